Background: an optimization exercise with open tools, aiming at small area, a short achievable clock period and few clock cycles per item. Do not read the settings as production practice.
At most, simulation tests tie the RTL to the original design; equivalence was not proved.
Order is by start time. A run may have started before the one above it ended, and the first run may already hold edits.
Not every run is shown, and edits may drop behaviour that the tests do not exercise.
Only the layout flow was run in runs 19, 21, 26 and 27; the RTL was not checked for function there.

==> design/flow/config.mk <==
export PLATFORM = sky130hd
export DESIGN_NAME = midpoint_ellipse_point_generator_unit
export DESIGN_NICKNAME = midpoint_ellipse_point_generator_unit
export VERILOG_FILES = /design/flow/design.v
export SDC_FILE = /design/flow/constraint.sdc
export NUM_CORES = 4
export LEC_CHECK = 0
export CAP_MARGIN = 20
export CORE_MARGIN = 2
export CORE_UTILIZATION = 40
export SLEW_MARGIN = 20
==> design/flow/constraint.sdc <==
create_clock -name core_clock -period 11.0 [get_ports {clk}]
set_input_delay 2.2000 -clock core_clock [delete_from_list [all_inputs] [get_ports {clk}]]
set_output_delay 2.2000 -clock core_clock [all_outputs]
set_load 0.01 [all_outputs]
==> design/flow/design.v <==
`timescale 1ns / 1ps
`default_nettype none
package mepg_pkg;
	typedef enum logic [3:0] {
		ST_IDLE,
		ST_SQ_RX,
		ST_SQ_RY,
		ST_A_RY,
		ST_INIT,
		ST_RC_TX,
		ST_RC_TY,
		ST_RC_BT,
		ST_RC_AT,
		ST_RC_AB,
		ST_RC_FIN,
		ST_EMIT
	} state_t;
	typedef enum logic [3:0] {
		MUL_NONE,
		MUL_RX_RX,
		MUL_RY_RY,
		MUL_A_RY,
		MUL_TX_TX,
		MUL_TY_TY,
		MUL_B_T1,
		MUL_A_T2,
		MUL_A_B
	} mul_sel_t;
	typedef enum logic [3:0] {
		OP_NONE,
		OP_LATCH,
		OP_STORE_A,
		OP_STORE_B,
		OP_INIT,
		OP_STORE_T1,
		OP_STORE_T2,
		OP_ACC_LOAD,
		OP_ACC_ADD,
		OP_RC_FIN,
		OP_EMIT
	} dp_op_t;
	typedef enum logic [1:0] {
		RGN_IDLE   = 2'd0,
		RGN_FIRST  = 2'd1,
		RGN_SECOND = 2'd2,
		RGN_DONE   = 2'd3
	} region_t;
	typedef struct packed {
		mul_sel_t mul_sel;
		dp_op_t   op;
	} cmd_t;
	typedef struct packed {
		logic region_change;
		logic out_free;
	} status_t;
	localparam int unsigned CFG_UPPER_HALF = 0;
	localparam int unsigned CFG_SKIP       = 1;
endpackage
`default_nettype wire
`timescale 1ns / 1ps
`default_nettype none
import mepg_pkg::*;
module mepg_ctrl
(
	input  wire     clk,
	input  wire     arst_n,
	input  wire     in_valid,
	input  wire     in_command,
	output logic    in_ready,
	input  mepg_pkg::status_t status,
	output mepg_pkg::cmd_t    cmd
);
	mepg_pkg::state_t state_q, state_d;
	always_ff @(posedge clk or negedge arst_n) begin
		if (!arst_n) begin
			state_q <= ST_IDLE;
		end else begin
			state_q <= state_d;
		end
	end
	always_comb begin
		state_d     = state_q;
		cmd.mul_sel = MUL_NONE;
		cmd.op      = OP_NONE;
		in_ready    = 1'b0;
		unique case (state_q)
			ST_IDLE: begin
				in_ready = 1'b1;
				if (in_valid) begin
					if (!in_command) begin
						cmd.op  = OP_LATCH;
						state_d = ST_SQ_RX;
					end else if (status.region_change) begin
						state_d = ST_RC_TX;
					end else begin
						state_d = ST_EMIT;
					end
				end
			end
			ST_SQ_RX: begin
				cmd.mul_sel = MUL_RX_RX;
				state_d     = ST_SQ_RY;
			end
			ST_SQ_RY: begin
				cmd.op      = OP_STORE_A;
				cmd.mul_sel = MUL_RY_RY;
				state_d     = ST_A_RY;
			end
			ST_A_RY: begin
				cmd.op      = OP_STORE_B;
				cmd.mul_sel = MUL_A_RY;
				state_d     = ST_INIT;
			end
			ST_INIT: begin
				cmd.op  = OP_INIT;
				state_d = ST_IDLE;
			end
			ST_RC_TX: begin
				cmd.mul_sel = MUL_TX_TX;
				state_d     = ST_RC_TY;
			end
			ST_RC_TY: begin
				cmd.op      = OP_STORE_T1;
				cmd.mul_sel = MUL_TY_TY;
				state_d     = ST_RC_BT;
			end
			ST_RC_BT: begin
				cmd.op      = OP_STORE_T2;
				cmd.mul_sel = MUL_B_T1;
				state_d     = ST_RC_AT;
			end
			ST_RC_AT: begin
				cmd.op      = OP_ACC_LOAD;
				cmd.mul_sel = MUL_A_T2;
				state_d     = ST_RC_AB;
			end
			ST_RC_AB: begin
				cmd.op      = OP_ACC_ADD;
				cmd.mul_sel = MUL_A_B;
				state_d     = ST_RC_FIN;
			end
			ST_RC_FIN: begin
				cmd.op  = OP_RC_FIN;
				state_d = ST_EMIT;
			end
			ST_EMIT: begin
				if (status.out_free) begin
					cmd.op  = OP_EMIT;
					state_d = ST_IDLE;
				end
			end
			default: begin
				state_d = ST_IDLE;
			end
		endcase
	end
endmodule
`default_nettype wire
`timescale 1ns / 1ps
`default_nettype none
import mepg_pkg::*;
module mepg_datapath
#(
	parameter int RADIUS_BITS = 10,
	parameter int COORD_BITS  = 12
) (
	input  wire                          clk,
	input  wire                          arst_n,
	input  mepg_pkg::cmd_t                         cmd,
	output mepg_pkg::status_t                      status,
	input  wire                          upper_half_only,
	input  wire  [7:0]                   skip_leading,
	input  wire  [RADIUS_BITS-1:0]       radius_x,
	input  wire  [RADIUS_BITS-1:0]       radius_y,
	input  wire  signed [COORD_BITS-1:0] centre_x,
	input  wire  signed [COORD_BITS-1:0] centre_y,
	output logic                         out_valid,
	input  wire                          out_ready,
	output logic signed [COORD_BITS:0]   right_x,
	output logic signed [COORD_BITS:0]   left_x,
	output logic signed [COORD_BITS:0]   upper_y,
	output logic signed [COORD_BITS:0]   lower_y,
	output logic                         lower_valid,
	output logic                         visible,
	output logic                         done_res
);
	localparam int R  = RADIUS_BITS;
	localparam int AW = 2 * R;
	localparam int BW = 2 * R + 4;
	localparam int PW = AW + BW;
	localparam int SW = 3 * R + 6;
	localparam int DW = 4 * R + 8;
	localparam int XW = R + 1;
	localparam int YW = R + 2;
	localparam int EW = ((COORD_BITS > YW) ? COORD_BITS : YW) + 1;
	mepg_pkg::region_t                 region_q;
	logic        [XW-1:0]    x_q;
	logic signed [YW-1:0]    y_q;
	logic signed [SW-1:0]    sx_q, sy_q;
	logic signed [DW-1:0]    dec_q, acc_q;
	logic        [7:0]       count_q;
	logic        [R-1:0]     rx_q, ry_q;
	logic signed [COORD_BITS-1:0] cx_q, cy_q;
	logic        [AW-1:0]    a_q, b_q;
	logic        [BW-1:0]    t1_q, t2_q;
	logic        [PW-1:0]    p_q;
	logic                    out_valid_q;
	logic        [AW-1:0]    mul_a;
	logic        [BW-1:0]    mul_b;
	logic        [PW-1:0]    prod;
	logic        [YW-1:0]    tx;
	logic signed [YW-1:0]    ty;
	logic        [YW-1:0]    ty_abs;
	logic signed [SW-1:0]    sx_inc, sy_dec;
	logic signed [DW-1:0]    a_ext, b_ext, p_ext, sx_inc_ext, sy_dec_ext;
	logic                    dec_neg, live, vis;
	logic signed [EW-1:0]    cx_e, cy_e, x_e, y_e, rx_sum, lx_sum, uy_sum, ly_sum;
	assign tx     = {x_q, 1'b1};
	assign ty     = y_q - YW'(1);
	assign ty_abs = ty[YW-1] ? YW'(-ty) : YW'(ty);
	always_comb begin
		mul_a = '0;
		mul_b = '0;
		unique case (cmd.mul_sel)
			MUL_RX_RX: begin
				mul_a = AW'(rx_q);
				mul_b = BW'(rx_q);
			end
			MUL_RY_RY: begin
				mul_a = AW'(ry_q);
				mul_b = BW'(ry_q);
			end
			MUL_A_RY: begin
				mul_a = a_q;
				mul_b = BW'(ry_q);
			end
			MUL_TX_TX: begin
				mul_a = AW'(tx);
				mul_b = BW'(tx);
			end
			MUL_TY_TY: begin
				mul_a = AW'(ty_abs);
				mul_b = BW'(ty_abs);
			end
			MUL_B_T1: begin
				mul_a = b_q;
				mul_b = t1_q;
			end
			MUL_A_T2: begin
				mul_a = a_q;
				mul_b = t2_q;
			end
			MUL_A_B: begin
				mul_a = a_q;
				mul_b = BW'(b_q);
			end
			default: begin
				mul_a = '0;
				mul_b = '0;
			end
		endcase
	end
	assign prod = PW'(mul_a) * PW'(mul_b);
	assign a_ext      = DW'(signed'({1'b0, a_q}));
	assign b_ext      = DW'(signed'({1'b0, b_q}));
	assign p_ext      = DW'(signed'({1'b0, p_q}));
	assign sx_inc     = sx_q + SW'(signed'({1'b0, b_q, 1'b0}));
	assign sy_dec     = sy_q - SW'(signed'({1'b0, a_q, 1'b0}));
	assign sx_inc_ext = DW'(sx_inc);
	assign sy_dec_ext = DW'(sy_dec);
	assign dec_neg    = dec_q[DW-1];
	assign live = (region_q == RGN_FIRST) || ((region_q == RGN_SECOND) && !y_q[YW-1]);
	assign vis  = count_q >= skip_leading;
	assign cx_e   = EW'(cx_q);
	assign cy_e   = EW'(cy_q);
	assign x_e    = EW'(signed'({1'b0, x_q}));
	assign y_e    = EW'(y_q);
	assign rx_sum = cx_e + x_e;
	assign lx_sum = cx_e - x_e;
	assign uy_sum = cy_e + y_e;
	assign ly_sum = cy_e - y_e;
	assign status.region_change = (region_q == RGN_FIRST) && !(sx_q < sy_q);
	assign status.out_free      = !out_valid_q || out_ready;
	always_ff @(posedge clk) begin
		p_q <= prod;
		unique case (cmd.op)
			OP_LATCH: begin
				rx_q <= radius_x;
				ry_q <= radius_y;
				cx_q <= centre_x;
				cy_q <= centre_y;
			end
			OP_STORE_A: a_q <= AW'(p_q);
			OP_STORE_B: b_q <= AW'(p_q);
			OP_INIT: begin
				x_q   <= '0;
				y_q   <= YW'(signed'({1'b0, ry_q}));
				sx_q  <= '0;
				sy_q  <= signed'(SW'({p_q, 1'b0}));
				dec_q <= (b_ext <<< 2) - (p_ext <<< 2) + a_ext;
			end
			OP_STORE_T1: t1_q <= BW'(p_q);
			OP_STORE_T2: t2_q <= BW'(p_q);
			OP_ACC_LOAD: acc_q <= p_ext;
			OP_ACC_ADD:  acc_q <= acc_q + (p_ext <<< 2);
			OP_RC_FIN:   dec_q <= acc_q - (p_ext <<< 2);
			OP_EMIT: begin
				if (live) begin
					right_x <= rx_sum[COORD_BITS:0];
					left_x  <= lx_sum[COORD_BITS:0];
					upper_y <= uy_sum[COORD_BITS:0];
					lower_y <= ly_sum[COORD_BITS:0];
					lower_valid <= vis && !upper_half_only;
					visible  <= vis;
					done_res <= 1'b0;
					if (region_q == RGN_FIRST) begin
						x_q  <= x_q + XW'(1);
						sx_q <= sx_inc;
						if (dec_neg) begin
							dec_q <= dec_q + ((sx_inc_ext + b_ext) <<< 2);
						end else begin
							y_q   <= y_q - YW'(1);
							sy_q  <= sy_dec;
							dec_q <= dec_q + ((sx_inc_ext - sy_dec_ext + b_ext) <<< 2);
						end
					end else begin
						y_q  <= y_q - YW'(1);
						sy_q <= sy_dec;
						if (!dec_neg && (dec_q != '0)) begin
							dec_q <= dec_q + ((a_ext - sy_dec_ext) <<< 2);
						end else begin
							x_q   <= x_q + XW'(1);
							sx_q  <= sx_inc;
							dec_q <= dec_q + ((sx_inc_ext - sy_dec_ext + b_ext) <<< 2);
						end
					end
				end else begin
					right_x     <= '0;
					left_x      <= '0;
					upper_y     <= '0;
					lower_y     <= '0;
					lower_valid <= 1'b0;
					visible     <= 1'b0;
					done_res    <= 1'b1;
				end
			end
			default: begin
			end
		endcase
	end
	always_ff @(posedge clk or negedge arst_n) begin
		if (!arst_n) begin
			region_q    <= RGN_IDLE;
			count_q     <= '0;
			out_valid_q <= 1'b0;
		end else begin
			if (cmd.op == OP_EMIT) begin
				out_valid_q <= 1'b1;
			end else if (out_ready) begin
				out_valid_q <= 1'b0;
			end
			priority if (cmd.op == OP_INIT) begin
				region_q <= RGN_FIRST;
				count_q  <= '0;
			end else if (cmd.op == OP_RC_FIN) begin
				region_q <= RGN_SECOND;
				count_q  <= '0;
			end else if (cmd.op == OP_EMIT) begin
				if (live) begin
					if (count_q != 8'hFF) begin
						count_q <= count_q + 8'd1;
					end
				end else if (region_q == RGN_SECOND) begin
					region_q <= RGN_DONE;
				end
			end else begin
			end
		end
	end
	assign out_valid = out_valid_q;
endmodule
`default_nettype wire
`timescale 1ns / 1ps
`default_nettype none
import mepg_pkg::*;
module midpoint_ellipse_point_generator_unit
#(
	parameter int RADIUS_BITS = 10,
	parameter int COORD_BITS  = 12
) (
	input  wire                          clk,
	input  wire                          arst_n,
	input  wire                          psel,
	input  wire                          penable,
	input  wire                          pwrite,
	input  wire  [2:0]                   paddr,
	input  wire  [31:0]                  pwdata,
	output logic [31:0]                  prdata,
	output logic                         pready,
	input  wire                          item_valid,
	output logic                         item_ready,
	input  wire                          item_command,
	input  wire  [RADIUS_BITS-1:0]       item_radius_x,
	input  wire  [RADIUS_BITS-1:0]       item_radius_y,
	input  wire  signed [COORD_BITS-1:0] item_centre_x,
	input  wire  signed [COORD_BITS-1:0] item_centre_y,
	output logic                         result_valid,
	input  wire                          result_ready,
	output logic signed [COORD_BITS:0]   result_right_x,
	output logic signed [COORD_BITS:0]   result_left_x,
	output logic signed [COORD_BITS:0]   result_upper_y,
	output logic signed [COORD_BITS:0]   result_lower_y,
	output logic                         result_lower_valid,
	output logic                         result_visible,
	output logic                         result_done_res
);
	logic       upper_q;
	logic [7:0] skip_q;
	logic       cfg_write;
	mepg_pkg::cmd_t       cmd;
	mepg_pkg::status_t    status;
	assign pready    = 1'b1;
	assign cfg_write = psel && penable && pwrite && pready;
	always_ff @(posedge clk or negedge arst_n) begin
		if (!arst_n) begin
			upper_q <= 1'b0;
			skip_q  <= '0;
		end else if (cfg_write) begin
			if (32'(paddr[2]) == CFG_UPPER_HALF) begin
				upper_q <= pwdata[0];
			end else begin
				skip_q <= pwdata[7:0];
			end
		end
	end
	assign prdata = (32'(paddr[2]) == CFG_SKIP) ? {24'b0, skip_q} : {31'b0, upper_q};
	mepg_ctrl u_ctrl (
		.clk        (clk),
		.arst_n     (arst_n),
		.in_valid   (item_valid),
		.in_command (item_command),
		.in_ready   (item_ready),
		.status     (status),
		.cmd        (cmd)
	);
	mepg_datapath #(
		.RADIUS_BITS (RADIUS_BITS),
		.COORD_BITS  (COORD_BITS)
	) u_datapath (
		.clk             (clk),
		.arst_n          (arst_n),
		.cmd             (cmd),
		.status          (status),
		.upper_half_only (upper_q),
		.skip_leading    (skip_q),
		.radius_x        (item_radius_x),
		.radius_y        (item_radius_y),
		.centre_x        (item_centre_x),
		.centre_y        (item_centre_y),
		.out_valid       (result_valid),
		.out_ready       (result_ready),
		.right_x         (result_right_x),
		.left_x          (result_left_x),
		.upper_y         (result_upper_y),
		.lower_y         (result_lower_y),
		.lower_valid     (result_lower_valid),
		.visible         (result_visible),
		.done_res        (result_done_res)
	);
endmodule
`default_nettype wire
==> design/flow/run.sh <==
#!/bin/bash
# synth_recipe.tcl (not shown) runs the flow's synth.tcl, then flattens the netlist and writes it again
# the make line also repeats each setting of config.mk as NAME=value (left out here)
make -C /OpenROAD-flow-scripts/flow DESIGN_CONFIG=/design/flow/config.mk WORK_HOME=/design/flow/orfs CLKGATE_MAP_FILE= SYNTH_SCRIPT=/design/flow/synth_recipe.tcl finish
==> implementation parameters, run 1 <==
Parameter                              Value

Synth
  Post-synth top flop ... sky130_fd_sc_hd__edfxtp_1
  Proportion of synthesized chip area in sequential cells ... 21.9%
  Area fraction in and, or, nand and nor cells after synthesis ... 16.0%
  Post-synthesis compound-gate area fraction ... between 10% and 20%
  Async set-or-reset flop fraction in the synthesized netlist ... 5.43%
  Fraction of synthesized area in multiplexers ... 0.631%
  Share of the synthesized netlist area taken by xor and xnor gates ... 8.50%
  Unique masters post-synth ... ~100
  Largest family of logic cells by synthesized area ... adder cells
  Synthesized area divided by synthesized cell count ... approximately 8.6 sq um
  Flip-flop and latch count after synthesis ... ~440
  Synthesis Warnings ... 3
  Adder-cell share of the synthesized area ... 27.8%
  EDFF count, synth ... 374
  Post-synthesis cell area ... 58100 sq um
  Synthesized instance count ... 6782

Worst hold path
  Startpoint of the worst hold path ... u_datapath.acc_q[1]
  Min-Delay Endpoint ... u_datapath.dec_q[1]
  Number of cells traversed by the worst hold path ... 2
  HP Class ... reg -> reg

Place
  GP Congestion ... 0.974
  Post-detailed-placement half-perimeter wirelength ... roughly 150000 um
  Dpl cells ... 8676
  Setup slack at placement ... 425 ps
  Total of buffers placed on input and output ports ... around 130

Setup path
  Flop2flop setup slack ... 640 ps
  Slowest cell on the critical path ... sky130_fd_sc_hd__fa_1
  Req. time, crit path ... 11490 ps
  CP bufs+invs ... 5
  Crit Path Max Fanout ... 24
  Kind of cell adding the most delay to the critical path ... adder cells
  Largest stage delay on the critical path ... 570 ps
  Destination of the worst register-to-register timing path ... u_datapath.p_q[42]
  Critical path launch point ... u_datapath.y_q[0]
  Reg-to-reg startpoint ... u_datapath.y_q[0]
  Critical path type ... reg -> reg
  CP Launch Type ... register
  Critical Path End Type ... register
  Depth of the most critical reg-to-reg path ... 36
  Critical Path Most Common Cell ... sky130_fd_sc_hd__fa_1
  Arrival time at the worst endpoint ... around 11000 ps

Timing
  Setup violations, final ... 0
  Endpoints failing hold ... 0
  Worst slew margin relative to its limit ... 25.6%
  Maximum clock frequency ... around 96 MHz
  Slew Limit Fails ... 0
  Clock period minus final worst setup slack ... 10360 ps
  Worst Clk Skew ... around 76 ps
  Final WS setup ... 637 ps
  Final-layout setup total negative slack ... 0 ps
  Worst Tran Pin Value ... 1110 ps
  Final worst-path cycle share ... 94.2%

Die
  Site row count ... 139
  Die Footprint ... ~150000 sq um
  Core ar. ... 144000 sq um
  # IOs ... about 180
  Die height ... just under 400 um
  Initial standard-cell utilization of the core ... 40.4%
  Horizontal extent of the die ... between 300 and 400 um

Clock network
  Clk Tree Root Cell ... sky130_fd_sc_hd__clkbuf_16
  CTS tree ... done
  Total number of H-tree levels ... 2
  Clock-pin transition on the worst setup and hold timing paths ... 60 ps
  Setup Buffers After CTS ... 0
  Num Clock Sinks ... 442
  Bufs on Longest Clock Path ... 3
  Source-to-sink clock delay at the later pin of the worst-skew pair ... 670 ps
  Inserted Clock Buffers ... 51

Cells and area
  Post-route core utilization ... between 40 and 50%
  # diodes ... 0
  Net total in the final layout ... 7960
  Share of final-layout standard cells stronger than drive strength 1 ... 4.18%
  Layout-stage area growth over the synthesis result ... 9.09%
  Count of fill cells added during filler insertion ... 14200
  Post-layout instance count excluding filler cells ... 8771

GRT
  GRT Total Usage ... 25.0%
  First-pass GRT wire length ... 288000 um
  Number of antenna violations at the first check in global routing ... 4
  Overflow left after global routing ... 0
  Number of global-route vias before repair ... 49400
  Maximum number of pins on one net before global-route repair ... 143

Route
  Post-route DRC ... 0
  Violation count after the first detailed-routing iteration ... between 4000 and 5000
  Number of nets still failing antenna checks after routing ... 0
  Number of iterations in the first detailed-routing pass ... 6
  Routed Wire Length ... 187000 um
  Via-per-instance ratio ... 5.66
  Wirelength per Cell ... 21.3 um
  Number of vias after detailed routing ... 49600

Run
  Max_cap viols ... 0

Outcome
  Status ... no timing/DRC/antenna violations
[Yosys cell counts (100+ instances only)]
cell type	number	area, sq um
sky130_fd_sc_hd__a21o_1	198	1490
sky130_fd_sc_hd__a21oi_1	474	2370
sky130_fd_sc_hd__clkbuf_1	215	807
sky130_fd_sc_hd__edfxtp_1	374	11200
sky130_fd_sc_hd__fa_1	409	8190
sky130_fd_sc_hd__ha_1	638	7980
sky130_fd_sc_hd__inv_1	756	2840
sky130_fd_sc_hd__nand2_1	664	2490
sky130_fd_sc_hd__nand3_1	105	526
sky130_fd_sc_hd__nor2_1	624	2340
sky130_fd_sc_hd__nor3_1	100	500
sky130_fd_sc_hd__o21ai_0	385	1930
sky130_fd_sc_hd__xnor2_1	396	3470
sky130_fd_sc_hd__xor2_1	164	1440
[placed cells by master, fill, tap and decap left out, types with 77 or more instances in the layout]
cell type / n
sky130_fd_sc_hd__xnor2_1: 396
sky130_fd_sc_hd__nor3_1: 99
sky130_fd_sc_hd__a21o_1: 198
sky130_fd_sc_hd__ha_1: 638
sky130_fd_sc_hd__nand2_1: 663
sky130_fd_sc_hd__and2_1: 77
sky130_fd_sc_hd__fa_1: 409
sky130_fd_sc_hd__xor2_1: 164
sky130_fd_sc_hd__clkdlybuf4s50_1: 125
sky130_fd_sc_hd__a21oi_1: 473
sky130_fd_sc_hd__nand3_1: 104
sky130_fd_sc_hd__inv_1: 755
sky130_fd_sc_hd__buf_4: 103
sky130_fd_sc_hd__edfxtp_1: 374
sky130_fd_sc_hd__nor2_1: 621
sky130_fd_sc_hd__o21ai_0: 374
sky130_fd_sc_hd__nand2b_1: 92
sky130_fd_sc_hd__nor2b_1: 78
[state kept, by name, summed over array words and instances (netlist names), 11 cells and up]
signal              cells
u_datapath.acc_q       48
u_datapath.t1_q        24
u_datapath.right_x     13
u_datapath.sx_q        35
u_datapath.lower_y     13
u_datapath.a_q         20
u_datapath.left_x      12
u_datapath.y_q         12
u_datapath.b_q         20
u_datapath.upper_y     12
u_datapath.p_q         44
u_datapath.cx_q        12
u_datapath.dec_q       48
u_datapath.cy_q        12
u_datapath.t2_q        24
u_datapath.sy_q        35
u_datapath.x_q         11
[area by class of cell]
type | count | area, sq um | area share (%)
clock buffers | 67 | 1430 | 2.26
clock inverters | 28 | 325 | 0.513
inverters | 757 | 2840 | 4.49
multi-input cells | 5345 | 41600 | 65.7
flip-flops and latches | 442 | 12700 | 20.1
well taps | 1903 | 2380 | 3.76
repair buffers | 229 | 2040 | 3.23
[worst min-delay path: stages, from the launching register on]
cell                       delay [ps]
sky130_fd_sc_hd__edfxtp_1         320
sky130_fd_sc_hd__nand2_1           50
sky130_fd_sc_hd__o31ai_1           60
[how the worst max path moves through the flow]
stage                                    end  slack (ps)  cells after the start
after global routing      u_datapath.p_q[42]          -7                     36
after floorplan           u_datapath.p_q[42]         950                     34
after detailed placement  u_datapath.p_q[42]         420                     34
after global placement    u_datapath.p_q[42]         470                     36
after CTS                 u_datapath.p_q[42]         310                     34
final                     u_datapath.p_q[42]         640                     36
[through the flow]
stage	hold WS, ps	cell area, sq um
2_1_floorplan	449	58200
3_3_place_gp	516	61600
3_5_place_dp	508	61600
4_1_cts	530	63300
5_1_grt	552	63400
6_report	534	63400
[cell families (layout without fill, tap and decap cells)]
logic type / Yosys count / in the layout
flip-flops: 442 / 442
XOR/XNOR: 562 / 562
buffers and inverters: 1018 / 1081
multiplexers: 35 / 35
AO/OA/AOI/OAI: 1657 / 1657
adder cells (fa/ha/maj): 1047 / 1047
other: 2 / 25
AND/OR/NAND/NOR: 2019 / 2019
[what timing repair did]
action / in CTS / in global routing
resized for setup: 0 / 11
hold buffers: 0 / 0
setup endpoints to repair: 0 / 5
[layer usage]
metal,part of all wire (%),track usage (%)
met4,2.6,6.19
met5,0.012,0
met1,47,36.3
met2,44,39.7
met3,6.6,2.49
Testbench counts, summed over its fixed seeds: cycles 93,606, items 46,359.
Power of run 1 is not shown: default switching activity piles up to over one toggle a cycle in this logic, so the estimate is an artifact.
==> inputs of run 2 (changes only) <==
==> design/flow/design.v (replaced) <==
`timescale 1ns / 1ps
package mepg_pkg;
	localparam int unsigned CFG_UPPER_HALF = 0;
	localparam int unsigned CFG_SKIP       = 1;
endpackage
`timescale 1ns / 1ps
`default_nettype none
module midpoint_ellipse_point_generator_unit
#(
	parameter int RADIUS_BITS = 10,
	parameter int COORD_BITS  = 12
) (
	input  wire                          clk,
	input  wire                          arst_n,
	input  wire                          psel,
	input  wire                          penable,
	input  wire                          pwrite,
	input  wire  [2:0]                   paddr,
	input  wire  [31:0]                  pwdata,
	output logic [31:0]                  prdata,
	output logic                         pready,
	input  wire                          item_valid,
	output logic                         item_ready,
	input  wire                          item_command,
	input  wire  [RADIUS_BITS-1:0]       item_radius_x,
	input  wire  [RADIUS_BITS-1:0]       item_radius_y,
	input  wire  signed [COORD_BITS-1:0] item_centre_x,
	input  wire  signed [COORD_BITS-1:0] item_centre_y,
	output logic                         result_valid,
	input  wire                          result_ready,
	output logic signed [COORD_BITS:0]   result_right_x,
	output logic signed [COORD_BITS:0]   result_left_x,
	output logic signed [COORD_BITS:0]   result_upper_y,
	output logic signed [COORD_BITS:0]   result_lower_y,
	output logic                         result_lower_valid,
	output logic                         result_visible,
	output logic                         result_done_res
);
	localparam int DW = 34;    
	localparam int MW = 32;    
	localparam int AW = 20;    
	localparam int KW = 24;    
	localparam int OW = COORD_BITS + 1;
	logic       upper_q;
	logic [7:0] skip_q;
	assign pready = 1'b1;
	always_ff @(posedge clk or negedge arst_n) begin
		if (!arst_n) begin
			upper_q <= 1'b0;
			skip_q  <= '0;
		end else if (psel && penable && pwrite) begin
			if (!paddr[2]) upper_q <= pwdata[0];
			else           skip_q  <= pwdata[7:0];
		end
	end
	assign prdata = paddr[2] ? {24'b0, skip_q} : {31'b0, upper_q};
	localparam logic [1:0] RG_IDLE = 2'd0, RG_FIRST = 2'd1, RG_SECOND = 2'd2, RG_DONE = 2'd3;
	localparam logic [2:0] PH_NONE = 3'd0, PH_I0 = 3'd1, PH_P1 = 3'd2, PH_I1 = 3'd3,
	                       PH_I2 = 3'd4, PH_P2 = 3'd5, PH_F1 = 3'd6, PH_F2 = 3'd7;
	logic [1:0] region_q;
	logic [2:0] ph_q;
	logic [3:0] cnt_q;
	logic [1:0] tr_q;          
	logic [1:0] pcnt_q;        
	logic       spend_q;       
	logic       rdy_q;
	logic       ov_q;          
	logic [RADIUS_BITS-1:0] crx_q, cry_q;
	logic [COORD_BITS-1:0]  ccx_q, ccy_q;
	logic signed [DW-1:0] D_q;
	logic signed [MW-1:0] M_q, W_q;
	logic        [AW-1:0] a_q, b_q;
	logic        [KW-1:0] CK_q;
	logic        [7:0]    n_q;
	logic                 dx_q, dy_q;
	logic        [OW-1:0] rxo_q, lxo_q, uyo_q, lyo_q;
	logic                 lv_q, vis_q, done_q;
	wire acc       = item_valid && rdy_q;
	wire acc_step  = acc && item_command;
	wire acc_start = acc && !item_command;
	wire out_free  = !ov_q || result_ready;
	wire [MW+1:0] tsum = {{2{M_q[MW-1]}}, M_q} + {{2{W_q[MW-1]}}, W_q} - {{(MW+2-KW){1'b0}}, CK_q};
	wire test = !tsum[MW+1];
	wire init_go    = (ph_q == PH_NONE) && spend_q && (pcnt_q == 2'd0);
	wire init_act   = (ph_q != PH_NONE);
	wire tr_go      = !init_act && !init_go && (tr_q == 2'd0) && (region_q == RG_FIRST) && test;
	wire emit       = !init_act && !init_go && (tr_q == 2'd0) && !tr_go && (pcnt_q != 2'd0) && out_free;
	wire live_rg    = (region_q == RG_FIRST) || (region_q == RG_SECOND);
	wire y_zero     = (uyo_q == lyo_q);
	wire done_now   = !live_rg || ((region_q == RG_SECOND) && dy_q && y_zero);
	wire step_live  = emit && !done_now;
	wire dneg       = D_q[DW-1];
	wire diag       = (region_q == RG_FIRST) ? !dneg : dneg;
	wire mv_x       = (region_q == RG_FIRST) || diag;
	wire mv_y       = (region_q == RG_SECOND) || diag;
	wire bx = crx_q[cnt_q];
	wire by = cry_q[cnt_q];
	logic signed [DW-1:0] xop, yop;
	logic                 cin;
	logic                 d_en, d_clr;
	always_comb begin
		xop = '0;
		yop = '0;
		cin = 1'b0;
		d_en = 1'b0;
		d_clr = 1'b0;
		if (init_act) begin
			unique case (ph_q)
				PH_I0: d_clr = 1'b1;
				PH_P1: begin
					xop  = DW'({a_q, 2'b00});
					d_en = bx;
				end
				PH_I1: begin
					xop  = DW'({M_q, 2'b00});
					d_en = 1'b1;
				end
				PH_I2: begin
					d_clr = 1'b1;    
				end
				PH_P2: begin
					xop  = D_q;
					yop  = by ? ~(DW'({a_q, 2'b00})) : '0;
					cin  = by;
					d_en = 1'b1;
				end
				PH_F1: begin
					xop  = DW'({M_q, 2'b00});
					yop  = DW'(a_q);
					d_en = 1'b1;
				end
				default: ;
			endcase
		end else if (tr_q != 2'd0) begin
			d_en = 1'b1;
			unique case (tr_q)
				2'd1: begin
					xop = ~(DW'(signed'(M_q)) <<< 1);
					yop = DW'(signed'(W_q)) <<< 1;
				end
				2'd2: begin
					xop = DW'(CK_q);
					yop = ~(DW'({a_q, 2'b00}));
					cin = 1'b1;
				end
				default: begin
					yop = DW'(a_q);
				end
			endcase
		end else if (step_live) begin
			d_en = 1'b1;
			if (region_q == RG_FIRST) begin
				xop = DW'(signed'(M_q)) <<< 2;
				yop = diag ? (DW'(signed'(W_q)) <<< 2) : '0;
			end else begin
				xop = diag ? (DW'(signed'(M_q)) <<< 2) : DW'({a_q, 2'b00});
				yop = DW'(signed'(W_q)) <<< 2;
			end
		end
	end
	wire signed [DW-1:0] xop_i2 = DW'({M_q, 2'b00});
	wire signed [DW-1:0] dsum   = D_q + ((ph_q == PH_I2) ? xop_i2 : xop)
	                                  + ((ph_q == PH_I2) ? (DW'(signed'(W_q)) <<< 1) : yop)
	                                  + DW'(cin);
	always_ff @(posedge clk) begin
		if (acc_start) begin
			crx_q <= item_radius_x;
			cry_q <= item_radius_y;
			ccx_q <= item_centre_x;
			ccy_q <= item_centre_y;
		end
		if (d_clr)     D_q <= '0;
		else if (d_en) D_q <= dsum;
		if (init_act) begin
			unique case (ph_q)
				PH_I0: M_q <= '0;
				PH_P1: if (by) M_q <= M_q + MW'({b_q, 1'b0});
				PH_I1: M_q <= M_q >>> 1;
				PH_F1: M_q <= M_q + MW'({b_q, 1'b0});
				default: ;
			endcase
		end else if (step_live && mv_x) begin
			M_q <= M_q + MW'({b_q, 1'b0});
		end
		if (init_act) begin
			unique case (ph_q)
				PH_I0: W_q <= '0;
				PH_P1: if (bx) W_q <= W_q + MW'({a_q, 1'b0});
				PH_F1: W_q <= MW'(D_q >>> 1);
				PH_F2: if (out_free) W_q <= W_q + MW'({a_q, 1'b0});
				default: ;
			endcase
		end else if (step_live && mv_y) begin
			W_q <= W_q + MW'({a_q, 1'b0});
		end
		if (init_act) begin
			unique case (ph_q)
				PH_I0: begin
					a_q <= AW'(crx_q);
					b_q <= AW'(cry_q);
				end
				PH_P1: begin
					a_q <= a_q << 1;
					b_q <= b_q << 1;
				end
				PH_I1: begin
					a_q <= AW'(W_q >>> 1);
					b_q <= AW'(M_q >>> 1);
				end
				default: ;
			endcase
		end
		if (ph_q == PH_I2) CK_q <= KW'(dsum >>> 2);
		if ((ph_q == PH_F2) && out_free) begin
			rxo_q <= OW'(signed'(ccx_q));
			lxo_q <= OW'(signed'(ccx_q));
			uyo_q <= OW'(signed'(ccy_q)) + OW'(cry_q);
			lyo_q <= OW'(signed'(ccy_q)) - OW'(cry_q);
			dx_q  <= 1'b0;
			dy_q  <= 1'b0;
		end else if (emit) begin
			if (done_now) begin
				rxo_q  <= '0;
				lxo_q  <= '0;
				uyo_q  <= '0;
				lyo_q  <= '0;
				lv_q   <= 1'b0;
				vis_q  <= 1'b0;
				done_q <= 1'b1;
			end else begin
				rxo_q  <= rxo_q + OW'(dx_q);
				lxo_q  <= lxo_q - OW'(dx_q);
				uyo_q  <= uyo_q - OW'(dy_q);
				lyo_q  <= lyo_q + OW'(dy_q);
				vis_q  <= (n_q >= skip_q);
				lv_q   <= (n_q >= skip_q) && !upper_q;
				done_q <= 1'b0;
				dx_q   <= mv_x;
				dy_q   <= mv_y;
			end
		end
		if (((ph_q == PH_F2) && out_free) || (tr_q == 2'd3)) begin
			n_q <= '0;
		end else if (step_live && (n_q != 8'hFF)) begin
			n_q <= n_q + 8'd1;
		end
	end
	logic [1:0] pcnt_d;
	logic       spend_d;
	logic [2:0] ph_d;
	always_comb begin
		pcnt_d = pcnt_q + {1'b0, acc_step} - {1'b0, emit};
		spend_d = (spend_q && !init_go) || acc_start;
		ph_d = ph_q;
		unique case (ph_q)
			PH_NONE: if (init_go) ph_d = PH_I0;
			PH_I0:   ph_d = PH_P1;
			PH_P1:   if (cnt_q == 4'd9) ph_d = PH_I1;
			PH_I1:   ph_d = PH_I2;
			PH_I2:   ph_d = PH_P2;
			PH_P2:   if (cnt_q == 4'd0) ph_d = PH_F1;
			PH_F1:   ph_d = PH_F2;
			PH_F2:   if (out_free) ph_d = PH_NONE;
			default: ph_d = PH_NONE;
		endcase
	end
	always_ff @(posedge clk or negedge arst_n) begin
		if (!arst_n) begin
			region_q <= RG_IDLE;
			ph_q     <= PH_NONE;
			cnt_q    <= '0;
			tr_q     <= '0;
			pcnt_q   <= '0;
			spend_q  <= 1'b0;
			rdy_q    <= 1'b1;
			ov_q     <= 1'b0;
		end else begin
			pcnt_q  <= pcnt_d;
			spend_q <= spend_d;
			ph_q    <= ph_d;
			rdy_q   <= !spend_d && (ph_d == PH_NONE) && (pcnt_d != 2'd2);
			if (ph_q == PH_I0)      cnt_q <= 4'd0;
			else if (ph_q == PH_P1) cnt_q <= (cnt_q == 4'd9) ? 4'd9 : cnt_q + 4'd1;
			else if (ph_q == PH_P2) cnt_q <= cnt_q - 4'd1;
			if (init_go || init_act)  tr_q <= 2'd0;
			else if (tr_go)           tr_q <= 2'd1;
			else if (tr_q != 2'd0)    tr_q <= tr_q + 2'd1;
			if ((ph_q == PH_F2) && out_free) region_q <= RG_FIRST;
			else if (tr_q == 2'd3)           region_q <= RG_SECOND;
			else if (emit && done_now && (region_q == RG_SECOND)) region_q <= RG_DONE;
			if (emit)              ov_q <= 1'b1;
			else if (result_ready) ov_q <= 1'b0;
		end
	end
	assign item_ready         = rdy_q;
	assign result_valid       = ov_q;
	assign result_right_x     = rxo_q;
	assign result_left_x      = lxo_q;
	assign result_upper_y     = uyo_q;
	assign result_lower_y     = lyo_q;
	assign result_lower_valid = lv_q;
	assign result_visible     = vis_q;
	assign result_done_res    = done_q;
endmodule
`default_nettype wire
==> run 2 against run 1 <==
Compared with the run above:
- sequential share of layout area rose by 11 points
- critical path type unchanged
- worst setup slack improved by 1700 ps
- critical endpoint is now D_q[33]
- first-iteration DRC count fell by 53%
- sequential cell count fell by 146
- clock skew fell by 39 ps
- die area fell by 60%
- core utilization rose by 2.0 points
- global-route usage fell by 0.90 points
- area after synthesis fell by 60%
==> implementation parameters, run 2 <==
Parameter                              Value

Setup path
  Arrival time at the worst endpoint ... 9130 ps (-1720 ps)
  Reg-to-reg startpoint ... M_q[2]
  Req. time, crit path ... 11480 ps (about the same)
  Critical path launch point ... M_q[2]
  Critical Path End Type ... register
  Critical path type ... reg -> reg
  Flop2flop setup slack ... 2350 ps (+1710 ps)
  CP Launch Type ... register
  Largest stage delay on the critical path ... 630 ps (+60 ps)
  Kind of cell adding the most delay to the critical path ... compound AO/OA/AOI/OAI gates
  Slowest cell on the critical path ... sky130_fd_sc_hd__nor2_2
  Crit Path Max Fanout ... 19 (-21%)
  CP bufs+invs ... 4 (-1)

Clock network
  Inserted Clock Buffers ... 39 (-24%)
  CTS tree ... done
  Clk Tree Root Cell ... sky130_fd_sc_hd__clkbuf_16
  Num Clock Sinks ... 296 (-33%)
  Source-to-sink clock delay at the later pin of the worst-skew pair ... 590 ps (-80 ps)
  Number of resized instances in the post-cts repair step ... 0 (unchanged)
  CTS hold repair buffers ... 0 (unchanged)
  Clock-pin transition on the worst setup and hold timing paths ... 60 ps (about the same)
  Total number of H-tree levels ... 2 (unchanged)
  Setup Buffers After CTS ... 0 (unchanged)
  Bufs on Longest Clock Path ... 3 (unchanged)

Worst hold path
  HP Class ... reg -> reg
  Startpoint of the worst hold path ... D_q[10]

Die
  Die Footprint ... 59800 sq um (-60%)
  Site row count ... 88 (-37%)
  Horizontal extent of the die ... 244 um (-37%)
  Initial standard-cell utilization of the core ... 40.2% (-0.15 points)
  Die height ... 244 um (-37%)
  # IOs ... 177 (unchanged)
  Core ar. ... 57500 sq um (-60%)

Synth
  Post-synth top flop ... sky130_fd_sc_hd__edfxtp_1
  Proportion of synthesized chip area in sequential cells ... 36.0% (+14 points)
  Synthesized instance count ... 2577 (-62%)
  Post-synthesis cell area ... 23100 sq um (-60%)
  Synthesis Warnings ... 1 (-2)
  Unique masters post-synth ... 88 (-13%)
  Main area contributors after synthesis ... sky130_fd_sc_hd__edfxtp_1, sky130_fd_sc_hd__ha_1, sky130_fd_sc_hd__fa_1, sky130_fd_sc_hd__nand2_1, sky130_fd_sc_hd__o21ai_0
  Synthesized area divided by synthesized cell count ... 8.97 sq um (+4.8%)
  Flip-flop and latch count after synthesis ... 296 (-33%)
  Top-area cell type share of the netlist area ... 29.5% (+10 points)
  Async set-or-reset flop fraction in the synthesized netlist ... 8.45% (+3.0 points)
  Synth top cells by count ... sky130_fd_sc_hd__nand2_1, sky130_fd_sc_hd__inv_1, sky130_fd_sc_hd__edfxtp_1, sky130_fd_sc_hd__o21ai_0, sky130_fd_sc_hd__a21oi_1
  Cell taking the most area after synthesis ... sky130_fd_sc_hd__edfxtp_1
  EDFF count, synth ... 227 (-39%)
  Most repeated cell in the gate-level netlist after synthesis ... sky130_fd_sc_hd__nand2_1

Cells and area
  Layout-stage area growth over the synthesis result ... 14.4%
  Share of final-layout standard cells stronger than drive strength 1 ... 5.66% (+1.5 points)
  Number of flip-flops in the largest register ... 34
  Count of fill cells added during filler insertion ... 5491 (-61%)
  Most common cell after layout, fill and taps aside ... sky130_fd_sc_hd__nand2_1
  Highest-count cells in the layout ignoring fill and taps ... sky130_fd_sc_hd__nand2_1, sky130_fd_sc_hd__inv_1, sky130_fd_sc_hd__edfxtp_1
  # diodes ... 0 (unchanged)
  Largest registers ... D_q (34), M_q (32), W_q (32)
  Final Instance Area ... 26500 sq um (-58%)
  Register bank with the most flops ... D_q
  Net total in the final layout ... 2963 (-63%)
  Post-route core utilization ... 46.0% (+2.0 points)

Route
  Routed Wire Length ... 73500 um (-61%)
  Wirelength per Cell ... 21.3 um (-0.11%)
  Number of iterations in the first detailed-routing pass ... 6 (unchanged)
  Via-per-instance ratio ... 5.86 (+3.5%)
  Number of nets still failing antenna checks after routing ... 0 (unchanged)
  Violation count after the first detailed-routing iteration ... 2031 (-53%)
  Post-route DRC ... 0 (unchanged)
  Number of vias after detailed routing ... 20200 (-59%)

GRT
  Number of global-route vias before repair ... 19800 (-60%)
  Overflow left after global routing ... 0 (unchanged)
  First-pass GRT wire length ... 114000 um (-60%)
  Number of antenna violations at the first check in global routing ... 0 (-4)
  Maximum number of pins on one net before global-route repair ... 60 (-58%)
  GRT Total Usage ... 24.1% (-0.90 points)

Timing
  Setup repair after global routing missed its margin ... no
  Final-layout setup total negative slack ... 0 ps (unchanged)
  Post-route worst hold slack ... 492 ps (-42.1 ps)
  Maximum clock frequency ... 116 MHz (+20%)
  Worst Clk Skew ... 37.3 ps (-38.8 ps)
  Final worst-path cycle share ... 78.6% (-16 points)
  Endpoints failing hold ... 0 (unchanged)
  Worst slew margin relative to its limit ... 21.6% (-3.9 points)
  Setup violations, final ... 0 (unchanged)
  Clock period minus final worst setup slack ... 8650 ps (-1710 ps)
  Slew Limit Fails ... 0 (unchanged)
  Worst Tran Pin Value ... 1170 ps (+60.1 ps)

Place
  Total of buffers placed on input and output ports ... 125 (unchanged)
  Post-detailed-placement half-perimeter wirelength ... 50100 um (-67%)
  Area after detailed placement ... 25100 sq um (-59%)
  GP Congestion ... 0.917 (-5.9%)

Outcome
  Status ... no timing/DRC/antenna violations

Run
  Max_cap viols ... 0 (unchanged)
-- run 2: cell count changes after synthesis, sizes merged, moves of 111 or more --
cell and delta:
a21o -168, xnor2 -302, nor2 -496, edfxtp -147
a21oi -282, ha -476, o21ai -186, clkbuf -111
fa -348, inv -494, nand2 -346
-- run 2: path summary, 6_finish.rpt --
kind	end	depth (start not counted)
max in group asynchronous	rdy_q	2
min	D_q[10]	2
max reg2reg	D_q[33]	29
min in group asynchronous	cnt_q[2]	2
max	D_q[33]	29
min reg2reg	D_q[10]	2
-- run 2: final cells by class --
type | instances | area, sq um | share of cell area, %
clock buffers | 47 | 1050 | 3.95
clock inverters | 25 | 278 | 1.05
inverters | 264 | 991 | 3.75
multi-input cells | 1892 | 13300 | 50.4
flip-flops and latches | 296 | 8330 | 31.5
well taps | 765 | 957 | 3.62
repair buffers | 160 | 1510 | 5.72
-- run 2: metrics by stage --
| step | instances | worst slack (ps) |
|---|---|---|
| detailed placement | 3377 | 2160 |
| global route | 3449 | 1980 |
| global placement | 3377 | 2190 |
| CTS | 3449 | 2590 |
| finish | 3449 | 2350 |
| floorplan | 2600 | 4500 |
-- run 2: routing by layer --
| layer | wire (um) | vias up | track usage [%] |
|---|---|---|---|
| met3 | 6820 | 165 | 5.36 |
| met1 | 30900 | 9738 | 31.8 |
| met2 | 33400 | 973 | 38.9 |
| li1 | - | 9324 | - |
| met4 | 2450 | 0 | 8.48 |
| met5 | 0 | - | 0 |
-- run 2: cell families after synthesis --
kind of cell	count (synthesis)	synth area share [%]
adders and majority gates	223	14.0
other	2	0.0325
AOI/OAI and AO/OA	754	20.8
xor gates and xnor gates	161	6.13
buffers and inverters	412	7.16
muxes	59	2.83
DFF	296	36.0
and+or+nand+nor	670	13.0
-- run 2: worst min-delay path: cells and delay by family (launching register included) --
kind / cells / cell delay [ps]
AO/OA/AOI/OAI: 1 / 50
flip-flops: 1 / 330
AND/OR/NAND/NOR: 1 / 60
Testbench counts for the RTL of run 2, summed over its fixed seeds: cycles 48,855, items 46,359.
Power of run 2 is not shown: the default activity estimate is doubtful for this run.
==> inputs of run 3 (changes only) <==
--- a/design/flow/design.v
+++ b/design/flow/design.v
@@ -57,4 +57,4 @@
 	localparam logic [1:0] RG_IDLE = 2'd0, RG_FIRST = 2'd1, RG_SECOND = 2'd2, RG_DONE = 2'd3;
-	localparam logic [2:0] PH_NONE = 3'd0, PH_I0 = 3'd1, PH_P1 = 3'd2, PH_I1 = 3'd3,
-	                       PH_I2 = 3'd4, PH_P2 = 3'd5, PH_F1 = 3'd6, PH_F2 = 3'd7;
+	localparam logic [2:0] PH_NONE = 3'd0, PH_P1 = 3'd1, PH_I1 = 3'd2, PH_I2 = 3'd3,
+	                       PH_P2 = 3'd4, PH_F1 = 3'd5;
 	logic [1:0] region_q;
@@ -70,3 +70,3 @@
 	logic signed [DW-1:0] D_q;
-	logic signed [MW-1:0] M_q, W_q;
+	logic signed [MW-1:0] M_q, G_q;
 	logic        [AW-1:0] a_q, b_q;
@@ -81,21 +81,25 @@
 	wire out_free  = !ov_q || result_ready;
-	wire [MW+1:0] tsum = {{2{M_q[MW-1]}}, M_q} + {{2{W_q[MW-1]}}, W_q} - {{(MW+2-KW){1'b0}}, CK_q};
-	wire test = !tsum[MW+1];
+	wire r1         = (region_q == RG_FIRST);
+	wire r2         = (region_q == RG_SECOND);
 	wire init_go    = (ph_q == PH_NONE) && spend_q && (pcnt_q == 2'd0);
 	wire init_act   = (ph_q != PH_NONE);
-	wire tr_go      = !init_act && !init_go && (tr_q == 2'd0) && (region_q == RG_FIRST) && test;
-	wire emit       = !init_act && !init_go && (tr_q == 2'd0) && !tr_go && (pcnt_q != 2'd0) && out_free;
-	wire live_rg    = (region_q == RG_FIRST) || (region_q == RG_SECOND);
+	wire seq_free   = !init_act && !init_go && (tr_q == 2'd0);
+	wire tr_go      = seq_free && r1 && !G_q[MW-1];
+	wire emit       = seq_free && !tr_go && (pcnt_q != 2'd0) && out_free;
 	wire y_zero     = (uyo_q == lyo_q);
-	wire done_now   = !live_rg || ((region_q == RG_SECOND) && dy_q && y_zero);
+	wire done_now   = !(r1 || r2) || (r2 && dy_q && y_zero);
 	wire step_live  = emit && !done_now;
 	wire dneg       = D_q[DW-1];
-	wire diag       = (region_q == RG_FIRST) ? !dneg : dneg;
-	wire mv_x       = (region_q == RG_FIRST) || diag;
-	wire mv_y       = (region_q == RG_SECOND) || diag;
+	wire diag       = r1 ? !dneg : dneg;
+	wire mv_x       = r1 || diag;
+	wire mv_y       = r2 || diag;
+	wire f1_load    = (ph_q == PH_F1) && out_free;
 	wire bx = crx_q[cnt_q];
 	wire by = cry_q[cnt_q];
+	wire signed [DW-1:0] m4  = DW'(signed'(M_q)) <<< 2;
+	wire signed [DW-1:0] g4  = DW'(signed'(G_q)) <<< 2;
+	wire signed [DW-1:0] a4  = DW'({a_q, 2'b00});
+	wire signed [DW-1:0] ck4 = DW'({CK_q, 2'b00});
 	logic signed [DW-1:0] xop, yop;
 	logic                 cin;
-	logic                 d_en, d_clr;
 	always_comb begin
@@ -104,28 +108,18 @@
 		cin = 1'b0;
-		d_en = 1'b0;
-		d_clr = 1'b0;
 		if (init_act) begin
 			unique case (ph_q)
-				PH_I0: d_clr = 1'b1;
-				PH_P1: begin
-					xop  = DW'({a_q, 2'b00});
-					d_en = bx;
-				end
-				PH_I1: begin
-					xop  = DW'({M_q, 2'b00});
-					d_en = 1'b1;
-				end
+				PH_P1: xop = a4;
+				PH_I1: xop = m4;
 				PH_I2: begin
-					d_clr = 1'b1;    
+					xop = m4;
+					yop = DW'(signed'(G_q)) <<< 1;
 				end
 				PH_P2: begin
-					xop  = D_q;
-					yop  = by ? ~(DW'({a_q, 2'b00})) : '0;
-					cin  = by;
-					d_en = 1'b1;
+					xop = D_q;
+					yop = by ? ~a4 : '0;
+					cin = by;
 				end
 				PH_F1: begin
-					xop  = DW'({M_q, 2'b00});
-					yop  = DW'(a_q);
-					d_en = 1'b1;
+					xop = m4;
+					yop = DW'(a_q);
 				end
@@ -133,33 +127,45 @@
 			endcase
-		end else if (tr_q != 2'd0) begin
-			d_en = 1'b1;
-			unique case (tr_q)
-				2'd1: begin
-					xop = ~(DW'(signed'(M_q)) <<< 1);
-					yop = DW'(signed'(W_q)) <<< 1;
-				end
-				2'd2: begin
-					xop = DW'(CK_q);
-					yop = ~(DW'({a_q, 2'b00}));
-					cin = 1'b1;
-				end
-				default: begin
-					yop = DW'(a_q);
-				end
-			endcase
-		end else if (step_live) begin
-			d_en = 1'b1;
-			if (region_q == RG_FIRST) begin
-				xop = DW'(signed'(M_q)) <<< 2;
-				yop = diag ? (DW'(signed'(W_q)) <<< 2) : '0;
-			end else begin
-				xop = diag ? (DW'(signed'(M_q)) <<< 2) : DW'({a_q, 2'b00});
-				yop = DW'(signed'(W_q)) <<< 2;
-			end
-		end
-	end
-	wire signed [DW-1:0] xop_i2 = DW'({M_q, 2'b00});
-	wire signed [DW-1:0] dsum   = D_q + ((ph_q == PH_I2) ? xop_i2 : xop)
-	                                  + ((ph_q == PH_I2) ? (DW'(signed'(W_q)) <<< 1) : yop)
-	                                  + DW'(cin);
+		end else if (tr_q == 2'd1) begin
+			xop = DW'(CK_q);
+			yop = ~a4;
+			cin = 1'b1;
+		end else if (tr_q == 2'd2) begin
+			yop = DW'(a_q);
+		end else if (tr_q == 2'd3) begin
+			xop = ~(DW'(signed'(M_q)) <<< 1);
+			yop = DW'(signed'(G_q)) <<< 1;
+		end else if (r1) begin
+			xop = diag ? g4 : m4;
+			yop = diag ? ck4 : '0;
+		end else begin
+			xop = diag ? m4 : a4;
+			yop = g4;
+		end
+	end
+	wire signed [DW-1:0] dsum = D_q + xop + yop + DW'(cin);
+	wire d_clr = init_go || (ph_q == PH_I2);
+	wire d_en  = (init_act && (ph_q != PH_P1) && (ph_q != PH_F1)) || ((ph_q == PH_P1) && bx) || f1_load
+	                  || (tr_q != 2'd0) || step_live;
+	logic signed [MW-1:0] z1, z2;
+	logic                 gcin;
+	always_comb begin
+		z1 = '0;
+		z2 = '0;
+		gcin = 1'b0;
+		if (init_act) begin
+			z2 = MW'({a_q, 1'b0});
+		end else if (tr_q == 2'd1) begin
+			z1 = MW'(CK_q);
+		end else if (tr_q == 2'd2) begin
+			z1 = ~M_q;
+			gcin = 1'b1;
+		end else if (r1) begin
+			z1 = MW'({b_q, 1'b0});
+			z2 = diag ? MW'({a_q, 1'b0}) : '0;
+		end else begin
+			z2 = MW'({a_q, 1'b0});
+		end
+	end
+	wire signed [MW-1:0] gsum = G_q + z1 + z2 + MW'(gcin);
+	wire signed [MW-1:0] msum = M_q + MW'({b_q, 1'b0});
 	always_ff @(posedge clk) begin
@@ -173,43 +179,24 @@
 		else if (d_en) D_q <= dsum;
-		if (init_act) begin
-			unique case (ph_q)
-				PH_I0: M_q <= '0;
-				PH_P1: if (by) M_q <= M_q + MW'({b_q, 1'b0});
-				PH_I1: M_q <= M_q >>> 1;
-				PH_F1: M_q <= M_q + MW'({b_q, 1'b0});
-				default: ;
-			endcase
-		end else if (step_live && mv_x) begin
-			M_q <= M_q + MW'({b_q, 1'b0});
-		end
-		if (init_act) begin
-			unique case (ph_q)
-				PH_I0: W_q <= '0;
-				PH_P1: if (bx) W_q <= W_q + MW'({a_q, 1'b0});
-				PH_F1: W_q <= MW'(D_q >>> 1);
-				PH_F2: if (out_free) W_q <= W_q + MW'({a_q, 1'b0});
-				default: ;
-			endcase
-		end else if (step_live && mv_y) begin
-			W_q <= W_q + MW'({a_q, 1'b0});
-		end
-		if (init_act) begin
-			unique case (ph_q)
-				PH_I0: begin
-					a_q <= AW'(crx_q);
-					b_q <= AW'(cry_q);
-				end
-				PH_P1: begin
-					a_q <= a_q << 1;
-					b_q <= b_q << 1;
-				end
-				PH_I1: begin
-					a_q <= AW'(W_q >>> 1);
-					b_q <= AW'(M_q >>> 1);
-				end
-				default: ;
-			endcase
+		if (init_go)                                   M_q <= '0;
+		else if ((ph_q == PH_P1) && by)                M_q <= msum;
+		else if (ph_q == PH_I1)                        M_q <= M_q >>> 1;
+		else if (f1_load)                              M_q <= msum;
+		else if (!init_act && step_live && mv_x)       M_q <= msum;
+		if (init_go)                                   G_q <= '0;
+		else if ((ph_q == PH_P1) && bx)                G_q <= gsum;
+		else if (f1_load)                              G_q <= MW'(D_q >>> 1);
+		else if ((tr_q == 2'd1) || (tr_q == 2'd2))     G_q <= gsum;
+		else if (!init_act && step_live)               G_q <= gsum;
+		if (init_go) begin
+			a_q <= AW'(crx_q);
+			b_q <= AW'(cry_q);
+		end else if (ph_q == PH_P1) begin
+			a_q <= a_q << 1;
+			b_q <= b_q << 1;
+		end else if (ph_q == PH_I1) begin
+			a_q <= AW'(G_q >>> 1);
+			b_q <= AW'(M_q >>> 1);
 		end
 		if (ph_q == PH_I2) CK_q <= KW'(dsum >>> 2);
-		if ((ph_q == PH_F2) && out_free) begin
+		if (f1_load) begin
 			rxo_q <= OW'(signed'(ccx_q));
@@ -241,3 +228,3 @@
 		end
-		if (((ph_q == PH_F2) && out_free) || (tr_q == 2'd3)) begin
+		if (f1_load || (tr_q == 2'd3)) begin
 			n_q <= '0;
@@ -255,4 +242,3 @@
 		unique case (ph_q)
-			PH_NONE: if (init_go) ph_d = PH_I0;
-			PH_I0:   ph_d = PH_P1;
+			PH_NONE: if (init_go) ph_d = PH_P1;
 			PH_P1:   if (cnt_q == 4'd9) ph_d = PH_I1;
@@ -261,4 +247,3 @@
 			PH_P2:   if (cnt_q == 4'd0) ph_d = PH_F1;
-			PH_F1:   ph_d = PH_F2;
-			PH_F2:   if (out_free) ph_d = PH_NONE;
+			PH_F1:   if (out_free) ph_d = PH_NONE;
 			default: ph_d = PH_NONE;
@@ -281,3 +266,3 @@
 			rdy_q   <= !spend_d && (ph_d == PH_NONE) && (pcnt_d != 2'd2);
-			if (ph_q == PH_I0)      cnt_q <= 4'd0;
+			if (init_go)            cnt_q <= 4'd0;
 			else if (ph_q == PH_P1) cnt_q <= (cnt_q == 4'd9) ? 4'd9 : cnt_q + 4'd1;
@@ -287,5 +272,5 @@
 			else if (tr_q != 2'd0)    tr_q <= tr_q + 2'd1;
-			if ((ph_q == PH_F2) && out_free) region_q <= RG_FIRST;
-			else if (tr_q == 2'd3)           region_q <= RG_SECOND;
-			else if (emit && done_now && (region_q == RG_SECOND)) region_q <= RG_DONE;
+			if (f1_load)                      region_q <= RG_FIRST;
+			else if (tr_q == 2'd3)            region_q <= RG_SECOND;
+			else if (emit && done_now && r2)  region_q <= RG_DONE;
 			if (emit)              ov_q <= 1'b1;
--- a/design/flow/config.mk
+++ b/design/flow/config.mk
@@ -10,2 +10,3 @@
 export CORE_UTILIZATION = 40
+export SETUP_SLACK_MARGIN = 5
 export SLEW_MARGIN = 20
==> run 3 against run 2 <==
Compared with the run above:
- core utilization is 0.23 points lower
- worst hold slack worse by 24 ps
- count of clock-buffer cells in the layout is 8 higher
- worst setup slack better by 2700 ps
- clock skew is 15 ps lower
- maximum frequency is 46% higher
- critical endpoint is now prdata[0]
==> implementation parameters, run 3 <==
Parameter                              Value

Outcome
  Status ... no timing/DRC/antenna violations

Route
  Violation count after the first detailed-routing iteration ... 2100 (+3.4%)
  Number of nets still failing antenna checks after routing ... 0 (unchanged)
  Number of iterations in the first detailed-routing pass ... 7 (+1)
  Wl on met1 ... 32100 um (+3.8%)
  Post-route DRC ... 0 (unchanged)
  Number of vias after detailed routing ... 21200 (+5.1%)
  Routed Wire Length ... 75900 um (+3.3%)
  Highest Signal Layer ... met4
  Via-per-instance ratio ... 5.95 (+1.5%)
  Detail Route met2 WL ... 34900 um (+4.5%)
  Met3 Routed Length ... 5980 um (-12%)
  Wirelength per Cell ... 21.3 um (-0.18%)

Timing
  Worst Tran Pin Value ... 1130 ps (-43.7 ps)
  Worst slew margin relative to its limit ... 24.7% (+3.0 points)
  Slew Limit Fails ... 0 (unchanged)
  Setup repair after global routing missed its margin ... no
  Worst Clk Skew ... 22.4 ps (-14.9 ps)
  Endpoints failing hold ... 0 (unchanged)
  Maximum clock frequency ... 169 MHz (+46%)
  Clock period minus final worst setup slack ... 5920 ps (-2730 ps)
  Setup violations, final ... 0 (unchanged)
  Final-layout setup total negative slack ... 0 ps (unchanged)
  Final worst-path cycle share ... 53.8% (-25 points)

Clock network
  Num Clock Sinks ... 296 (unchanged)
  Inserted Clock Buffers ... 38 (-2.6%)
  Bufs on Longest Clock Path ... 3 (unchanged)
  CTS tree ... done
  Clock-pin transition on the worst setup and hold timing paths ... 50 ps (about the same)
  Total number of H-tree levels ... 2 (unchanged)
  Source-to-sink clock delay at the later pin of the worst-skew pair ... 570 ps (-20 ps)
  Clk Tree Root Cell ... sky130_fd_sc_hd__clkbuf_16

Setup path
  CP Launch Type ... input port
  Kind of cell adding the most delay to the critical path ... buffers and inverters
  CP bufs+invs ... 2 (-2)
  Cell breakdown of the critical path ... clkdlybuf4s50_1 > mux2_2 > clkdlybuf4s50_1
  Req. time, crit path ... 8800 ps (-2680 ps)
  Critical Path End Type ... primary output
  Critical Path Most Common Cell ... sky130_fd_sc_hd__clkdlybuf4s50_1
  Critical path type ... in -> out
  Arrival time at the worst endpoint ... 3720 ps (-5410 ps)
  Slowest cell on the critical path ... sky130_fd_sc_hd__clkdlybuf4s50_1
  Largest stage delay on the critical path ... 670 ps (+40 ps)
  Crit Path Max Fanout ... 10 (-9)

Cells and area
  Post-layout instance count excluding filler cells ... 3569 (+3.5%)
  Layout-stage area growth over the synthesis result ... 13.6%
  Final Instance Area ... 26300 sq um (-0.51%)
  Largest registers ... D_q (34), G_q (32), M_q (32)
  Register bank with the most flops ... D_q
  Highest-count cells in the layout ignoring fill and taps ... sky130_fd_sc_hd__nand2_1, sky130_fd_sc_hd__a21oi_1, sky130_fd_sc_hd__nor2_1
  Post-route core utilization ... 45.8% (-0.23 points)
  Share of final-layout standard cells stronger than drive strength 1 ... 6.88% (+1.2 points)
  Count of fill cells added during filler insertion ... 5584 (+1.7%)
  Number of flip-flops in the largest register ... 34 (unchanged)
  Net total in the final layout ... 3064 (+3.4%)
  Sequential Area ... 7480 sq um (-10%)
  # diodes ... 0 (unchanged)
  Area of the multi-input gates ... 14400 sq um (+8.0%)
  Most common cell after layout, fill and taps aside ... sky130_fd_sc_hd__nand2_1

GRT
  Number of global-route vias before repair ... 20600 (+4.3%)
  GRT Total Usage ... 24.6% (+0.49 points)
  Overflow left after global routing ... 0 (unchanged)
  Maximum number of pins on one net before global-route repair ... 91 (+52%)
  First-pass GRT wire length ... 117000 um (+2.7%)
  Number of antenna violations at the first check in global routing ... 0 (unchanged)

Synth
  Post-synthesis cell area ... 23200 sq um (+0.21%)
  Main area contributors after synthesis ... sky130_fd_sc_hd__edfxtp_1, sky130_fd_sc_hd__dfxtp_1, sky130_fd_sc_hd__ha_1, sky130_fd_sc_hd__fa_1, sky130_fd_sc_hd__nand2_1
  Proportion of synthesized chip area in sequential cells ... 32.3% (-3.7 points)
  Synthesized area divided by synthesized cell count ... 8.49 sq um (-5.4%)
  Synthesized instance count ... 2729 (+5.9%)
  Async set-or-reset flop fraction in the synthesized netlist ... 8.45% (unchanged)
  Synth top cells by count ... sky130_fd_sc_hd__nand2_1, sky130_fd_sc_hd__a21oi_1, sky130_fd_sc_hd__nor2_1, sky130_fd_sc_hd__inv_1, sky130_fd_sc_hd__o21ai_0
  Most repeated cell in the gate-level netlist after synthesis ... sky130_fd_sc_hd__nand2_1
  Top-area cell type share of the netlist area ... 18.5% (-11 points)
  Synthesis Warnings ... 1 (unchanged)
  Cell taking the most area after synthesis ... sky130_fd_sc_hd__edfxtp_1
  EDFF count, synth ... 143 (-37%)
  Flip-flop and latch count after synthesis ... 296 (unchanged)
  Post-synth top flop ... sky130_fd_sc_hd__edfxtp_1
  Unique masters post-synth ... 86 (-2.3%)

Worst hold path
  HP Class ... reg -> reg

Die
  Die Footprint ... 59900 sq um (+0.20%)
  Core ar. ... 57500 sq um (unchanged)
  # IOs ... 177 (unchanged)
  Horizontal extent of the die ... 245 um (+0.10%)
  Die height ... 245 um (+0.10%)
  Initial standard-cell utilization of the core ... 40.3% (+0.085 points)
  Site row count ... 88 (unchanged)

Place
  Post-detailed-placement half-perimeter wirelength ... 52900 um (+5.4%)
  GP Congestion ... 0.929 (+1.3%)
  Area after detailed placement ... 25000 sq um (-0.54%)
  Dpl cells ... 3492 (+3.4%)
  Total of buffers placed on input and output ports ... 125 (unchanged)

Run
  Max_cap viols ... 0 (unchanged)
run 3: changes by cell type in the layout (fill, tap and decap cells not counted), moves of 18 or more:
cell / change
sky130_fd_sc_hd__a21oi_1: +25
sky130_fd_sc_hd__a222oi_1: +30
sky130_fd_sc_hd__a31o_2: +18
sky130_fd_sc_hd__a31oi_1: +28
sky130_fd_sc_hd__dfxtp_1: +84
sky130_fd_sc_hd__edfxtp_1: -84
sky130_fd_sc_hd__ha_1: -19
sky130_fd_sc_hd__inv_1: -83
sky130_fd_sc_hd__mux2i_1: -24
sky130_fd_sc_hd__nor2_1: +77
sky130_fd_sc_hd__nor2b_1: +36
sky130_fd_sc_hd__o21a_1: +19
sky130_fd_sc_hd__o21ai_0: -45
sky130_fd_sc_hd__o22ai_1: +18
run 3: what timing repair did:
item / 4_1_cts / 5_1_grt
gates cloned: 0 / 2
hold buffers: 0 / 0
setup buffers: 0 / 5
hold endpoints to repair: 0 / 0
pin swaps: 0 / 2
resized for setup: 8 / 17
setup endpoints to repair: 20 / 34
run 3: kinds of logic after synthesis:
group,Yosys count,synth area share [%]
and+or+nand+nor,824,16.4
muxes,34,1.74
adders and majority gates,203,12.9
AOI/OAI and AO/OA,835,23.8
xor gates and xnor gates,164,6.26
buffers and inverters,371,6.61
DFF,296,32.3
other,2,0.0324
run 3: through the flow:
step | setup slack (ps) | hold WS, ps
after floorplan | 5180 | 445
after global placement | 4490 | 454
after detailed placement | 4410 | 461
after CTS | 4900 | 468
after global routing | 4980 | 482
final | 5080 | 468
run 3: path summary, 6_finish.rpt:
path,cells past startpoint,endpoint,from,slack [ps]
worst max register to register,22,G_q[28],region_q[1],5200
worst min-delay path,2,D_q[0],D_q[0],470
worst min register to register,2,D_q[0],D_q[0],470
max in group asynchronous,2,rdy_q,arst_n,8600
worst max-delay path,3,prdata[0],paddr[2],5080
min in group asynchronous,2,cnt_q[1],arst_n,2060
run 3: worst min-delay path: stages (launching register included):
cell and delay [ps]:
sky130_fd_sc_hd__dfxtp_1 310, sky130_fd_sc_hd__nand2_1 50, sky130_fd_sc_hd__a21oi_1 50
run 3: layout make-up:
cell class / count / area share (%)
flip-flops and latches: 296 / 28.4
multi-input cells: 2086 / 54.8
clock inverters: 15 / 0.423
repair buffers: 171 / 6.11
clock buffers: 55 / 4.05
well taps: 765 / 3.64
inverters: 181 / 2.59
run 3: layer usage:
layer	up-vias	GRT usage (%)
li1	9903	-
met5	-	0
met4	0	10.4
met2	925	39.8
met1	10200	32.8
met3	178	3.53
Testbench counts for the RTL of run 3, summed over its fixed seeds: cycles 48,695, items 46,359.
Power of run 3 is left out: the tool's default activity adds up to more than one toggle a clock period on the data nets, which glitch-free logic cannot reach.
==> inputs of run 4 (changes only) <==
--- a/design/flow/config.mk
+++ b/design/flow/config.mk
@@ -10,3 +10,2 @@
 export CORE_UTILIZATION = 40
-export SETUP_SLACK_MARGIN = 5
 export SLEW_MARGIN = 20
==> run 4 against run 3 <==
Compared with the run above:
- global-route usage barely moved
- worst setup slack lost 810 ps
- area after synthesis unchanged
- non-clock buffer count fell by 6
- sequential share of layout area increased by 0.16 points
- critical path depth is 20 higher
- count of clock-buffer cells in the layout is the same
- clock skew hardly changed
- die area did not move
- critical path type is now reg -> reg
==> implementation parameters, run 4 <==
Parameter                              Value

Clock network
  Num Clock Sinks ... 296 (unchanged)
  Number of resized instances in the post-cts repair step ... 0 (-8)
  Setup Buffers After CTS ... 0 (unchanged)
  Clk Tree Root Cell ... sky130_fd_sc_hd__clkbuf_16
  Bufs on Longest Clock Path ... 3 (unchanged)
  Clock-pin transition on the worst setup and hold timing paths ... 60 ps (about the same)
  Source-to-sink clock delay at the later pin of the worst-skew pair ... 570 ps (about the same)
  Inserted Clock Buffers ... 38 (unchanged)
  CTS tree ... done
  CTS hold repair buffers ... 0 (unchanged)
  Total number of H-tree levels ... 2 (unchanged)

Route
  Post-route DRC ... 0 (unchanged)
  Violation count after the first detailed-routing iteration ... 1985 (-5.5%)
  Wirelength per Cell ... 21.2 um (-0.50%)
  Routed Wire Length ... 75400 um (-0.69%)
  Via-per-instance ratio ... 5.95 (about the same)
  Number of iterations in the first detailed-routing pass ... 6 (-1)
  Number of nets still failing antenna checks after routing ... 0 (unchanged)
  Number of vias after detailed routing ... 21200 (-0.19%)

Synth
  Proportion of synthesized chip area in sequential cells ... 32.3% (unchanged)
  Post-synthesis cell area ... 23200 sq um (unchanged)
  EDFF count, synth ... 143 (unchanged)
  Flip-flop and latch count after synthesis ... 296 (unchanged)
  Synthesized instance count ... 2729 (unchanged)
  Top-area cell type share of the netlist area ... 18.5% (unchanged)
  Synth top cells by count ... sky130_fd_sc_hd__nand2_1, sky130_fd_sc_hd__a21oi_1, sky130_fd_sc_hd__nor2_1, sky130_fd_sc_hd__inv_1, sky130_fd_sc_hd__o21ai_0
  Cell taking the most area after synthesis ... sky130_fd_sc_hd__edfxtp_1
  Post-synth top flop ... sky130_fd_sc_hd__edfxtp_1
  Most repeated cell in the gate-level netlist after synthesis ... sky130_fd_sc_hd__nand2_1
  Async set-or-reset flop fraction in the synthesized netlist ... 8.45% (unchanged)
  Main area contributors after synthesis ... sky130_fd_sc_hd__edfxtp_1, sky130_fd_sc_hd__dfxtp_1, sky130_fd_sc_hd__ha_1, sky130_fd_sc_hd__fa_1, sky130_fd_sc_hd__nand2_1
  Unique masters post-synth ... 86 (unchanged)
  Synthesized area divided by synthesized cell count ... 8.49 sq um (unchanged)
  Synthesis Warnings ... 1 (unchanged)

Setup path
  CP Launch Type ... register
  Crit Path Max Fanout ... 26 (+16)
  Critical path type ... reg -> reg
  Critical Path Most Common Cell ... sky130_fd_sc_hd__ha_1
  Flop2flop setup slack ... 4270 ps (-930 ps)
  Largest stage delay on the critical path ... 680 ps (about the same)
  Critical Path End Type ... register
  Slowest cell on the critical path ... sky130_fd_sc_hd__and2_1
  Arrival time at the worst endpoint ... 7160 ps (+3440 ps)
  Cell breakdown of the critical path ... inv_1 > ha_1 > buf_4 > clkinv_1 > buf_4 > ha_1 > and2_1 > a22oi_1 > o21ai_0 > a222oi_1 > o21a_1 > fa_1 > inv_1 > ha_1 > a21o_1 > a21oi_1 > a21oi_1 > or2_2 > o2bb2ai_1 > o21ai_0 > nor2_1 > a2111oi_0 > o32ai_1
  Req. time, crit path ... 11430 ps (+2630 ps)

Die
  Horizontal extent of the die ... 245 um (unchanged)
  Die height ... 245 um (unchanged)
  Site row count ... 88 (unchanged)
  Core ar. ... 57500 sq um (unchanged)
  # IOs ... 177 (unchanged)
  Initial standard-cell utilization of the core ... 40.3% (unchanged)
  Die Footprint ... 59900 sq um (unchanged)

Place
  GP Congestion ... 0.929 (unchanged)
  Post-detailed-placement half-perimeter wirelength ... 52900 um (unchanged)
  Area after detailed placement ... 25000 sq um (unchanged)
  Total of buffers placed on input and output ports ... 125 (unchanged)

GRT
  Number of antenna violations at the first check in global routing ... 0 (unchanged)
  Maximum number of pins on one net before global-route repair ... 91 (unchanged)
  Number of global-route vias before repair ... 20600 (-0.029%)
  First-pass GRT wire length ... 117000 um (about the same)
  Overflow left after global routing ... 0 (unchanged)
  GRT Total Usage ... 24.6% (about the same)

Timing
  Worst Clk Skew ... 22.7 ps (+0.265 ps)
  Worst slew margin relative to its limit ... 25.8% (+1.2 points)
  Worst Tran Pin Value ... 1110 ps (-17.5 ps)
  Setup violations, final ... 0 (unchanged)
  Clock period minus final worst setup slack ... 6730 ps (+806 ps)
  Maximum clock frequency ... 149 MHz (-12%)
  Setup repair after global routing missed its margin ... no
  Slew Limit Fails ... 0 (unchanged)
  Endpoints failing hold ... 0 (unchanged)
  Final worst-path cycle share ... 61.2% (+7.3 points)
  Final-layout setup total negative slack ... 0 ps (unchanged)

Cells and area
  # diodes ... 0 (unchanged)
  Net total in the final layout ... 3057 (-0.23%)
  Largest registers ... D_q (34), G_q (32), M_q (32)
  Highest-count cells in the layout ignoring fill and taps ... sky130_fd_sc_hd__nand2_1, sky130_fd_sc_hd__a21oi_1, sky130_fd_sc_hd__nor2_1
  Share of final-layout standard cells stronger than drive strength 1 ... 6.11% (-0.77 points)
  Final Instance Area ... 26200 sq um (-0.57%)
  Most common cell after layout, fill and taps aside ... sky130_fd_sc_hd__nand2_1
  Number of flip-flops in the largest register ... 34 (unchanged)
  Layout-stage area growth over the synthesis result ... 12.9%
  Register bank with the most flops ... D_q

Worst hold path
  HP Class ... reg -> reg

Run
  Max_cap viols ... 0 (unchanged)

Outcome
  Status ... no timing/DRC/antenna violations
==> run 4: per-stage QoR <==
| stage | util (%) | worst slack, ps | std cells | hold WS (ps) |
|---|---|---|---|---|
| floorplan | - | 5180 | 2752 | 445 |
| global placement | 43.5 | 4490 | 3492 | 454 |
| detailed placement | 43.5 | 4410 | 3492 | 461 |
| global route | 45.5 | 3930 | 3562 | 482 |
| finish | 45.5 | 4270 | 3562 | 468 |
| CTS | 45.5 | 4380 | 3562 | 468 |
==> run 4: final timing paths <==
check,end,start,cells after the start
min in group asynchronous,cnt_q[1],arst_n,2
worst max-delay path,D_q[31],region_q[1],23
max in group asynchronous,rdy_q,arst_n,2
worst min-delay path,D_q[0],D_q[0],2
worst min register to register,D_q[0],D_q[0],2
worst max register to register,D_q[31],region_q[1],23
==> run 4: area by class of cell <==
type,instances,area [sq um]
fillers,5598,31300
multi-input cells,2085,14300
clock inverters,15,111
inverters,181,681
flip-flops and latches,296,7480
well taps,765,957
repair buffers,165,1550
clock buffers,55,1060
==> run 4: layer usage <==
| layer | track usage, % | part of all wire (%) |
|---|---|---|
| met1 | 32.7 | 43 |
| met2 | 39.9 | 46 |
| met3 | 3.56 | 7.5 |
| met4 | 10.3 | 4.1 |
| met5 | 0 | 0 |
==> run 4: kinds of logic after synthesis <==
logic type               after synthesis  synth area share (%)
adder cells (fa/ha/maj)              203                  12.9
AO/OA/AOI/OAI                        835                  23.8
other                                  2                0.0324
flip-flops                           296                  32.3
buffers and inverters                371                  6.61
AND/OR/NAND/NOR                      824                  16.4
XOR/XNOR                             164                  6.26
multiplexers                          34                  1.74
==> run 4: worst max-delay path, delay by kind of cell (launching register included) <==
kind	cells	cell delay, ps
flops	1	380
fa+ha+maj	4	1550
compound gates	11	2680
buf+inv	5	790
simple gates	3	1140
Power of run 4 is left out for the same reason.
==> inputs of run 5 (changes only) <==
==> design/flow/flow/run.sh (new file) <==
#!/bin/bash
set -euo pipefail
MARGIN=$(cat flow/margin.txt)
bash standard.sh synth > synth.log 2>&1
bash standard.sh SETUP_SLACK_MARGIN=$MARGIN finish > layout.log 2>&1
==> design/flow/flow/margin.txt (new file) <==
7
==> design/flow/standard.sh (new file) <==
#!/bin/bash
# synth_recipe.tcl (not shown) runs the flow's synth.tcl, then flattens the netlist and writes it again
# the make line also repeats each setting of config.mk as NAME=value (left out here)
make -C /OpenROAD-flow-scripts/flow DESIGN_CONFIG=/design/flow/config.mk WORK_HOME=/design/flow/orfs CLKGATE_MAP_FILE= SYNTH_SCRIPT=/design/flow/synth_recipe.tcl "${@:-finish}"
removed: design/flow/run.sh
==> run 5 against run 4 <==
Compared with the run above:
- still clean on timing, DRC and antenna
- maximum frequency grew 37%
- synthesized cell count unchanged
- worst hold slack lost 0.71 ps
- global-route usage rose by 2.7 points
- register-to-register slack better by 1900 ps
- die area is the same
- area after synthesis did not move
- sequential cell count is the same
- highest routed layer unchanged
==> implementation parameters, run 5 <==
Parameter                              Value

Outcome
  Status ... no timing/DRC/antenna violations

Cells and area
  Highest-count cells in the layout ignoring fill and taps ... sky130_fd_sc_hd__nand2_1, sky130_fd_sc_hd__nor2_1, sky130_fd_sc_hd__a21oi_1
  Register bank with the most flops ... D_q
  Number of flip-flops in the largest register ... 34 (unchanged)
  Most common cell after layout, fill and taps aside ... sky130_fd_sc_hd__nand2_1
  Net total in the final layout ... 3216 (+5.2%)
  Share of final-layout standard cells stronger than drive strength 1 ... 20.9% (+15 points)
  # diodes ... 0 (unchanged)
  Largest registers ... D_q (34), G_q (32), M_q (32)
  Layout-stage area growth over the synthesis result ... 30.5%

Clock network
  Clk Tree Root Cell ... sky130_fd_sc_hd__clkbuf_16
  CTS tree ... done
  Clock-pin transition on the worst setup and hold timing paths ... 60 ps (about the same)
  Inserted Clock Buffers ... 37 (-2.6%)
  Source-to-sink clock delay at the later pin of the worst-skew pair ... 580 ps (about the same)
  Num Clock Sinks ... 296 (unchanged)
  Bufs on Longest Clock Path ... 3 (unchanged)
  CTS hold repair buffers ... 0 (unchanged)
  Total number of H-tree levels ... 2 (unchanged)

Setup path
  Reg-to-reg startpoint ... region_q[1]
  CP Launch Type ... input port
  Depth of the most critical reg-to-reg path ... 24 (+4.3%)
  Critical Path End Type ... primary output
  Req. time, crit path ... 8800 ps (-2630 ps)
  Critical path type ... in -> out
  Arrival time at the worst endpoint ... 2720 ps (-4440 ps)
  Critical path launch point ... paddr[2]
  Destination of the worst register-to-register timing path ... D_q[32]
  Flop2flop setup slack ... 6180 ps (+1910 ps)
  Crit Path Max Fanout ... 5 (-81%)
  Critical Path Sink ... prdata[0]

Synth
  Flip-flop and latch count after synthesis ... 296 (unchanged)
  Post-synth top flop ... sky130_fd_sc_hd__edfxtp_1
  Top-area cell type share of the netlist area ... 18.5% (unchanged)
  Synth top cells by count ... sky130_fd_sc_hd__nand2_1, sky130_fd_sc_hd__a21oi_1, sky130_fd_sc_hd__nor2_1, sky130_fd_sc_hd__inv_1, sky130_fd_sc_hd__o21ai_0
  Synthesis Warnings ... 1 (unchanged)
  Unique masters post-synth ... 86 (unchanged)
  Most repeated cell in the gate-level netlist after synthesis ... sky130_fd_sc_hd__nand2_1
  Synthesized area divided by synthesized cell count ... 8.49 sq um (unchanged)
  Cell taking the most area after synthesis ... sky130_fd_sc_hd__edfxtp_1
  Proportion of synthesized chip area in sequential cells ... 32.3% (unchanged)
  Async set-or-reset flop fraction in the synthesized netlist ... 8.45% (unchanged)
  Main area contributors after synthesis ... sky130_fd_sc_hd__edfxtp_1, sky130_fd_sc_hd__dfxtp_1, sky130_fd_sc_hd__ha_1, sky130_fd_sc_hd__fa_1, sky130_fd_sc_hd__nand2_1
  Synthesized instance count ... 2729 (unchanged)
  Post-synthesis cell area ... 23200 sq um (unchanged)
  EDFF count, synth ... 143 (unchanged)

Die
  Core ar. ... 57500 sq um (unchanged)
  Horizontal extent of the die ... 245 um (unchanged)
  Initial standard-cell utilization of the core ... 40.3% (unchanged)
  Site row count ... 88 (unchanged)
  Die height ... 245 um (unchanged)
  Die Footprint ... 59900 sq um (unchanged)
  # IOs ... 177 (unchanged)

Timing
  Endpoints failing hold ... 0 (unchanged)
  Maximum clock frequency ... 203 MHz (+37%)
  Worst slew margin relative to its limit ... 22.2% (-3.6 points)
  Worst Tran Pin Value ... 1170 ps (+56.9 ps)
  Setup repair after global routing missed its margin ... yes
  Worst Clk Skew ... 21.1 ps (-1.61 ps)
  Setup violations, final ... 0 (unchanged)
  Final-layout setup total negative slack ... 0 ps (unchanged)
  Final worst-path cycle share ... 44.7% (-16 points)
  Slew Limit Fails ... 0 (unchanged)
  Clock period minus final worst setup slack ... 4920 ps (-1810 ps)

GRT
  Number of global-route vias before repair ... 21800 (+5.8%)
  Maximum number of pins on one net before global-route repair ... 76 (-16%)
  Overflow left after global routing ... 0 (unchanged)
  Number of antenna violations at the first check in global routing ... 0 (unchanged)
  GRT Total Usage ... 27.2% (+2.7 points)
  First-pass GRT wire length ... 128000 um (+9.2%)

Route
  Post-route DRC ... 0 (unchanged)
  Via-per-instance ratio ... 6.04 (+1.5%)
  Number of nets still failing antenna checks after routing ... 0 (unchanged)
  Violation count after the first detailed-routing iteration ... 2150 (+8.3%)
  Number of vias after detailed routing ... 22400 (+5.9%)
  Number of iterations in the first detailed-routing pass ... 9 (+3)
  Routed Wire Length ... 84700 um (+12%)
  Wirelength per Cell ... 22.8 um (+7.7%)

Worst hold path
  HP Class ... reg -> reg

Place
  Total of buffers placed on input and output ports ... 125 (unchanged)
  GP Congestion ... 0.907 (-2.4%)
  Post-detailed-placement half-perimeter wirelength ... 53800 um (+1.9%)

Run
  Max_cap viols ... 0 (unchanged)
## run 5: cell counts after synthesis
No cell type changed its count.
## run 5: per-layer routing
layer | GRT usage, % | vias to the layer above | routed length (um)
met5 | 0 | - | 0
met1 | 35.0 | 10900 | 34200
met2 | 44.9 | 1094 | 39300
met3 | 4.31 | 268 | 6900
met4 | 12.7 | 0 | 4400
li1 | - | 10200 | -
## run 5: layout make-up
cell class,count,area [sq um]
well taps,765,957
inverters,181,717
clock buffers,45,976
multi-input cells,2092,16500
clock inverters,20,305
flip-flops and latches,296,7490
repair inverters,1,8.76
fillers,5111,27200
repair buffers,317,3330
## run 5: worst max-delay path, cell delays in order
cell and delay, ps:
sky130_fd_sc_hd__buf_12 110, sky130_fd_sc_hd__mux2_4 290, sky130_fd_sc_hd__buf_6 120
## run 5: what timing repair did
item,CTS,global route
pin swaps,157,126
cloned,16,3
setup buffers,103,47
endpoints found under the setup margin,191,85
gates resized for setup,300,134
## run 5: how the worst min path moves through the flow
stage | startpoint | to | slack [ps] | cells past startpoint
after CTS | D_q[0] | D_q[0] | 470 | 2
after floorplan | D_q[2] | D_q[2] | 450 | 2
after global placement | D_q[0] | D_q[0] | 450 | 2
final | D_q[0] | D_q[0] | 470 | 2
after detailed placement | D_q[0] | D_q[0] | 460 | 2
after global routing | D_q[2] | D_q[2] | 480 | 2
## run 5: cell families (layout without fill, tap and decap cells)
logic type      Yosys count  in the layout  synth area share (%)
compound gates          835            835                  23.8
xor+xnor                164            165                  6.26
fa+ha+maj               203            203                  12.9
buf+inv                 371            564                  6.61
flops                   296            296                  32.3
mux                      34             34                  1.74
other cells               2             25                0.0324
simple gates            824            830                  16.4
## run 5: stage by stage
stage | setup WS (ps) | hold slack, ps | util [%] | instances | instance area [sq um]
after floorplan | 6170 | 445 | - | 2752 | 24000
after global placement | 5010 | 454 | 44.2 | 3482 | 25400
after detailed placement | 4980 | 460 | 44.3 | 3483 | 25400
after CTS | 6080 | 468 | 50.7 | 3667 | 29200
after global routing | 6070 | 484 | 52.6 | 3717 | 30200
final | 6080 | 467 | 52.6 | 3717 | 30200
Power of run 5 is left out for the same reason.
==> inputs of run 6 (changes only) <==
--- a/design/flow/design.v
+++ b/design/flow/design.v
@@ -7,2 +7,55 @@
 `default_nettype none
+module mepg_add
+#(
+	parameter int W  = 34,
+	parameter int BK = 1
+) (
+	input  wire  [W-1:0] a,
+	input  wire  [W-1:0] b,
+	output logic [W-1:0] s
+);
+	localparam int L = 6;    
+	logic [W-1:0] g0, p0, gg, pp;
+	always_comb begin
+		g0 = a & b;
+		p0 = a ^ b;
+		gg = g0;
+		pp = p0;
+		for (int l = 1; l <= L; l++) begin
+			for (int i = 0; i < W; i++) begin
+				if ((((i + 1) % (1 << l)) == 0) && (i >= (1 << (l - 1)))) begin
+					gg[i] = gg[i] | (pp[i] & gg[i - (1 << (l - 1))]);
+					pp[i] = pp[i] & pp[i - (1 << (l - 1))];
+				end
+			end
+		end
+		for (int l = L - 1; l >= 1; l--) begin
+			for (int i = 0; i < W; i++) begin
+				if ((((i + 1) % (1 << l)) == (1 << (l - 1))) && (i >= (1 << l))) begin
+					gg[i] = gg[i] | (pp[i] & gg[i - (1 << (l - 1))]);
+					pp[i] = pp[i] & pp[i - (1 << (l - 1))];
+				end
+			end
+		end
+		s = BK ? (p0 ^ {gg[W-2:0], 1'b0}) : (a + b);
+	end
+endmodule
+module mepg_add3
+#(
+	parameter int W  = 34,
+	parameter int BK = 1
+) (
+	input  wire  [W-1:0] a,
+	input  wire  [W-1:0] b,
+	input  wire  [W-1:0] c,
+	input  wire          ci,
+	output logic [W-1:0] s
+);
+	wire [W-1:0] sv = a ^ b ^ c;
+	wire [W-1:0] cv = (a & b) | (a & c) | (b & c);
+	mepg_add #(.W(W), .BK(BK)) u_add (.a(sv), .b({cv[W-2:0], ci}), .s(s));
+endmodule
+`default_nettype wire
+`timescale 1ns / 1ps
+`default_nettype none
 module midpoint_ellipse_point_generator_unit
@@ -43,2 +96,3 @@
 	localparam int OW = COORD_BITS + 1;
+	localparam int DBK = 1, GBK = 1, MBK = 1;    
 	logic       upper_q;
@@ -102,45 +156,12 @@
 	wire signed [DW-1:0] ck4 = DW'({CK_q, 2'b00});
-	logic signed [DW-1:0] xop, yop;
-	logic                 cin;
-	always_comb begin
-		xop = '0;
-		yop = '0;
-		cin = 1'b0;
-		if (init_act) begin
-			unique case (ph_q)
-				PH_P1: xop = a4;
-				PH_I1: xop = m4;
-				PH_I2: begin
-					xop = m4;
-					yop = DW'(signed'(G_q)) <<< 1;
-				end
-				PH_P2: begin
-					xop = D_q;
-					yop = by ? ~a4 : '0;
-					cin = by;
-				end
-				PH_F1: begin
-					xop = m4;
-					yop = DW'(a_q);
-				end
-				default: ;
-			endcase
-		end else if (tr_q == 2'd1) begin
-			xop = DW'(CK_q);
-			yop = ~a4;
-			cin = 1'b1;
-		end else if (tr_q == 2'd2) begin
-			yop = DW'(a_q);
-		end else if (tr_q == 2'd3) begin
-			xop = ~(DW'(signed'(M_q)) <<< 1);
-			yop = DW'(signed'(G_q)) <<< 1;
-		end else if (r1) begin
-			xop = diag ? g4 : m4;
-			yop = diag ? ck4 : '0;
-		end else begin
-			xop = diag ? m4 : a4;
-			yop = g4;
-		end
-	end
-	wire signed [DW-1:0] dsum = D_q + xop + yop + DW'(cin);
+	logic s_xm4, s_diag1, s_xa4, s_xd, s_xck, s_xnm2, s_yg4, s_yg2, s_yna4, s_ya;
+	logic s_z1b, s_z1ck, s_z1nm, s_z2a;
+	wire signed [DW-1:0] xop = ({DW{s_xm4}} & m4) | ({DW{s_diag1}} & g4) | ({DW{s_xa4}} & a4)
+	                         | ({DW{s_xd}} & D_q) | ({DW{s_xck}} & DW'(CK_q))
+	                         | ({DW{s_xnm2}} & ~(DW'(signed'(M_q)) <<< 1));
+	wire signed [DW-1:0] yop = ({DW{s_diag1}} & ck4) | ({DW{s_yg4}} & g4)
+	                         | ({DW{s_yg2}} & (DW'(signed'(G_q)) <<< 1))
+	                         | ({DW{s_yna4}} & ~a4) | ({DW{s_ya}} & DW'(a_q));
+	logic signed [DW-1:0] dsum;
+	mepg_add3 #(.W(DW), .BK(DBK)) u_dadd (.a(D_q), .b(xop), .c(yop), .ci(s_yna4), .s(dsum));
 	wire d_clr = init_go || (ph_q == PH_I2);
@@ -148,24 +169,8 @@
 	                  || (tr_q != 2'd0) || step_live;
-	logic signed [MW-1:0] z1, z2;
-	logic                 gcin;
-	always_comb begin
-		z1 = '0;
-		z2 = '0;
-		gcin = 1'b0;
-		if (init_act) begin
-			z2 = MW'({a_q, 1'b0});
-		end else if (tr_q == 2'd1) begin
-			z1 = MW'(CK_q);
-		end else if (tr_q == 2'd2) begin
-			z1 = ~M_q;
-			gcin = 1'b1;
-		end else if (r1) begin
-			z1 = MW'({b_q, 1'b0});
-			z2 = diag ? MW'({a_q, 1'b0}) : '0;
-		end else begin
-			z2 = MW'({a_q, 1'b0});
-		end
-	end
-	wire signed [MW-1:0] gsum = G_q + z1 + z2 + MW'(gcin);
-	wire signed [MW-1:0] msum = M_q + MW'({b_q, 1'b0});
+	wire signed [MW-1:0] z1 = ({MW{s_z1b}} & MW'({b_q, 1'b0})) | ({MW{s_z1ck}} & MW'(CK_q))
+	                        | ({MW{s_z1nm}} & ~M_q);
+	wire signed [MW-1:0] z2 = {MW{s_z2a}} & MW'({a_q, 1'b0});
+	logic signed [MW-1:0] gsum, msum;
+	mepg_add3 #(.W(MW), .BK(GBK)) u_gadd (.a(G_q), .b(z1), .c(z2), .ci(s_z1nm), .s(gsum));
+	mepg_add  #(.W(MW), .BK(MBK)) u_madd (.a(M_q), .b(MW'({b_q, 1'b0})), .s(msum));
 	always_ff @(posedge clk) begin
@@ -234,5 +239,6 @@
 	end
-	logic [1:0] pcnt_d;
+	logic [1:0] pcnt_d, tr_d, region_d;
 	logic       spend_d;
 	logic [2:0] ph_d;
+	logic [3:0] cnt_d;
 	always_comb begin
@@ -250,2 +256,34 @@
 		endcase
+		cnt_d = cnt_q;
+		if (init_go)            cnt_d = 4'd0;
+		else if (ph_q == PH_P1) cnt_d = (cnt_q == 4'd9) ? 4'd9 : cnt_q + 4'd1;
+		else if (ph_q == PH_P2) cnt_d = cnt_q - 4'd1;
+		if (init_go || init_act)  tr_d = 2'd0;
+		else if (tr_go)           tr_d = 2'd1;
+		else                      tr_d = (tr_q != 2'd0) ? tr_q + 2'd1 : 2'd0;
+		region_d = region_q;
+		if (f1_load)                      region_d = RG_FIRST;
+		else if (tr_q == 2'd3)            region_d = RG_SECOND;
+		else if (emit && done_now && r2)  region_d = RG_DONE;
+	end
+	wire dneg_d = d_clr ? 1'b0 : (d_en ? dsum[DW-1] : D_q[DW-1]);
+	wire st_d   = (ph_d == PH_NONE) && (tr_d == 2'd0);
+	wire r1_d   = (region_d == RG_FIRST);
+	wire diag_d = r1_d ? !dneg_d : dneg_d;
+	wire by_d   = cry_q[cnt_d];
+	always_ff @(posedge clk) begin
+		s_xm4   <= (ph_d == PH_I1) || (ph_d == PH_I2) || (ph_d == PH_F1) || (st_d && (r1_d ? !diag_d : diag_d));
+		s_diag1 <= st_d && r1_d && diag_d;
+		s_xa4   <= (ph_d == PH_P1) || (st_d && !r1_d && !diag_d);
+		s_xd    <= (ph_d == PH_P2);
+		s_xck   <= (tr_d == 2'd1);
+		s_xnm2  <= (tr_d == 2'd3);
+		s_yg4   <= st_d && !r1_d;
+		s_yg2   <= (ph_d == PH_I2) || (tr_d == 2'd3);
+		s_yna4  <= (tr_d == 2'd1) || ((ph_d == PH_P2) && by_d);
+		s_ya    <= (ph_d == PH_F1) || (tr_d == 2'd2);
+		s_z1b   <= st_d && r1_d;
+		s_z1ck  <= (tr_d == 2'd1);
+		s_z1nm  <= (tr_d == 2'd2);
+		s_z2a   <= (ph_d != PH_NONE) || (st_d && (!r1_d || diag_d));
 	end
@@ -262,15 +300,9 @@
 		end else begin
-			pcnt_q  <= pcnt_d;
-			spend_q <= spend_d;
-			ph_q    <= ph_d;
-			rdy_q   <= !spend_d && (ph_d == PH_NONE) && (pcnt_d != 2'd2);
-			if (init_go)            cnt_q <= 4'd0;
-			else if (ph_q == PH_P1) cnt_q <= (cnt_q == 4'd9) ? 4'd9 : cnt_q + 4'd1;
-			else if (ph_q == PH_P2) cnt_q <= cnt_q - 4'd1;
-			if (init_go || init_act)  tr_q <= 2'd0;
-			else if (tr_go)           tr_q <= 2'd1;
-			else if (tr_q != 2'd0)    tr_q <= tr_q + 2'd1;
-			if (f1_load)                      region_q <= RG_FIRST;
-			else if (tr_q == 2'd3)            region_q <= RG_SECOND;
-			else if (emit && done_now && r2)  region_q <= RG_DONE;
+			pcnt_q   <= pcnt_d;
+			spend_q  <= spend_d;
+			ph_q     <= ph_d;
+			cnt_q    <= cnt_d;
+			tr_q     <= tr_d;
+			region_q <= region_d;
+			rdy_q    <= !spend_d && (ph_d == PH_NONE) && (pcnt_d != 2'd2);
 			if (emit)              ov_q <= 1'b1;
==> design/flow/flow/margin.txt (replaced) <==
6.15
==> run 6 against run 5 <==
Compared with the run above:
- synthesized cell count is 15% lower
- worst setup slack lost 560 ps
- critical path depth increased by 19
- core utilization fell by 4.5 points
- die area shrank 6.8%
- via count shrank 17%
- still clean
==> implementation parameters, run 6 <==
Parameter                              Value

Outcome
  Status ... no timing/DRC/antenna violations

Setup path
  Cell breakdown of the critical path ... a222oi_1 > o211ai_1 > fa_1 > ha_1 > o21ai_2 > nor2_2 > a311oi_2 > buf_4 > a21oi_4 > o21ai_4 > o22ai_2 > o41a_1 > a31o_2 > fa_2 > xor2_2 > xnor2_2 > buf_4 > xor2_2 > a311oi_1 > ha_2 > xnor2_1 > o21ai_1
  Reg-to-reg startpoint ... s_ya
  Crit Path Max Fanout ... 11 (+6)
  Critical path type ... reg -> reg
  Req. time, crit path ... 11450 ps (+2650 ps)
  Largest stage delay on the critical path ... 510 ps (+220 ps)
  Critical Path End Type ... register
  CP bufs+invs ... 2 (unchanged)
  CP Launch Type ... register
  Slowest cell on the critical path ... sky130_fd_sc_hd__fa_1
  Kind of cell adding the most delay to the critical path ... compound AO/OA/AOI/OAI gates
  Critical path launch point ... s_ya
  Arrival time at the worst endpoint ... 5930 ps (+3210 ps)

GRT
  Number of antenna violations at the first check in global routing ... 0 (unchanged)
  Overflow left after global routing ... 0 (unchanged)
  Number of global-route vias before repair ... 18400 (-16%)
  Maximum number of pins on one net before global-route repair ... 72 (-5.3%)
  GRT Total Usage ... 23.9% (-3.3 points)
  First-pass GRT wire length ... 106000 um (-17%)

Route
  Via-per-instance ratio ... 5.87 (-2.8%)
  Number of nets still failing antenna checks after routing ... 0 (unchanged)
  Routed Wire Length ... 67500 um (-20%)
  Wirelength per Cell ... 21.3 um (-6.5%)
  Number of vias after detailed routing ... 18600 (-17%)
  Post-route DRC ... 0 (unchanged)
  Number of iterations in the first detailed-routing pass ... 6 (-3)
  Violation count after the first detailed-routing iteration ... 1990 (-7.4%)

Timing
  Endpoints failing hold ... 0 (unchanged)
  Maximum clock frequency ... 183 MHz (-10%)
  Slew Limit Fails ... 0 (unchanged)
  Setup repair after global routing missed its margin ... yes
  Worst Clk Skew ... 28.9 ps (+7.86 ps)
  Final worst-path cycle share ... 49.8% (+5.1 points)
  Worst slew margin relative to its limit ... 36.3% (+14 points)
  Clock period minus final worst setup slack ... 5480 ps (+561 ps)
  Setup violations, final ... 0 (unchanged)
  Final-layout setup total negative slack ... 0 ps (unchanged)
  Worst Tran Pin Value ... 955 ps (-212 ps)

Worst hold path
  HP Class ... reg -> reg
  Startpoint of the worst hold path ... pcnt_q[1]

Die
  # IOs ... 177 (unchanged)
  Die Footprint ... 55800 sq um (-6.8%)
  Core ar. ... 53600 sq um (-6.7%)
  Initial standard-cell utilization of the core ... 40.3% (-0.060 points)
  Die height ... 236 um (-3.4%)
  Horizontal extent of the die ... 236 um (-3.4%)
  Site row count ... 85 (-3.4%)

Synth
  Unique masters post-synth ... 68 (-21%)
  Synth top cells by count ... sky130_fd_sc_hd__nand2_1, sky130_fd_sc_hd__inv_1, sky130_fd_sc_hd__nor2_1, sky130_fd_sc_hd__ha_1, sky130_fd_sc_hd__edfxtp_1
  Flip-flop and latch count after synthesis ... 309 (+4.4%)
  Async set-or-reset flop fraction in the synthesized netlist ... 8.09% (-0.36 points)
  Top-area cell type share of the netlist area ... 19.9% (+1.4 points)
  Proportion of synthesized chip area in sequential cells ... 35.9% (+3.6 points)
  Main area contributors after synthesis ... sky130_fd_sc_hd__edfxtp_1, sky130_fd_sc_hd__dfxtp_1, sky130_fd_sc_hd__fa_1, sky130_fd_sc_hd__ha_1, sky130_fd_sc_hd__nand2_1
  Synthesized area divided by synthesized cell count ... 9.31 sq um (+9.6%)
  Most repeated cell in the gate-level netlist after synthesis ... sky130_fd_sc_hd__nand2_1
  Cell taking the most area after synthesis ... sky130_fd_sc_hd__edfxtp_1
  Synthesized instance count ... 2318 (-15%)
  EDFF count, synth ... 143 (unchanged)
  Post-synth top flop ... sky130_fd_sc_hd__edfxtp_1
  Synthesis Warnings ... 3 (+2)
  Post-synthesis cell area ... 21600 sq um (-6.9%)

Cells and area
  Count of fill cells added during filler insertion ... 4997 (-2.2%)
  Share of final-layout standard cells stronger than drive strength 1 ... 10.5% (-10 points)
  Highest-count cells in the layout ignoring fill and taps ... sky130_fd_sc_hd__nand2_1, sky130_fd_sc_hd__inv_1, sky130_fd_sc_hd__nor2_1
  Number of flip-flops in the largest register ... 34 (unchanged)
  Register bank with the most flops ... D_q
  Most common cell after layout, fill and taps aside ... sky130_fd_sc_hd__nand2_1
  Post-layout instance count excluding filler cells ... 3167 (-15%)
  Layout-stage area growth over the synthesis result ... 19.5%
  Largest registers ... D_q (34), G_q (32), M_q (32)
  Net total in the final layout ... 2773 (-14%)
  # diodes ... 0 (unchanged)

Clock network
  CTS hold repair buffers ... 0 (unchanged)
  Num Clock Sinks ... 309 (+4.4%)
  CTS tree ... done
  Total number of H-tree levels ... 2 (unchanged)
  Clk Tree Root Cell ... sky130_fd_sc_hd__clkbuf_16
  Clock-pin transition on the worst setup and hold timing paths ... 60 ps (about the same)
  Source-to-sink clock delay at the later pin of the worst-skew pair ... 570 ps (about the same)
  Bufs on Longest Clock Path ... 3 (unchanged)
  Inserted Clock Buffers ... 38 (+2.7%)

Place
  Dpl cells ... 3040 (-13%)
  Post-detailed-placement half-perimeter wirelength ... 44200 um (-18%)
  Total of buffers placed on input and output ports ... 125 (unchanged)
  GP Congestion ... 0.884 (-2.5%)

Run
  Max_cap viols ... 0 (unchanged)
run 6: changes by cell type after synthesis, moves of 22 or more:
cell,delta
sky130_fd_sc_hd__o21a_1,-30
sky130_fd_sc_hd__xnor2_1,-26
sky130_fd_sc_hd__mux2i_1,+22
sky130_fd_sc_hd__nor2b_1,-30
sky130_fd_sc_hd__nand2_1,-45
sky130_fd_sc_hd__inv_1,+23
sky130_fd_sc_hd__clkbuf_1,-30
sky130_fd_sc_hd__o21ai_0,-41
sky130_fd_sc_hd__o22ai_1,-25
sky130_fd_sc_hd__a21oi_1,-99
sky130_fd_sc_hd__nor2_1,-34
sky130_fd_sc_hd__fa_1,+39
run 6: cells by family (layout without fill, tap and decap cells):
logic type	after synthesis	after routing	share of synthesized area, %
XOR/XNOR	134	134	5.44
adder cells (fa/ha/maj)	244	244	17.6
AND/OR/NAND/NOR	633	633	12.9
other	2	25	0.0348
multiplexers	57	57	2.95
AO/OA/AOI/OAI	587	587	18.6
flip-flops	309	309	35.9
buffers and inverters	352	482	6.67
run 6: repair_timing:
item | in CTS | in global routing
setup buffers | 41 | 12
pin swaps | 28 | 22
setup endpoints to repair | 76 | 41
gates cloned | 5 | 0
gates resized for setup | 135 | 20
run 6: cell type report:
type | instances | area, sq um | area share, %
inverters | 201 | 783 | 3.04
flip-flops and latches | 309 | 7780 | 30.1
well taps | 696 | 871 | 3.38
clock inverters | 12 | 194 | 0.752
repair inverters | 1 | 6.26 | 0.0242
multi-input cells | 1680 | 13000 | 50.2
repair buffers | 211 | 2150 | 8.32
clock buffers | 57 | 1070 | 4.16
run 6: final timing paths:
| path | to | slack [ps] | depth (start not counted) |
|---|---|---|---|
| hold reg to reg | pcnt_q[1] | 500 | 1 |
| setup reg to reg | s_xm4 | 5520 | 22 |
| hold / removal | pcnt_q[1] | 500 | 1 |
| max in group asynchronous | rdy_q | 8660 | 2 |
| setup / recovery | s_xm4 | 5520 | 22 |
| min in group asynchronous | skip_q[4] | 2010 | 2 |
run 6: stage by stage:
stage	utilization, %	worst slack (ps)	area, sq um	hold WS [ps]
floorplan	-	6010	21800	456
global placement	43.8	4380	23500	486
detailed placement	43.8	4290	23500	489
CTS	47.8	5540	25600	502
global route	48.1	5340	25800	520
finish	48.1	5520	25800	503
run 6: metal layers:
layer	wire length (um)	global-route usage, %	up-vias
met5	0	0	-
met4	2780	9.30	0
met3	4970	3.74	166
met2	30600	38.3	770
met1	29200	32.6	9141
li1	-	-	8508
Testbench counts for the RTL of run 6, summed over its fixed seeds: cycles 48,695, items 46,359.
Power of run 6 is left out for the same reason.
==> inputs of run 7 (changes only) <==
--- a/design/flow/design.v
+++ b/design/flow/design.v
@@ -96,3 +96,3 @@
 	localparam int OW = COORD_BITS + 1;
-	localparam int DBK = 1, GBK = 1, MBK = 1;    
+	localparam int DBK = 0, GBK = 1, MBK = 1;    
 	logic       upper_q;
==> run 7 against run 6 <==
Compared with the run above:
- cell area up 0.37%
- core utilization decreased by 0.11 points
- still clean
- highest routed layer unchanged
- largest cell class unchanged
- global-route usage fell by 0.30 points
==> implementation parameters, run 7 <==
Parameter                              Value

Outcome
  Status ... no timing/DRC/antenna violations

Synth
  Proportion of synthesized chip area in sequential cells ... 35.4% (-0.51 points)
  Top-area cell type share of the netlist area ... 19.6% (-0.28 points)
  Async set-or-reset flop fraction in the synthesized netlist ... 8.09% (unchanged)
  Most repeated cell in the gate-level netlist after synthesis ... sky130_fd_sc_hd__nand2_1
  Cell taking the most area after synthesis ... sky130_fd_sc_hd__edfxtp_1
  Synthesized instance count ... 2417 (+4.3%)
  Synthesized area divided by synthesized cell count ... 9.06 sq um (-2.7%)
  EDFF count, synth ... 143 (unchanged)
  Synthesis Warnings ... 3 (unchanged)
  Post-synthesis cell area ... 21900 sq um (+1.4%)
  Synth top cells by count ... sky130_fd_sc_hd__nand2_1, sky130_fd_sc_hd__inv_1, sky130_fd_sc_hd__a21oi_1, sky130_fd_sc_hd__ha_1, sky130_fd_sc_hd__o21ai_0
  Unique masters post-synth ... 78 (+15%)
  Flip-flop and latch count after synthesis ... 309 (unchanged)
  Post-synth top flop ... sky130_fd_sc_hd__edfxtp_1
  Main area contributors after synthesis ... sky130_fd_sc_hd__edfxtp_1, sky130_fd_sc_hd__dfxtp_1, sky130_fd_sc_hd__ha_1, sky130_fd_sc_hd__fa_1, sky130_fd_sc_hd__nand2_1

Setup path
  Critical Path End Type ... primary output
  Req. time, crit path ... 8800 ps (-2650 ps)
  CP Launch Type ... input port
  Critical path type ... in -> out
  Arrival time at the worst endpoint ... 2720 ps (-3210 ps)
  Slowest cell on the critical path ... sky130_fd_sc_hd__mux2_4
  Largest stage delay on the critical path ... 290 ps (-220 ps)
  Cell breakdown of the critical path ... buf_12 > mux2_4 > buf_6
  Crit Path Max Fanout ... 5 (-6)

Timing
  Endpoints failing hold ... 0 (unchanged)
  Final-layout setup total negative slack ... 0 ps (unchanged)
  Maximum clock frequency ... 203 MHz (+11%)
  Final worst-path cycle share ... 44.7% (-5.1 points)
  Slew Limit Fails ... 0 (unchanged)
  Worst Clk Skew ... 22.1 ps (-6.79 ps)
  Setup repair after global routing missed its margin ... yes
  Worst Tran Pin Value ... 972 ps (+16.8 ps)
  Post-route worst hold slack ... 498 ps (-5.21 ps)
  Clock period minus final worst setup slack ... 4920 ps (-560 ps)
  Setup violations, final ... 0 (unchanged)
  Worst slew margin relative to its limit ... 35.1% (-1.2 points)

Run
  Max_cap viols ... 0 (unchanged)

Die
  Site row count ... 85 (unchanged)
  Initial standard-cell utilization of the core ... 40.6% (+0.34 points)
  Die Footprint ... 56600 sq um (+1.4%)
  Die height ... 238 um (+0.70%)
  Horizontal extent of the die ... 238 um (+0.70%)
  Core ar. ... 53900 sq um (+0.60%)
  # IOs ... 177 (unchanged)

Cells and area
  Count of fill cells added during filler insertion ... 5053 (+1.1%)
  Register bank with the most flops ... D_q
  Most common cell after layout, fill and taps aside ... sky130_fd_sc_hd__nand2_1
  Layout-stage area growth over the synthesis result ... 18.3%
  Number of flip-flops in the largest register ... 34 (unchanged)
  # diodes ... 0 (unchanged)
  Highest-count cells in the layout ignoring fill and taps ... sky130_fd_sc_hd__nand2_1, sky130_fd_sc_hd__inv_1, sky130_fd_sc_hd__a21oi_1
  Share of final-layout standard cells stronger than drive strength 1 ... 10.1% (-0.43 points)
  Net total in the final layout ... 2843 (+2.5%)
  Largest registers ... D_q (34), G_q (32), M_q (32)
  Area of the multi-input gates ... 13300 sq um (+2.5%)
  Sequential Area ... 7760 sq um (-0.16%)

Clock network
  Num Clock Sinks ... 309 (unchanged)
  Inserted Clock Buffers ... 39 (+2.6%)
  CTS hold repair buffers ... 0 (unchanged)
  Clk Tree Root Cell ... sky130_fd_sc_hd__clkbuf_16
  Clock-pin transition on the worst setup and hold timing paths ... 60 ps (about the same)
  Total number of H-tree levels ... 2 (unchanged)
  Source-to-sink clock delay at the later pin of the worst-skew pair ... 570 ps (about the same)
  CTS tree ... done
  Bufs on Longest Clock Path ... 3 (unchanged)

GRT
  Number of antenna violations at the first check in global routing ... 0 (unchanged)
  Number of global-route vias before repair ... 18600 (+1.4%)
  Maximum number of pins on one net before global-route repair ... 61 (-15%)
  First-pass GRT wire length ... 106000 um (about the same)
  GRT Total Usage ... 23.6% (-0.30 points)
  Overflow left after global routing ... 0 (unchanged)

Place
  Post-detailed-placement half-perimeter wirelength ... 44300 um (+0.42%)
  Total of buffers placed on input and output ports ... 125 (unchanged)
  GP Congestion ... 0.875 (-1.1%)

Worst hold path
  HP Class ... reg -> reg

Route
  Wirelength per Cell ... 21.1 um (-1.0%)
  Number of iterations in the first detailed-routing pass ... 9 (+3)
  Number of nets still failing antenna checks after routing ... 0 (unchanged)
  Routed Wire Length ... 68700 um (+1.7%)
  Violation count after the first detailed-routing iteration ... 2008 (+0.90%)
  Number of vias after detailed routing ... 19000 (+2.2%)
  Post-route DRC ... 0 (unchanged)
  Via-per-instance ratio ... 5.84 (-0.46%)
-- run 7: cell types whose count changed after synthesis, sizes merged, moves of 15 or more --
| cell | before | now |
|---|---|---|
| o221ai | 24 | 2 |
| o211a | 0 | 17 |
| o21ai | 123 | 150 |
| a22oi | 41 | 12 |
| a21oi | 121 | 165 |
| fa | 98 | 82 |
| nor2 | 169 | 142 |
| a221o | 19 | 34 |
| nand2 | 266 | 320 |
-- run 7: area by class of cell --
cell class / instances / share of cell area (%)
Clock buffer: 58 / 4.47
Clock inverter: 14 / 0.343
Inverter: 202 / 2.97
Multi-Input combinational cell: 1780 / 51.2
Sequential cell: 309 / 30.0
Tap cell: 696 / 3.36
Timing Repair Buffer: 193 / 7.60
Timing Repair inverter: 1 / 0.0290
-- run 7: logic make-up after synthesis --
kind of cell	after synthesis	share of synthesized area, %
AND/OR/NAND/NOR	675	13.8
XOR/XNOR	139	5.56
adder cells (fa/ha/maj)	230	16.0
buffers and inverters	354	6.61
AO/OA/AOI/OAI	665	20.4
other	2	0.0343
flip-flops	309	35.4
multiplexers	43	2.26
-- run 7: path summary, 6_finish.rpt --
kind	start	end	slack, ps	cells past startpoint
min reg2reg	D_q[15]	D_q[15]	500	2
max reg2reg	s_z1ck	G_q[31]	6330	20
min	D_q[15]	D_q[15]	500	2
max in group asynchronous	arst_n	rdy_q	8660	2
min in group asynchronous	arst_n	ov_q	2030	2
max	paddr[2]	prdata[0]	6080	3
-- run 7: critical path: cells and delay by family --
kind / cells / cell delay [ps]
buf+inv: 2 / 230
mux: 1 / 290
-- run 7: repair_timing --
| action | in CTS | in global routing |
|---|---|---|
| endpoints found under the hold margin | 0 | 0 |
| pin swaps | 12 | 32 |
| setup endpoints to repair | 61 | 19 |
| gates cloned | 6 | 5 |
| resized for setup | 84 | 72 |
| setup buffers | 16 | 16 |
-- run 7: through the flow --
step | worst slack [ps] | utilization [%] | area (sq um) | std cells
finish | 6080 | 48.0 | 25900 | 3253
global route | 6070 | 48.0 | 25900 | 3253
CTS | 6080 | 47.0 | 25400 | 3232
detailed placement | 5000 | 44.0 | 23700 | 3138
global placement | 5070 | 44.0 | 23700 | 3137
floorplan | 6140 | - | 22000 | 2440
-- run 7: per-layer routing --
metal,vias to the layer above,track usage [%],share of wire [%]
li1,8829,-,-
met1,9295,32.5,43
met2,753,38.2,46
met3,125,3.54,7.6
met4,0,7.70,2.7
met5,-,0,0
Testbench counts for the RTL of run 7, summed over its fixed seeds: cycles 48,695, items 46,359.
Power of run 7 is left out for the same reason.
==> inputs of run 8 (changes only) <==
--- a/design/flow/design.v
+++ b/design/flow/design.v
@@ -14,2 +14,3 @@
 	input  wire  [W-1:0] b,
+	input  wire          ci,
 	output logic [W-1:0] s
@@ -21,2 +22,3 @@
 		p0 = a ^ b;
+		g0[0] = g0[0] | (p0[0] & ci);
 		gg = g0;
@@ -39,3 +41,3 @@
 		end
-		s = BK ? (p0 ^ {gg[W-2:0], 1'b0}) : (a + b);
+		s = BK ? (p0 ^ {gg[W-2:0], ci}) : (a + b + W'(ci));
 	end
@@ -55,3 +57,3 @@
 	wire [W-1:0] cv = (a & b) | (a & c) | (b & c);
-	mepg_add #(.W(W), .BK(BK)) u_add (.a(sv), .b({cv[W-2:0], ci}), .s(s));
+	mepg_add #(.W(W), .BK(BK)) u_add (.a(sv), .b({cv[W-2:0], ci}), .ci(1'b0), .s(s));
 endmodule
@@ -96,3 +98,3 @@
 	localparam int OW = COORD_BITS + 1;
-	localparam int DBK = 0, GBK = 1, MBK = 1;    
+	localparam int DBK = 0, GBK = 1, MBK = 1, OBK = 1;    
 	logic       upper_q;
@@ -118,3 +120,2 @@
 	logic [1:0] pcnt_q;        
-	logic       spend_q;       
 	logic       rdy_q;
@@ -122,3 +123,2 @@
 	logic [RADIUS_BITS-1:0] crx_q, cry_q;
-	logic [COORD_BITS-1:0]  ccx_q, ccy_q;
 	logic signed [DW-1:0] D_q;
@@ -129,16 +129,16 @@
 	logic                 dx_q, dy_q;
-	logic        [OW-1:0] rxo_q, lxo_q, uyo_q, lyo_q;
+	logic signed [COORD_BITS-1:0] cx_q, cy_q;       
+	logic        [RADIUS_BITS-1:0] x_q, y_q;        
 	logic                 lv_q, vis_q, done_q;
-	wire acc       = item_valid && rdy_q;
-	wire acc_step  = acc && item_command;
-	wire acc_start = acc && !item_command;
 	wire out_free  = !ov_q || result_ready;
+	wire start_ok  = (pcnt_q == 2'd0) && out_free;
+	wire acc_step  = item_valid && rdy_q && item_command;
+	wire acc_start = item_valid && rdy_q && !item_command && start_ok;
 	wire r1         = (region_q == RG_FIRST);
 	wire r2         = (region_q == RG_SECOND);
-	wire init_go    = (ph_q == PH_NONE) && spend_q && (pcnt_q == 2'd0);
+	wire init_go    = acc_start;    
 	wire init_act   = (ph_q != PH_NONE);
-	wire seq_free   = !init_act && !init_go && (tr_q == 2'd0);
-	wire tr_go      = seq_free && r1 && !G_q[MW-1];
-	wire emit       = seq_free && !tr_go && (pcnt_q != 2'd0) && out_free;
-	wire y_zero     = (uyo_q == lyo_q);
+	wire seq_free   = !init_act && (tr_q == 2'd0);
+	wire emit       = seq_free && ((pcnt_q != 2'd0) || acc_step) && out_free;
+	wire y_zero     = (y_q == '0);
 	wire done_now   = !(r1 || r2) || (r2 && dy_q && y_zero);
@@ -149,3 +149,3 @@
 	wire mv_y       = r2 || diag;
-	wire f1_load    = (ph_q == PH_F1) && out_free;
+	wire f1_load    = (ph_q == PH_F1);
 	wire bx = crx_q[cnt_q];
@@ -174,3 +174,12 @@
 	mepg_add3 #(.W(MW), .BK(GBK)) u_gadd (.a(G_q), .b(z1), .c(z2), .ci(s_z1nm), .s(gsum));
-	mepg_add  #(.W(MW), .BK(MBK)) u_madd (.a(M_q), .b(MW'({b_q, 1'b0})), .s(msum));
+	mepg_add  #(.W(MW), .BK(MBK)) u_madd (.a(M_q), .b(MW'({b_q, 1'b0})), .ci(1'b0), .s(msum));
+	logic signed [MW-1:0] G_d;
+	always_comb begin
+		G_d = G_q;
+		if (init_go)                                   G_d = '0;
+		else if ((ph_q == PH_P1) && bx)                G_d = gsum;
+		else if (f1_load)                              G_d = MW'(D_q >>> 1);
+		else if ((tr_q == 2'd1) || (tr_q == 2'd2))     G_d = gsum;
+		else if (!init_act && step_live)               G_d = gsum;
+	end
 	always_ff @(posedge clk) begin
@@ -179,4 +188,2 @@
 			cry_q <= item_radius_y;
-			ccx_q <= item_centre_x;
-			ccy_q <= item_centre_y;
 		end
@@ -189,10 +196,6 @@
 		else if (!init_act && step_live && mv_x)       M_q <= msum;
-		if (init_go)                                   G_q <= '0;
-		else if ((ph_q == PH_P1) && bx)                G_q <= gsum;
-		else if (f1_load)                              G_q <= MW'(D_q >>> 1);
-		else if ((tr_q == 2'd1) || (tr_q == 2'd2))     G_q <= gsum;
-		else if (!init_act && step_live)               G_q <= gsum;
+		G_q <= G_d;
 		if (init_go) begin
-			a_q <= AW'(crx_q);
-			b_q <= AW'(cry_q);
+			a_q <= AW'(item_radius_x);
+			b_q <= AW'(item_radius_y);
 		end else if (ph_q == PH_P1) begin
@@ -205,7 +208,7 @@
 		if (ph_q == PH_I2) CK_q <= KW'(dsum >>> 2);
-		if (f1_load) begin
-			rxo_q <= OW'(signed'(ccx_q));
-			lxo_q <= OW'(signed'(ccx_q));
-			uyo_q <= OW'(signed'(ccy_q)) + OW'(cry_q);
-			lyo_q <= OW'(signed'(ccy_q)) - OW'(cry_q);
+		if (acc_start) begin
+			cx_q  <= item_centre_x;
+			cy_q  <= item_centre_y;
+			x_q   <= '0;
+			y_q   <= item_radius_y;
 			dx_q  <= 1'b0;
@@ -214,6 +217,6 @@
 			if (done_now) begin
-				rxo_q  <= '0;
-				lxo_q  <= '0;
-				uyo_q  <= '0;
-				lyo_q  <= '0;
+				cx_q   <= '0;
+				cy_q   <= '0;
+				x_q    <= '0;
+				y_q    <= '0;
 				lv_q   <= 1'b0;
@@ -222,6 +225,4 @@
 			end else begin
-				rxo_q  <= rxo_q + OW'(dx_q);
-				lxo_q  <= lxo_q - OW'(dx_q);
-				uyo_q  <= uyo_q - OW'(dy_q);
-				lyo_q  <= lyo_q + OW'(dy_q);
+				x_q    <= x_q + RADIUS_BITS'(dx_q);
+				y_q    <= y_q - RADIUS_BITS'(dy_q);
 				vis_q  <= (n_q >= skip_q);
@@ -240,3 +241,2 @@
 	logic [1:0] pcnt_d, tr_d, region_d;
-	logic       spend_d;
 	logic [2:0] ph_d;
@@ -245,3 +245,2 @@
 		pcnt_d = pcnt_q + {1'b0, acc_step} - {1'b0, emit};
-		spend_d = (spend_q && !init_go) || acc_start;
 		ph_d = ph_q;
@@ -253,3 +252,3 @@
 			PH_P2:   if (cnt_q == 4'd0) ph_d = PH_F1;
-			PH_F1:   if (out_free) ph_d = PH_NONE;
+			PH_F1:   ph_d = PH_NONE;
 			default: ph_d = PH_NONE;
@@ -260,5 +259,5 @@
 		else if (ph_q == PH_P2) cnt_d = cnt_q - 4'd1;
-		if (init_go || init_act)  tr_d = 2'd0;
-		else if (tr_go)           tr_d = 2'd1;
-		else                      tr_d = (tr_q != 2'd0) ? tr_q + 2'd1 : 2'd0;
+		if (init_go || (init_act && !f1_load)) tr_d = 2'd0;
+		else if (tr_q != 2'd0)    tr_d = tr_q + 2'd1;
+		else                      tr_d = {1'b0, (region_d == RG_FIRST) && !G_d[MW-1]};
 		region_d = region_q;
@@ -296,3 +295,2 @@
 			pcnt_q   <= '0;
-			spend_q  <= 1'b0;
 			rdy_q    <= 1'b1;
@@ -301,3 +299,2 @@
 			pcnt_q   <= pcnt_d;
-			spend_q  <= spend_d;
 			ph_q     <= ph_d;
@@ -306,3 +303,3 @@
 			region_q <= region_d;
-			rdy_q    <= !spend_d && (ph_d == PH_NONE) && (pcnt_d != 2'd2);
+			rdy_q    <= (ph_d == PH_NONE) && (pcnt_d != 2'd2);
 			if (emit)              ov_q <= 1'b1;
@@ -311,8 +308,12 @@
 	end
-	assign item_ready         = rdy_q;
+	assign item_ready         = rdy_q && (item_command || start_ok);
 	assign result_valid       = ov_q;
-	assign result_right_x     = rxo_q;
-	assign result_left_x      = lxo_q;
-	assign result_upper_y     = uyo_q;
-	assign result_lower_y     = lyo_q;
+	wire [OW-1:0] cx_e = OW'(cx_q);
+	wire [OW-1:0] cy_e = OW'(cy_q);
+	wire [OW-1:0] x_e  = OW'(x_q);
+	wire [OW-1:0] y_e  = OW'(y_q);
+	mepg_add #(.W(OW), .BK(OBK)) u_rx (.a(cx_e), .b(x_e),  .ci(1'b0), .s(result_right_x));
+	mepg_add #(.W(OW), .BK(OBK)) u_lx (.a(cx_e), .b(~x_e), .ci(1'b1), .s(result_left_x));
+	mepg_add #(.W(OW), .BK(OBK)) u_uy (.a(cy_e), .b(y_e),  .ci(1'b0), .s(result_upper_y));
+	mepg_add #(.W(OW), .BK(OBK)) u_ly (.a(cy_e), .b(~y_e), .ci(1'b1), .s(result_lower_y));
 	assign result_lower_valid = lv_q;
==> run 8 against run 7 <==
Compared with the run above:
- clock skew down 4.8 ps
- global-route usage up 0.67 points
- largest cell class unchanged
- worst setup slack worse by 430 ps
- critical path depth up 9
- first-iteration DRC count down 8.1%
- cell area down 3.9%
- synthesized cell count down 3.9%
- sequential cell count down 33
- non-clock buffer count up 13
- critical endpoint is now result_upper_y[8]
==> implementation parameters, run 8 <==
Parameter                              Value

Cells and area
  Share of final-layout standard cells stronger than drive strength 1 ... 14.6% (+4.5 points)
  Register bank with the most flops ... D_q
  # diodes ... 0 (unchanged)
  Largest registers ... D_q (34), G_q (32), M_q (32)
  Post-route core utilization ... 48.4% (+0.40 points)
  Number of flip-flops in the largest register ... 34 (unchanged)
  Final Instance Area ... 24900 sq um (-3.9%)
  Most common cell after layout, fill and taps aside ... sky130_fd_sc_hd__nand2_1
  Highest-count cells in the layout ignoring fill and taps ... sky130_fd_sc_hd__nand2_1, sky130_fd_sc_hd__nor2_1, sky130_fd_sc_hd__inv_1
  Net total in the final layout ... 2798 (-1.6%)
  Layout-stage area growth over the synthesis result ... 19.4%

Synth
  Post-synthesis cell area ... 20900 sq um (-4.7%)
  Synthesized area divided by synthesized cell count ... 8.98 sq um (-0.90%)
  EDFF count, synth ... 101 (-29%)
  Proportion of synthesized chip area in sequential cells ... 31.9% (-3.4 points)
  Top-area cell type share of the netlist area ... 14.5% (-5.1 points)
  Cell taking the most area after synthesis ... sky130_fd_sc_hd__edfxtp_1
  Most repeated cell in the gate-level netlist after synthesis ... sky130_fd_sc_hd__nand2_1
  Unique masters post-synth ... 94 (+21%)
  Synthesized instance count ... 2323 (-3.9%)
  Async set-or-reset flop fraction in the synthesized netlist ... 8.70% (+0.61 points)
  Main area contributors after synthesis ... sky130_fd_sc_hd__edfxtp_1, sky130_fd_sc_hd__dfxtp_1, sky130_fd_sc_hd__ha_1, sky130_fd_sc_hd__fa_1, sky130_fd_sc_hd__nand2_1
  Synthesis Warnings ... 4 (+1)
  Flip-flop and latch count after synthesis ... 276 (-11%)
  Synth top cells by count ... sky130_fd_sc_hd__nand2_1, sky130_fd_sc_hd__nor2_1, sky130_fd_sc_hd__inv_1, sky130_fd_sc_hd__ha_1, sky130_fd_sc_hd__dfxtp_1
  Post-synth top flop ... sky130_fd_sc_hd__dfxtp_1

GRT
  Overflow left after global routing ... 0 (unchanged)
  First-pass GRT wire length ... 103000 um (-2.8%)
  GRT Total Usage ... 24.3% (+0.67 points)
  Number of global-route vias before repair ... 17900 (-3.7%)
  Number of antenna violations at the first check in global routing ... 2 (+2)
  Maximum number of pins on one net before global-route repair ... 92 (+51%)

Timing
  Setup repair after global routing missed its margin ... yes
  Endpoints failing hold ... 0 (unchanged)
  Maximum clock frequency ... 187 MHz (-8.1%)
  Worst Clk Skew ... 17.3 ps (-4.84 ps)
  Clock period minus final worst setup slack ... 5350 ps (+432 ps)
  Setup violations, final ... 0 (unchanged)
  Worst Tran Pin Value ... 1130 ps (+155 ps)
  Final worst-path cycle share ... 48.6% (+3.9 points)
  Worst slew margin relative to its limit ... 24.7% (-10 points)
  Slew Limit Fails ... 0 (unchanged)
  Final-layout setup total negative slack ... 0 ps (unchanged)

Place
  GP Congestion ... 0.888 (+1.5%)
  Post-detailed-placement half-perimeter wirelength ... 45200 um (+2.0%)
  Total of buffers placed on input and output ports ... 125 (unchanged)
  Area after detailed placement ... 22600 sq um (-4.9%)

Die
  Die height ... 232 um (-2.4%)
  Initial standard-cell utilization of the core ... 40.6% (about the same)
  Core ar. ... 51400 sq um (-4.7%)
  Horizontal extent of the die ... 232 um (-2.4%)
  # IOs ... 177 (unchanged)
  Die Footprint ... 54000 sq um (-4.7%)
  Site row count ... 83 (-2.4%)

Route
  Number of nets still failing antenna checks after routing ... 0 (unchanged)
  Number of iterations in the first detailed-routing pass ... 9 (unchanged)
  Violation count after the first detailed-routing iteration ... 1845 (-8.1%)
  Routed Wire Length ... 65700 um (-4.3%)
  Number of vias after detailed routing ... 18300 (-3.8%)
  Wirelength per Cell ... 20.8 um (-1.3%)
  Via-per-instance ratio ... 5.79 (-0.80%)
  Post-route DRC ... 0 (unchanged)

Clock network
  CTS hold repair buffers ... 0 (unchanged)
  Num Clock Sinks ... 276 (-11%)
  Clk Tree Root Cell ... sky130_fd_sc_hd__clkbuf_16
  Clock-pin transition on the worst setup and hold timing paths ... 60 ps (about the same)
  CTS tree ... done
  Total number of H-tree levels ... 2 (unchanged)
  Bufs on Longest Clock Path ... 3 (unchanged)
  Inserted Clock Buffers ... 36 (-7.7%)
  Source-to-sink clock delay at the later pin of the worst-skew pair ... 560 ps (about the same)

Run
  Max_cap viols ... 0 (unchanged)

Setup path
  Critical Path End Type ... primary output
  CP Launch Type ... register
  Arrival time at the worst endpoint ... 3150 ps (+430 ps)
  Reg-to-reg startpoint ... s_z1nm
  Req. time, crit path ... 8800 ps (about the same)
  Critical path launch point ... y_q[0]
  Critical path type ... reg -> out
  Crit Path Max Fanout ... 3 (-2)
  Flop2flop setup slack ... 5720 ps (-610 ps)

Worst hold path
  Startpoint of the worst hold path ... x_q[2]
  HP Class ... reg -> reg

Outcome
  Status ... no timing/DRC/antenna violations
## run 8: changes by cell type after synthesis, moves of 20 or more
cell	delta
sky130_fd_sc_hd__nand2_1	-37
sky130_fd_sc_hd__inv_1	-20
sky130_fd_sc_hd__nor2_1	+47
sky130_fd_sc_hd__edfxtp_1	-42
sky130_fd_sc_hd__xor2_1	-24
sky130_fd_sc_hd__xnor2_1	-21
sky130_fd_sc_hd__and2_1	+30
sky130_fd_sc_hd__a22oi_1	+24
sky130_fd_sc_hd__a21oi_1	-25
## run 8: final cells by class
| cell class | instances | area [sq um] |
|---|---|---|
| Timing Repair Buffer | 206 | 1870 |
| Multi-Input combinational cell | 1741 | 13500 |
| Sequential cell | 276 | 6690 |
| Clock buffer | 56 | 1160 |
| Clock inverter | 10 | 65.1 |
| Fill cell | 4785 | 26500 |
| Timing Repair inverter | 2 | 15.0 |
| Inverter | 185 | 737 |
| Tap cell | 680 | 851 |
## run 8: cells by family after synthesis
logic type               Yosys count  share of synthesized area [%]
adder cells (fa/ha/maj)          263                           19.4
flip-flops                       276                           31.9
buffers and inverters            330                           6.58
XOR/XNOR                          94                           3.95
other                              2                         0.0360
multiplexers                      37                           2.11
AO/OA/AOI/OAI                    635                           21.1
AND/OR/NAND/NOR                  686                           14.9
## run 8: routing by layer
metal | vias up | wire length [um] | track usage (%)
li1 | 8503 | - | -
met1 | 8978 | 28800 | 33.5
met3 | 98 | 5150 | 3.93
met2 | 708 | 30000 | 38.8
met5 | - | 0 | 0
met4 | 0 | 1800 | 7.93
## run 8: final timing paths
kind	endpoint	cells after the start
setup / recovery	result_upper_y[8]	12
hold / removal	x_q[2]	2
setup reg to reg	s_yna4	24
hold reg to reg	x_q[2]	2
max in group asynchronous	rdy_q	2
min in group asynchronous	skip_q[4]	2
## run 8: stage by stage
step / hold WS [ps] / setup WS, ps / instances
4_1_cts: 499 / 5670 / 3130
3_3_place_gp: 486 / 4580 / 3029
3_5_place_dp: 490 / 4540 / 3029
5_1_grt: 505 / 5470 / 3156
2_1_floorplan: 460 / 6170 / 2346
6_report: 485 / 5650 / 3156
## run 8: critical path: stages (launching register included)
cell                       delay [ps]
sky130_fd_sc_hd__edfxtp_1         430
sky130_fd_sc_hd__ha_2             210
sky130_fd_sc_hd__inv_2             30
sky130_fd_sc_hd__fa_2             350
sky130_fd_sc_hd__o21ba_4          210
sky130_fd_sc_hd__o21bai_4         150
sky130_fd_sc_hd__a21oi_2           70
sky130_fd_sc_hd__o21bai_1         180
sky130_fd_sc_hd__a21oi_1           90
sky130_fd_sc_hd__o21bai_1         190
sky130_fd_sc_hd__buf_4            150
sky130_fd_sc_hd__fa_1             370
sky130_fd_sc_hd__buf_2            160
## run 8: what timing repair did
action / 4_1_cts / 5_1_grt
hold endpoints to repair: 0 / 0
resized for setup: 341 / 53
setup buffers: 30 / 26
cloned: 5 / 0
pin swaps: 87 / 61
endpoints found under the setup margin: 109 / 60
Testbench counts for the RTL of run 8, summed over its fixed seeds: cycles 48,527, items 46,359.
Power of run 8 is left out for the same reason.
==> inputs of run 9 (changes only) <==
--- a/design/flow/design.v
+++ b/design/flow/design.v
@@ -98,5 +98,8 @@
 	localparam int OW = COORD_BITS + 1;
-	localparam int DBK = 0, GBK = 1, MBK = 1, OBK = 1;    
-	logic       upper_q;
-	logic [7:0] skip_q;
+	localparam int DBK = 0, GBK = 1, MBK = 1;    
+	logic       upper_n_q;     
+	logic       skip0_n_q;     
+	logic [7:1] skip_h_q;      
+	wire        upper_q = !upper_n_q;
+	wire  [7:0] skip_q  = {skip_h_q, !skip0_n_q};
 	assign pready = 1'b1;
@@ -104,10 +107,15 @@
 		if (!arst_n) begin
-			upper_q <= 1'b0;
-			skip_q  <= '0;
+			upper_n_q <= 1'b1;
+			skip0_n_q <= 1'b1;
+			skip_h_q  <= '0;
 		end else if (psel && penable && pwrite) begin
-			if (!paddr[2]) upper_q <= pwdata[0];
-			else           skip_q  <= pwdata[7:0];
+			if (!paddr[2]) begin
+				upper_n_q <= !pwdata[0];
+			end else begin
+				skip0_n_q <= !pwdata[0];
+				skip_h_q  <= pwdata[7:1];
+			end
 		end
 	end
-	assign prdata = paddr[2] ? {24'b0, skip_q} : {31'b0, upper_q};
+	assign prdata = {24'b0, skip_h_q & {7{paddr[2]}}, !(paddr[2] ? skip0_n_q : upper_n_q)};
 	localparam logic [1:0] RG_IDLE = 2'd0, RG_FIRST = 2'd1, RG_SECOND = 2'd2, RG_DONE = 2'd3;
@@ -122,3 +130,2 @@
 	logic       ov_q;          
-	logic [RADIUS_BITS-1:0] crx_q, cry_q;
 	logic signed [DW-1:0] D_q;
@@ -129,4 +136,3 @@
 	logic                 dx_q, dy_q;
-	logic signed [COORD_BITS-1:0] cx_q, cy_q;       
-	logic        [RADIUS_BITS-1:0] x_q, y_q;        
+	logic        [OW-1:0] rxo_q, lxo_q, uyo_q, lyo_q;
 	logic                 lv_q, vis_q, done_q;
@@ -142,3 +148,3 @@
 	wire emit       = seq_free && ((pcnt_q != 2'd0) || acc_step) && out_free;
-	wire y_zero     = (y_q == '0);
+	wire y_zero     = (uyo_q == lyo_q);
 	wire done_now   = !(r1 || r2) || (r2 && dy_q && y_zero);
@@ -150,4 +156,4 @@
 	wire f1_load    = (ph_q == PH_F1);
-	wire bx = crx_q[cnt_q];
-	wire by = cry_q[cnt_q];
+	wire bx = lxo_q[cnt_q];
+	wire by = lyo_q[cnt_q];
 	wire signed [DW-1:0] m4  = DW'(signed'(M_q)) <<< 2;
@@ -185,6 +191,2 @@
 	always_ff @(posedge clk) begin
-		if (acc_start) begin
-			crx_q <= item_radius_x;
-			cry_q <= item_radius_y;
-		end
 		if (d_clr)     D_q <= '0;
@@ -209,14 +211,18 @@
 		if (acc_start) begin
-			cx_q  <= item_centre_x;
-			cy_q  <= item_centre_y;
-			x_q   <= '0;
-			y_q   <= item_radius_y;
+			rxo_q <= OW'(item_centre_x);
+			lxo_q <= OW'(item_radius_x);
+			uyo_q <= OW'(item_centre_y);
+			lyo_q <= OW'(item_radius_y);
 			dx_q  <= 1'b0;
 			dy_q  <= 1'b0;
+		end else if (f1_load) begin
+			lxo_q <= rxo_q;
+			uyo_q <= uyo_q + lyo_q;
+			lyo_q <= uyo_q - lyo_q;
 		end else if (emit) begin
 			if (done_now) begin
-				cx_q   <= '0;
-				cy_q   <= '0;
-				x_q    <= '0;
-				y_q    <= '0;
+				rxo_q  <= '0;
+				lxo_q  <= '0;
+				uyo_q  <= '0;
+				lyo_q  <= '0;
 				lv_q   <= 1'b0;
@@ -225,4 +231,6 @@
 			end else begin
-				x_q    <= x_q + RADIUS_BITS'(dx_q);
-				y_q    <= y_q - RADIUS_BITS'(dy_q);
+				rxo_q  <= rxo_q + OW'(dx_q);
+				lxo_q  <= lxo_q - OW'(dx_q);
+				uyo_q  <= uyo_q - OW'(dy_q);
+				lyo_q  <= lyo_q + OW'(dy_q);
 				vis_q  <= (n_q >= skip_q);
@@ -271,3 +279,3 @@
 	wire diag_d = r1_d ? !dneg_d : dneg_d;
-	wire by_d   = cry_q[cnt_d];
+	wire by_d   = lyo_q[cnt_d];
 	always_ff @(posedge clk) begin
@@ -310,10 +318,6 @@
 	assign result_valid       = ov_q;
-	wire [OW-1:0] cx_e = OW'(cx_q);
-	wire [OW-1:0] cy_e = OW'(cy_q);
-	wire [OW-1:0] x_e  = OW'(x_q);
-	wire [OW-1:0] y_e  = OW'(y_q);
-	mepg_add #(.W(OW), .BK(OBK)) u_rx (.a(cx_e), .b(x_e),  .ci(1'b0), .s(result_right_x));
-	mepg_add #(.W(OW), .BK(OBK)) u_lx (.a(cx_e), .b(~x_e), .ci(1'b1), .s(result_left_x));
-	mepg_add #(.W(OW), .BK(OBK)) u_uy (.a(cy_e), .b(y_e),  .ci(1'b0), .s(result_upper_y));
-	mepg_add #(.W(OW), .BK(OBK)) u_ly (.a(cy_e), .b(~y_e), .ci(1'b1), .s(result_lower_y));
+	assign result_right_x     = rxo_q;
+	assign result_left_x      = lxo_q;
+	assign result_upper_y     = uyo_q;
+	assign result_lower_y     = lyo_q;
 	assign result_lower_valid = lv_q;
==> run 9 against run 8 <==
Compared with the run above:
- still clean on timing, DRC and antenna
- sequential cell count decreased by 12
- count of clock-buffer cells in the layout is 1 higher
- routed wire length up 0.65%
- sequential share of layout area is 0.74 points lower
- area after synthesis shrank 1.6%
- worst setup slack worse by 210 ps
- final cell count grew 1.5%
- via count grew 1.5%
- global-route usage is 0.36 points higher
- core utilization down 0.66 points
- critical endpoint is now s_xm4
==> implementation parameters, run 9 <==
Parameter                              Value

Outcome
  Status ... no timing/DRC/antenna violations

Clock network
  Num Clock Sinks ... 264 (-4.3%)
  Total number of H-tree levels ... 2 (unchanged)
  Source-to-sink clock delay at the later pin of the worst-skew pair ... 550 ps (about the same)
  Inserted Clock Buffers ... 35 (-2.8%)
  CTS tree ... done
  Clk Tree Root Cell ... sky130_fd_sc_hd__clkbuf_16
  Clock-pin transition on the worst setup and hold timing paths ... 60 ps (about the same)
  CTS hold repair buffers ... 0 (unchanged)
  Bufs on Longest Clock Path ... 3 (unchanged)

Die
  Die Footprint ... 53100 sq um (-1.5%)
  Core ar. ... 51000 sq um (-0.81%)
  Horizontal extent of the die ... 231 um (-0.77%)
  Die height ... 231 um (-0.77%)
  Initial standard-cell utilization of the core ... 40.3% (-0.31 points)
  # IOs ... 177 (unchanged)
  Site row count ... 83 (unchanged)

Synth
  Proportion of synthesized chip area in sequential cells ... 30.9% (-1.0 points)
  EDFF count, synth ... 93 (-7.9%)
  Synthesized instance count ... 2390 (+2.9%)
  Flip-flop and latch count after synthesis ... 264 (-4.3%)
  Most repeated cell in the gate-level netlist after synthesis ... sky130_fd_sc_hd__nand2_1
  Post-synthesis cell area ... 20500 sq um (-1.6%)
  Synth top cells by count ... sky130_fd_sc_hd__nand2_1, sky130_fd_sc_hd__nor2_1, sky130_fd_sc_hd__a21oi_1, sky130_fd_sc_hd__ha_1, sky130_fd_sc_hd__inv_1
  Synthesis Warnings ... 3 (-1)
  Post-synth top flop ... sky130_fd_sc_hd__dfxtp_1
  Unique masters post-synth ... 86 (-8.5%)
  Cell taking the most area after synthesis ... sky130_fd_sc_hd__dfxtp_1
  Synthesized area divided by synthesized cell count ... 8.59 sq um (-4.3%)
  Top-area cell type share of the netlist area ... 14.3% (-0.21 points)
  Async set-or-reset flop fraction in the synthesized netlist ... 9.09% (+0.40 points)
  Main area contributors after synthesis ... sky130_fd_sc_hd__dfxtp_1, sky130_fd_sc_hd__edfxtp_1, sky130_fd_sc_hd__ha_1, sky130_fd_sc_hd__fa_1, sky130_fd_sc_hd__nand2_1

Route
  Post-route DRC ... 0 (unchanged)
  Routed Wire Length ... 66200 um (+0.65%)
  Violation count after the first detailed-routing iteration ... 1588 (-14%)
  Number of iterations in the first detailed-routing pass ... 8 (-1)
  Via-per-instance ratio ... 5.80 (about the same)
  Number of nets still failing antenna checks after routing ... 0 (unchanged)
  Number of vias after detailed routing ... 18600 (+1.5%)
  Wirelength per Cell ... 20.7 um (-0.83%)

Setup path
  Critical Path End Type ... register
  Depth of the most critical reg-to-reg path ... 31 (+29%)
  Reg-to-reg startpoint ... s_z1ck
  Slowest cell on the critical path ... sky130_fd_sc_hd__fa_1
  Arrival time at the worst endpoint ... 6030 ps (+2880 ps)
  Largest stage delay on the critical path ... 590 ps (+160 ps)
  Crit Path Max Fanout ... 6 (+3)
  CP Launch Type ... register
  Critical path launch point ... s_z1ck
  Req. time, crit path ... 11470 ps (+2670 ps)
  Critical path type ... reg -> reg

Cells and area
  Share of final-layout standard cells stronger than drive strength 1 ... 11.1% (-3.5 points)
  Register bank with the most flops ... D_q
  Area of the multi-input gates ... 13500 sq um (-0.32%)
  Highest-count cells in the layout ignoring fill and taps ... sky130_fd_sc_hd__nand2_1, sky130_fd_sc_hd__nor2_1, sky130_fd_sc_hd__a21oi_1
  # diodes ... 0 (unchanged)
  Largest registers ... D_q (34), G_q (32), M_q (32)
  Net total in the final layout ... 2818 (+0.71%)
  Number of flip-flops in the largest register ... 34 (unchanged)
  Layout-stage area growth over the synthesis result ... 18.7%
  Count of fill cells added during filler insertion ... 4857 (+1.5%)
  Most common cell after layout, fill and taps aside ... sky130_fd_sc_hd__nand2_1
  Sequential Area ... 6360 sq um (-4.9%)

GRT
  Number of antenna violations at the first check in global routing ... 0 (-2)
  Overflow left after global routing ... 0 (unchanged)
  First-pass GRT wire length ... 105000 um (+2.2%)
  GRT Total Usage ... 24.7% (+0.36 points)
  Number of global-route vias before repair ... 18900 (+5.3%)
  Maximum number of pins on one net before global-route repair ... 72 (-22%)

Timing
  Final worst-path cycle share ... 50.5% (+1.9 points)
  Endpoints failing hold ... 0 (unchanged)
  Slew Limit Fails ... 0 (unchanged)
  Maximum clock frequency ... 180 MHz (-3.8%)
  Final WS setup ... 5440 ps (-210 ps)
  Worst Tran Pin Value ... 963 ps (-164 ps)
  Clock period minus final worst setup slack ... 5560 ps (+210 ps)
  Final-layout setup total negative slack ... 0 ps (unchanged)
  Worst slew margin relative to its limit ... 35.6% (+11 points)
  Setup violations, final ... 0 (unchanged)
  Setup repair after global routing missed its margin ... yes
  Worst Clk Skew ... 18.1 ps (+0.757 ps)

Place
  Total of buffers placed on input and output ports ... 125 (unchanged)
  Setup slack at placement ... 4470 ps (-65.5 ps)
  GP Congestion ... 0.917 (+3.3%)
  Post-detailed-placement half-perimeter wirelength ... 44300 um (-1.9%)

Worst hold path
  Number of cells traversed by the worst hold path ... 2 (unchanged)
  Startpoint of the worst hold path ... D_q[0]
  HP Class ... reg -> reg

Run
  Max_cap viols ... 0 (unchanged)
## run 9: changes by cell type in the layout (fill, tap and decap cells not counted), sizes merged, moves of 28 or more
cell           previous run  this run
clkdlybuf4s50            71       113
nor2                    191       232
buf                     125        86
inv                     183       150
nand2                   284       313
and2                     48        20
## run 9: worst paths after layout
kind	end	slack, ps
max in group asynchronous	rdy_q	8650
min in group asynchronous	skip_h_q[6]	2030
hold reg to reg	D_q[0]	500
setup reg to reg	s_xm4	5440
setup / recovery	s_xm4	5440
hold / removal	D_q[0]	500
## run 9: stage by stage
stage          hold WS (ps)  std cells  utilization (%)  cell area [sq um]
2_1_floorplan           460       2413                -              20700
3_3_place_gp            478       3096             43.9              22400
3_5_place_dp            492       3096             43.9              22400
4_1_cts                 500       3191             47.2              24100
5_1_grt                 528       3203             47.8              24400
6_report                500       3203             47.8              24400
## run 9: cells by family after synthesis
| logic type | after synthesis | share of synthesized area, % |
|---|---|---|
| buf+inv | 304 | 6.14 |
| compound gates | 662 | 21.7 |
| other cells | 2 | 0.0366 |
| mux | 32 | 2.05 |
| xor+xnor | 127 | 5.42 |
| fa+ha+maj | 233 | 17.2 |
| flops | 264 | 30.9 |
| simple gates | 766 | 16.5 |
## run 9: timing repair
action,in CTS,in global routing
pin swaps,29,29
setup endpoints to repair,66,41
resized for setup,135,35
gates cloned,5,0
setup buffers,28,11
## run 9: worst max-delay path, delay by kind of cell (launching register included)
kind / cells / cell delay (ps)
buffers and inverters: 3 / 350
xor gates and xnor gates: 3 / 400
and+or+nand+nor: 5 / 630
DFF: 1 / 360
AOI/OAI and AO/OA: 17 / 2690
adders and majority gates: 3 / 1040
## run 9: routing by layer
layer  GRT usage, %  part of all wire, %
met3           3.61                  6.9
met4           9.27                  3.3
met2           41.7                   47
met1           31.9                   43
met5              0                    0
## run 9: area by class of cell
class                      instances  share of cell area (%)
clock buffer                      57                    4.48
clock inverter                     5                   0.113
inverter                         149                    2.36
multi-input combinational       1845                    55.3
sequential                       264                    26.1
tap                              680                    3.49
timing repair buffer             201                    8.10
timing repair inverter             2                  0.0719
Testbench counts for the RTL of run 9, summed over its fixed seeds: cycles 48,527, items 46,359.
Power of run 9 is left out for the same reason.
==> inputs of run 10 (changes only) <==
--- a/design/flow/config.mk
+++ b/design/flow/config.mk
@@ -7,5 +7,5 @@
 export LEC_CHECK = 0
-export CAP_MARGIN = 20
+export CAP_MARGIN = 0
 export CORE_MARGIN = 2
 export CORE_UTILIZATION = 40
-export SLEW_MARGIN = 20
+export SLEW_MARGIN = 0
==> run 10 against run 9 <==
Compared with the run above:
- still clean on timing, DRC and antenna
- via count rose by 0.68%
- worst setup slack got worse by 17 ps
- global-route usage did not move
- final cell count barely moved
- synthesized cell count did not move
- area after synthesis did not move
- non-clock buffer count fell by 1
- count of clock-buffer cells in the layout did not move
==> implementation parameters, run 10 <==
Parameter                              Value

Synth
  Synthesis Warnings ... 3 (unchanged)
  Synthesized area divided by synthesized cell count ... 8.59 sq um (unchanged)
  Synthesized instance count ... 2390 (unchanged)
  Cell taking the most area after synthesis ... sky130_fd_sc_hd__dfxtp_1
  Flip-flop and latch count after synthesis ... 264 (unchanged)
  Top-area cell type share of the netlist area ... 14.3% (unchanged)
  EDFF count, synth ... 93 (unchanged)
  Post-synth top flop ... sky130_fd_sc_hd__dfxtp_1
  Synth top cells by count ... sky130_fd_sc_hd__nand2_1, sky130_fd_sc_hd__nor2_1, sky130_fd_sc_hd__a21oi_1, sky130_fd_sc_hd__ha_1, sky130_fd_sc_hd__inv_1
  Most repeated cell in the gate-level netlist after synthesis ... sky130_fd_sc_hd__nand2_1
  Proportion of synthesized chip area in sequential cells ... 30.9% (unchanged)
  Async set-or-reset flop fraction in the synthesized netlist ... 9.09% (unchanged)
  Main area contributors after synthesis ... sky130_fd_sc_hd__dfxtp_1, sky130_fd_sc_hd__edfxtp_1, sky130_fd_sc_hd__ha_1, sky130_fd_sc_hd__fa_1, sky130_fd_sc_hd__nand2_1
  Post-synthesis cell area ... 20500 sq um (unchanged)
  Unique masters post-synth ... 86 (unchanged)

GRT
  Number of antenna violations at the first check in global routing ... 0 (unchanged)
  Maximum number of pins on one net before global-route repair ... 72 (unchanged)
  First-pass GRT wire length ... 105000 um (unchanged)
  Number of global-route vias before repair ... 18900 (unchanged)
  GRT Total Usage ... 24.7% (unchanged)
  Overflow left after global routing ... 0 (unchanged)

Setup path
  CP Launch Type ... register
  Critical Path End Type ... register
  Largest stage delay on the critical path ... 590 ps (about the same)
  Depth of the most critical reg-to-reg path ... 31 (unchanged)
  Kind of cell adding the most delay to the critical path ... compound AO/OA/AOI/OAI gates
  Crit. path cell count ... 31 (unchanged)
  Slowest cell on the critical path ... sky130_fd_sc_hd__fa_1
  Critical path type ... reg -> reg
  CP bufs+invs ... 3 (unchanged)
  Req. time, crit path ... 11460 ps (about the same)
  Crit Path Max Fanout ... 6 (unchanged)
  Arrival time at the worst endpoint ... 6040 ps (about the same)

Place
  Dpl cells ... 3096 (unchanged)
  GP Congestion ... 0.917 (unchanged)
  Total of buffers placed on input and output ports ... 125 (unchanged)
  Setup slack at placement ... 4470 ps (unchanged)
  Post-detailed-placement half-perimeter wirelength ... 44300 um (unchanged)

Timing
  Worst slew margin relative to its limit ... 26.3% (-9.3 points)
  Final-layout setup total negative slack ... 0 ps (unchanged)
  Final WS setup ... 5420 ps (-17.0 ps)
  Maximum clock frequency ... 179 MHz (-0.30%)
  Clock period minus final worst setup slack ... 5580 ps (+17.0 ps)
  Worst Tran Pin Value ... 1100 ps (+140 ps)
  Endpoints failing hold ... 0 (unchanged)
  Setup repair after global routing missed its margin ... yes
  Final worst-path cycle share ... 50.7% (+0.15 points)
  Slew Limit Fails ... 0 (unchanged)
  Setup violations, final ... 0 (unchanged)
  Worst Clk Skew ... 19.2 ps (+1.15 ps)

Clock network
  Bufs on Longest Clock Path ... 3 (unchanged)
  CTS tree ... done
  Num Clock Sinks ... 264 (unchanged)
  Source-to-sink clock delay at the later pin of the worst-skew pair ... 550 ps (about the same)
  Inserted Clock Buffers ... 35 (unchanged)
  Clock-pin transition on the worst setup and hold timing paths ... 60 ps (about the same)
  Clk Tree Root Cell ... sky130_fd_sc_hd__clkbuf_16
  Total number of H-tree levels ... 2 (unchanged)

Cells and area
  Post-layout instance count excluding filler cells ... 3202 (-0.031%)
  # diodes ... 0 (unchanged)
  Register bank with the most flops ... D_q
  Net total in the final layout ... 2817 (-0.035%)
  Highest-count cells in the layout ignoring fill and taps ... sky130_fd_sc_hd__nand2_1, sky130_fd_sc_hd__nor2_1, sky130_fd_sc_hd__a21oi_1
  Most common cell after layout, fill and taps aside ... sky130_fd_sc_hd__nand2_1
  Number of flip-flops in the largest register ... 34 (unchanged)
  Count of fill cells added during filler insertion ... 4859 (+0.041%)
  Largest registers ... D_q (34), G_q (32), M_q (32)
  Share of final-layout standard cells stronger than drive strength 1 ... 11.0% (-0.035 points)
  Layout-stage area growth over the synthesis result ... 18.6% (about the same)

Route
  Routed Wire Length ... 66300 um (+0.17%)
  Via-per-instance ratio ... 5.84 (+0.71%)
  Violation count after the first detailed-routing iteration ... 1590 (+0.13%)
  Number of vias after detailed routing ... 18700 (+0.68%)
  Number of iterations in the first detailed-routing pass ... 7 (-1)
  Post-route DRC ... 0 (unchanged)
  Number of nets still failing antenna checks after routing ... 0 (unchanged)
  Wirelength per Cell ... 20.7 um (+0.21%)

Die
  Core ar. ... 51000 sq um (unchanged)
  Die height ... 231 um (unchanged)
  # IOs ... 177 (unchanged)
  Site row count ... 83 (unchanged)
  Initial standard-cell utilization of the core ... 40.3% (unchanged)
  Horizontal extent of the die ... 231 um (unchanged)
  Die Footprint ... 53100 sq um (unchanged)

Worst hold path
  Number of cells traversed by the worst hold path ... 2 (unchanged)
  HP Class ... reg -> reg

Outcome
  Status ... no timing/DRC/antenna violations

Run
  Max_cap viols ... 0 (unchanged)
run 10: stage by stage:
| step | util [%] | hold slack (ps) | instance area, sq um |
|---|---|---|---|
| after floorplan | - | 460 | 20700 |
| after global placement | 43.9 | 478 | 22400 |
| after detailed placement | 43.9 | 492 | 22400 |
| after CTS | 47.2 | 500 | 24100 |
| after global routing | 47.7 | 528 | 24300 |
| final | 47.7 | 500 | 24300 |
run 10: metal layers:
layer / global-route usage, % / vias to the layer above / part of all wire, %
li1: - / 8699 / -
met1: 31.9 / 9096 / 43
met2: 41.7 / 745 / 47
met3: 3.61 / 155 / 6.8
met4: 9.27 / 0 / 3.5
met5: 0 / - / 0
run 10: timing repair:
| item | CTS | global route |
|---|---|---|
| setup buffers | 28 | 11 |
| resized for setup | 135 | 35 |
| endpoints found under the setup margin | 66 | 61 |
| hold buffers | 0 | 0 |
| gates cloned | 5 | 0 |
| pin swaps | 29 | 29 |
run 10: cell type report:
class / instances / area (sq um) / area share [%]
Sequential cell: 264 / 6360 / 26.1
Clock buffer: 57 / 1090 / 4.48
Inverter: 149 / 576 / 2.36
Tap cell: 680 / 851 / 3.49
Timing Repair Buffer: 200 / 1960 / 8.04
Timing Repair inverter: 2 / 17.5 / 0.0719
Clock inverter: 5 / 27.5 / 0.113
Multi-Input combinational cell: 1845 / 13500 / 55.3
run 10: worst reg2reg max path: cells and delay by family, from the launching register on:
| family | cells | cell delay (ps) |
|---|---|---|
| AOI/OAI and AO/OA | 17 | 2700 |
| adders and majority gates | 3 | 1040 |
| DFF | 1 | 360 |
| xor gates and xnor gates | 3 | 400 |
| buffers and inverters | 3 | 350 |
| and+or+nand+nor | 5 | 630 |
run 10: logic make-up (layout without fill, tap and decap cells):
family	after synthesis	after routing	share of synthesized area (%)
multiplexers	32	32	2.05
AND/OR/NAND/NOR	766	766	16.5
adder cells (fa/ha/maj)	233	233	17.2
flip-flops	264	264	30.9
AO/OA/AOI/OAI	662	662	21.7
XOR/XNOR	127	127	5.42
other	2	25	0.0366
buffers and inverters	304	413	6.14
run 10: path summary, 6_finish.rpt:
check	start	end	slack (ps)
min in group asynchronous	arst_n	skip_h_q[6]	2030
worst max-delay path	s_z1ck	s_xm4	5420
worst min-delay path	D_q[0]	D_q[0]	500
worst max register to register	s_z1ck	s_xm4	5420
max in group asynchronous	arst_n	rdy_q	8650
worst min register to register	D_q[0]	D_q[0]	500
Power of run 10 is left out for the same reason.
==> inputs of run 11 (changes only) <==
--- a/design/flow/design.v
+++ b/design/flow/design.v
@@ -128,3 +128,5 @@
 	logic [1:0] pcnt_q;        
-	logic       rdy_q;
+	logic       rdy_q;         
+	logic       sok1_q;        
+	logic       sok2_q;        
 	logic       ov_q;          
@@ -139,5 +141,6 @@
 	wire out_free  = !ov_q || result_ready;
-	wire start_ok  = (pcnt_q == 2'd0) && out_free;
+	logic ov_d;
+	wire start_ok  = sok1_q || (sok2_q && result_ready);
 	wire acc_step  = item_valid && rdy_q && item_command;
-	wire acc_start = item_valid && rdy_q && !item_command && start_ok;
+	wire acc_start = item_valid && !item_command && start_ok;
 	wire r1         = (region_q == RG_FIRST);
@@ -275,4 +278,6 @@
 	end
+	assign ov_d = emit || (ov_q && !result_ready);
 	wire dneg_d = d_clr ? 1'b0 : (d_en ? dsum[DW-1] : D_q[DW-1]);
-	wire st_d   = (ph_d == PH_NONE) && (tr_d == 2'd0);
+	wire st_d   = (ph_d == PH_NONE);
+	wire ntr_d  = (tr_d == 2'd0);
 	wire r1_d   = (region_d == RG_FIRST);
@@ -281,5 +286,5 @@
 	always_ff @(posedge clk) begin
-		s_xm4   <= (ph_d == PH_I1) || (ph_d == PH_I2) || (ph_d == PH_F1) || (st_d && (r1_d ? !diag_d : diag_d));
-		s_diag1 <= st_d && r1_d && diag_d;
-		s_xa4   <= (ph_d == PH_P1) || (st_d && !r1_d && !diag_d);
+		s_xm4   <= (ph_d == PH_I1) || (ph_d == PH_I2) || (ph_d == PH_F1) || (st_d && (r1_d ? !diag_d : diag_d) && ntr_d);
+		s_diag1 <= st_d && r1_d && diag_d && ntr_d;
+		s_xa4   <= (ph_d == PH_P1) || (st_d && !r1_d && !diag_d && ntr_d);
 		s_xd    <= (ph_d == PH_P2);
@@ -287,3 +292,3 @@
 		s_xnm2  <= (tr_d == 2'd3);
-		s_yg4   <= st_d && !r1_d;
+		s_yg4   <= st_d && !r1_d && ntr_d;
 		s_yg2   <= (ph_d == PH_I2) || (tr_d == 2'd3);
@@ -291,6 +296,6 @@
 		s_ya    <= (ph_d == PH_F1) || (tr_d == 2'd2);
-		s_z1b   <= st_d && r1_d;
+		s_z1b   <= st_d && r1_d && ntr_d;
 		s_z1ck  <= (tr_d == 2'd1);
 		s_z1nm  <= (tr_d == 2'd2);
-		s_z2a   <= (ph_d != PH_NONE) || (st_d && (!r1_d || diag_d));
+		s_z2a   <= (ph_d != PH_NONE) || (st_d && (!r1_d || diag_d) && ntr_d);
 	end
@@ -304,2 +309,4 @@
 			rdy_q    <= 1'b1;
+			sok1_q   <= 1'b1;
+			sok2_q   <= 1'b1;
 			ov_q     <= 1'b0;
@@ -312,7 +319,8 @@
 			rdy_q    <= (ph_d == PH_NONE) && (pcnt_d != 2'd2);
-			if (emit)              ov_q <= 1'b1;
-			else if (result_ready) ov_q <= 1'b0;
+			sok2_q   <= (ph_d == PH_NONE) && (pcnt_d == 2'd0);
+			sok1_q   <= (ph_d == PH_NONE) && (pcnt_d == 2'd0) && !ov_d;
+			ov_q     <= ov_d;
 		end
 	end
-	assign item_ready         = rdy_q && (item_command || start_ok);
+	assign item_ready         = (rdy_q && item_command) || start_ok;
 	assign result_valid       = ov_q;
--- a/design/flow/config.mk
+++ b/design/flow/config.mk
@@ -7,5 +7,5 @@
 export LEC_CHECK = 0
-export CAP_MARGIN = 0
+export CAP_MARGIN = 20
 export CORE_MARGIN = 2
 export CORE_UTILIZATION = 40
-export SLEW_MARGIN = 0
+export SLEW_MARGIN = 20
==> run 11 against run 10 <==
Compared with the run above:
- maximum frequency grew 11%
- global-route usage is essentially flat
- via count grew 0.91%
- highest routed layer unchanged
- count of clock-buffer cells in the layout shrank 4
==> implementation parameters, run 11 <==
Parameter                              Value

Outcome
  Status ... no timing/DRC/antenna violations

Clock network
  Source-to-sink clock delay at the later pin of the worst-skew pair ... 560 ps (about the same)
  Bufs on Longest Clock Path ... 3 (unchanged)
  Clk Tree Root Cell ... sky130_fd_sc_hd__clkbuf_16
  Num Clock Sinks ... 266 (+0.76%)
  Total number of H-tree levels ... 2 (unchanged)
  CTS tree ... done
  CTS hold repair buffers ... 0 (unchanged)
  Inserted Clock Buffers ... 35 (unchanged)
  Clock-pin transition on the worst setup and hold timing paths ... 60 ps (about the same)

Setup path
  Crit Path Max Fanout ... 15 (+9)
  Critical path type ... reg -> reg
  Arrival time at the worst endpoint ... 5480 ps (-560 ps)
  CP Launch Type ... register
  Critical Path End Type ... register
  Req. time, crit path ... 11450 ps (about the same)

Synth
  Top-area cell type share of the netlist area ... 14.3% (-0.046 points)
  Post-synth top flop ... sky130_fd_sc_hd__dfxtp_1
  Main area contributors after synthesis ... sky130_fd_sc_hd__dfxtp_1, sky130_fd_sc_hd__edfxtp_1, sky130_fd_sc_hd__ha_1, sky130_fd_sc_hd__fa_1, sky130_fd_sc_hd__nand2_1
  Synthesized instance count ... 2370 (-0.84%)
  Synthesis Warnings ... 3 (unchanged)
  Unique masters post-synth ... 80 (-7.0%)
  EDFF count, synth ... 93 (unchanged)
  Proportion of synthesized chip area in sequential cells ... 31.0% (+0.16 points)
  Most repeated cell in the gate-level netlist after synthesis ... sky130_fd_sc_hd__nand2_1
  Post-synthesis cell area ... 20600 sq um (+0.32%)
  Cell taking the most area after synthesis ... sky130_fd_sc_hd__dfxtp_1
  Synthesized area divided by synthesized cell count ... 8.69 sq um (+1.2%)
  Flip-flop and latch count after synthesis ... 266 (+0.76%)
  Async set-or-reset flop fraction in the synthesized netlist ... 9.77% (+0.68 points)
  Synth top cells by count ... sky130_fd_sc_hd__nand2_1, sky130_fd_sc_hd__nor2_1, sky130_fd_sc_hd__a21oi_1, sky130_fd_sc_hd__ha_1, sky130_fd_sc_hd__dfxtp_1

Die
  Initial standard-cell utilization of the core ... 40.3% (+0.048 points)
  # IOs ... 177 (unchanged)
  Site row count ... 83 (unchanged)
  Horizontal extent of the die ... 231 um (+0.16%)
  Die Footprint ... 53300 sq um (+0.32%)
  Die height ... 231 um (+0.16%)
  Core ar. ... 51100 sq um (+0.20%)

GRT
  First-pass GRT wire length ... 104000 um (-0.90%)
  Number of antenna violations at the first check in global routing ... 0 (unchanged)
  GRT Total Usage ... 24.7% (about the same)
  Overflow left after global routing ... 0 (unchanged)
  Number of global-route vias before repair ... 18400 (-2.5%)
  Maximum number of pins on one net before global-route repair ... 64 (-11%)

Timing
  Worst slew margin relative to its limit ... 28.9% (+2.6 points)
  Worst Tran Pin Value ... 1060 ps (-38.9 ps)
  Endpoints failing hold ... 0 (unchanged)
  Setup violations, final ... 0 (unchanged)
  Final-layout setup total negative slack ... 0 ps (unchanged)
  Slew Limit Fails ... 0 (unchanged)
  Worst Clk Skew ... 21.9 ps (+2.66 ps)
  Setup repair after global routing missed its margin ... yes
  Clock period minus final worst setup slack ... 5030 ps (-550 ps)
  Final worst-path cycle share ... 45.7% (-5.0 points)
  Post-route worst hold slack ... 503 ps (+2.68 ps)
  Maximum clock frequency ... 199 MHz (+11%)

Route
  Via-per-instance ratio ... 5.95 (+1.9%)
  Wirelength per Cell ... 21.2 um (+2.6%)
  Violation count after the first detailed-routing iteration ... 2039 (+28%)
  Number of vias after detailed routing ... 18900 (+0.91%)
  Number of iterations in the first detailed-routing pass ... 9 (+2)
  Number of nets still failing antenna checks after routing ... 0 (unchanged)
  Routed Wire Length ... 67400 um (+1.6%)
  Post-route DRC ... 0 (unchanged)

Cells and area
  Highest-count cells in the layout ignoring fill and taps ... sky130_fd_sc_hd__nand2_1, sky130_fd_sc_hd__nor2_1, sky130_fd_sc_hd__a21oi_1
  Net total in the final layout ... 2784 (-1.2%)
  Count of fill cells added during filler insertion ... 4858 (-0.021%)
  Largest registers ... D_q (34), G_q (32), M_q (32)
  Most common cell after layout, fill and taps aside ... sky130_fd_sc_hd__nand2_1
  Layout-stage area growth over the synthesis result ... 17.7%
  Share of final-layout standard cells stronger than drive strength 1 ... 9.59% (-1.4 points)
  Number of flip-flops in the largest register ... 34 (unchanged)
  Register bank with the most flops ... D_q

Worst hold path
  HP Class ... reg -> reg

Place
  GP Congestion ... 0.889 (-3.0%)
  Total of buffers placed on input and output ports ... 125 (unchanged)
  Post-detailed-placement half-perimeter wirelength ... 45900 um (+3.5%)

Run
  Max_cap viols ... 0 (unchanged)
run 11: cell types whose count changed in the layout (fill, tap and decap cells not counted), sizes merged, moves of 13 or more:
cell    change
a211oi     -30
a222oi     +16
a22oi      -24
buf        -14
inv        -19
mux2i      +13
nand2      +20
nor2       -31
xnor2      +17
run 11: path summary, 6_finish.rpt:
check | endpoint | slack, ps | depth (start not counted) | from
hold reg to reg | D_q[32] | 500 | 2 | D_q[32]
max in group asynchronous | rdy_q | 8670 | 2 | arst_n
setup / recovery | s_yg2 | 5970 | 23 | s_z1nm
min in group asynchronous | skip_h_q[3] | 2020 | 2 | arst_n
hold / removal | D_q[32] | 500 | 2 | D_q[32]
setup reg to reg | s_yg2 | 5970 | 23 | s_z1nm
run 11: per-layer routing:
layer / vias up / global-route usage, % / part of all wire (%)
li1: 8718 / - / -
met1: 9215 / 32.3 / 43
met2: 794 / 39.9 / 46
met3: 139 / 4.94 / 7.8
met4: 0 / 9.72 / 3.8
met5: - / 0 / 0
run 11: stage by stage:
stage | cell area (sq um) | cells | util [%] | setup slack, ps
floorplan | 20700 | 2393 | - | 6120
global placement | 22300 | 3073 | 43.7 | 4980
detailed placement | 22300 | 3073 | 43.7 | 4990
CTS | 23900 | 3155 | 46.7 | 6060
global route | 24200 | 3171 | 47.5 | 5750
finish | 24200 | 3172 | 47.5 | 5970
run 11: worst max-delay path: stages (launching register included):
cell,delay (ps)
sky130_fd_sc_hd__dfxtp_4,370
sky130_fd_sc_hd__clkinvlp_4,150
sky130_fd_sc_hd__buf_12,170
sky130_fd_sc_hd__bufbuf_16,280
sky130_fd_sc_hd__o21ai_2,120
sky130_fd_sc_hd__a21oi_1,60
sky130_fd_sc_hd__fa_1,530
sky130_fd_sc_hd__inv_1,60
sky130_fd_sc_hd__ha_1,290
sky130_fd_sc_hd__nand3_1,70
sky130_fd_sc_hd__or2_2,280
sky130_fd_sc_hd__o211a_4,260
sky130_fd_sc_hd__o31ai_4,230
sky130_fd_sc_hd__a21oi_2,110
sky130_fd_sc_hd__o21ai_2,260
sky130_fd_sc_hd__o41ai_4,110
sky130_fd_sc_hd__fa_2,390
sky130_fd_sc_hd__xnor2_2,140
sky130_fd_sc_hd__xnor2_1,120
sky130_fd_sc_hd__nor2_1,110
sky130_fd_sc_hd__a32oi_2,110
sky130_fd_sc_hd__a31o_2,340
sky130_fd_sc_hd__and2_4,150
sky130_fd_sc_hd__or2_1,190
run 11: area by class of cell:
| type | count | area (sq um) | area share [%] |
|---|---|---|---|
| Inverter | 132 | 503 | 2.07 |
| Timing Repair Buffer | 188 | 1860 | 7.68 |
| Sequential cell | 266 | 6410 | 26.5 |
| Clock buffer | 53 | 1110 | 4.58 |
| Antenna cell | 1 | 2.50 | 0.0103 |
| Tap cell | 680 | 851 | 3.51 |
| Clock inverter | 11 | 98.8 | 0.408 |
| Timing Repair inverter | 1 | 7.51 | 0.0310 |
| Multi-Input combinational cell | 1840 | 13400 | 55.3 |
run 11: kinds of logic (layout without fill, tap and decap cells):
kind of cell             after synthesis  after routing  share of synthesized area (%)
buffers and inverters                287            385                           5.83
adder cells (fa/ha/maj)              233            233                           17.1
flip-flops                           266            266                           31.0
AND/OR/NAND/NOR                      740            740                           15.9
multiplexers                          42             42                           2.57
AO/OA/AOI/OAI                        665            665                           21.8
other                                  2             26                         0.0365
XOR/XNOR                             135            135                           5.74
run 11: timing repair:
item	CTS	global route
gates resized for setup	95	57
cloned	2	3
endpoints found under the setup margin	69	40
setup buffers	16	13
pin swaps	14	22
Testbench counts for the RTL of run 11, summed over its fixed seeds: cycles 48,527, items 46,359.
Power of run 11 is left out for the same reason.
==> inputs of run 12 (changes only) <==
--- a/design/flow/config.mk
+++ b/design/flow/config.mk
@@ -10,2 +10,4 @@
 export CORE_UTILIZATION = 40
+export CTS_CLUSTER_DIAMETER = 100
+export CTS_CLUSTER_SIZE = 20
 export SLEW_MARGIN = 20
==> run 12 against run 11 <==
Compared with the run above:
- global-route usage fell by 0.42 points
- register-to-register slack about the same
- sequential cell count unchanged
- still clean
- first-iteration DRC count is 3.8% higher
- sequential share of layout area rose by 0.78 points
- highest routed layer unchanged
- cell area down 2.9%
==> implementation parameters, run 12 <==
Parameter                              Value

Place
  Post-detailed-placement half-perimeter wirelength ... 45900 um (unchanged)
  Dpl cells ... 3073 (unchanged)
  Total of buffers placed on input and output ports ... 125 (unchanged)
  GP Congestion ... 0.889 (unchanged)

Timing
  Final worst-path cycle share ... 45.7% (about the same)
  Maximum clock frequency ... 199 MHz (about the same)
  Final-layout setup total negative slack ... 0 ps (unchanged)
  Worst slew margin relative to its limit ... 25.8% (-3.1 points)
  Setup violations, final ... 0 (unchanged)
  Slew Limit Fails ... 0 (unchanged)
  Clock period minus final worst setup slack ... 5030 ps (+1.16 ps)
  Worst Tran Pin Value ... 1110 ps (+46.1 ps)
  Endpoints failing hold ... 0 (unchanged)
  Setup repair after global routing missed its margin ... yes
  Worst Clk Skew ... 24.6 ps (+2.79 ps)

Cells and area
  Net total in the final layout ... 2763 (-0.75%)
  Largest registers ... D_q (34), G_q (32), M_q (32)
  Highest-count cells in the layout ignoring fill and taps ... sky130_fd_sc_hd__nand2_1, sky130_fd_sc_hd__nor2_1, sky130_fd_sc_hd__a21oi_1
  Layout-stage area growth over the synthesis result ... 14.3%
  Share of final-layout standard cells stronger than drive strength 1 ... 8.48% (-1.1 points)
  Post-route core utilization ... 46.1% (-1.4 points)
  Number of flip-flops in the largest register ... 34 (unchanged)
  Post-layout instance count excluding filler cells ... 3134 (-1.2%)
  Most common cell after layout, fill and taps aside ... sky130_fd_sc_hd__nand2_1
  Register bank with the most flops ... D_q

Synth
  Share of the synthesized netlist area taken by xor and xnor gates ... 5.74% (unchanged)
  Flip-flop and latch count after synthesis ... 266 (unchanged)
  EDFF count, synth ... 93 (unchanged)
  Most repeated cell in the gate-level netlist after synthesis ... sky130_fd_sc_hd__nand2_1
  Top-area cell type share of the netlist area ... 14.3% (unchanged)
  Adder-cell share of the synthesized area ... 17.1% (unchanged)
  Synthesis Warnings ... 3 (unchanged)
  Cell taking the most area after synthesis ... sky130_fd_sc_hd__dfxtp_1
  Synth top cells by count ... sky130_fd_sc_hd__nand2_1, sky130_fd_sc_hd__nor2_1, sky130_fd_sc_hd__a21oi_1, sky130_fd_sc_hd__ha_1, sky130_fd_sc_hd__dfxtp_1
  Async set-or-reset flop fraction in the synthesized netlist ... 9.77% (unchanged)
  Main area contributors after synthesis ... sky130_fd_sc_hd__dfxtp_1, sky130_fd_sc_hd__edfxtp_1, sky130_fd_sc_hd__ha_1, sky130_fd_sc_hd__fa_1, sky130_fd_sc_hd__nand2_1
  Fraction of synthesized area in multiplexers ... 2.57% (unchanged)
  Area fraction in and, or, nand and nor cells after synthesis ... 15.9% (unchanged)
  Proportion of synthesized chip area in sequential cells ... 31.0% (unchanged)
  Post-synthesis compound-gate area fraction ... 21.8% (unchanged)
  Synthesized instance count ... 2370 (unchanged)
  Post-synth top flop ... sky130_fd_sc_hd__dfxtp_1
  Largest family of logic cells by synthesized area ... compound AO/OA/AOI/OAI gates
  Post-synthesis cell area ... 20600 sq um (unchanged)
  Unique masters post-synth ... 80 (unchanged)
  Synthesized area divided by synthesized cell count ... 8.69 sq um (unchanged)

Clock network
  Source-to-sink clock delay at the later pin of the worst-skew pair ... 540 ps (-20 ps)
  CTS tree ... done
  Bufs on Longest Clock Path ... 3 (unchanged)
  Inserted Clock Buffers ... 17 (-51%)
  Clk Tree Root Cell ... sky130_fd_sc_hd__clkbuf_16
  Total number of H-tree levels ... 1 (-1)
  Num Clock Sinks ... 266 (unchanged)
  Clock-pin transition on the worst setup and hold timing paths ... 100 ps (+40 ps)

Route
  Routed Wire Length ... 66200 um (-1.6%)
  Number of iterations in the first detailed-routing pass ... 9 (unchanged)
  Violation count after the first detailed-routing iteration ... 2116 (+3.8%)
  Number of nets still failing antenna checks after routing ... 0 (unchanged)
  Number of vias after detailed routing ... 18600 (-1.2%)
  Post-route DRC ... 0 (unchanged)
  Wirelength per Cell ... 21.1 um (-0.45%)
  Via-per-instance ratio ... 5.95 (about the same)

Die
  Site row count ... 83 (unchanged)
  Horizontal extent of the die ... 231 um (unchanged)
  Die height ... 231 um (unchanged)
  Die Footprint ... 53300 sq um (unchanged)
  # IOs ... 177 (unchanged)
  Core ar. ... 51100 sq um (unchanged)
  Initial standard-cell utilization of the core ... 40.3% (unchanged)

Setup path
  Slowest cell on the critical path ... sky130_fd_sc_hd__fa_1
  Cell breakdown of the critical path ... clkinvlp_4 > buf_12 > bufbuf_16 > o21ai_2 > a21oi_1 > fa_1 > inv_1 > ha_4 > nand3_1 > or2_2 > o211a_4 > o31ai_4 > a21oi_2 > o21ai_2 > o41ai_4 > fa_2 > xnor2_2 > xnor2_1 > nor2_1 > a32oi_2 > a31o_2 > and2_4 > or2_1
  Kind of cell adding the most delay to the critical path ... compound AO/OA/AOI/OAI gates
  Critical Path Most Common Cell ... sky130_fd_sc_hd__o21ai_2
  Critical Path End Type ... register
  Crit Path Max Fanout ... 15 (unchanged)
  Req. time, crit path ... 11430 ps (-20 ps)
  Flop2flop setup slack ... 5970 ps (about the same)
  CP bufs+invs ... 4 (unchanged)
  Depth of the most critical reg-to-reg path ... 23 (unchanged)
  CP Launch Type ... register
  Crit. path cell count ... 23 (unchanged)
  Largest stage delay on the critical path ... 550 ps (+20 ps)
  Critical path type ... reg -> reg
  Arrival time at the worst endpoint ... 5460 ps (-20 ps)

Outcome
  Status ... no timing/DRC/antenna violations

GRT
  Overflow left after global routing ... 0 (unchanged)
  Number of global-route vias before repair ... 18200 (-0.82%)
  Maximum number of pins on one net before global-route repair ... 64 (unchanged)
  First-pass GRT wire length ... 103000 um (-0.95%)
  GRT Total Usage ... 24.3% (-0.42 points)
  Number of antenna violations at the first check in global routing ... 2 (+2)

Worst hold path
  Number of cells traversed by the worst hold path ... 2 (unchanged)
  HP Class ... reg -> reg

Run
  Max_cap viols ... 0 (unchanged)
[run 12: area by class of cell]
| type | instances | area, sq um |
|---|---|---|
| fill | 4936 | 27500 |
| multi-input combinational | 1840 | 13400 |
| clock inverter | 3 | 37.5 |
| tap | 680 | 851 |
| inverter | 132 | 503 |
| clock buffer | 26 | 469 |
| timing repair inverter | 1 | 7.51 |
| antenna | 1 | 2.50 |
| timing repair buffer | 185 | 1830 |
| sequential | 266 | 6410 |
[run 12: final timing paths]
check	start	end
max	s_z1nm	s_yg2
min	D_q[32]	D_q[32]
max reg2reg	s_z1nm	s_yg2
min reg2reg	D_q[32]	D_q[32]
max in group asynchronous	arst_n	rdy_q
min in group asynchronous	arst_n	skip_h_q[3]
[run 12: worst min-delay path, delay by kind of cell (launching register included)]
family	cells	cell delay (ps)
DFF	1	330
AOI/OAI and AO/OA	1	70
and+or+nand+nor	1	60
[run 12: cells by family after synthesis]
group           after synthesis
compound gates              665
xor+xnor                    135
fa+ha+maj                   233
buf+inv                     287
flops                       266
mux                          42
other cells                   2
simple gates                740
[run 12: timing repair]
item | 4_1_cts | 5_1_grt
setup buffers | 15 | 12
resized for setup | 95 | 67
endpoints found under the setup margin | 69 | 42
hold buffers | 0 | 0
pin swaps | 14 | 29
gates cloned | 2 | 2
[run 12: layer usage]
| metal | routed length [um] | track usage [%] |
|---|---|---|
| met1 | 28300 | 32.1 |
| met2 | 30200 | 39.7 |
| met3 | 5120 | 3.93 |
| met4 | 2640 | 9.46 |
| met5 | 0 | 0 |
[run 12: metrics by stage]
| stage | area, sq um | hold WS (ps) | setup WS [ps] |
|---|---|---|---|
| after floorplan | 20700 | 460 | 6120 |
| after global placement | 22300 | 483 | 4980 |
| after detailed placement | 22300 | 489 | 4990 |
| after CTS | 23100 | 501 | 6050 |
| after global routing | 23500 | 535 | 5780 |
| final | 23500 | 505 | 5970 |
Power of run 12 is left out for the same reason.
==> inputs of run 13 (changes only) <==
--- a/design/flow/design.v
+++ b/design/flow/design.v
@@ -126,3 +126,3 @@
 	logic [3:0] cnt_q;
-	logic [1:0] tr_q;          
+	logic [2:0] tr_q;          
 	logic [1:0] pcnt_q;        
@@ -149,3 +149,3 @@
 	wire init_act   = (ph_q != PH_NONE);
-	wire seq_free   = !init_act && (tr_q == 2'd0);
+	wire seq_free   = !init_act && (tr_q == 3'd0);
 	wire emit       = seq_free && ((pcnt_q != 2'd0) || acc_step) && out_free;
@@ -177,3 +177,3 @@
 	wire d_en  = (init_act && (ph_q != PH_P1) && (ph_q != PH_F1)) || ((ph_q == PH_P1) && bx) || f1_load
-	                  || (tr_q != 2'd0) || step_live;
+	                  || (tr_q >= 3'd2) || step_live;
 	wire signed [MW-1:0] z1 = ({MW{s_z1b}} & MW'({b_q, 1'b0})) | ({MW{s_z1ck}} & MW'(CK_q))
@@ -190,3 +190,3 @@
 		else if (f1_load)                              G_d = MW'(D_q >>> 1);
-		else if ((tr_q == 2'd1) || (tr_q == 2'd2))     G_d = gsum;
+		else if ((tr_q == 3'd2) || (tr_q == 3'd3))     G_d = gsum;
 		else if (!init_act && step_live)               G_d = gsum;
@@ -245,3 +245,3 @@
 		end
-		if (f1_load || (tr_q == 2'd3)) begin
+		if (f1_load || (tr_q == 3'd4)) begin
 			n_q <= '0;
@@ -251,3 +251,4 @@
 	end
-	logic [1:0] pcnt_d, tr_d, region_d;
+	logic [1:0] pcnt_d, region_d;
+	logic [2:0] tr_d;
 	logic [2:0] ph_d;
@@ -270,8 +271,9 @@
 		else if (ph_q == PH_P2) cnt_d = cnt_q - 4'd1;
-		if (init_go || (init_act && !f1_load)) tr_d = 2'd0;
-		else if (tr_q != 2'd0)    tr_d = tr_q + 2'd1;
-		else                      tr_d = {1'b0, (region_d == RG_FIRST) && !G_d[MW-1]};
+		if (init_go || (init_act && !f1_load)) tr_d = 3'd0;
+		else if (tr_q == 3'd4)    tr_d = 3'd0;
+		else if (tr_q != 3'd0)    tr_d = tr_q + 3'd1;
+		else                      tr_d = {2'b0, (region_d == RG_FIRST) && !G_d[MW-1]};
 		region_d = region_q;
 		if (f1_load)                      region_d = RG_FIRST;
-		else if (tr_q == 2'd3)            region_d = RG_SECOND;
+		else if (tr_q == 3'd4)            region_d = RG_SECOND;
 		else if (emit && done_now && r2)  region_d = RG_DONE;
@@ -281,3 +283,3 @@
 	wire st_d   = (ph_d == PH_NONE);
-	wire ntr_d  = (tr_d == 2'd0);
+	wire ntr_d  = (tr_q == 3'd0) || (tr_q == 3'd4);    
 	wire r1_d   = (region_d == RG_FIRST);
@@ -290,11 +292,11 @@
 		s_xd    <= (ph_d == PH_P2);
-		s_xck   <= (tr_d == 2'd1);
-		s_xnm2  <= (tr_d == 2'd3);
+		s_xck   <= (tr_q == 3'd1) && !init_go;
+		s_xnm2  <= (tr_q == 3'd3) && !init_go;
 		s_yg4   <= st_d && !r1_d && ntr_d;
-		s_yg2   <= (ph_d == PH_I2) || (tr_d == 2'd3);
-		s_yna4  <= (tr_d == 2'd1) || ((ph_d == PH_P2) && by_d);
-		s_ya    <= (ph_d == PH_F1) || (tr_d == 2'd2);
+		s_yg2   <= (ph_d == PH_I2) || ((tr_q == 3'd3) && !init_go);
+		s_yna4  <= ((tr_q == 3'd1) && !init_go) || ((ph_d == PH_P2) && by_d);
+		s_ya    <= (ph_d == PH_F1) || ((tr_q == 3'd2) && !init_go);
 		s_z1b   <= st_d && r1_d && ntr_d;
-		s_z1ck  <= (tr_d == 2'd1);
-		s_z1nm  <= (tr_d == 2'd2);
+		s_z1ck  <= (tr_q == 3'd1) && !init_go;
+		s_z1nm  <= (tr_q == 3'd2) && !init_go;
 		s_z2a   <= (ph_d != PH_NONE) || (st_d && (!r1_d || diag_d) && ntr_d);
--- a/design/flow/config.mk
+++ b/design/flow/config.mk
@@ -10,4 +10,2 @@
 export CORE_UTILIZATION = 40
-export CTS_CLUSTER_DIAMETER = 100
-export CTS_CLUSTER_SIZE = 20
 export SLEW_MARGIN = 20
==> run 13 against run 12 <==
Compared with the run above:
- still clean
- non-clock buffer count unchanged
- area after synthesis is 1.3% higher
- clock skew up 14 ps
==> implementation parameters, run 13 <==
Parameter                              Value

Outcome
  Status ... no timing/DRC/antenna violations

Setup path
  Critical Path Most Common Cell ... sky130_fd_sc_hd__buf_6
  Largest stage delay on the critical path ... 130 ps (-420 ps)
  Arrival time at the worst endpoint ... 2630 ps (-2830 ps)
  Crit Path Max Fanout ... 2 (-13)
  Critical path type ... in -> out
  Flop2flop setup slack ... 6230 ps (+260 ps)
  Cell breakdown of the critical path ... buf_6 > a21oi_4 > nand2_2 > buf_6
  CP Launch Type ... input port
  CP bufs+invs ... 2 (-2)
  Kind of cell adding the most delay to the critical path ... buffers and inverters
  Req. time, crit path ... 8800 ps (-2630 ps)
  Critical Path End Type ... primary output
  Slowest cell on the critical path ... sky130_fd_sc_hd__a21oi_4

Route
  Number of iterations in the first detailed-routing pass ... 9 (unchanged)
  Post-route DRC ... 0 (unchanged)
  Number of vias after detailed routing ... 19200 (+3.1%)
  Routed Wire Length ... 69000 um (+4.2%)
  Via-per-instance ratio ... 6.01 (+1.0%)
  Wirelength per Cell ... 21.6 um (+2.1%)
  Number of nets still failing antenna checks after routing ... 0 (unchanged)
  Violation count after the first detailed-routing iteration ... 2059 (-2.7%)

Clock network
  CTS tree ... done
  CTS hold repair buffers ... 0 (unchanged)
  Bufs on Longest Clock Path ... 3 (unchanged)
  Clock-pin transition on the worst setup and hold timing paths ... 60 ps (-40 ps)
  Clk Tree Root Cell ... sky130_fd_sc_hd__clkbuf_16
  Source-to-sink clock delay at the later pin of the worst-skew pair ... 580 ps (+40 ps)
  Total number of H-tree levels ... 2 (+1)
  Inserted Clock Buffers ... 35 (+18)
  Num Clock Sinks ... 267 (+0.38%)

GRT
  Number of antenna violations at the first check in global routing ... 0 (-2)
  Maximum number of pins on one net before global-route repair ... 145 (+130%)
  First-pass GRT wire length ... 106000 um (+2.7%)
  Number of global-route vias before repair ... 18800 (+3.1%)
  Overflow left after global routing ... 0 (unchanged)
  GRT Total Usage ... 24.9% (+0.60 points)

Timing
  Slew Limit Fails ... 0 (unchanged)
  Endpoints failing hold ... 0 (unchanged)
  Worst Clk Skew ... 38.8 ps (+14.1 ps)
  Maximum clock frequency ... 207 MHz (+4.0%)
  Worst Tran Pin Value ... 1020 ps (-90.8 ps)
  Final worst-path cycle share ... 43.9% (-1.8 points)
  Setup repair after global routing missed its margin ... yes
  Clock period minus final worst setup slack ... 4830 ps (-194 ps)
  Setup violations, final ... 0 (unchanged)
  Final-layout setup total negative slack ... 0 ps (unchanged)
  Worst slew margin relative to its limit ... 32.1% (+6.2 points)

Synth
  Post-synth top flop ... sky130_fd_sc_hd__dfxtp_1
  Main area contributors after synthesis ... sky130_fd_sc_hd__dfxtp_1, sky130_fd_sc_hd__edfxtp_1, sky130_fd_sc_hd__ha_1, sky130_fd_sc_hd__fa_1, sky130_fd_sc_hd__nand2_1
  Synthesis Warnings ... 3 (unchanged)
  Synthesized area divided by synthesized cell count ... 8.68 sq um (-0.11%)
  Most repeated cell in the gate-level netlist after synthesis ... sky130_fd_sc_hd__nand2_1
  Cell taking the most area after synthesis ... sky130_fd_sc_hd__dfxtp_1
  Synth top cells by count ... sky130_fd_sc_hd__nand2_1, sky130_fd_sc_hd__nor2_1, sky130_fd_sc_hd__a21oi_1, sky130_fd_sc_hd__ha_1, sky130_fd_sc_hd__dfxtp_1
  Top-area cell type share of the netlist area ... 14.1% (-0.18 points)
  Proportion of synthesized chip area in sequential cells ... 30.8% (-0.27 points)
  Synthesized instance count ... 2403 (+1.4%)
  Async set-or-reset flop fraction in the synthesized netlist ... 10.1% (+0.34 points)
  Post-synthesis cell area ... 20900 sq um (+1.3%)
  Unique masters post-synth ... 79 (-1.3%)
  Flip-flop and latch count after synthesis ... 267 (+0.38%)
  EDFF count, synth ... 93 (unchanged)

Cells and area
  Number of flip-flops in the largest register ... 34 (unchanged)
  Net total in the final layout ... 2814 (+1.8%)
  Most common cell after layout, fill and taps aside ... sky130_fd_sc_hd__nand2_1
  Largest registers ... D_q (34), G_q (32), M_q (32)
  Post-route core utilization ... 47.3% (+1.2 points)
  Share of final-layout standard cells stronger than drive strength 1 ... 9.09% (+0.62 points)
  Layout-stage area growth over the synthesis result ... 16.6%
  Highest-count cells in the layout ignoring fill and taps ... sky130_fd_sc_hd__nand2_1, sky130_fd_sc_hd__nor2_1, sky130_fd_sc_hd__a21oi_1
  # diodes ... 0 (-1)
  Register bank with the most flops ... D_q

Die
  Die Footprint ... 54000 sq um (+1.3%)
  Initial standard-cell utilization of the core ... 40.6% (+0.27 points)
  Site row count ... 83 (unchanged)
  # IOs ... 177 (unchanged)
  Die height ... 232 um (+0.63%)
  Horizontal extent of the die ... 232 um (+0.63%)
  Core ar. ... 51400 sq um (+0.61%)

Place
  Post-detailed-placement half-perimeter wirelength ... 45300 um (-1.3%)
  Total of buffers placed on input and output ports ... 125 (unchanged)
  GP Congestion ... 0.846 (-4.8%)

Worst hold path
  HP Class ... reg -> reg

Run
  Max_cap viols ... 0 (unchanged)
[run 13: worst paths after layout]
path | from | end | cells after the start
max | result_ready | item_ready | 4
min | D_q[5] | D_q[5] | 2
max reg2reg | s_z1ck | tr_q[0] | 24
min reg2reg | D_q[5] | D_q[5] | 2
max in group asynchronous | arst_n | sok2_q | 2
min in group asynchronous | arst_n | tr_q[1] | 2
[run 13: per-stage QoR]
| stage | hold slack [ps] | cell area (sq um) | instances | worst slack, ps |
|---|---|---|---|---|
| 2_1_floorplan | 445 | 20900 | 2426 | 6180 |
| 3_3_place_gp | 461 | 22500 | 3097 | 4290 |
| 3_5_place_dp | 467 | 22500 | 3097 | 4380 |
| 4_1_cts | 474 | 23900 | 3179 | 6100 |
| 5_1_grt | 493 | 24300 | 3198 | 6020 |
| 6_report | 479 | 24300 | 3198 | 6170 |
[run 13: cells by family (layout without fill, tap and decap cells)]
family,after synthesis,count (layout),share of synthesized area [%]
AOI/OAI and AO/OA,653,653,21.6
xor gates and xnor gates,128,128,5.37
adders and majority gates,236,236,17.1
buffers and inverters,304,396,6.12
DFF,267,267,30.8
muxes,45,45,2.71
other,2,25,0.0360
and+or+nand+nor,768,768,16.3
[run 13: layout make-up]
class	count	area [sq um]
tap	680	851
timing repair buffer	185	1780
timing repair inverter	3	23.8
clock buffer	46	997
sequential	267	6440
inverter	144	561
clock inverter	18	154
multi-input combinational	1855	13500
fill	5015	27100
[run 13: what timing repair did]
item	CTS	global route
setup buffers	16	15
setup endpoints to repair	60	44
pin swaps	9	35
cloned	2	4
gates resized for setup	95	48
[run 13: worst register-to-register path: cells and delay by family, from the launching register on]
| family | cells | cell delay (ps) |
|---|---|---|
| compound gates | 13 | 2420 |
| xor+xnor | 2 | 250 |
| fa+ha+maj | 3 | 960 |
| buf+inv | 3 | 340 |
| flops | 1 | 370 |
| simple gates | 3 | 300 |
[run 13: metal layers]
| metal | GRT usage [%] | up-vias | wire length (um) |
|---|---|---|---|
| met4 | 10.2 | 0 | 2630 |
| met1 | 32.4 | 9337 | 28900 |
| met2 | 41.2 | 893 | 31900 |
| li1 | - | 8814 | - |
| met5 | 0 | - | 0 |
| met3 | 3.63 | 166 | 5620 |
Testbench counts for the RTL of run 13, summed over its fixed seeds: cycles 48,607, items 46,359.
Power of run 13 is left out for the same reason.
==> inputs of run 14 (changes only) <==
--- a/design/flow/config.mk
+++ b/design/flow/config.mk
@@ -9,3 +9,3 @@
 export CORE_MARGIN = 2
-export CORE_UTILIZATION = 40
+export CORE_UTILIZATION = 65
 export SLEW_MARGIN = 20
==> run 14 against run 13 <==
Compared with the run above:
- final cell count shrank 9.3%
- highest routed layer unchanged
- sequential cell count stayed put
- cell area shrank 2.4%
- maximum frequency down 0.99%
- critical path type is now reg -> reg
- global-route usage grew 13 points
==> implementation parameters, run 14 <==
Parameter                              Value

Outcome
  Status ... no timing/DRC/antenna violations

Synth
  Unique masters post-synth ... 79 (unchanged)
  Synthesized instance count ... 2403 (unchanged)
  Synthesis Warnings ... 3 (unchanged)
  Proportion of synthesized chip area in sequential cells ... 30.8% (unchanged)
  Flip-flop and latch count after synthesis ... 267 (unchanged)
  Async set-or-reset flop fraction in the synthesized netlist ... 10.1% (unchanged)
  Synthesized area divided by synthesized cell count ... 8.68 sq um (unchanged)
  Cell taking the most area after synthesis ... sky130_fd_sc_hd__dfxtp_1
  Most repeated cell in the gate-level netlist after synthesis ... sky130_fd_sc_hd__nand2_1
  Post-synthesis cell area ... 20900 sq um (unchanged)
  Top-area cell type share of the netlist area ... 14.1% (unchanged)
  Post-synth top flop ... sky130_fd_sc_hd__dfxtp_1
  Synth top cells by count ... sky130_fd_sc_hd__nand2_1, sky130_fd_sc_hd__nor2_1, sky130_fd_sc_hd__a21oi_1, sky130_fd_sc_hd__ha_1, sky130_fd_sc_hd__dfxtp_1
  Main area contributors after synthesis ... sky130_fd_sc_hd__dfxtp_1, sky130_fd_sc_hd__edfxtp_1, sky130_fd_sc_hd__ha_1, sky130_fd_sc_hd__fa_1, sky130_fd_sc_hd__nand2_1
  EDFF count, synth ... 93 (unchanged)

Setup path
  Slowest cell on the critical path ... sky130_fd_sc_hd__fa_1
  Destination of the worst register-to-register timing path ... tr_q[0]
  Arrival time at the worst endpoint ... 5320 ps (+2690 ps)
  CP Launch Type ... register
  Req. time, crit path ... 11440 ps (+2640 ps)
  Largest stage delay on the critical path ... 480 ps (+350 ps)
  Critical Path End Type ... register
  Reg-to-reg startpoint ... s_z1nm
  Critical Path Sink ... tr_q[0]
  Depth of the most critical reg-to-reg path ... 23 (-4.2%)
  Critical path type ... reg -> reg
  Cell breakdown of the critical path ... clkinv_4 > buf_8 > o21ai_1 > a21oi_1 > fa_1 > inv_1 > ha_1 > o21ai_2 > a21oi_2 > o21ai_2 > a21oi_4 > a41o_4 > a2111o_1 > a31o_2 > a21o_1 > a31oi_4 > fa_2 > xnor2_2 > xnor2_1 > nand2_1 > a21oi_2 > o22ai_1 > nor2b_1
  Crit Path Max Fanout ... 19 (+17)
  Flop2flop setup slack ... 6120 ps (-110 ps)
  Critical path launch point ... s_z1nm

Timing
  Worst Clk Skew ... 9.65 ps (-29.1 ps)
  Setup violations, final ... 0 (unchanged)
  Post-route worst hold slack ... 473 ps (-5.56 ps)
  Slew Limit Fails ... 0 (unchanged)
  Final-layout setup total negative slack ... 0 ps (unchanged)
  Maximum clock frequency ... 205 MHz (-0.99%)
  Worst slew margin relative to its limit ... 18.6% (-13 points)
  Final worst-path cycle share ... 44.4% (+0.44 points)
  Setup repair after global routing missed its margin ... yes
  Endpoints failing hold ... 0 (unchanged)
  Final WS setup ... 6120 ps (-48.5 ps)
  Worst Tran Pin Value ... 1220 ps (+197 ps)
  Clock period minus final worst setup slack ... 4880 ps (+48.5 ps)

Route
  Wirelength per Cell ... 22.3 um (+3.1%)
  Number of vias after detailed routing ... 19500 (+1.5%)
  Via-per-instance ratio ... 6.72 (+12%)
  Number of iterations in the first detailed-routing pass ... 9 (unchanged)
  Post-route DRC ... 0 (unchanged)
  Number of nets still failing antenna checks after routing ... 0 (unchanged)
  Routed Wire Length ... 64600 um (-6.5%)
  Violation count after the first detailed-routing iteration ... 2266 (+10%)

Cells and area
  Post-route core utilization ... 75.2% (+28 points)
  Highest-count cells in the layout ignoring fill and taps ... sky130_fd_sc_hd__nand2_1, sky130_fd_sc_hd__nor2_1, sky130_fd_sc_hd__ha_1
  Net total in the final layout ... 2796 (-0.64%)
  Sequential Area ... 6440 sq um (about the same)
  Number of flip-flops in the largest register ... 34 (unchanged)
  Most common cell after layout, fill and taps aside ... sky130_fd_sc_hd__nand2_1
  Count of fill cells added during filler insertion ... 2355 (-53%)
  Layout-stage area growth over the synthesis result ... 13.8%
  Area of the multi-input gates ... 13400 sq um (-0.63%)
  Register bank with the most flops ... D_q
  Largest registers ... D_q (34), G_q (32), M_q (32)
  Share of final-layout standard cells stronger than drive strength 1 ... 7.81% (-1.3 points)
  # diodes ... 0 (unchanged)

Clock network
  CTS tree ... done
  Total number of H-tree levels ... 1 (-1)
  Num Clock Sinks ... 267 (unchanged)
  Source-to-sink clock delay at the later pin of the worst-skew pair ... 560 ps (-20 ps)
  Bufs on Longest Clock Path ... 3 (unchanged)
  Clock-pin transition on the worst setup and hold timing paths ... 70 ps (about the same)
  Clk Tree Root Cell ... sky130_fd_sc_hd__clkbuf_16
  Inserted Clock Buffers ... 30 (-14%)
  CTS hold repair buffers ... 0 (unchanged)

Die
  Initial standard-cell utilization of the core ... 66.1% (+26 points)
  Site row count ... 65 (-22%)
  Horizontal extent of the die ... 183 um (-21%)
  Core ar. ... 31600 sq um (-39%)
  Die Footprint ... 33500 sq um (-38%)
  Die height ... 183 um (-21%)
  # IOs ... 177 (unchanged)

GRT
  Number of global-route vias before repair ... 19100 (+1.5%)
  Maximum number of pins on one net before global-route repair ... 83 (-43%)
  GRT Total Usage ... 38.2% (+13 points)
  Number of antenna violations at the first check in global routing ... 0 (unchanged)
  Overflow left after global routing ... 0 (unchanged)
  First-pass GRT wire length ... 102000 um (-3.6%)

Run
  Max_cap viols ... 0 (unchanged)

Place
  Post-detailed-placement half-perimeter wirelength ... 43200 um (-4.6%)
  Setup slack at placement ... 5050 ps (+672 ps)
  GP Congestion ... 0.931 (+10%)
  Total of buffers placed on input and output ports ... 125 (unchanged)

Worst hold path
  HP Class ... reg -> reg
==> run 14: cell counts after synthesis <==
Identical to the previous run, type by type.
==> run 14: worst min-delay path by stage <==
stage | cells past startpoint | startpoint | to
3_5_place_dp | 2 | D_q[5] | D_q[5]
5_1_grt | 2 | D_q[5] | D_q[5]
6_report | 2 | D_q[5] | D_q[5]
2_1_floorplan | 2 | D_q[2] | D_q[2]
4_1_cts | 2 | D_q[5] | D_q[5]
3_3_place_gp | 2 | D_q[3] | D_q[3]
==> run 14: kinds of logic after synthesis <==
| logic type | after synthesis | share of synthesized area (%) |
|---|---|---|
| AO/OA/AOI/OAI | 653 | 21.6 |
| XOR/XNOR | 128 | 5.37 |
| adder cells (fa/ha/maj) | 236 | 17.1 |
| buffers and inverters | 304 | 6.12 |
| flip-flops | 267 | 30.8 |
| multiplexers | 45 | 2.71 |
| other | 2 | 0.0360 |
| AND/OR/NAND/NOR | 768 | 16.3 |
==> run 14: cell type report <==
type / count / share of cell area (%)
clock inverter: 10 / 0.538
clock buffer: 46 / 4.16
sequential: 267 / 27.1
timing repair inverter: 1 / 0.0316
tap: 402 / 2.12
timing repair buffer: 174 / 7.11
inverter: 144 / 2.33
multi-input combinational: 1855 / 56.6
==> run 14: stage by stage <==
stage	cell area (sq um)	instances
after floorplan	20900	2426
after global placement	22200	2822
after detailed placement	22200	2822
after CTS	23500	2889
after global routing	23700	2899
final	23700	2899
==> run 14: critical path, delay by kind of cell, from the launching register on <==
kind	cells	cell delay [ps]
buf+inv	3	390
flops	1	420
simple gates	2	210
xor+xnor	2	240
fa+ha+maj	3	1050
compound gates	13	2430
==> run 14: repair_timing <==
item | 4_1_cts | 5_1_grt
setup buffers | 10 | 8
endpoints found under the setup margin | 44 | 16
resized for setup | 84 | 36
pin swaps | 14 | 23
gates cloned | 1 | 2
==> run 14: routing by layer <==
layer	vias up	global-route usage, %	share of wire (%)	wire, um
met2	1170	63.1	46	29900
met4	0	18.0	5.1	3280
met3	255	5.74	10	6450
met1	9310	49.4	39	24900
li1	8754	-	-	-
met5	-	0	0	0
Power of run 14 is left out for the same reason.
==> inputs of run 15 (changes only) <==
--- a/design/flow/config.mk
+++ b/design/flow/config.mk
@@ -9,3 +9,5 @@
 export CORE_MARGIN = 2
-export CORE_UTILIZATION = 65
+export CORE_UTILIZATION = 40
+export CTS_CLUSTER_DIAMETER = 100
+export CTS_CLUSTER_SIZE = 20
 export SLEW_MARGIN = 20
==> run 15 against run 14 <==
Compared with the run above:
- via count shrank 3.1%
- global-route usage shrank 14 points
- non-clock buffer count shrank 4
- first-iteration DRC count shrank 17%
- count of clock-buffer cells in the layout shrank 19
- die area grew 61%
- largest cell class unchanged
- highest routed layer unchanged
- sequential cell count is the same
- final cell count grew 8.7%
- cell area shrank 1.1%
==> implementation parameters, run 15 <==
Parameter                              Value

Clock network
  Clock-pin transition on the worst setup and hold timing paths ... 100 ps (+30 ps)
  Inserted Clock Buffers ... 18 (-40%)
  CTS tree ... done
  Num Clock Sinks ... 267 (unchanged)
  Source-to-sink clock delay at the later pin of the worst-skew pair ... 540 ps (-20 ps)
  Clk Tree Root Cell ... sky130_fd_sc_hd__clkbuf_16
  CTS hold repair buffers ... 0 (unchanged)
  Bufs on Longest Clock Path ... 3 (unchanged)
  Total number of H-tree levels ... 1 (unchanged)

GRT
  Overflow left after global routing ... 0 (unchanged)
  Number of global-route vias before repair ... 18600 (-2.8%)
  Maximum number of pins on one net before global-route repair ... 145 (+75%)
  Number of antenna violations at the first check in global routing ... 0 (unchanged)
  GRT Total Usage ... 24.5% (-14 points)
  First-pass GRT wire length ... 105000 um (+3.0%)

Synth
  Proportion of synthesized chip area in sequential cells ... 30.8% (unchanged)
  Synthesized area divided by synthesized cell count ... 8.68 sq um (unchanged)
  Synth top cells by count ... sky130_fd_sc_hd__nand2_1, sky130_fd_sc_hd__nor2_1, sky130_fd_sc_hd__a21oi_1, sky130_fd_sc_hd__ha_1, sky130_fd_sc_hd__dfxtp_1
  EDFF count, synth ... 93 (unchanged)
  Synthesis Warnings ... 3 (unchanged)
  Post-synthesis cell area ... 20900 sq um (unchanged)
  Unique masters post-synth ... 79 (unchanged)
  Cell taking the most area after synthesis ... sky130_fd_sc_hd__dfxtp_1
  Synthesized instance count ... 2403 (unchanged)
  Flip-flop and latch count after synthesis ... 267 (unchanged)
  Most repeated cell in the gate-level netlist after synthesis ... sky130_fd_sc_hd__nand2_1
  Main area contributors after synthesis ... sky130_fd_sc_hd__dfxtp_1, sky130_fd_sc_hd__edfxtp_1, sky130_fd_sc_hd__ha_1, sky130_fd_sc_hd__fa_1, sky130_fd_sc_hd__nand2_1
  Post-synth top flop ... sky130_fd_sc_hd__dfxtp_1
  Top-area cell type share of the netlist area ... 14.1% (unchanged)
  Async set-or-reset flop fraction in the synthesized netlist ... 10.1% (unchanged)

Run
  Max_cap viols ... 0 (unchanged)

Die
  Core ar. ... 51400 sq um (+63%)
  Initial standard-cell utilization of the core ... 40.6% (-26 points)
  Horizontal extent of the die ... 232 um (+27%)
  Die height ... 232 um (+27%)
  Die Footprint ... 54000 sq um (+61%)
  Site row count ... 83 (+28%)
  # IOs ... 177 (unchanged)

Route
  Number of nets still failing antenna checks after routing ... 0 (unchanged)
  Violation count after the first detailed-routing iteration ... 1871 (-17%)
  Number of iterations in the first detailed-routing pass ... 6 (-3)
  Wirelength per Cell ... 21.3 um (-4.2%)
  Post-route DRC ... 0 (unchanged)
  Number of vias after detailed routing ... 18900 (-3.1%)
  Via-per-instance ratio ... 6.00 (-11%)
  Routed Wire Length ... 67200 um (+4.1%)

Place
  Post-detailed-placement half-perimeter wirelength ... 45300 um (+4.8%)
  Total of buffers placed on input and output ports ... 125 (unchanged)
  GP Congestion ... 0.846 (-9.1%)

Timing
  Worst Clk Skew ... 23.5 ps (+13.8 ps)
  Final-layout setup total negative slack ... 0 ps (unchanged)
  Maximum clock frequency ... 207 MHz (+0.93%)
  Slew Limit Fails ... 0 (unchanged)
  Worst slew margin relative to its limit ... 27.4% (+8.8 points)
  Endpoints failing hold ... 0 (unchanged)
  Setup violations, final ... 0 (unchanged)
  Final worst-path cycle share ... 44.0% (-0.41 points)
  Clock period minus final worst setup slack ... 4840 ps (-44.9 ps)
  Worst Tran Pin Value ... 1090 ps (-129 ps)
  Setup repair after global routing missed its margin ... yes

Cells and area
  Register bank with the most flops ... D_q
  Most common cell after layout, fill and taps aside ... sky130_fd_sc_hd__nand2_1
  Share of final-layout standard cells stronger than drive strength 1 ... 6.72% (-1.1 points)
  # diodes ... 0 (unchanged)
  Count of fill cells added during filler insertion ... 5092 (+120%)
  Layout-stage area growth over the synthesis result ... 12.6%
  Net total in the final layout ... 2781 (-0.54%)
  Largest registers ... D_q (34), G_q (32), M_q (32)
  Highest-count cells in the layout ignoring fill and taps ... sky130_fd_sc_hd__nand2_1, sky130_fd_sc_hd__nor2_1, sky130_fd_sc_hd__a21oi_1, sky130_fd_sc_hd__ha_1, sky130_fd_sc_hd__inv_1
  Number of flip-flops in the largest register ... 34 (unchanged)

Setup path
  Critical Path End Type ... primary output
  Crit Path Max Fanout ... 2 (-17)
  Arrival time at the worst endpoint ... 2640 ps (-2680 ps)
  Critical path type ... in -> out
  Req. time, crit path ... 8800 ps (-2640 ps)
  CP Launch Type ... input port

Outcome
  Status ... no timing/DRC/antenna violations

Worst hold path
  HP Class ... reg -> reg
==> run 15: cell types whose count changed in the layout (fill, tap and decap cells not counted), sizes merged <==
cell | before | now
buf | 59 | 56
bufinv | 3 | 1
clkbuf | 48 | 28
clkinv | 6 | 1
clkinvlp | 3 | 4
inv | 143 | 145
==> run 15: final timing paths <==
path                         startpoint  slack (ps)  cells after the start          to
max                        result_ready        6160                      4  item_ready
min                              D_q[3]         480                      2      D_q[3]
max reg2reg                      s_z1ck        6190                     21     tr_q[0]
min reg2reg                      D_q[3]         480                      2      D_q[3]
max in group asynchronous        arst_n        8620                      2      sok2_q
min in group asynchronous        arst_n        2060                      2    cnt_q[1]
==> run 15: critical path: stages <==
cell,delay [ps]
sky130_fd_sc_hd__buf_6,100
sky130_fd_sc_hd__a21oi_4,130
sky130_fd_sc_hd__nand2_2,80
sky130_fd_sc_hd__buf_6,120
==> run 15: metrics by stage <==
stage | instances | cell area, sq um | setup slack (ps) | hold WS, ps | utilization (%)
4_1_cts | 3148 | 23400 | 6090 | 479 | 45.4
6_report | 3150 | 23500 | 6160 | 485 | 45.7
5_1_grt | 3150 | 23500 | 5990 | 499 | 45.7
2_1_floorplan | 2426 | 20900 | 6180 | 445 | -
3_3_place_gp | 3097 | 22500 | 4290 | 461 | 43.9
3_5_place_dp | 3097 | 22500 | 4380 | 467 | 43.9
==> run 15: final cells by class <==
type	count	area, sq um	area share, %
well taps	680	851	3.62
repair inverters	2	15.0	0.0640
clock inverters	5	65.1	0.277
inverters	144	561	2.39
flip-flops and latches	267	6440	27.4
repair buffers	170	1620	6.91
multi-input cells	1855	13400	57.2
clock buffers	27	505	2.15
==> run 15: cells by family (layout without fill, tap and decap cells) <==
group,count (synthesis),count (layout),share of synthesized area (%)
XOR/XNOR,128,128,5.37
buffers and inverters,304,348,6.12
adder cells (fa/ha/maj),236,236,17.1
AND/OR/NAND/NOR,768,768,16.3
flip-flops,267,267,30.8
multiplexers,45,45,2.71
AO/OA/AOI/OAI,653,653,21.6
other,2,25,0.0360
==> run 15: timing repair <==
action / CTS / global route
pin swaps: 9 / 13
setup endpoints to repair: 59 / 48
gates resized for setup: 95 / 23
cloned: 2 / 1
setup buffers: 17 / 1
==> run 15: metal layers <==
| layer | routed length (um) | vias up | global-route usage [%] |
|---|---|---|---|
| met5 | 0 | - | 0 |
| met4 | 2310 | 0 | 8.03 |
| met3 | 5050 | 130 | 3.24 |
| met2 | 31400 | 807 | 41.1 |
| met1 | 28400 | 9242 | 32.5 |
| li1 | - | 8711 | - |
Power of run 15 is left out for the same reason.
==> inputs of run 16 (changes only) <==
==> design/flow/flow/margin.txt (replaced) <==
6.35
==> run 16 against run 15 <==
Compared with the run above:
- critical path type unchanged
- sequential share of layout area down 0.67 points
- critical endpoint is now prdata[0]
- area after synthesis stayed put
- highest routed layer unchanged
- register-to-register slack improved by 50 ps
- global-route usage hardly changed
- die area is the same
- worst setup slack gained 1.5 ps
==> implementation parameters, run 16 <==
Parameter                              Value

Synth
  Synthesized instance count ... 2403 (unchanged)
  EDFF count, synth ... 93 (unchanged)
  Area fraction in and, or, nand and nor cells after synthesis ... 16.3% (unchanged)
  Unique masters post-synth ... 79 (unchanged)
  Adder-cell share of the synthesized area ... 17.1% (unchanged)
  Main area contributors after synthesis ... sky130_fd_sc_hd__dfxtp_1, sky130_fd_sc_hd__edfxtp_1, sky130_fd_sc_hd__ha_1, sky130_fd_sc_hd__fa_1, sky130_fd_sc_hd__nand2_1
  Largest family of logic cells by synthesized area ... compound AO/OA/AOI/OAI gates
  Proportion of synthesized chip area in sequential cells ... 30.8% (unchanged)
  Synthesized area divided by synthesized cell count ... 8.68 sq um (unchanged)
  Async set-or-reset flop fraction in the synthesized netlist ... 10.1% (unchanged)
  Synthesis Warnings ... 3 (unchanged)
  Post-synthesis cell area ... 20900 sq um (unchanged)
  Post-synthesis compound-gate area fraction ... 21.6% (unchanged)
  Most repeated cell in the gate-level netlist after synthesis ... sky130_fd_sc_hd__nand2_1
  Fraction of synthesized area in multiplexers ... 2.71% (unchanged)
  Cell taking the most area after synthesis ... sky130_fd_sc_hd__dfxtp_1
  Top-area cell type share of the netlist area ... 14.1% (unchanged)
  Share of the synthesized netlist area taken by xor and xnor gates ... 5.37% (unchanged)
  Post-synth top flop ... sky130_fd_sc_hd__dfxtp_1
  Flip-flop and latch count after synthesis ... 267 (unchanged)
  Synth top cells by count ... sky130_fd_sc_hd__nand2_1, sky130_fd_sc_hd__nor2_1, sky130_fd_sc_hd__a21oi_1, sky130_fd_sc_hd__ha_1, sky130_fd_sc_hd__dfxtp_1

Outcome
  Status ... no timing/DRC/antenna violations

Setup path
  Arrival time at the worst endpoint ... 2640 ps (about the same)
  CP Launch Type ... input port
  Critical Path End Type ... primary output
  Reg-to-reg startpoint ... s_z1ck
  Crit Path Max Fanout ... 5 (+3)
  Flop2flop setup slack ... 6240 ps (+50 ps)
  Req. time, crit path ... 8800 ps (about the same)
  Critical path type ... in -> out
  Destination of the worst register-to-register timing path ... tr_q[0]
  Depth of the most critical reg-to-reg path ... 22 (+4.8%)

Route
  Number of nets still failing antenna checks after routing ... 0 (unchanged)
  Number of iterations in the first detailed-routing pass ... 8 (+2)
  Violation count after the first detailed-routing iteration ... 1939 (+3.6%)
  Via-per-instance ratio ... 5.96 (-0.62%)
  Wirelength per Cell ... 21.2 um (-0.76%)
  Post-route DRC ... 0 (unchanged)
  Routed Wire Length ... 67100 um (about the same)
  Number of vias after detailed routing ... 18900 (+0.074%)

Timing
  Final worst-path cycle share ... 44.0% (about the same)
  Worst Clk Skew ... 30.5 ps (+7.00 ps)
  Clock period minus final worst setup slack ... 4840 ps (-1.51 ps)
  Endpoints failing hold ... 0 (unchanged)
  Worst Tran Pin Value ... 1140 ps (+54.2 ps)
  Final-layout setup total negative slack ... 0 ps (unchanged)
  Setup violations, final ... 0 (unchanged)
  Setup repair after global routing missed its margin ... yes
  Worst slew margin relative to its limit ... 23.7% (-3.8 points)
  Final WS setup ... 6160 ps (+1.51 ps)
  Maximum clock frequency ... 207 MHz (about the same)
  Slew Limit Fails ... 0 (unchanged)

Place
  GP Congestion ... 0.885 (+4.7%)
  Setup slack at placement ... 4690 ps (+319 ps)
  Post-detailed-placement half-perimeter wirelength ... 45800 um (+1.0%)
  Total of buffers placed on input and output ports ... 125 (unchanged)

Worst hold path
  HP Class ... reg -> reg
  Number of cells traversed by the worst hold path ... 2 (unchanged)
  Min-Delay Endpoint ... D_q[2]
  Startpoint of the worst hold path ... D_q[2]

GRT
  Number of global-route vias before repair ... 18700 (+0.95%)
  GRT Total Usage ... 24.5% (about the same)
  First-pass GRT wire length ... 106000 um (+0.45%)
  Number of antenna violations at the first check in global routing ... 0 (unchanged)
  Maximum number of pins on one net before global-route repair ... 145 (unchanged)
  Overflow left after global routing ... 0 (unchanged)

Die
  Horizontal extent of the die ... 232 um (unchanged)
  Die height ... 232 um (unchanged)
  Core ar. ... 51400 sq um (unchanged)
  Site row count ... 83 (unchanged)
  Die Footprint ... 54000 sq um (unchanged)
  Initial standard-cell utilization of the core ... 40.6% (unchanged)
  # IOs ... 177 (unchanged)

Cells and area
  Number of flip-flops in the largest register ... 34 (unchanged)
  Share of final-layout standard cells stronger than drive strength 1 ... 9.47% (+2.7 points)
  Count of fill cells added during filler insertion ... 4918 (-3.4%)
  Register bank with the most flops ... D_q
  Post-route core utilization ... 46.8% (+1.2 points)
  Net total in the final layout ... 2803 (+0.79%)
  Layout-stage area growth over the synthesis result ... 15.5%
  Highest-count cells in the layout ignoring fill and taps ... sky130_fd_sc_hd__nand2_1, sky130_fd_sc_hd__nor2_1, sky130_fd_sc_hd__a21oi_1
  # diodes ... 0 (unchanged)
  Most common cell after layout, fill and taps aside ... sky130_fd_sc_hd__nand2_1
  Largest registers ... D_q (34), G_q (32), M_q (32)

Clock network
  Clk Tree Root Cell ... sky130_fd_sc_hd__clkbuf_16
  Inserted Clock Buffers ... 18 (unchanged)
  Total number of H-tree levels ... 1 (unchanged)
  Bufs on Longest Clock Path ... 3 (unchanged)
  CTS hold repair buffers ... 0 (unchanged)
  Clock-pin transition on the worst setup and hold timing paths ... 80 ps (-20 ps)
  Source-to-sink clock delay at the later pin of the worst-skew pair ... 540 ps (about the same)
  Num Clock Sinks ... 267 (unchanged)
  CTS tree ... done

Run
  Max_cap viols ... 0 (unchanged)
run 16: cell counts after synthesis:
No cell type changed its count.
run 16: through the flow:
step	area (sq um)	hold WS, ps	std cells
3_3_place_gp	22600	459	3096
5_1_grt	24100	501	3172
2_1_floorplan	21000	445	2426
6_report	24100	473	3172
3_5_place_dp	22600	461	3096
4_1_cts	23700	472	3158
run 16: worst max-delay path, stage by stage:
cell	delay [ps]
sky130_fd_sc_hd__buf_12	90
sky130_fd_sc_hd__mux2i_4	200
sky130_fd_sc_hd__buf_2	150
run 16: per-layer routing:
metal  track usage (%)  routed length, um  vias to the layer above
li1                  -                  -                     8778
met1              33.0              28900                     9184
met2              40.8              31600                      809
met3              3.28               4790                      133
met4              7.25               1820                        0
met5                 0                  0                        -
run 16: logic make-up (layout without fill, tap and decap cells):
kind of cell | count (synthesis) | in the layout
simple gates | 768 | 768
buf+inv | 304 | 370
xor+xnor | 128 | 128
fa+ha+maj | 236 | 236
flops | 267 | 267
other cells | 2 | 25
compound gates | 653 | 653
mux | 45 | 45
run 16: cell type report:
| class | instances | area, sq um | share of cell area, % |
|---|---|---|---|
| Sequential cell | 267 | 6440 | 26.7 |
| Multi-Input combinational cell | 1855 | 13800 | 57.1 |
| Clock buffer | 29 | 544 | 2.26 |
| Tap cell | 680 | 851 | 3.53 |
| Timing Repair inverter | 2 | 15.0 | 0.0623 |
| Clock inverter | 3 | 33.8 | 0.140 |
| Inverter | 144 | 561 | 2.33 |
| Timing Repair Buffer | 192 | 1890 | 7.83 |
run 16: worst max-delay path by stage:
| stage | from | end | slack [ps] | depth (start not counted) |
|---|---|---|---|---|
| after detailed placement | s_z1nm | tr_q[0] | 4690 | 23 |
| after global routing | s_z1ck | tr_q[0] | 6000 | 21 |
| final | paddr[2] | prdata[0] | 6160 | 3 |
| after floorplan | paddr[2] | prdata[0] | 6250 | 2 |
| after global placement | s_z1nm | tr_q[0] | 4710 | 23 |
| after CTS | result_ready | item_ready | 6160 | 4 |
run 16: repair_timing:
action,in CTS,in global routing
setup endpoints to repair,94,67
setup buffers,26,14
resized for setup,136,58
pin swaps,32,50
endpoints found under the hold margin,0,0
gates cloned,4,0
Power of run 16 is left out for the same reason.
==> inputs of run 17 (changes only) <==
==> design/flow/flow/margin.txt (replaced) <==
6.15
--- a/design/flow/config.mk
+++ b/design/flow/config.mk
@@ -10,4 +10,4 @@
 export CORE_UTILIZATION = 40
-export CTS_CLUSTER_DIAMETER = 100
-export CTS_CLUSTER_SIZE = 20
+export CTS_CLUSTER_DIAMETER = 120
+export CTS_CLUSTER_SIZE = 26
 export SLEW_MARGIN = 20
==> run 17 against run 16 <==
Compared with the run above:
- largest cell class unchanged
- global-route usage about the same
- first-iteration DRC count increased by 1.4%
- still clean on timing, DRC and antenna
- critical path depth increased by 1
- clock skew increased by 23 ps
- sequential cell count unchanged
- routed wire length increased by 1.6%
- worst setup slack got worse by 9.1 ps
- count of clock-buffer cells in the layout decreased by 11
- cell area decreased by 1.7%
==> implementation parameters, run 17 <==
Parameter                              Value

Outcome
  Status ... no timing/DRC/antenna violations

GRT
  Number of global-route vias before repair ... 18600 (-0.82%)
  First-pass GRT wire length ... 105000 um (-0.67%)
  GRT Total Usage ... 24.5% (-0.029 points)
  Number of antenna violations at the first check in global routing ... 0 (unchanged)
  Overflow left after global routing ... 0 (unchanged)
  Maximum number of pins on one net before global-route repair ... 145 (unchanged)

Die
  Core ar. ... 51400 sq um (unchanged)
  Die height ... 232 um (unchanged)
  # IOs ... 177 (unchanged)
  Die Footprint ... 54000 sq um (unchanged)
  Horizontal extent of the die ... 232 um (unchanged)
  Site row count ... 83 (unchanged)
  Initial standard-cell utilization of the core ... 40.6% (unchanged)

Route
  Number of vias after detailed routing ... 19000 (+0.73%)
  Routed Wire Length ... 68200 um (+1.6%)
  Wirelength per Cell ... 21.5 um (+1.8%)
  Wl on met1 ... 28600 um (-1.1%)
  Post-route DRC ... 0 (unchanged)
  Violation count after the first detailed-routing iteration ... 1967 (+1.4%)
  Number of nets still failing antenna checks after routing ... 0 (unchanged)
  Met3 Routed Length ... 5460 um (+14%)
  Via-per-instance ratio ... 6.02 (+0.95%)
  Detail Route met2 WL ... 31700 um (+0.35%)
  Number of iterations in the first detailed-routing pass ... 8 (unchanged)
  Highest Signal Layer ... met4

Cells and area
  Count of fill cells added during filler insertion ... 5080 (+3.3%)
  # diodes ... 0 (unchanged)
  Most common cell after layout, fill and taps aside ... sky130_fd_sc_hd__nand2_1
  Highest-count cells in the layout ignoring fill and taps ... sky130_fd_sc_hd__nand2_1, sky130_fd_sc_hd__nor2_1, sky130_fd_sc_hd__a21oi_1
  Number of flip-flops in the largest register ... 34 (unchanged)
  Share of final-layout standard cells stronger than drive strength 1 ... 8.21% (-1.3 points)
  Layout-stage area growth over the synthesis result ... 13.5%
  Area of the multi-input gates ... 13500 sq um (-1.7%)
  Register bank with the most flops ... D_q
  Sequential Area ... 6440 sq um (about the same)
  Largest registers ... D_q (34), G_q (32), M_q (32)
  Net total in the final layout ... 2799 (-0.14%)

Place
  Post-detailed-placement half-perimeter wirelength ... 45300 um (-1.0%)
  Total of buffers placed on input and output ports ... 125 (unchanged)
  GP Congestion ... 0.846 (-4.5%)

Synth
  Async set-or-reset flop fraction in the synthesized netlist ... 10.1% (unchanged)
  EDFF count, synth ... 93 (unchanged)
  Synthesized instance count ... 2403 (unchanged)
  Synthesis Warnings ... 3 (unchanged)
  Post-synthesis cell area ... 20900 sq um (unchanged)
  Post-synth top flop ... sky130_fd_sc_hd__dfxtp_1
  Top-area cell type share of the netlist area ... 14.1% (unchanged)
  Main area contributors after synthesis ... sky130_fd_sc_hd__dfxtp_1, sky130_fd_sc_hd__edfxtp_1, sky130_fd_sc_hd__ha_1, sky130_fd_sc_hd__fa_1, sky130_fd_sc_hd__nand2_1
  Unique masters post-synth ... 79 (unchanged)
  Most repeated cell in the gate-level netlist after synthesis ... sky130_fd_sc_hd__nand2_1
  Flip-flop and latch count after synthesis ... 267 (unchanged)
  Synthesized area divided by synthesized cell count ... 8.68 sq um (unchanged)
  Cell taking the most area after synthesis ... sky130_fd_sc_hd__dfxtp_1
  Proportion of synthesized chip area in sequential cells ... 30.8% (unchanged)
  Synth top cells by count ... sky130_fd_sc_hd__nand2_1, sky130_fd_sc_hd__nor2_1, sky130_fd_sc_hd__a21oi_1, sky130_fd_sc_hd__ha_1, sky130_fd_sc_hd__dfxtp_1

Timing
  Worst Clk Skew ... 53.9 ps (+23.5 ps)
  Maximum clock frequency ... 206 MHz (-0.19%)
  Endpoints failing hold ... 0 (unchanged)
  Setup repair after global routing missed its margin ... yes
  Slew Limit Fails ... 0 (unchanged)
  Final-layout setup total negative slack ... 0 ps (unchanged)
  Final worst-path cycle share ... 44.0% (+0.082 points)
  Worst Tran Pin Value ... 1110 ps (-26.5 ps)
  Clock period minus final worst setup slack ... 4840 ps (+9.07 ps)
  Setup violations, final ... 0 (unchanged)
  Worst slew margin relative to its limit ... 25.6% (+1.9 points)

Setup path
  Critical path launch point ... result_ready
  Critical path type ... in -> out
  Crit Path Max Fanout ... 2 (-3)
  Reg-to-reg startpoint ... CK_q[9]
  Slowest cell on the critical path ... sky130_fd_sc_hd__a21oi_4
  Arrival time at the worst endpoint ... 2640 ps (about the same)
  Critical Path End Type ... primary output
  CP Launch Type ... input port
  Req. time, crit path ... 8800 ps (about the same)
  Largest stage delay on the critical path ... 130 ps (-70 ps)
  Critical Path Most Common Cell ... sky130_fd_sc_hd__buf_6
  Cell breakdown of the critical path ... buf_6 > a21oi_4 > nand2_2 > buf_6
  Flop2flop setup slack ... 6230 ps (about the same)

Clock network
  Inserted Clock Buffers ... 15 (-3)
  Total number of H-tree levels ... 1 (unchanged)
  Clk Tree Root Cell ... sky130_fd_sc_hd__clkbuf_16
  Source-to-sink clock delay at the later pin of the worst-skew pair ... 560 ps (+20 ps)
  Clock-pin transition on the worst setup and hold timing paths ... 120 ps (+40 ps)
  Num Clock Sinks ... 267 (unchanged)
  Bufs on Longest Clock Path ... 3 (unchanged)
  CTS tree ... done

Run
  Max_cap viols ... 0 (unchanged)

Worst hold path
  HP Class ... reg -> reg
  Startpoint of the worst hold path ... D_q[5]
## run 17: changes by cell type in the layout (fill, tap and decap cells not counted), sizes merged
| cell | previous run | this run |
|---|---|---|
| clkinv | 3 | 2 |
| buf | 79 | 75 |
| inv | 142 | 147 |
| clkinvlp | 4 | 6 |
| clkbuf | 29 | 20 |
## run 17: path summary, 6_finish.rpt
| path | end | cells after the start |
|---|---|---|
| max | item_ready | 4 |
| min | D_q[5] | 2 |
| max reg2reg | tr_q[0] | 20 |
| min reg2reg | D_q[5] | 2 |
| max in group asynchronous | sok2_q | 2 |
| min in group asynchronous | region_q[1] | 2 |
## run 17: area by class of cell
cell class / instances / share of cell area (%)
timing repair inverter: 3 / 0.100
clock inverter: 8 / 0.285
sequential: 267 / 27.2
tap: 680 / 3.59
inverter: 144 / 2.37
clock buffer: 18 / 1.63
multi-input combinational: 1855 / 57.1
timing repair buffer: 190 / 7.71
## run 17: metrics by stage
step | instances | hold slack (ps) | util (%) | setup slack (ps) | cell area, sq um
floorplan | 2426 | 445 | - | 6180 | 20900
CTS | 3142 | 482 | 45.2 | 6090 | 23200
global placement | 3097 | 461 | 43.9 | 4290 | 22500
finish | 3165 | 488 | 46.1 | 6160 | 23700
detailed placement | 3097 | 467 | 43.9 | 4380 | 22500
global route | 3165 | 502 | 46.1 | 6020 | 23700
## run 17: cells by family (layout without fill, tap and decap cells)
| kind of cell | after synthesis | in the layout | share of synthesized area, % |
|---|---|---|---|
| other | 2 | 25 | 0.0360 |
| AOI/OAI and AO/OA | 653 | 653 | 21.6 |
| xor gates and xnor gates | 128 | 128 | 5.37 |
| DFF | 267 | 267 | 30.8 |
| and+or+nand+nor | 768 | 768 | 16.3 |
| adders and majority gates | 236 | 236 | 17.1 |
| buffers and inverters | 304 | 363 | 6.12 |
| muxes | 45 | 45 | 2.71 |
## run 17: what timing repair did
action                                  in CTS  in global routing
hold buffers                                 0                  0
gates cloned                                 2                  3
pin swaps                                    9                 36
setup buffers                               17                 20
gates resized for setup                     95                 53
endpoints found under the setup margin      59                 51
endpoints found under the hold margin        0                  0
## run 17: worst max-delay path: cells and delay by family
kind	cells	cell delay (ps)
AOI/OAI and AO/OA	1	130
buffers and inverters	2	230
and+or+nand+nor	1	90
## run 17: per-layer routing
layer,up-vias,GRT usage (%)
met5,-,0
met3,140,3.20
met2,858,41.1
li1,8755,-
met1,9289,32.3
met4,0,8.33
Power of run 17 is left out for the same reason.
==> inputs of run 18 (changes only) <==
==> design/flow/flow/margin.txt (replaced) <==
6.0
--- a/design/flow/config.mk
+++ b/design/flow/config.mk
@@ -10,4 +10,4 @@
 export CORE_UTILIZATION = 40
-export CTS_CLUSTER_DIAMETER = 120
-export CTS_CLUSTER_SIZE = 26
+export CTS_CLUSTER_DIAMETER = 100
+export CTS_CLUSTER_SIZE = 20
 export SLEW_MARGIN = 20
==> run 18 against run 17 <==
Compared with the run above:
- largest cell class unchanged
- sequential cell count stayed put
- critical path depth is 1 lower
- sequential share of layout area is 0.19 points higher
- synthesized cell count stayed put
- worst setup slack worse by 130 ps
- worst hold slack worse by 7.1 ps
==> implementation parameters, run 18 <==
Parameter                              Value

Outcome
  Status ... no timing/DRC/antenna violations

Synth
  Unique masters post-synth ... 79 (unchanged)
  Async set-or-reset flop fraction in the synthesized netlist ... 10.1% (unchanged)
  Proportion of synthesized chip area in sequential cells ... 30.8% (unchanged)
  Synthesized instance count ... 2403 (unchanged)
  Synth top cells by count ... sky130_fd_sc_hd__nand2_1, sky130_fd_sc_hd__nor2_1, sky130_fd_sc_hd__a21oi_1, sky130_fd_sc_hd__ha_1, sky130_fd_sc_hd__dfxtp_1
  Adder-cell share of the synthesized area ... 17.1% (unchanged)
  Top-area cell type share of the netlist area ... 14.1% (unchanged)
  Fraction of synthesized area in multiplexers ... 2.71% (unchanged)
  Share of the synthesized netlist area taken by xor and xnor gates ... 5.37% (unchanged)
  Post-synth top flop ... sky130_fd_sc_hd__dfxtp_1
  Cell taking the most area after synthesis ... sky130_fd_sc_hd__dfxtp_1
  Synthesis Warnings ... 3 (unchanged)
  Post-synthesis cell area ... 20900 sq um (unchanged)
  Main area contributors after synthesis ... sky130_fd_sc_hd__dfxtp_1, sky130_fd_sc_hd__edfxtp_1, sky130_fd_sc_hd__ha_1, sky130_fd_sc_hd__fa_1, sky130_fd_sc_hd__nand2_1
  Most repeated cell in the gate-level netlist after synthesis ... sky130_fd_sc_hd__nand2_1
  Post-synthesis compound-gate area fraction ... 21.6% (unchanged)
  Synthesized area divided by synthesized cell count ... 8.68 sq um (unchanged)
  Area fraction in and, or, nand and nor cells after synthesis ... 16.3% (unchanged)
  Largest family of logic cells by synthesized area ... compound AO/OA/AOI/OAI gates
  Flip-flop and latch count after synthesis ... 267 (unchanged)
  EDFF count, synth ... 93 (unchanged)

Worst hold path
  Min-Delay Endpoint ... D_q[2]
  HP Class ... reg -> reg
  Startpoint of the worst hold path ... D_q[2]
  Number of cells traversed by the worst hold path ... 2 (unchanged)

Route
  Wirelength per Cell ... 21.2 um (-1.8%)
  Post-route DRC ... 0 (unchanged)
  Violation count after the first detailed-routing iteration ... 1775 (-9.8%)
  Via-per-instance ratio ... 5.96 (-0.91%)
  Number of iterations in the first detailed-routing pass ... 8 (unchanged)
  Number of vias after detailed routing ... 18800 (-1.3%)
  Routed Wire Length ... 66700 um (-2.2%)
  Number of nets still failing antenna checks after routing ... 0 (unchanged)

Die
  Horizontal extent of the die ... 232 um (unchanged)
  Core ar. ... 51400 sq um (unchanged)
  Die Footprint ... 54000 sq um (unchanged)
  Site row count ... 83 (unchanged)
  Initial standard-cell utilization of the core ... 40.6% (unchanged)
  Die height ... 232 um (unchanged)
  # IOs ... 177 (unchanged)

Clock network
  Source-to-sink clock delay at the later pin of the worst-skew pair ... 540 ps (-20 ps)
  Num Clock Sinks ... 267 (unchanged)
  Total number of H-tree levels ... 1 (unchanged)
  Inserted Clock Buffers ... 18 (+3)
  Bufs on Longest Clock Path ... 3 (unchanged)
  Clock-pin transition on the worst setup and hold timing paths ... 90 ps (-30 ps)
  Clk Tree Root Cell ... sky130_fd_sc_hd__clkbuf_16
  CTS tree ... done
  CTS hold repair buffers ... 0 (unchanged)

Timing
  Worst Tran Pin Value ... 1110 ps (-6.87 ps)
  Maximum clock frequency ... 201 MHz (-2.7%)
  Setup repair after global routing missed its margin ... yes
  Final worst-path cycle share ... 45.2% (+1.2 points)
  Worst slew margin relative to its limit ... 25.9% (+0.31 points)
  Worst Clk Skew ... 25.6 ps (-28.3 ps)
  Final-layout setup total negative slack ... 0 ps (unchanged)
  Endpoints failing hold ... 0 (unchanged)
  Clock period minus final worst setup slack ... 4980 ps (+132 ps)
  Setup violations, final ... 0 (unchanged)
  Slew Limit Fails ... 0 (unchanged)

Cells and area
  Register bank with the most flops ... D_q
  Largest registers ... D_q (34), G_q (32), M_q (32)
  Layout-stage area growth over the synthesis result ... 12.7%
  Most common cell after layout, fill and taps aside ... sky130_fd_sc_hd__nand2_1
  # diodes ... 0 (unchanged)
  Highest-count cells in the layout ignoring fill and taps ... sky130_fd_sc_hd__nand2_1, sky130_fd_sc_hd__nor2_1, sky130_fd_sc_hd__a21oi_1, sky130_fd_sc_hd__ha_1, sky130_fd_sc_hd__inv_1
  Net total in the final layout ... 2783 (-0.57%)
  Number of flip-flops in the largest register ... 34 (unchanged)
  Share of final-layout standard cells stronger than drive strength 1 ... 6.55% (-1.7 points)

GRT
  First-pass GRT wire length ... 105000 um (-0.12%)
  Maximum number of pins on one net before global-route repair ... 145 (unchanged)
  GRT Total Usage ... 24.3% (-0.13 points)
  Overflow left after global routing ... 0 (unchanged)
  Number of global-route vias before repair ... 18400 (-0.82%)
  Number of antenna violations at the first check in global routing ... 1 (+1)

Place
  Total of buffers placed on input and output ports ... 125 (unchanged)
  Post-detailed-placement half-perimeter wirelength ... 46300 um (+2.2%)
  GP Congestion ... 0.881 (+4.1%)

Setup path
  Critical path type ... in -> out
  Depth of the most critical reg-to-reg path ... 24 (+20%)
  Flop2flop setup slack ... 6120 ps (-110 ps)
  Critical Path End Type ... primary output
  Destination of the worst register-to-register timing path ... tr_q[0]
  CP Launch Type ... input port
  Reg-to-reg startpoint ... s_z1ck
  Crit Path Max Fanout ... 10 (+8)
  Req. time, crit path ... 8800 ps (about the same)
  Arrival time at the worst endpoint ... 2780 ps (+140 ps)

Run
  Max_cap viols ... 0 (unchanged)
==> run 18: cell type report <==
type | instances | area (sq um)
fillers | 5052 | 27900
multi-input cells | 1855 | 13400
flip-flops and latches | 267 | 6440
repair buffers | 172 | 1670
well taps | 680 | 851
inverters | 144 | 553
clock buffers | 28 | 509
clock inverters | 4 | 42.5
repair inverters | 2 | 15.0
==> run 18: logic make-up (layout without fill, tap and decap cells) <==
kind of cell / count (synthesis) / after routing
AO/OA/AOI/OAI: 653 / 653
XOR/XNOR: 128 / 128
adder cells (fa/ha/maj): 236 / 236
buffers and inverters: 304 / 350
flip-flops: 267 / 267
multiplexers: 45 / 45
other: 2 / 25
AND/OR/NAND/NOR: 768 / 768
==> run 18: per-stage QoR <==
step	util, %	setup WS [ps]	cell area [sq um]	hold slack [ps]	instances
finish	45.7	6020	23500	481	3152
global route	45.7	5920	23500	492	3152
CTS	45.3	5830	23300	476	3143
detailed placement	43.9	4570	22600	466	3098
global placement	43.9	4600	22600	458	3098
floorplan	-	6070	20900	445	2426
==> run 18: critical path, cell delays in order <==
cell and delay, ps:
sky130_fd_sc_hd__buf_4 140, sky130_fd_sc_hd__and2_1 160, sky130_fd_sc_hd__dlygate4sd2_1 280
==> run 18: worst max-delay path by stage <==
| stage | from | slack [ps] | to | cells past startpoint |
|---|---|---|---|---|
| after global placement | s_z1nm | 4600 | tr_q[0] | 23 |
| after CTS | s_z1ck | 5830 | tr_q[0] | 21 |
| after detailed placement | s_z1nm | 4570 | tr_q[0] | 23 |
| after floorplan | paddr[2] | 6070 | prdata[0] | 2 |
| after global routing | s_z1ck | 5920 | tr_q[0] | 21 |
| final | paddr[2] | 6020 | prdata[7] | 3 |
==> run 18: what timing repair did <==
| item | 4_1_cts | 5_1_grt |
|---|---|---|
| hold endpoints to repair | 0 | 0 |
| setup buffers | 11 | 8 |
| pin swaps | 3 | 24 |
| gates resized for setup | 49 | 45 |
| setup endpoints to repair | 55 | 31 |
| cloned | 2 | 1 |
==> run 18: routing by layer <==
metal  vias to the layer above  track usage, %  part of all wire [%]
met5                         -               0                     0
met4                         0            7.09                   2.8
met3                       125            2.79                   6.7
met2                       771            40.4                    47
met1                      9167            33.2                    44
li1                       8729               -                     -
Power of run 18 is left out for the same reason.
==> inputs of run 19 (changes only) <==
--- a/design/flow/design.v
+++ b/design/flow/design.v
@@ -98,3 +98,3 @@
 	localparam int OW = COORD_BITS + 1;
-	localparam int DBK = 0, GBK = 1, MBK = 1;    
+	localparam int DBK = 1, GBK = 1, MBK = 1;    
 	logic       upper_n_q;     
==> design/flow/flow/margin.txt (replaced) <==
6.15
==> run 19 against run 18 <==
Compared with the run above:
- still clean on timing, DRC and antenna
- cell area up 1.7%
- synthesized cell count fell by 3.4%
- worst setup slack worse by 520 ps
- critical path type is now reg -> reg
- critical endpoint is now s_xm4
==> implementation parameters, run 19 <==
Parameter                              Value

GRT
  Maximum number of pins on one net before global-route repair ... 61 (-58%)
  First-pass GRT wire length ... 103000 um (-1.8%)
  Number of antenna violations at the first check in global routing ... 0 (-1)
  GRT Total Usage ... 24.1% (-0.20 points)
  Overflow left after global routing ... 0 (unchanged)
  Number of global-route vias before repair ... 18000 (-2.5%)

Synth
  Flip-flop and latch count after synthesis ... 267 (unchanged)
  Top-area cell type share of the netlist area ... 14.2% (+0.093 points)
  Most repeated cell in the gate-level netlist after synthesis ... sky130_fd_sc_hd__nor2_1
  Synth top cells by count ... sky130_fd_sc_hd__nor2_1, sky130_fd_sc_hd__nand2_1, sky130_fd_sc_hd__inv_1, sky130_fd_sc_hd__ha_1, sky130_fd_sc_hd__dfxtp_1
  Synthesized instance count ... 2321 (-3.4%)
  Async set-or-reset flop fraction in the synthesized netlist ... 10.1% (unchanged)
  Synthesis Warnings ... 3 (unchanged)
  Synthesized area divided by synthesized cell count ... 8.93 sq um (+2.9%)
  Post-synthesis cell area ... 20700 sq um (-0.65%)
  EDFF count, synth ... 93 (unchanged)
  Unique masters post-synth ... 81 (+2.5%)
  Cell taking the most area after synthesis ... sky130_fd_sc_hd__dfxtp_1
  Proportion of synthesized chip area in sequential cells ... 31.0% (+0.20 points)
  Post-synth top flop ... sky130_fd_sc_hd__dfxtp_1
  Main area contributors after synthesis ... sky130_fd_sc_hd__dfxtp_1, sky130_fd_sc_hd__edfxtp_1, sky130_fd_sc_hd__fa_1, sky130_fd_sc_hd__ha_1, sky130_fd_sc_hd__nor2_1

Cells and area
  Register bank with the most flops ... D_q
  Area of the multi-input gates ... 13400 sq um (-0.38%)
  # diodes ... 0 (unchanged)
  Final Instance Area ... 23900 sq um (+1.7%)
  Layout-stage area growth over the synthesis result ... 15.4%
  Net total in the final layout ... 2754 (-1.0%)
  Count of fill cells added during filler insertion ... 4921 (-2.6%)
  Share of final-layout standard cells stronger than drive strength 1 ... 9.23% (+2.7 points)
  Highest-count cells in the layout ignoring fill and taps ... sky130_fd_sc_hd__nor2_1, sky130_fd_sc_hd__nand2_1, sky130_fd_sc_hd__inv_1
  Number of flip-flops in the largest register ... 34 (unchanged)
  Largest registers ... D_q (34), G_q (32), M_q (32)
  Most common cell after layout, fill and taps aside ... sky130_fd_sc_hd__nor2_1
  Sequential Area ... 6450 sq um (+0.12%)

Die
  Die Footprint ... 53600 sq um (-0.64%)
  Site row count ... 83 (unchanged)
  # IOs ... 177 (unchanged)
  Horizontal extent of the die ... 232 um (-0.32%)
  Core ar. ... 51300 sq um (-0.20%)
  Die height ... 232 um (-0.32%)
  Initial standard-cell utilization of the core ... 40.4% (-0.18 points)

Clock network
  Total number of H-tree levels ... 1 (unchanged)
  Source-to-sink clock delay at the later pin of the worst-skew pair ... 540 ps (about the same)
  Inserted Clock Buffers ... 18 (unchanged)
  Num Clock Sinks ... 267 (unchanged)
  Clk Tree Root Cell ... sky130_fd_sc_hd__clkbuf_16
  Bufs on Longest Clock Path ... 3 (unchanged)
  Clock-pin transition on the worst setup and hold timing paths ... 90 ps (about the same)
  CTS hold repair buffers ... 0 (unchanged)
  CTS tree ... done

Route
  Number of iterations in the first detailed-routing pass ... 10 (+2)
  Wirelength per Cell ... 21.3 um (+0.61%)
  Routed Wire Length ... 66100 um (-0.80%)
  Number of nets still failing antenna checks after routing ... 0 (unchanged)
  Violation count after the first detailed-routing iteration ... 2137 (+20%)
  Post-route DRC ... 0 (unchanged)
  Via-per-instance ratio ... 5.92 (-0.73%)
  Number of vias after detailed routing ... 18400 (-2.1%)

Timing
  Setup violations, final ... 0 (unchanged)
  Setup repair after global routing missed its margin ... yes
  Final-layout setup total negative slack ... 0 ps (unchanged)
  Endpoints failing hold ... 0 (unchanged)
  Clock period minus final worst setup slack ... 5490 ps (+515 ps)
  Final worst-path cycle share ... 49.9% (+4.7 points)
  Slew Limit Fails ... 0 (unchanged)
  Worst Clk Skew ... 20.7 ps (-4.90 ps)
  Worst slew margin relative to its limit ... 39.4% (+14 points)
  Maximum clock frequency ... 182 MHz (-9.4%)
  Worst Tran Pin Value ... 909 ps (-198 ps)

Place
  GP Congestion ... 0.875 (-0.59%)
  Area after detailed placement ... 22500 sq um (-0.45%)
  Post-detailed-placement half-perimeter wirelength ... 43700 um (-5.5%)
  Total of buffers placed on input and output ports ... 125 (unchanged)

Worst hold path
  HP Class ... reg -> reg

Outcome
  Status ... no timing/DRC/antenna violations

Setup path
  Arrival time at the worst endpoint ... 5890 ps (+3110 ps)
  Crit Path Max Fanout ... 8 (-2)
  Critical path type ... reg -> reg
  Critical Path End Type ... register
  Req. time, crit path ... 11400 ps (+2600 ps)
  CP Launch Type ... register

Run
  Max_cap viols ... 0 (unchanged)
-- run 19: cell count changes after synthesis, sizes merged, moves of 22 or more --
cell and delta:
a22oi +42, nand2 -87, a221oi -23, a211oi +28, a21oi -29, nor2 +22
inv +28
-- run 19: cell families (layout without fill, tap and decap cells) --
kind of cell,count (synthesis),count (layout),share of synthesized area [%]
simple gates,683,683,14.6
compound gates,618,618,20.8
buf+inv,328,412,6.68
flops,267,267,31.0
fa+ha+maj,250,250,18.6
xor+xnor,115,115,4.86
mux,58,58,3.37
other cells,2,25,0.0362
-- run 19: final timing paths --
check,endpoint,cells after the start,slack (ps),from
max,s_xm4,23,5510,s_diag1
min,M_q[0],2,510,M_q[0]
max reg2reg,s_xm4,23,5510,s_diag1
min reg2reg,M_q[0],2,510,M_q[0]
max in group asynchronous,rdy_q,2,8620,arst_n
min in group asynchronous,skip_h_q[7],2,2060,arst_n
-- run 19: per-layer routing --
metal	GRT usage (%)	up-vias	wire [um]
li1	-	8468	-
met1	32.3	8958	27600
met2	40.9	830	31300
met3	2.99	138	5190
met4	6.99	0	2030
met5	0	-	0
-- run 19: what timing repair did --
| item | 4_1_cts | 5_1_grt |
|---|---|---|
| setup endpoints to repair | 66 | 43 |
| pin swaps | 23 | 24 |
| gates cloned | 4 | 1 |
| resized for setup | 119 | 26 |
| setup buffers | 43 | 9 |
-- run 19: layout make-up --
class                   instances  area share, %
inverters                     171           2.73
repair buffers                209           8.42
well taps                     680           3.56
clock buffers                  27           2.20
multi-input cells            1749           56.0
flip-flops and latches        267           27.0
clock inverters                 4          0.152
repair inverters                1         0.0314
-- run 19: worst max-delay path: stages (launching register included) --
cell                       delay, ps
sky130_fd_sc_hd__dfxtp_4         390
sky130_fd_sc_hd__buf_12          150
sky130_fd_sc_hd__a222oi_1        330
sky130_fd_sc_hd__o211ai_1        180
sky130_fd_sc_hd__fa_1            490
sky130_fd_sc_hd__ha_1            330
sky130_fd_sc_hd__o21a_1          180
sky130_fd_sc_hd__o31a_1          150
sky130_fd_sc_hd__o311ai_4        350
sky130_fd_sc_hd__o31ai_4         120
sky130_fd_sc_hd__a31oi_4         220
sky130_fd_sc_hd__a31oi_4         130
sky130_fd_sc_hd__a31o_4          260
sky130_fd_sc_hd__a21boi_4        160
sky130_fd_sc_hd__o21ai_2          80
sky130_fd_sc_hd__fa_2            360
sky130_fd_sc_hd__xnor2_2         160
sky130_fd_sc_hd__xnor2_2         150
sky130_fd_sc_hd__buf_4           150
sky130_fd_sc_hd__xnor2_2         140
sky130_fd_sc_hd__a311oi_2        290
sky130_fd_sc_hd__ha_2            340
sky130_fd_sc_hd__xnor2_1         140
sky130_fd_sc_hd__o211ai_1        100
-- run 19: stage by stage --
step                      hold slack, ps  instances  worst slack (ps)  util [%]
after CTS                            505       3098              5570      46.3
final                                507       3108              5510      46.6
after global placement               485       3020              4710      43.8
after detailed placement             492       3020              4620      43.8
after global routing                 535       3108              5280      46.6
after floorplan                      456       2344              5820         -
Power of run 19 is left out for the same reason.
==> inputs of run 20 (changes only) <==
--- a/design/flow/design.v
+++ b/design/flow/design.v
@@ -96,5 +96,5 @@
 	localparam int AW = 20;    
-	localparam int KW = 24;    
+	localparam int KW = 23;    
 	localparam int OW = COORD_BITS + 1;
-	localparam int DBK = 1, GBK = 1, MBK = 1;    
+	localparam int DBK = 0, GBK = 1, MBK = 1;    
 	logic       upper_n_q;     
@@ -159,2 +159,3 @@
 	wire f1_load    = (ph_q == PH_F1);
+	wire [OW-1:0] uy_sum = uyo_q + (f1_load ? lyo_q : {OW{dy_q}});
 	wire bx = lxo_q[cnt_q];
@@ -222,3 +223,3 @@
 			lxo_q <= rxo_q;
-			uyo_q <= uyo_q + lyo_q;
+			uyo_q <= uy_sum;
 			lyo_q <= uyo_q - lyo_q;
@@ -236,3 +237,3 @@
 				lxo_q  <= lxo_q - OW'(dx_q);
-				uyo_q  <= uyo_q - OW'(dy_q);
+				uyo_q  <= uy_sum;
 				lyo_q  <= lyo_q + OW'(dy_q);
==> run 20 against run 19 <==
Compared with the run above:
- global-route usage shrank 0.12 points
- still clean on timing, DRC and antenna
- clock skew shrank 3.5 ps
- critical path type unchanged
- cell area fell by 0.81%
- sequential share of layout area rose by 0.055 points
- area after synthesis is 0.38% higher
==> implementation parameters, run 20 <==
Parameter                              Value

Cells and area
  Register bank with the most flops ... D_q
  Area of the multi-input gates ... 13500 sq um (+0.83%)
  Most common cell after layout, fill and taps aside ... sky130_fd_sc_hd__nand2_1
  Net total in the final layout ... 2825 (+2.6%)
  Layout-stage area growth over the synthesis result ... 14.1%
  Share of final-layout standard cells stronger than drive strength 1 ... 7.63% (-1.6 points)
  Largest registers ... D_q (34), G_q (32), M_q (32)
  Highest-count cells in the layout ignoring fill and taps ... sky130_fd_sc_hd__nand2_1, sky130_fd_sc_hd__nor2_1, sky130_fd_sc_hd__ha_1
  Count of fill cells added during filler insertion ... 4950 (+0.59%)
  Number of flip-flops in the largest register ... 34 (unchanged)
  Sequential Area ... 6410 sq um (-0.60%)

Run
  Max_cap viols ... 0 (unchanged)

Place
  GP Congestion ... 0.896 (+2.3%)
  Post-detailed-placement half-perimeter wirelength ... 46000 um (+5.1%)
  Total of buffers placed on input and output ports ... 125 (unchanged)

Setup path
  Largest stage delay on the critical path ... 580 ps (+90 ps)
  Slowest cell on the critical path ... sky130_fd_sc_hd__a222oi_1
  Kind of cell adding the most delay to the critical path ... compound AO/OA/AOI/OAI gates
  Critical Path Most Common Cell ... sky130_fd_sc_hd__xnor2_1
  Critical Path End Type ... register
  Depth of the most critical reg-to-reg path ... 20 (-13%)
  Destination of the worst register-to-register timing path ... tr_q[0]
  CP Launch Type ... register
  Crit Path Max Fanout ... 3 (-5)
  Req. time, crit path ... 11440 ps (+40 ps)
  Cell breakdown of the critical path ... a222oi_1 > fa_1 > inv_2 > ha_4 > o21ai_2 > a21oi_4 > o41ai_4 > o31ai_4 > nand3_2 > o311a_1 > nor3_4 > and4_4 > a2111oi_4 > fa_2 > xnor2_2 > xnor2_1 > xnor2_1 > o22ai_1 > o21a_1 > o32ai_2
  Arrival time at the worst endpoint ... 5320 ps (-570 ps)
  Reg-to-reg startpoint ... CK_q[4]
  CP bufs+invs ... 1 (-1)
  Flop2flop setup slack ... 6120 ps (+610 ps)
  Critical path type ... reg -> reg

Die
  Site row count ... 83 (unchanged)
  Core ar. ... 51400 sq um (+0.20%)
  Die height ... 232 um (+0.19%)
  # IOs ... 177 (unchanged)
  Die Footprint ... 53800 sq um (+0.38%)
  Horizontal extent of the die ... 232 um (+0.19%)
  Initial standard-cell utilization of the core ... 40.5% (+0.072 points)

GRT
  Number of global-route vias before repair ... 18200 (+1.3%)
  Maximum number of pins on one net before global-route repair ... 68 (+11%)
  Overflow left after global routing ... 0 (unchanged)
  First-pass GRT wire length ... 103000 um (+0.15%)
  Number of antenna violations at the first check in global routing ... 0 (unchanged)
  GRT Total Usage ... 24.0% (-0.12 points)

Route
  Number of vias after detailed routing ... 19000 (+3.2%)
  Violation count after the first detailed-routing iteration ... 1697 (-21%)
  Routed Wire Length ... 66500 um (+0.61%)
  Number of iterations in the first detailed-routing pass ... 9 (-1)
  Post-route DRC ... 0 (unchanged)
  Via-per-instance ratio ... 5.94 (+0.40%)
  Wirelength per Cell ... 20.8 um (-2.2%)
  Number of nets still failing antenna checks after routing ... 0 (unchanged)

Clock network
  Clk Tree Root Cell ... sky130_fd_sc_hd__clkbuf_16
  Source-to-sink clock delay at the later pin of the worst-skew pair ... 540 ps (about the same)
  Bufs on Longest Clock Path ... 3 (unchanged)
  Num Clock Sinks ... 266 (-0.37%)
  Total number of H-tree levels ... 1 (unchanged)
  CTS tree ... done
  Clock-pin transition on the worst setup and hold timing paths ... 90 ps (about the same)
  Inserted Clock Buffers ... 18 (unchanged)

Timing
  Final worst-path cycle share ... 44.3% (-5.6 points)
  Clock period minus final worst setup slack ... 4880 ps (-615 ps)
  Setup violations, final ... 0 (unchanged)
  Maximum clock frequency ... 205 MHz (+13%)
  Endpoints failing hold ... 0 (unchanged)
  Worst slew margin relative to its limit ... 29.7% (-9.7 points)
  Final-layout setup total negative slack ... 0 ps (unchanged)
  Setup repair after global routing missed its margin ... yes
  Slew Limit Fails ... 0 (unchanged)
  Worst Clk Skew ... 17.2 ps (-3.53 ps)
  Worst Tran Pin Value ... 1050 ps (+141 ps)

Synth
  Most repeated cell in the gate-level netlist after synthesis ... sky130_fd_sc_hd__nand2_1
  Flip-flop and latch count after synthesis ... 266 (-0.37%)
  Synthesized instance count ... 2432 (+4.8%)
  Main area contributors after synthesis ... sky130_fd_sc_hd__dfxtp_1, sky130_fd_sc_hd__edfxtp_1, sky130_fd_sc_hd__ha_1, sky130_fd_sc_hd__fa_1, sky130_fd_sc_hd__nand2_1
  Async set-or-reset flop fraction in the synthesized netlist ... 10.2% (+0.038 points)
  Post-synth top flop ... sky130_fd_sc_hd__dfxtp_1
  Synthesized area divided by synthesized cell count ... 8.55 sq um (-4.2%)
  EDFF count, synth ... 92 (-1.1%)
  Top-area cell type share of the netlist area ... 14.1% (-0.054 points)
  Cell taking the most area after synthesis ... sky130_fd_sc_hd__dfxtp_1
  Unique masters post-synth ... 81 (unchanged)
  Synth top cells by count ... sky130_fd_sc_hd__nand2_1, sky130_fd_sc_hd__nor2_1, sky130_fd_sc_hd__ha_1, sky130_fd_sc_hd__inv_1, sky130_fd_sc_hd__a21oi_1
  Post-synthesis cell area ... 20800 sq um (+0.38%)
  Proportion of synthesized chip area in sequential cells ... 30.7% (-0.26 points)
  Synthesis Warnings ... 3 (unchanged)

Worst hold path
  HP Class ... reg -> reg
  Number of cells traversed by the worst hold path ... 2 (unchanged)
  Min-Delay Endpoint ... skip0_n_q
  Startpoint of the worst hold path ... skip0_n_q

Outcome
  Status ... no timing/DRC/antenna violations
-- run 20: worst reg2reg max path: cells and delay by family (launching register included) --
kind / cells / cell delay (ps)
flip-flops: 1 / 490
XOR/XNOR: 3 / 440
AND/OR/NAND/NOR: 3 / 660
adder cells (fa/ha/maj): 3 / 1040
AO/OA/AOI/OAI: 10 / 2040
buffers and inverters: 1 / 90
-- run 20: metal layers --
layer | GRT usage, % | vias up | part of all wire, %
met1 | 33.2 | 9216 | 44
li1 | - | 8833 | -
met3 | 4.22 | 106 | 8.4
met2 | 38.6 | 836 | 46
met5 | 0 | - | 0
met4 | 6.51 | 0 | 2.3
-- run 20: metrics by stage --
stage | hold slack, ps | instance area, sq um | worst slack (ps) | instances | utilization (%)
floorplan | 454 | 20900 | 6180 | 2455 | -
global placement | 483 | 22500 | 4680 | 3127 | 43.8
CTS | 502 | 23400 | 6110 | 3180 | 45.5
detailed placement | 490 | 22500 | 4620 | 3127 | 43.8
global route | 532 | 23700 | 5980 | 3195 | 46.1
finish | 500 | 23700 | 6120 | 3196 | 46.1
-- run 20: cell families after synthesis --
group | after synthesis | share of synthesized area [%]
AOI/OAI and AO/OA | 685 | 22.6
xor gates and xnor gates | 117 | 4.93
adders and majority gates | 235 | 17.1
buffers and inverters | 312 | 6.25
DFF | 266 | 30.7
muxes | 35 | 2.21
other | 2 | 0.0361
and+or+nand+nor | 780 | 16.2
-- run 20: how the worst max path moves through the flow --
stage          cells past startpoint        end  slack (ps)     start
2_1_floorplan                      2  prdata[0]        6180  paddr[2]
3_3_place_gp                      22    tr_q[0]        4680    s_z1nm
3_5_place_dp                      22    tr_q[0]        4620    s_z1nm
4_1_cts                            3  prdata[0]        6110  paddr[2]
5_1_grt                           22    tr_q[0]        5980    s_z1nm
6_report                          20    tr_q[0]        6120   CK_q[4]
-- run 20: cell type report --
cell class                 count  share of cell area (%)
tap                          680                    3.59
inverter                     149                    2.41
timing repair buffer         188                    7.61
timing repair inverter         2                  0.0633
clock inverter                 6                   0.274
clock buffer                  26                    2.16
antenna                        1                  0.0105
multi-input combinational   1878                    56.9
sequential                   266                    27.0
-- run 20: repair_timing --
item | in CTS | in global routing
pin swaps | 18 | 33
gates resized for setup | 104 | 49
setup buffers | 18 | 12
gates cloned | 3 | 2
setup endpoints to repair | 67 | 31
hold buffers | 0 | 0
Testbench counts for the RTL of run 20, summed over its fixed seeds: cycles 48,607, items 46,359.
Power of run 20 is left out for the same reason.
==> inputs of run 21 (changes only) <==
--- a/design/flow/design.v
+++ b/design/flow/design.v
@@ -18,3 +18,3 @@
 	localparam int L = 6;    
-	logic [W-1:0] g0, p0, gg, pp;
+	logic [W-1:0] g0, p0, gg, pp, gs, ps;
 	always_comb begin
@@ -41,3 +41,15 @@
 		end
-		s = BK ? (p0 ^ {gg[W-2:0], ci}) : (a + b + W'(ci));
+		gs = g0;
+		ps = p0;
+		for (int l = 0; l < L; l++) begin
+			for (int i = 0; i < W; i++) begin
+				if ((i >> l) & 1) begin
+					gs[i] = gs[i] | (ps[i] & gs[((i >> l) << l) - 1]);
+					ps[i] = ps[i] & ps[((i >> l) << l) - 1];
+				end
+			end
+		end
+		if (BK == 2)      s = p0 ^ {gs[W-2:0], ci};
+		else if (BK == 1) s = p0 ^ {gg[W-2:0], ci};
+		else              s = a + b + W'(ci);
 	end
@@ -98,3 +110,3 @@
 	localparam int OW = COORD_BITS + 1;
-	localparam int DBK = 0, GBK = 1, MBK = 1;    
+	localparam int DBK = 2, GBK = 1, MBK = 1;    
 	logic       upper_n_q;     
==> run 21 against run 20 <==
Compared with the run above:
- still clean
- routed wire length decreased by 2.0%
- sequential share of layout area rose by 0.15 points
- count of clock-buffer cells in the layout grew 2
- area after synthesis fell by 1.9%
- largest cell class unchanged
==> implementation parameters, run 21 <==
Parameter                              Value

Timing
  Final worst-path cycle share ... 49.4% (+5.1 points)
  Final WS setup ... 5560 ps (-561 ps)
  Endpoints failing hold ... 0 (unchanged)
  Setup violations, final ... 0 (unchanged)
  Slew Limit Fails ... 0 (unchanged)
  Setup repair after global routing missed its margin ... yes
  Worst Tran Pin Value ... 1220 ps (+169 ps)
  Final-layout setup total negative slack ... 0 ps (unchanged)
  Clock period minus final worst setup slack ... 5440 ps (+561 ps)
  Worst slew margin relative to its limit ... 18.7% (-11 points)
  Maximum clock frequency ... 184 MHz (-10%)
  Worst Clk Skew ... 19.8 ps (+2.57 ps)
  Post-route worst hold slack ... 508 ps (+8.21 ps)

Setup path
  Kind of cell adding the most delay to the critical path ... compound AO/OA/AOI/OAI gates
  Arrival time at the worst endpoint ... 5880 ps (+560 ps)
  CP Launch Type ... register
  Critical Path End Type ... register
  Cell breakdown of the critical path ... buf_8 > a222oi_1 > o211ai_1 > fa_1 > ha_4 > and3_1 > a221o_1 > a22o_1 > o21bai_4 > a2111oi_4 > nor2_1 > a21o_1 > fa_2 > xnor2_2 > xnor2_2 > buf_4 > xnor2_2 > a311oi_2 > ha_1 > inv_2 > buf_4 > a22o_1
  Req. time, crit path ... 11440 ps (about the same)
  Destination of the worst register-to-register timing path ... s_xa4
  Slowest cell on the critical path ... sky130_fd_sc_hd__fa_1
  Largest stage delay on the critical path ... 560 ps (-20 ps)
  Reg-to-reg startpoint ... s_xd
  Critical path launch point ... s_xd
  Critical Path Most Common Cell ... sky130_fd_sc_hd__xnor2_2
  Crit Path Max Fanout ... 22 (+19)
  Flop2flop setup slack ... 5560 ps (-560 ps)
  CP bufs+invs ... 4 (+3)
  Depth of the most critical reg-to-reg path ... 22 (+10%)
  Critical path type ... reg -> reg

Worst hold path
  HP Class ... reg -> reg
  Min-Delay Endpoint ... M_q[0]
  Number of cells traversed by the worst hold path ... 2 (unchanged)
  Startpoint of the worst hold path ... M_q[0]

Die
  Horizontal extent of the die ... 230 um (-0.95%)
  Initial standard-cell utilization of the core ... 40.6% (+0.11 points)
  Die height ... 230 um (-0.95%)
  Core ar. ... 50300 sq um (-2.2%)
  Die Footprint ... 52800 sq um (-1.9%)
  # IOs ... 177 (unchanged)
  Site row count ... 82 (-1.2%)

Synth
  Synthesized instance count ... 2308 (-5.1%)
  Post-synth top flop ... sky130_fd_sc_hd__dfxtp_1
  Cell taking the most area after synthesis ... sky130_fd_sc_hd__dfxtp_1
  Top-area cell type share of the netlist area ... 14.4% (+0.28 points)
  Synthesized area divided by synthesized cell count ... 8.84 sq um (+3.3%)
  Post-synthesis cell area ... 20400 sq um (-1.9%)
  Main area contributors after synthesis ... sky130_fd_sc_hd__dfxtp_1, sky130_fd_sc_hd__edfxtp_1, sky130_fd_sc_hd__ha_1, sky130_fd_sc_hd__fa_1, sky130_fd_sc_hd__nand2_1
  Async set-or-reset flop fraction in the synthesized netlist ... 10.2% (unchanged)
  EDFF count, synth ... 92 (unchanged)
  Flip-flop and latch count after synthesis ... 266 (unchanged)
  Synthesis Warnings ... 3 (unchanged)
  Most repeated cell in the gate-level netlist after synthesis ... sky130_fd_sc_hd__nand2_1
  Synth top cells by count ... sky130_fd_sc_hd__nand2_1, sky130_fd_sc_hd__nor2_1, sky130_fd_sc_hd__ha_1, sky130_fd_sc_hd__inv_1, sky130_fd_sc_hd__dfxtp_1
  Proportion of synthesized chip area in sequential cells ... 31.3% (+0.60 points)
  Unique masters post-synth ... 78 (-3.7%)

Clock network
  Num Clock Sinks ... 266 (unchanged)
  Source-to-sink clock delay at the later pin of the worst-skew pair ... 560 ps (+20 ps)
  CTS hold repair buffers ... 0 (unchanged)
  Clock-pin transition on the worst setup and hold timing paths ... 90 ps (about the same)
  CTS tree ... done
  Clk Tree Root Cell ... sky130_fd_sc_hd__clkbuf_16
  Inserted Clock Buffers ... 18 (unchanged)
  Bufs on Longest Clock Path ... 3 (unchanged)
  Total number of H-tree levels ... 1 (unchanged)

Route
  Post-route DRC ... 0 (unchanged)
  Routed Wire Length ... 65200 um (-2.0%)
  Number of iterations in the first detailed-routing pass ... 10 (+1)
  Violation count after the first detailed-routing iteration ... 1665 (-1.9%)
  Via-per-instance ratio ... 5.93 (-0.18%)
  Number of nets still failing antenna checks after routing ... 0 (unchanged)
  Number of vias after detailed routing ... 18300 (-3.7%)
  Wirelength per Cell ... 21.1 um (+1.5%)

Cells and area
  Number of flip-flops in the largest register ... 34 (unchanged)
  Highest-count cells in the layout ignoring fill and taps ... sky130_fd_sc_hd__nand2_1, sky130_fd_sc_hd__nor2_1, sky130_fd_sc_hd__inv_1
  # diodes ... 0 (-1)
  Largest registers ... D_q (34), G_q (32), M_q (32)
  Most common cell after layout, fill and taps aside ... sky130_fd_sc_hd__nand2_1
  Share of final-layout standard cells stronger than drive strength 1 ... 9.54% (+1.9 points)
  Net total in the final layout ... 2724 (-3.6%)
  Register bank with the most flops ... D_q
  Layout-stage area growth over the synthesis result ... 16.0%

GRT
  First-pass GRT wire length ... 103000 um (-0.53%)
  Maximum number of pins on one net before global-route repair ... 83 (+22%)
  GRT Total Usage ... 24.2% (+0.22 points)
  Number of global-route vias before repair ... 18200 (+0.25%)
  Overflow left after global routing ... 0 (unchanged)
  Number of antenna violations at the first check in global routing ... 0 (unchanged)

Place
  Total of buffers placed on input and output ports ... 125 (unchanged)
  GP Congestion ... 0.929 (+3.7%)
  Post-detailed-placement half-perimeter wirelength ... 43800 um (-4.7%)
  Setup slack at placement ... 4780 ps (+155 ps)

Run
  Max_cap viols ... 0 (unchanged)

Outcome
  Status ... no timing/DRC/antenna violations
==> run 21: cell types whose count changed after synthesis, sizes merged, moves of 12 or more <==
cell,delta
clkbuf,-16
nand2,-66
and3,+12
o221ai,-20
a22oi,+44
a21oi,-25
xnor2,-15
nor2,-56
a222oi,+12
a21o,-18
nand3,+18
==> run 21: metal layers <==
metal | global-route usage [%] | vias up | part of all wire (%)
met5 | 0 | - | 0
met4 | 8.00 | 0 | 2.9
met3 | 3.91 | 106 | 7.9
met2 | 40.2 | 734 | 47
met1 | 32.2 | 8990 | 42
li1 | - | 8462 | -
==> run 21: logic make-up after synthesis <==
kind of cell	synth area share, %
compound gates	21.5
xor+xnor	4.72
fa+ha+maj	17.7
buf+inv	6.39
flops	31.3
mux	2.66
other cells	0.0368
simple gates	15.6
==> run 21: worst max path at each step <==
stage,endpoint,slack [ps],cells after the start
finish,s_xa4,5560,22
global route,s_xm4,5280,24
CTS,s_xm4,5660,23
detailed placement,tr_q[0],4780,21
global placement,tr_q[0],4840,21
floorplan,s_xm4,5960,24
==> run 21: through the flow <==
stage	util (%)	std cells	instance area [sq um]
3_3_place_gp	44.2	3000	22200
3_5_place_dp	44.2	3000	22200
2_1_floorplan	-	2331	20600
6_report	47.1	3084	23700
5_1_grt	47.1	3084	23700
4_1_cts	46.5	3069	23400
==> run 21: final cells by class <==
class                      count  area [sq um]
clock buffer                  28           523
clock inverter                 4          52.6
fill                        4790         26600
inverter                     150           571
multi-input combinational   1758         13200
sequential                   266          6430
tap                          672           841
timing repair buffer         205          2010
timing repair inverter         1          7.51
==> run 21: timing repair <==
action	CTS	global route
pin swaps	36	31
endpoints found under the setup margin	28	10
gates resized for setup	115	26
endpoints found under the hold margin	0	0
gates cloned	5	2
setup buffers	32	13
==> run 21: worst min-delay path: cells and delay by family, from the launching register on <==
kind,cells,cell delay (ps)
and+or+nand+nor,1,60
AOI/OAI and AO/OA,1,60
DFF,1,350
Power of run 21 is left out for the same reason.
==> inputs of run 22 (changes only) <==
--- a/design/flow/design.v
+++ b/design/flow/design.v
@@ -18,3 +18,3 @@
 	localparam int L = 6;    
-	logic [W-1:0] g0, p0, gg, pp, gs, ps;
+	logic [W-1:0] g0, p0, gg, pp;
 	always_comb begin
@@ -41,15 +41,3 @@
 		end
-		gs = g0;
-		ps = p0;
-		for (int l = 0; l < L; l++) begin
-			for (int i = 0; i < W; i++) begin
-				if ((i >> l) & 1) begin
-					gs[i] = gs[i] | (ps[i] & gs[((i >> l) << l) - 1]);
-					ps[i] = ps[i] & ps[((i >> l) << l) - 1];
-				end
-			end
-		end
-		if (BK == 2)      s = p0 ^ {gs[W-2:0], ci};
-		else if (BK == 1) s = p0 ^ {gg[W-2:0], ci};
-		else              s = a + b + W'(ci);
+		s = BK ? (p0 ^ {gg[W-2:0], ci}) : (a + b + W'(ci));
 	end
@@ -108,5 +96,5 @@
 	localparam int AW = 20;    
-	localparam int KW = 23;    
+	localparam int KW = 24;    
 	localparam int OW = COORD_BITS + 1;
-	localparam int DBK = 2, GBK = 1, MBK = 1;    
+	localparam int DBK = 0, GBK = 1, MBK = 1;    
 	logic       upper_n_q;     
@@ -171,3 +159,2 @@
 	wire f1_load    = (ph_q == PH_F1);
-	wire [OW-1:0] uy_sum = uyo_q + (f1_load ? lyo_q : {OW{dy_q}});
 	wire bx = lxo_q[cnt_q];
@@ -235,3 +222,3 @@
 			lxo_q <= rxo_q;
-			uyo_q <= uy_sum;
+			uyo_q <= uyo_q + lyo_q;
 			lyo_q <= uyo_q - lyo_q;
@@ -249,3 +236,3 @@
 				lxo_q  <= lxo_q - OW'(dx_q);
-				uyo_q  <= uy_sum;
+				uyo_q  <= uyo_q - OW'(dy_q);
 				lyo_q  <= lyo_q + OW'(dy_q);
--- a/design/flow/config.mk
+++ b/design/flow/config.mk
@@ -10,4 +10,5 @@
 export CORE_UTILIZATION = 40
-export CTS_CLUSTER_DIAMETER = 100
-export CTS_CLUSTER_SIZE = 20
+export CTS_BUF_LIST = sky130_fd_sc_hd__clkbuf_8
+export CTS_CLUSTER_DIAMETER = 80
+export CTS_CLUSTER_SIZE = 14
 export SLEW_MARGIN = 20
==> run 22 against run 21 <==
Compared with the run above:
- die area rose by 2.2%
- clock skew grew 48 ps
- critical path type is now in -> out
- cell area hardly changed
- worst setup slack improved by 600 ps
- highest routed layer unchanged
- critical path depth fell by 18
- maximum frequency is 12% higher
- routed wire length rose by 4.8%
- largest cell class unchanged
- via count rose by 4.0%
- final cell count increased by 3.3%
- synthesized cell count rose by 4.1%
- first-iteration DRC count up 13%
==> implementation parameters, run 22 <==
Parameter                              Value

Place
  Total of buffers placed on input and output ports ... 125 (unchanged)
  GP Congestion ... 0.846 (-9.0%)
  Setup slack at placement ... 4380 ps (-404 ps)
  Post-detailed-placement half-perimeter wirelength ... 45300 um (+3.3%)

Synth
  Most repeated cell in the gate-level netlist after synthesis ... sky130_fd_sc_hd__nand2_1
  Flip-flop and latch count after synthesis ... 267 (+0.38%)
  Proportion of synthesized chip area in sequential cells ... 30.8% (-0.55 points)
  Async set-or-reset flop fraction in the synthesized netlist ... 10.1% (-0.038 points)
  Synthesis Warnings ... 3 (unchanged)
  Post-synthesis cell area ... 20900 sq um (+2.3%)
  Synth top cells by count ... sky130_fd_sc_hd__nand2_1, sky130_fd_sc_hd__nor2_1, sky130_fd_sc_hd__a21oi_1, sky130_fd_sc_hd__ha_1, sky130_fd_sc_hd__dfxtp_1
  Synthesized area divided by synthesized cell count ... 8.68 sq um (-1.8%)
  EDFF count, synth ... 93 (+1.1%)
  Post-synth top flop ... sky130_fd_sc_hd__dfxtp_1
  Cell taking the most area after synthesis ... sky130_fd_sc_hd__dfxtp_1
  Unique masters post-synth ... 79 (+1.3%)
  Main area contributors after synthesis ... sky130_fd_sc_hd__dfxtp_1, sky130_fd_sc_hd__edfxtp_1, sky130_fd_sc_hd__ha_1, sky130_fd_sc_hd__fa_1, sky130_fd_sc_hd__nand2_1
  Synthesized instance count ... 2403 (+4.1%)
  Top-area cell type share of the netlist area ... 14.1% (-0.32 points)

Cells and area
  Layout-stage area growth over the synthesis result ... 13.5%
  # diodes ... 0 (unchanged)
  Highest-count cells in the layout ignoring fill and taps ... sky130_fd_sc_hd__nand2_1, sky130_fd_sc_hd__nor2_1, sky130_fd_sc_hd__a21oi_1
  Share of final-layout standard cells stronger than drive strength 1 ... 8.38% (-1.2 points)
  Largest registers ... D_q (34), G_q (32), M_q (32)
  Register bank with the most flops ... D_q
  Net total in the final layout ... 2808 (+3.1%)
  Most common cell after layout, fill and taps aside ... sky130_fd_sc_hd__nand2_1
  Number of flip-flops in the largest register ... 34 (unchanged)

Route
  Wirelength per Cell ... 21.5 um (+1.5%)
  Number of iterations in the first detailed-routing pass ... 10 (unchanged)
  Number of vias after detailed routing ... 19000 (+4.0%)
  Number of nets still failing antenna checks after routing ... 0 (unchanged)
  Post-route DRC ... 0 (unchanged)
  Detail Route met2 WL ... 31600 um (+3.6%)
  Highest Signal Layer ... met4
  Wl on met1 ... 29100 um (+5.4%)
  Routed Wire Length ... 68400 um (+4.8%)
  Via-per-instance ratio ... 5.97 (+0.72%)
  Met3 Routed Length ... 5200 um (+0.66%)
  Violation count after the first detailed-routing iteration ... 1879 (+13%)

GRT
  GRT Total Usage ... 24.5% (+0.31 points)
  First-pass GRT wire length ... 105000 um (+2.7%)
  Number of antenna violations at the first check in global routing ... 0 (unchanged)
  Number of global-route vias before repair ... 18700 (+2.4%)
  Overflow left after global routing ... 0 (unchanged)
  Maximum number of pins on one net before global-route repair ... 145 (+75%)

Outcome
  Status ... no timing/DRC/antenna violations

Timing
  Worst slew margin relative to its limit ... 27.3% (+8.6 points)
  Final worst-path cycle share ... 44.0% (-5.5 points)
  Endpoints failing hold ... 0 (unchanged)
  Worst Clk Skew ... 67.7 ps (+47.9 ps)
  Clock period minus final worst setup slack ... 4840 ps (-600 ps)
  Setup repair after global routing missed its margin ... yes
  Final WS setup ... 6160 ps (+600 ps)
  Final-layout setup total negative slack ... 0 ps (unchanged)
  Slew Limit Fails ... 0 (unchanged)
  Worst Tran Pin Value ... 1090 ps (-131 ps)
  Setup violations, final ... 0 (unchanged)
  Maximum clock frequency ... 207 MHz (+12%)

Setup path
  Reg-to-reg startpoint ... s_z1ck
  Req. time, crit path ... 8800 ps (-2640 ps)
  Destination of the worst register-to-register timing path ... tr_q[0]
  Flop2flop setup slack ... 6200 ps (+640 ps)
  Critical Path End Type ... primary output
  Critical path type ... in -> out
  Kind of cell adding the most delay to the critical path ... buffers and inverters
  Arrival time at the worst endpoint ... 2640 ps (-3240 ps)
  Largest stage delay on the critical path ... 130 ps (-430 ps)
  Depth of the most critical reg-to-reg path ... 21 (-4.5%)
  CP bufs+invs ... 2 (-2)
  CP Launch Type ... input port
  Critical Path Most Common Cell ... sky130_fd_sc_hd__buf_6
  Slowest cell on the critical path ... sky130_fd_sc_hd__a21oi_4
  Crit Path Max Fanout ... 2 (-91%)
  Cell breakdown of the critical path ... buf_6 > a21oi_4 > nand2_2 > buf_6

Die
  Die Footprint ... 54000 sq um (+2.2%)
  Initial standard-cell utilization of the core ... 40.6% (about the same)
  Horizontal extent of the die ... 232 um (+1.1%)
  Site row count ... 83 (+1.2%)
  Die height ... 232 um (+1.1%)
  # IOs ... 177 (unchanged)
  Core ar. ... 51400 sq um (+2.3%)

Clock network
  CTS tree ... done
  Num Clock Sinks ... 267 (+0.38%)
  Inserted Clock Buffers ... 28 (+10)
  CTS hold repair buffers ... 0 (unchanged)
  Clock-pin transition on the worst setup and hold timing paths ... 120 ps (+30 ps)
  Bufs on Longest Clock Path ... 3 (unchanged)
  Total number of H-tree levels ... 1 (unchanged)
  Clk Tree Root Cell ... sky130_fd_sc_hd__clkbuf_8
  Source-to-sink clock delay at the later pin of the worst-skew pair ... 690 ps (+130 ps)

Worst hold path
  Number of cells traversed by the worst hold path ... 2 (unchanged)
  HP Class ... reg -> reg
  Startpoint of the worst hold path ... D_q[5]
  Min-Delay Endpoint ... D_q[5]

Run
  Max_cap viols ... 0 (unchanged)
[run 22: changes by cell type in the layout (fill, tap and decap cells not counted), sizes merged, moves of 17 or more]
cell,before,now
buf,87,70
a22oi,76,33
nor2,175,213
a21oi,123,155
xnor2,61,80
a221oi,22,43
nand2,287,320
[run 22: stage by stage]
stage / std cells / utilization, % / hold slack, ps / cell area, sq um
5_1_grt: 3185 / 46.1 / 502 / 23700
6_report: 3185 / 46.1 / 486 / 23700
2_1_floorplan: 2426 / - / 445 / 20900
3_3_place_gp: 3097 / 43.9 / 461 / 22500
3_5_place_dp: 3097 / 43.9 / 467 / 22500
4_1_cts: 3167 / 45.4 / 482 / 23300
[run 22: worst max path at each step]
stage / from / depth (start not counted) / slack [ps] / end
finish: result_ready / 4 / 6160 / item_ready
global route: s_z1ck / 21 / 6010 / tr_q[0]
CTS: s_z1ck / 21 / 6080 / tr_q[0]
detailed placement: s_z1nm / 22 / 4380 / tr_q[0]
global placement: s_z1nm / 22 / 4290 / tr_q[0]
floorplan: paddr[2] / 2 / 6180 / prdata[0]
[run 22: cell type report]
type                            instances  area [sq um]
Fill cell                            5107         27700
Multi-Input combinational cell       1855         13400
Clock buffer                           29           399
Timing Repair Buffer                  186          1800
Sequential cell                       267          6440
Tap cell                              680           851
Timing Repair inverter                  3          23.8
Clock inverter                         21           171
Inverter                              144           561
[run 22: kinds of logic (layout without fill, tap and decap cells)]
group,Yosys count,after routing,synth area share [%]
fa+ha+maj,236,236,17.1
buf+inv,304,383,6.12
compound gates,653,653,21.6
other cells,2,25,0.0360
simple gates,768,768,16.3
flops,267,267,30.8
xor+xnor,128,128,5.37
mux,45,45,2.71
[run 22: worst min-delay path: cells and delay by family, from the launching register on]
family | cells | cell delay, ps
AO/OA/AOI/OAI | 1 | 50
flip-flops | 1 | 350
AND/OR/NAND/NOR | 1 | 60
[run 22: routing by layer]
layer,track usage [%],vias up
met2,41.1,803
met5,0,-
met4,8.61,0
li1,-,8785
met1,32.3,9303
met3,3.50,136
[run 22: repair_timing]
| action | CTS | global route |
|---|---|---|
| setup buffers | 18 | 13 |
| endpoints found under the setup margin | 58 | 40 |
| resized for setup | 93 | 30 |
| pin swaps | 9 | 29 |
| cloned | 2 | 5 |
Testbench counts for the RTL of run 22, summed over its fixed seeds: cycles 48,607, items 46,359.
Power of run 22 is left out for the same reason.
==> inputs of run 23 (changes only) <==
--- a/design/flow/design.v
+++ b/design/flow/design.v
@@ -130,3 +130,2 @@
 	logic       sok1_q;        
-	logic       sok2_q;        
 	logic       ov_q;          
@@ -142,3 +141,3 @@
 	logic ov_d;
-	wire start_ok  = sok1_q || (sok2_q && result_ready);
+	wire start_ok  = sok1_q;
 	wire acc_step  = item_valid && rdy_q && item_command;
@@ -312,3 +311,2 @@
 			sok1_q   <= 1'b1;
-			sok2_q   <= 1'b1;
 			ov_q     <= 1'b0;
@@ -321,3 +319,2 @@
 			rdy_q    <= (ph_d == PH_NONE) && (pcnt_d != 2'd2);
-			sok2_q   <= (ph_d == PH_NONE) && (pcnt_d == 2'd0);
 			sok1_q   <= (ph_d == PH_NONE) && (pcnt_d == 2'd0) && !ov_d;
--- a/design/flow/config.mk
+++ b/design/flow/config.mk
@@ -10,5 +10,4 @@
 export CORE_UTILIZATION = 40
-export CTS_BUF_LIST = sky130_fd_sc_hd__clkbuf_8
-export CTS_CLUSTER_DIAMETER = 80
-export CTS_CLUSTER_SIZE = 14
+export CTS_CLUSTER_DIAMETER = 100
+export CTS_CLUSTER_SIZE = 20
 export SLEW_MARGIN = 20
==> run 23 against run 22 <==
Compared with the run above:
- still clean on timing, DRC and antenna
- maximum frequency up 0.44%
- final cell count down 1.2%
- worst hold slack worse by 14 ps
- critical endpoint is now prdata[0]
==> implementation parameters, run 23 <==
Parameter                              Value

Synth
  Synthesis Warnings ... 3 (unchanged)
  Post-synthesis cell area ... 20800 sq um (-0.31%)
  Synthesized instance count ... 2410 (+0.29%)
  Synthesized area divided by synthesized cell count ... 8.63 sq um (-0.60%)
  Most repeated cell in the gate-level netlist after synthesis ... sky130_fd_sc_hd__nand2_1
  EDFF count, synth ... 93 (unchanged)
  Flip-flop and latch count after synthesis ... 266 (-0.37%)
  Top-area cell type share of the netlist area ... 14.2% (+0.043 points)
  Main area contributors after synthesis ... sky130_fd_sc_hd__dfxtp_1, sky130_fd_sc_hd__edfxtp_1, sky130_fd_sc_hd__ha_1, sky130_fd_sc_hd__fa_1, sky130_fd_sc_hd__nand2_1
  Post-synth top flop ... sky130_fd_sc_hd__dfxtp_1
  Cell taking the most area after synthesis ... sky130_fd_sc_hd__dfxtp_1
  Async set-or-reset flop fraction in the synthesized netlist ... 9.77% (-0.34 points)
  Unique masters post-synth ... 82 (+3.8%)
  Proportion of synthesized chip area in sequential cells ... 30.7% (-0.032 points)
  Synth top cells by count ... sky130_fd_sc_hd__nand2_1, sky130_fd_sc_hd__nor2_1, sky130_fd_sc_hd__a21oi_1, sky130_fd_sc_hd__ha_1, sky130_fd_sc_hd__inv_1

Setup path
  CP Launch Type ... input port
  Slowest cell on the critical path ... sky130_fd_sc_hd__mux2i_2
  Crit Path Max Fanout ... 5 (+3)
  Arrival time at the worst endpoint ... 2620 ps (-20 ps)
  Critical Path End Type ... primary output
  Critical path type ... in -> out
  Cell breakdown of the critical path ... buf_12 > mux2i_2 > buf_2
  Req. time, crit path ... 8800 ps (about the same)
  Largest stage delay on the critical path ... 180 ps (+50 ps)

Timing
  Maximum clock frequency ... 208 MHz (+0.44%)
  Setup violations, final ... 0 (unchanged)
  Worst Clk Skew ... 37.3 ps (-30.3 ps)
  Worst Tran Pin Value ... 1070 ps (-17.5 ps)
  Clock period minus final worst setup slack ... 4820 ps (-21.4 ps)
  Final worst-path cycle share ... 43.8% (-0.19 points)
  Slew Limit Fails ... 0 (unchanged)
  Final-layout setup total negative slack ... 0 ps (unchanged)
  Worst slew margin relative to its limit ... 28.4% (+1.1 points)
  Setup repair after global routing missed its margin ... yes
  Endpoints failing hold ... 0 (unchanged)

Cells and area
  Area of the multi-input gates ... 13400 sq um (-0.56%)
  Share of final-layout standard cells stronger than drive strength 1 ... 6.20% (-2.2 points)
  Largest registers ... D_q (34), G_q (32), M_q (32)
  Most common cell after layout, fill and taps aside ... sky130_fd_sc_hd__nand2_1
  Highest-count cells in the layout ignoring fill and taps ... sky130_fd_sc_hd__nand2_1, sky130_fd_sc_hd__nor2_1, sky130_fd_sc_hd__a21oi_1
  Number of flip-flops in the largest register ... 34 (unchanged)
  Sequential Area ... 6410 sq um (-0.41%)
  # diodes ... 0 (unchanged)
  Net total in the final layout ... 2778 (-1.1%)
  Layout-stage area growth over the synthesis result ... 12.5%
  Count of fill cells added during filler insertion ... 4940 (-3.3%)
  Register bank with the most flops ... D_q

Die
  Site row count ... 83 (unchanged)
  # IOs ... 177 (unchanged)
  Initial standard-cell utilization of the core ... 40.5% (-0.12 points)
  Die Footprint ... 53800 sq um (-0.30%)
  Horizontal extent of the die ... 232 um (-0.15%)
  Core ar. ... 51400 sq um (unchanged)
  Die height ... 232 um (-0.15%)

Clock network
  Clk Tree Root Cell ... sky130_fd_sc_hd__clkbuf_16
  Source-to-sink clock delay at the later pin of the worst-skew pair ... 570 ps (-120 ps)
  CTS tree ... done
  Num Clock Sinks ... 266 (-0.37%)
  Total number of H-tree levels ... 1 (unchanged)
  CTS hold repair buffers ... 0 (unchanged)
  Inserted Clock Buffers ... 18 (-36%)
  Bufs on Longest Clock Path ... 3 (unchanged)
  Clock-pin transition on the worst setup and hold timing paths ... 90 ps (-30 ps)

Route
  Post-route DRC ... 0 (unchanged)
  Via-per-instance ratio ... 5.92 (-0.94%)
  Number of iterations in the first detailed-routing pass ... 10 (unchanged)
  Number of nets still failing antenna checks after routing ... 0 (unchanged)
  Wirelength per Cell ... 20.9 um (-2.7%)
  Violation count after the first detailed-routing iteration ... 1985 (+5.6%)
  Number of vias after detailed routing ... 18600 (-2.1%)
  Routed Wire Length ... 65700 um (-3.9%)

GRT
  Number of antenna violations at the first check in global routing ... 0 (unchanged)
  Maximum number of pins on one net before global-route repair ... 142 (-2.1%)
  Number of global-route vias before repair ... 18500 (-1.0%)
  Overflow left after global routing ... 0 (unchanged)
  First-pass GRT wire length ... 104000 um (-1.2%)
  GRT Total Usage ... 24.1% (-0.40 points)

Worst hold path
  HP Class ... reg -> reg

Place
  GP Congestion ... 0.927 (+9.6%)
  Total of buffers placed on input and output ports ... 125 (unchanged)
  Post-detailed-placement half-perimeter wirelength ... 45200 um (-0.20%)

Outcome
  Status ... no timing/DRC/antenna violations

Run
  Max_cap viols ... 0 (unchanged)
-- run 23: cell types whose count changed after synthesis, moves of 11 or more --
cell / delta
sky130_fd_sc_hd__a21oi_1: +26
sky130_fd_sc_hd__clkbuf_1: +14
sky130_fd_sc_hd__a22oi_1: +24
sky130_fd_sc_hd__nand2_1: -13
sky130_fd_sc_hd__a311oi_1: -13
sky130_fd_sc_hd__buf_2: -11
sky130_fd_sc_hd__and3_1: -11
sky130_fd_sc_hd__a221oi_1: -14
-- run 23: cells by family (layout without fill, tap and decap cells) --
logic type | Yosys count | after routing | synth area share [%]
AOI/OAI and AO/OA | 665 | 665 | 21.7
xor gates and xnor gates | 131 | 131 | 5.52
adders and majority gates | 236 | 236 | 17.2
buffers and inverters | 316 | 350 | 6.28
DFF | 266 | 266 | 30.7
muxes | 43 | 43 | 2.55
other | 2 | 25 | 0.0361
and+or+nand+nor | 751 | 751 | 16.0
-- run 23: critical path: cells and delay by family --
kind | cells | cell delay, ps
buffers and inverters | 2 | 230
muxes | 1 | 180
-- run 23: worst paths after layout --
path	start	to	slack (ps)	cells past startpoint
max in group asynchronous	arst_n	sok1_q	8680	2
min	D_q[5]	D_q[5]	470	2
min in group asynchronous	arst_n	skip_h_q[6]	2010	2
min reg2reg	D_q[5]	D_q[5]	470	2
max reg2reg	b_q[1]	G_q[29]	6290	18
max	paddr[2]	prdata[0]	6180	3
-- run 23: routing by layer --
metal,GRT usage (%),share of wire (%)
met1,32.5,43
met2,39.5,46
met3,3.71,8.0
met4,8.15,2.8
met5,0,0
-- run 23: stage by stage --
step           area (sq um)  hold slack (ps)  cells  utilization [%]  worst slack (ps)
3_3_place_gp          22500              461   3099             43.8              4300
5_1_grt               23400              488   3147             45.5              6140
6_report              23400              473   3147             45.5              6180
3_5_place_dp          22500              461   3099             43.8              4130
4_1_cts               23200              471   3135             45.1              6080
2_1_floorplan         20900              445   2433                -              6180
-- run 23: area by class of cell --
class	count	share of cell area, %
clock buffers	28	2.18
inverters	152	2.53
repair buffers	164	6.83
clock inverters	4	0.214
multi-input cells	1851	57.1
well taps	680	3.64
flip-flops and latches	266	27.4
repair inverters	2	0.0642
-- run 23: what timing repair did --
item                                    4_1_cts  5_1_grt
gates cloned                                  2        2
resized for setup                            79       36
endpoints found under the setup margin       49       28
pin swaps                                     3       19
setup buffers                                 2       10
Testbench counts for the RTL of run 23, summed over its fixed seeds: cycles 48,679, items 46,359.
Power of run 23 is left out for the same reason.
==> inputs of run 24 (changes only) <==
==> design/flow/flow/margin.txt (replaced) <==
6.25
==> run 24 against run 23 <==
Compared with the run above:
- non-clock buffer count up 16
- critical endpoint unchanged
- final cell count up 0.51%
- still clean
- first-iteration DRC count up 3.1%
- sequential cell count unchanged
- cell area up 1.0%
- largest cell class unchanged
- register-to-register slack better by 100 ps
- count of clock-buffer cells in the layout unchanged
- clock skew down 10 ps
- sequential share of layout area down 0.29 points
==> implementation parameters, run 24 <==
Parameter                              Value

Clock network
  Num Clock Sinks ... 266 (unchanged)
  Inserted Clock Buffers ... 18 (unchanged)
  CTS tree ... done
  Bufs on Longest Clock Path ... 3 (unchanged)
  Source-to-sink clock delay at the later pin of the worst-skew pair ... 550 ps (-20 ps)
  Total number of H-tree levels ... 1 (unchanged)
  Clk Tree Root Cell ... sky130_fd_sc_hd__clkbuf_16
  Clock-pin transition on the worst setup and hold timing paths ... 100 ps (about the same)

Synth
  Async set-or-reset flop fraction in the synthesized netlist ... 9.77% (unchanged)
  Flip-flop and latch count after synthesis ... 266 (unchanged)
  Post-synth top flop ... sky130_fd_sc_hd__dfxtp_1
  Unique masters post-synth ... 82 (unchanged)
  Cell taking the most area after synthesis ... sky130_fd_sc_hd__dfxtp_1
  Proportion of synthesized chip area in sequential cells ... 30.7% (unchanged)
  EDFF count, synth ... 93 (unchanged)
  Post-synthesis cell area ... 20800 sq um (unchanged)
  Main area contributors after synthesis ... sky130_fd_sc_hd__dfxtp_1, sky130_fd_sc_hd__edfxtp_1, sky130_fd_sc_hd__ha_1, sky130_fd_sc_hd__fa_1, sky130_fd_sc_hd__nand2_1
  Synth top cells by count ... sky130_fd_sc_hd__nand2_1, sky130_fd_sc_hd__nor2_1, sky130_fd_sc_hd__a21oi_1, sky130_fd_sc_hd__ha_1, sky130_fd_sc_hd__inv_1
  Synthesized area divided by synthesized cell count ... 8.63 sq um (unchanged)
  Synthesized instance count ... 2410 (unchanged)
  Top-area cell type share of the netlist area ... 14.2% (unchanged)
  Most repeated cell in the gate-level netlist after synthesis ... sky130_fd_sc_hd__nand2_1
  Synthesis Warnings ... 3 (unchanged)

Timing
  Setup repair after global routing missed its margin ... yes
  Worst slew margin relative to its limit ... 32.2% (+3.8 points)
  Setup violations, final ... 0 (unchanged)
  Clock period minus final worst setup slack ... 4820 ps (+1.21 ps)
  Endpoints failing hold ... 0 (unchanged)
  Worst Tran Pin Value ... 1010 ps (-56.8 ps)
  Slew Limit Fails ... 0 (unchanged)
  Worst Clk Skew ... 27.1 ps (-10.3 ps)
  Final-layout setup total negative slack ... 0 ps (unchanged)
  Maximum clock frequency ... 208 MHz (about the same)
  Final worst-path cycle share ... 43.8% (about the same)

Worst hold path
  Number of cells traversed by the worst hold path ... 2 (unchanged)
  HP Class ... reg -> reg

Setup path
  CP Launch Type ... input port
  Critical path type ... in -> out
  Depth of the most critical reg-to-reg path ... 20 (+2)
  Crit Path Max Fanout ... 5 (unchanged)
  Arrival time at the worst endpoint ... 2620 ps (about the same)
  Flop2flop setup slack ... 6390 ps (+100 ps)
  Req. time, crit path ... 8800 ps (about the same)
  Critical Path End Type ... primary output

GRT
  Number of global-route vias before repair ... 18500 (+0.22%)
  Maximum number of pins on one net before global-route repair ... 142 (unchanged)
  GRT Total Usage ... 24.2% (+0.10 points)
  Overflow left after global routing ... 0 (unchanged)
  Number of antenna violations at the first check in global routing ... 0 (unchanged)
  First-pass GRT wire length ... 104000 um (+0.36%)

Cells and area
  Post-route core utilization ... 46.0% (+0.47 points)
  Most common cell after layout, fill and taps aside ... sky130_fd_sc_hd__nand2_1
  Highest-count cells in the layout ignoring fill and taps ... sky130_fd_sc_hd__nand2_1, sky130_fd_sc_hd__nor2_1, sky130_fd_sc_hd__a21oi_1
  Final Instance Area ... 23600 sq um (+1.0%)
  Share of final-layout standard cells stronger than drive strength 1 ... 6.97% (+0.77 points)
  Net total in the final layout ... 2794 (+0.58%)
  Count of fill cells added during filler insertion ... 4958 (+0.36%)
  Area of the multi-input gates ... 13400 sq um (+0.18%)
  Layout-stage area growth over the synthesis result ... 13.6%
  Register bank with the most flops ... D_q
  Largest registers ... D_q (34), G_q (32), M_q (32)
  # diodes ... 0 (unchanged)
  Sequential Area ... 6410 sq um (about the same)
  Number of flip-flops in the largest register ... 34 (unchanged)

Place
  GP Congestion ... 0.887 (-4.4%)
  Area after detailed placement ... 22500 sq um (about the same)
  Post-detailed-placement half-perimeter wirelength ... 45200 um (-0.10%)
  Total of buffers placed on input and output ports ... 125 (unchanged)

Outcome
  Status ... no timing/DRC/antenna violations

Route
  Post-route DRC ... 0 (unchanged)
  Via-per-instance ratio ... 5.96 (+0.79%)
  Number of iterations in the first detailed-routing pass ... 12 (+2)
  Number of vias after detailed routing ... 18900 (+1.3%)
  Number of nets still failing antenna checks after routing ... 0 (unchanged)
  Violation count after the first detailed-routing iteration ... 2047 (+3.1%)
  Wirelength per Cell ... 21.3 um (+2.2%)
  Routed Wire Length ... 67500 um (+2.7%)

Die
  Die Footprint ... 53800 sq um (unchanged)
  Horizontal extent of the die ... 232 um (unchanged)
  Initial standard-cell utilization of the core ... 40.5% (unchanged)
  # IOs ... 177 (unchanged)
  Core ar. ... 51400 sq um (unchanged)
  Die height ... 232 um (unchanged)
  Site row count ... 83 (unchanged)

Run
  Max_cap viols ... 0 (unchanged)
[run 24: changes by cell type in the layout (fill, tap and decap cells not counted), moves of 3 or more]
cell,before,now
sky130_fd_sc_hd__and2_4,0,3
sky130_fd_sc_hd__buf_4,31,42
sky130_fd_sc_hd__buf_6,3,6
sky130_fd_sc_hd__buf_2,9,5
sky130_fd_sc_hd__and2_1,19,16
[run 24: logic make-up after synthesis]
family	synth area share (%)
simple gates	16.0
compound gates	21.7
buf+inv	6.28
flops	30.7
fa+ha+maj	17.2
xor+xnor	5.52
mux	2.55
other cells	0.0361
[run 24: what timing repair did]
action,4_1_cts,5_1_grt
setup buffers,7,18
endpoints found under the setup margin,58,37
resized for setup,90,39
hold buffers,0,0
pin swaps,8,25
gates cloned,3,3
[run 24: layout make-up]
class	instances	share of cell area [%]
Clock buffer	28	2.20
Clock inverter	4	0.185
Inverter	152	2.50
Multi-Input combinational cell	1851	56.6
Sequential cell	266	27.1
Tap cell	680	3.60
Timing Repair Buffer	180	7.69
Timing Repair inverter	2	0.0635
[run 24: worst paths after layout]
kind / startpoint / end
setup reg to reg: s_z1nm / G_q[29]
min in group asynchronous: arst_n / cnt_q[0]
hold / removal: D_q[3] / D_q[3]
max in group asynchronous: arst_n / sok1_q
setup / recovery: paddr[2] / prdata[0]
hold reg to reg: D_q[3] / D_q[3]
[run 24: routing by layer]
metal  track usage [%]  wire length [um]  vias up
met5                 0                 0        -
met4              7.51              1780        0
met3              3.30              5130      110
met2              39.5             31600      767
met1              33.2             29000     9253
li1                  -                 -     8735
[run 24: critical path, stage by stage]
cell,delay [ps]
sky130_fd_sc_hd__buf_12,90
sky130_fd_sc_hd__mux2i_4,210
sky130_fd_sc_hd__buf_6,120
[run 24: per-stage QoR]
stage	hold slack [ps]	setup slack (ps)	instances
floorplan	445	6250	2433
global placement	461	4260	3100
detailed placement	462	4140	3100
CTS	476	6160	3142
global route	518	6170	3163
finish	477	6180	3163
Power of run 24 is left out for the same reason.
==> inputs of run 25 (changes only) <==
==> design/flow/flow/margin.txt (replaced) <==
6.4
==> run 25 against run 24 <==
Compared with the run above:
- maximum frequency shrank 0.20%
- sequential cell count is the same
- still clean
- die area is the same
- count of clock-buffer cells in the layout shrank 1
- via count shrank 0.24%
- final cell count grew 0.25%
==> implementation parameters, run 25 <==
Parameter                              Value

Setup path
  Crit Path Max Fanout ... 5 (unchanged)
  Reg-to-reg startpoint ... b_q[1]
  Critical Path End Type ... primary output
  Arrival time at the worst endpoint ... 2630 ps (about the same)
  Critical path launch point ... paddr[2]
  CP Launch Type ... input port
  Destination of the worst register-to-register timing path ... G_q[29]
  Flop2flop setup slack ... 6370 ps (-20 ps)
  Depth of the most critical reg-to-reg path ... 18 (-10%)
  Critical path type ... in -> out
  Req. time, crit path ... 8800 ps (about the same)

GRT
  GRT Total Usage ... 24.1% (-0.11 points)
  Number of antenna violations at the first check in global routing ... 0 (unchanged)
  First-pass GRT wire length ... 104000 um (-0.11%)
  Overflow left after global routing ... 0 (unchanged)
  Number of global-route vias before repair ... 18600 (+0.29%)
  Maximum number of pins on one net before global-route repair ... 85 (-40%)

Clock network
  Num Clock Sinks ... 266 (unchanged)
  Source-to-sink clock delay at the later pin of the worst-skew pair ... 550 ps (about the same)
  Bufs on Longest Clock Path ... 3 (unchanged)
  CTS hold repair buffers ... 0 (unchanged)
  Inserted Clock Buffers ... 17 (-1)
  Clock-pin transition on the worst setup and hold timing paths ... 80 ps (-20 ps)
  Clk Tree Root Cell ... sky130_fd_sc_hd__clkbuf_16
  Total number of H-tree levels ... 1 (unchanged)
  CTS tree ... done

Synth
  Synth top cells by count ... sky130_fd_sc_hd__nand2_1, sky130_fd_sc_hd__nor2_1, sky130_fd_sc_hd__a21oi_1, sky130_fd_sc_hd__ha_1, sky130_fd_sc_hd__inv_1
  Synthesized instance count ... 2410 (unchanged)
  Main area contributors after synthesis ... sky130_fd_sc_hd__dfxtp_1, sky130_fd_sc_hd__edfxtp_1, sky130_fd_sc_hd__ha_1, sky130_fd_sc_hd__fa_1, sky130_fd_sc_hd__nand2_1
  Synthesis Warnings ... 3 (unchanged)
  EDFF count, synth ... 93 (unchanged)
  Top-area cell type share of the netlist area ... 14.2% (unchanged)
  Post-synth top flop ... sky130_fd_sc_hd__dfxtp_1
  Unique masters post-synth ... 82 (unchanged)
  Proportion of synthesized chip area in sequential cells ... 30.7% (unchanged)
  Async set-or-reset flop fraction in the synthesized netlist ... 9.77% (unchanged)
  Synthesized area divided by synthesized cell count ... 8.63 sq um (unchanged)
  Post-synthesis cell area ... 20800 sq um (unchanged)
  Most repeated cell in the gate-level netlist after synthesis ... sky130_fd_sc_hd__nand2_1
  Flip-flop and latch count after synthesis ... 266 (unchanged)
  Cell taking the most area after synthesis ... sky130_fd_sc_hd__dfxtp_1

Worst hold path
  Number of cells traversed by the worst hold path ... 2 (unchanged)
  Startpoint of the worst hold path ... D_q[3]
  HP Class ... reg -> reg
  Min-Delay Endpoint ... D_q[3]

Cells and area
  Count of fill cells added during filler insertion ... 4953 (-0.10%)
  Highest-count cells in the layout ignoring fill and taps ... sky130_fd_sc_hd__nand2_1, sky130_fd_sc_hd__nor2_1, sky130_fd_sc_hd__a21oi_1
  Most common cell after layout, fill and taps aside ... sky130_fd_sc_hd__nand2_1
  Final Instance Area ... 23700 sq um (+0.50%)
  Number of flip-flops in the largest register ... 34 (unchanged)
  Largest registers ... D_q (34), G_q (32), M_q (32)
  Post-layout instance count excluding filler cells ... 3171 (+0.25%)
  Net total in the final layout ... 2803 (+0.32%)
  Register bank with the most flops ... D_q
  # diodes ... 0 (unchanged)
  Share of final-layout standard cells stronger than drive strength 1 ... 7.99% (+1.0 points)
  Layout-stage area growth over the synthesis result ... 14.2%

Route
  Post-route DRC ... 0 (unchanged)
  Via-per-instance ratio ... 5.93 (-0.50%)
  Routed Wire Length ... 66400 um (-1.6%)
  Number of nets still failing antenna checks after routing ... 0 (unchanged)
  Number of vias after detailed routing ... 18800 (-0.24%)
  Number of iterations in the first detailed-routing pass ... 9 (-3)
  Violation count after the first detailed-routing iteration ... 2137 (+4.4%)
  Wirelength per Cell ... 20.9 um (-1.8%)

Timing
  Endpoints failing hold ... 0 (unchanged)
  Final worst-path cycle share ... 43.9% (+0.086 points)
  Setup repair after global routing missed its margin ... yes
  Worst Tran Pin Value ... 1170 ps (+152 ps)
  Final-layout setup total negative slack ... 0 ps (unchanged)
  Worst Clk Skew ... 27.4 ps (+0.311 ps)
  Setup violations, final ... 0 (unchanged)
  Slew Limit Fails ... 0 (unchanged)
  Maximum clock frequency ... 207 MHz (-0.20%)
  Worst slew margin relative to its limit ... 22.3% (-9.9 points)
  Clock period minus final worst setup slack ... 4830 ps (+9.44 ps)

Place
  Post-detailed-placement half-perimeter wirelength ... 45300 um (+0.40%)
  Dpl cells ... 3102 (+0.065%)
  GP Congestion ... 0.872 (-1.6%)
  Area after detailed placement ... 22500 sq um (about the same)
  Total of buffers placed on input and output ports ... 125 (unchanged)

Run
  Max_cap viols ... 0 (unchanged)

Outcome
  Status ... no timing/DRC/antenna violations

Die
  Initial standard-cell utilization of the core ... 40.5% (unchanged)
  # IOs ... 177 (unchanged)
  Die Footprint ... 53800 sq um (unchanged)
  Die height ... 232 um (unchanged)
  Horizontal extent of the die ... 232 um (unchanged)
  Core ar. ... 51400 sq um (unchanged)
  Site row count ... 83 (unchanged)
-- run 25: logic make-up (layout without fill, tap and decap cells) --
family,Yosys count,count (layout),synth area share [%]
AO/OA/AOI/OAI,665,665,21.7
XOR/XNOR,131,131,5.52
adder cells (fa/ha/maj),236,236,17.2
buffers and inverters,316,374,6.28
flip-flops,266,266,30.7
multiplexers,43,43,2.55
other,2,25,0.0361
AND/OR/NAND/NOR,751,751,16.0
-- run 25: how the worst max path moves through the flow --
| stage | end | slack, ps | cells past startpoint |
|---|---|---|---|
| after detailed placement | tr_q[0] | 4160 | 22 |
| after floorplan | prdata[0] | 6250 | 2 |
| final | prdata[0] | 6170 | 3 |
| after global placement | tr_q[0] | 4260 | 22 |
| after CTS | prdata[0] | 6170 | 3 |
| after global routing | prdata[0] | 6160 | 3 |
-- run 25: worst max-delay path, cell delays in order --
cell and delay [ps]:
sky130_fd_sc_hd__buf_12 80, sky130_fd_sc_hd__mux2i_4 200, sky130_fd_sc_hd__buf_2 150
-- run 25: per-stage QoR --
| step | util [%] | setup slack, ps | hold slack (ps) |
|---|---|---|---|
| after floorplan | - | 6250 | 445 |
| after global placement | 43.8 | 4260 | 461 |
| after detailed placement | 43.8 | 4160 | 460 |
| after CTS | 45.5 | 6170 | 473 |
| after global routing | 46.2 | 6160 | 486 |
| final | 46.2 | 6170 | 476 |
-- run 25: area by class of cell --
type                            instances  area, sq um  share of cell area, %
Tap cell                              680          851                   3.58
Inverter                              152          594                   2.50
Multi-Input combinational cell       1851        13500                   56.7
Timing Repair Buffer                  190         1910                   8.03
Clock buffer                           27          474                   2.00
Sequential cell                       266         6410                   27.0
Clock inverter                          3         23.8                  0.100
Timing Repair inverter                  2         15.0                 0.0632
-- run 25: routing by layer --
layer | up-vias | track usage (%) | routed length (um)
met1 | 9261 | 32.9 | 28500
met5 | - | 0 | 0
met2 | 720 | 40.0 | 31400
met4 | 0 | 7.41 | 1740
li1 | 8747 | - | -
met3 | 91 | 2.87 | 4850
-- run 25: repair_timing --
item | 4_1_cts | 5_1_grt
gates cloned | 4 | 3
gates resized for setup | 103 | 44
setup buffers | 15 | 17
endpoints found under the setup margin | 90 | 40
pin swaps | 15 | 30
Power of run 25 is left out for the same reason.
==> inputs of run 26 (changes only) <==
--- a/design/flow/design.v
+++ b/design/flow/design.v
@@ -98,3 +98,3 @@
 	localparam int OW = COORD_BITS + 1;
-	localparam int DBK = 0, GBK = 1, MBK = 1;    
+	localparam int DBK = 0, GBK = 0, MBK = 0;    
 	logic       upper_n_q;     
==> design/flow/flow/margin.txt (replaced) <==
6.15
==> run 26 against run 25 <==
Compared with the run above:
- sequential cell count stayed put
- non-clock buffer count decreased by 10
- count of clock-buffer cells in the layout shrank 1
- sequential share of layout area shrank 0.34 points
- critical path depth unchanged
- register-to-register slack worse by 150 ps
- synthesized cell count up 7.0%
- clock skew fell by 6.5 ps
- critical path type unchanged
==> implementation parameters, run 26 <==
Parameter                              Value

Synth
  Flip-flop and latch count after synthesis ... 266 (unchanged)
  Synth top cells by count ... sky130_fd_sc_hd__nand2_1, sky130_fd_sc_hd__nor2_1, sky130_fd_sc_hd__a21oi_1, sky130_fd_sc_hd__inv_1
  Main area contributors after synthesis ... sky130_fd_sc_hd__dfxtp_1, sky130_fd_sc_hd__edfxtp_1, sky130_fd_sc_hd__ha_1, sky130_fd_sc_hd__nand2_1, sky130_fd_sc_hd__fa_1
  EDFF count, synth ... 93 (unchanged)
  Synthesized instance count ... 2578 (+7.0%)
  Synthesized area divided by synthesized cell count ... 8.28 sq um (-4.0%)
  Most repeated cell in the gate-level netlist after synthesis ... sky130_fd_sc_hd__nand2_1
  Cell taking the most area after synthesis ... sky130_fd_sc_hd__dfxtp_1
  Post-synth top flop ... sky130_fd_sc_hd__dfxtp_1
  Unique masters post-synth ... 90 (+9.8%)
  Top-area cell type share of the netlist area ... 13.8% (-0.37 points)
  Synthesis Warnings ... 3 (unchanged)
  Proportion of synthesized chip area in sequential cells ... 29.9% (-0.80 points)
  Async set-or-reset flop fraction in the synthesized netlist ... 9.77% (unchanged)
  Post-synthesis cell area ... 21300 sq um (+2.7%)

Die
  # IOs ... 177 (unchanged)
  Core ar. ... 52700 sq um (+2.4%)
  Horizontal extent of the die ... 235 um (+1.3%)
  Die Footprint ... 55200 sq um (+2.6%)
  Initial standard-cell utilization of the core ... 40.5% (+0.090 points)
  Die height ... 235 um (+1.3%)
  Site row count ... 84 (+1.2%)

Clock network
  CTS hold repair buffers ... 0 (unchanged)
  Num Clock Sinks ... 266 (unchanged)
  Inserted Clock Buffers ... 18 (+1)
  Source-to-sink clock delay at the later pin of the worst-skew pair ... 550 ps (about the same)
  CTS tree ... done
  Total number of H-tree levels ... 1 (unchanged)
  Clock-pin transition on the worst setup and hold timing paths ... 90 ps (about the same)
  Clk Tree Root Cell ... sky130_fd_sc_hd__clkbuf_16
  Bufs on Longest Clock Path ... 3 (unchanged)

Cells and area
  Share of final-layout standard cells stronger than drive strength 1 ... 6.49% (-1.5 points)
  Net total in the final layout ... 2936 (+4.7%)
  Register bank with the most flops ... D_q
  Number of flip-flops in the largest register ... 34 (unchanged)
  Most common cell after layout, fill and taps aside ... sky130_fd_sc_hd__nand2_1
  Highest-count cells in the layout ignoring fill and taps ... sky130_fd_sc_hd__nand2_1, sky130_fd_sc_hd__nor2_1, sky130_fd_sc_hd__a21oi_1
  Largest registers ... D_q (34), G_q (32), M_q (32)
  Layout-stage area growth over the synthesis result ... 12.5%

Setup path
  Req. time, crit path ... 8800 ps (about the same)
  Slowest cell on the critical path ... sky130_fd_sc_hd__mux2i_2
  Critical Path End Type ... primary output
  Arrival time at the worst endpoint ... 2640 ps (about the same)
  Critical path type ... in -> out
  CP bufs+invs ... 2 (unchanged)
  Kind of cell adding the most delay to the critical path ... buffers and inverters
  Cell breakdown of the critical path ... buf_16 > mux2i_2 > buf_2
  CP Launch Type ... input port
  Largest stage delay on the critical path ... 190 ps (about the same)
  Crit Path Max Fanout ... 5 (unchanged)

Timing
  Setup repair after global routing missed its margin ... yes
  Clock period minus final worst setup slack ... 4840 ps (+8.30 ps)
  Setup violations, final ... 0 (unchanged)
  Final worst-path cycle share ... 44.0% (+0.075 points)
  Maximum clock frequency ... 207 MHz (-0.17%)
  Worst Clk Skew ... 20.8 ps (-6.53 ps)
  Worst Tran Pin Value ... 1040 ps (-125 ps)
  Final-layout setup total negative slack ... 0 ps (unchanged)
  Endpoints failing hold ... 0 (unchanged)
  Slew Limit Fails ... 0 (unchanged)
  Worst slew margin relative to its limit ... 30.4% (+8.1 points)

Place
  GP Congestion ... 0.919 (+5.4%)
  Post-detailed-placement half-perimeter wirelength ... 50000 um (+10%)
  Total of buffers placed on input and output ports ... 125 (unchanged)

Worst hold path
  HP Class ... reg -> reg

Run
  Max_cap viols ... 0 (unchanged)

GRT
  Overflow left after global routing ... 0 (unchanged)
  Maximum number of pins on one net before global-route repair ... 69 (-19%)
  GRT Total Usage ... 24.8% (+0.69 points)
  Number of antenna violations at the first check in global routing ... 1 (+1)
  First-pass GRT wire length ... 111000 um (+6.6%)
  Number of global-route vias before repair ... 19400 (+4.7%)

Route
  Routed Wire Length ... 71500 um (+7.6%)
  Number of iterations in the first detailed-routing pass ... 7 (-2)
  Number of vias after detailed routing ... 20200 (+7.5%)
  Wirelength per Cell ... 21.4 um (+2.1%)
  Violation count after the first detailed-routing iteration ... 2007 (-6.1%)
  Number of nets still failing antenna checks after routing ... 0 (unchanged)
  Post-route DRC ... 0 (unchanged)
  Via-per-instance ratio ... 6.05 (+2.0%)

Outcome
  Status ... no timing/DRC/antenna violations
[run 26: layer usage]
| metal | routed length (um) | global-route usage, % |
|---|---|---|
| met1 | 30700 | 33.6 |
| met2 | 32900 | 40.8 |
| met3 | 5410 | 3.21 |
| met4 | 2380 | 8.44 |
| met5 | 0 | 0 |
[run 26: per-stage QoR]
stage	cells	setup WS (ps)	hold slack [ps]	util, %	instance area [sq um]
6_report	3341	6160	476	45.6	24000
5_1_grt	3340	6000	501	45.6	24000
2_1_floorplan	2601	6180	445	-	21400
3_5_place_dp	3280	4700	467	43.8	23100
3_3_place_gp	3280	4740	461	43.8	23100
4_1_cts	3331	6130	480	45.2	23800
[run 26: timing repair]
action                                  4_1_cts  5_1_grt
pin swaps                                     5        5
resized for setup                            67       35
endpoints found under the hold margin         0        0
gates cloned                                  2        1
setup buffers                                17        8
endpoints found under the setup margin       96       34
[run 26: worst min-delay path, stage by stage (launching register included)]
cell	delay, ps
sky130_fd_sc_hd__dfxtp_1	330
sky130_fd_sc_hd__nand2_1	60
sky130_fd_sc_hd__a21oi_1	50
[run 26: final cells by class]
| cell class | count | area, sq um |
|---|---|---|
| Sequential cell | 266 | 6400 |
| Clock inverter | 6 | 58.8 |
| Antenna cell | 1 | 2.50 |
| Multi-Input combinational cell | 1981 | 13700 |
| Clock buffer | 26 | 490 |
| Timing Repair Buffer | 180 | 1730 |
| Inverter | 192 | 734 |
| Fill cell | 5086 | 28600 |
| Timing Repair inverter | 1 | 7.51 |
| Tap cell | 688 | 861 |
[run 26: cell families (layout without fill, tap and decap cells)]
| kind of cell | count (synthesis) | after routing | synth area share [%] |
|---|---|---|---|
| flip-flops | 266 | 266 | 29.9 |
| AO/OA/AOI/OAI | 776 | 776 | 24.8 |
| multiplexers | 29 | 29 | 1.82 |
| other | 2 | 26 | 0.0352 |
| AND/OR/NAND/NOR | 808 | 808 | 16.8 |
| XOR/XNOR | 134 | 134 | 5.50 |
| adder cells (fa/ha/maj) | 209 | 209 | 14.3 |
| buffers and inverters | 354 | 405 | 6.76 |
[run 26: path summary, 6_finish.rpt]
kind / startpoint / to / slack, ps / cells after the start
max: paddr[2] / prdata[0] / 6160 / 3
min: D_q[2] / D_q[2] / 480 / 2
max reg2reg: s_yg4 / s_xm4 / 6220 / 20
min reg2reg: D_q[2] / D_q[2] / 480 / 2
max in group asynchronous: arst_n / rdy_q / 8660 / 2
min in group asynchronous: arst_n / region_q[1] / 2030 / 2
Power of run 26 is left out for the same reason.
==> inputs of run 27 (changes only) <==
--- a/design/flow/design.v
+++ b/design/flow/design.v
@@ -98,3 +98,3 @@
 	localparam int OW = COORD_BITS + 1;
-	localparam int DBK = 0, GBK = 0, MBK = 0;    
+	localparam int DBK = 0, GBK = 0, MBK = 1;    
 	logic       upper_n_q;     
==> run 27 against run 26 <==
Compared with the run above:
- synthesized cell count shrank 1.9%
- maximum frequency about the same
- critical path depth did not move
- via count fell by 3.3%
- core utilization up 0.63 points
- first-iteration DRC count fell by 0.45%
- worst setup slack worse by 3.7 ps
- worst hold slack better by 18 ps
==> implementation parameters, run 27 <==
Parameter                              Value

Synth
  Main area contributors after synthesis ... sky130_fd_sc_hd__dfxtp_1, sky130_fd_sc_hd__edfxtp_1, sky130_fd_sc_hd__ha_1, sky130_fd_sc_hd__fa_1, sky130_fd_sc_hd__nand2_1
  Async set-or-reset flop fraction in the synthesized netlist ... 9.77% (unchanged)
  Adder-cell share of the synthesized area ... 15.4% (+1.1 points)
  Largest family of logic cells by synthesized area ... compound AO/OA/AOI/OAI gates
  Synthesized area divided by synthesized cell count ... 8.48 sq um (+2.4%)
  Cell taking the most area after synthesis ... sky130_fd_sc_hd__dfxtp_1
  Synth top cells by count ... sky130_fd_sc_hd__nand2_1, sky130_fd_sc_hd__nor2_1, sky130_fd_sc_hd__inv_1, sky130_fd_sc_hd__a21oi_1, sky130_fd_sc_hd__ha_1
  Post-synthesis compound-gate area fraction ... 23.3% (-1.5 points)
  Post-synthesis cell area ... 21400 sq um (+0.41%)
  Proportion of synthesized chip area in sequential cells ... 29.8% (-0.12 points)
  Share of the synthesized netlist area taken by xor and xnor gates ... 5.52% (+0.018 points)
  Fraction of synthesized area in multiplexers ... 2.99% (+1.2 points)
  Top-area cell type share of the netlist area ... 13.7% (-0.056 points)
  EDFF count, synth ... 93 (unchanged)
  Area fraction in and, or, nand and nor cells after synthesis ... 15.9% (-0.97 points)
  Most repeated cell in the gate-level netlist after synthesis ... sky130_fd_sc_hd__nand2_1
  Flip-flop and latch count after synthesis ... 266 (unchanged)
  Unique masters post-synth ... 79 (-12%)
  Post-synth top flop ... sky130_fd_sc_hd__dfxtp_1
  Synthesized instance count ... 2528 (-1.9%)
  Synthesis Warnings ... 4 (+1)

Clock network
  Clock-pin transition on the worst setup and hold timing paths ... 80 ps (about the same)
  Total number of H-tree levels ... 1 (unchanged)
  Bufs on Longest Clock Path ... 3 (unchanged)
  Clk Tree Root Cell ... sky130_fd_sc_hd__clkbuf_16
  Num Clock Sinks ... 266 (unchanged)
  Source-to-sink clock delay at the later pin of the worst-skew pair ... 540 ps (about the same)
  CTS hold repair buffers ... 0 (unchanged)
  CTS tree ... done
  Inserted Clock Buffers ... 18 (unchanged)

Route
  Wirelength per Cell ... 20.9 um (-2.5%)
  Violation count after the first detailed-routing iteration ... 1998 (-0.45%)
  Via-per-instance ratio ... 5.94 (-1.9%)
  Number of vias after detailed routing ... 19600 (-3.3%)
  Number of nets still failing antenna checks after routing ... 0 (unchanged)
  Routed Wire Length ... 68700 um (-3.9%)
  Post-route DRC ... 0 (unchanged)
  Number of iterations in the first detailed-routing pass ... 8 (+1)

Cells and area
  Share of final-layout standard cells stronger than drive strength 1 ... 7.33% (+0.85 points)
  Layout-stage area growth over the synthesis result ... 13.8%
  Post-layout instance count excluding filler cells ... 3293 (-1.4%)
  Count of fill cells added during filler insertion ... 5170 (+1.7%)
  Highest-count cells in the layout ignoring fill and taps ... sky130_fd_sc_hd__nand2_1, sky130_fd_sc_hd__nor2_1, sky130_fd_sc_hd__inv_1
  Most common cell after layout, fill and taps aside ... sky130_fd_sc_hd__nand2_1
  Register bank with the most flops ... D_q
  Number of flip-flops in the largest register ... 34 (unchanged)
  Net total in the final layout ... 2903 (-1.1%)
  # diodes ... 0 (-1)
  Largest registers ... D_q (34), G_q (32), M_q (32)

Setup path
  Slowest cell on the critical path ... sky130_fd_sc_hd__a21o_1
  Crit Path Max Fanout ... 5 (unchanged)
  Critical Path End Type ... primary output
  Critical path type ... in -> out
  Largest stage delay on the critical path ... 190 ps (about the same)
  Kind of cell adding the most delay to the critical path ... buffers and inverters
  Req. time, crit path ... 8800 ps (about the same)
  CP bufs+invs ... 2 (unchanged)
  Cell breakdown of the critical path ... buf_6 > a21o_1 > buf_2
  CP Launch Type ... input port
  Arrival time at the worst endpoint ... 2640 ps (about the same)

Die
  Site row count ... 84 (unchanged)
  Die Footprint ... 55500 sq um (+0.40%)
  Initial standard-cell utilization of the core ... 40.6% (+0.085 points)
  Horizontal extent of the die ... 235 um (+0.20%)
  Die height ... 235 um (+0.20%)
  Core ar. ... 52800 sq um (+0.20%)
  # IOs ... 177 (unchanged)

Timing
  Worst Tran Pin Value ... 970 ps (-70.8 ps)
  Final WS setup ... 6160 ps (-3.70 ps)
  Worst Clk Skew ... 24.2 ps (+3.35 ps)
  Maximum clock frequency ... 207 MHz (about the same)
  Worst slew margin relative to its limit ... 35.2% (+4.7 points)
  Setup violations, final ... 0 (unchanged)
  Endpoints failing hold ... 0 (unchanged)
  Setup repair after global routing missed its margin ... yes
  Final-layout setup total negative slack ... 0 ps (unchanged)
  Clock period minus final worst setup slack ... 4840 ps (+3.70 ps)
  Final worst-path cycle share ... 44.0% (about the same)
  Slew Limit Fails ... 0 (unchanged)

GRT
  Maximum number of pins on one net before global-route repair ... 142 (+110%)
  First-pass GRT wire length ... 107000 um (-3.7%)
  GRT Total Usage ... 23.7% (-1.1 points)
  Overflow left after global routing ... 0 (unchanged)
  Number of antenna violations at the first check in global routing ... 1 (unchanged)
  Number of global-route vias before repair ... 19000 (-2.2%)

Worst hold path
  HP Class ... reg -> reg

Place
  Post-detailed-placement half-perimeter wirelength ... 46800 um (-6.5%)
  Setup slack at placement ... 4820 ps (+124 ps)
  Dpl cells ... 3233 (-1.4%)
  Total of buffers placed on input and output ports ... 125 (unchanged)
  GP Congestion ... 0.909 (-1.1%)

Outcome
  Status ... no timing/DRC/antenna violations

Run
  Max_cap viols ... 0 (unchanged)
[run 27: cell count changes after synthesis, sizes merged, moves of 8 or more]
cell    change
nand2      -20
o21ai      -19
a211oi     +11
mux2i      +24
o221ai     -12
nor2       -18
nand4       -8
fa          +9
buf         +9
a21o       +12
nand3      -12
a21oi      -21
a22oi      +10
o211ai     -13
[run 27: tightest hold or removal path, cell delays in order (launching register included)]
cell and delay, ps:
sky130_fd_sc_hd__dfxtp_1 340, sky130_fd_sc_hd__nand2_1 60, sky130_fd_sc_hd__a21oi_1 50
[run 27: metal layers]
| metal | global-route usage [%] | part of all wire [%] | vias up |
|---|---|---|---|
| met2 | 38.5 | 46 | 748 |
| met1 | 33.0 | 45 | 9542 |
| li1 | - | - | 9148 |
| met3 | 3.04 | 6.6 | 114 |
| met5 | 0 | 0 | - |
| met4 | 7.03 | 2.6 | 0 |
[run 27: path summary, 6_finish.rpt]
path	from	cells past startpoint	end	slack, ps
max	item_command	3	item_ready	6160
min	D_q[17]	2	D_q[17]	490
max reg2reg	s_xnm2	20	s_xm4	6190
min reg2reg	D_q[17]	2	D_q[17]	490
max in group asynchronous	arst_n	2	upper_n_q	8660
min in group asynchronous	arst_n	2	pcnt_q[0]	2040
[run 27: final cells by class]
class | count | area [sq um] | area share (%)
timing repair buffer | 185 | 1880 | 7.72
clock inverter | 4 | 62.6 | 0.256
clock buffer | 28 | 551 | 2.26
sequential | 266 | 6420 | 26.3
multi-input combinational | 1922 | 13800 | 56.8
timing repair inverter | 2 | 15.0 | 0.0615
tap | 688 | 861 | 3.53
inverter | 198 | 751 | 3.08
[run 27: through the flow]
| step | hold slack, ps | utilization, % | cell area [sq um] |
|---|---|---|---|
| finish | 494 | 46.2 | 24400 |
| global route | 524 | 46.2 | 24400 |
| CTS | 490 | 45.4 | 23900 |
| detailed placement | 478 | 43.9 | 23100 |
| global placement | 472 | 43.9 | 23100 |
| floorplan | 445 | - | 21500 |
[run 27: repair_timing]
item,CTS,global route
pin swaps,8,19
gates resized for setup,85,65
cloned,1,7
endpoints found under the setup margin,59,32
setup buffers,11,9
[run 27: kinds of logic (layout without fill, tap and decap cells)]
group	Yosys count	after routing
AO/OA/AOI/OAI	729	729
XOR/XNOR	135	135
adder cells (fa/ha/maj)	223	223
buffers and inverters	363	417
flip-flops	266	266
multiplexers	52	52
other	2	25
AND/OR/NAND/NOR	758	758
Power of run 27 is left out for the same reason.

## port drivers added, routing unchanged
The flow's constraints put no driver on any port. The routed layouts listed below were extracted and timed again, unchanged, in two steps.
Step 1 sets driving cells, clkbuf_16 on the clock port and buf_2 on the other inputs (assumed; they add their load-dependent delay and slew).
Step 2 also shifts input and output timing later by t, the mid clock arrival at the registers, as if the neighbouring blocks saw the same clock.
a / b / c = ideal ports / drivers / drivers and shift; a / b = the first two.
run | shift t [ns] | setup slack, ns | worst setup path after step 2 | slew at the worst register clock pin (ns) | worst slew at a driven data input, ns
run 1 | 0.704 | 0.637 / 0.637 / 0.637 | register to register | 0.07 / 0.07 | 0.12
run 2 | 0.625 | 2.352 / 2.352 / 1.791 | input to register | 0.06 / 0.06 | 0.08
run 3 | 0.619 | 5.078 / 5.050 / 5.050 | input to output | 0.07 / 0.07 | 0.07
run 4 | 0.621 | 4.272 / 4.272 / 4.272 | register to register | 0.07 / 0.07 | 0.07
run 5 | 0.625 | 6.084 / 6.009 / 6.009 | input to output | 0.07 / 0.07 | 0.09
run 6 | 0.611 | 5.523 / 5.523 / 5.118 | input to register | 0.07 / 0.07 | 0.09
run 7 | 0.615 | 6.083 / 5.998 / 5.675 | input to register | 0.06 / 0.06 | 0.10
run 8 | 0.607 | 5.651 / 5.595 / 5.433 | input to register | 0.06 / 0.06 | 0.14
run 9 | 0.599 | 5.441 / 5.441 / 5.441 | register to register | 0.06 / 0.06 | 0.07
run 10 | 0.599 | 5.424 / 5.424 / 5.424 | register to register | 0.06 / 0.06 | 0.07
run 11 | 0.606 | 5.974 / 5.974 / 5.538 | input to register | 0.06 / 0.06 | 0.11
run 12 | 0.582 | 5.973 / 5.973 / 5.557 | input to register | 0.10 / 0.10 | 0.11
run 13 | 0.617 | 6.167 / 6.055 / 5.716 | input to register | 0.06 / 0.06 | 0.13
run 14 | 0.614 | 6.118 / 6.054 / 5.693 | input to register | 0.07 / 0.07 | 0.12
run 15 | 0.587 | 6.163 / 6.070 / 5.718 | input to register | 0.10 / 0.10 | 0.12
run 16 | 0.575 | 6.164 / 6.026 / 5.817 | input to register | 0.10 / 0.10 | 0.14
run 17 | 0.587 | 6.155 / 6.070 / 5.645 | input to register | 0.12 / 0.12 | 0.12
run 18 | 0.580 | 6.023 / 6.000 / 5.636 | input to register | 0.10 / 0.10 | 0.05
run 19 | 0.583 | 5.508 / 5.508 / 5.091 | input to register | 0.10 / 0.10 | 0.11
run 20 | 0.590 | 6.122 / 6.011 / 5.609 | input to register | 0.09 / 0.09 | 0.12
run 21 | 0.607 | 5.562 / 5.562 / 5.562 | register to register | 0.10 / 0.10 | 0.10
run 22 | 0.705 | 6.161 / 6.070 / 5.534 | input to register | 0.12 / 0.12 | 0.12
run 23 | 0.602 | 6.183 / 6.068 / 5.768 | input to register | 0.10 / 0.10 | 0.11
run 24 | 0.595 | 6.182 / 6.042 / 5.827 | input to register | 0.10 / 0.10 | 0.14
run 25 | 0.591 | 6.172 / 6.031 / 5.944 | input to register | 0.10 / 0.10 | 0.14
run 26 | 0.596 | 6.164 / 6.035 / 5.613 | input to register | 0.10 / 0.10 | 0.13
run 27 | 0.590 | 6.160 / 6.062 / 5.695 | input to register | 0.10 / 0.10 | 0.12
After both steps setup and hold are still met in every run listed. The setup slack of run 22, which loses most, moves by -0.091 ns with the drivers and by -0.627 ns with both steps.
